This design comes from an exercise in tuning for small area, a short achievable clock period and few clock cycles on the open sky130 flow, not from production work.
Where RTL was checked, it was by simulation tests only, not by an equivalence proof against the original.
Order is by start time. A run may have started before the one above it ended, and the first run may already hold edits.
Some runs may be left out. An edit can pass the tests and still lose a function that they never use.
For runs 2, 3, 6 to 9 and 11 to 14, only the layout was checked, not whether the RTL still works.
Power figures rest on the tool's default switching activity, not on a simulated workload.

File: config.mk
export PLATFORM = sky130hd
export DESIGN_NAME = soc_top
export DESIGN_NICKNAME = soc_top
export VERILOG_FILES = /design/flow/design.v
export SDC_FILE = /design/flow/constraint.sdc
export NUM_CORES = 4
export LEC_CHECK = 0
export CAP_MARGIN = 20
export CORE_MARGIN = 2
export CORE_UTILIZATION = 40
export SLEW_MARGIN = 20
File: constraint.sdc
create_clock -name core_clock -period 12.0 [get_ports {clk}]
set_input_delay 2.4000 -clock core_clock [delete_from_list [all_inputs] [get_ports {clk}]]
set_output_delay 2.4000 -clock core_clock [all_outputs]
set_load 0.01 [all_outputs]
File: design.v
`default_nettype none
package bus_pkg;
    typedef logic [31:0] addr_t;
    typedef logic [31:0] word_t;
    typedef logic [3:0] strobe_t;
    typedef enum logic [1:0] {
        MSIZE1 = 2'd0,    
        MSIZE4 = 2'd2     
    } msize_t;
    localparam addr_t RESET_PC = 32'hbfc00000;
endpackage
`default_nettype wire
`default_nettype none
package mips_pkg;
    localparam int OPC_LSB = 26;
    localparam int OPC_W   = 6;
    localparam int RS_LSB  = 21;
    localparam int RT_LSB  = 16;
    localparam int RD_LSB  = 11;
    localparam int REG_W   = 5;
    localparam int IMM_W   = 16;
    typedef enum logic [5:0] {
        OP_SPECIAL = 6'h00,
        OP_BEQ     = 6'h04,
        OP_BNE     = 6'h05,
        OP_ADDIU   = 6'h09,
        OP_ORI     = 6'h0d,
        OP_LUI     = 6'h0f,
        OP_LW      = 6'h23,
        OP_SB      = 6'h28,
        OP_SW      = 6'h2b
    } opcode_t;
    typedef enum logic [5:0] {
        FN_ADDU = 6'h21,
        FN_SUBU = 6'h23,
        FN_AND  = 6'h24,
        FN_OR   = 6'h25,
        FN_SLT  = 6'h2a
    } funct_t;
    typedef enum logic [2:0] {
        ALU_ADD,
        ALU_SUB,
        ALU_AND,
        ALU_OR,
        ALU_SLT,    
        ALU_LUI     
    } alu_op_t;
endpackage
`default_nettype wire
`default_nettype none
module addr_translate (
    input  bus_pkg::addr_t vaddr,
    output bus_pkg::addr_t paddr,
    output logic           uncached
);
    assign paddr[27:0] = vaddr[27:0];
    always_comb begin
        case (vaddr[31:28])
            4'h8, 4'ha: paddr[31:28] = 4'h0;   
            4'h9, 4'hb: paddr[31:28] = 4'h1;   
            default:    paddr[31:28] = vaddr[31:28];  
        endcase
    end
    always_comb begin
        case (vaddr[31:28])
            4'ha, 4'hb: uncached = 1'b1;
            default:    uncached = 1'b0;
        endcase
    end
endmodule
`default_nettype wire
`default_nettype none
module regfile (
    input  logic           clk,
    input  logic           rst,
    input  logic [4:0]     ra1,
    input  logic [4:0]     ra2,
    output bus_pkg::word_t rd1,
    output bus_pkg::word_t rd2,
    input  logic           we,
    input  logic [4:0]     wa,
    input  bus_pkg::word_t wd
);
    bus_pkg::word_t regs [0:31];
    always_ff @(posedge clk) begin
        if (rst) begin
            for (int i = 0; i < 32; i++) begin
                regs[i] <= '0;
            end
        end else if (we && wa != 5'd0) begin   
            regs[wa] <= wd;
        end
    end
    assign rd1 = (ra1 == 5'd0) ? '0 : regs[ra1];
    assign rd2 = (ra2 == 5'd0) ? '0 : regs[ra2];
endmodule
`default_nettype wire
`default_nettype none
module alu (
    input  mips_pkg::alu_op_t op,
    input  bus_pkg::word_t    a,
    input  bus_pkg::word_t    b,
    output bus_pkg::word_t    y,
    output logic              zero
);
    bus_pkg::word_t diff;
    logic  lt;
    assign diff = a - b;
    always_comb begin
        if (a[31] != b[31]) begin
            lt = a[31];         
        end else begin
            lt = diff[31];
        end
    end
    always_comb begin
        case (op)
            mips_pkg::ALU_ADD: y = a + b;
            mips_pkg::ALU_SUB: y = diff;
            mips_pkg::ALU_AND: y = a & b;
            mips_pkg::ALU_OR:  y = a | b;
            mips_pkg::ALU_SLT: y = {31'd0, lt};
            mips_pkg::ALU_LUI: y = b;    
            default: y = '0;
        endcase
    end
    assign zero = (diff == '0);
endmodule
`default_nettype wire
`default_nettype none
module mips_core #(
    parameter bus_pkg::addr_t reset_pc = bus_pkg::RESET_PC
) (
    input  logic             clk,
    input  logic             rst,
    output logic             ireq_valid,
    output bus_pkg::addr_t   ireq_vaddr,
    input  logic             iresp_ok,
    input  bus_pkg::word_t   iresp_data,
    output logic             dreq_valid,
    output bus_pkg::addr_t   dreq_vaddr,
    output logic             dreq_write,
    output bus_pkg::msize_t  dreq_size,
    output bus_pkg::strobe_t dreq_strobe,
    output bus_pkg::word_t   dreq_data,
    input  logic             dresp_ok,
    input  bus_pkg::word_t   dresp_data
);
    bus_pkg::addr_t pc;                         
    bus_pkg::addr_t f_target;                   
    logic  f_flush;
    logic  hold_valid;
    bus_pkg::word_t hold_instr;
    bus_pkg::addr_t hold_pc;
    logic  e_valid;
    bus_pkg::word_t e_instr;
    bus_pkg::addr_t e_pc;
    mips_pkg::opcode_t    opc;
    mips_pkg::funct_t     fn;
    logic [4:0] rs, rt, rd, wr_addr;
    bus_pkg::word_t      imm_sext, imm_val, rs_val, rt_val, alu_b, alu_y, rf_wd, br_target;
    mips_pkg::alu_op_t    alu_op;
    logic       use_imm, wr_en, is_load, is_store, is_byte, is_branch, br_ne;
    logic       alu_zero, e_stall, take, rf_we;
    assign opc = mips_pkg::opcode_t'(e_instr[mips_pkg::OPC_LSB +: mips_pkg::OPC_W]);
    assign fn  = mips_pkg::funct_t'(e_instr[mips_pkg::OPC_W-1:0]);
    assign rs  = e_instr[mips_pkg::RS_LSB +: mips_pkg::REG_W];
    assign rt  = e_instr[mips_pkg::RT_LSB +: mips_pkg::REG_W];
    assign rd  = e_instr[mips_pkg::RD_LSB +: mips_pkg::REG_W];
    assign imm_sext = {{(32-mips_pkg::IMM_W){e_instr[mips_pkg::IMM_W-1]}}, e_instr[mips_pkg::IMM_W-1:0]};
    always_comb begin
        alu_op    = mips_pkg::ALU_ADD;
        imm_val   = imm_sext;
        use_imm   = 1'b0;
        wr_en     = 1'b0;
        wr_addr   = rt;
        is_load   = 1'b0;
        is_store  = 1'b0;
        is_byte   = 1'b0;
        is_branch = 1'b0;
        br_ne     = 1'b0;
        case (opc)
            mips_pkg::OP_SPECIAL: begin
                wr_addr = rd;
                wr_en   = 1'b1;
                case (fn)
                    mips_pkg::FN_ADDU: alu_op = mips_pkg::ALU_ADD;
                    mips_pkg::FN_SUBU: alu_op = mips_pkg::ALU_SUB;
                    mips_pkg::FN_AND:  alu_op = mips_pkg::ALU_AND;
                    mips_pkg::FN_OR:   alu_op = mips_pkg::ALU_OR;
                    mips_pkg::FN_SLT:  alu_op = mips_pkg::ALU_SLT;
                    default: wr_en = 1'b0;    
                endcase
            end
            mips_pkg::OP_ADDIU: begin
                use_imm = 1'b1;
                wr_en   = 1'b1;
            end
            mips_pkg::OP_ORI: begin
                alu_op  = mips_pkg::ALU_OR;
                imm_val = {{(32-mips_pkg::IMM_W){1'b0}}, e_instr[mips_pkg::IMM_W-1:0]};   
                use_imm = 1'b1;
                wr_en   = 1'b1;
            end
            mips_pkg::OP_LUI: begin
                alu_op  = mips_pkg::ALU_LUI;
                imm_val = {e_instr[mips_pkg::IMM_W-1:0], {(32-mips_pkg::IMM_W){1'b0}}};
                use_imm = 1'b1;
                wr_en   = 1'b1;
            end
            mips_pkg::OP_LW: begin
                use_imm = 1'b1;
                wr_en   = 1'b1;
                is_load = 1'b1;
            end
            mips_pkg::OP_SW: begin
                use_imm  = 1'b1;
                is_store = 1'b1;
            end
            mips_pkg::OP_SB: begin
                use_imm  = 1'b1;
                is_store = 1'b1;
                is_byte  = 1'b1;
            end
            mips_pkg::OP_BEQ: begin
                alu_op    = mips_pkg::ALU_SUB;
                is_branch = 1'b1;
            end
            mips_pkg::OP_BNE: begin
                alu_op    = mips_pkg::ALU_SUB;
                is_branch = 1'b1;
                br_ne     = 1'b1;
            end
            default: ;
        endcase
    end
    regfile u_regfile (
        .clk (clk),
        .rst (rst),
        .ra1 (rs),
        .ra2 (rt),
        .rd1 (rs_val),
        .rd2 (rt_val),
        .we  (rf_we),
        .wa  (wr_addr),
        .wd  (rf_wd)
    );
    assign alu_b = use_imm ? imm_val : rt_val;
    alu u_alu (
        .op   (alu_op),
        .a    (rs_val),
        .b    (alu_b),
        .y    (alu_y),
        .zero (alu_zero)
    );
    assign e_stall   = e_valid & (is_load | is_store) & ~dresp_ok;
    assign take      = e_valid & is_branch & (alu_zero ^ br_ne);
    assign br_target = e_pc + 32'd4 + {imm_sext[29:0], 2'b00};
    assign rf_we     = e_valid & ~e_stall & wr_en;
    assign rf_wd     = is_load ? dresp_data : alu_y;
    assign dreq_valid  = e_valid & (is_load | is_store);
    assign dreq_vaddr  = alu_y;
    assign dreq_write  = is_store;
    assign dreq_size   = is_byte ? bus_pkg::MSIZE1 : bus_pkg::MSIZE4;
    assign dreq_strobe = !is_store ? 4'b0000 :
                         is_byte   ? bus_pkg::strobe_t'(4'b0001) << alu_y[1:0] : 4'b1111;
    assign dreq_data   = is_byte ? bus_pkg::word_t'(rt_val[7:0]) << {alu_y[1:0], 3'b000} : rt_val;
    assign ireq_vaddr = pc;
    always_ff @(posedge clk) begin
        if (rst) begin
            pc         <= reset_pc;
            ireq_valid <= 1'b0;
            f_flush    <= 1'b0;
            hold_valid <= 1'b0;
        end else if (take) begin
            hold_valid <= 1'b0;      
            if (ireq_valid && !iresp_ok) begin
                f_flush  <= 1'b1;    
                f_target <= br_target;
            end else begin
                pc         <= br_target;
                ireq_valid <= 1'b1;
            end
        end else if (iresp_ok) begin
            if (f_flush) begin
                pc         <= f_target;
                f_flush    <= 1'b0;
                ireq_valid <= 1'b1;
            end else begin
                pc <= pc + 32'd4;
                if (e_stall) begin
                    hold_valid <= 1'b1;
                    hold_instr <= iresp_data;
                    hold_pc    <= pc;
                    ireq_valid <= 1'b0;    
                end else begin
                    ireq_valid <= 1'b1;
                end
            end
        end else if (!ireq_valid && !e_stall) begin
            hold_valid <= 1'b0;      
            ireq_valid <= 1'b1;
        end
    end
    always_ff @(posedge clk) begin
        if (rst) begin
            e_valid <= 1'b0;
        end else if (!e_stall) begin
            if (take) begin
                e_valid <= 1'b0;
            end else if (hold_valid) begin
                e_valid <= 1'b1;
                e_instr <= hold_instr;
                e_pc    <= hold_pc;
            end else if (iresp_ok && !f_flush) begin
                e_valid <= 1'b1;
                e_instr <= iresp_data;
                e_pc    <= pc;
            end else begin
                e_valid <= 1'b0;    
            end
        end
    end
endmodule
`default_nettype wire
`default_nettype none
module bus_arbiter #(
    parameter bit data_first = 1'b1
) (
    input  logic             clk,
    input  logic             rst,
    input  logic             ireq_valid,
    input  bus_pkg::addr_t   ireq_addr,
    input  logic             uncached_i,
    output bus_pkg::word_t   iresp_data,
    output logic             iresp_ok,
    input  logic             dreq_valid,
    input  bus_pkg::addr_t   dreq_addr,
    input  logic             dreq_write,
    input  bus_pkg::msize_t  dreq_size,
    input  bus_pkg::strobe_t dreq_strobe,
    input  bus_pkg::word_t   dreq_data,
    input  logic             uncached_d,
    output bus_pkg::word_t   dresp_data,
    output logic             dresp_ok,
    output logic             mem_valid,
    output bus_pkg::addr_t   mem_addr,
    output logic             mem_write,
    output bus_pkg::strobe_t mem_strobe,
    output bus_pkg::word_t   mem_wdata,
    output logic             mem_uncached,
    input  bus_pkg::word_t   mem_rdata,
    input  logic             mem_ready
);
    typedef enum logic [1:0] {
        ST_IDLE,
        ST_INST,
        ST_DATA
    } state_t;
    state_t state;
    logic   sel_d;
    always_ff @(posedge clk) begin
        if (rst) begin
            state <= ST_IDLE;
        end else begin
            case (state)
                ST_IDLE: begin
                    if (dreq_valid && (data_first || !ireq_valid)) begin
                        state <= ST_DATA;
                    end else if (ireq_valid) begin
                        state <= ST_INST;
                    end
                end
                default: begin
                    if (mem_ready) begin
                        state <= ST_IDLE;    
                    end
                end
            endcase
        end
    end
    assign sel_d = (state == ST_DATA);
    assign mem_valid    = (state != ST_IDLE);
    assign mem_addr     = sel_d ? dreq_addr : ireq_addr;
    assign mem_write    = sel_d & dreq_write;
    assign mem_wdata    = dreq_data;
    assign mem_uncached = sel_d ? uncached_d : uncached_i;
    assign mem_strobe = !mem_write            ? 4'b0000 :
                        (dreq_size == bus_pkg::MSIZE4) ? 4'b1111 : dreq_strobe;
    assign iresp_ok   = (state == ST_INST) & mem_ready;
    assign dresp_ok   = sel_d & mem_ready;
    assign iresp_data = mem_rdata;
    assign dresp_data = mem_rdata;
endmodule
`default_nettype wire
`default_nettype none
module soc_top #(
    parameter bus_pkg::addr_t reset_pc   = bus_pkg::RESET_PC,
    parameter bit             data_first = 1'b1
) (
    input  logic             clk,
    input  logic             rst,
    output logic             mem_valid,
    output logic             mem_write,
    output logic             mem_uncached,
    output bus_pkg::addr_t   mem_addr,
    output bus_pkg::strobe_t mem_strobe,
    output bus_pkg::word_t   mem_wdata,
    input  bus_pkg::word_t   mem_rdata,
    input  logic             mem_ready
);
    logic    ireq_valid, iresp_ok, uncached_i;
    bus_pkg::addr_t   ireq_vaddr, ireq_paddr;
    bus_pkg::word_t   iresp_data;
    logic    dreq_valid, dreq_write, dresp_ok, uncached_d;
    bus_pkg::addr_t   dreq_vaddr, dreq_paddr;
    bus_pkg::msize_t  dreq_size;
    bus_pkg::strobe_t dreq_strobe;
    bus_pkg::word_t   dreq_data, dresp_data;
    mips_core #(
        .reset_pc (reset_pc)
    ) core (
        .clk, .rst,
        .ireq_valid, .ireq_vaddr, .iresp_ok, .iresp_data,
        .dreq_valid, .dreq_vaddr, .dreq_write, .dreq_size,
        .dreq_strobe, .dreq_data, .dresp_ok, .dresp_data
    );
    addr_translate itrans (
        .vaddr    (ireq_vaddr),
        .paddr    (ireq_paddr),
        .uncached (uncached_i)
    );
    addr_translate dtrans (
        .vaddr    (dreq_vaddr),
        .paddr    (dreq_paddr),
        .uncached (uncached_d)
    );
    bus_arbiter #(
        .data_first (data_first)
    ) arbiter (
        .clk, .rst,
        .ireq_valid, .ireq_addr (ireq_paddr), .uncached_i, .iresp_data, .iresp_ok,
        .dreq_valid, .dreq_addr (dreq_paddr), .dreq_write, .dreq_size,
        .dreq_strobe, .dreq_data, .uncached_d, .dresp_data, .dresp_ok,
        .mem_valid, .mem_addr, .mem_write, .mem_strobe, .mem_wdata,
        .mem_uncached, .mem_rdata, .mem_ready
    );
endmodule
`default_nettype wire
File: run.sh
#!/bin/bash
# synth_recipe.tcl (not shown) runs the flow's synth.tcl, then flattens the netlist and writes it again
# the make line also repeats each setting of config.mk as NAME=value (left out here)
make -C /OpenROAD-flow-scripts/flow DESIGN_CONFIG=/design/flow/config.mk WORK_HOME=/design/flow/orfs CLKGATE_MAP_FILE= SYNTH_SCRIPT=/design/flow/synth_recipe.tcl finish
==> flow_results.org, run 1 <==
** Setup path
- Critical-path top delay cell :: clkdlybuf4s50_1
- Among cell families on the critical path, the largest total delay comes from compound AO/OA/AOI/OAI gates.
- For flop-to-flop paths, the worst setup slack is 1.83 ns.
- Delay contributed by the slowest stage of the critical path :: 0.66 ns
- At the worst endpoint, the arrival time is 9.18 ns.
- In this run the worst path has a maximum fanout of 33.
- Together, buffers and inverters on the worst path number 4.
- Req. time, crit path :: 9.60 ns
- The worst register-to-register path ends at core.e_pc[31].
- Kind of start point of the critical path :: flip-flop
- Cell depth of the worst flop-to-flop path :: 30
- Most repeated library cell on the critical path :: o21ai_0
- STA classifies the critical path endpoint as an output port.
- Path type of the worst setup path :: reg2out

** Synth
- Summing every instance area after synthesis gives 69,400 um^2.
- In this run the biggest area consumer among cell types represents 51.2% of the synthesized area.
- The cell count after synthesis came out at 5,292.
- Area leader, netlist :: edfxtp_1
- Synthesized-area fraction occupied by adder cells :: 2.87%
- The synthesized netlist devotes under 10% of its cell area to compound gates.
- Simple-gate share of the synthesized area :: approximately a tenth
- Top post-synthesis cells by area :: edfxtp_1 51%, mux4_2 21%, nor2_1 5.5%, ha_1 2.8%, clkbuf_1 2.1%
- Multiplexer share of the synthesized area :: 22.9%
- For this run, the number of Yosys warnings is 5.
- Largest family of logic cells by synthesized area :: multiplexers
- Synthesized-area fraction occupied by xor and xnor cells :: less than 1%
- Cell variety after synth :: 99
- After synthesis, the mean cell area works out to 13.1 um^2.
- Post-synth EDFFs :: ~1,200
- Most used DFF post-synth :: edfxtp_1
- Fraction of the yosys area taken by sequential cells :: 52.6%
- Counting flops and latches in the post-synthesis netlist gives 1,232.
- Counting flops with an async set or reset pin after synthesis yields a share of 0%.

** Global routing
- Maximum number of pins on one net before global-route repair :: 70
- The via count of the first global-routing pass is 48,767.
- Remaining global-route overflow :: 0
- For this run, the total global-route usage over all layers was measured as 28.9%.
- Antenna violations before repair :: 15
- First-pass GRT wire length :: 361 mm

** Placement
- Post-placement cell area :: around 74,000 um^2
- During placement, the flow inserted port buffers numbering 105.
- Worst slack at placement :: 0.818 ns
- Summed over all nets, the half-perimeter wirelength after detailed placement is 163 mm.
- Gp weighted congestion :: 0.946

** CTS
- Buffers inserted during clock tree synthesis total 138.
- In this run the deepest clock path goes through 3 buffers.
- Clock-pin slew was measured on the worst setup and hold paths at ~0.06 ns.
- The tree is rooted in a clkbuf_16.
- Num Clock Sinks :: 1,232
- H-tree levels :: 4
- Clock latency of the later-clocked register in the worst-skew pair :: 0.82 ns
- TritonCTS built the clock tree.
- For this design, the CTS-stage hold fixing added 0 buffers.

** Floorplanning
- The initialized floorplan defines ~150 standard-cell rows.
- Die Y-Extent :: 421 um
- The floorplan step defined a die boundary enclosing about 180,000 um^2.
- 106 I/O pins were placed.
- Die width :: 421 um
- In this run the standard cell core region covers 172,000 um^2.
- Once the floorplan was initialized, standard cells occupied 40.3% of the core.

** STA
- Share of the clock period used by the worst path after layout :: 96.5%
- Worst clock skew on the final layout :: 0.0441 ns
- Worst Max-Slew Pin Slew :: 1.22 ns
- Min setup slack post-route :: around 0.42 ns
- Setup TNS :: 0 ns
- In this run the tightest slew margin relative to its limit is between 10% and 20%.
- Setup repair after global routing could not meet its margin everywhere.
- Subtracting the final worst setup slack from the clock period gives 11.58 ns.
- Number of endpoints failing setup at the final stage :: 0
- The hold violation total from the final report was 0.
- The max-slew violation count was 0.
- Fmax :: between 80 and 90 MHz

** Finish
- Area of the multi-input gates :: 31,200 um^2
- Counting the fill cells in the layout gives 15,194.
- Final instance area :: 78,300 um^2
- Leaving out fill and tap cells, the most frequent cell in the layout is edfxtp_1.
- In the final layout, the share of cells above drive strength 1 is 24.3%.
- Compared with the post-synthesis result, the final layout area differs by 12.7%.
- Sequential cell area in the final layout :: 36,600 um^2
- Number of nets in the finished design :: between 5,000 and 6,000
- In the layout the commonest cells are 1,184 x edfxtp_1, 1,016 x nor2_1, 640 x mux4_2.

** Worst hold path
- The tightest min-delay check is of the reg2reg type.
- Hold wc startpoint :: core.pc[1]
- Hold-critical path endpoint :: core.hold_pc[1]
- Instance count along the most critical hold path :: 0

** Routing
- Dividing the detail-routed wire length by the instance count gives 33.2 um.
- Initial detailed-routing violation count :: 6,618
- # DRC :: 0
- For this run, the detailed router's first-pass iteration total came to 6.
- DRT Wirelength :: around 260 mm
- Count of vias placed by the detailed router :: 49,583
- Number of nets with antenna violations after detailed routing :: 0
- In the routed layout, each cell is associated on average with a via count of 6.43.

** Flow run
- Across the run, the number of max-cap violations was 0.

** Pwr
- Leak Pwr :: 27.2 nW
- Maximum ir drop on the vdd rail :: 0.155 mV
- Power per cell area :: 142 nW/um^2

** Run status
- Run status :: timing/DRC/antenna clean
-- Yosys cell counts (14+ instances only) --
library cell	number
xor2_1	33
mux4_2	640
a22oi_1	18
o22ai_1	29
nand2b_1	48
edfxtp_1	1184
nor4_1	20
mux2_2	77
nand3_1	56
nor3_1	133
or2_2	40
ha_1	153
a21oi_1	155
o21bai_1	14
xnor2_1	46
a211oi_1	57
nand4_1	21
and3_1	16
buf_2	17
clkbuf_1	385
nand2_1	312
nor2b_1	22
o21a_1	18
buf_1	72
a31oi_1	38
o21ai_0	149
nor2_1	1024
o211ai_1	24
o31ai_1	30
inv_1	134
a21o_1	33
dfxtp_1	48
mux2i_1	51
-- logic make-up after synthesis --
logic type / count (synthesis)
flip-flops: 1232
AND/OR/NAND/NOR: 1743
multiplexers: 776
buffers and inverters: 619
XOR/XNOR: 79
AO/OA/AOI/OAI: 685
adder cells (fa/ha/maj): 157
other: 1
-- registers in the layout (all words and copies together), names as in the netlist, named ones only --
signal and cells:
core.f_flush 1, core.hold_pc 32, core.hold_valid 1, core.e_pc 32, core.pc 32, core.hold_instr 32
core.ireq_valid 1, core.u_regfile.regs 1024, arbiter.state 2, core.e_valid 1, core.f_target 32, core.e_instr 32
-- worst max-delay path by stage --
stage                     slack, ns                to  depth (start not counted)
after floorplan                2.36  core.f_target[0]                         31
after global placement         0.86     mem_wdata[31]                         25
after detailed placement       0.82     mem_wdata[31]                         25
after CTS                      0.10     mem_wdata[27]                         25
after global routing        -0.0008     mem_wdata[10]                         26
final                          0.42     mem_wdata[10]                         26
-- power by group --
part | leakage [nW] | switching [W] | internal, W | total [W]
clock | 2.10 | 0.00180 | 0.00237 | 0.00418
combinational | 12.7 | 0.00139 | 0.000659 | 0.00204
sequential | 12.4 | 0.0000952 | 0.00484 | 0.00493
total | 27.2 | 0.00328 | 0.00787 | 0.0112
-- layout make-up --
type | count | area share [%]
Clock buffer | 175 | 4.74
Tap cell | 2310 | 3.69
Timing Repair Buffer | 309 | 3.59
Clock inverter | 69 | 0.762
Sequential cell | 1232 | 46.7
Multi-Input combinational cell | 3472 | 39.8
Antenna cell | 5 | 0.0160
Inverter | 139 | 0.667
-- per-stage QoR --
step / instances / hold WS (ns) / utilization, % / total power (W)
after floorplan: 5323 / 0.406 / - / 0.00618
after global placement: 7459 / 0.465 / 42.9 / 0.00698
after detailed placement: 7461 / 0.455 / 42.9 / 0.00700
after CTS: 7705 / 0.493 / 45.4 / 0.0111
after global routing: 7710 / 0.509 / 45.5 / 0.0114
final: 7711 / 0.490 / 45.5 / 0.0112
-- repair_timing --
item | 4_1_cts | 5_1_grt
setup buffers | 0 | 1
endpoints found under the setup margin | 1 | 22
gates resized for setup | 1 | 14
endpoints found under the hold margin | 0 | 0
pin swaps | 0 | 0
-- layer usage --
metal,GRT usage [%],vias to the layer above,wire length (um)
met5,0,-,39
met1,36.3,25486,91900
met3,6.36,679,27300
met4,16.1,6,15900
met2,46.3,3194,121000
li1,-,20218,-
Testbench counts, summed over its fixed seeds: cycles 355,863.
==> run 2, diff against run 1 <==
==> design.v (replaced) <==
`default_nettype none
package bus_pkg;
    typedef logic [31:0] addr_t;
    typedef logic [31:0] word_t;
    typedef logic [3:0] strobe_t;
    typedef enum logic [1:0] {
        MSIZE1 = 2'd0,    
        MSIZE4 = 2'd2     
    } msize_t;
    localparam addr_t RESET_PC = 32'hbfc00000;
endpackage
`default_nettype wire
`default_nettype none
package mips_pkg;
    localparam int OPC_LSB = 26;
    localparam int OPC_W   = 6;
    localparam int RS_LSB  = 21;
    localparam int RT_LSB  = 16;
    localparam int RD_LSB  = 11;
    localparam int REG_W   = 5;
    localparam int IMM_W   = 16;
    typedef enum logic [5:0] {
        OP_SPECIAL = 6'h00,
        OP_BEQ     = 6'h04,
        OP_BNE     = 6'h05,
        OP_ADDIU   = 6'h09,
        OP_ORI     = 6'h0d,
        OP_LUI     = 6'h0f,
        OP_LW      = 6'h23,
        OP_SB      = 6'h28,
        OP_SW      = 6'h2b
    } opcode_t;
    typedef enum logic [5:0] {
        FN_ADDU = 6'h21,
        FN_SUBU = 6'h23,
        FN_AND  = 6'h24,
        FN_OR   = 6'h25,
        FN_SLT  = 6'h2a
    } funct_t;
    typedef enum logic [2:0] {
        ALU_ADD,
        ALU_SUB,
        ALU_AND,
        ALU_OR,
        ALU_SLT,    
        ALU_LUI     
    } alu_op_t;
endpackage
`default_nettype wire
`default_nettype none
module addr_translate (
    input  bus_pkg::addr_t vaddr,
    output bus_pkg::addr_t paddr,
    output logic           uncached
);
    assign paddr[27:0]  = vaddr[27:0];
    assign paddr[31:28] = (vaddr[31:30] == 2'b10) ? {3'b000, vaddr[28]} : vaddr[31:28];
    assign uncached     = (vaddr[31:29] == 3'b101);
endmodule
`default_nettype wire
`default_nettype none
module regfile (
    input  logic           clk,
    input  logic           rst,
    input  logic [4:0]     ra,
    output bus_pkg::word_t rd,
    input  logic           we,
    input  logic [4:0]     wa,
    input  bus_pkg::word_t wd
);
    bus_pkg::word_t regs [1:31];
    bus_pkg::word_t wd_r;
    assign wd_r = rst ? '0 : wd;
    always_ff @(posedge clk) begin
        for (int i = 1; i < 32; i++) begin
            if (rst || (we && wa == 5'(i))) regs[i] <= wd_r;
        end
    end
    always_comb begin
        rd = '0;
        for (int i = 1; i < 32; i++) begin
            rd = rd | (regs[i] & {32{ra == 5'(i)}});
        end
    end
endmodule
`default_nettype wire
`default_nettype none
module alu (
    input  logic [2:0]     op,
    input  bus_pkg::word_t a,
    input  bus_pkg::word_t b,
    output bus_pkg::word_t y
);
    logic           sub;
    bus_pkg::word_t sum;
    logic           lt;
    assign sub = (op == 3'd1) | (op == 3'd4);
    assign sum = a + (sub ? ~b : b) + {31'd0, sub};
    assign lt  = (a[31] != b[31]) ? a[31] : sum[31];
    always_comb begin
        case (op)
            3'd2:    y = a & b;
            3'd3:    y = a | b;
            3'd4:    y = {31'd0, lt};
            default: y = sum;
        endcase
    end
endmodule
`default_nettype wire
`default_nettype none
module mips_core (
    input  logic             clk,
    input  logic             rst,
    output logic             mem_valid,
    output logic             mem_write,
    output logic             mem_uncached,
    output bus_pkg::addr_t   mem_addr,
    output bus_pkg::strobe_t mem_strobe,
    output bus_pkg::word_t   mem_wdata,
    input  bus_pkg::word_t   mem_rdata,
    input  logic             mem_ready
);
    logic        first;       
    logic        is_data;     
    logic        ld;          
    logic [4:0]  ld_rd;       
    logic        ex;          
    logic [31:2] pc;          
    bus_pkg::word_t ir;
    bus_pkg::word_t a_q, b_q;
    logic        pend;        
    logic [4:0]  pend_rd;
    logic [2:0]  pend_op;
    logic [5:0] opc, fn;
    logic [4:0] rs, rt, rd;
    logic is_r, is_addiu, is_ori, is_lui, is_lw, is_sw, is_sb, is_beq, is_bne;
    logic is_mem, is_imm;
    logic [2:0] r_op;
    assign opc = ir[31:26];
    assign fn  = ir[5:0];
    assign rs  = ir[25:21];
    assign rt  = ir[20:16];
    assign rd  = ir[15:11];
    always_comb begin
        is_r = 1'b0;
        r_op = 3'd0;
        if (opc == 6'h00) begin
            is_r = 1'b1;
            case (fn)
                6'h21:   r_op = 3'd0;
                6'h23:   r_op = 3'd1;
                6'h24:   r_op = 3'd2;
                6'h25:   r_op = 3'd3;
                6'h2a:   r_op = 3'd4;
                default: is_r = 1'b0;
            endcase
        end
    end
    assign is_addiu = (opc == 6'h09);
    assign is_ori   = (opc == 6'h0d);
    assign is_lui   = (opc == 6'h0f);
    assign is_lw    = (opc == 6'h23);
    assign is_sw    = (opc == 6'h2b);
    assign is_sb    = (opc == 6'h28);
    assign is_beq   = (opc == 6'h04);
    assign is_bne   = (opc == 6'h05);
    assign is_mem   = is_lw | is_sw | is_sb;
    assign is_imm   = is_addiu | is_ori | is_lui;
    bus_pkg::word_t rf_rd, rf_wd, alu_y;
    logic [4:0] rf_ra, rf_wa;
    logic       rf_we;
    assign rf_ra = first ? rs : rt;
    always_comb begin
        if (first) begin
            rf_we = pend;
            rf_wa = pend_rd;
        end else if (is_data) begin
            rf_we = ld;                  
            rf_wa = ld_rd;
        end else begin
            rf_we = ex & is_imm;
            rf_wa = rt;
        end
    end
    assign rf_wd = (is_data & ~first) ? mem_rdata : alu_y;
    regfile u_rf (
        .clk (clk), .rst (rst),
        .ra (rf_ra), .rd (rf_rd),
        .we (rf_we), .wa (rf_wa), .wd (rf_wd)
    );
    bus_pkg::word_t imm_x, alu_a, alu_b;
    logic [2:0] alu_op;
    always_comb begin
        if (is_lui)      imm_x = {ir[15:0], 16'h0000};
        else if (is_ori) imm_x = {16'h0000, ir[15:0]};
        else             imm_x = {{16{ir[15]}}, ir[15:0]};
    end
    assign alu_a  = (~first & is_lui) ? '0 : a_q;
    assign alu_b  = first ? b_q : imm_x;
    assign alu_op = first ? pend_op : (is_ori ? 3'd3 : 3'd0);
    alu u_alu (.op (alu_op), .a (alu_a), .b (alu_b), .y (alu_y));
    logic taken;
    assign taken = ex & (is_beq | is_bne) & ((a_q == rf_rd) ^ is_bne);
    logic [31:2] pc_inc, pc_tgt, npc;
    bus_pkg::addr_t nfetch, ndata;
    logic unc_d;
    assign pc_inc = pc + 30'd1;
    assign pc_tgt = pc + {{14{ir[15]}}, ir[15:0]};
    assign npc    = taken ? pc_tgt : pc_inc;
    addr_translate u_xf (.vaddr ({npc, 2'b00}), .paddr (nfetch), .uncached ());
    addr_translate u_xd (.vaddr (alu_y), .paddr (ndata), .uncached (unc_d));
    always_ff @(posedge clk) begin
        if (rst) begin
            first     <= 1'b1;
            is_data   <= 1'b0;
            ld        <= 1'b0;
            ex        <= 1'b0;
            pend      <= 1'b0;
            pc        <= bus_pkg::RESET_PC[31:2];
            mem_valid <= 1'b1;
            mem_addr  <= 32'h1fc00000;
            mem_write <= 1'b0;
        end else begin
            first <= mem_ready;
            if (first) pend <= 1'b0;
            if (first & ex) begin
                a_q <= (pend && pend_rd == rs) ? alu_y : rf_rd;
            end
            if (~first & ex) begin
                b_q <= is_sb ? {4{rf_rd[7:0]}} : rf_rd;
            end
            if (mem_ready) begin
                if (!is_data) ir <= mem_rdata;
                if (ex & is_r & (rd != 5'd0)) begin
                    pend    <= 1'b1;
                    pend_rd <= rd;
                    pend_op <= r_op;
                end
                if (ex & is_mem) begin
                    is_data      <= 1'b1;
                    ld           <= is_lw;
                    ld_rd        <= rt;
                    ex           <= 1'b0;
                    mem_addr     <= is_sb ? ndata : {ndata[31:2], 2'b00};
                    mem_write    <= ~is_lw;
                    mem_uncached <= unc_d;
                    mem_strobe   <= is_sb ? (4'b0001 << alu_y[1:0]) : 4'b1111;
                end else begin
                    is_data   <= 1'b0;
                    ld        <= 1'b0;
                    ex        <= ~taken;
                    pc        <= npc;
                    mem_addr  <= nfetch;
                    mem_write <= 1'b0;
                end
            end
        end
    end
    assign mem_wdata = b_q;
endmodule
`default_nettype wire
`default_nettype none
module soc_top (
    input  logic             clk,
    input  logic             rst,
    output logic             mem_valid,
    output logic             mem_write,
    output logic             mem_uncached,
    output bus_pkg::addr_t   mem_addr,
    output bus_pkg::strobe_t mem_strobe,
    output bus_pkg::word_t   mem_wdata,
    input  bus_pkg::word_t   mem_rdata,
    input  logic             mem_ready
);
    mips_core core (
        .clk, .rst,
        .mem_valid, .mem_write, .mem_uncached, .mem_addr, .mem_strobe, .mem_wdata,
        .mem_rdata, .mem_ready
    );
endmodule
`default_nettype wire
--- a/config.mk
+++ b/config.mk
@@ -6,6 +6,8 @@
 export NUM_CORES = 4
 export LEC_CHECK = 0
+export ABC_CLOCK_PERIOD_IN_PS = 3500
 export CAP_MARGIN = 20
 export CORE_MARGIN = 2
-export CORE_UTILIZATION = 40
+export CORE_UTILIZATION = 50
+export SETUP_SLACK_MARGIN = 5
 export SLEW_MARGIN = 20
==> run 2 against run 1 <==
Against the previous run:
- register-to-register slack gained 2.8 ns
- global-route usage grew 11 points
- non-clock buffer count grew 212
- largest cell class unchanged
==> flow_results.org, run 2 <==
** Run status
- Run status :: timing/DRC/antenna clean

** Worst hold path
- The worst hold path belongs to the class reg2reg.
- Instance count along the most critical hold path :: 2 (+2)
- The startpoint identified for the worst hold timing path is core.pc[22].
- Hold-critical path endpoint :: core.pc[22]

** STA
- Worst Max-Slew Pin Slew :: 1.23 ns (+0.0155 ns)
- The fraction of the cycle the final worst path needs is 61.2% (-35 points).
- The max-slew violation count was 0 (unchanged).
- Setup repair after global routing could not meet its margin everywhere.
- Fmax :: 136 MHz (+58%)
- Worst clock skew on the final layout :: 0.0714 ns (+0.0273 ns)
- Worst rel slew slack :: 17.9% (-1.0 points)
- The hold violation total from the final report came to 0 (unchanged).
- The final number of setup-violating endpoints came to 0 (unchanged).
- Setup TNS :: 0 ns (unchanged)
- The clock period minus final worst setup slack came to 7.34 ns (-4.24 ns).

** Synth
- The share of the yosys chip area belonging to registers is 66.8% (+14 points).
- Yosys top cell area share :: 64.1% (+13 points)
- The number of standard cells after synthesis came to 3,931 (-26%).
- Number of synthesized register bits :: 1,174 (-4.7%)
- Most used DFF post-synth :: edfxtp_1
- Among all cell types in the netlist, the one instantiated most often is edfxtp_1.
- Cell variety after synth :: 104 (+5.1%)
- Top post-synthesis cells by area :: edfxtp_1 64%, a21oi_1 2.8%, o21ai_0 2.6%, dfxtp_1 2.6%, a22oi_1 2.0%
- Syn Std Cell Area :: 51,800 um^2 (-25%)
- The post-synthesis area per instance was 13.2 um^2 (+0.40%).
- Async set or reset register ratio after synthesis :: 0% (unchanged)
- Ranked by instance count, the synthesized netlist is headed by 1,106 x edfxtp_1, 293 x a21oi_1, 274 x o21ai_0.
- Area leader, netlist :: edfxtp_1
- The number of warnings printed during yosys synthesis was 4 (-1).
- Post-synth EDFFs :: 1,106 (-6.6%)

** CTS
- Clock Tree Root :: clkbuf_16
- The post-CTS clock slew at the launch and capture registers of the worst setup and hold paths is 0.06 ns (about the same).
- The latest clock arrival within the worst-skew pair came to 0.76 ns (-0.06 ns).
- The H-tree depth came to 3 (-1).
- The maximum number of buffers from clock root to sink is 3 (unchanged).
- TritonCTS built the clock tree.
- The hold-fix buffer count after cts is 0 (unchanged).
- Num Clock Sinks :: 1,174 (-4.7%)
- The number of buffers created by CTS is 119 (-14%).

** Floorplanning
- Placeable core area :: 103,000 um^2 (-40%)
- The number of top-level design ports was 106 (unchanged).
- The vertical die dimension is 326 um (-23%).
- The die extent in x is 326 um (-23%).
- Effective utilization at floorplan :: 50.2% (+9.8 points)
- The die outline area is 106,000 um^2 (-40%).
- Row count :: 118 (-22%)

** Routing
- The detailed-route via count came to 40,881 (-18%).
- The final wirelength came to 217 mm (-15%).
- Initial detailed-routing violation count :: 6,748 (+2.0%)
- The post-route DRC violation count came to 0 (unchanged).
- Vias/cell :: 7.04 (+9.6%)
- The number of nets still failing antenna checks after routing came to 0 (unchanged).
- Router iterations before antenna repair :: 7 (+1)
- Routed WL per cell :: 37.4 um (+13%)

** Setup path
- Most repeated library cell on the critical path :: buf_4
- The startpoint identified for the worst register-to-register timing path is core.ir[21].
- The endpoint required time on the critical path was 12.62 ns (+3.02 ns).
- Cell depth of the worst flop-to-flop path :: 39 (+30%)
- Critical-path top delay cell :: nor3b_4
- Delay contributed by the slowest stage of the critical path :: 0.56 ns (-0.10 ns)
- Crit. End Element :: flip-flop
- The worst setup path is launched from a flip-flop.
- The reg-to-reg setup timing slack was 4.66 ns (+2.83 ns).
- Worst R2R End :: core.mem_addr[8]
- Worst Path Arrival :: 7.96 ns (-1.22 ns)
- Largest fanout on the critical path :: 9 (-73%)
- Path type of the worst setup path :: reg2reg

** Finish
- Area added between synthesis and finish :: 22.2%
- The number of fill cells was 7,878 (-48%).
- Counting flops per register, the top entry is core.u_rf.regs.
- The flip-flop count of the largest register after layout is 992 (-3.1%).
- The number of standard cells in the final layout excluding fillers is 5,803 (-25%).
- Most used cells in the layout excluding fill and tap cells :: 1,106 x edfxtp_1, 331 x buf_4, 272 x a21oi_1
- Final core occ :: 61.4% (+16 points)
- Most common cell after layout, fill and taps aside :: edfxtp_1
- Share of cells above drive strength 1 :: 20.3% (-4.1 points)
- Number of nets in the finished design :: 4,411 (-20%)

** Placement
- The number of input and output port buffers inserted was 104 (-0.95%).
- Placed wire-length estimate :: 123 mm (-25%)
- The count of placed standard cells including taps is 5,327 (-29%).
- The routability congestion estimate from global placement came to 0.981 (+3.6%).

** Global routing
- Antenna violations before repair :: 15 (unchanged)
- Number of global-route vias before repair :: 37,626 (-23%)
- The largest net degree at the start of global routing came to 60 (-14%).
- The total global routing overflow was 0 (unchanged).
- The first-pass GRT wire length was 295 mm (-18%).
- The global-route usage over all layers was 39.7% (+11 points).

** Flow run
- Number of max-cap violations :: 0 (unchanged)

** Pwr
- Maximum ir drop on the vdd rail :: 0.129 mV (-17%)
- Total design power :: 0.0101 W (-9.3%)
- Share of power burned in combinational logic :: 13.4% (-4.9 points)
- Power per cell area :: 160 nW/um^2 (+12%)
- The sequential fraction of design power was 50.2% (+6.0 points).
- Sw Ratio :: 26.7% (-2.7 points)
- The portion of total power attributed to the clock network came to 36.4% (-1.0 points).
- The reported net switching power is 0.00270 W (-18%).
- Leak Pwr :: 22.4 nW (-18%)
- Internal Dissipation :: 0.00742 W (-5.8%)
==> run 2: cell count changes in the layout (fill, tap and decap cells not counted), sizes merged, moves of 86 or more <==
cell   before  now
a22oi      18  145
nor2     1025  248
buf       205  410
ha        153   61
nand2     313  227
a21oi     156  293
o21ai     158  276
mux4      640    0
==> run 2: metrics by stage <==
step	area (um^2)	hold slack [ns]	setup WS, ns
finish	63300	0.441	4.66
global route	63300	0.462	4.52
CTS	62600	0.446	4.96
detailed placement	55600	0.435	2.24
global placement	55600	0.433	2.37
floorplan	51800	0.422	5.12
==> run 2: what timing repair did <==
| action | 4_1_cts | 5_1_grt |
|---|---|---|
| gates cloned | 16 | 4 |
| setup buffers | 181 | 42 |
| gates resized for setup | 282 | 63 |
| endpoints found under the setup margin | 89 | 105 |
| pin swaps | 74 | 52 |
==> run 2: cell families (layout without fill, tap and decap cells) <==
kind of cell    Yosys count  after routing  share of synthesized area (%)
compound gates         1339           1341                           17.7
xor+xnor                 99             99                           1.72
fa+ha+maj                77             77                           1.82
buf+inv                 333            809                           2.69
flops                  1174           1174                           66.8
mux                      36             36                          0.715
other cells               1              7                        0.00724
simple gates            872            880                           8.62
==> run 2: final cells by class <==
cell class / count / area (um^2) / area share, %
sequential: 1174 / 34600 / 54.6
tap: 1380 / 1730 / 2.73
antenna: 6 / 15.0 / 0.0237
multi-input combinational: 2434 / 17900 / 28.3
clock buffer: 148 / 3170 / 5.01
inverter: 63 / 240 / 0.379
timing repair buffer: 521 / 5020 / 7.92
clock inverter: 77 / 674 / 1.07
==> run 2: power groups by stage <==
| stage | clock network (W) | registers, W | logic (W) |
|---|---|---|---|
| 3_5_place_dp | 0 | 0.00516 | 0.00114 |
| 5_1_grt | 0.00383 | 0.00510 | 0.00137 |
| 6_report | 0.00368 | 0.00508 | 0.00136 |
| 3_3_place_gp | 0 | 0.00515 | 0.00113 |
| 4_1_cts | 0.00368 | 0.00507 | 0.00128 |
| 2_1_floorplan | 0 | 0.00513 | 0.000543 |
==> run 2: how the worst max path moves through the flow <==
stage,from,slack (ns),cells past startpoint,to
floorplan,core.ir[16],5.12,29,core.mem_addr[31]
global placement,core.ir[25],2.37,26,core.mem_addr[31]
detailed placement,core.ir[25],2.24,26,core.mem_addr[31]
CTS,core.ir[23],4.96,32,core.pc[31]
global route,core.ir[21],4.52,39,core.mem_addr[8]
finish,core.ir[21],4.66,39,core.mem_addr[8]
==> run 2: worst max-delay path, delay by kind of cell, from the launching register on <==
| family | cells | cell delay, ns |
|---|---|---|
| buffers and inverters | 19 | 2.84 |
| and+or+nand+nor | 9 | 2.07 |
| AOI/OAI and AO/OA | 8 | 1.47 |
| DFF | 1 | 0.35 |
| xor gates and xnor gates | 2 | 0.26 |
| adders and majority gates | 1 | 0.20 |
==> run 2: per-layer routing <==
metal	share of wire, %	GRT usage, %	routed length [um]
met5	0.011	0	23
met4	7.6	23.9	16500
met3	14	10.6	30300
met2	44	60.0	94800
met1	35	51.5	75300
==> run 3, diff against run 2 <==
==> design.v (replaced) <==
`default_nettype none
package bus_pkg;
    typedef logic [31:0] addr_t;
    typedef logic [31:0] word_t;
    typedef logic [3:0] strobe_t;
    typedef enum logic [1:0] {
        MSIZE1 = 2'd0,    
        MSIZE4 = 2'd2     
    } msize_t;
    localparam addr_t RESET_PC = 32'hbfc00000;
endpackage
`default_nettype wire
`default_nettype none
package mips_pkg;
    localparam int OPC_LSB = 26;
    localparam int OPC_W   = 6;
    localparam int RS_LSB  = 21;
    localparam int RT_LSB  = 16;
    localparam int RD_LSB  = 11;
    localparam int REG_W   = 5;
    localparam int IMM_W   = 16;
    typedef enum logic [5:0] {
        OP_SPECIAL = 6'h00,
        OP_BEQ     = 6'h04,
        OP_BNE     = 6'h05,
        OP_ADDIU   = 6'h09,
        OP_ORI     = 6'h0d,
        OP_LUI     = 6'h0f,
        OP_LW      = 6'h23,
        OP_SB      = 6'h28,
        OP_SW      = 6'h2b
    } opcode_t;
    typedef enum logic [5:0] {
        FN_ADDU = 6'h21,
        FN_SUBU = 6'h23,
        FN_AND  = 6'h24,
        FN_OR   = 6'h25,
        FN_SLT  = 6'h2a
    } funct_t;
    typedef enum logic [2:0] {
        ALU_ADD,
        ALU_SUB,
        ALU_AND,
        ALU_OR,
        ALU_SLT,    
        ALU_LUI     
    } alu_op_t;
endpackage
`default_nettype wire
`default_nettype none
module addr_translate (
    input  bus_pkg::addr_t vaddr,
    output bus_pkg::addr_t paddr,
    output logic           uncached
);
    assign paddr[27:0]  = vaddr[27:0];
    assign paddr[31:28] = (vaddr[31:30] == 2'b10) ? {3'b000, vaddr[28]} : vaddr[31:28];
    assign uncached     = (vaddr[31:29] == 3'b101);
endmodule
`default_nettype wire
`default_nettype none
module regfile (
    input  logic           clk,
    input  logic [31:1]    rsel,
    output bus_pkg::word_t rd,
    input  logic [31:1]    wen,
    input  bus_pkg::word_t wd
);
    bus_pkg::word_t regs [1:31];
    always_ff @(posedge clk) begin
        for (int i = 1; i < 32; i++) begin
            if (wen[i]) regs[i] <= wd;
        end
    end
    always_comb begin
        rd = '0;
        for (int i = 1; i < 32; i++) begin
            rd = rd | (regs[i] & {32{rsel[i]}});
        end
    end
endmodule
`default_nettype wire
`default_nettype none
module alu (
    input  logic [5:0]     op,
    input  bus_pkg::word_t a,
    input  bus_pkg::word_t b,
    output bus_pkg::word_t y
);
    logic           sub;
    bus_pkg::word_t sum;
    logic           lt;
    assign sub = op[1] | op[4];
    assign sum = a + (sub ? ~b : b) + {31'd0, sub};
    assign lt  = (a[31] != b[31]) ? a[31] : sum[31];
    assign y = (sum & {32{op[0] | op[1]}})
             | (a & b & {32{op[2]}})
             | ((a | b) & {32{op[3]}})
             | ({31'd0, lt} & {32{op[4]}})
             | (b & {32{op[5]}});
endmodule
`default_nettype wire
`default_nettype none
module mips_core (
    input  logic             clk,
    input  logic             rst,
    output logic             mem_valid,
    output logic             mem_write,
    output logic             mem_uncached,
    output bus_pkg::addr_t   mem_addr,
    output bus_pkg::strobe_t mem_strobe,
    output bus_pkg::word_t   mem_wdata,
    input  bus_pkg::word_t   mem_rdata,
    input  logic             mem_ready
);
    logic        first;       
    logic        ex;          
    logic        dslot;       
    logic [31:2] pc;          
    bus_pkg::word_t ir;
    bus_pkg::word_t a_q;      
    bus_pkg::word_t b_q;      
    logic [31:1] rsel;        
    logic [31:1] wen;         
    logic        wd_alu, wd_mem;
    logic [5:0]  aop;
    logic        byp;         
    logic        c_br, c_bne, c_mem, c_lw, c_sb, c_r;
    logic [4:0]  c_rd;
    logic [5:0]  c_rop;
    logic [5:0] opc, fn;
    logic [4:0] rs, rt, rd;
    logic       is_r, is_addiu, is_ori, is_lui, is_lw, is_sw, is_sb, is_beq, is_bne;
    logic [5:0] r_op;
    assign opc = ir[31:26];
    assign fn  = ir[5:0];
    assign rs  = ir[25:21];
    assign rt  = ir[20:16];
    assign rd  = ir[15:11];
    always_comb begin
        r_op = 6'b000000;
        case (fn)
            6'h21:   r_op = 6'b000001;
            6'h23:   r_op = 6'b000010;
            6'h24:   r_op = 6'b000100;
            6'h25:   r_op = 6'b001000;
            6'h2a:   r_op = 6'b010000;
            default: r_op = 6'b000000;
        endcase
    end
    assign is_r     = (opc == 6'h00) & (r_op != 6'b000000);
    assign is_addiu = (opc == 6'h09);
    assign is_ori   = (opc == 6'h0d);
    assign is_lui   = (opc == 6'h0f);
    assign is_lw    = (opc == 6'h23);
    assign is_sw    = (opc == 6'h2b);
    assign is_sb    = (opc == 6'h28);
    assign is_beq   = (opc == 6'h04);
    assign is_bne   = (opc == 6'h05);
    function automatic logic [31:1] onehot(input logic [4:0] r);
        for (int i = 1; i < 32; i++) onehot[i] = (r == 5'(i));
    endfunction
    bus_pkg::word_t rdata, alu_y, wdata;
    assign wdata = ({32{wd_alu}} & alu_y) | ({32{wd_mem}} & mem_rdata);
    regfile u_rf (
        .clk (clk),
        .rsel (rsel), .rd (rdata),
        .wen (wen), .wd (wdata)
    );
    alu u_alu (.op (aop), .a (a_q), .b (b_q), .y (alu_y));
    logic        taken, go_data, nex;
    logic [31:2] pc_inc, pc_tgt;
    bus_pkg::addr_t xinc, xtgt, xdat, naddr;
    logic        unc_d;
    logic [4:0]  nrs;
    assign taken   = ex & c_br & ((a_q == rdata) ^ c_bne);
    assign go_data = ex & c_mem;
    assign nex     = ~go_data & ~taken;
    assign pc_inc  = pc + 30'd1;
    assign pc_tgt  = pc + {{14{ir[15]}}, ir[15:0]};
    addr_translate u_xi (.vaddr ({pc_inc, 2'b00}), .paddr (xinc), .uncached ());
    addr_translate u_xt (.vaddr ({pc_tgt, 2'b00}), .paddr (xtgt), .uncached ());
    addr_translate u_xd (.vaddr (alu_y), .paddr (xdat), .uncached (unc_d));
    assign naddr = go_data ? xdat : (taken ? xtgt : xinc);
    assign nrs   = dslot ? rs : mem_rdata[25:21];
    assign mem_valid = 1'b1;
    assign mem_wdata = b_q;
    always_ff @(posedge clk) begin
        if (rst) begin
            first        <= 1'b1;
            ex           <= 1'b0;
            dslot        <= 1'b0;
            pc           <= bus_pkg::RESET_PC[31:2];
            mem_addr     <= 32'h1fc00000;
            mem_write    <= 1'b0;
            wen          <= '1;       
            wd_alu       <= 1'b0;
            wd_mem       <= 1'b0;
        end else begin
            first <= mem_ready;
            if (mem_ready) begin
                if (!dslot) ir <= mem_rdata;
                dslot     <= go_data;
                ex        <= nex;
                mem_addr  <= naddr;
                mem_write <= go_data & ~c_lw;
                if (!go_data) pc <= npc_w;
                if (go_data) begin
                    mem_uncached <= unc_d;
                    mem_strobe   <= c_sb ? (4'b0001 << alu_y[1:0]) : 4'b1111;
                end
                if (ex) b_q <= c_sb ? {4{rdata[7:0]}} : rdata;
                rsel   <= onehot(nrs);
                aop    <= c_rop;
                byp    <= ex & c_r & (c_rd == nrs);
                wd_alu <= ex & c_r;
                wd_mem <= go_data & c_lw;
                wen    <= (ex & c_r) ? onehot(c_rd) :
                          (go_data & c_lw) ? onehot(rt) : '0;
            end else if (first) begin
                if (ex) begin
                    a_q    <= byp ? alu_y : rdata;
                    b_q    <= is_lui ? {ir[15:0], 16'h0000} :
                              is_ori ? {16'h0000, ir[15:0]} : {{16{ir[15]}}, ir[15:0]};
                    aop    <= is_ori ? 6'b001000 : is_lui ? 6'b100000 : 6'b000001;
                    rsel   <= onehot(rt);
                    wd_alu <= is_addiu | is_ori | is_lui;
                    wd_mem <= 1'b0;
                    wen    <= (is_addiu | is_ori | is_lui) ? onehot(rt) : '0;
                    c_br   <= is_beq | is_bne;
                    c_bne  <= is_bne;
                    c_mem  <= is_lw | is_sw | is_sb;
                    c_lw   <= is_lw;
                    c_sb   <= is_sb;
                    c_r    <= is_r & (rd != 5'd0);
                    c_rd   <= rd;
                    c_rop  <= r_op;
                end else if (!dslot) begin
                    wen    <= '0;
                    wd_alu <= 1'b0;
                    wd_mem <= 1'b0;
                end
            end
        end
    end
    logic [31:2] npc_w;
    assign npc_w = taken ? pc_tgt : pc_inc;
endmodule
`default_nettype wire
`default_nettype none
module soc_top (
    input  logic             clk,
    input  logic             rst,
    output logic             mem_valid,
    output logic             mem_write,
    output logic             mem_uncached,
    output bus_pkg::addr_t   mem_addr,
    output bus_pkg::strobe_t mem_strobe,
    output bus_pkg::word_t   mem_wdata,
    input  bus_pkg::word_t   mem_rdata,
    input  logic             mem_ready
);
    mips_core core (
        .clk, .rst,
        .mem_valid, .mem_write, .mem_uncached, .mem_addr, .mem_strobe, .mem_wdata,
        .mem_rdata, .mem_ready
    );
endmodule
`default_nettype wire
==> flow/run.sh (new file) <==
#!/bin/bash
# Standard layout, with timing repair aimed well below the 12 ns period.
set -o pipefail
bash standard.sh SETUP_SLACK_MARGIN=8.0 finish > standard_make.log 2>&1
==> standard.sh (new file) <==
#!/bin/bash
# synth_recipe.tcl (not shown) runs the flow's synth.tcl, then flattens the netlist and writes it again
# the make line also repeats each setting of config.mk as NAME=value (left out here)
make -C /OpenROAD-flow-scripts/flow DESIGN_CONFIG=/design/flow/config.mk WORK_HOME=/design/flow/orfs CLKGATE_MAP_FILE= SYNTH_SCRIPT=/design/flow/synth_recipe.tcl "${@:-finish}"
removed: run.sh
==> run 3 against run 2 <==
Against the previous run:
- now fails the layout checks on capacitance limit, slew limit
- via count shrank 4.2%
- total power grew 5.4%
- non-clock buffer count shrank 65
- sequential power grew 3%
- final area grew 0.55%
- highest routed layer is now met4
==> flow_results.org, run 3 <==
** Run status
- The run finished, with violations left.
- Reasons for failing layout checks :: capacitance limit, slew limit

** Finish
- Sequential cell area in the final layout :: 36,500 um^2 (+5.5%)
- The flip-flop count of the largest register after layout was 992 (unchanged).
- Fill cells :: 7,660 (-2.8%)
- Share of cells above drive strength 1 :: 21.5% (+1.3 points)
- Ranked by flip-flop count, first place goes to core.u_rf.regs.
- Area of the multi-input gates :: 16,000 um^2 (-10%)
- The final core area utilization came to 62.5% (+1.1 points).
- The layout net count was 4,105 (-6.9%).
- Leaving out fill and tap cells, the most frequent cell in the layout is edfxtp_1.
- Most used cells in the layout excluding fill and tap cells :: 1,147 x edfxtp_1, 302 x a22oi_1, 266 x nand2_1
- Compared with the post-synthesis result, the final layout area differs by 23.8%.

** STA
- Worst Max-Slew Pin Slew :: 1.92 ns (+0.689 ns)
- Setup repair after global routing could not meet its margin everywhere.
- The hold violation total from the final report is 0 (unchanged).
- The worst slew margin relative to its limit was -28.2% (-46 points).
- Number of endpoints failing setup at the final stage :: 0 (unchanged)
- The setup total negative slack came to 0 ns (unchanged).
- Share of the clock period used by the worst path after layout :: 38.3% (-23 points)
- Worst clock skew on the final layout :: 0.0491 ns (-0.0223 ns)
- Final number of max-transition violations :: 26 (+26)
- Final critical path time including I/O delays and setup :: 4.60 ns (-2.74 ns)
- The smallest hold slack came to 0.453 ns (+0.0119 ns).
- The highest attainable clock frequency was 217 MHz (+60%).

** Floorplanning
- Die Y-Extent :: 325 um (-0.35%)
- Effective utilization at floorplan :: 50.5% (+0.29 points)
- Full die area :: 105,000 um^2 (-0.69%)
- Placeable core area :: 102,000 um^2 (-1.3%)
- Ports placed on the boundary :: 106 (unchanged)
- Row count :: 117 (-0.85%)
- Die width :: 325 um (-0.35%)

** Synth
- Number of synthesis warnings :: 3 (-1)
- The count of flip-flops with a built-in enable after synthesis is 1,147 (+3.7%).
- The number of standard cells after synthesis came to 3,576 (-9.0%).
- The post-synthesis area per instance is 14.4 um^2 (+9.2%).
- The register bit count reported by yosys came to 1,246 (+6.1%).
- Area leader, netlist :: edfxtp_1
- By area the synthesized netlist is led by edfxtp_1 67%, a22oi_1 4.5%, dfxtp_1 3.9%, nand2_1 2.0%, a221oi_1 1.9%.
- The top cell type's share of synthesized area is 67.0% (+2.8 points).
- The number of distinct library cell variants in the gate-level netlist after synthesis is 79 (-24%).
- Fraction of the yosys area taken by sequential cells :: 70.8% (+4.1 points)
- The commonest cells after synthesis are 1,147 x edfxtp_1, 306 x a22oi_1, 277 x nand2_1.
- The post-synthesis async set-or-reset flop share is 0% (unchanged).
- The most common cell in the synthesized netlist is edfxtp_1.
- Syn Std Cell Area :: 51,400 um^2 (-0.70%)
- In the synthesized netlist the dominant register cell turns out to be edfxtp_1.

** Routing
- The final wirelength came to 215 mm (-1.1%).
- The post-route DRC violation count is 0 (unchanged).
- The number of nets still failing antenna checks after routing was 0 (unchanged).
- The detailed-route vias per instance was 7.15 (+1.5%).
- The detailed-route via count is 39,183 (-4.2%).
- Router iterations before antenna repair :: 8 (+1)
- The detail-routed net length per standard cell was 39.2 um (+4.7%).
- The DRC violation total after the first TritonRoute iteration came to 7,057 (+4.6%).

** CTS
- TritonCTS built the clock tree.
- The number of buffers created by CTS is 132 (+11%).
- Num Clock Sinks :: 1,246 (+6.1%)
- The tree is rooted in a clkbuf_16.
- The post-CTS clock slew at the launch and capture registers of the worst setup and hold paths is 0.06 ns (about the same).
- Bufs on Longest Clock Path :: 3 (unchanged)
- The H-tree depth was 4 (+1).
- Clock latency of the later-clocked register in the worst-skew pair :: 0.79 ns (+0.03 ns)

** Setup path
- Worst Path Arrival :: 5.27 ns (-2.69 ns)
- The buffering stage count on the worst path with inverters included is 8 (-11).
- Critical-path top delay cell :: nor4b_4
- The largest stage delay on the critical path is 0.59 ns (+0.03 ns).
- The largest driver fanout on the critical path was 32 (+23).
- Most repeated library cell on the critical path :: buf_4
- Path type of the worst setup path :: reg2reg
- The worst setup path is captured at a flip-flop.
- In this design, the largest share of critical-path delay is due to simple AND/OR/NAND/NOR gates.
- Kind of start point of the critical path :: flip-flop
- Req. time, crit path :: 12.67 ns (+0.05 ns)
- The signal on the critical path passes through buf_6 -> a22o_1 -> a221oi_1 -> and4_4 -> buf_4 -> buf_4 -> nand3_1 -> nor4b_4 -> nand4_1 -> nor4_4 -> mux2i_4 -> buf_12 -> buf_4 -> buf_8 -> buf_12 -> buf_16 -> mux2i_2 -> a21oi_1 -> nor3_1.

** Placement
- Placed wire-length estimate :: 117 mm (-4.9%)
- Port Buffers :: 104 (unchanged)
- Gp weighted congestion :: 0.993 (+1.2%)

** Global routing
- The first-pass GRT wire length is 284 mm (-3.6%).
- The via count of the first global-routing pass came to 35,706 (-5.1%).
- Antenna violations before repair :: 2 (-13)
- Remaining global-route overflow :: 0 (unchanged)
- The largest net degree at the start of global routing is 69 (+15%).
- The global-route usage over all layers was 38.8% (-0.90 points).

** Pwr
- Total design power :: 0.0107 W (+5.4%)
- The total power density per cell area was 167 nW/um^2 (+4.8%).
- The largest vdd supply drop is 0.151 mV (+17%).
- Leak Pwr :: 22.9 nW (+2.6%)

** Worst hold path
- The path class of the tightest hold or removal check is reg2reg.

** Flow run
- The reported max-cap violation count is 1 (+1).
run 3: cell count changes in the layout (fill, tap and decap cells not counted), moves of 70 or more:
cell and change:
a21oi_1 -150, a221oi_1 +98, a22oi_1 +166, buf_4 -117, clkdlybuf4s50_1 -70, nor2_1 -81, o21ai_0 -162
run 3: layer usage:
| metal | vias to the layer above | GRT usage [%] | wire length (um) |
|---|---|---|---|
| met4 | 0 | 20.8 | 14700 |
| met3 | 740 | 9.78 | 29800 |
| li1 | 15389 | - | - |
| met2 | 3475 | 58.0 | 93100 |
| met5 | - | 0 | 0 |
| met1 | 19579 | 52.4 | 77100 |
run 3: repair_timing:
action	CTS	global route
hold buffers	0	0
resized for setup	390	168
gates cloned	27	23
setup buffers	141	68
setup endpoints to repair	1093	777
pin swaps	98	72
run 3: power by group:
group          internal [W]  switching (W)  total [W]
registers           0.00509       0.000147    0.00524
clock network       0.00230        0.00176    0.00406
logic              0.000451       0.000907    0.00136
run 3: path summary, 6_finish.rpt:
path	slack (ns)	depth (start not counted)	endpoint	startpoint
worst min register to register	0.45	0	core.u_rf.regs[9][5]	core.wen[9]
worst max register to register	7.40	19	core.mem_addr[9]	core.rsel[22]
worst min-delay path	0.45	0	core.u_rf.regs[9][5]	core.wen[9]
worst max-delay path	7.40	19	core.mem_addr[9]	core.rsel[22]
run 3: kinds of logic (layout without fill, tap and decap cells):
kind of cell | Yosys count | count (layout) | synth area share [%]
flip-flops | 1246 | 1246 | 70.8
AO/OA/AOI/OAI | 1055 | 1082 | 14.8
AND/OR/NAND/NOR | 797 | 799 | 7.71
buffers and inverters | 240 | 741 | 1.92
XOR/XNOR | 115 | 115 | 1.96
adder cells (fa/ha/maj) | 66 | 66 | 1.63
multiplexers | 56 | 56 | 1.14
other | 1 | 5 | 0.00729
run 3: final cells by class:
| type | instances | share of cell area (%) |
|---|---|---|
| sequential | 1246 | 57.3 |
| multi-input combinational | 2119 | 25.2 |
| timing repair buffer | 456 | 7.84 |
| clock buffer | 165 | 5.53 |
| tap | 1368 | 2.69 |
| clock inverter | 71 | 1.17 |
| inverter | 49 | 0.297 |
| antenna | 4 | 0.0157 |
run 3: through the flow:
step | area (um^2) | setup slack (ns) | cells
2_1_floorplan | 51500 | 7.97 | 3576
3_3_place_gp | 54400 | 6.21 | 4975
3_5_place_dp | 54500 | 6.07 | 4978
4_1_cts | 62000 | 7.67 | 5382
5_1_grt | 63700 | 7.40 | 5474
6_report | 63700 | 7.40 | 5478
run 3: worst reg2reg max path: stages, from the launching register on:
cell      delay [ns]
edfxtp_1        0.34
buf_6           0.46
a22o_1          0.30
a221oi_1        0.05
and4_4          0.23
buf_4           0.13
buf_4           0.13
nand3_1         0.07
nor4b_4         0.59
nand4_1         0.26
nor4_4          0.51
mux2i_4         0.34
buf_12          0.14
buf_4           0.11
buf_8           0.11
buf_12          0.10
buf_16          0.12
mux2i_2         0.22
a21oi_1         0.10
nor3_1          0.19
==> run 4, diff against run 3 <==
--- a/design.v
+++ b/design.v
@@ -64,5 +64,7 @@
     input  logic [31:1]    rsel,
     output bus_pkg::word_t rd,
-    input  logic [31:1]    wen,
+    input  logic           clr,
+    input  logic           we,
+    input  logic [4:0]     wa,
     input  bus_pkg::word_t wd
 );
@@ -70,5 +72,5 @@
     always_ff @(posedge clk) begin
         for (int i = 1; i < 32; i++) begin
-            if (wen[i]) regs[i] <= wd;
+            if (clr || (we && wa == 5'(i))) regs[i] <= wd;
         end
     end
@@ -83,20 +85,40 @@
 `default_nettype none
 module alu (
-    input  logic [5:0]     op,
+    input  logic [4:0]     op,
+    input  logic           cin,
     input  bus_pkg::word_t a,
     input  bus_pkg::word_t b,
     output bus_pkg::word_t y
 );
-    logic           sub;
     bus_pkg::word_t sum;
     logic           lt;
-    assign sub = op[1] | op[4];
-    assign sum = a + (sub ? ~b : b) + {31'd0, sub};
-    assign lt  = (a[31] != b[31]) ? a[31] : sum[31];
-    assign y = (sum & {32{op[0] | op[1]}})
-             | (a & b & {32{op[2]}})
-             | ((a | b) & {32{op[3]}})
-             | ({31'd0, lt} & {32{op[4]}})
-             | (b & {32{op[5]}});
+    logic [31:0]    g [0:5];
+    logic [31:0]    p [0:5];
+    logic [32:0]    c;
+    always_comb begin
+        g[0] = a & b;
+        p[0] = a ^ b;
+        g[0][0] = (a[0] & b[0]) | (cin & (a[0] ^ b[0]));
+        for (int l = 0; l < 5; l++) begin
+            for (int i = 0; i < 32; i++) begin
+                if (i >= (1 << l)) begin
+                    g[l+1][i] = g[l][i] | (p[l][i] & g[l][i - (1 << l)]);
+                    p[l+1][i] = p[l][i] & p[l][i - (1 << l)];
+                end else begin
+                    g[l+1][i] = g[l][i];
+                    p[l+1][i] = p[l][i];
+                end
+            end
+        end
+        c[0] = cin;
+        for (int i = 0; i < 32; i++) c[i+1] = g[5][i];
+        sum = p[0] ^ c[31:0];
+    end
+    assign lt  = (a[31] == b[31]) ? a[31] : sum[31];
+    assign y = (sum & {32{op[0]}})
+             | (a & b & {32{op[1]}})
+             | ((a | b) & {32{op[2]}})
+             | ({31'd0, lt} & {32{op[3]}})
+             | (b & {32{op[4]}});
 endmodule
 `default_nettype wire
@@ -117,20 +139,29 @@
     logic        ex;          
     logic        dslot;       
+    logic [3:0]  vtop;        
     logic [31:2] pc;          
     bus_pkg::word_t ir;
     bus_pkg::word_t a_q;      
     bus_pkg::word_t b_q;      
+    bus_pkg::word_t y_q;      
     logic [31:1] rsel;        
-    logic [31:1] wen;         
-    logic        wd_alu, wd_mem;
-    logic [5:0]  aop;
-    logic        byp;         
-    logic        c_br, c_bne, c_mem, c_lw, c_sb, c_r;
-    logic [4:0]  c_rd;
-    logic [5:0]  c_rop;
+    logic        clr;         
+    logic        we;          
+    logic [4:0]  wa;
+    logic        wd_y, wd_mem;
+    logic [4:0]  aop;
+    logic        cin;
+    logic        rpend;       
+    logic [4:0]  rpend_rd;
+    logic        byp_alu;     
+    logic        byp_y;       
+    logic        byp_rt;      
+    logic        c_br, c_bne, c_mem, c_lw, c_sb, c_r, c_imm, c_rsub;
+    logic [4:0]  c_rd, c_rt, c_rop;
     logic [5:0] opc, fn;
     logic [4:0] rs, rt, rd;
     logic       is_r, is_addiu, is_ori, is_lui, is_lw, is_sw, is_sb, is_beq, is_bne;
-    logic [5:0] r_op;
+    logic [4:0] r_op;
+    logic       r_sub;
     assign opc = ir[31:26];
     assign fn  = ir[5:0];
@@ -139,15 +170,16 @@
     assign rd  = ir[15:11];
     always_comb begin
-        r_op = 6'b000000;
+        r_op  = 5'b00000;
+        r_sub = 1'b0;
         case (fn)
-            6'h21:   r_op = 6'b000001;
-            6'h23:   r_op = 6'b000010;
-            6'h24:   r_op = 6'b000100;
-            6'h25:   r_op = 6'b001000;
-            6'h2a:   r_op = 6'b010000;
-            default: r_op = 6'b000000;
+            6'h21:   r_op = 5'b00001;
+            6'h23:   begin r_op = 5'b00001; r_sub = 1'b1; end
+            6'h24:   r_op = 5'b00010;
+            6'h25:   r_op = 5'b00100;
+            6'h2a:   begin r_op = 5'b01000; r_sub = 1'b1; end
+            default: r_op = 5'b00000;
         endcase
     end
-    assign is_r     = (opc == 6'h00) & (r_op != 6'b000000);
+    assign is_r     = (opc == 6'h00) & (r_op != 5'b00000);
     assign is_addiu = (opc == 6'h09);
     assign is_ori   = (opc == 6'h0d);
@@ -161,18 +193,20 @@
         for (int i = 1; i < 32; i++) onehot[i] = (r == 5'(i));
     endfunction
-    bus_pkg::word_t rdata, alu_y, wdata;
-    assign wdata = ({32{wd_alu}} & alu_y) | ({32{wd_mem}} & mem_rdata);
+    bus_pkg::word_t rdata, alu_y, wdata, rt_val;
+    assign wdata  = ({32{wd_y}} & y_q) | ({32{wd_mem}} & mem_rdata);
+    assign rt_val = byp_rt ? y_q : rdata;
     regfile u_rf (
         .clk (clk),
         .rsel (rsel), .rd (rdata),
-        .wen (wen), .wd (wdata)
+        .clr (clr), .we (we), .wa (wa), .wd (wdata)
     );
-    alu u_alu (.op (aop), .a (a_q), .b (b_q), .y (alu_y));
-    logic        taken, go_data, nex;
+    alu u_alu (.op (aop), .cin (cin), .a (a_q), .b (b_q), .y (alu_y));
+    logic        eq, taken, go_data, nex;
     logic [31:2] pc_inc, pc_tgt;
-    bus_pkg::addr_t xinc, xtgt, xdat, naddr;
+    bus_pkg::addr_t xinc, xtgt, xdat, nseq;
     logic        unc_d;
     logic [4:0]  nrs;
-    assign taken   = ex & c_br & ((a_q == rdata) ^ c_bne);
+    assign eq      = byp_rt ? (a_q == y_q) : (a_q == rdata);
+    assign taken   = ex & c_br & (eq ^ c_bne);
     assign go_data = ex & c_mem;
     assign nex     = ~go_data & ~taken;
@@ -182,50 +216,68 @@
     addr_translate u_xt (.vaddr ({pc_tgt, 2'b00}), .paddr (xtgt), .uncached ());
     addr_translate u_xd (.vaddr (alu_y), .paddr (xdat), .uncached (unc_d));
-    assign naddr = go_data ? xdat : (taken ? xtgt : xinc);
-    assign nrs   = dslot ? rs : mem_rdata[25:21];
+    assign nseq = go_data ? xdat : xinc;
+    assign nrs  = dslot ? rs : mem_rdata[25:21];
     assign mem_valid = 1'b1;
     assign mem_wdata = b_q;
     always_ff @(posedge clk) begin
         if (rst) begin
-            first        <= 1'b1;
-            ex           <= 1'b0;
-            dslot        <= 1'b0;
-            pc           <= bus_pkg::RESET_PC[31:2];
-            mem_addr     <= 32'h1fc00000;
-            mem_write    <= 1'b0;
-            wen          <= '1;       
-            wd_alu       <= 1'b0;
-            wd_mem       <= 1'b0;
+            first     <= 1'b1;
+            ex        <= 1'b0;
+            dslot     <= 1'b0;
+            vtop      <= 4'hb;
+            mem_addr  <= 32'h1fc00000;
+            mem_write <= 1'b0;
+            clr       <= 1'b1;        
+            we        <= 1'b0;
+            wd_y      <= 1'b0;
+            wd_mem    <= 1'b0;
+            rpend     <= 1'b0;
         end else begin
             first <= mem_ready;
+            clr   <= 1'b0;
             if (mem_ready) begin
                 if (!dslot) ir <= mem_rdata;
                 dslot     <= go_data;
                 ex        <= nex;
-                mem_addr  <= naddr;
+                mem_addr  <= taken ? xtgt : nseq;
+                if (!go_data) vtop <= taken ? pc_tgt[31:28] : pc_inc[31:28];
                 mem_write <= go_data & ~c_lw;
-                if (!go_data) pc <= npc_w;
                 if (go_data) begin
                     mem_uncached <= unc_d;
                     mem_strobe   <= c_sb ? (4'b0001 << alu_y[1:0]) : 4'b1111;
                 end
-                if (ex) b_q <= c_sb ? {4{rdata[7:0]}} : rdata;
-                rsel   <= onehot(nrs);
-                aop    <= c_rop;
-                byp    <= ex & c_r & (c_rd == nrs);
-                wd_alu <= ex & c_r;
-                wd_mem <= go_data & c_lw;
-                wen    <= (ex & c_r) ? onehot(c_rd) :
-                          (go_data & c_lw) ? onehot(rt) : '0;
+                if (ex) b_q <= c_sb ? {4{rt_val[7:0]}} : (c_rsub ? ~rt_val : rt_val);
+                if (ex & c_imm) y_q <= alu_y;
+                rsel     <= onehot(nrs);
+                aop      <= c_rop;
+                cin      <= c_rsub;
+                rpend    <= ex & c_r;
+                rpend_rd <= c_rd;
+                byp_alu  <= ex & c_r & (c_rd == nrs);
+                byp_y    <= ex & c_imm & (c_rt == nrs);
+                byp_rt   <= 1'b0;
+                we       <= (ex & c_imm) | (go_data & c_lw);
+                wa       <= c_rt;
+                wd_y     <= ex & c_imm;
+                wd_mem   <= go_data & c_lw;
             end else if (first) begin
+                if (!dslot) pc <= {vtop, mem_addr[27:2]};
+                if (rpend) y_q <= alu_y;
+                byp_rt <= rpend & (rpend_rd == rt);
+                if (rpend) begin
+                    we   <= 1'b1;
+                    wa   <= rpend_rd;
+                    wd_y <= 1'b1;
+                end else if (!dslot) begin
+                    we   <= 1'b0;
+                    wd_y <= 1'b0;
+                end
                 if (ex) begin
-                    a_q    <= byp ? alu_y : rdata;
+                    a_q    <= byp_alu ? alu_y : (byp_y ? y_q : rdata);
                     b_q    <= is_lui ? {ir[15:0], 16'h0000} :
                               is_ori ? {16'h0000, ir[15:0]} : {{16{ir[15]}}, ir[15:0]};
-                    aop    <= is_ori ? 6'b001000 : is_lui ? 6'b100000 : 6'b000001;
+                    aop    <= is_ori ? 5'b00100 : is_lui ? 5'b10000 : 5'b00001;
+                    cin    <= 1'b0;
                     rsel   <= onehot(rt);
-                    wd_alu <= is_addiu | is_ori | is_lui;
-                    wd_mem <= 1'b0;
-                    wen    <= (is_addiu | is_ori | is_lui) ? onehot(rt) : '0;
                     c_br   <= is_beq | is_bne;
                     c_bne  <= is_bne;
@@ -234,16 +286,17 @@
                     c_sb   <= is_sb;
                     c_r    <= is_r & (rd != 5'd0);
+                    c_imm  <= is_addiu | is_ori | is_lui;
                     c_rd   <= rd;
+                    c_rt   <= rt;
                     c_rop  <= r_op;
-                end else if (!dslot) begin
-                    wen    <= '0;
-                    wd_alu <= 1'b0;
-                    wd_mem <= 1'b0;
+                    c_rsub <= r_sub;
                 end
+            end else begin
+                byp_rt <= 1'b0;
+                if (!dslot) we <= 1'b0;
+                if (ex & c_imm) y_q <= alu_y;
             end
         end
     end
-    logic [31:2] npc_w;
-    assign npc_w = taken ? pc_tgt : pc_inc;
 endmodule
 `default_nettype wire
==> flow/run.sh (replaced) <==
#!/bin/bash
# Standard layout (standard.sh) with timing repair aimed well below
# the 12 ns period. Gate cloning is skipped: it left high-fanout nets that
# failed the slew check after routing. The clock tree uses clkbuf_8 cells
# and no dummy loads.
set -o pipefail
bash standard.sh SETUP_SLACK_MARGIN=8.8 SKIP_GATE_CLONING=1 \
  "CTS_ARGS=-sink_clustering_enable -repair_clock_nets -buf_list sky130_fd_sc_hd__clkbuf_8 -dont_use_dummy_load" \
  finish > standard_make.log 2>&1
==> config.mk (replaced) <==
export PLATFORM = sky130hd
export DESIGN_NAME = soc_top
export DESIGN_NICKNAME = soc_top
export VERILOG_FILES = /design/flow/design.v
export SDC_FILE = /design/flow/constraint.sdc
export NUM_CORES = 4
export LEC_CHECK = 0
export CAP_MARGIN = 30
export CORE_MARGIN = 2
export CORE_UTILIZATION = 55
export SLEW_MARGIN = 30
==> run 4 against run 3 <==
Against the previous run:
- now clean on timing, DRC and antenna
- wire length decreased by 5.4%
- first-iteration DRC count fell by 21%
- critical path depth fell by 4
- clock skew up 0.031 ns
- cell count shrank 0.86%
- sequential share of layout area grew 1.7 points
- clock power down 27%
- setup slack gained 0.56 ns
- synthesized cell count is 3.0% higher
- sequential power about the same
- flip-flop and latch count rose by 26
- largest cell class unchanged
- largest power group unchanged
- highest routed layer is now met5
==> flow_results.org, run 4 <==
** Finish
- Most used cells in the layout excluding fill and tap cells :: 1,227 x edfxtp_1, 431 x a22oi_1, 243 x nor2_1
- Share of cells above drive strength 1 :: 26.1% (+4.6 points)
- Number of nets in the finished design :: 4,288 (+4.5%)
- core.u_rf.regs holds more flip-flops than any other register.
- Number of flip-flops in the largest register :: 992 (unchanged)
- Leaving out fill and tap cells, the most frequent cell in the layout is edfxtp_1.
- Fill cells :: 6,798 (-11%)
- Area added between synthesis and finish :: 20.5%
- The final cell area excluding filler cells was 64,100 um^2 (+0.75%).

** Placement
- The routability congestion estimate from global placement is 0.953 (-4.0%).
- Port Buffers :: 104 (unchanged)
- Worst slack at placement :: 6.88 ns (+0.812 ns)
- The HPWL reported at the end of detailed placement was 107 mm (-8.7%).
- The placement-stage cell area came to 56,700 um^2 (+4.0%).

** Setup path
- The critical path in this run is classified as reg2reg.
- The endpoint required time on the critical path came to 12.77 ns (+0.10 ns).
- The critical path goes through buf_12 -> buf_12 -> a22oi_1 -> nand4_1 -> nor2_4 -> a31oi_1 -> xnor2_2 -> nand4_1 -> nor4_4 -> nand4_2 -> mux2i_4 -> buf_12 -> buf_12 -> a211o_1 -> a311oi_1.
- The largest stage delay on the critical path came to 0.51 ns (-0.08 ns).
- Crit. End Element :: flip-flop
- The worst register-to-register path begins at core.rsel[25].
- Startpoint of the worst setup timing path :: core.rsel[25]
- STA classifies the critical path startpoint as a flip-flop.
- Critical-path top delay cell :: edfxtp_1
- Cell depth of the worst flop-to-flop path :: 15 (-4)
- Largest fanout on the critical path :: 16 (-50%)
- Counting stages on the worst path, the most repeated cell is buf_12.
- The arrival time at the worst endpoint was 4.81 ns (-0.46 ns).

** Global routing
- The global-route usage over all layers came to 40.4% (+1.6 points).
- Antenna violations before repair :: 2 (unchanged)
- First-pass GRT wire length :: 274 mm (-3.6%)
- Maximum number of pins on one net before global-route repair :: 65 (-5.8%)
- The via count of the first global-routing pass came to 35,502 (-0.57%).
- The total global routing overflow is 0 (unchanged).

** Worst hold path
- Tightest Hold Check Type :: reg2reg
- The count of cells along the worst hold path is 0 (unchanged).
- The startpoint identified for the worst hold timing path is core.vtop[1].

** Synth
- Syn Std Cell Area :: 53,200 um^2 (+3.5%)
- Library cell with the highest instance count after synthesis :: edfxtp_1
- The register bit count reported by yosys is 1,272 (+2.1%).
- Fraction of the yosys area taken by sequential cells :: 70.9% (+0.10 points)
- The largest total area in the synthesized netlist belongs to edfxtp_1.
- The top cell type's share of synthesized area was 69.2% (+2.3 points).
- Cell variety after synth :: 74 (-6.3%)
- The count of flip-flops with a built-in enable after synthesis came to 1,227 (+7.0%).
- The post-synthesis area per instance was 14.4 um^2 (+0.41%).
- Number of synthesis warnings :: 6 (+3)
- By count the netlist is led by 1,227 x edfxtp_1, 437 x a22oi_1, 286 x nor2_1.
- Instance count of the mapped netlist :: 3,685 (+3.0%)
- The post-synthesis async set-or-reset flop share was 0% (unchanged).
- Ranked by total cell area, the synthesized netlist is headed by edfxtp_1 69%, a22oi_1 6.2%, ha_1 2.2%, nor2_1 2.0%, dfxtp_1 1.7%.
- Among all flip-flop cells after synthesis, the most frequent one is edfxtp_1.

** STA
- The highest attainable clock frequency came to 248 MHz (+14%).
- The max-slew violation count came to 0 (-100%).
- The hold violation total from the final report is 0 (unchanged).
- The final number of setup-violating endpoints was 0 (unchanged).
- The clock period minus final worst setup slack is 4.04 ns (-0.562 ns).
- Share of the clock period used by the worst path after layout :: 33.6% (-4.7 points)
- Min setup slack post-route :: 7.96 ns (+0.562 ns)
- The worst slew margin relative to its limit is 32.8% (+61 points).
- The smallest hold slack is 0.434 ns (-0.0193 ns).
- Worst Max-Slew Pin Slew :: 1.01 ns (-0.913 ns)
- RSZ-0062 raised after global routing :: yes
- Setup TNS :: 0 ns (unchanged)
- The clock skew was 0.0804 ns (+0.0313 ns).

** CTS
- The number of buffers created by CTS was 201 (+52%).
- CTS tree :: built
- Clock latency of the later-clocked register in the worst-skew pair :: 0.88 ns (+0.09 ns)
- Clock Tree Root :: clkbuf_8
- The post-CTS clock slew at the launch and capture registers of the worst setup and hold paths came to 0.06 ns (about the same).
- The clock sink total came to 1,272 (+2.1%).
- Bufs on Longest Clock Path :: 3 (unchanged)
- H-tree levels :: 4 (unchanged)

** Floorplanning
- Full die area :: 99,300 um^2 (-5.9%)
- The starting density of the core is 55.3% (+4.8 points).
- The placeable core area is 96,300 um^2 (-5.5%).
- Die Y-Extent :: 315 um (-3.0%)
- Ports placed on the boundary :: 106 (unchanged)
- Die width :: 315 um (-3.0%)
- The number of core rows came to 114 (-2.6%).

** Pwr
- Leak Pwr :: 22.8 nW (-0.58%)
- The largest vdd supply drop is 0.144 mV (-5.1%).
- The total power density per cell area was 146 nW/um^2 (-13%).

** Routing
- Initial detailed-routing violation count :: 5,576 (-21%)
- The number of nets still failing antenna checks after routing was 0 (unchanged).
- The post-route DRC violation count came to 0 (unchanged).
- The detailed-routing iteration count for the pre-antenna-repair pass is 6 (-2).
- Routed WL per cell :: 37.4 um (-4.6%)
- Vias/cell :: 7.00 (-2.2%)
- The final wirelength came to 203 mm (-5.4%).
- The detailed-route via count came to 37,991 (-3.0%).

** Flow run
- Number of max-cap violations :: 0 (-1)

** Run status
- The flow ran to the end and the layout has no timing, DRC or antenna violations.
==> run 4: cell count changes after synthesis, moves of 59 or more <==
cell,change
a22oi_1,+131
nor2_1,+128
a221oi_1,-87
edfxtp_1,+80
nand2_1,-79
a22o_1,-64
clkbuf_1,-59
o22ai_1,-59
==> run 4: final timing paths <==
kind,to,slack (ns)
worst max register to register,core.mem_addr[19],7.96
worst min register to register,core.pc[29],0.43
worst max-delay path,core.mem_addr[19],7.96
worst min-delay path,core.pc[29],0.43
==> run 4: layout make-up <==
class	instances	area (um^2)	area share [%]
sequential	1272	37800	59.0
multi-input combinational	2119	16500	25.8
timing repair buffer	461	4990	7.78
clock buffer	201	2770	4.31
tap	1276	1600	2.49
inverter	101	424	0.661
antenna	1	2.50	0.00390
==> run 4: cells by family after synthesis <==
logic type	synth area share [%]
flops	70.9
compound gates	13.5
simple gates	6.80
buf+inv	2.43
xor+xnor	2.65
fa+ha+maj	2.32
mux	1.40
other cells	0.00705
==> run 4: timing repair <==
action,in CTS,in global routing
pin swaps,86,67
hold buffers,0,0
setup buffers,183,72
resized for setup,682,156
setup endpoints to repair,1142,279
==> run 4: per-stage QoR <==
stage | std cells | total power, W | util, %
after floorplan | 3685 | 0.00580 | -
after global placement | 4962 | 0.00618 | 58.7
after detailed placement | 4974 | 0.00621 | 58.9
after CTS | 5358 | 0.00925 | 65.2
after global routing | 5431 | 0.00957 | 66.6
final | 5431 | 0.00933 | 66.6
==> run 4: per-layer routing <==
layer | wire, um | global-route usage, % | vias to the layer above
met4 | 12900 | 21.6 | 2
met5 | 5 | 0 | -
met2 | 94900 | 64.1 | 2892
met3 | 24900 | 8.95 | 602
met1 | 70200 | 52.2 | 19097
li1 | - | - | 15398
==> run 4: power by group <==
part | leakage, nW | switching (W) | total (W) | internal, W
Combinational | 8.60 | 0.000733 | 0.00109 | 0.000359
Clock | 1.45 | 0.00152 | 0.00298 | 0.00146
Sequential | 12.8 | 0.000104 | 0.00526 | 0.00516
Total | 22.8 | 0.00236 | 0.00933 | 0.00698
==> run 4: worst max-delay path, delay by kind of cell (launching register included) <==
family                    cells  cell delay [ns]
xor gates and xnor gates      1             0.32
muxes                         1             0.25
buffers and inverters         4             0.70
AOI/OAI and AO/OA             4             0.91
DFF                           1             0.51
and+or+nand+nor               5             1.19
Testbench counts for the RTL of run 4, summed over its fixed seeds: cycles 237,370.
==> run 5, diff against run 4 <==
==> flow/run.sh (replaced) <==
#!/bin/bash
# Standard layout (standard.sh) with timing repair aimed well below
# the 12 ns period. Gate cloning is skipped: it left high-fanout nets that
# failed the slew check after routing.
set -o pipefail
bash standard.sh SETUP_SLACK_MARGIN=8.5 SKIP_GATE_CLONING=1 finish > standard_make.log 2>&1
==> run 5 against run 4 <==
Against the previous run:
- flip-flop and latch count stayed put
- global-route usage decreased by 1.2 points
- setup slack got worse by 0.15 ns
- clock-buffer cell count is 26 lower
- final area fell by 1.1%
- clock power grew 35%
- sequential power hardly changed
- fmax decreased by 3.6%
- critical path type unchanged
- critical endpoint is now core.mem_addr[15]
- largest cell class unchanged
==> flow_results.org, run 5 <==
** Synth
- The synthesized-area fraction occupied by and/or/nand/nor cells came to 6.80% (unchanged).
- Top post-synthesis cells by area :: edfxtp_1 69%, a22oi_1 6.2%, ha_1 2.2%, nor2_1 2.0%, dfxtp_1 1.7%
- The number of warnings printed during yosys synthesis is 6 (unchanged).
- Multiplexer share of the synthesized area :: 1.40% (unchanged)
- Library cell with the highest instance count after synthesis :: edfxtp_1
- After synthesis, the largest family of logic cells by area is compound AO/OA/AOI/OAI gates.
- The share of the yosys chip area belonging to registers came to 70.9% (unchanged).
- The register bit count reported by yosys came to 1,272 (unchanged).
- Most used DFF post-synth :: edfxtp_1
- Cell variety after synth :: 74 (unchanged)
- The arithmetic-cell share of the synthesized area counting full adders, half adders and majority gates was 2.32% (unchanged).
- Syn Std Cell Area :: 53,200 um^2 (unchanged)
- Area leader, netlist :: edfxtp_1
- The share of the synthesized area in compound gates (AO/OA/AOI/OAI) came to 13.5% (unchanged).
- Synthesized-area fraction occupied by xor and xnor cells :: 2.65% (unchanged)
- Instance count of the mapped netlist :: 3,685 (unchanged)
- Synthesized area per cell :: 14.4 um^2 (unchanged)
- Post-synth top cells :: 1,227 x edfxtp_1, 437 x a22oi_1, 286 x nor2_1
- The post-synthesis async set-or-reset flop share came to 0% (unchanged).
- The count of flip-flops with a built-in enable after synthesis was 1,227 (unchanged).
- The top cell type's share of synthesized area came to 69.2% (unchanged).

** STA
- Worst rel slew slack :: 30.1% (-2.7 points)
- The clock period minus final worst setup slack is 4.19 ns (+0.149 ns).
- The worst-case setup margin in the final layout is 7.81 ns (-0.149 ns).
- The slew at the pin closest to its max-slew limit is 1.05 ns (+0.0400 ns).
- Worst hold slack :: 0.444 ns (+0.00973 ns)
- Fmax :: 239 MHz (-3.6%)
- The setup total negative slack was 0 ns (unchanged).
- The fraction of the cycle the final worst path needs is 34.9% (+1.2 points).
- Setup repair after global routing could not meet its margin everywhere.
- The max-slew violation count was 0 (unchanged).
- Number of failing hold endpoints at the final stage :: 0 (unchanged)
- Number of endpoints failing setup at the final stage :: 0 (unchanged)
- Worst clock skew on the final layout :: 0.0366 ns (-0.0438 ns)

** Worst hold path
- Tightest Hold Check Type :: reg2reg

** Floorplanning
- The die extent in x was 315 um (unchanged).
- The number of core rows came to 114 (unchanged).
- The die outline area was 99,300 um^2 (unchanged).
- Ports placed on the boundary :: 106 (unchanged)
- The starting density of the core is 55.3% (unchanged).
- Placeable core area :: 96,300 um^2 (unchanged)
- The vertical die dimension was 315 um (unchanged).

** CTS
- The maximum number of buffers from clock root to sink is 3 (unchanged).
- The clock sink total was 1,272 (unchanged).
- Clk pin slew, worst setup/hold paths :: 0.06 ns (about the same)
- TritonCTS built the clock tree.
- The hold-fix buffer count after cts is 0 (unchanged).
- Clock Tree Root :: clkbuf_16
- Total CTS buffers :: 133 (-34%)
- The latest clock arrival within the worst-skew pair was 0.76 ns (-0.12 ns).
- H-tree levels :: 4 (unchanged)

** Finish
- Share of cells above drive strength 1 :: 20.4% (-5.7 points)
- Relative to the synthesized area, the layout overhead comes to 19.2%.
- Most used cells in the layout excluding fill and tap cells :: 1,227 x edfxtp_1, 436 x a22oi_1, 260 x nor2_1
- Area of the multi-input gates :: 15,600 um^2 (-6.0%)
- The flip-flop count of the largest register after layout came to 992 (unchanged).
- The layout net count was 4,142 (-3.4%).
- Fill cells :: 6,868 (+1.0%)
- core.u_rf.regs holds more flip-flops than any other register.
- Most common cell after layout, fill and taps aside :: edfxtp_1
- Final non-filler cell total :: 5,398 (-0.61%)
- Sequential cell area in the final layout :: 37,800 um^2 (about the same)

** Placement
- The pre-CTS setup slack is 6.88 ns (-0.00451 ns).
- DP Cell Count :: 4,979 (+0.10%)
- The number of input and output port buffers inserted was 104 (unchanged).
- The HPWL reported at the end of detailed placement was 108 mm (+1.6%).
- The routability congestion estimate from global placement came to 0.986 (+3.4%).

** Flow run
- Number of max-cap violations :: 0 (unchanged)

** Pwr
- The largest vdd supply drop is 0.156 mV (+8.7%).
- Leak Pwr :: 22.6 nW (-0.95%)
- Power per cell area :: 162 nW/um^2 (+11%)
- The power after layout is 0.0103 W (+10%).

** Setup path
- Worst Path Arrival :: 4.82 ns (about the same)
- Largest fanout on the critical path :: 7 (-9)
- The endpoint required time on the critical path is 12.63 ns (-0.14 ns).
- Crit. End Element :: flip-flop
- STA classifies the critical path startpoint as a flip-flop.
- The setup path with the least slack is of type reg2reg.

** Global routing
- Number of global-route vias before repair :: 35,005 (-1.4%)
- Remaining global-route overflow :: 0 (unchanged)
- Maximum number of pins on one net before global-route repair :: 65 (unchanged)
- The number of antenna violations at the first check in global routing came to 2 (unchanged).
- Combined global-route utilization of all metal layers :: 39.1% (-1.2 points)
- The first-pass GRT wire length came to 268 mm (-2.3%).

** Routing
- Number of nets with antenna violations after detailed routing :: 0 (unchanged)
- The detailed-routing iteration count for the pre-antenna-repair pass was 6 (unchanged).
- The detailed-route via count is 37,395 (-1.6%).
- The final wirelength is 197 mm (-3.0%).
- The detailed-route vias per instance was 6.93 (-0.97%).
- Routed WL per cell :: 36.5 um (-2.4%)
- Initial detailed-routing violation count :: 5,981 (+7.3%)
- The post-route DRC violation count was 0 (unchanged).

** Run status
- Run status :: timing/DRC/antenna clean
==> run 5: cell count changes in the layout (fill, tap and decap cells not counted), moves of 26 or more <==
| cell | change |
|---|---|
| a21oi_2 | -40 |
| buf_6 | -26 |
| clkinv_1 | +27 |
| clkbuf_16 | +135 |
| o21ai_0 | +44 |
| buf_12 | -42 |
| o21ai_1 | -29 |
| clkbuf_8 | -196 |
| a21oi_1 | +45 |
| clkbuf_1 | +37 |
==> run 5: metal layers <==
layer	part of all wire (%)	up-vias	track usage (%)
li1	-	15241	-
met1	36	18918	51.8
met2	46	2738	61.0
met3	12	498	8.31
met4	5.9	0	21.0
met5	0	-	0
==> run 5: logic make-up (layout without fill, tap and decap cells) <==
logic type / after synthesis / in the layout
xor gates and xnor gates: 160 / 160
DFF: 1272 / 1272
AOI/OAI and AO/OA: 1008 / 1008
muxes: 66 / 66
and+or+nand+nor: 787 / 787
buffers and inverters: 294 / 725
other: 1 / 7
adders and majority gates: 97 / 97
==> run 5: through the flow <==
step / instance area (um^2) / utilization (%)
global placement: 56100 / 58.3
CTS: 62300 / 64.7
floorplan: 53500 / -
global route: 63400 / 65.8
detailed placement: 56300 / 58.5
finish: 63400 / 65.9
==> run 5: what timing repair did <==
action	in CTS	in global routing
endpoints found under the hold margin	0	0
setup buffers	109	62
pin swaps	50	47
cloned	0	0
resized for setup	535	115
endpoints found under the setup margin	525	195
==> run 5: where the power goes <==
| group | leakage [nW] | internal (W) | total (W) | switching, W |
|---|---|---|---|---|
| clock | 2.05 | 0.00228 | 0.00402 | 0.00174 |
| sequential | 12.8 | 0.00515 | 0.00526 | 0.000104 |
| combinational | 7.78 | 0.000309 | 0.000993 | 0.000685 |
| total | 22.6 | 0.00774 | 0.0103 | 0.00253 |
==> run 5: final timing paths <==
path / end / start / depth (start not counted) / slack (ns)
setup / recovery: core.mem_addr[15] / core.rsel[9] / 17 / 7.81
hold / removal: core.pc[29] / core.vtop[1] / 0 / 0.44
setup reg to reg: core.mem_addr[15] / core.rsel[9] / 17 / 7.81
hold reg to reg: core.pc[29] / core.vtop[1] / 0 / 0.44
==> run 5: final cells by class <==
class	count	share of cell area [%]
Tap cell	1276	2.52
Timing Repair Buffer	383	6.00
Inverter	101	0.624
Clock buffer	175	5.59
Sequential cell	1272	59.6
Antenna cell	6	0.0237
Multi-Input combinational cell	2119	24.5
Clock inverter	66	1.08
==> run 5: worst max-delay path, cell delays in order, from the launching register on <==
cell and delay, ns:
edfxtp_1 0.52, buf_12 0.20, buf_4 0.14, buf_4 0.14, a22oi_1 0.19, nand4_1 0.10, nor2_1 0.48, a31oi_1 0.27
xnor2_1 0.21, nand4_1 0.20, nor4_4 0.28, nand4_2 0.23, mux2i_4 0.25, buf_12 0.15, buf_16 0.14, buf_8 0.13
and3_4 0.16, a311o_1 0.25
==> run 6, diff against run 5 <==
--- a/design.v
+++ b/design.v
@@ -63,4 +63,6 @@
     input  logic           clk,
     input  logic [31:1]    rsel,
+    input  logic           xsel,
+    input  bus_pkg::word_t xd,
     output bus_pkg::word_t rd,
     input  logic           clr,
@@ -76,5 +78,5 @@
     end
     always_comb begin
-        rd = '0;
+        rd = xd & {32{xsel}};
         for (int i = 1; i < 32; i++) begin
             rd = rd | (regs[i] & {32{rsel[i]}});
@@ -146,4 +148,5 @@
     bus_pkg::word_t y_q;      
     logic [31:1] rsel;        
+    logic        ysel;        
     logic        clr;         
     logic        we;          
@@ -155,6 +158,4 @@
     logic [4:0]  rpend_rd;
     logic        byp_alu;     
-    logic        byp_y;       
-    logic        byp_rt;      
     logic        c_br, c_bne, c_mem, c_lw, c_sb, c_r, c_imm, c_rsub;
     logic [4:0]  c_rd, c_rt, c_rop;
@@ -190,13 +191,23 @@
     assign is_beq   = (opc == 6'h04);
     assign is_bne   = (opc == 6'h05);
+    assign c_br   = is_beq | is_bne;
+    assign c_bne  = is_bne;
+    assign c_mem  = is_lw | is_sw | is_sb;
+    assign c_lw   = is_lw;
+    assign c_sb   = is_sb;
+    assign c_r    = is_r & (rd != 5'd0);
+    assign c_imm  = is_addiu | is_ori | is_lui;
+    assign c_rd   = rd;
+    assign c_rt   = rt;
+    assign c_rop  = r_op;
+    assign c_rsub = r_sub;
     function automatic logic [31:1] onehot(input logic [4:0] r);
         for (int i = 1; i < 32; i++) onehot[i] = (r == 5'(i));
     endfunction
-    bus_pkg::word_t rdata, alu_y, wdata, rt_val;
+    bus_pkg::word_t rdata, alu_y, wdata;
     assign wdata  = ({32{wd_y}} & y_q) | ({32{wd_mem}} & mem_rdata);
-    assign rt_val = byp_rt ? y_q : rdata;
     regfile u_rf (
         .clk (clk),
-        .rsel (rsel), .rd (rdata),
+        .rsel (rsel), .xsel (ysel), .xd (y_q), .rd (rdata),
         .clr (clr), .we (we), .wa (wa), .wd (wdata)
     );
@@ -207,5 +218,5 @@
     logic        unc_d;
     logic [4:0]  nrs;
-    assign eq      = byp_rt ? (a_q == y_q) : (a_q == rdata);
+    assign eq      = (a_q == rdata);
     assign taken   = ex & c_br & (eq ^ c_bne);
     assign go_data = ex & c_mem;
@@ -247,7 +258,8 @@
                     mem_strobe   <= c_sb ? (4'b0001 << alu_y[1:0]) : 4'b1111;
                 end
-                if (ex) b_q <= c_sb ? {4{rt_val[7:0]}} : (c_rsub ? ~rt_val : rt_val);
+                if (ex) b_q <= c_sb ? {4{rdata[7:0]}} : (c_rsub ? ~rdata : rdata);
                 if (ex & c_imm) y_q <= alu_y;
-                rsel     <= onehot(nrs);
+                rsel     <= (ex & c_imm & (c_rt == nrs)) ? '0 : onehot(nrs);
+                ysel     <= ex & c_imm & (c_rt == nrs) & (nrs != 5'd0);
                 aop      <= c_rop;
                 cin      <= c_rsub;
@@ -255,6 +267,4 @@
                 rpend_rd <= c_rd;
                 byp_alu  <= ex & c_r & (c_rd == nrs);
-                byp_y    <= ex & c_imm & (c_rt == nrs);
-                byp_rt   <= 1'b0;
                 we       <= (ex & c_imm) | (go_data & c_lw);
                 wa       <= c_rt;
@@ -264,5 +274,5 @@
                 if (!dslot) pc <= {vtop, mem_addr[27:2]};
                 if (rpend) y_q <= alu_y;
-                byp_rt <= rpend & (rpend_rd == rt);
+                ysel   <= rpend & (rpend_rd == rt);
                 if (rpend) begin
                     we   <= 1'b1;
@@ -274,24 +284,16 @@
                 end
                 if (ex) begin
-                    a_q    <= byp_alu ? alu_y : (byp_y ? y_q : rdata);
+                    a_q    <= byp_alu ? alu_y : rdata;
                     b_q    <= is_lui ? {ir[15:0], 16'h0000} :
                               is_ori ? {16'h0000, ir[15:0]} : {{16{ir[15]}}, ir[15:0]};
                     aop    <= is_ori ? 5'b00100 : is_lui ? 5'b10000 : 5'b00001;
                     cin    <= 1'b0;
-                    rsel   <= onehot(rt);
-                    c_br   <= is_beq | is_bne;
-                    c_bne  <= is_bne;
-                    c_mem  <= is_lw | is_sw | is_sb;
-                    c_lw   <= is_lw;
-                    c_sb   <= is_sb;
-                    c_r    <= is_r & (rd != 5'd0);
-                    c_imm  <= is_addiu | is_ori | is_lui;
-                    c_rd   <= rd;
-                    c_rt   <= rt;
-                    c_rop  <= r_op;
-                    c_rsub <= r_sub;
+                    rsel   <= (rpend & (rpend_rd == rt)) ? '0 : onehot(rt);
                 end
             end else begin
-                byp_rt <= 1'b0;
+                if (ysel) begin
+                    rsel <= onehot(rt);    
+                    ysel <= 1'b0;
+                end
                 if (!dslot) we <= 1'b0;
                 if (ex & c_imm) y_q <= alu_y;
==> flow/run.sh (replaced) <==
#!/bin/bash
# Standard layout (standard.sh) with timing repair aimed well below
# the 12 ns period. Gate cloning is skipped: it left high-fanout nets that
# failed the slew check after routing. The clock tree uses larger sink
# clusters and no dummy loads: fewer buffers and a shorter insertion delay.
set -o pipefail
bash standard.sh SETUP_SLACK_MARGIN=8.8 SKIP_GATE_CLONING=1 \
  "CTS_ARGS=-sink_clustering_enable -repair_clock_nets -sink_clustering_size 30 -sink_clustering_max_diameter 70 -dont_use_dummy_load" \
  finish > standard_make.log 2>&1
==> run 6 against run 5 <==
Against the previous run:
- setup slack got worse by 0.23 ns
- still clean
- non-clock buffer count rose by 89
- total power fell by 19%
- hold slack got worse by 0.011 ns
- wire length rose by 4.6%
- core utilization fell by 0.41 points
==> flow_results.org, run 6 <==
** Synth
- Area leader, netlist :: edfxtp_1
- The cell area after synthesis came to 52,400 um^2 (-1.4%).
- The number of warnings printed during yosys synthesis is 6 (unchanged).
- Yosys top cell area share :: 68.9% (-0.30 points)
- Library cell with the highest instance count after synthesis :: edfxtp_1
- The number of distinct library cell variants in the gate-level netlist after synthesis was 77 (+4.1%).
- The count of flip-flops with a built-in enable after synthesis was 1,204 (-1.9%).
- The register bit count reported by yosys was 1,249 (-1.8%).
- Instance count of the mapped netlist :: 3,644 (-1.1%)
- The share of the yosys chip area belonging to registers was 70.7% (-0.28 points).
- The post-synthesis async set-or-reset flop share came to 0% (unchanged).
- Synthesized area per cell :: 14.4 um^2 (-0.33%)
- By area the synthesized netlist is led by edfxtp_1 69%, a22oi_1 6.7%, ha_1 2.2%, dfxtp_1 1.7%, nand2_1 1.6%.
- Post-synth top cells :: 1,204 x edfxtp_1, 471 x a22oi_1, 219 x nand2_1
- In the synthesized netlist the dominant register cell turns out to be edfxtp_1.

** Pwr
- The largest vdd supply drop came to 0.153 mV (-2.3%).
- Sw Ratio :: 25.2% (+0.52 points)
- The portion of total power attributed to the clock network came to 26.5% (-13 points).
- Total design power :: 0.00834 W (-19%)
- Net load switching power :: 0.00210 W (-17%)
- The internal power summed over all cells came to 0.00624 W (-19%).
- The combinational share of power came to 12.1% (+2.4 points).
- The sequential fraction of design power was 61.4% (+10 points).
- Leak Pwr :: 21.9 nW (-3.0%)
- The total power density per cell area came to 135 nW/um^2 (-17%).

** Routing
- WL met2 :: 90.9 mm (-0.32%)
- The DRC violation total after the first TritonRoute iteration came to 6,003 (+0.37%).
- DRT Wirelength :: 206 mm (+4.6%)
- Count of vias placed by the detailed router :: 38,073 (+1.8%)
- The post-route DRC violation count is 0 (unchanged).
- Router iterations before antenna repair :: 6 (unchanged)
- The highest layer touched by signal routing is met5.
- Vias/cell :: 7.25 (+4.7%)
- Routed metal-1 wire length :: 72.1 mm (+1.9%)
- Routed WL per cell :: 39.2 um (+7.5%)
- The number of nets still failing antenna checks after routing came to 0 (unchanged).
- Met3 wire length :: 27.5 mm (+18%)

** Placement
- The number of input and output port buffers inserted came to 104 (unchanged).
- Gp weighted congestion :: 0.940 (-4.7%)
- The HPWL reported at the end of detailed placement is 115 mm (+5.9%).

** Setup path
- The arrival time at the worst endpoint came to 5.01 ns (+0.19 ns).
- The largest stage delay on the critical path is 0.58 ns (+0.06 ns).
- Walking the worst path, the cells encountered are buf_6 -> buf_12 -> a22oi_1 -> nand4_1 -> nor3_4 -> a21o_1 -> nand4b_1 -> nand4bb_1 -> nor4_4 -> mux2i_4 -> buf_12 -> buf_4 -> buf_12 -> buf_12 -> a31o_2 -> a21oi_1.
- The largest driver fanout on the critical path is 16 (+9).
- The endpoint required time on the critical path was 12.59 ns (-0.04 ns).
- Critical-path top delay cell :: edfxtp_1
- The setup path with the least slack is of type reg2reg.
- The most numerous cell type found on the critical path is buf_12.
- STA classifies the critical path endpoint as a flip-flop.
- Among cell families on the critical path, the largest total delay comes from simple AND/OR/NAND/NOR gates.
- Kind of start point of the critical path :: flip-flop
- The buffering stage count on the worst path with inverters included was 6 (unchanged).

** Floorplanning
- Full die area :: 97,800 um^2 (-1.4%)
- The number of top-level design ports is 106 (unchanged).
- Die Y-Extent :: 313 um (-0.72%)
- Effective utilization at floorplan :: 55.4% (+0.094 points)
- The number of core rows is 113 (-0.88%).
- The die extent in x is 313 um (-0.72%).
- The placeable core area is 94,700 um^2 (-1.6%).

** Finish
- Relative to the synthesized area, the layout overhead comes to 18.2%.
- Share of cells above drive strength 1 :: 21.8% (+1.4 points)
- Most used cells in the layout excluding fill and tap cells :: 1,204 x edfxtp_1, 460 x a22oi_1, 239 x buf_4
- Final core occ :: 65.4% (-0.41 points)
- Register with the most flip-flops :: core.u_rf.regs
- Number of nets in the finished design :: 4,116 (-0.63%)
- The flip-flop count of the largest register after layout was 992 (unchanged).
- Leaving out fill and tap cells, the most frequent cell in the layout is edfxtp_1.

** STA
- The fraction of the cycle the final worst path needs is 36.8% (+1.9 points).
- The clock skew was 0.0796 ns (+0.0430 ns).
- The worst slew margin relative to its limit was 31.0% (+0.83 points).
- Setup repair after global routing could not meet its margin everywhere.
- Setup TNS :: 0 ns (unchanged)
- The smallest hold slack came to 0.433 ns (-0.0106 ns).
- Fmax :: 227 MHz (-5.2%)
- The hold violation total from the final report is 0 (unchanged).
- The slew at the pin closest to its max-slew limit was 1.04 ns (-0.0124 ns).
- The max-slew violation count was 0 (unchanged).
- The clock period minus final worst setup slack is 4.41 ns (+0.229 ns).
- The final number of setup-violating endpoints was 0 (unchanged).

** CTS
- The clock sink total was 1,249 (-1.8%).
- Clk pin slew, worst setup/hold paths :: 0.10 ns (+0.04 ns)
- CTS tree :: built
- H-tree levels :: 2 (-2)
- Bufs on Longest Clock Path :: 3 (unchanged)
- Hold buffer count at CTS :: 0 (unchanged)
- Clock Tree Root :: clkbuf_16
- Clock latency of the later-clocked register in the worst-skew pair :: 0.73 ns (-0.03 ns)
- Total CTS buffers :: 61 (-54%)

** Run status
- The flow ran to the end and the layout has no timing, DRC or antenna violations.

** Global routing
- The global-route usage over all layers was 41.3% (+2.1 points).
- First-pass GRT wire length :: 279 mm (+4.3%)
- The total global routing overflow came to 0 (unchanged).
- The via count of the first global-routing pass came to 35,547 (+1.5%).
- The largest net degree at the start of global routing came to 79 (+22%).
- Antenna violations before repair :: 6 (+4)

** Flow run
- The reported max-cap violation count came to 0 (unchanged).

** Worst hold path
- Tightest Hold Check Type :: reg2reg
## run 6: cells by family (layout without fill, tap and decap cells)
family	count (synthesis)	in the layout	share of synthesized area, %
AO/OA/AOI/OAI	1091	1091	14.6
other	1	5	0.00715
XOR/XNOR	132	132	2.20
buffers and inverters	291	629	2.26
flip-flops	1249	1249	70.7
adder cells (fa/ha/maj)	97	97	2.36
AND/OR/NAND/NOR	743	743	7.09
multiplexers	40	40	0.804
## run 6: final cells by class
type,instances,area (um^2)
repair buffers,472,4890
diodes,4,10.0
multi-input cells,2104,16500
inverters,96,393
fillers,6764,32700
clock buffers,61,1530
well taps,1265,1580
flip-flops and latches,1249,37100
## run 6: repair_timing
action	in CTS	in global routing
endpoints found under the setup margin	1425	484
pin swaps	77	58
setup buffers	219	38
resized for setup	747	108
## run 6: worst paths after layout
| check | from | endpoint | slack, ns | cells after the start |
|---|---|---|---|---|
| worst min register to register | core.vtop[3] | core.pc[31] | 0.43 | 0 |
| worst min-delay path | core.vtop[3] | core.pc[31] | 0.43 | 0 |
| worst max register to register | core.rsel[31] | core.mem_addr[11] | 7.59 | 16 |
| worst max-delay path | core.rsel[31] | core.mem_addr[11] | 7.59 | 16 |
## run 6: routing by layer
layer | track usage, % | vias up
li1 | - | 15133
met1 | 55.1 | 19154
met2 | 62.7 | 3116
met3 | 9.26 | 664
met4 | 24.0 | 6
met5 | 0 | -
## run 6: power groups by stage
stage                     clock (W)  sequential [W]  combinational (W)
final                       0.00221         0.00512            0.00101
after global routing        0.00234         0.00514            0.00103
after CTS                   0.00220         0.00512           0.000940
after detailed placement          0         0.00522           0.000793
after global placement            0         0.00521           0.000779
after floorplan                   0         0.00518           0.000426
## run 6: per-stage QoR
step / instances / setup WS, ns / area, um^2
after global placement: 4920 / 5.99 / 55600
after CTS: 5208 / 7.79 / 61000
after floorplan: 3644 / 8.15 / 52900
final: 5251 / 7.59 / 62000
after detailed placement: 4928 / 5.97 / 55700
after global routing: 5247 / 7.59 / 62000
==> run 7, diff against run 6 <==
--- a/flow/run.sh
+++ b/flow/run.sh
@@ -5,5 +5,5 @@
 # clusters and no dummy loads: fewer buffers and a shorter insertion delay.
 set -o pipefail
-bash standard.sh SETUP_SLACK_MARGIN=8.8 SKIP_GATE_CLONING=1 \
+bash standard.sh SETUP_SLACK_MARGIN=9.2 SKIP_GATE_CLONING=1 \
   "CTS_ARGS=-sink_clustering_enable -repair_clock_nets -sink_clustering_size 30 -sink_clustering_max_diameter 70 -dont_use_dummy_load" \
   finish > standard_make.log 2>&1
==> run 7 against run 6 <==
Against the previous run:
- setup slack better by 0.39 ns
- area after synthesis stayed put
- wire length is 3.5% higher
- still clean on timing, DRC and antenna
- global-route usage is 1.1 points higher
- sequential power hardly changed
- flip-flop and latch count stayed put
- clock power is 5% higher
- largest cell class unchanged
- first-iteration DRC count is 2.5% higher
- synthesized cell count stayed put
- highest routed layer is now met4
- combinational power is 9.9% higher
- die area stayed put
==> flow_results.org, run 7 <==
** Run status
- Run status :: timing/DRC/antenna clean

** Floorplanning
- Die width :: 313 um (unchanged)
- Row count :: 113 (unchanged)
- Ports placed on the boundary :: 106 (unchanged)
- Full die area :: 97,800 um^2 (unchanged)
- The placeable core area is 94,700 um^2 (unchanged).
- Die Y-Extent :: 313 um (unchanged)
- Effective utilization at floorplan :: 55.4% (unchanged)

** CTS
- TritonCTS built the clock tree.
- Hold buffer count at CTS :: 0 (unchanged)
- The number of buffers created by CTS came to 66 (+8.2%).
- Clock latency of the later-clocked register in the worst-skew pair :: 0.67 ns (-0.06 ns)
- The H-tree depth is 3 (+1).
- The clock sink total was 1,249 (unchanged).
- The post-CTS clock slew at the launch and capture registers of the worst setup and hold paths is 0.09 ns (about the same).
- The maximum number of buffers from clock root to sink is 3 (unchanged).
- Clock Tree Root :: clkbuf_16

** Synth
- Instance count of the mapped netlist :: 3,644 (unchanged)
- Top post-synthesis cells by area :: edfxtp_1 69%, a22oi_1 6.7%, ha_1 2.2%, dfxtp_1 1.7%, nand2_1 1.6%
- Async set or reset register ratio after synthesis :: 0% (unchanged)
- The top cell type's share of synthesized area was 68.9% (unchanged).
- The count of flip-flops with a built-in enable after synthesis was 1,204 (unchanged).
- Cell variety after synth :: 77 (unchanged)
- The cell area after synthesis was 52,400 um^2 (unchanged).
- The most used flip-flop cell after synthesis is edfxtp_1.
- Library cell with the highest instance count after synthesis :: edfxtp_1
- Area leader, netlist :: edfxtp_1
- Synthesized area per cell :: 14.4 um^2 (unchanged)
- The register bit count reported by yosys is 1,249 (unchanged).
- Number of synthesis warnings :: 6 (unchanged)
- Fraction of the yosys area taken by sequential cells :: 70.7% (unchanged)
- Post-synth top cells :: 1,204 x edfxtp_1, 471 x a22oi_1, 219 x nand2_1

** Finish
- Leaving out fill and tap cells, the most frequent cells in the layout are 1,204 x edfxtp_1, 457 x a22oi_1, 263 x buf_4.
- Area added between synthesis and finish :: 23.1%
- Register with the most flip-flops :: core.u_rf.regs
- Number of nets in the finished design :: 4,257 (+3.4%)
- The library cell used most frequently in the layout, excluding fill and tap cells, is edfxtp_1.
- The flip-flop count of the largest register after layout is 992 (unchanged).
- Fill cells :: 6,430 (-4.9%)
- The share of post-route cells with drive strength above 1 was 27.3% (+5.5 points).

** STA
- Share of the clock period used by the worst path after layout :: 33.5% (-3.3 points)
- The slew at the pin closest to its max-slew limit is 1.03 ns (-0.00351 ns).
- Final critical path time including I/O delays and setup :: 4.02 ns (-0.392 ns)
- The clock skew was 0.0825 ns (+0.00286 ns).
- Min setup slack post-route :: 7.98 ns (+0.392 ns)
- Fmax :: 249 MHz (+9.7%)
- Setup TNS :: 0 ns (unchanged)
- Number of endpoints failing setup at the final stage :: 0 (unchanged)
- The max-slew violation count is 0 (unchanged).
- Number of failing hold endpoints at the final stage :: 0 (unchanged)
- Setup repair after global routing could not meet its margin everywhere.
- Worst rel slew slack :: 31.1% (+0.14 points)

** Setup path
- Critical Path, Cell by Cell :: buf_6 -> a22oi_1 -> nand4_1 -> nor2_4 -> and3_1 -> nor4_2 -> nand4_1 -> nor4_4 -> mux2i_4 -> buf_12 -> mux2_2 -> a211oi_2
- The most critical setup path has its startpoint at core.rsel[1].
- By startpoint and endpoint, the worst setup path is classified as reg2reg.
- The buffering stage count on the worst path with inverters included was 2 (-4).
- Launch instance of the worst register-to-register path :: core.rsel[1]
- Worst Path Arrival :: 4.54 ns (-0.47 ns)
- The endpoint required time on the critical path was 12.52 ns (-0.07 ns).
- Most repeated library cell on the critical path :: nand4_1
- Crit. End Element :: flip-flop
- The number of cells traversed by the worst register-to-register path was 12 (-4).
- On the critical path, the stage with the largest delay is an instance of buf_6.
- The kind of cell with the highest combined delay along the critical path is simple AND/OR/NAND/NOR gates.
- STA classifies the critical path startpoint as a flip-flop.
- Delay contributed by the slowest stage of the critical path :: 0.50 ns (-0.08 ns)
- The largest driver fanout on the critical path came to 32 (+16).
- Worst R2R End :: core.mem_addr[3]
- Reg-to-reg setup timing slack :: 7.98 ns (+0.39 ns)

** Global routing
- The global-route usage over all layers was 42.4% (+1.1 points).
- The number of antenna violations at the first check in global routing is 4 (-2).
- The total global routing overflow is 0 (unchanged).
- The via count of the first global-routing pass came to 36,499 (+2.7%).
- Maximum number of pins on one net before global-route repair :: 50 (-37%)
- First-pass GRT wire length :: 287 mm (+2.8%)

** Routing
- # DRC :: 0 (unchanged)
- The detail-routed net length per standard cell was 39.5 um (+0.77%).
- The number of nets still failing antenna checks after routing came to 0 (unchanged).
- The DRC violation total after the first TritonRoute iteration was 6,153 (+2.5%).
- The final wirelength came to 213 mm (+3.5%).
- The detailed-routing iteration count for the pre-antenna-repair pass came to 6 (unchanged).
- Vias/cell :: 7.23 (-0.32%)
- The detailed-route via count came to 38,963 (+2.3%).

** Placement
- Worst slack at placement :: 6.73 ns (+0.762 ns)
- Gp weighted congestion :: 0.981 (+4.4%)
- The number of input and output port buffers inserted is 104 (unchanged).
- Placed wire-length estimate :: 116 mm (+0.90%)

** Worst hold path
- The path with the worst hold slack has its endpoint at core.pc[30].
- The worst hold path begins at core.vtop[2].
- Instance count along the most critical hold path :: 0 (unchanged)
- Tightest Hold Check Type :: reg2reg

** Pwr
- Internal Dissipation :: 0.00639 W (+2.3%)
- The portion of total power attributed to the clock network came to 27.0% (+0.5 points).
- Net load switching power :: 0.00216 W (+2.8%)
- The total power density per cell area came to 132 nW/um^2 (-1.7%).
- The largest vdd supply drop was 0.163 mV (+6.8%).
- Sequential share of power :: 59.9% (-1.5 points)
- Sw Ratio :: 25.3% (+0.093 points)
- Total design power :: 0.00854 W (+2.4%)
- The leakage dissipation came to 23.1 nW (+5.6%).
- The combinational share of power is 13.0% (+0.9 points).

** Flow run
- Number of max-cap violations :: 0 (unchanged)
[run 7: cell types whose count changed in the layout (fill, tap and decap cells not counted), sizes merged]
cell | previous run | this run
buf | 442 | 578
clkdlybuf4s50 | 27 | 0
clkbuf | 63 | 78
clkdlybuf4s15 | 0 | 10
dlygate4sd2 | 0 | 8
inv | 92 | 95
clkinv | 2 | 0
clkdlybuf4s18 | 1 | 0
clkinvlp | 2 | 1
diode | 4 | 3
[run 7: final cells by class]
type / instances / area, um^2 / area share (%)
diodes: 3 / 7.51 / 0.0116
clock buffers: 66 / 1650 / 2.56
inverters: 96 / 399 / 0.618
multi-input cells: 2104 / 17100 / 26.5
flip-flops and latches: 1249 / 37100 / 57.5
well taps: 1265 / 1580 / 2.45
repair buffers: 608 / 6700 / 10.4
[run 7: worst max path at each step]
| stage | slack (ns) | end | cells after the start |
|---|---|---|---|
| 2_1_floorplan | 8.16 | core.rsel[10] | 5 |
| 3_3_place_gp | 6.75 | core.mem_addr[3] | 12 |
| 3_5_place_dp | 6.73 | core.mem_addr[3] | 12 |
| 4_1_cts | 8.06 | core.mem_addr[3] | 13 |
| 5_1_grt | 7.93 | core.mem_addr[3] | 14 |
| 6_report | 7.98 | core.mem_addr[3] | 12 |
[run 7: power by group through the flow]
| stage | clock network (W) | logic, W | registers, W |
|---|---|---|---|
| 2_1_floorplan | 0 | 0.000445 | 0.00518 |
| 3_3_place_gp | 0 | 0.000797 | 0.00521 |
| 3_5_place_dp | 0 | 0.000813 | 0.00522 |
| 4_1_cts | 0.00229 | 0.000999 | 0.00512 |
| 5_1_grt | 0.00244 | 0.00113 | 0.00514 |
| 6_report | 0.00231 | 0.00111 | 0.00512 |
[run 7: layer usage]
metal  vias up  part of all wire [%]  GRT usage (%)  wire, um
met1     19352                    34           54.4     71600
li1      15429                     -              -         -
met4         0                   8.5           27.5     18000
met2      3359                    44           64.3     94100
met3       823                    14           11.2     29300
met5         -                     0              0         0
[run 7: stage by stage]
step	cells	hold WS (ns)	cell area [um^2]	util, %
2_1_floorplan	3644	0.409	53600	-
3_3_place_gp	4915	0.414	56000	59.2
3_5_place_dp	4923	0.415	56200	59.3
4_1_cts	5294	0.435	62800	66.3
5_1_grt	5388	0.446	64600	68.2
6_report	5391	0.434	64600	68.2
[run 7: kinds of logic after synthesis]
| family | after synthesis | share of synthesized area [%] |
|---|---|---|
| adders and majority gates | 97 | 2.36 |
| DFF | 1249 | 70.7 |
| other | 1 | 0.00715 |
| xor gates and xnor gates | 132 | 2.20 |
| AOI/OAI and AO/OA | 1091 | 14.6 |
| muxes | 40 | 0.804 |
| buffers and inverters | 291 | 2.26 |
| and+or+nand+nor | 743 | 7.09 |
[run 7: worst register-to-register path, cell delays in order (launching register included)]
cell,delay (ns)
edfxtp_1,0.34
buf_6,0.50
a22oi_1,0.28
nand4_1,0.19
nor2_4,0.07
and3_1,0.20
nor4_2,0.41
nand4_1,0.34
nor4_4,0.48
mux2i_4,0.33
buf_12,0.17
mux2_2,0.35
a211oi_2,0.24
[run 7: timing repair]
action                      CTS  global route
pin swaps                   119            83
gates resized for setup     866           254
hold endpoints to repair      0             0
setup buffers               305            94
setup endpoints to repair  1600           746
==> run 8, diff against run 7 <==
--- a/design.v
+++ b/design.v
@@ -95,13 +95,32 @@
     bus_pkg::word_t sum;
     logic           lt;
-    logic [31:0]    g [0:5];
-    logic [31:0]    p [0:5];
-    logic [32:0]    c;
+    ks_add #(.W (32)) u_add (.a (a), .b (b), .cin (cin), .s (sum));
+    assign lt  = (a[31] == b[31]) ? a[31] : sum[31];
+    assign y = (sum & {32{op[0]}})
+             | (a & b & {32{op[1]}})
+             | ((a | b) & {32{op[2]}})
+             | ({31'd0, lt} & {32{op[3]}})
+             | (b & {32{op[4]}});
+endmodule
+`default_nettype wire
+`default_nettype none
+module ks_add #(
+    parameter int W = 32
+) (
+    input  logic [W-1:0] a,
+    input  logic [W-1:0] b,
+    input  logic         cin,
+    output logic [W-1:0] s
+);
+    localparam int L = $clog2(W);
+    logic [W-1:0] g [0:L];
+    logic [W-1:0] p [0:L];
+    logic [W-1:0] c;
     always_comb begin
         g[0] = a & b;
         p[0] = a ^ b;
         g[0][0] = (a[0] & b[0]) | (cin & (a[0] ^ b[0]));
-        for (int l = 0; l < 5; l++) begin
-            for (int i = 0; i < 32; i++) begin
+        for (int l = 0; l < L; l++) begin
+            for (int i = 0; i < W; i++) begin
                 if (i >= (1 << l)) begin
                     g[l+1][i] = g[l][i] | (p[l][i] & g[l][i - (1 << l)]);
@@ -114,13 +133,7 @@
         end
         c[0] = cin;
-        for (int i = 0; i < 32; i++) c[i+1] = g[5][i];
-        sum = p[0] ^ c[31:0];
+        for (int i = 1; i < W; i++) c[i] = g[L][i-1];
+        s = p[0] ^ c;
     end
-    assign lt  = (a[31] == b[31]) ? a[31] : sum[31];
-    assign y = (sum & {32{op[0]}})
-             | (a & b & {32{op[1]}})
-             | ((a | b) & {32{op[2]}})
-             | ({31'd0, lt} & {32{op[3]}})
-             | (b & {32{op[4]}});
 endmodule
 `default_nettype wire
@@ -223,5 +236,5 @@
     assign nex     = ~go_data & ~taken;
     assign pc_inc  = pc + 30'd1;
-    assign pc_tgt  = pc + {{14{ir[15]}}, ir[15:0]};
+    ks_add #(.W (30)) u_tgt (.a (pc), .b ({{14{ir[15]}}, ir[15:0]}), .cin (1'b0), .s (pc_tgt));
     addr_translate u_xi (.vaddr ({pc_inc, 2'b00}), .paddr (xinc), .uncached ());
     addr_translate u_xt (.vaddr ({pc_tgt, 2'b00}), .paddr (xtgt), .uncached ());
@@ -260,6 +273,4 @@
                 if (ex) b_q <= c_sb ? {4{rdata[7:0]}} : (c_rsub ? ~rdata : rdata);
                 if (ex & c_imm) y_q <= alu_y;
-                rsel     <= (ex & c_imm & (c_rt == nrs)) ? '0 : onehot(nrs);
-                ysel     <= ex & c_imm & (c_rt == nrs) & (nrs != 5'd0);
                 aop      <= c_rop;
                 cin      <= c_rsub;
@@ -274,5 +285,4 @@
                 if (!dslot) pc <= {vtop, mem_addr[27:2]};
                 if (rpend) y_q <= alu_y;
-                ysel   <= rpend & (rpend_rd == rt);
                 if (rpend) begin
                     we   <= 1'b1;
@@ -289,11 +299,6 @@
                     aop    <= is_ori ? 5'b00100 : is_lui ? 5'b10000 : 5'b00001;
                     cin    <= 1'b0;
-                    rsel   <= (rpend & (rpend_rd == rt)) ? '0 : onehot(rt);
                 end
             end else begin
-                if (ysel) begin
-                    rsel <= onehot(rt);    
-                    ysel <= 1'b0;
-                end
                 if (!dslot) we <= 1'b0;
                 if (ex & c_imm) y_q <= alu_y;
@@ -301,4 +306,16 @@
         end
     end
+    always_ff @(posedge clk) begin
+        if (mem_ready) begin
+            rsel <= (ex & c_imm & (c_rt == nrs)) ? '0 : onehot(nrs);
+            ysel <= ex & c_imm & (c_rt == nrs) & (nrs != 5'd0);
+        end else if (first) begin
+            rsel <= (rpend & (rpend_rd == rt)) ? '0 : onehot(rt);
+            ysel <= rpend & (rpend_rd == rt);
+        end else begin
+            rsel <= onehot(rt);    
+            ysel <= 1'b0;
+        end
+    end
 endmodule
 `default_nettype wire
--- a/flow/run.sh
+++ b/flow/run.sh
@@ -5,5 +5,5 @@
 # clusters and no dummy loads: fewer buffers and a shorter insertion delay.
 set -o pipefail
-bash standard.sh SETUP_SLACK_MARGIN=9.2 SKIP_GATE_CLONING=1 \
+bash standard.sh SETUP_SLACK_MARGIN=8.8 SKIP_GATE_CLONING=1 \
   "CTS_ARGS=-sink_clustering_enable -repair_clock_nets -sink_clustering_size 30 -sink_clustering_max_diameter 70 -dont_use_dummy_load" \
   finish > standard_make.log 2>&1
==> run 8 against run 7 <==
Against the previous run:
- sequential power is essentially flat
- clock skew grew 0.069 ns
- fmax grew 0.34%
- register-to-register slack is essentially flat
- final area shrank 3.6%
- synthesized cell count shrank 1.3%
- total power shrank 2.5%
- first-iteration DRC count shrank 9.4%
- wire length shrank 4.1%
- largest cell class unchanged
- largest power group unchanged
==> flow_results.org, run 8 <==
** Run status
- The flow ran to the end and the layout has no timing, DRC or antenna violations.

** STA
- The slew at the pin closest to its max-slew limit is 0.987 ns (-0.0450 ns).
- The setup total negative slack came to 0 ns (unchanged).
- The highest attainable clock frequency was 249 MHz (+0.34%).
- The worst slew margin relative to its limit came to 34.1% (+3.0 points).
- The final number of setup-violating endpoints came to 0 (unchanged).
- Worst clock skew on the final layout :: 0.151 ns (+0.0686 ns)
- Share of the clock period used by the worst path after layout :: 33.4% (-0.11 points)
- Final number of max-transition violations :: 0 (unchanged)
- Final critical path time including I/O delays and setup :: 4.01 ns (-0.0136 ns)
- Setup repair after global routing could not meet its margin everywhere.
- Number of failing hold endpoints at the final stage :: 0 (unchanged)
- Worst hold slack :: 0.443 ns (+0.00980 ns)

** Routing
- Count of vias placed by the detailed router :: 37,373 (-4.1%)
- The detailed-route vias per instance is 7.15 (-1.1%).
- The post-route DRC violation count is 0 (unchanged).
- Number of nets with antenna violations after detailed routing :: 0 (unchanged)
- Router iterations before antenna repair :: 6 (unchanged)
- The detail-routed net length per standard cell was 39.1 um (-1.1%).
- DRT Wirelength :: 204 mm (-4.1%)
- The DRC violation total after the first TritonRoute iteration was 5,573 (-9.4%).

** Synth
- Fraction of the yosys area taken by sequential cells :: 70.5% (-0.16 points)
- Number of synthesized register bits :: 1,249 (unchanged)
- By count the netlist is led by 1,172 x edfxtp_1, 450 x a22oi_1, 248 x nand2_1.
- Most used DFF post-synth :: edfxtp_1
- The cell area after synthesis is 52,100 um^2 (-0.63%).
- Area leader, netlist :: edfxtp_1
- Async set or reset register ratio after synthesis :: 0% (unchanged)
- Post-synth EDFFs :: 1,172 (-2.7%)
- The number of standard cells after synthesis was 3,598 (-1.3%).
- Synthesized area per cell :: 14.5 um^2 (+0.64%)
- The number of distinct library cell variants in the gate-level netlist after synthesis came to 81 (+5.2%).
- Top post-synthesis cells by area :: edfxtp_1 68%, a22oi_1 6.5%, dfxtp_1 3.0%, ha_1 2.3%, nand2_1 1.8%
- Library cell with the highest instance count after synthesis :: edfxtp_1
- The top cell type's share of synthesized area came to 67.5% (-1.4 points).
- The number of warnings printed during yosys synthesis came to 9 (+3).

** CTS
- The maximum number of buffers from clock root to sink was 3 (unchanged).
- Num Clock Sinks :: 1,249 (unchanged)
- CTS tree :: built
- Clk pin slew, worst setup/hold paths :: 0.11 ns (+0.02 ns)
- The number of buffers created by CTS is 60 (-9.1%).
- The hold-fix buffer count after cts was 0 (unchanged).
- Clock latency of the later-clocked register in the worst-skew pair :: 0.77 ns (+0.10 ns)
- The H-tree depth was 2 (-1).
- Clock Tree Root :: clkbuf_16

** Setup path
- The largest driver fanout on the critical path came to 10 (-69%).
- The endpoint required time on the critical path is 12.61 ns (+0.09 ns).
- Crit. End Element :: flip-flop
- Critical Path, Cell by Cell :: a22oi_2 -> nand4_1 -> or4_4 -> xnor2_2 -> nand4_1 -> or4_4 -> mux2_8 -> buf_8 -> or3_1 -> a31oi_1
- Kind of start point of the critical path :: flip-flop
- The buffering stage count on the worst path with inverters included came to 1 (-1).
- Critical-path top delay cell :: or4_4
- Delay contributed by the slowest stage of the critical path :: 0.69 ns (+0.19 ns)
- Path type of the worst setup path :: reg2reg
- Family of cells with the greatest summed delay on the critical path :: simple AND/OR/NAND/NOR gates
- The arrival time at the worst endpoint came to 4.62 ns (+0.08 ns).

** Floorplanning
- Die Y-Extent :: 312 um (-0.31%)
- Effective utilization at floorplan :: 55.7% (+0.31 points)
- Full die area :: 97,200 um^2 (-0.63%)
- Placeable core area :: 93,600 um^2 (-1.2%)
- Die width :: 312 um (-0.31%)
- The number of top-level design ports is 106 (unchanged).
- The number of core rows came to 112 (-0.88%).

** Placement
- The placement-stage cell area was 55,300 um^2 (-1.6%).
- Port Buffers :: 104 (unchanged)
- The routability congestion estimate from global placement is 0.954 (-2.8%).
- Placed wire-length estimate :: 111 mm (-4.0%)

** Global routing
- Antenna violations before repair :: 7 (+3)
- The total global routing overflow was 0 (unchanged).
- The first-pass GRT wire length was 272 mm (-5.3%).
- Combined global-route utilization of all metal layers :: 40.3% (-2.1 points)
- Maximum number of pins on one net before global-route repair :: 44 (-12%)
- Number of global-route vias before repair :: 34,728 (-4.9%)

** Finish
- The top cell types in the final layout, fill and taps aside, are 1,172 x edfxtp_1, 404 x a22oi_1, 228 x buf_4.
- The share of post-route cells with drive strength above 1 came to 24.8% (-2.5 points).
- Leaving out fill and tap cells, the most frequent cell in the layout is edfxtp_1.
- Number of flip-flops in the largest register :: 992 (unchanged)
- The final cell area excluding filler cells is 62,200 um^2 (-3.6%).
- The layout net count is 4,103 (-3.6%).
- Ranked by flip-flop count, first place goes to core.u_rf.regs.
- Fill cells :: 6,690 (+4.0%)
- Area added between synthesis and finish :: 19.4%

** Pwr
- The power after layout is 0.00833 W (-2.5%).
- The leakage dissipation came to 21.9 nW (-5.2%).
- Clock power frac :: 26.3% (-0.7 points)
- The combinational share of power came to 12.5% (-0.5 points).
- Net load switching power :: 0.00209 W (-3.3%)
- Sequential share of power :: 61.3% (+1.4 points)
- The total power density per cell area is 134 nW/um^2 (+1.2%).
- Internal Dissipation :: 0.00625 W (-2.2%)
- The largest vdd supply drop came to 0.185 mV (+14%).
- Sw Ratio :: 25.0% (-0.23 points)

** Worst hold path
- The tightest min-delay check is of the reg2reg type.

** Flow run
- The reported max-cap violation count is 0 (unchanged).
==> run 8: cell types whose count changed after synthesis, sizes merged, moves of 12 or more <==
cell	before	now
xnor2	65	85
o211ai	8	28
edfxtp	1204	1172
clkbuf	123	101
o21ai	139	126
a22oi	471	455
a211o	14	2
a21oi	148	131
nand2	219	248
nor3	17	34
dfxtp	45	77
nand3	49	36
a221o	3	15
==> run 8: power groups by stage <==
stage	Combinational [W]	Sequential (W)	Clock [W]
after floorplan	0.000425	0.00516	0
after global placement	0.000779	0.00519	0
after detailed placement	0.000793	0.00520	0
after CTS	0.000925	0.00510	0.00219
after global routing	0.00106	0.00512	0.00232
final	0.00104	0.00511	0.00219
==> run 8: path summary, 6_finish.rpt <==
kind	startpoint	endpoint	slack, ns	cells after the start
worst max register to register	core.y_q[23]	core.mem_addr[28]	7.99	10
worst max-delay path	core.y_q[23]	core.mem_addr[28]	7.99	10
worst min-delay path	core.vtop[2]	core.pc[30]	0.44	0
worst min register to register	core.vtop[2]	core.pc[30]	0.44	0
==> run 8: area by class of cell <==
| type | instances | area [um^2] | area share (%) |
|---|---|---|---|
| multi-input combinational | 2079 | 16500 | 26.5 |
| timing repair buffer | 492 | 5420 | 8.70 |
| antenna | 5 | 12.5 | 0.0201 |
| tap | 1254 | 1570 | 2.52 |
| sequential | 1249 | 36800 | 59.2 |
| clock buffer | 60 | 1500 | 2.41 |
| inverter | 89 | 372 | 0.597 |
==> run 8: cells by family after synthesis <==
logic type               Yosys count  synth area share, %
AO/OA/AOI/OAI                   1041                 14.3
XOR/XNOR                         141                 2.37
adder cells (fa/ha/maj)           97                 2.37
buffers and inverters            270                 2.43
flip-flops                      1249                 70.5
multiplexers                      40                0.852
other                              1              0.00720
AND/OR/NAND/NOR                  759                 7.17
==> run 8: through the flow <==
step | cells | utilization, % | setup WS [ns]
after global placement | 4866 | 59.0 | 6.95
after global routing | 5223 | 66.5 | 7.98
after detailed placement | 4871 | 59.1 | 6.91
final | 5228 | 66.5 | 7.99
after CTS | 5104 | 64.1 | 8.14
after floorplan | 3598 | - | 7.95
==> run 8: layer usage <==
layer  up-vias  part of all wire, %  global-route usage, %  routed length, um
li1      14982                    -                      -                  -
met1     18806                   34                   51.6              69900
met2      2936                   46                   63.9              93000
met3       649                   13                   9.32              26400
met4         0                  7.3                   22.3              14900
met5         -                    0                      0                  0
==> run 8: what timing repair did <==
action,in CTS,in global routing
endpoints found under the setup margin,1363,487
setup buffers,173,119
resized for setup,738,232
pin swaps,105,79
==> run 9, diff against run 8 <==
==> flow/run.sh (replaced) <==
#!/bin/bash
# Standard layout (standard.sh) with timing repair aimed well below
# the 12 ns period. Gate cloning is skipped: it left high-fanout nets that
# failed the slew check after routing (now kept). The clock tree uses larger sink
# clusters and no dummy loads: fewer buffers and a shorter insertion delay.
set -o pipefail
bash standard.sh SETUP_SLACK_MARGIN=8.8 \
  "CTS_ARGS=-sink_clustering_enable -repair_clock_nets -sink_clustering_size 30 -sink_clustering_max_diameter 70 -dont_use_dummy_load" \
  finish > standard_make.log 2>&1
==> run 9 against run 8 <==
Against the previous run:
- still clean
- critical path type unchanged
- flip-flop and latch count unchanged
- cell count down 1.2%
- largest power group unchanged
- total power decreased by 0.56%
- combinational power is 5% lower
- final area down 1.6%
- wire length decreased by 2.2%
- clock-buffer cell count stayed put
- highest routed layer is now met5
==> flow_results.org, run 9 <==
** Synth
- edfxtp_1 takes more of the synthesized area than any other cell.
- Syn Std Cell Area :: 52,100 um^2 (unchanged)
- Simple-gate share of the synthesized area :: 7.17% (unchanged)
- The xor/xnor cell area share of the yosys netlist came to 2.37% (unchanged).
- The share of the synthesized area in compound gates (AO/OA/AOI/OAI) is 14.3% (unchanged).
- Most used DFF post-synth :: edfxtp_1
- Post-synth top cells :: 1,172 x edfxtp_1, 450 x a22oi_1, 248 x nand2_1
- Cell variety after synth :: 81 (unchanged)
- Post-synth EDFFs :: 1,172 (unchanged)
- Number of synthesis warnings :: 9 (unchanged)
- The number of standard cells after synthesis was 3,598 (unchanged).
- Library cell with the highest instance count after synthesis :: edfxtp_1
- After synthesis, the largest family of logic cells by area is compound AO/OA/AOI/OAI gates.
- The arithmetic-cell share of the synthesized area counting full adders, half adders and majority gates was 2.37% (unchanged).
- The mux contribution to synthesized area was 0.852% (unchanged).
- Async set or reset register ratio after synthesis :: 0% (unchanged)
- The register bit count reported by yosys was 1,249 (unchanged).
- The top cell type's share of synthesized area was 67.5% (unchanged).
- After synthesis, the cell types taking the most area are edfxtp_1 68%, a22oi_1 6.5%, dfxtp_1 3.0%, ha_1 2.3%, nand2_1 1.8%.
- The post-synthesis area per instance came to 14.5 um^2 (unchanged).
- The share of the yosys chip area belonging to registers was 70.5% (unchanged).

** STA
- The fraction of the cycle the final worst path needs came to 34.0% (+0.63 points).
- Worst rel slew slack :: 38.1% (+4.0 points)
- The setup total negative slack was 0 ns (unchanged).
- Worst hold slack :: 0.439 ns (-0.00435 ns)
- The clock period minus final worst setup slack was 4.08 ns (+0.0753 ns).
- Setup repair after global routing could not meet its margin everywhere.
- Fmax :: 245 MHz (-1.8%)
- The slew at the pin closest to its max-slew limit was 0.925 ns (-0.0621 ns).
- The final number of setup-violating endpoints is 0 (unchanged).
- The clock skew was 0.144 ns (-0.00662 ns).
- Final number of max-transition violations :: 0 (unchanged)
- The hold violation total from the final report came to 0 (unchanged).

** Floorplanning
- The number of top-level design ports came to 106 (unchanged).
- The placeable core area came to 93,600 um^2 (unchanged).
- Row count :: 112 (unchanged)
- The starting density of the core is 55.7% (unchanged).
- The die extent in x came to 312 um (unchanged).
- The die outline area was 97,200 um^2 (unchanged).
- Die Y-Extent :: 312 um (unchanged)

** Setup path
- Crit. End Element :: flip-flop
- The largest stage delay on the critical path was 0.67 ns (-0.02 ns).
- Kind of start point of the critical path :: flip-flop
- Buffers & Inverters on Critical Path :: 3 (+2)
- On the critical path, the stage with the largest delay is an instance of or4_4.
- Path type of the worst setup path :: reg2reg
- Worst Path Arrival :: 4.66 ns (+0.04 ns)
- Critical Path, Cell by Cell :: buf_12 -> a22oi_1 -> nand4_1 -> nor2_2 -> a21oi_1 -> nor4_1 -> nand4_1 -> or4_4 -> buf_6 -> mux2i_4 -> buf_6 -> o211ai_1 -> a311oi_1
- The largest driver fanout on the critical path was 9 (-1).
- Family of cells with the greatest summed delay on the critical path :: simple AND/OR/NAND/NOR gates
- The endpoint required time on the critical path is 12.58 ns (-0.03 ns).

** Pwr
- Sequential share of power :: 61.6% (+0.3 points)
- Sw Ratio :: 25.0% (-0.071 points)
- The total power density per cell area was 135 nW/um^2 (+1.1%).
- The largest vdd supply drop is 0.183 mV (-1.2%).
- The combinational share of power was 12.0% (-0.5 points).
- The leakage dissipation was 21.5 nW (-1.8%).
- The internal power summed over all cells was 0.00622 W (-0.46%).
- The portion of total power attributed to the clock network was 26.4% (about the same).
- The reported net switching power was 0.00207 W (-0.84%).

** CTS
- TritonCTS built the clock tree.
- The maximum number of buffers from clock root to sink is 3 (unchanged).
- Clk pin slew, worst setup/hold paths :: 0.07 ns (-0.04 ns)
- Clock Tree Root :: clkbuf_16
- The number of buffers created by CTS is 60 (unchanged).
- Num Clock Sinks :: 1,249 (unchanged)
- The latest clock arrival within the worst-skew pair is 0.77 ns (about the same).
- Hold buffer count at CTS :: 0 (unchanged)
- H-tree levels :: 2 (unchanged)

** Routing
- Number of nets with antenna violations after detailed routing :: 0 (unchanged)
- DRT Wirelength :: 200 mm (-2.2%)
- Initial detailed-routing violation count :: 5,324 (-4.5%)
- # DRC :: 0 (unchanged)
- Routed WL per cell :: 38.7 um (-1.0%)
- Vias/cell :: 7.18 (+0.48%)
- Count of vias placed by the detailed router :: 37,100 (-0.73%)
- The detailed-routing iteration count for the pre-antenna-repair pass is 8 (+2).

** Finish
- The library cell used most frequently in the layout, excluding fill and tap cells, is edfxtp_1.
- The number of fill cells came to 6,807 (+1.7%).
- In the layout the commonest cells are 1,172 x edfxtp_1, 427 x a22oi_1, 226 x nand2_1.
- The footprint of the multi-input gates was 16,400 um^2 (-0.76%).
- Area added between synthesis and finish :: 17.5%
- Register with the most flip-flops :: core.u_rf.regs
- The layout net count is 4,042 (-1.5%).
- Sequential cell area in the final layout :: 36,900 um^2 (about the same)
- The share of post-route cells with drive strength above 1 came to 22.6% (-2.2 points).
- Number of flip-flops in the largest register :: 992 (unchanged)

** Global routing
- Remaining global-route overflow :: 0 (unchanged)
- The global-route usage over all layers is 40.4% (+0.13 points).
- First-pass GRT wire length :: 273 mm (+0.40%)
- The via count of the first global-routing pass was 34,931 (+0.58%).
- Antenna violations before repair :: 5 (-2)
- The largest net degree at the start of global routing is 45 (+2.3%).

** Placement
- The number of input and output port buffers inserted was 104 (unchanged).
- Gp weighted congestion :: 0.954 (unchanged)
- The HPWL reported at the end of detailed placement came to 111 mm (unchanged).

** Worst hold path
- The worst hold path belongs to the class reg2reg.

** Run status
- Run status :: timing/DRC/antenna clean

** Flow run
- The reported max-cap violation count is 0 (unchanged).
-- run 9: logic make-up after synthesis --
logic type,after synthesis
DFF,1249
buffers and inverters,270
and+or+nand+nor,759
muxes,40
xor gates and xnor gates,141
adders and majority gates,97
other,1
AOI/OAI and AO/OA,1041
-- run 9: cell type report --
class | count | share of cell area (%)
diodes | 3 | 0.0123
clock buffers | 60 | 2.45
inverters | 89 | 0.580
multi-input cells | 2089 | 26.8
flip-flops and latches | 1249 | 60.2
well taps | 1254 | 2.56
repair buffers | 421 | 7.43
-- run 9: stage by stage --
step	instances	instance area, um^2	total power [W]	util [%]	worst slack, ns
after floorplan	3598	52700	0.00559	-	7.95
after global placement	4866	55200	0.00597	59.0	6.95
after detailed placement	4871	55300	0.00599	59.1	6.91
after CTS	5123	60400	0.00821	64.5	8.07
after global routing	5162	61200	0.00846	65.4	7.86
final	5165	61200	0.00829	65.4	7.92
-- run 9: routing by layer --
metal | up-vias | share of wire [%] | global-route usage (%) | wire [um]
met3 | 629 | 12 | 8.53 | 24400
met1 | 18766 | 35 | 52.0 | 69900
met2 | 2809 | 45 | 63.7 | 90800
met4 | 4 | 7.3 | 23.9 | 14600
li1 | 14892 | - | - | -
met5 | - | 0.015 | 0 | 29
-- run 9: worst paths after layout --
check                startpoint           endpoint  slack, ns  cells after the start
setup / recovery  core.rsel[11]  core.mem_addr[13]       7.92                     13
hold / removal     core.vtop[1]        core.pc[29]       0.44                      0
setup reg to reg  core.rsel[11]  core.mem_addr[13]       7.92                     13
hold reg to reg    core.vtop[1]        core.pc[29]       0.44                      0
-- run 9: repair_timing --
item / in CTS / in global routing
cloned: 20 / 1
gates resized for setup: 776 / 116
setup buffers: 172 / 36
setup endpoints to repair: 1363 / 446
pin swaps: 119 / 65
-- run 9: power groups by stage --
stage / clock (W) / combinational [W] / sequential (W)
2_1_floorplan: 0 / 0.000425 / 0.00516
3_3_place_gp: 0 / 0.000779 / 0.00519
3_5_place_dp: 0 / 0.000793 / 0.00520
4_1_cts: 0.00219 / 0.000930 / 0.00510
5_1_grt: 0.00232 / 0.00102 / 0.00512
6_report: 0.00219 / 0.000993 / 0.00510
==> run 10, diff against run 9 <==
--- a/design.v
+++ b/design.v
@@ -95,32 +95,13 @@
     bus_pkg::word_t sum;
     logic           lt;
-    ks_add #(.W (32)) u_add (.a (a), .b (b), .cin (cin), .s (sum));
-    assign lt  = (a[31] == b[31]) ? a[31] : sum[31];
-    assign y = (sum & {32{op[0]}})
-             | (a & b & {32{op[1]}})
-             | ((a | b) & {32{op[2]}})
-             | ({31'd0, lt} & {32{op[3]}})
-             | (b & {32{op[4]}});
-endmodule
-`default_nettype wire
-`default_nettype none
-module ks_add #(
-    parameter int W = 32
-) (
-    input  logic [W-1:0] a,
-    input  logic [W-1:0] b,
-    input  logic         cin,
-    output logic [W-1:0] s
-);
-    localparam int L = $clog2(W);
-    logic [W-1:0] g [0:L];
-    logic [W-1:0] p [0:L];
-    logic [W-1:0] c;
+    logic [31:0]    g [0:5];
+    logic [31:0]    p [0:5];
+    logic [32:0]    c;
     always_comb begin
         g[0] = a & b;
         p[0] = a ^ b;
         g[0][0] = (a[0] & b[0]) | (cin & (a[0] ^ b[0]));
-        for (int l = 0; l < L; l++) begin
-            for (int i = 0; i < W; i++) begin
+        for (int l = 0; l < 5; l++) begin
+            for (int i = 0; i < 32; i++) begin
                 if (i >= (1 << l)) begin
                     g[l+1][i] = g[l][i] | (p[l][i] & g[l][i - (1 << l)]);
@@ -133,7 +114,13 @@
         end
         c[0] = cin;
-        for (int i = 1; i < W; i++) c[i] = g[L][i-1];
-        s = p[0] ^ c;
+        for (int i = 0; i < 32; i++) c[i+1] = g[5][i];
+        sum = p[0] ^ c[31:0];
     end
+    assign lt  = (a[31] == b[31]) ? a[31] : sum[31];
+    assign y = (sum & {32{op[0]}})
+             | (a & b & {32{op[1]}})
+             | ((a | b) & {32{op[2]}})
+             | ({31'd0, lt} & {32{op[3]}})
+             | (b & {32{op[4]}});
 endmodule
 `default_nettype wire
@@ -204,15 +191,4 @@
     assign is_beq   = (opc == 6'h04);
     assign is_bne   = (opc == 6'h05);
-    assign c_br   = is_beq | is_bne;
-    assign c_bne  = is_bne;
-    assign c_mem  = is_lw | is_sw | is_sb;
-    assign c_lw   = is_lw;
-    assign c_sb   = is_sb;
-    assign c_r    = is_r & (rd != 5'd0);
-    assign c_imm  = is_addiu | is_ori | is_lui;
-    assign c_rd   = rd;
-    assign c_rt   = rt;
-    assign c_rop  = r_op;
-    assign c_rsub = r_sub;
     function automatic logic [31:1] onehot(input logic [4:0] r);
         for (int i = 1; i < 32; i++) onehot[i] = (r == 5'(i));
@@ -236,5 +212,5 @@
     assign nex     = ~go_data & ~taken;
     assign pc_inc  = pc + 30'd1;
-    ks_add #(.W (30)) u_tgt (.a (pc), .b ({{14{ir[15]}}, ir[15:0]}), .cin (1'b0), .s (pc_tgt));
+    assign pc_tgt  = pc + {{14{ir[15]}}, ir[15:0]};
     addr_translate u_xi (.vaddr ({pc_inc, 2'b00}), .paddr (xinc), .uncached ());
     addr_translate u_xt (.vaddr ({pc_tgt, 2'b00}), .paddr (xtgt), .uncached ());
@@ -273,4 +249,6 @@
                 if (ex) b_q <= c_sb ? {4{rdata[7:0]}} : (c_rsub ? ~rdata : rdata);
                 if (ex & c_imm) y_q <= alu_y;
+                rsel     <= (ex & c_imm & (c_rt == nrs)) ? '0 : onehot(nrs);
+                ysel     <= ex & c_imm & (c_rt == nrs) & (nrs != 5'd0);
                 aop      <= c_rop;
                 cin      <= c_rsub;
@@ -285,4 +263,5 @@
                 if (!dslot) pc <= {vtop, mem_addr[27:2]};
                 if (rpend) y_q <= alu_y;
+                ysel   <= rpend & (rpend_rd == rt);
                 if (rpend) begin
                     we   <= 1'b1;
@@ -299,6 +278,22 @@
                     aop    <= is_ori ? 5'b00100 : is_lui ? 5'b10000 : 5'b00001;
                     cin    <= 1'b0;
+                    rsel   <= (rpend & (rpend_rd == rt)) ? '0 : onehot(rt);
+                    c_br   <= is_beq | is_bne;
+                    c_bne  <= is_bne;
+                    c_mem  <= is_lw | is_sw | is_sb;
+                    c_lw   <= is_lw;
+                    c_sb   <= is_sb;
+                    c_r    <= is_r & (rd != 5'd0);
+                    c_imm  <= is_addiu | is_ori | is_lui;
+                    c_rd   <= rd;
+                    c_rt   <= rt;
+                    c_rop  <= r_op;
+                    c_rsub <= r_sub;
                 end
             end else begin
+                if (ysel) begin
+                    rsel <= onehot(rt);    
+                    ysel <= 1'b0;
+                end
                 if (!dslot) we <= 1'b0;
                 if (ex & c_imm) y_q <= alu_y;
@@ -306,16 +301,4 @@
         end
     end
-    always_ff @(posedge clk) begin
-        if (mem_ready) begin
-            rsel <= (ex & c_imm & (c_rt == nrs)) ? '0 : onehot(nrs);
-            ysel <= ex & c_imm & (c_rt == nrs) & (nrs != 5'd0);
-        end else if (first) begin
-            rsel <= (rpend & (rpend_rd == rt)) ? '0 : onehot(rt);
-            ysel <= rpend & (rpend_rd == rt);
-        end else begin
-            rsel <= onehot(rt);    
-            ysel <= 1'b0;
-        end
-    end
 endmodule
 `default_nettype wire
==> flow/run.sh (replaced) <==
#!/bin/bash
# Standard layout (standard.sh) with timing repair aimed well below
# the 12 ns period. Gate cloning is skipped: it left high-fanout nets that
# failed the slew check after routing. The clock tree uses clkbuf_8 cells
# and no dummy loads.
set -o pipefail
bash standard.sh SETUP_SLACK_MARGIN=8.8 SKIP_GATE_CLONING=1 \
  "CTS_ARGS=-sink_clustering_enable -repair_clock_nets -buf_list sky130_fd_sc_hd__clkbuf_8 -dont_use_dummy_load" \
  finish > standard_make.log 2>&1
==> run 10 against run 9 <==
Against the previous run:
- combinational power barely moved
- critical path depth rose by 1
- first-iteration DRC count rose by 5.5%
- still clean on timing, DRC and antenna
- flip-flop and latch count rose by 22
- clock-buffer cell count rose by 137
- fmax rose by 0.78%
- via count rose by 0.94%
- sequential share of layout area fell by 0.11 points
- cell count rose by 3.1%
- non-clock buffer count rose by 4
==> flow_results.org, run 10 <==
** Routing
- After detailed routing, no signal wire sits above met5.
- Vias/cell :: 7.03 (-2.1%)
- The met2 wirelength from detailed routing came to 90.0 mm (-0.91%).
- Met3 wire length :: 25.5 mm (+4.5%)
- The number of nets still failing antenna checks after routing was 0 (unchanged).
- The detailed-route via count is 37,447 (+0.94%).
- The detail-routed net length per standard cell was 37.2 um (-3.8%).
- The post-route DRC violation count was 0 (unchanged).
- Initial detailed-routing violation count :: 5,617 (+5.5%)
- The wire length on met1 came to 70.9 mm (+1.4%).
- The final wirelength came to 198 mm (-0.87%).
- The detailed-routing iteration count for the pre-antenna-repair pass came to 7 (-1).

** Placement
- The number of input and output port buffers inserted came to 104 (unchanged).
- The placement-stage cell area is 56,500 um^2 (+2.2%).
- Placed wire-length estimate :: 109 mm (-2.1%)
- Worst slack at placement :: 6.83 ns (-0.0775 ns)
- Gp weighted congestion :: 0.922 (-3.3%)

** Floorplanning
- The die extent in x came to 314 um (+0.74%).
- Full die area :: 98,700 um^2 (+1.5%)
- Die Y-Extent :: 314 um (+0.74%)
- The number of core rows came to 113 (+0.89%).
- Ports placed on the boundary :: 106 (unchanged)
- Effective utilization at floorplan :: 55.6% (-0.082 points)
- The placeable core area came to 95,200 um^2 (+1.6%).

** Setup path
- The kind of cell with the highest combined delay along the critical path is simple AND/OR/NAND/NOR gates.
- The arrival time at the worst endpoint was 4.76 ns (+0.10 ns).
- Kind of start point of the critical path :: flip-flop
- The buffering stage count on the worst path with inverters included was 4 (+1).
- Cell depth of the worst flop-to-flop path :: 14 (+1)
- Startpoint of the worst setup timing path :: core.rsel[18]
- Path type of the worst setup path :: reg2reg
- Launch instance of the worst register-to-register path :: core.rsel[18]
- Delay contributed by the slowest stage of the critical path :: 0.42 ns (-0.25 ns)
- Req. time, crit path :: 12.71 ns (+0.13 ns)
- Number of logic stages on the critical path including buffering :: 14 (+1)
- Worst R2R End :: core.mem_addr[19]
- Worst setup path endpoint :: core.mem_addr[19]
- Reg-to-reg setup timing slack :: 7.95 ns (+0.03 ns)
- The largest driver fanout on the critical path was 32 (+23).
- Critical-path top delay cell :: nor4_4
- Traced cell by cell, the critical path runs through buf_12 -> a22oi_1 -> nand4_1 -> nor3_4 -> a21oi_1 -> nor4_2 -> nand4_1 -> nor4_4 -> mux2i_4 -> buf_12 -> buf_16 -> buf_4 -> a211o_1 -> a311oi_2.
- The worst setup path is captured at a flip-flop.

** Synth
- Library cell with the highest instance count after synthesis :: edfxtp_1
- Synthesized area per cell :: 14.6 um^2 (+1.0%)
- Area leader, netlist :: edfxtp_1
- Fraction of the yosys area taken by sequential cells :: 71.3% (+0.81 points)
- Top post-synthesis cells by area :: edfxtp_1 70%, a22oi_1 7.3%, ha_1 2.2%, dfxtp_1 1.7%, nand4_1 1.6%
- In the synthesized netlist the dominant register cell turns out to be edfxtp_1.
- Instance count of the mapped netlist :: 3,614 (+0.44%)
- Post-synth EDFFs :: 1,226 (+4.6%)
- Number of synthesized register bits :: 1,271 (+1.8%)
- The post-synthesis async set-or-reset flop share came to 0% (unchanged).
- The number of warnings printed during yosys synthesis was 6 (-3).
- Post-synth top cells :: 1,226 x edfxtp_1, 512 x a22oi_1, 204 x nor2_1
- Yosys top cell area share :: 69.6% (+2.1 points)
- Cell variety after synth :: 73 (-9.9%)
- Syn Std Cell Area :: 52,900 um^2 (+1.5%)

** CTS
- The number of buffers created by CTS is 197 (+230%).
- Clock latency of the later-clocked register in the worst-skew pair :: 0.91 ns (+0.14 ns)
- The clock sink total was 1,271 (+1.8%).
- CTS tree :: built
- Clock tree synthesis selected as its root buffer the cell clkbuf_8.
- The maximum number of buffers from clock root to sink is 3 (unchanged).
- H-tree levels :: 4 (+2)
- Clk pin slew, worst setup/hold paths :: 0.06 ns (about the same)

** STA
- Worst Max-Slew Pin Slew :: 1.01 ns (+0.0848 ns)
- Worst rel slew slack :: 32.7% (-5.4 points)
- RSZ-0062 raised after global routing :: yes
- The highest attainable clock frequency was 247 MHz (+0.78%).
- The fraction of the cycle the final worst path needs was 33.8% (-0.26 points).
- The setup total negative slack was 0 ns (unchanged).
- The clock skew is 0.104 ns (-0.0401 ns).
- The final number of setup-violating endpoints is 0 (unchanged).
- The max-slew violation count was 0 (unchanged).
- Worst hold slack :: 0.429 ns (-0.00978 ns)
- The hold violation total from the final report was 0 (unchanged).
- Final critical path time including I/O delays and setup :: 4.05 ns (-0.0317 ns)
- Min setup slack post-route :: 7.95 ns (+0.0317 ns)

** Worst hold path
- Tightest Hold Check Type :: reg2reg

** Finish
- The final cell area excluding filler cells was 62,900 um^2 (+2.7%).
- Most used cells in the layout excluding fill and tap cells :: 1,226 x edfxtp_1, 498 x a22oi_1, 201 x buf_4
- The number of fill cells is 6,793 (-0.21%).
- The register with the most flip-flops in the final layout is core.u_rf.regs.
- Most common cell after layout, fill and taps aside :: edfxtp_1
- The layout net count was 4,187 (+3.6%).
- Share of cells above drive strength 1 :: 23.2% (+0.62 points)
- The flip-flop count of the largest register after layout was 992 (unchanged).
- From synthesis to final layout, the design area changed by 18.8%.

** Global routing
- The largest net degree at the start of global routing is 62 (+38%).
- The total global routing overflow came to 0 (unchanged).
- The via count of the first global-routing pass was 35,432 (+1.4%).
- Antenna violations before repair :: 9 (+4)
- The first-pass GRT wire length was 272 mm (-0.46%).
- The global-route usage over all layers came to 39.9% (-0.58 points).

** Run status
- Run status :: timing/DRC/antenna clean

** Pwr
- The total power density per cell area is 147 nW/um^2 (+8.4%).
- Maximum ir drop on the vdd rail :: 0.136 mV (-26%)
- The leakage dissipation came to 22.4 nW (+4.0%).
- Total design power :: 0.00922 W (+11%)

** Flow run
- The reported max-cap violation count came to 0 (unchanged).
==> run 10: cell types whose count changed in the layout (fill, tap and decap cells not counted), sizes merged, moves of 13 or more <==
cell / delta
a22o: -17
clkbuf: +137
dfxtp: -32
nor2: +20
nand2: -61
mux2: -15
a22oi: +57
edfxtp: +54
buf: +13
nor4: +13
a211o: +20
o211ai: -23
a221oi: -23
==> run 10: per-layer routing <==
metal / global-route usage, % / vias to the layer above
met5: 0 / -
met3: 10.3 / 553
met2: 61.9 / 2823
met4: 20.1 / 6
li1: - / 15225
met1: 52.4 / 18840
==> run 10: how the worst min path moves through the flow <==
stage	from	endpoint	slack (ns)	cells after the start
5_1_grt	core.vtop[2]	core.pc[30]	0.44	0
2_1_floorplan	core.vtop[2]	core.pc[30]	0.41	0
4_1_cts	core.vtop[2]	core.pc[30]	0.43	0
6_report	core.vtop[2]	core.pc[30]	0.43	0
3_3_place_gp	core.vtop[0]	core.pc[28]	0.42	0
3_5_place_dp	core.vtop[2]	core.pc[30]	0.42	0
==> run 10: cell families after synthesis <==
logic type      after synthesis  share of synthesized area (%)
compound gates             1049                           14.1
mux                          36                          0.714
xor+xnor                    144                           2.38
buf+inv                     275                           2.07
flops                      1271                           71.3
other cells                   1                        0.00709
simple gates                741                           7.09
fa+ha+maj                    97                           2.34
==> run 10: cell type report <==
| type | count | area (um^2) | share of cell area, % |
|---|---|---|---|
| Sequential cell | 1271 | 37800 | 60.1 |
| Multi-Input combinational cell | 2068 | 15900 | 25.3 |
| Timing Repair Buffer | 425 | 4470 | 7.11 |
| Clock buffer | 197 | 2710 | 4.31 |
| Tap cell | 1265 | 1580 | 2.52 |
| Inverter | 92 | 378 | 0.601 |
| Antenna cell | 5 | 12.5 | 0.0199 |
==> run 10: power breakdown <==
group / internal [W] / total [W] / leakage (nW) / switching (W)
clock network: 0.00144 / 0.00295 / 1.42 / 0.00151
registers: 0.00515 / 0.00526 / 12.7 / 0.000110
logic: 0.000324 / 0.00102 / 8.20 / 0.000692
==> run 10: timing repair <==
action	4_1_cts	5_1_grt
hold buffers	0	0
endpoints found under the hold margin	0	0
setup endpoints to repair	943	255
gates resized for setup	650	109
setup buffers	171	37
pin swaps	89	78
==> run 10: per-stage QoR <==
stage / cells / util [%]
2_1_floorplan: 3614 / -
3_3_place_gp: 4902 / 59.1
3_5_place_dp: 4913 / 59.4
4_1_cts: 5281 / 65.2
5_1_grt: 5319 / 66.0
6_report: 5323 / 66.1
Testbench counts for the RTL of run 10, summed over its fixed seeds: cycles 237,370.
==> run 11, diff against run 10 <==
--- a/design.v
+++ b/design.v
@@ -95,13 +95,32 @@
     bus_pkg::word_t sum;
     logic           lt;
-    logic [31:0]    g [0:5];
-    logic [31:0]    p [0:5];
-    logic [32:0]    c;
+    ks_add #(.W (32)) u_add (.a (a), .b (b), .cin (cin), .s (sum));
+    assign lt  = (a[31] == b[31]) ? a[31] : sum[31];
+    assign y = (sum & {32{op[0]}})
+             | (a & b & {32{op[1]}})
+             | ((a | b) & {32{op[2]}})
+             | ({31'd0, lt} & {32{op[3]}})
+             | (b & {32{op[4]}});
+endmodule
+`default_nettype wire
+`default_nettype none
+module ks_add #(
+    parameter int W = 32
+) (
+    input  logic [W-1:0] a,
+    input  logic [W-1:0] b,
+    input  logic         cin,
+    output logic [W-1:0] s
+);
+    localparam int L = $clog2(W);
+    logic [W-1:0] g [0:L];
+    logic [W-1:0] p [0:L];
+    logic [W-1:0] c;
     always_comb begin
         g[0] = a & b;
         p[0] = a ^ b;
         g[0][0] = (a[0] & b[0]) | (cin & (a[0] ^ b[0]));
-        for (int l = 0; l < 5; l++) begin
-            for (int i = 0; i < 32; i++) begin
+        for (int l = 0; l < L; l++) begin
+            for (int i = 0; i < W; i++) begin
                 if (i >= (1 << l)) begin
                     g[l+1][i] = g[l][i] | (p[l][i] & g[l][i - (1 << l)]);
@@ -114,13 +133,7 @@
         end
         c[0] = cin;
-        for (int i = 0; i < 32; i++) c[i+1] = g[5][i];
-        sum = p[0] ^ c[31:0];
+        for (int i = 1; i < W; i++) c[i] = g[L][i-1];
+        s = p[0] ^ c;
     end
-    assign lt  = (a[31] == b[31]) ? a[31] : sum[31];
-    assign y = (sum & {32{op[0]}})
-             | (a & b & {32{op[1]}})
-             | ((a | b) & {32{op[2]}})
-             | ({31'd0, lt} & {32{op[3]}})
-             | (b & {32{op[4]}});
 endmodule
 `default_nettype wire
@@ -155,4 +168,7 @@
     logic [4:0]  aop;
     logic        cin;
+    logic        bpend;       
+    logic        btk;         
+    logic        sq;          
     logic        rpend;       
     logic [4:0]  rpend_rd;
@@ -191,4 +207,15 @@
     assign is_beq   = (opc == 6'h04);
     assign is_bne   = (opc == 6'h05);
+    assign c_br   = is_beq | is_bne;
+    assign c_bne  = is_bne;
+    assign c_mem  = is_lw | is_sw | is_sb;
+    assign c_lw   = is_lw;
+    assign c_sb   = is_sb;
+    assign c_r    = is_r & (rd != 5'd0);
+    assign c_imm  = is_addiu | is_ori | is_lui;
+    assign c_rd   = rd;
+    assign c_rt   = rt;
+    assign c_rop  = r_op;
+    assign c_rsub = r_sub;
     function automatic logic [31:1] onehot(input logic [4:0] r);
         for (int i = 1; i < 32; i++) onehot[i] = (r == 5'(i));
@@ -202,18 +229,22 @@
     );
     alu u_alu (.op (aop), .cin (cin), .a (a_q), .b (b_q), .y (alu_y));
-    logic        eq, taken, go_data, nex;
+    logic        eq, fastbr, az, taken, sbr, go_data, nex;
     logic [31:2] pc_inc, pc_tgt;
-    bus_pkg::addr_t xinc, xtgt, xdat, nseq;
+    bus_pkg::addr_t xinc, xtgt, xdat, xred, nseq;
     logic        unc_d;
     logic [4:0]  nrs;
     assign eq      = (a_q == rdata);
-    assign taken   = ex & c_br & (eq ^ c_bne);
+    assign fastbr  = (rt == 5'd0);
+    assign az      = (a_q == '0);
+    assign taken   = ex & c_br & fastbr & (az ^ c_bne);
+    assign sbr     = ex & c_br & ~fastbr;
     assign go_data = ex & c_mem;
-    assign nex     = ~go_data & ~taken;
+    assign nex     = ~go_data & ~taken & ~sq;
     assign pc_inc  = pc + 30'd1;
-    assign pc_tgt  = pc + {{14{ir[15]}}, ir[15:0]};
+    ks_add #(.W (30)) u_tgt (.a (pc), .b ({{14{ir[15]}}, ir[15:0]}), .cin (1'b0), .s (pc_tgt));
     addr_translate u_xi (.vaddr ({pc_inc, 2'b00}), .paddr (xinc), .uncached ());
     addr_translate u_xt (.vaddr ({pc_tgt, 2'b00}), .paddr (xtgt), .uncached ());
     addr_translate u_xd (.vaddr (alu_y), .paddr (xdat), .uncached (unc_d));
+    addr_translate u_xr (.vaddr (y_q), .paddr (xred), .uncached ());
     assign nseq = go_data ? xdat : xinc;
     assign nrs  = dslot ? rs : mem_rdata[25:21];
@@ -233,4 +264,6 @@
             wd_mem    <= 1'b0;
             rpend     <= 1'b0;
+            bpend     <= 1'b0;
+            sq        <= 1'b0;
         end else begin
             first <= mem_ready;
@@ -240,6 +273,9 @@
                 dslot     <= go_data;
                 ex        <= nex;
-                mem_addr  <= taken ? xtgt : nseq;
-                if (!go_data) vtop <= taken ? pc_tgt[31:28] : pc_inc[31:28];
+                mem_addr  <= sq ? xred : (taken ? xtgt : nseq);
+                if (!go_data) vtop <= sq ? y_q[31:28] : (taken ? pc_tgt[31:28] : pc_inc[31:28]);
+                sq        <= 1'b0;
+                bpend     <= sbr;
+                btk       <= eq ^ c_bne;
                 mem_write <= go_data & ~c_lw;
                 if (go_data) begin
@@ -249,6 +285,5 @@
                 if (ex) b_q <= c_sb ? {4{rdata[7:0]}} : (c_rsub ? ~rdata : rdata);
                 if (ex & c_imm) y_q <= alu_y;
-                rsel     <= (ex & c_imm & (c_rt == nrs)) ? '0 : onehot(nrs);
-                ysel     <= ex & c_imm & (c_rt == nrs) & (nrs != 5'd0);
+                if (sbr) y_q <= {pc_tgt, 2'b00};
                 aop      <= c_rop;
                 cin      <= c_rsub;
@@ -262,6 +297,10 @@
             end else if (first) begin
                 if (!dslot) pc <= {vtop, mem_addr[27:2]};
+                bpend <= 1'b0;
+                if (bpend & btk) begin
+                    sq <= 1'b1;
+                    ex <= 1'b0;
+                end
                 if (rpend) y_q <= alu_y;
-                ysel   <= rpend & (rpend_rd == rt);
                 if (rpend) begin
                     we   <= 1'b1;
@@ -278,22 +317,6 @@
                     aop    <= is_ori ? 5'b00100 : is_lui ? 5'b10000 : 5'b00001;
                     cin    <= 1'b0;
-                    rsel   <= (rpend & (rpend_rd == rt)) ? '0 : onehot(rt);
-                    c_br   <= is_beq | is_bne;
-                    c_bne  <= is_bne;
-                    c_mem  <= is_lw | is_sw | is_sb;
-                    c_lw   <= is_lw;
-                    c_sb   <= is_sb;
-                    c_r    <= is_r & (rd != 5'd0);
-                    c_imm  <= is_addiu | is_ori | is_lui;
-                    c_rd   <= rd;
-                    c_rt   <= rt;
-                    c_rop  <= r_op;
-                    c_rsub <= r_sub;
                 end
             end else begin
-                if (ysel) begin
-                    rsel <= onehot(rt);    
-                    ysel <= 1'b0;
-                end
                 if (!dslot) we <= 1'b0;
                 if (ex & c_imm) y_q <= alu_y;
@@ -301,4 +324,16 @@
         end
     end
+    always_ff @(posedge clk) begin
+        if (mem_ready) begin
+            rsel <= (ex & c_imm & (c_rt == nrs)) ? '0 : onehot(nrs);
+            ysel <= ex & c_imm & (c_rt == nrs) & (nrs != 5'd0);
+        end else if (first) begin
+            rsel <= (rpend & (rpend_rd == rt)) ? '0 : onehot(rt);
+            ysel <= rpend & (rpend_rd == rt);
+        end else begin
+            rsel <= onehot(rt);    
+            ysel <= 1'b0;
+        end
+    end
 endmodule
 `default_nettype wire
==> flow/run.sh (replaced) <==
#!/bin/bash
# Standard layout (standard.sh) with timing repair aimed well below
# the 12 ns period. Gate cloning is skipped: it left high-fanout nets that
# failed the slew check after routing. The clock tree uses larger sink
# clusters and no dummy loads: fewer buffers and a shorter insertion delay.
set -o pipefail
bash standard.sh SETUP_SLACK_MARGIN=8.8 SKIP_GATE_CLONING=1 \
  "CTS_ARGS=-sink_clustering_enable -repair_clock_nets -sink_clustering_size 30 -sink_clustering_max_diameter 70 -dont_use_dummy_load" \
  finish > standard_make.log 2>&1
==> run 11 against run 10 <==
Against the previous run:
- setup slack better by 0.32 ns
- sequential share of layout area shrank 0.28 points
- cell count down 1.7%
- critical path depth decreased by 13
- total power decreased by 7.8%
- clock power fell by 21%
- sequential power down 3%
- area after synthesis down 0.81%
- core utilization is 0.86 points lower
- register-to-register slack improved by 0.49 ns
==> flow_results.org, run 11 <==
** Global routing
- First-pass GRT wire length :: 279 mm (+2.5%)
- GR met3 Demand/Resource :: 10.3% (+0.025 points)
- The number of antenna violations at the first check in global routing came to 4 (-5).
- Met1 track demand over resource :: 52.0% (-0.38 points)
- After global routing, the most crowded layer is met2.
- Maximum number of pins on one net before global-route repair :: 58 (-6.5%)
- Global Route met2 Usage :: 64.7% (+2.7 points)
- Remaining global-route overflow :: 0 (unchanged)
- The global-route usage over all layers is 41.2% (+1.4 points).
- Number of global-route vias before repair :: 35,394 (-0.11%)

** Finish
- The sequential standard cell area came to 36,900 um^2 (-2.2%).
- The share of post-route cells with drive strength above 1 was 23.3% (+0.12 points).
- The footprint of the multi-input gates was 17,000 um^2 (+6.7%).
- Area added between synthesis and finish :: 17.7%
- The number of fill cells is 6,791 (-0.029%).
- The top cell types in the final layout, fill and taps aside, are 1,173 x edfxtp_1, 419 x a22oi_1, 236 x buf_4.
- The library cell used most frequently in the layout, excluding fill and tap cells, is edfxtp_1.
- Number of flip-flops in the largest register :: 992 (unchanged)
- The final cell area excluding filler cells came to 61,800 um^2 (-1.7%).
- The layout net count was 4,097 (-2.1%).
- Register with the most flip-flops :: core.u_rf.regs

** Pwr
- The portion of total power attributed to the clock network is 27.5% (-4.4 points).
- The internal power summed over all cells is 0.00637 W (-7.8%).
- The sequential fraction of design power is 60.2% (+3.2 points).
- Sw Ratio :: 25.1% (+0.030 points)
- The combinational share of power is 12.3% (+1.3 points).
- Maximum ir drop on the vdd rail :: 0.126 mV (-7.3%)
- The total power density per cell area was 138 nW/um^2 (-6.2%).
- Net load switching power :: 0.00213 W (-7.7%)
- The leakage dissipation came to 21.8 nW (-2.7%).

** STA
- Setup TNS :: 0 ns (unchanged)
- The final number of setup-violating endpoints was 0 (unchanged).
- The fraction of the cycle the final worst path needs was 31.1% (-2.6 points).
- The hold violation total from the final report came to 0 (unchanged).
- The clock skew came to 0.103 ns (-0.00188 ns).
- The clock period minus final worst setup slack came to 3.74 ns (-0.317 ns).
- Final number of max-transition violations :: 0 (unchanged)
- The worst slew margin relative to its limit was 29.9% (-2.8 points).
- RSZ-0062 raised after global routing :: yes
- The slew at the pin closest to its max-slew limit is 1.04 ns (+0.0307 ns).
- Fmax :: 268 MHz (+8.5%)

** Setup path
- The kind of cell with the highest combined delay along the critical path is flip-flops.
- The largest stage delay on the critical path came to 0.52 ns (+0.10 ns).
- The worst setup path is launched from a flip-flop.
- The buffering stage count on the worst path with inverters included was 1 (-3).
- Launch instance of the worst register-to-register path :: core.cin
- The reg-to-reg setup timing slack came to 8.44 ns (+0.49 ns).
- Walking the worst path, the cells encountered are buf_2.
- Critical-path top delay cell :: edfxtp_1
- The largest driver fanout on the critical path came to 2 (-94%).
- Cell depth of the worst flop-to-flop path :: 16 (+2)
- The critical path is of the reg2out type.
- Worst R2R End :: core.mem_addr[31]
- The endpoint required time on the critical path is 9.60 ns (-3.11 ns).
- Crit. End Element :: output port
- The arrival time at the worst endpoint came to 1.34 ns (-3.42 ns).

** Synth
- The top cell type's share of synthesized area came to 67.1% (-2.5 points).
- The largest total area in the synthesized netlist belongs to edfxtp_1.
- Post-synth top cells :: 1,173 x edfxtp_1, 424 x a22oi_1, 197 x nand2_1
- The post-synthesis async set-or-reset flop share came to 0% (unchanged).
- Number of synthesis warnings :: 9 (+3)
- Cell variety after synth :: 79 (+8.2%)
- Library cell with the highest instance count after synthesis :: edfxtp_1
- The count of flip-flops with a built-in enable after synthesis is 1,173 (-4.3%).
- Top post-synthesis cells by area :: edfxtp_1 67%, a22oi_1 6.1%, dfxtp_1 3.0%, ha_1 2.2%, a22o_1 1.7%
- Syn Std Cell Area :: 52,500 um^2 (-0.81%)
- The register bit count reported by yosys was 1,252 (-1.5%).
- The post-synthesis area per instance came to 14.3 um^2 (-2.3%).
- The share of the yosys chip area belonging to registers came to 70.1% (-1.2 points).
- Instance count of the mapped netlist :: 3,670 (+1.5%)
- For this run, the leading register cell type out of synthesis is edfxtp_1.

** Routing
- Initial detailed-routing violation count :: 5,158 (-8.2%)
- The detailed-route vias per instance was 7.24 (+2.9%).
- Number of nets with antenna violations after detailed routing :: 0 (unchanged)
- Router iterations before antenna repair :: 5 (-2)
- The final wirelength was 207 mm (+4.4%).
- The detail-routed net length per standard cell came to 39.5 um (+6.2%).
- The post-route DRC violation count was 0 (unchanged).
- The detailed-route via count is 37,850 (+1.1%).

** CTS
- H-tree levels :: 3 (-1)
- The post-CTS clock slew at the launch and capture registers of the worst setup and hold paths is 0.08 ns (+0.02 ns).
- Clock latency of the later-clocked register in the worst-skew pair :: 0.68 ns (-0.23 ns)
- Num Clock Sinks :: 1,252 (-1.5%)
- The hold-fix buffer count after cts is 0 (unchanged).
- CTS tree :: built
- The number of buffers created by CTS is 68 (-65%).
- In this run the clock root is driven by a clkbuf_16.
- Bufs on Longest Clock Path :: 3 (unchanged)

** Floorplanning
- Die width :: 313 um (-0.40%)
- The number of top-level design ports was 106 (unchanged).
- Row count :: 113 (unchanged)
- Die Y-Extent :: 313 um (-0.40%)
- The starting density of the core is 55.4% (-0.20 points).
- The placeable core area is 94,700 um^2 (-0.45%).
- Full die area :: 97,900 um^2 (-0.80%)

** Worst hold path
- Hold wc startpoint :: core.vtop[3]
- Hold-critical path endpoint :: core.pc[31]
- The min-delay analysis places its worst path in the category reg2reg.
- Instance count along the most critical hold path :: 0 (unchanged)

** Flow run
- The reported max-cap violation count came to 0 (unchanged).

** Run status
- The flow ran to the end and the layout has no timing, DRC or antenna violations.

** Placement
- Placed wire-length estimate :: 117 mm (+7.5%)
- The placement-stage cell area came to 55,900 um^2 (-1.0%).
- The number of input and output port buffers inserted was 104 (unchanged).
- The routability congestion estimate from global placement is 0.976 (+5.9%).
## run 11: repair_timing
item	CTS	global route
gates resized for setup	653	257
pin swaps	111	119
setup endpoints to repair	1423	566
setup buffers	157	64
## run 11: area by class of cell
cell class	count	share of cell area (%)
Sequential cell	1252	59.8
Tap cell	1265	2.56
Timing Repair Buffer	435	6.71
Multi-Input combinational cell	2116	27.5
Inverter	92	0.626
Clock buffer	68	2.76
Antenna cell	3	0.0122
## run 11: how the worst max path moves through the flow
| stage | start | end | slack [ns] | cells after the start |
|---|---|---|---|---|
| global placement | mem_ready | core.b_q[3] | 7.38 | 4 |
| global route | core.b_q[18] | mem_wdata[18] | 8.27 | 1 |
| floorplan | core.wa[2] | core.u_rf.regs[21][0] | 8.17 | 4 |
| finish | core.b_q[18] | mem_wdata[18] | 8.26 | 1 |
| CTS | core.b_q[19] | mem_wdata[19] | 8.27 | 1 |
| detailed placement | mem_ready | core.b_q[2] | 7.35 | 4 |
## run 11: routing by layer
layer | routed length (um) | share of wire, % | up-vias
met5 | 0 | 0 | -
li1 | - | - | 15177
met4 | 15400 | 7.5 | 0
met2 | 94500 | 46 | 2911
met3 | 25900 | 13 | 692
met1 | 70900 | 34 | 19070
## run 11: kinds of logic (layout without fill, tap and decap cells)
family / Yosys count / count (layout) / share of synthesized area [%]
buffers and inverters: 302 / 595 / 2.24
DFF: 1252 / 1252 / 70.1
and+or+nand+nor: 699 / 699 / 6.51
AOI/OAI and AO/OA: 1123 / 1123 / 15.4
adders and majority gates: 97 / 97 / 2.36
muxes: 31 / 31 / 0.620
other: 1 / 4 / 0.00715
xor gates and xnor gates: 165 / 165 / 2.75
## run 11: power by group through the flow
stage / clock network, W / registers, W / logic [W]
after global routing: 0.00248 / 0.00513 / 0.00107
after global placement: 0 / 0.00521 / 0.000807
after detailed placement: 0 / 0.00522 / 0.000818
after floorplan: 0 / 0.00517 / 0.000433
after CTS: 0.00233 / 0.00511 / 0.000941
final: 0.00234 / 0.00511 / 0.00105
## run 11: per-stage QoR
stage               total power (W)  worst slack, ns  hold slack, ns  std cells  util (%)
finish                      0.00850             8.26           0.449       5231      65.2
floorplan                   0.00560             8.17           0.403       3670         -
global route                0.00868             8.27           0.461       5229      65.2
CTS                         0.00839             8.27           0.446       5164      63.4
global placement            0.00602             7.38           0.434       4937      59.0
detailed placement          0.00604             7.35           0.426       4939      59.0
==> run 12, diff against run 11 <==
--- a/design.v
+++ b/design.v
@@ -91,7 +91,7 @@
     input  bus_pkg::word_t a,
     input  bus_pkg::word_t b,
-    output bus_pkg::word_t y
+    output bus_pkg::word_t y,
+    output bus_pkg::word_t sum      
 );
-    bus_pkg::word_t sum;
     logic           lt;
     ks_add #(.W (32)) u_add (.a (a), .b (b), .cin (cin), .s (sum));
@@ -168,7 +168,4 @@
     logic [4:0]  aop;
     logic        cin;
-    logic        bpend;       
-    logic        btk;         
-    logic        sq;          
     logic        rpend;       
     logic [4:0]  rpend_rd;
@@ -221,5 +218,5 @@
         for (int i = 1; i < 32; i++) onehot[i] = (r == 5'(i));
     endfunction
-    bus_pkg::word_t rdata, alu_y, wdata;
+    bus_pkg::word_t rdata, alu_y, alu_s, wdata;
     assign wdata  = ({32{wd_y}} & y_q) | ({32{wd_mem}} & mem_rdata);
     regfile u_rf (
@@ -228,23 +225,19 @@
         .clr (clr), .we (we), .wa (wa), .wd (wdata)
     );
-    alu u_alu (.op (aop), .cin (cin), .a (a_q), .b (b_q), .y (alu_y));
-    logic        eq, fastbr, az, taken, sbr, go_data, nex;
+    alu u_alu (.op (aop), .cin (cin), .a (a_q), .b (b_q), .y (alu_y), .sum (alu_s));
+    logic        eq, taken, go_data, nex;
     logic [31:2] pc_inc, pc_tgt;
-    bus_pkg::addr_t xinc, xtgt, xdat, xred, nseq;
+    bus_pkg::addr_t xinc, xtgt, xdat, nseq;
     logic        unc_d;
     logic [4:0]  nrs;
     assign eq      = (a_q == rdata);
-    assign fastbr  = (rt == 5'd0);
-    assign az      = (a_q == '0);
-    assign taken   = ex & c_br & fastbr & (az ^ c_bne);
-    assign sbr     = ex & c_br & ~fastbr;
+    assign taken   = ex & c_br & (eq ^ c_bne);
     assign go_data = ex & c_mem;
-    assign nex     = ~go_data & ~taken & ~sq;
+    assign nex     = ~go_data & ~taken;
     assign pc_inc  = pc + 30'd1;
     ks_add #(.W (30)) u_tgt (.a (pc), .b ({{14{ir[15]}}, ir[15:0]}), .cin (1'b0), .s (pc_tgt));
     addr_translate u_xi (.vaddr ({pc_inc, 2'b00}), .paddr (xinc), .uncached ());
     addr_translate u_xt (.vaddr ({pc_tgt, 2'b00}), .paddr (xtgt), .uncached ());
-    addr_translate u_xd (.vaddr (alu_y), .paddr (xdat), .uncached (unc_d));
-    addr_translate u_xr (.vaddr (y_q), .paddr (xred), .uncached ());
+    addr_translate u_xd (.vaddr (alu_s), .paddr (xdat), .uncached (unc_d));
     assign nseq = go_data ? xdat : xinc;
     assign nrs  = dslot ? rs : mem_rdata[25:21];
@@ -264,6 +257,4 @@
             wd_mem    <= 1'b0;
             rpend     <= 1'b0;
-            bpend     <= 1'b0;
-            sq        <= 1'b0;
         end else begin
             first <= mem_ready;
@@ -273,17 +264,13 @@
                 dslot     <= go_data;
                 ex        <= nex;
-                mem_addr  <= sq ? xred : (taken ? xtgt : nseq);
-                if (!go_data) vtop <= sq ? y_q[31:28] : (taken ? pc_tgt[31:28] : pc_inc[31:28]);
-                sq        <= 1'b0;
-                bpend     <= sbr;
-                btk       <= eq ^ c_bne;
+                mem_addr  <= taken ? xtgt : nseq;
+                if (!go_data) vtop <= taken ? pc_tgt[31:28] : pc_inc[31:28];
                 mem_write <= go_data & ~c_lw;
                 if (go_data) begin
                     mem_uncached <= unc_d;
-                    mem_strobe   <= c_sb ? (4'b0001 << alu_y[1:0]) : 4'b1111;
+                    mem_strobe   <= c_sb ? (4'b0001 << alu_s[1:0]) : 4'b1111;
                 end
                 if (ex) b_q <= c_sb ? {4{rdata[7:0]}} : (c_rsub ? ~rdata : rdata);
                 if (ex & c_imm) y_q <= alu_y;
-                if (sbr) y_q <= {pc_tgt, 2'b00};
                 aop      <= c_rop;
                 cin      <= c_rsub;
@@ -297,9 +284,4 @@
             end else if (first) begin
                 if (!dslot) pc <= {vtop, mem_addr[27:2]};
-                bpend <= 1'b0;
-                if (bpend & btk) begin
-                    sq <= 1'b1;
-                    ex <= 1'b0;
-                end
                 if (rpend) y_q <= alu_y;
                 if (rpend) begin
==> run 12 against run 11 <==
Against the previous run:
- largest cell class unchanged
- clock-buffer cell count shrank 9
- still clean
- final area fell by 0.30%
- clock skew rose by 0.026 ns
- critical path depth rose by 14
- sequential power barely moved
- global-route usage decreased by 0.73 points
- critical endpoint is now core.mem_addr[31]
==> flow_results.org, run 12 <==
** Run status
- The run finished with no timing, DRC or antenna violations.

** Setup path
- In this run the worst setup path begins at core.rsel[24].
- The startpoint identified for the worst register-to-register timing path is core.rsel[24].
- The largest driver fanout on the critical path came to 19 (+17).
- Crit. End Element :: flip-flop
- Worst R2R End :: core.mem_addr[31]
- The reg-to-reg setup timing slack was 7.94 ns (-0.50 ns).
- Path type of the worst setup path :: reg2reg
- The number of cells traversed by the worst register-to-register path is 15 (-1).
- Worst Path Arrival :: 4.64 ns (+3.30 ns)
- The endpoint required time on the critical path is 12.58 ns (+2.98 ns).
- Kind of start point of the critical path :: flip-flop
- The critical path ends at core.mem_addr[31].

** STA
- The clock skew is 0.129 ns (+0.0261 ns).
- The setup total negative slack is 0 ns (unchanged).
- The final number of setup-violating endpoints is 0 (unchanged).
- Final critical path time including I/O delays and setup :: 4.06 ns (+0.327 ns)
- The highest attainable clock frequency was 246 MHz (-8.0%).
- Share of the clock period used by the worst path after layout :: 33.9% (+2.7 points)
- Min setup slack post-route :: 7.94 ns (-0.327 ns)
- Worst Max-Slew Pin Slew :: 0.994 ns (-0.0465 ns)
- Number of failing hold endpoints at the final stage :: 0 (unchanged)
- The max-slew violation count was 0 (unchanged).
- RSZ-0062 raised after global routing :: yes
- Worst rel slew slack :: 33.7% (+3.8 points)

** Synth
- Yosys top cell area share :: 67.7% (+0.53 points)
- Async set or reset register ratio after synthesis :: 0% (unchanged)
- Multiplexer share of the synthesized area :: 1.07% (+0.45 points)
- The number of standard cells after synthesis came to 3,594 (-2.1%).
- The register bit count reported by yosys is 1,249 (-0.24%).
- The count of flip-flops with a built-in enable after synthesis came to 1,172 (-0.085%).
- Area leader, netlist :: edfxtp_1
- Synthesized area per cell :: 14.5 um^2 (+1.2%)
- Synthesized-area fraction occupied by xor and xnor cells :: 2.37% (-0.38 points)
- For this run, the leading register cell type out of synthesis is edfxtp_1.
- In the post-synthesis netlist, the cell with the most instances is edfxtp_1.
- The number of warnings printed during yosys synthesis was 9 (unchanged).
- Post-synth top cells :: 1,172 x edfxtp_1, 509 x a22oi_1, 196 x nor2_1
- The share of the synthesized area in compound gates (AO/OA/AOI/OAI) came to 14.2% (-1.2 points).
- The share of the yosys chip area belonging to registers was 70.6% (+0.48 points).
- Largest family of logic cells by synthesized area :: compound AO/OA/AOI/OAI gates
- The synthesized-area fraction occupied by and/or/nand/nor cells came to 7.33% (+0.83 points).
- Syn Std Cell Area :: 52,000 um^2 (-0.87%)
- The number of distinct library cell variants in the gate-level netlist after synthesis came to 76 (-3.8%).
- Synthesized-area fraction occupied by adder cells :: 2.38% (+0.021 points)
- Top post-synthesis cells by area :: edfxtp_1 68%, a22oi_1 7.3%, dfxtp_1 3.0%, ha_1 2.3%, nand4_1 1.6%

** Global routing
- The via count of the first global-routing pass was 34,782 (-1.7%).
- The total global routing overflow was 0 (unchanged).
- The number of antenna violations at the first check in global routing is 5 (+1).
- Maximum number of pins on one net before global-route repair :: 51 (-12%)
- First-pass GRT wire length :: 273 mm (-1.9%)
- The global-route usage over all layers was 40.5% (-0.73 points).

** Floorplanning
- The starting density of the core was 55.6% (+0.26 points).
- The die extent in x is 312 um (-0.43%).
- The vertical die dimension was 312 um (-0.43%).
- The number of top-level design ports was 106 (unchanged).
- The number of core rows was 112 (-0.88%).
- Placeable core area :: 93,500 um^2 (-1.3%)
- The die outline area came to 97,000 um^2 (-0.85%).

** Placement
- Worst slack at placement :: 6.75 ns (-0.597 ns)
- Port Buffers :: 104 (unchanged)
- The routability congestion estimate from global placement was 0.931 (-4.6%).
- The HPWL reported at the end of detailed placement was 112 mm (-3.8%).
- The count of placed standard cells including taps is 4,853 (-1.7%).

** Pwr
- The portion of total power attributed to the clock network is 26.2% (-1.3 points).
- Internal Dissipation :: 0.00623 W (-2.2%)
- The reported net switching power was 0.00209 W (-2.2%).
- Maximum ir drop on the vdd rail :: 0.142 mV (+13%)
- Share of power burned in combinational logic :: 12.4% (about the same)
- The switching part of the total was 25.1% (about the same).
- The sequential fraction of design power is 61.4% (+1.2 points).
- Power per cell area :: 135 nW/um^2 (-1.9%)
- Leak Pwr :: 21.8 nW (+0.16%)

** Finish
- Most used cells in the layout excluding fill and tap cells :: 1,172 x edfxtp_1, 480 x a22oi_1, 219 x buf_4
- Register with the most flip-flops :: core.u_rf.regs
- The layout net count was 4,036 (-1.5%).
- The share of post-route cells with drive strength above 1 is 23.4% (+0.057 points).
- Area added between synthesis and finish :: 18.4%
- Number of flip-flops in the largest register :: 992 (unchanged)
- The number of standard cells in the final layout excluding fillers came to 5,162 (-1.3%).
- Most common cell after layout, fill and taps aside :: edfxtp_1

** Flow run
- Number of max-cap violations :: 0 (unchanged)

** Routing
- The detail-routed net length per standard cell was 39.1 um (-0.99%).
- The detailed-route via count is 37,004 (-2.2%).
- The wire length on met1 is 70.3 mm (-0.84%).
- Vias/cell :: 7.17 (-0.93%)
- The DRC violation total after the first TritonRoute iteration came to 5,485 (+6.3%).
- The number of nets still failing antenna checks after routing was 0 (unchanged).
- DRT Wirelength :: 202 mm (-2.3%)
- Met3 wire length :: 25.1 mm (-3.2%)
- The met2 wirelength from detailed routing is 92.0 mm (-2.6%).
- Uppermost signal routing layer after detailed routing :: met5
- # DRC :: 0 (unchanged)
- Router iterations before antenna repair :: 6 (+1)

** CTS
- Total CTS buffers :: 59 (-13%)
- Clock latency of the later-clocked register in the worst-skew pair :: 0.75 ns (+0.07 ns)
- CTS placed an instance of clkbuf_16 at the clock tree root.
- The hold-fix buffer count after cts came to 0 (unchanged).
- TritonCTS built the clock tree.
- The maximum number of buffers from clock root to sink was 3 (unchanged).
- The clock sink total is 1,249 (-0.24%).
- Clk pin slew, worst setup/hold paths :: 0.12 ns (+0.04 ns)
- The H-tree depth was 2 (-1).

** Worst hold path
- The tightest min-delay check is of the reg2reg type.
## run 12: changes by cell type after synthesis, sizes merged, moves of 33 or more
cell and delta:
a22oi +85, a22o -57, a221oi -56, nand3 -43
o21ai -40, nor2 +33
## run 12: layout make-up
| class | instances | area (um^2) |
|---|---|---|
| Sequential cell | 1249 | 36900 |
| Clock buffer | 59 | 1480 |
| Inverter | 89 | 350 |
| Timing Repair Buffer | 431 | 4610 |
| Fill cell | 6640 | 31900 |
| Multi-Input combinational cell | 2074 | 16700 |
| Antenna cell | 6 | 15.0 |
| Tap cell | 1254 | 1570 |
## run 12: kinds of logic after synthesis
logic type | count (synthesis)
flops | 1249
compound gates | 1038
simple gates | 746
buf+inv | 271
xor+xnor | 141
fa+ha+maj | 97
mux | 51
other cells | 1
## run 12: per-stage QoR
step	utilization [%]	total power, W	hold slack, ns	cell area [um^2]
3_3_place_gp	59.0	0.00598	0.414	55100
3_5_place_dp	59.0	0.00600	0.420	55200
5_1_grt	65.9	0.00849	0.465	61600
6_report	65.9	0.00831	0.448	61600
4_1_cts	64.2	0.00821	0.444	60000
2_1_floorplan	-	0.00558	0.408	52600
## run 12: critical path, cell delays in order (launching register included)
cell and delay [ns]:
dfxtp_4 0.46, buf_8 0.25, a22oi_1 0.21, nand4_1 0.16, nor4_2 0.31, buf_4 0.24
xnor2_2 0.09, nor4_2 0.34, nand2_1 0.16, nor4_4 0.49, mux2i_4 0.13, buf_12 0.17
buf_16 0.14, buf_12 0.15, a311o_1 0.27, a311oi_1 0.27
## run 12: metal layers
| metal | up-vias | GRT usage [%] |
|---|---|---|
| met5 | - | 0 |
| met2 | 2797 | 63.7 |
| li1 | 14827 | - |
| met1 | 18746 | 52.2 |
| met4 | 2 | 22.4 |
| met3 | 632 | 9.50 |
## run 12: repair_timing
action                                  4_1_cts  5_1_grt
setup buffers                               171       73
endpoints found under the setup margin     1382      521
gates resized for setup                     771      163
pin swaps                                   101       94
## run 12: how the worst min path moves through the flow
stage                 startpoint     endpoint  slack [ns]  cells past startpoint
global placement    core.vtop[0]  core.pc[28]        0.41                      0
detailed placement  core.vtop[2]  core.pc[30]        0.42                      0
CTS                 core.vtop[1]  core.pc[29]        0.44                      0
global route        core.vtop[2]  core.pc[30]        0.46                      0
finish              core.vtop[1]  core.pc[29]        0.45                      0
floorplan           core.vtop[1]  core.pc[29]        0.41                      0
## run 12: power groups by stage
stage               Clock, W  Sequential (W)  Combinational, W
floorplan                  0         0.00515          0.000430
global placement           0         0.00520          0.000782
detailed placement         0         0.00520          0.000791
CTS                  0.00216         0.00510          0.000948
global route         0.00231         0.00512           0.00106
finish               0.00218         0.00510           0.00103
==> run 13, diff against run 12 <==
--- a/design.v
+++ b/design.v
@@ -87,5 +87,5 @@
 `default_nettype none
 module alu (
-    input  logic [4:0]     op,
+    input  logic [3:0]     op,
     input  logic           cin,
     input  bus_pkg::word_t a,
@@ -100,6 +100,5 @@
              | (a & b & {32{op[1]}})
              | ((a | b) & {32{op[2]}})
-             | ({31'd0, lt} & {32{op[3]}})
-             | (b & {32{op[4]}});
+             | ({31'd0, lt} & {32{op[3]}});
 endmodule
 `default_nettype wire
@@ -166,15 +165,19 @@
     logic [4:0]  wa;
     logic        wd_y, wd_mem;
-    logic [4:0]  aop;
+    logic [3:0]  aop;
     logic        cin;
+    logic        bpend;       
+    logic        btk;         
+    logic        sq;          
     logic        rpend;       
     logic [4:0]  rpend_rd;
     logic        byp_alu;     
     logic        c_br, c_bne, c_mem, c_lw, c_sb, c_r, c_imm, c_rsub;
-    logic [4:0]  c_rd, c_rt, c_rop;
+    logic [4:0]  c_rd, c_rt;
+    logic [3:0]  c_rop;
     logic [5:0] opc, fn;
     logic [4:0] rs, rt, rd;
     logic       is_r, is_addiu, is_ori, is_lui, is_lw, is_sw, is_sb, is_beq, is_bne;
-    logic [4:0] r_op;
+    logic [3:0] r_op;
     logic       r_sub;
     assign opc = ir[31:26];
@@ -184,16 +187,16 @@
     assign rd  = ir[15:11];
     always_comb begin
-        r_op  = 5'b00000;
+        r_op  = 4'b0000;
         r_sub = 1'b0;
         case (fn)
-            6'h21:   r_op = 5'b00001;
-            6'h23:   begin r_op = 5'b00001; r_sub = 1'b1; end
-            6'h24:   r_op = 5'b00010;
-            6'h25:   r_op = 5'b00100;
-            6'h2a:   begin r_op = 5'b01000; r_sub = 1'b1; end
-            default: r_op = 5'b00000;
+            6'h21:   r_op = 4'b0001;
+            6'h23:   begin r_op = 4'b0001; r_sub = 1'b1; end
+            6'h24:   r_op = 4'b0010;
+            6'h25:   r_op = 4'b0100;
+            6'h2a:   begin r_op = 4'b1000; r_sub = 1'b1; end
+            default: r_op = 4'b0000;
         endcase
     end
-    assign is_r     = (opc == 6'h00) & (r_op != 5'b00000);
+    assign is_r     = (opc == 6'h00) & (r_op != 4'b0000);
     assign is_addiu = (opc == 6'h09);
     assign is_ori   = (opc == 6'h0d);
@@ -226,13 +229,16 @@
     );
     alu u_alu (.op (aop), .cin (cin), .a (a_q), .b (b_q), .y (alu_y), .sum (alu_s));
-    logic        eq, taken, go_data, nex;
+    logic        eq, fastbr, az, taken, sbr, go_data, nex;
     logic [31:2] pc_inc, pc_tgt;
-    bus_pkg::addr_t xinc, xtgt, xdat, nseq;
+    bus_pkg::addr_t xinc, xtgt, xdat, xred, nseq;
     logic        unc_d;
     logic [4:0]  nrs;
     assign eq      = (a_q == rdata);
-    assign taken   = ex & c_br & (eq ^ c_bne);
+    assign fastbr  = (rt == 5'd0);
+    assign az      = (a_q == '0);
+    assign taken   = ex & c_br & fastbr & (az ^ c_bne);
+    assign sbr     = ex & c_br & ~fastbr;
     assign go_data = ex & c_mem;
-    assign nex     = ~go_data & ~taken;
+    assign nex     = ~go_data & ~taken & ~sq;
     assign pc_inc  = pc + 30'd1;
     ks_add #(.W (30)) u_tgt (.a (pc), .b ({{14{ir[15]}}, ir[15:0]}), .cin (1'b0), .s (pc_tgt));
@@ -240,4 +246,5 @@
     addr_translate u_xt (.vaddr ({pc_tgt, 2'b00}), .paddr (xtgt), .uncached ());
     addr_translate u_xd (.vaddr (alu_s), .paddr (xdat), .uncached (unc_d));
+    addr_translate u_xr (.vaddr (y_q), .paddr (xred), .uncached ());
     assign nseq = go_data ? xdat : xinc;
     assign nrs  = dslot ? rs : mem_rdata[25:21];
@@ -257,4 +264,6 @@
             wd_mem    <= 1'b0;
             rpend     <= 1'b0;
+            bpend     <= 1'b0;
+            sq        <= 1'b0;
         end else begin
             first <= mem_ready;
@@ -264,6 +273,9 @@
                 dslot     <= go_data;
                 ex        <= nex;
-                mem_addr  <= taken ? xtgt : nseq;
-                if (!go_data) vtop <= taken ? pc_tgt[31:28] : pc_inc[31:28];
+                mem_addr  <= sq ? xred : (taken ? xtgt : nseq);
+                if (!go_data) vtop <= sq ? y_q[31:28] : (taken ? pc_tgt[31:28] : pc_inc[31:28]);
+                sq        <= 1'b0;
+                bpend     <= sbr;
+                btk       <= eq ^ c_bne;
                 mem_write <= go_data & ~c_lw;
                 if (go_data) begin
@@ -273,4 +285,5 @@
                 if (ex) b_q <= c_sb ? {4{rdata[7:0]}} : (c_rsub ? ~rdata : rdata);
                 if (ex & c_imm) y_q <= alu_y;
+                if (sbr) y_q <= {pc_tgt, 2'b00};
                 aop      <= c_rop;
                 cin      <= c_rsub;
@@ -284,4 +297,9 @@
             end else if (first) begin
                 if (!dslot) pc <= {vtop, mem_addr[27:2]};
+                bpend <= 1'b0;
+                if (bpend & btk) begin
+                    sq <= 1'b1;
+                    ex <= 1'b0;
+                end
                 if (rpend) y_q <= alu_y;
                 if (rpend) begin
@@ -294,8 +312,8 @@
                 end
                 if (ex) begin
-                    a_q    <= byp_alu ? alu_y : rdata;
+                    a_q    <= is_lui ? '0 : (byp_alu ? alu_y : rdata);
                     b_q    <= is_lui ? {ir[15:0], 16'h0000} :
                               is_ori ? {16'h0000, ir[15:0]} : {{16{ir[15]}}, ir[15:0]};
-                    aop    <= is_ori ? 5'b00100 : is_lui ? 5'b10000 : 5'b00001;
+                    aop    <= is_ori ? 4'b0100 : 4'b0001;
                     cin    <= 1'b0;
                 end
==> run 13 against run 12 <==
Against the previous run:
- register-to-register slack improved by 0.39 ns
- global-route usage rose by 2.5 points
- largest power group unchanged
- via count rose by 3.8%
- final area rose by 2.3%
==> flow_results.org, run 13 <==
** STA
- Final critical path time including I/O delays and setup :: 3.82 ns (-0.243 ns)
- The fraction of the cycle the final worst path needs is 31.8% (-2.0 points).
- The slew at the pin closest to its max-slew limit came to 1.05 ns (+0.0557 ns).
- Worst rel slew slack :: 29.9% (-3.8 points)
- The max-slew violation count came to 0 (unchanged).
- The setup total negative slack is 0 ns (unchanged).
- Fmax :: 262 MHz (+6.4%)
- Min setup slack post-route :: 8.18 ns (+0.243 ns)
- The clock skew came to 0.0958 ns (-0.0327 ns).
- The final number of setup-violating endpoints came to 0 (unchanged).
- The hold violation total from the final report is 0 (unchanged).
- Setup repair after global routing could not meet its margin everywhere.
- The smallest hold slack was 0.446 ns (-0.00202 ns).

** Setup path
- Critical-path top delay cell :: edfxtp_1
- The worst setup path is captured at an output port.
- Critical Path, Cell by Cell :: buf_2
- Grouping stages by cell kind, the critical path spends the most delay in flip-flops.
- Path type of the worst setup path :: reg2out
- Largest fanout on the critical path :: 3 (-16)
- Kind of start point of the critical path :: flip-flop
- Buffers & Inverters on Critical Path :: 1 (-4)
- The arrival time at the worst endpoint was 1.42 ns (-3.22 ns).
- Req. time, crit path :: 9.60 ns (-2.98 ns)
- The reg-to-reg setup timing slack came to 8.33 ns (+0.39 ns).
- In this run the critical register-to-register path is launched from core.b_q[0].
- Startpoint of the worst setup timing path :: core.b_q[27]
- Delay contributed by the slowest stage of the critical path :: 0.52 ns (+0.03 ns)

** Routing
- The final wirelength is 217 mm (+7.2%).
- # DRC :: 0 (unchanged)
- The detail-routed net length per standard cell was 41.1 um (+5.1%).
- Initial detailed-routing violation count :: 6,173 (+13%)
- The detailed-routing iteration count for the pre-antenna-repair pass was 6 (unchanged).
- The detailed-route via count was 38,402 (+3.8%).
- Number of nets with antenna violations after detailed routing :: 0 (unchanged)
- Vias/cell :: 7.30 (+1.8%)

** Synth
- Library cell with the highest instance count after synthesis :: edfxtp_1
- Area leader, netlist :: edfxtp_1
- The register bit count reported by yosys was 1,251 (+0.16%).
- The share of the yosys chip area belonging to registers is 69.9% (-0.78 points).
- The number of standard cells after synthesis was 3,662 (+1.9%).
- Among all flip-flop cells after synthesis, the most frequent one is edfxtp_1.
- The number of warnings printed during yosys synthesis was 9 (unchanged).
- Top post-synthesis cells by area :: edfxtp_1 67%, a22oi_1 5.9%, dfxtp_1 3.0%, ha_1 2.2%, a22o_1 1.6%
- Cell variety after synth :: 87 (+14%)
- The post-synthesis async set-or-reset flop share was 0% (unchanged).
- The post-synthesis area per instance came to 14.4 um^2 (-0.66%).
- Post-synth EDFFs :: 1,172 (unchanged)
- By count the netlist is led by 1,172 x edfxtp_1, 417 x a22oi_1, 177 x nand2_1.
- Yosys top cell area share :: 66.8% (-0.82 points)
- Syn Std Cell Area :: 52,600 um^2 (+1.2%)

** Floorplanning
- The die outline area was 98,200 um^2 (+1.2%).
- Row count :: 113 (+0.89%)
- The starting density of the core came to 55.5% (-0.15 points).
- Ports placed on the boundary :: 106 (unchanged)
- The vertical die dimension came to 313 um (+0.60%).
- Placeable core area :: 94,900 um^2 (+1.5%)
- Die width :: 313 um (+0.60%)

** Placement
- Placed wire-length estimate :: 126 mm (+12%)
- Post-placement cell area :: 56,000 um^2 (+1.5%)
- Port Buffers :: 104 (unchanged)
- DP Cell Count :: 4,932 (+1.6%)
- Worst slack at placement :: 7.16 ns (+0.415 ns)
- Gp weighted congestion :: 1.01 (+8.3%)

** CTS
- The clock sink total is 1,251 (+0.16%).
- TritonCTS built the clock tree.
- The maximum number of buffers from clock root to sink was 3 (unchanged).
- The post-CTS clock slew at the launch and capture registers of the worst setup and hold paths was 0.08 ns (-0.04 ns).
- Clock tree synthesis selected as its root buffer the cell clkbuf_16.
- The H-tree depth was 2 (unchanged).
- Clock latency of the later-clocked register in the worst-skew pair :: 0.75 ns (about the same)
- The number of buffers created by CTS is 60 (+1.7%).

** Finish
- Most used cells in the layout excluding fill and tap cells :: 1,172 x edfxtp_1, 416 x a22oi_1, 260 x buf_4
- Register with the most flip-flops :: core.u_rf.regs
- Final instance area :: 63,000 um^2 (+2.3%)
- Final non-filler cell total :: 5,264 (+2.0%)
- The layout net count is 4,131 (+2.4%).
- Area added between synthesis and finish :: 19.6%
- Share of cells above drive strength 1 :: 25.6% (+2.2 points)
- The number of fill cells was 6,774 (+2.0%).
- Most common cell after layout, fill and taps aside :: edfxtp_1
- Number of flip-flops in the largest register :: 992 (unchanged)

** Flow run
- The reported max-cap violation count came to 0 (unchanged).

** Worst hold path
- The worst hold path belongs to the class reg2reg.
- The worst hold path begins at core.vtop[2].

** Pwr
- Maximum ir drop on the vdd rail :: 0.116 mV (-19%)
- The leakage dissipation is 22.2 nW (+1.7%).
- Power per cell area :: 135 nW/um^2 (about the same)

** Global routing
- Antenna violations before repair :: 5 (unchanged)
- The via count of the first global-routing pass is 35,985 (+3.5%).
- The total global routing overflow is 0 (unchanged).
- Combined global-route utilization of all metal layers :: 43.0% (+2.5 points)
- Maximum number of pins on one net before global-route repair :: 62 (+22%)
- First-pass GRT wire length :: 289 mm (+5.6%)

** Run status
- The flow ran to the end and the layout has no timing, DRC or antenna violations.
[run 13: cell count changes after synthesis, sizes merged, moves of 36 or more]
cell	previous run	this run
nand4	129	93
nand3	45	86
a22o	46	99
buf	48	98
nor2	196	147
a221oi	21	59
a22oi	509	418
[run 13: through the flow]
stage          power [W]  utilization [%]
3_3_place_gp     0.00605             58.8
6_report         0.00849             66.4
3_5_place_dp     0.00608             59.0
2_1_floorplan    0.00561                -
4_1_cts          0.00834             64.2
5_1_grt          0.00864             66.4
[run 13: worst paths after layout]
check             depth (start not counted)             to
setup / recovery                          1  mem_wdata[27]
setup reg to reg                         14   core.y_q[26]
hold / removal                            0    core.pc[30]
hold reg to reg                           0    core.pc[30]
[run 13: cells by family after synthesis]
group | Yosys count | share of synthesized area [%]
AO/OA/AOI/OAI | 1113 | 15.4
XOR/XNOR | 163 | 2.71
adder cells (fa/ha/maj) | 97 | 2.35
buffers and inverters | 325 | 2.60
flip-flops | 1251 | 69.9
multiplexers | 25 | 0.494
other | 1 | 0.00712
AND/OR/NAND/NOR | 687 | 6.60
[run 13: worst reg2reg max path, stage by stage (launching register included)]
cell      delay [ns]
edfxtp_1        0.48
fa_2            0.44
inv_2           0.07
fa_2            0.20
nand2b_4        0.14
a21oi_4         0.08
o41a_1          0.38
buf_6           0.15
a21oi_4         0.16
a21oi_4         0.11
or4_1           0.43
and3_4          0.19
a222oi_1        0.22
buf_4           0.21
o221ai_1        0.13
[run 13: cell type report]
| class | instances | area [um^2] | area share, % |
|---|---|---|---|
| well taps | 1265 | 1580 | 2.51 |
| repair buffers | 485 | 4850 | 7.70 |
| multi-input cells | 2086 | 17600 | 28.0 |
| clock buffers | 60 | 1500 | 2.38 |
| inverters | 115 | 478 | 0.759 |
| flip-flops and latches | 1251 | 36900 | 58.7 |
| diodes | 2 | 5.00 | 0.00795 |
[run 13: power breakdown]
group          total, W  internal (W)  switching (W)  leakage [nW]
clock           0.00220      0.000887        0.00131         0.739
combinational   0.00118      0.000409       0.000769          8.83
sequential      0.00511       0.00500       0.000115          12.6
[run 13: metal layers]
layer	share of wire [%]	track usage (%)
met5	0.0060	0
met4	9.0	28.8
met3	13	10.7
met2	46	68.4
met1	32	52.3
[run 13: timing repair]
item | CTS | global route
gates resized for setup | 814 | 243
endpoints found under the setup margin | 1371 | 680
hold endpoints to repair | 0 | 0
hold buffers | 0 | 0
setup buffers | 184 | 86
pin swaps | 158 | 183
==> run 14, diff against run 13 <==
--- a/design.v
+++ b/design.v
@@ -266,4 +266,5 @@
             bpend     <= 1'b0;
             sq        <= 1'b0;
+            b_q       <= '0;
         end else begin
             first <= mem_ready;
==> run 14 against run 13 <==
Against the previous run:
- clock-buffer cell count up 8
- fmax up 7.4%
- wire length down 0.66%
- critical endpoint is now mem_addr[4]
- highest routed layer unchanged
- largest cell class unchanged
- via count up 0.30%
- core utilization down 0.49 points
- first-iteration DRC count up 4.8%
- non-clock buffer count down 49
- setup slack better by 0.26 ns
- still clean
==> flow_results.org, run 14 <==
** Placement
- The HPWL reported at the end of detailed placement was 120 mm (-4.2%).
- The pre-CTS setup slack is 6.86 ns (-0.299 ns).
- Gp weighted congestion :: 1.00 (-0.71%)
- Port Buffers :: 104 (unchanged)

** Synth
- Async set or reset register ratio after synthesis :: 0% (unchanged)
- Top post-synthesis cells by area :: edfxtp_1 65%, a22oi_1 6.1%, dfxtp_1 4.2%, ha_1 2.2%, a22o_1 1.8%
- The cell area after synthesis is 52,600 um^2 (-0.13%).
- Library cell with the highest instance count after synthesis :: edfxtp_1
- Number of synthesized register bits :: 1,251 (unchanged)
- The share of the yosys chip area belonging to registers came to 69.3% (-0.52 points).
- Cell variety after synth :: 91 (+4.6%)
- edfxtp_1 takes more of the synthesized area than any other cell.
- Synthesized area per cell :: 14.3 um^2 (-0.78%)
- Post-synth EDFFs :: 1,140 (-2.7%)
- Post-synth top cells :: 1,140 x edfxtp_1, 430 x a22oi_1, 155 x nand2_1
- The number of standard cells after synthesis is 3,686 (+0.66%).
- The number of warnings printed during yosys synthesis was 9 (unchanged).
- Yosys top cell area share :: 65.1% (-1.7 points)
- For this run, the leading register cell type out of synthesis is edfxtp_1.

** Routing
- WL met2 :: 95.4 mm (-3.3%)
- # DRC :: 0 (unchanged)
- Routed metal-1 wire length :: 73.1 mm (+4.2%)
- DRT Wirelength :: 215 mm (-0.66%)
- Router iterations before antenna repair :: 6 (unchanged)
- Initial detailed-routing violation count :: 6,467 (+4.8%)
- The detail-routed net length per standard cell is 41.0 um (-0.24%).
- Met3 wire length :: 29.7 mm (+4.8%)
- Vias/cell :: 7.35 (+0.73%)
- The number of nets still failing antenna checks after routing was 0 (unchanged).
- Uppermost signal routing layer after detailed routing :: met5
- Count of vias placed by the detailed router :: 38,519 (+0.30%)

** Floorplanning
- The placeable core area was 94,900 um^2 (unchanged).
- Die Y-Extent :: 313 um (about the same)
- Die width :: 313 um (about the same)
- The number of top-level design ports was 106 (unchanged).
- The die outline area was 98,100 um^2 (-0.13%).
- The starting density of the core was 55.4% (-0.074 points).
- Row count :: 113 (unchanged)

** STA
- RSZ-0062 raised after global routing :: yes
- The clock skew is 0.113 ns (+0.0172 ns).
- The worst-case setup margin in the final layout came to 8.44 ns (+0.263 ns).
- The highest attainable clock frequency is 281 MHz (+7.4%).
- Number of endpoints failing setup at the final stage :: 0 (unchanged)
- The setup total negative slack is 0 ns (unchanged).
- Number of failing hold endpoints at the final stage :: 0 (unchanged)
- The fraction of the cycle the final worst path needs is 29.6% (-2.2 points).
- The slew at the pin closest to its max-slew limit came to 0.994 ns (-0.0561 ns).
- Final critical path time including I/O delays and setup :: 3.56 ns (-0.263 ns)
- Worst rel slew slack :: 33.8% (+3.8 points)
- Final number of max-transition violations :: 0 (unchanged)

** CTS
- Clock latency of the later-clocked register in the worst-skew pair :: 0.69 ns (-0.06 ns)
- The post-CTS clock slew at the launch and capture registers of the worst setup and hold paths was 0.10 ns (+0.02 ns).
- Clock Tree Root :: clkbuf_16
- CTS tree :: built
- The clock sink total was 1,251 (unchanged).
- The maximum number of buffers from clock root to sink came to 3 (unchanged).
- The number of buffers created by CTS is 68 (+13%).
- H-tree levels :: 3 (+1)

** Run status
- The flow ran to the end and the layout has no timing, DRC or antenna violations.

** Setup path
- Kind of start point of the critical path :: flip-flop
- Tracing the worst setup path back leads to its startpoint at core.mem_addr[4].
- The worst setup path is captured at an output port.
- In this run the critical register-to-register path is launched from core.cin.
- The largest stage delay on the critical path is 0.37 ns (-0.15 ns).
- Req. time, crit path :: 9.60 ns (about the same)
- The largest driver fanout on the critical path came to 2 (-1).
- Worst Path Arrival :: 1.16 ns (-0.26 ns)
- Broken down by cell family, the worst path's largest delay share belongs to flip-flops.
- The critical path is of the reg2out type.
- Critical-path top delay cell :: dfxtp_4
- Buffers & Inverters on Critical Path :: 1 (unchanged)
- Critical Path, Cell by Cell :: buf_6

** Finish
- Register with the most flip-flops :: core.u_rf.regs
- Area added between synthesis and finish :: 18.9%
- Final core occ :: 65.9% (-0.49 points)
- Fill cells :: 6,843 (+1.0%)
- Number of flip-flops in the largest register :: 992 (unchanged)
- Share of cells above drive strength 1 :: 25.2% (-0.38 points)
- Number of nets in the finished design :: 4,108 (-0.56%)
- Most used cells in the layout excluding fill and tap cells :: 1,140 x edfxtp_1, 423 x a22oi_1, 238 x buf_4
- The library cell used most frequently in the layout, excluding fill and tap cells, is edfxtp_1.

** Pwr
- Leak Pwr :: 21.9 nW (-1.2%)
- Maximum ir drop on the vdd rail :: 0.121 mV (+4.5%)
- Power per cell area :: 139 nW/um^2 (+3.3%)

** Flow run
- Number of max-cap violations :: 0 (unchanged)

** Worst hold path
- The startpoint identified for the worst hold timing path is core.vtop[3].
- The worst hold path belongs to the class reg2reg.

** Global routing
- The largest net degree at the start of global routing was 64 (+3.2%).
- The first-pass GRT wire length came to 287 mm (-0.76%).
- Number of global-route vias before repair :: 35,805 (-0.50%)
- Combined global-route utilization of all metal layers :: 42.5% (-0.47 points)
- The number of antenna violations at the first check in global routing was 8 (+3).
- Remaining global-route overflow :: 0 (unchanged)
[run 14: final timing paths]
path / end / slack (ns) / depth (start not counted)
worst min-delay path: core.pc[31] / 0.45 / 0
worst min register to register: core.pc[31] / 0.45 / 0
worst max-delay path: mem_addr[4] / 8.44 / 1
worst max register to register: core.a_q[29] / 8.62 / 15
[run 14: power by group]
part	switching [W]	leakage [nW]	internal, W
clock	0.00133	0.838	0.00101
combinational	0.000819	8.50	0.000435
sequential	0.000124	12.6	0.00499
[run 14: cell type report]
type | instances | area [um^2] | share of cell area, %
Multi-Input combinational cell | 2127 | 17700 | 28.3
Sequential cell | 1251 | 36700 | 58.7
Timing Repair Buffer | 436 | 4500 | 7.20
Tap cell | 1265 | 1580 | 2.53
Antenna cell | 3 | 7.51 | 0.0120
Inverter | 92 | 370 | 0.593
Clock buffer | 68 | 1700 | 2.72
[run 14: metrics by stage]
stage | total power [W] | area (um^2) | hold slack [ns] | cells
6_report | 0.00871 | 62500 | 0.447 | 5242
5_1_grt | 0.00887 | 62500 | 0.456 | 5239
4_1_cts | 0.00856 | 60600 | 0.439 | 5153
3_5_place_dp | 0.00615 | 55800 | 0.421 | 4921
3_3_place_gp | 0.00613 | 55800 | 0.426 | 4921
2_1_floorplan | 0.00565 | 53400 | 0.409 | 3686
[run 14: cells by family after synthesis]
group,after synthesis,synth area share [%]
buffers and inverters,308,2.35
AO/OA/AOI/OAI,1186,16.4
adder cells (fa/ha/maj),97,2.35
multiplexers,15,0.302
AND/OR/NAND/NOR,668,6.61
flip-flops,1251,69.3
other,1,0.00713
XOR/XNOR,160,2.68
[run 14: routing by layer]
layer | GRT usage, % | up-vias
met5 | 0 | -
li1 | - | 15271
met4 | 25.3 | 4
met1 | 54.9 | 19359
met3 | 10.4 | 722
met2 | 65.7 | 3163
[run 14: repair_timing]
action / in CTS / in global routing
setup endpoints to repair: 1359 / 492
setup buffers: 164 / 85
pin swaps: 99 / 139
gates resized for setup: 779 / 219
hold buffers: 0 / 0
==> run 15, diff against run 14 <==
--- a/design.v
+++ b/design.v
@@ -87,11 +87,11 @@
 `default_nettype none
 module alu (
-    input  logic [3:0]     op,
+    input  logic [4:0]     op,
     input  logic           cin,
     input  bus_pkg::word_t a,
     input  bus_pkg::word_t b,
-    output bus_pkg::word_t y,
-    output bus_pkg::word_t sum      
+    output bus_pkg::word_t y
 );
+    bus_pkg::word_t sum;
     logic           lt;
     ks_add #(.W (32)) u_add (.a (a), .b (b), .cin (cin), .s (sum));
@@ -100,10 +100,12 @@
              | (a & b & {32{op[1]}})
              | ((a | b) & {32{op[2]}})
-             | ({31'd0, lt} & {32{op[3]}});
+             | ({31'd0, lt} & {32{op[3]}})
+             | (b & {32{op[4]}});
 endmodule
 `default_nettype wire
 `default_nettype none
 module ks_add #(
-    parameter int W = 32
+    parameter int W = 32,
+    parameter int L = 5      
 ) (
     input  logic [W-1:0] a,
@@ -112,5 +114,4 @@
     output logic [W-1:0] s
 );
-    localparam int L = $clog2(W);
     logic [W-1:0] g [0:L];
     logic [W-1:0] p [0:L];
@@ -165,5 +166,5 @@
     logic [4:0]  wa;
     logic        wd_y, wd_mem;
-    logic [3:0]  aop;
+    logic [4:0]  aop;
     logic        cin;
     logic        bpend;       
@@ -174,10 +175,9 @@
     logic        byp_alu;     
     logic        c_br, c_bne, c_mem, c_lw, c_sb, c_r, c_imm, c_rsub;
-    logic [4:0]  c_rd, c_rt;
-    logic [3:0]  c_rop;
+    logic [4:0]  c_rd, c_rt, c_rop;
     logic [5:0] opc, fn;
     logic [4:0] rs, rt, rd;
     logic       is_r, is_addiu, is_ori, is_lui, is_lw, is_sw, is_sb, is_beq, is_bne;
-    logic [3:0] r_op;
+    logic [4:0] r_op;
     logic       r_sub;
     assign opc = ir[31:26];
@@ -187,16 +187,16 @@
     assign rd  = ir[15:11];
     always_comb begin
-        r_op  = 4'b0000;
+        r_op  = 5'b00000;
         r_sub = 1'b0;
         case (fn)
-            6'h21:   r_op = 4'b0001;
-            6'h23:   begin r_op = 4'b0001; r_sub = 1'b1; end
-            6'h24:   r_op = 4'b0010;
-            6'h25:   r_op = 4'b0100;
-            6'h2a:   begin r_op = 4'b1000; r_sub = 1'b1; end
-            default: r_op = 4'b0000;
+            6'h21:   r_op = 5'b00001;
+            6'h23:   begin r_op = 5'b00001; r_sub = 1'b1; end
+            6'h24:   r_op = 5'b00010;
+            6'h25:   r_op = 5'b00100;
+            6'h2a:   begin r_op = 5'b01000; r_sub = 1'b1; end
+            default: r_op = 5'b00000;
         endcase
     end
-    assign is_r     = (opc == 6'h00) & (r_op != 4'b0000);
+    assign is_r     = (opc == 6'h00) & (r_op != 5'b00000);
     assign is_addiu = (opc == 6'h09);
     assign is_ori   = (opc == 6'h0d);
@@ -221,5 +221,5 @@
         for (int i = 1; i < 32; i++) onehot[i] = (r == 5'(i));
     endfunction
-    bus_pkg::word_t rdata, alu_y, alu_s, wdata;
+    bus_pkg::word_t rdata, alu_y, wdata;
     assign wdata  = ({32{wd_y}} & y_q) | ({32{wd_mem}} & mem_rdata);
     regfile u_rf (
@@ -228,5 +228,5 @@
         .clr (clr), .we (we), .wa (wa), .wd (wdata)
     );
-    alu u_alu (.op (aop), .cin (cin), .a (a_q), .b (b_q), .y (alu_y), .sum (alu_s));
+    alu u_alu (.op (aop), .cin (cin), .a (a_q), .b (b_q), .y (alu_y));
     logic        eq, fastbr, az, taken, sbr, go_data, nex;
     logic [31:2] pc_inc, pc_tgt;
@@ -245,5 +245,5 @@
     addr_translate u_xi (.vaddr ({pc_inc, 2'b00}), .paddr (xinc), .uncached ());
     addr_translate u_xt (.vaddr ({pc_tgt, 2'b00}), .paddr (xtgt), .uncached ());
-    addr_translate u_xd (.vaddr (alu_s), .paddr (xdat), .uncached (unc_d));
+    addr_translate u_xd (.vaddr (alu_y), .paddr (xdat), .uncached (unc_d));
     addr_translate u_xr (.vaddr (y_q), .paddr (xred), .uncached ());
     assign nseq = go_data ? xdat : xinc;
@@ -266,5 +266,4 @@
             bpend     <= 1'b0;
             sq        <= 1'b0;
-            b_q       <= '0;
         end else begin
             first <= mem_ready;
@@ -282,5 +281,5 @@
                 if (go_data) begin
                     mem_uncached <= unc_d;
-                    mem_strobe   <= c_sb ? (4'b0001 << alu_s[1:0]) : 4'b1111;
+                    mem_strobe   <= c_sb ? (4'b0001 << alu_y[1:0]) : 4'b1111;
                 end
                 if (ex) b_q <= c_sb ? {4{rdata[7:0]}} : (c_rsub ? ~rdata : rdata);
@@ -313,8 +312,8 @@
                 end
                 if (ex) begin
-                    a_q    <= is_lui ? '0 : (byp_alu ? alu_y : rdata);
+                    a_q    <= byp_alu ? alu_y : rdata;
                     b_q    <= is_lui ? {ir[15:0], 16'h0000} :
                               is_ori ? {16'h0000, ir[15:0]} : {{16{ir[15]}}, ir[15:0]};
-                    aop    <= is_ori ? 4'b0100 : 4'b0001;
+                    aop    <= is_ori ? 5'b00100 : is_lui ? 5'b10000 : 5'b00001;
                     cin    <= 1'b0;
                 end
==> run 15 against run 14 <==
Against the previous run:
- first-iteration DRC count shrank 20%
- cell count shrank 0.21%
- fmax shrank 4.8%
- final area shrank 1.2%
- flip-flop and latch count grew 1
- sequential share of layout area grew 1.2 points
- clock-buffer cell count is the same
- clock power is essentially flat
- setup slack lost 0.18 ns
- total power shrank 2.4%
- core utilization shrank 0.68 points
- hold slack gained 0.0020 ns
- critical endpoint is now mem_wdata[18]
- largest power group unchanged
- highest routed layer is now met4
==> flow_results.org, run 15 <==
** Run status
- The run finished with no timing, DRC or antenna violations.

** Floorplanning
- The number of top-level design ports was 106 (unchanged).
- The die outline area is 97,900 um^2 (-0.21%).
- Placeable core area :: 94,700 um^2 (-0.15%)
- The vertical die dimension was 313 um (-0.10%).
- The number of core rows was 113 (unchanged).
- Effective utilization at floorplan :: 55.4% (about the same)
- Die width :: 313 um (-0.10%)

** Synth
- The cell area after synthesis is 52,500 um^2 (-0.21%).
- edfxtp_1 takes more of the synthesized area than any other cell.
- The most used flip-flop cell after synthesis is edfxtp_1.
- Top post-synthesis cells by area :: edfxtp_1 67%, a22oi_1 6.1%, dfxtp_1 3.0%, ha_1 2.2%, a22o_1 1.7%
- The number of standard cells after synthesis was 3,670 (-0.43%).
- The share of the yosys chip area belonging to registers came to 70.1% (+0.81 points).
- The number of distinct library cell variants in the gate-level netlist after synthesis came to 79 (-13%).
- Number of synthesis warnings :: 9 (unchanged)
- edfxtp_1 is the most common cell in the netlist.
- The count of flip-flops with a built-in enable after synthesis was 1,173 (+2.9%).
- Async set or reset register ratio after synthesis :: 0% (unchanged)
- The post-synthesis area per instance is 14.3 um^2 (+0.23%).
- Number of synthesized register bits :: 1,252 (+0.080%)
- The top cell type's share of synthesized area is 67.1% (+2.0 points).
- Ranked by instance count, the synthesized netlist is headed by 1,173 x edfxtp_1, 424 x a22oi_1, 197 x nand2_1.

** Routing
- Number of nets with antenna violations after detailed routing :: 0 (unchanged)
- The detailed-route via count came to 37,850 (-1.7%).
- The detailed-routing iteration count for the pre-antenna-repair pass is 5 (-1).
- The detailed-route vias per instance is 7.24 (-1.5%).
- The final wirelength came to 207 mm (-3.9%).
- # DRC :: 0 (unchanged)
- The detail-routed net length per standard cell was 39.5 um (-3.7%).
- The DRC violation total after the first TritonRoute iteration was 5,158 (-20%).

** Pwr
- Total design power :: 0.00850 W (-2.4%)
- The internal power summed over all cells was 0.00637 W (-1.0%).
- Share of power burned in combinational logic :: 12.3% (-2.1 points)
- The portion of total power attributed to the clock network was 27.5% (+0.6 points).
- The largest vdd supply drop came to 0.126 mV (+4.3%).
- Net load switching power :: 0.00213 W (-6.2%)
- The switching part of the total came to 25.1% (-1.0 points).
- Sequential share of power :: 60.2% (+1.5 points)
- The total power density per cell area is 138 nW/um^2 (-1.2%).
- Leak Pwr :: 21.8 nW (-0.66%)

** STA
- The clock skew was 0.103 ns (-0.0105 ns).
- The slew at the pin closest to its max-slew limit came to 1.04 ns (+0.0469 ns).
- Number of failing hold endpoints at the final stage :: 0 (unchanged)
- The clock period minus final worst setup slack is 3.74 ns (+0.179 ns).
- The highest attainable clock frequency came to 268 MHz (-4.8%).
- Worst rel slew slack :: 29.9% (-3.9 points)
- The final number of setup-violating endpoints was 0 (unchanged).
- Final number of max-transition violations :: 0 (unchanged)
- RSZ-0062 raised after global routing :: yes
- Setup TNS :: 0 ns (unchanged)
- Share of the clock period used by the worst path after layout :: 31.1% (+1.5 points)

** Setup path
- The worst setup path is launched from a flip-flop.
- The buffering stage count on the worst path with inverters included was 1 (unchanged).
- The arrival time at the worst endpoint is 1.34 ns (+0.18 ns).
- The largest driver fanout on the critical path was 2 (unchanged).
- The worst setup path is of the reg2out kind.
- The endpoint required time on the critical path is 9.60 ns (about the same).
- The startpoint identified for the worst register-to-register timing path is core.cin.
- Walking the worst path, the cells encountered are buf_2.
- Critical-path top delay cell :: edfxtp_1
- Crit. End Element :: output port
- Delay contributed by the slowest stage of the critical path :: 0.52 ns (+0.15 ns)
- Family of cells with the greatest summed delay on the critical path :: flip-flops
- Startpoint of the worst setup timing path :: core.b_q[18]

** Placement
- Port Buffers :: 104 (unchanged)
- The HPWL reported at the end of detailed placement is 117 mm (-2.9%).
- The routability congestion estimate from global placement is 0.976 (-2.5%).

** CTS
- Total CTS buffers :: 68 (unchanged)
- Clk pin slew, worst setup/hold paths :: 0.08 ns (-0.02 ns)
- The clock sink total came to 1,252 (+0.080%).
- Hold buffer count at CTS :: 0 (unchanged)
- CTS placed an instance of clkbuf_16 at the clock tree root.
- Clock latency of the later-clocked register in the worst-skew pair :: 0.68 ns (about the same)
- The H-tree depth came to 3 (unchanged).
- TritonCTS built the clock tree.
- The maximum number of buffers from clock root to sink came to 3 (unchanged).

** Finish
- Most common cell after layout, fill and taps aside :: edfxtp_1
- Area added between synthesis and finish :: 17.7%
- The flip-flop count of the largest register after layout came to 992 (unchanged).
- In the layout the commonest cells are 1,173 x edfxtp_1, 419 x a22oi_1, 236 x buf_4.
- The share of post-route cells with drive strength above 1 is 23.3% (-1.9 points).
- The layout net count is 4,097 (-0.27%).
- Register with the most flip-flops :: core.u_rf.regs

** Global routing
- Combined global-route utilization of all metal layers :: 41.2% (-1.3 points)
- Antenna violations before repair :: 4 (-4)
- Remaining global-route overflow :: 0 (unchanged)
- The first-pass GRT wire length was 279 mm (-2.8%).
- Number of global-route vias before repair :: 35,394 (-1.1%)
- Maximum number of pins on one net before global-route repair :: 58 (-9.4%)

** Worst hold path
- Tightest Hold Check Type :: reg2reg
- The worst hold path begins at core.vtop[3].

** Flow run
- The reported max-cap violation count came to 0 (unchanged).
## run 15: cell types whose count changed in the layout (fill, tap and decap cells not counted), sizes merged, moves of 21 or more
cell    delta
a211oi    -51
a221o     +22
dfxtp     -32
edfxtp    +33
nand2     +42
nor2      +35
o22ai     +21
## run 15: power groups by stage
stage          combinational (W)  clock (W)  sequential [W]
2_1_floorplan           0.000433          0         0.00517
3_3_place_gp            0.000807          0         0.00521
3_5_place_dp            0.000818          0         0.00522
4_1_cts                 0.000941    0.00233         0.00511
5_1_grt                  0.00107    0.00248         0.00513
6_report                 0.00105    0.00234         0.00511
## run 15: cell families after synthesis
family	after synthesis	synth area share (%)
AND/OR/NAND/NOR	699	6.51
flip-flops	1252	70.1
AO/OA/AOI/OAI	1123	15.4
XOR/XNOR	165	2.75
adder cells (fa/ha/maj)	97	2.36
multiplexers	31	0.620
buffers and inverters	302	2.24
other	1	0.00715
## run 15: metal layers
layer / up-vias / wire [um] / GRT usage (%)
met2: 2911 / 94500 / 64.7
met3: 692 / 25900 / 10.3
met4: 0 / 15400 / 25.1
li1: 15177 / - / -
met1: 19070 / 70900 / 52.0
met5: - / 0 / 0
## run 15: final timing paths
path / endpoint / slack [ns] / depth (start not counted)
max reg2reg: core.mem_addr[31] / 8.44 / 16
max: mem_wdata[18] / 8.26 / 1
min: core.pc[31] / 0.45 / 0
min reg2reg: core.pc[31] / 0.45 / 0
## run 15: repair_timing
item                       in CTS  in global routing
setup endpoints to repair    1423                566
pin swaps                     111                119
setup buffers                 157                 64
resized for setup             653                257
## run 15: through the flow
stage | instance area, um^2 | hold slack, ns | setup WS [ns] | cells | utilization (%)
3_5_place_dp | 55900 | 0.426 | 7.35 | 4939 | 59.0
4_1_cts | 60100 | 0.446 | 8.27 | 5164 | 63.4
2_1_floorplan | 53200 | 0.403 | 8.17 | 3670 | -
3_3_place_gp | 55900 | 0.434 | 7.38 | 4937 | 59.0
5_1_grt | 61700 | 0.461 | 8.27 | 5229 | 65.2
6_report | 61800 | 0.449 | 8.26 | 5231 | 65.2
## run 15: final cells by class
cell class,count,area [um^2]
antenna,3,7.51
clock buffer,68,1700
fill,6791,33000
inverter,92,387
multi-input combinational,2116,17000
sequential,1252,36900
tap,1265,1580
timing repair buffer,435,4140
Testbench counts for the RTL of run 15, summed over its fixed seeds: cycles 244,580.
==> run 16, diff against run 15 <==
--- a/design.v
+++ b/design.v
@@ -87,11 +87,11 @@
 `default_nettype none
 module alu (
-    input  logic [4:0]     op,
+    input  logic [3:0]     op,
     input  logic           cin,
     input  bus_pkg::word_t a,
     input  bus_pkg::word_t b,
-    output bus_pkg::word_t y
+    output bus_pkg::word_t y,
+    output bus_pkg::word_t sum      
 );
-    bus_pkg::word_t sum;
     logic           lt;
     ks_add #(.W (32)) u_add (.a (a), .b (b), .cin (cin), .s (sum));
@@ -100,6 +100,5 @@
              | (a & b & {32{op[1]}})
              | ((a | b) & {32{op[2]}})
-             | ({31'd0, lt} & {32{op[3]}})
-             | (b & {32{op[4]}});
+             | ({31'd0, lt} & {32{op[3]}});
 endmodule
 `default_nettype wire
@@ -166,5 +165,5 @@
     logic [4:0]  wa;
     logic        wd_y, wd_mem;
-    logic [4:0]  aop;
+    logic [3:0]  aop;
     logic        cin;
     logic        bpend;       
@@ -175,9 +174,10 @@
     logic        byp_alu;     
     logic        c_br, c_bne, c_mem, c_lw, c_sb, c_r, c_imm, c_rsub;
-    logic [4:0]  c_rd, c_rt, c_rop;
+    logic [4:0]  c_rd, c_rt;
+    logic [3:0]  c_rop;
     logic [5:0] opc, fn;
     logic [4:0] rs, rt, rd;
     logic       is_r, is_addiu, is_ori, is_lui, is_lw, is_sw, is_sb, is_beq, is_bne;
-    logic [4:0] r_op;
+    logic [3:0] r_op;
     logic       r_sub;
     assign opc = ir[31:26];
@@ -187,16 +187,16 @@
     assign rd  = ir[15:11];
     always_comb begin
-        r_op  = 5'b00000;
+        r_op  = 4'b0000;
         r_sub = 1'b0;
         case (fn)
-            6'h21:   r_op = 5'b00001;
-            6'h23:   begin r_op = 5'b00001; r_sub = 1'b1; end
-            6'h24:   r_op = 5'b00010;
-            6'h25:   r_op = 5'b00100;
-            6'h2a:   begin r_op = 5'b01000; r_sub = 1'b1; end
-            default: r_op = 5'b00000;
+            6'h21:   r_op = 4'b0001;
+            6'h23:   begin r_op = 4'b0001; r_sub = 1'b1; end
+            6'h24:   r_op = 4'b0010;
+            6'h25:   r_op = 4'b0100;
+            6'h2a:   begin r_op = 4'b1000; r_sub = 1'b1; end
+            default: r_op = 4'b0000;
         endcase
     end
-    assign is_r     = (opc == 6'h00) & (r_op != 5'b00000);
+    assign is_r     = (opc == 6'h00) & (r_op != 4'b0000);
     assign is_addiu = (opc == 6'h09);
     assign is_ori   = (opc == 6'h0d);
@@ -221,5 +221,5 @@
         for (int i = 1; i < 32; i++) onehot[i] = (r == 5'(i));
     endfunction
-    bus_pkg::word_t rdata, alu_y, wdata;
+    bus_pkg::word_t rdata, alu_y, alu_s, wdata;
     assign wdata  = ({32{wd_y}} & y_q) | ({32{wd_mem}} & mem_rdata);
     regfile u_rf (
@@ -228,5 +228,5 @@
         .clr (clr), .we (we), .wa (wa), .wd (wdata)
     );
-    alu u_alu (.op (aop), .cin (cin), .a (a_q), .b (b_q), .y (alu_y));
+    alu u_alu (.op (aop), .cin (cin), .a (a_q), .b (b_q), .y (alu_y), .sum (alu_s));
     logic        eq, fastbr, az, taken, sbr, go_data, nex;
     logic [31:2] pc_inc, pc_tgt;
@@ -245,5 +245,5 @@
     addr_translate u_xi (.vaddr ({pc_inc, 2'b00}), .paddr (xinc), .uncached ());
     addr_translate u_xt (.vaddr ({pc_tgt, 2'b00}), .paddr (xtgt), .uncached ());
-    addr_translate u_xd (.vaddr (alu_y), .paddr (xdat), .uncached (unc_d));
+    addr_translate u_xd (.vaddr (alu_s), .paddr (xdat), .uncached (unc_d));
     addr_translate u_xr (.vaddr (y_q), .paddr (xred), .uncached ());
     assign nseq = go_data ? xdat : xinc;
@@ -266,4 +266,5 @@
             bpend     <= 1'b0;
             sq        <= 1'b0;
+            b_q       <= '0;
         end else begin
             first <= mem_ready;
@@ -281,5 +282,5 @@
                 if (go_data) begin
                     mem_uncached <= unc_d;
-                    mem_strobe   <= c_sb ? (4'b0001 << alu_y[1:0]) : 4'b1111;
+                    mem_strobe   <= c_sb ? (4'b0001 << alu_s[1:0]) : 4'b1111;
                 end
                 if (ex) b_q <= c_sb ? {4{rdata[7:0]}} : (c_rsub ? ~rdata : rdata);
@@ -312,8 +313,8 @@
                 end
                 if (ex) begin
-                    a_q    <= byp_alu ? alu_y : rdata;
+                    a_q    <= is_lui ? '0 : (byp_alu ? alu_y : rdata);
                     b_q    <= is_lui ? {ir[15:0], 16'h0000} :
                               is_ori ? {16'h0000, ir[15:0]} : {{16{ir[15]}}, ir[15:0]};
-                    aop    <= is_ori ? 5'b00100 : is_lui ? 5'b10000 : 5'b00001;
+                    aop    <= is_ori ? 4'b0100 : 4'b0001;
                     cin    <= 1'b0;
                 end
==> run 16 against run 15 <==
Against the previous run:
- still clean
- via count up 1.8%
- synthesized cell count up 0.44%
- wire length up 4.1%
- first-iteration DRC count up 25%
- clock skew up 0.010 ns
- die area up 0.21%
- final area up 1.2%
- total power up 2.4%
- cell count up 0.21%
- sequential power about the same
- critical path type unchanged
==> flow_results.org, run 16 <==
** Synth
- The count of flip-flops with a built-in enable after synthesis was 1,140 (-2.8%).
- The post-synthesis area per instance was 14.3 um^2 (-0.23%).
- The top cell type's share of synthesized area is 65.1% (-2.0 points).
- Async set or reset register ratio after synthesis :: 0% (unchanged)
- Number of synthesized register bits :: 1,251 (-0.080%)
- The number of standard cells after synthesis is 3,686 (+0.44%).
- Most used DFF post-synth :: edfxtp_1
- Post-synth top cells :: 1,140 x edfxtp_1, 430 x a22oi_1, 155 x nand2_1
- Area leader, netlist :: edfxtp_1
- The number of warnings printed during yosys synthesis is 9 (unchanged).
- Top post-synthesis cells by area :: edfxtp_1 65%, a22oi_1 6.1%, dfxtp_1 4.2%, ha_1 2.2%, a22o_1 1.8%
- Library cell with the highest instance count after synthesis :: edfxtp_1
- The cell area after synthesis was 52,600 um^2 (+0.21%).
- Fraction of the yosys area taken by sequential cells :: 69.3% (-0.81 points)
- Cell variety after synth :: 91 (+15%)

** Global routing
- The number of antenna violations at the first check in global routing was 8 (+4).
- The global-route usage over all layers is 42.5% (+1.3 points).
- The total global routing overflow came to 0 (unchanged).
- Number of global-route vias before repair :: 35,805 (+1.2%)
- First-pass GRT wire length :: 287 mm (+2.9%)
- The largest net degree at the start of global routing came to 64 (+10%).

** CTS
- Num Clock Sinks :: 1,251 (-0.080%)
- The latest clock arrival within the worst-skew pair is 0.69 ns (about the same).
- Hold buffer count at CTS :: 0 (unchanged)
- Clock Tree Root :: clkbuf_16
- The H-tree depth came to 3 (unchanged).
- Total CTS buffers :: 68 (unchanged)
- The post-CTS clock slew at the launch and capture registers of the worst setup and hold paths was 0.10 ns (+0.02 ns).
- TritonCTS built the clock tree.
- Bufs on Longest Clock Path :: 3 (unchanged)

** Setup path
- Crit. End Element :: output port
- Path type of the worst setup path :: reg2out
- Delay contributed by the slowest stage of the critical path :: 0.37 ns (-0.15 ns)
- On the critical path the largest part of the delay comes from flip-flops.
- Kind of start point of the critical path :: flip-flop
- For this design, the slowest cell found on the critical path is dfxtp_4.
- Critical Path, Cell by Cell :: buf_6
- The largest driver fanout on the critical path is 2 (unchanged).
- Worst Path Arrival :: 1.16 ns (-0.18 ns)
- Req. time, crit path :: 9.60 ns (about the same)
- Buffers & Inverters on Critical Path :: 1 (unchanged)

** Floorplanning
- Ports placed on the boundary :: 106 (unchanged)
- Full die area :: 98,100 um^2 (+0.21%)
- Die width :: 313 um (+0.10%)
- The vertical die dimension was 313 um (+0.10%).
- Effective utilization at floorplan :: 55.4% (about the same)
- The placeable core area is 94,900 um^2 (+0.15%).
- The number of core rows is 113 (unchanged).

** Finish
- The library cell used most frequently in the layout, excluding fill and tap cells, is edfxtp_1.
- Most used cells in the layout excluding fill and tap cells :: 1,140 x edfxtp_1, 423 x a22oi_1, 238 x buf_4
- The layout net count was 4,108 (+0.27%).
- The footprint of the multi-input gates came to 17,700 um^2 (+4.0%).
- Fill cells :: 6,843 (+0.77%)
- The sequential standard cell area was 36,700 um^2 (-0.75%).
- Share of cells above drive strength 1 :: 25.2% (+1.9 points)
- Final non-filler cell total :: 5,242 (+0.21%)
- Area added between synthesis and finish :: 18.9%
- The flip-flop count of the largest register after layout is 992 (unchanged).
- More flip-flops sit in one register than any other, and that register is core.u_rf.regs.

** Routing
- DRT Wirelength :: 215 mm (+4.1%)
- Number of nets with antenna violations after detailed routing :: 0 (unchanged)
- Vias/cell :: 7.35 (+1.6%)
- The detailed-route via count was 38,519 (+1.8%).
- # DRC :: 0 (unchanged)
- Initial detailed-routing violation count :: 6,467 (+25%)
- Routed WL per cell :: 41.0 um (+3.9%)
- Router iterations before antenna repair :: 6 (+1)

** STA
- Worst rel slew slack :: 33.8% (+3.9 points)
- Number of failing hold endpoints at the final stage :: 0 (unchanged)
- Worst Max-Slew Pin Slew :: 0.994 ns (-0.0469 ns)
- The smallest hold slack is 0.447 ns (-0.00204 ns).
- Setup TNS :: 0 ns (unchanged)
- The clock skew came to 0.113 ns (+0.0105 ns).
- RSZ-0062 raised after global routing :: yes
- The max-slew violation count is 0 (unchanged).
- The highest attainable clock frequency was 281 MHz (+5.0%).
- Number of endpoints failing setup at the final stage :: 0 (unchanged)
- Final critical path time including I/O delays and setup :: 3.56 ns (-0.179 ns)
- The fraction of the cycle the final worst path needs came to 29.6% (-1.5 points).

** Placement
- The routability congestion estimate from global placement was 1.00 (+2.6%).
- Port Buffers :: 104 (unchanged)
- The count of placed standard cells including taps came to 4,921 (-0.36%).
- Placed wire-length estimate :: 120 mm (+3.0%)

** Flow run
- Number of max-cap violations :: 0 (unchanged)

** Worst hold path
- Tightest Hold Check Type :: reg2reg

** Pwr
- The total power density per cell area is 139 nW/um^2 (+1.2%).
- The power after layout came to 0.00871 W (+2.4%).
- Maximum ir drop on the vdd rail :: 0.121 mV (-4.1%)
- The leakage dissipation came to 21.9 nW (+0.66%).

** Run status
- Run status :: timing/DRC/antenna clean
## run 16: cell types whose count changed in the layout (fill, tap and decap cells not counted), moves of 20 or more
| cell | change |
|---|---|
| a211oi_1 | +44 |
| a221o_1 | -20 |
| buf_2 | -29 |
| dfxtp_2 | +21 |
| edfxtp_1 | -33 |
| nand2_1 | -23 |
## run 16: through the flow
step / setup WS, ns / utilization, % / area (um^2)
6_report: 8.44 / 65.9 / 62500
3_3_place_gp: 6.87 / 58.8 / 55800
2_1_floorplan: 8.02 / - / 53400
4_1_cts: 8.42 / 63.9 / 60600
5_1_grt: 8.43 / 65.9 / 62500
3_5_place_dp: 6.86 / 58.8 / 55800
## run 16: power breakdown
| part | switching (W) | total (W) | internal, W |
|---|---|---|---|
| clock | 0.00133 | 0.00234 | 0.00101 |
| combinational | 0.000819 | 0.00125 | 0.000435 |
| sequential | 0.000124 | 0.00511 | 0.00499 |
| total | 0.00227 | 0.00871 | 0.00643 |
## run 16: cells by family after synthesis
logic type	share of synthesized area (%)
adders and majority gates	2.35
AOI/OAI and AO/OA	16.4
muxes	0.302
buffers and inverters	2.35
and+or+nand+nor	6.61
DFF	69.3
xor gates and xnor gates	2.68
other	0.00713
## run 16: layer usage
layer	track usage, %	vias to the layer above	routed length (um)
li1	-	15271	-
met1	54.9	19359	73100
met2	65.7	3163	95400
met3	10.4	722	29700
met4	25.3	4	16900
met5	0	-	27
## run 16: layout make-up
cell class,instances,share of cell area (%)
multi-input combinational,2127,28.3
inverter,92,0.593
antenna,3,0.0120
tap,1265,2.53
sequential,1251,58.7
timing repair buffer,436,7.20
clock buffer,68,2.72
## run 16: path summary, 6_finish.rpt
path,startpoint,endpoint,slack [ns],cells after the start
worst max-delay path,core.mem_addr[4],mem_addr[4],8.44,1
worst min-delay path,core.vtop[3],core.pc[31],0.45,0
worst max register to register,core.cin,core.a_q[29],8.62,15
worst min register to register,core.vtop[3],core.pc[31],0.45,0
## run 16: repair_timing
item                       4_1_cts  5_1_grt
setup buffers                  164       85
setup endpoints to repair     1359      492
pin swaps                       99      139
resized for setup              779      219
Testbench counts for the RTL of run 16, summed over its fixed seeds: cycles 244,580.
==> run 17, diff against run 16 <==
--- a/config.mk
+++ b/config.mk
@@ -8,4 +8,4 @@
 export CAP_MARGIN = 30
 export CORE_MARGIN = 2
-export CORE_UTILIZATION = 55
+export CORE_UTILIZATION = 60
 export SLEW_MARGIN = 30
==> run 17 against run 16 <==
Against the previous run:
- die area decreased by 8.2%
- combinational power about the same
- setup slack lost 0.052 ns
- global-route usage increased by 2.5 points
- cell count is 2.2% lower
- fmax down 1.4%
==> flow_results.org, run 17 <==
** Setup path
- The worst setup path is captured at an output port.
- Req. time, crit path :: 9.60 ns (about the same)
- The critical path depth in cells is 1 (unchanged).
- Following the worst setup path forward leads to its endpoint at mem_addr[26].
- The buffering stage count on the worst path with inverters included was 1 (unchanged).
- The reg-to-reg setup timing slack was 8.52 ns (-0.10 ns).
- Launch instance of the worst register-to-register path :: core.a_q[0]
- Largest fanout on the critical path :: 2 (unchanged)
- Critical Path, Cell by Cell :: buf_6
- Cell depth of the worst flop-to-flop path :: 17 (+2)
- Worst R2R End :: core.a_q[26]
- Delay contributed by the slowest stage of the critical path :: 0.41 ns (+0.04 ns)
- The slowest stage of the critical path belongs to the cell dfxtp_4.
- Path type of the worst setup path :: reg2out
- Family of cells with the greatest summed delay on the critical path :: flip-flops
- The arrival time at the worst endpoint was 1.21 ns (+0.05 ns).
- The most critical setup path has its startpoint at core.mem_addr[26].
- The worst setup path is launched from a flip-flop.

** Global routing
- Remaining global-route overflow :: 0 (unchanged)
- The first-pass GRT wire length came to 280 mm (-2.3%).
- The via count of the first global-routing pass was 35,979 (+0.49%).
- Maximum number of pins on one net before global-route repair :: 70 (+9.4%)
- GRT busiest layer :: met2
- The global-route met3 utilization came to 13.7% (+3.3 points).
- Combined global-route utilization of all metal layers :: 45.0% (+2.5 points)
- Antenna violations before repair :: 6 (-2)
- The met1 capacity usage during global routing was 56.7% (+1.8 points).
- Global Route met2 Usage :: 68.5% (+2.7 points)

** Synth
- Library cell with the highest instance count after synthesis :: edfxtp_1
- The post-synthesis area per instance came to 14.3 um^2 (unchanged).
- The number of standard cells after synthesis is 3,686 (unchanged).
- Cell variety after synth :: 91 (unchanged)
- Post-synth EDFFs :: 1,140 (unchanged)
- The cell area after synthesis is 52,600 um^2 (unchanged).
- Number of synthesis warnings :: 9 (unchanged)
- Top post-synthesis cells by area :: edfxtp_1 65%, a22oi_1 6.1%, dfxtp_1 4.2%, ha_1 2.2%, a22o_1 1.8%
- By count the netlist is led by 1,140 x edfxtp_1, 430 x a22oi_1, 155 x nand2_1.
- Number of synthesized register bits :: 1,251 (unchanged)
- The top cell type's share of synthesized area was 65.1% (unchanged).
- For this run, the leading register cell type out of synthesis is edfxtp_1.
- Fraction of the yosys area taken by sequential cells :: 69.3% (unchanged)
- Async set or reset register ratio after synthesis :: 0% (unchanged)
- Area leader, netlist :: edfxtp_1

** Routing
- The detailed-route vias per instance is 7.54 (+2.6%).
- The detailed-routing iteration count for the pre-antenna-repair pass came to 6 (unchanged).
- The final wirelength was 206 mm (-4.2%).
- Number of nets with antenna violations after detailed routing :: 0 (unchanged)
- Initial detailed-routing violation count :: 6,793 (+5.0%)
- Routed WL per cell :: 40.2 um (-2.0%)
- The detailed-route via count was 38,635 (+0.30%).
- # DRC :: 0 (unchanged)

** Run status
- Run status :: timing/DRC/antenna clean

** STA
- The worst slew margin relative to its limit came to 35.8% (+2.0 points).
- The hold violation total from the final report is 0 (unchanged).
- Worst Max-Slew Pin Slew :: 0.963 ns (-0.0306 ns)
- The max-slew violation count was 0 (unchanged).
- RSZ-0062 raised after global routing :: yes
- Setup TNS :: 0 ns (unchanged)
- Worst clock skew on the final layout :: 0.107 ns (-0.00590 ns)
- The final number of setup-violating endpoints is 0 (unchanged).
- The fraction of the cycle the final worst path needs came to 30.1% (+0.44 points).
- Fmax :: 277 MHz (-1.4%)
- Final critical path time including I/O delays and setup :: 3.61 ns (+0.0523 ns)
- Worst hold slack :: 0.451 ns (+0.00380 ns)

** Finish
- Final instance area :: 61,900 um^2 (-1.0%)
- The final core area utilization was 71.3% (+5.4 points).
- Number of nets in the finished design :: 4,103 (-0.12%)
- Most common cell after layout, fill and taps aside :: edfxtp_1
- The flip-flop count of the largest register after layout is 992 (unchanged).
- The number of fill cells is 5,723 (-16%).
- Final non-filler cell total :: 5,126 (-2.2%)
- The register with the most flip-flops in the final layout is core.u_rf.regs.
- Area added between synthesis and finish :: 17.7%
- Share of cells above drive strength 1 :: 25.3% (+0.057 points)
- In the layout the commonest cells are 1,140 x edfxtp_1, 425 x a22oi_1, 238 x buf_4.

** Pwr
- The internal power summed over all cells was 0.00628 W (-2.4%).
- The sequential fraction of design power came to 60.2% (+1.5 points).
- The combinational share of power is 14.7% (+0.3 points).
- The portion of total power attributed to the clock network came to 25.1% (-1.8 points).
- The leakage dissipation came to 21.7 nW (-0.88%).
- Maximum ir drop on the vdd rail :: 0.176 mV (+45%)
- The reported net switching power is 0.00221 W (-2.9%).
- The switching part of the total was 26.0% (-0.089 points).
- The total power density per cell area was 137 nW/um^2 (-1.5%).

** Placement
- Gp weighted congestion :: 1.01 (+1.1%)
- Placed wire-length estimate :: 118 mm (-1.6%)
- The number of input and output port buffers inserted was 104 (unchanged).
- The count of placed standard cells including taps came to 4,818 (-2.1%).
- Post-placement cell area :: 55,700 um^2 (-0.21%)

** Floorplanning
- Effective utilization at floorplan :: 60.6% (+5.2 points)
- The vertical die dimension is 300 um (-4.2%).
- The placeable core area was 86,800 um^2 (-8.6%).
- Die width :: 300 um (-4.2%)
- Full die area :: 90,000 um^2 (-8.2%)
- Row count :: 108 (-4.4%)
- Ports placed on the boundary :: 106 (unchanged)

** CTS
- The clock sink total was 1,251 (unchanged).
- Clk pin slew, worst setup/hold paths :: 0.11 ns (about the same)
- The H-tree depth came to 2 (-1).
- TritonCTS built the clock tree.
- Clock Tree Root :: clkbuf_16
- Bufs on Longest Clock Path :: 3 (unchanged)
- The latest clock arrival within the worst-skew pair came to 0.70 ns (about the same).
- The number of buffers created by CTS is 58 (-15%).

** Worst hold path
- Hold wc startpoint :: core.vtop[2]
- Tightest Hold Check Type :: reg2reg

** Flow run
- The reported max-cap violation count was 0 (unchanged).
==> run 17: final cells by class <==
class                      instances  area (um^2)  area share, %
timing repair buffer             441         4420           7.14
inverter                          92          373          0.603
multi-input combinational       2127        17500           28.3
antenna                            2         5.00        0.00809
clock buffer                      58         1450           2.35
tap                             1155         1450           2.34
sequential                      1251        36700           59.3
==> run 17: kinds of logic (layout without fill, tap and decap cells) <==
group | count (synthesis) | count (layout) | synth area share [%]
simple gates | 668 | 668 | 6.61
other cells | 1 | 3 | 0.00713
flops | 1251 | 1251 | 69.3
mux | 15 | 15 | 0.302
compound gates | 1186 | 1186 | 16.4
fa+ha+maj | 97 | 97 | 2.35
xor+xnor | 160 | 160 | 2.68
buf+inv | 308 | 591 | 2.35
==> run 17: metrics by stage <==
| stage | power (W) | worst slack [ns] |
|---|---|---|
| 6_report | 0.00849 | 8.39 |
| 5_1_grt | 0.00864 | 8.38 |
| 4_1_cts | 0.00832 | 8.39 |
| 3_5_place_dp | 0.00614 | 6.90 |
| 3_3_place_gp | 0.00611 | 6.90 |
| 2_1_floorplan | 0.00565 | 8.02 |
==> run 17: worst min path at each step <==
| stage | to | depth (start not counted) |
|---|---|---|
| floorplan | core.pc[28] | 0 |
| global placement | core.pc[30] | 0 |
| detailed placement | core.pc[30] | 0 |
| CTS | core.pc[30] | 0 |
| global route | core.pc[13] | 0 |
| finish | core.pc[30] | 0 |
==> run 17: repair_timing <==
item	CTS	global route
endpoints found under the setup margin	1347	478
setup buffers	173	75
hold endpoints to repair	0	0
resized for setup	759	208
hold buffers	0	0
pin swaps	92	126
==> run 17: power groups by stage <==
stage / combinational, W / clock, W / sequential, W
floorplan: 0.000495 / 0 / 0.00516
global placement: 0.000918 / 0 / 0.00520
detailed placement: 0.000926 / 0 / 0.00521
CTS: 0.00110 / 0.00211 / 0.00511
global route: 0.00126 / 0.00225 / 0.00512
finish: 0.00124 / 0.00213 / 0.00511
==> run 17: per-layer routing <==
metal  wire, um  share of wire, %
met2      90500                44
met5         20            0.0097
met4      17400               8.5
met1      67500                33
met3      30700                15
==> run 18, diff against run 17 <==
--- a/config.mk
+++ b/config.mk
@@ -8,4 +8,5 @@
 export CAP_MARGIN = 30
 export CORE_MARGIN = 2
-export CORE_UTILIZATION = 60
+export CORE_UTILIZATION = 55
 export SLEW_MARGIN = 30
+export TNS_END_PERCENT = 10
==> run 18 against run 17 <==
Against the previous run:
- hold slack worse by 0.017 ns
- setup slack gained 0.043 ns
- cell count is 0.25% higher
- largest power group unchanged
- fmax grew 1.2%
- largest cell class unchanged
- still clean
- flip-flop and latch count unchanged
==> flow_results.org, run 18 <==
** Synth
- Fraction of the yosys area taken by sequential cells :: 69.3% (unchanged)
- Summed over all instances, the cell type with the most area after synthesis is edfxtp_1.
- Cell variety after synth :: 91 (unchanged)
- Post-synth top cells :: 1,140 x edfxtp_1, 430 x a22oi_1, 155 x nand2_1
- The count of flip-flops with a built-in enable after synthesis came to 1,140 (unchanged).
- The post-synthesis async set-or-reset flop share is 0% (unchanged).
- Yosys attributes the largest share of cell area to edfxtp_1 65%, a22oi_1 6.1%, dfxtp_1 4.2%, ha_1 2.2%, a22o_1 1.8%.
- Most used DFF post-synth :: edfxtp_1
- Number of synthesized register bits :: 1,251 (unchanged)
- Library cell with the highest instance count after synthesis :: edfxtp_1
- Synthesized area per cell :: 14.3 um^2 (unchanged)
- The top cell type's share of synthesized area came to 65.1% (unchanged).
- The number of standard cells after synthesis is 3,686 (unchanged).
- Number of synthesis warnings :: 9 (unchanged)
- The cell area after synthesis was 52,600 um^2 (unchanged).

** Finish
- The layout net count is 4,000 (-2.5%).
- The library cells used most frequently in the layout, excluding fill and tap cells, are 1,140 x edfxtp_1, 429 x a22oi_1, 187 x buf_4.
- Most common cell after layout, fill and taps aside :: edfxtp_1
- Area of the multi-input gates :: 16,300 um^2 (-6.8%)
- Sequential cell area in the final layout :: 36,600 um^2 (-0.13%)
- Number of flip-flops in the largest register :: 992 (unchanged)
- Fill cells :: 6,993 (+22%)
- Share of cells above drive strength 1 :: 18.5% (-6.7 points)
- Area added between synthesis and finish :: 12.8%
- Register with the most flip-flops :: core.u_rf.regs

** CTS
- The root buffer cell chosen for the clock tree is clkbuf_16.
- The number of buffers created by CTS came to 70 (+21%).
- Bufs on Longest Clock Path :: 3 (unchanged)
- The latest clock arrival within the worst-skew pair is 0.69 ns (about the same).
- H-tree levels :: 3 (+1)
- CTS tree :: built
- The clock sink total is 1,251 (unchanged).
- Clk pin slew, worst setup/hold paths :: 0.10 ns (about the same)

** STA
- The smallest hold slack was 0.434 ns (-0.0171 ns).
- The max-slew violation count is 0 (unchanged).
- Setup repair after global routing could not meet its margin everywhere.
- Number of failing hold endpoints at the final stage :: 0 (unchanged)
- The clock period minus final worst setup slack is 3.57 ns (-0.0427 ns).
- Share of the clock period used by the worst path after layout :: 29.7% (-0.36 points)
- Worst Max-Slew Pin Slew :: 1.08 ns (+0.115 ns)
- Worst rel slew slack :: 27.8% (-7.9 points)
- Worst clock skew on the final layout :: 0.0894 ns (-0.0177 ns)
- The highest attainable clock frequency came to 280 MHz (+1.2%).
- The setup total negative slack was 0 ns (unchanged).
- Number of endpoints failing setup at the final stage :: 0 (unchanged)

** Floorplanning
- Placeable core area :: 94,900 um^2 (+9.4%)
- Ports placed on the boundary :: 106 (unchanged)
- The die extent in x is 313 um (+4.4%).
- The starting density of the core was 55.4% (-5.2 points).
- The die outline area was 98,100 um^2 (+9.0%).
- The vertical die dimension came to 313 um (+4.4%).
- Row count :: 113 (+4.6%)

** Setup path
- Path type of the worst setup path :: reg2reg
- Walking the worst path, the cells encountered are buf_4 -> a221oi_1 -> nand3_1 -> or4_1 -> xnor2_1 -> nand4_1 -> nor4_1 -> nand2_1 -> xnor2_1.
- The buffering stage count on the worst path with inverters included was 1 (unchanged).
- Family of cells with the greatest summed delay on the critical path :: simple AND/OR/NAND/NOR gates
- Crit. End Element :: flip-flop
- Launch instance of the worst register-to-register path :: core.rsel[1]
- Worst R2R End :: core.btk
- STA classifies the critical path startpoint as a flip-flop.
- The most numerous cell type found on the critical path is xnor2_1.
- The arrival time at the worst endpoint is 3.97 ns (+2.76 ns).
- The endpoint required time on the critical path came to 12.40 ns (+2.80 ns).
- Delay contributed by the slowest stage of the critical path :: 0.84 ns (+0.43 ns)
- Critical-path top delay cell :: or4_1
- The largest driver fanout on the critical path came to 22 (+20).
- Reg-to-reg setup timing slack :: 8.43 ns (-0.09 ns)
- Cell depth of the worst flop-to-flop path :: 9 (-8)

** Worst hold path
- Hold-critical path endpoint :: core.pc[30]
- Hold wc startpoint :: core.vtop[2]
- Tightest Hold Check Type :: reg2reg
- The count of cells along the worst hold path came to 0 (unchanged).

** Global routing
- The global-route usage over all layers was 42.0% (-3.0 points).
- The number of antenna violations at the first check in global routing is 6 (unchanged).
- Maximum number of pins on one net before global-route repair :: 70 (unchanged)
- The total global routing overflow is 0 (unchanged).
- First-pass GRT wire length :: 283 mm (+1.1%)
- The via count of the first global-routing pass is 35,359 (-1.7%).

** Placement
- The routability congestion estimate from global placement came to 0.977 (-3.4%).
- The HPWL reported at the end of detailed placement is 120 mm (+1.0%).
- Port Buffers :: 104 (unchanged)

** Routing
- Count of vias placed by the detailed router :: 37,944 (-1.8%)
- Initial detailed-routing violation count :: 6,055 (-11%)
- # DRC :: 0 (unchanged)
- The final wirelength came to 209 mm (+1.3%).
- Router iterations before antenna repair :: 6 (unchanged)
- Routed WL per cell :: 40.6 um (+1.1%)
- The number of nets still failing antenna checks after routing was 0 (unchanged).
- Vias/cell :: 7.38 (-2.0%)

** Run status
- Run status :: timing/DRC/antenna clean

** Pwr
- The leakage dissipation came to 20.7 nW (-4.6%).
- The total power density per cell area was 145 nW/um^2 (+5.6%).
- Maximum ir drop on the vdd rail :: 0.120 mV (-31%)

** Flow run
- The reported max-cap violation count is 0 (unchanged).
run 18: layout make-up:
class,count,area share (%)
clock buffer,70,2.95
multi-input combinational,2127,27.5
tap,1265,2.67
timing repair buffer,326,4.49
inverter,92,0.606
sequential,1251,61.8
antenna,8,0.0338
run 18: worst register-to-register path, stage by stage, from the launching register on:
cell and delay, ns:
dfxtp_2 0.51, buf_4 0.43, a221oi_1 0.41, nand3_1 0.12, or4_1 0.84, xnor2_1 0.29
nand4_1 0.10, nor4_1 0.20, nand2_1 0.21, xnor2_1 0.20
run 18: timing repair:
action / CTS / global route
setup endpoints to repair: 1385 / 1064
hold buffers: 0 / 0
pin swaps: 52 / 33
setup buffers: 125 / 13
hold endpoints to repair: 0 / 0
cloned: 0 / 0
gates resized for setup: 589 / 49
run 18: per-stage QoR:
step / area (um^2) / setup slack [ns] / total power, W / util (%) / std cells
2_1_floorplan: 52700 / 8.02 / 0.00562 / - / 3686
4_1_cts: 58900 / 8.43 / 0.00853 / 62.1 / 5118
3_3_place_gp: 55300 / 6.46 / 0.00610 / 58.3 / 4923
6_report: 59300 / 8.43 / 0.00860 / 62.5 / 5139
5_1_grt: 59300 / 8.43 / 0.00876 / 62.5 / 5131
3_5_place_dp: 55300 / 6.21 / 0.00612 / 58.3 / 4923
run 18: worst max-delay path by stage:
stage | from | to | slack, ns | cells after the start
floorplan | rst | core.a_q[0] | 8.02 | 3
global placement | mem_ready | core.y_q[29] | 6.46 | 6
detailed placement | mem_ready | core.y_q[29] | 6.21 | 6
CTS | core.b_q[15] | mem_wdata[15] | 8.43 | 1
global route | core.cin | core.mem_addr[27] | 8.43 | 15
finish | core.rsel[1] | core.btk | 8.43 | 9
run 18: kinds of logic after synthesis:
logic type,after synthesis,synth area share (%)
DFF,1251,69.3
adders and majority gates,97,2.35
other,1,0.00713
muxes,15,0.302
AOI/OAI and AO/OA,1186,16.4
and+or+nand+nor,668,6.61
xor gates and xnor gates,160,2.68
buffers and inverters,308,2.35
run 18: power by group:
part / total, W / switching [W] / leakage, nW / internal (W)
clock: 0.00238 / 0.00134 / 0.863 / 0.00104
sequential: 0.00511 / 0.000122 / 12.6 / 0.00499
combinational: 0.00110 / 0.000760 / 7.29 / 0.000342
run 18: per-layer routing:
layer	share of wire [%]	up-vias	global-route usage, %
met5	0.0062	-	0
met4	7.9	2	27.0
met3	13	684	9.87
met2	44	3089	63.6
met1	35	19150	54.8
li1	-	15019	-
==> run 19, diff against run 18 <==
--- a/flow/run.sh
+++ b/flow/run.sh
@@ -5,5 +5,5 @@
 # clusters and no dummy loads: fewer buffers and a shorter insertion delay.
 set -o pipefail
-bash standard.sh SETUP_SLACK_MARGIN=8.8 SKIP_GATE_CLONING=1 \
+bash standard.sh SETUP_SLACK_MARGIN=8.4 SKIP_GATE_CLONING=1 \
   "CTS_ARGS=-sink_clustering_enable -repair_clock_nets -sink_clustering_size 30 -sink_clustering_max_diameter 70 -dont_use_dummy_load" \
   finish > standard_make.log 2>&1
--- a/config.mk
+++ b/config.mk
@@ -10,3 +10,2 @@
 export CORE_UTILIZATION = 55
 export SLEW_MARGIN = 30
-export TNS_END_PERCENT = 10
==> run 19 against run 18 <==
Against the previous run:
- total power shrank 0.62%
- fmax shrank 3.4%
- synthesized cell count is the same
- clock power is essentially flat
- first-iteration DRC count grew 0.23%
- combinational power shrank 7%
- cell count shrank 1.1%
- core utilization shrank 1.1 points
- via count shrank 1.7%
- global-route usage shrank 0.58 points
- sequential share of layout area grew 1.0 points
==> flow_results.org, run 19 <==
** Synth
- Async set or reset register ratio after synthesis :: 0% (unchanged)
- The top cell type's share of synthesized area was 65.1% (unchanged).
- Instance count of the mapped netlist :: 3,686 (unchanged)
- The number of distinct library cell variants in the gate-level netlist after synthesis was 91 (unchanged).
- Fraction of the yosys area taken by sequential cells :: 69.3% (unchanged)
- Top post-synthesis cells by area :: edfxtp_1 65%, a22oi_1 6.1%, dfxtp_1 4.2%, ha_1 2.2%, a22o_1 1.8%
- The post-synthesis area per instance came to 14.3 um^2 (unchanged).
- edfxtp_1 takes more of the synthesized area than any other cell.
- The count of flip-flops with a built-in enable after synthesis is 1,140 (unchanged).
- In the synthesized netlist, the cells that appear most often are 1,140 x edfxtp_1, 430 x a22oi_1, 155 x nand2_1.
- Among all flip-flop cells after synthesis, the most frequent one is edfxtp_1.
- Library cell with the highest instance count after synthesis :: edfxtp_1
- Number of synthesis warnings :: 9 (unchanged)
- The register bit count reported by yosys was 1,251 (unchanged).
- The cell area after synthesis was 52,600 um^2 (unchanged).

** Pwr
- The total power density per cell area was 147 nW/um^2 (+1.1%).
- Sequential share of power :: 59.8% (+0.4 points)
- The largest vdd supply drop is 0.130 mV (+7.7%).
- The reported net switching power was 0.00219 W (-1.6%).
- The leakage dissipation was 20.3 nW (-2.0%).
- Clock power frac :: 28.2% (+0.5 points)
- The internal power summed over all cells came to 0.00636 W (-0.26%).
- Share of power burned in combinational logic :: 12.0% (-0.8 points)
- Total design power :: 0.00854 W (-0.62%)
- Sw Ratio :: 25.6% (-0.26 points)

** Setup path
- Crit. End Element :: flip-flop
- Worst R2R End :: core.a_q[11]
- The reg-to-reg setup timing slack came to 8.31 ns (-0.12 ns).
- Cell depth of the worst flop-to-flop path :: 11 (+2)
- Largest fanout on the critical path :: 3 (-86%)
- Launch instance of the worst register-to-register path :: core.a_q[4]
- Path type of the worst setup path :: reg2reg
- The arrival time at the worst endpoint was 4.03 ns (+0.06 ns).
- The endpoint required time on the critical path is 12.34 ns (-0.06 ns).
- Kind of start point of the critical path :: flip-flop

** Global routing
- Maximum number of pins on one net before global-route repair :: 64 (-8.6%)
- The global-route usage over all layers came to 41.4% (-0.58 points).
- The total global routing overflow came to 0 (unchanged).
- First-pass GRT wire length :: 279 mm (-1.4%)
- Number of global-route vias before repair :: 34,688 (-1.9%)
- The number of antenna violations at the first check in global routing came to 3 (-3).

** Run status
- The flow ran to the end and the layout has no timing, DRC or antenna violations.

** Floorplanning
- Full die area :: 98,100 um^2 (unchanged)
- Effective utilization at floorplan :: 55.4% (unchanged)
- Die Y-Extent :: 313 um (unchanged)
- Placeable core area :: 94,900 um^2 (unchanged)
- Die width :: 313 um (unchanged)
- The number of core rows is 113 (unchanged).
- Ports placed on the boundary :: 106 (unchanged)

** Placement
- Worst slack at placement :: 7.12 ns (+0.913 ns)
- The number of input and output port buffers inserted came to 104 (unchanged).
- Post-placement cell area :: 55,400 um^2 (+0.25%)
- Placed wire-length estimate :: 121 mm (+1.5%)
- Gp weighted congestion :: 0.971 (-0.60%)

** Finish
- Most used cells in the layout excluding fill and tap cells :: 1,140 x edfxtp_1, 430 x a22oi_1, 154 x nand2_1
- Relative to the synthesized area, the layout overhead comes to 10.9%.
- Number of nets in the finished design :: 3,948 (-1.3%)
- Final instance area :: 58,300 um^2 (-1.7%)
- The footprint of the multi-input gates is 15,800 um^2 (-3.0%).
- Share of cells above drive strength 1 :: 16.5% (-2.1 points)
- Fill cells :: 7,181 (+2.7%)
- Most common cell after layout, fill and taps aside :: edfxtp_1
- The flip-flop count of the largest register after layout is 992 (unchanged).
- Register with the most flip-flops :: core.u_rf.regs
- The sequential standard cell area came to 36,600 um^2 (about the same).

** STA
- The slew at the pin closest to its max-slew limit came to 1.04 ns (-0.0400 ns).
- The hold violation total from the final report was 0 (unchanged).
- Setup TNS :: 0 ns (unchanged)
- The highest attainable clock frequency came to 271 MHz (-3.4%).
- Number of endpoints failing setup at the final stage :: 0 (unchanged)
- Worst rel slew slack :: 30.8% (+2.9 points)
- Final number of max-transition violations :: 0 (unchanged)
- Worst hold slack :: 0.443 ns (+0.00914 ns)
- Setup repair after global routing could not meet its margin everywhere.
- Final critical path time including I/O delays and setup :: 3.69 ns (+0.124 ns)
- The worst-case setup margin in the final layout came to 8.31 ns (-0.124 ns).
- Worst clock skew on the final layout :: 0.103 ns (+0.0136 ns)
- Share of the clock period used by the worst path after layout :: 30.8% (+1.0 points)

** CTS
- Bufs on Longest Clock Path :: 3 (unchanged)
- The clock sink total is 1,251 (unchanged).
- H-tree levels :: 3 (unchanged)
- The tree is rooted in a clkbuf_16.
- The post-CTS clock slew at the launch and capture registers of the worst setup and hold paths is 0.06 ns (-0.04 ns).
- The number of buffers created by CTS is 72 (+2.9%).
- Clock latency of the later-clocked register in the worst-skew pair :: 0.71 ns (+0.02 ns)
- Hold buffer count at CTS :: 0 (unchanged)
- TritonCTS built the clock tree.

** Routing
- # DRC :: 0 (unchanged)
- Routed WL per cell :: 40.4 um (-0.67%)
- Router iterations before antenna repair :: 6 (unchanged)
- The final wirelength was 205 mm (-1.8%).
- The detailed-route via count is 37,312 (-1.7%).
- Vias/cell :: 7.34 (-0.56%)
- The number of nets still failing antenna checks after routing came to 0 (unchanged).
- Initial detailed-routing violation count :: 6,069 (+0.23%)

** Flow run
- Number of max-cap violations :: 0 (unchanged)

** Worst hold path
- The worst hold path begins at core.mem_addr[2].
- The worst hold path belongs to the class reg2reg.
- The worst hold path terminates at core.pc[2].
- Instance count along the most critical hold path :: 0 (unchanged)
-- run 19: cell types whose count changed in the layout (fill, tap and decap cells not counted), sizes merged --
cell,delta
clkbuf,+3
buf,-60
dlymetal6s2s,+1
clkdlybuf4s15,+4
diode,-5
-- run 19: logic make-up (layout without fill, tap and decap cells) --
| group | Yosys count | count (layout) | synth area share [%] |
|---|---|---|---|
| and+or+nand+nor | 668 | 668 | 6.61 |
| buffers and inverters | 308 | 436 | 2.35 |
| AOI/OAI and AO/OA | 1186 | 1186 | 16.4 |
| adders and majority gates | 97 | 97 | 2.35 |
| other | 1 | 4 | 0.00713 |
| xor gates and xnor gates | 160 | 160 | 2.68 |
| DFF | 1251 | 1251 | 69.3 |
| muxes | 15 | 15 | 0.302 |
-- run 19: worst max-delay path, stage by stage (launching register included) --
cell	delay, ns
edfxtp_1	0.50
buf_4	0.19
buf_4	0.16
ha_1	0.23
a21oi_1	0.15
o21ai_2	0.10
o2111a_2	0.29
nand2b_1	0.18
a31oi_1	0.25
xnor2_1	0.28
a21oi_1	0.87
a211oi_1	0.18
-- run 19: metrics by stage --
stage | util (%) | std cells
after floorplan | - | 3686
after global placement | 58.4 | 4927
after detailed placement | 58.4 | 4928
after CTS | 61.0 | 5056
after global routing | 61.4 | 5079
final | 61.4 | 5082
-- run 19: per-layer routing --
| layer | vias to the layer above | part of all wire, % | GRT usage [%] |
|---|---|---|---|
| met1 | 18858 | 35 | 54.7 |
| met4 | 0 | 7.4 | 24.8 |
| met3 | 607 | 13 | 9.59 |
| met5 | - | 0 | 0 |
| met2 | 2928 | 45 | 63.0 |
| li1 | 14919 | - | - |
-- run 19: repair_timing --
| action | CTS | global route |
|---|---|---|
| setup buffers | 56 | 22 |
| setup endpoints to repair | 425 | 264 |
| gates resized for setup | 427 | 68 |
| pin swaps | 17 | 25 |
-- run 19: worst max path at each step --
stage	end	start	slack, ns
2_1_floorplan	core.a_q[0]	rst	8.02
3_3_place_gp	core.y_q[29]	mem_ready	6.81
3_5_place_dp	core.pc[14]	mem_ready	7.12
4_1_cts	core.mem_addr[20]	core.cin	8.33
5_1_grt	core.a_q[31]	core.a_q[3]	8.32
6_report	core.a_q[11]	core.a_q[4]	8.31
-- run 19: cell type report --
type	count	share of cell area (%)
diodes	3	0.0129
clock buffers	72	3.09
inverters	92	0.601
multi-input cells	2127	27.1
flip-flops and latches	1251	62.8
well taps	1265	2.72
repair buffers	272	3.65
-- run 19: power by group through the flow --
stage	combinational, W	sequential, W	clock [W]
2_1_floorplan	0.000466	0.00516	0
3_3_place_gp	0.000912	0.00520	0
3_5_place_dp	0.000918	0.00521	0
4_1_cts	0.000964	0.00511	0.00241
5_1_grt	0.00104	0.00513	0.00255
6_report	0.00102	0.00511	0.00241
==> run 20, diff against run 19 <==
--- a/flow/run.sh
+++ b/flow/run.sh
@@ -5,5 +5,5 @@
 # clusters and no dummy loads: fewer buffers and a shorter insertion delay.
 set -o pipefail
-bash standard.sh SETUP_SLACK_MARGIN=8.4 SKIP_GATE_CLONING=1 \
+bash standard.sh SETUP_SLACK_MARGIN=8.5 SKIP_GATE_CLONING=1 \
   "CTS_ARGS=-sink_clustering_enable -repair_clock_nets -sink_clustering_size 30 -sink_clustering_max_diameter 70 -dont_use_dummy_load" \
   finish > standard_make.log 2>&1
--- a/config.mk
+++ b/config.mk
@@ -10,2 +10,3 @@
 export CORE_UTILIZATION = 55
 export SLEW_MARGIN = 30
+export TNS_END_PERCENT = 10
==> run 20 against run 19 <==
Against the previous run:
- cell count shrank 0.14%
- register-to-register slack worse by 0.03 ns
- setup slack got worse by 0.11 ns
- via count up 0.22%
- clock-buffer cell count down 2
==> flow_results.org, run 20 <==
** CTS
- Bufs on Longest Clock Path :: 3 (unchanged)
- The H-tree depth is 3 (unchanged).
- Clock latency of the later-clocked register in the worst-skew pair :: 0.70 ns (about the same)
- CTS tree :: built
- The cell sitting at the root of the clock tree is a clkbuf_16.
- Total CTS buffers :: 70 (-2.8%)
- Clk pin slew, worst setup/hold paths :: 0.08 ns (+0.02 ns)
- Num Clock Sinks :: 1,251 (unchanged)

** Setup path
- The largest individual stage delay along the critical path comes from the cell dfxtp_2.
- Req. time, crit path :: 9.60 ns (-2.74 ns)
- Buffers & Inverters on Critical Path :: 1 (-1)
- Path type of the worst setup path :: reg2out
- The reg-to-reg setup timing slack is 8.28 ns (-0.03 ns).
- In this design, the largest share of critical-path delay is due to flip-flops.
- The largest driver fanout on the critical path came to 4 (+1).
- Cell depth of the worst flop-to-flop path :: 10 (-1)
- Worst Path Arrival :: 1.40 ns (-2.63 ns)
- Worst R2R End :: core.btk
- The signal on the critical path passes through dlygate4sd2_1.
- Kind of start point of the critical path :: flip-flop
- The startpoint identified for the worst register-to-register timing path is core.rsel[14].
- Delay contributed by the slowest stage of the critical path :: 0.45 ns (-0.42 ns)
- Crit. End Element :: output port

** STA
- The slew at the pin closest to its max-slew limit came to 0.992 ns (-0.0464 ns).
- The fraction of the cycle the final worst path needs came to 31.7% (+0.93 points).
- Final number of max-transition violations :: 0 (unchanged)
- The final number of setup-violating endpoints was 0 (unchanged).
- Setup TNS :: 0 ns (unchanged)
- The highest attainable clock frequency is 263 MHz (-2.9%).
- The worst slew margin relative to its limit was 33.4% (+2.6 points).
- The clock period minus final worst setup slack was 3.80 ns (+0.112 ns).
- Worst clock skew on the final layout :: 0.0958 ns (-0.00731 ns)
- Number of failing hold endpoints at the final stage :: 0 (unchanged)
- RSZ-0062 raised after global routing :: yes

** Placement
- Port Buffers :: 104 (unchanged)
- The HPWL reported at the end of detailed placement is 120 mm (-1.5%).
- The routability congestion estimate from global placement was 0.977 (+0.61%).

** Floorplanning
- Placeable core area :: 94,900 um^2 (unchanged)
- Row count :: 113 (unchanged)
- The die outline area is 98,100 um^2 (unchanged).
- Die Y-Extent :: 313 um (unchanged)
- The starting density of the core is 55.4% (unchanged).
- Die width :: 313 um (unchanged)
- Ports placed on the boundary :: 106 (unchanged)

** Finish
- The flip-flop count of the largest register after layout is 992 (unchanged).
- The library cells used most frequently in the layout, excluding fill and tap cells, are 1,140 x edfxtp_1, 430 x a22oi_1, 152 x nand2_1.
- Area of the multi-input gates :: 15,900 um^2 (+0.70%)
- The library cell used most frequently in the layout, excluding fill and tap cells, is edfxtp_1.
- Ranked by flip-flop count, first place goes to core.u_rf.regs.
- Number of nets in the finished design :: 3,939 (-0.23%)
- Share of cells above drive strength 1 :: 12.8% (-3.6 points)
- Fill cells :: 7,078 (-1.4%)
- The area growth from synthesis to layout is 11.3%.
- The sequential standard cell area came to 36,500 um^2 (-0.23%).

** Synth
- The largest total area in the synthesized netlist belongs to edfxtp_1.
- The number of distinct library cell variants in the gate-level netlist after synthesis came to 91 (unchanged).
- Number of synthesis warnings :: 9 (unchanged)
- Post-synth EDFFs :: 1,140 (unchanged)
- Top post-synthesis cells by area :: edfxtp_1 65%, a22oi_1 6.1%, dfxtp_1 4.2%, ha_1 2.2%, a22o_1 1.8%
- Instance count of the mapped netlist :: 3,686 (unchanged)
- Async set or reset register ratio after synthesis :: 0% (unchanged)
- Yosys top cell area share :: 65.1% (unchanged)
- Synthesized area per cell :: 14.3 um^2 (unchanged)
- The register bit count reported by yosys came to 1,251 (unchanged).
- edfxtp_1 is the most common cell in the netlist.
- Most used DFF post-synth :: edfxtp_1
- The cell area after synthesis is 52,600 um^2 (unchanged).
- The commonest cells after synthesis are 1,140 x edfxtp_1, 430 x a22oi_1, 155 x nand2_1.
- The share of the yosys chip area belonging to registers came to 69.3% (unchanged).

** Pwr
- The total power density per cell area was 146 nW/um^2 (-0.46%).
- The largest vdd supply drop was 0.121 mV (-6.7%).
- Leak Pwr :: 20.4 nW (+0.70%)
- Total design power :: 0.00854 W (about the same)

** Global routing
- Remaining global-route overflow :: 0 (unchanged)
- The first-pass GRT wire length is 279 mm (-0.13%).
- GRT busiest layer :: met2
- The met2 global-route usage was 63.5% (+0.42 points).
- Antenna violations before repair :: 6 (+3)
- Maximum number of pins on one net before global-route repair :: 70 (+9.4%)
- Combined global-route utilization of all metal layers :: 41.4% (about the same)
- The global-route met3 utilization was 9.50% (-0.086 points).
- Met1 track demand over resource :: 54.3% (-0.42 points)
- Number of global-route vias before repair :: 34,645 (-0.12%)

** Worst hold path
- The worst hold path belongs to the class reg2reg.
- Instance count along the most critical hold path :: 0 (unchanged)
- The path with the worst hold slack has its endpoint at core.pc[28].
- In this run the most critical hold path is launched from core.vtop[0].

** Routing
- Initial detailed-routing violation count :: 5,914 (-2.6%)
- The post-route DRC violation count was 0 (unchanged).
- The number of nets still failing antenna checks after routing came to 0 (unchanged).
- DRT Wirelength :: 206 mm (+0.53%)
- Count of vias placed by the detailed router :: 37,393 (+0.22%)
- Vias/cell :: 7.37 (+0.36%)
- The detail-routed net length per standard cell was 40.6 um (+0.67%).
- Router iterations before antenna repair :: 8 (+2)

** Run status
- The run finished with no timing, DRC or antenna violations.

** Flow run
- The reported max-cap violation count was 0 (unchanged).
[run 20: cell count changes in the layout (fill, tap and decap cells not counted), moves of 6 or more]
cell	change
dfxtp_4	-9
dfxtp_2	-41
a21oi_1	+6
dlygate4sd2_1	+69
ha_1	-6
dfxtp_1	+50
buf_2	-66
or4_4	-6
buf_6	-7
or4_1	+6
a21oi_2	-8
[run 20: what timing repair did]
action | 4_1_cts | 5_1_grt
hold endpoints to repair | 0 | 0
pin swaps | 23 | 27
setup endpoints to repair | 1057 | 469
gates resized for setup | 173 | 84
setup buffers | 37 | 40
gates cloned | 0 | 0
hold buffers | 0 | 0
[run 20: cell families (layout without fill, tap and decap cells)]
family | count (synthesis) | after routing | share of synthesized area [%]
flops | 1251 | 1251 | 69.3
compound gates | 1186 | 1186 | 16.4
simple gates | 668 | 668 | 6.61
buf+inv | 308 | 427 | 2.35
xor+xnor | 160 | 160 | 2.68
fa+ha+maj | 97 | 97 | 2.35
mux | 15 | 15 | 0.302
other cells | 1 | 6 | 0.00713
[run 20: per-stage QoR]
step	hold slack, ns	instance area, um^2	cells	utilization [%]	setup WS [ns]
4_1_cts	0.429	57800	5030	61.0	8.17
3_3_place_gp	0.424	55300	4923	58.3	6.46
2_1_floorplan	0.409	52700	3686	-	8.02
5_1_grt	0.437	58500	5070	61.7	8.21
3_5_place_dp	0.425	55300	4923	58.3	6.21
6_report	0.437	58500	5075	61.7	8.20
[run 20: cell type report]
type                       instances  area share (%)
clock buffer                      70            2.99
timing repair buffer             265            4.04
antenna                            5          0.0214
sequential                      1251            62.4
tap                             1265            2.71
inverter                          92           0.592
multi-input combinational       2127            27.2
[run 20: worst max-delay path by stage]
stage	to	slack (ns)	from	cells past startpoint
floorplan	core.a_q[0]	8.02	rst	3
global placement	core.y_q[29]	6.46	mem_ready	6
detailed placement	core.y_q[29]	6.21	mem_ready	6
CTS	core.rsel[9]	8.17	mem_rdata[23]	9
global route	mem_wdata[15]	8.21	core.b_q[15]	1
finish	mem_wdata[15]	8.20	core.b_q[15]	1
[run 20: per-layer routing]
layer	vias up	share of wire [%]
met5	-	0.0053
met4	2	7.5
met3	650	13
met2	3053	44
met1	18775	35
li1	14913	-
[run 20: report_power, final]
group          internal, W  switching, W
sequential         0.00499      0.000124
clock              0.00104       0.00134
combinational     0.000306      0.000731
==> run 21, diff against run 20 <==
--- a/flow/run.sh
+++ b/flow/run.sh
@@ -5,5 +5,5 @@
 # clusters and no dummy loads: fewer buffers and a shorter insertion delay.
 set -o pipefail
-bash standard.sh SETUP_SLACK_MARGIN=8.5 SKIP_GATE_CLONING=1 \
+bash standard.sh SETUP_SLACK_MARGIN=8.6 SKIP_GATE_CLONING=1 \
   "CTS_ARGS=-sink_clustering_enable -repair_clock_nets -sink_clustering_size 30 -sink_clustering_max_diameter 70 -dont_use_dummy_load" \
   finish > standard_make.log 2>&1
--- a/config.mk
+++ b/config.mk
@@ -8,5 +8,4 @@
 export CAP_MARGIN = 30
 export CORE_MARGIN = 2
-export CORE_UTILIZATION = 55
+export CORE_UTILIZATION = 50
 export SLEW_MARGIN = 30
-export TNS_END_PERCENT = 10
==> run 21 against run 20 <==
Against the previous run:
- still clean
- synthesized cell count is the same
- critical path depth is the same
- fmax grew 6.5%
- die area grew 9.9%
- wire length grew 5.4%
- sequential share of layout area shrank 1.9 points
- total power grew 2.3%
- cell count grew 4.3%
- non-clock buffer count grew 99
- critical path type unchanged
- critical endpoint unchanged
- largest power group unchanged
==> flow_results.org, run 21 <==
** Global routing
- The via count of the first global-routing pass was 35,255 (+1.8%).
- Remaining global-route overflow :: 0 (unchanged)
- First-pass GRT wire length :: 290 mm (+4.2%)
- Maximum number of pins on one net before global-route repair :: 64 (-8.6%)
- Combined global-route utilization of all metal layers :: 39.6% (-1.7 points)
- Antenna violations before repair :: 6 (unchanged)

** Synth
- Cell variety after synth :: 91 (unchanged)
- Top post-synthesis cells by area :: edfxtp_1 65%, a22oi_1 6.1%, dfxtp_1 4.2%, ha_1 2.2%, a22o_1 1.8%
- The share of the synthesized area in compound gates (AO/OA/AOI/OAI) was 16.4% (unchanged).
- By count the netlist is led by 1,140 x edfxtp_1, 430 x a22oi_1, 155 x nand2_1.
- Synthesized area per cell :: 14.3 um^2 (unchanged)
- Simple-gate share of the synthesized area :: 6.61% (unchanged)
- Post-synth EDFFs :: 1,140 (unchanged)
- Summed over all instances, the cell type with the most area after synthesis is edfxtp_1.
- In the synthesized netlist the dominant register cell turns out to be edfxtp_1.
- The xor/xnor cell area share of the yosys netlist came to 2.68% (unchanged).
- Instance count of the mapped netlist :: 3,686 (unchanged)
- Syn Std Cell Area :: 52,600 um^2 (unchanged)
- By instance count, the leading cell after synthesis is edfxtp_1.
- Multiplexer share of the synthesized area :: 0.302% (unchanged)
- The share of the yosys chip area belonging to registers is 69.3% (unchanged).
- The post-synthesis async set-or-reset flop share came to 0% (unchanged).
- Number of synthesized register bits :: 1,251 (unchanged)
- Yosys top cell area share :: 65.1% (unchanged)
- The number of warnings printed during yosys synthesis was 9 (unchanged).
- The arithmetic-cell share of the synthesized area counting full adders, half adders and majority gates is 2.35% (unchanged).
- Largest family of logic cells by synthesized area :: compound AO/OA/AOI/OAI gates

** Finish
- Fill cells :: 8,213 (+16%)
- Share of cells above drive strength 1 :: 19.9% (+7.1 points)
- Relative to the synthesized area, the layout overhead comes to 15.2%.
- Most common cell after layout, fill and taps aside :: edfxtp_1
- The footprint of the multi-input gates came to 16,400 um^2 (+2.8%).
- The flip-flop count of the largest register after layout was 992 (unchanged).
- In the layout the commonest cells are 1,140 x edfxtp_1, 429 x a22oi_1, 205 x buf_4.
- More flip-flops sit in one register than any other, and that register is core.u_rf.regs.
- Number of nets in the finished design :: 4,044 (+2.7%)
- The final core area utilization was 58.3% (-3.4 points).
- The sequential standard cell area came to 36,700 um^2 (+0.46%).

** Pwr
- Sw Ratio :: 25.8% (+0.077 points)
- Share of power burned in combinational logic :: 12.9% (+0.8 points)
- The total power density per cell area was 144 nW/um^2 (-1.2%).
- Internal Dissipation :: 0.00647 W (+2.2%)
- Maximum ir drop on the vdd rail :: 0.126 mV (+3.8%)
- Sequential share of power :: 58.6% (-1.3 points)
- The leakage dissipation came to 21.2 nW (+3.5%).
- The reported net switching power was 0.00226 W (+2.6%).
- Clock power frac :: 28.5% (+0.5 points)

** Setup path
- The endpoint required time on the critical path came to 9.60 ns (about the same).
- Startpoint of the worst setup timing path :: core.b_q[15]
- Delay contributed by the slowest stage of the critical path :: 0.41 ns (-0.04 ns)
- Launch instance of the worst register-to-register path :: core.b_q[3]
- Critical Path, Cell by Cell :: buf_6
- The critical path is of the reg2out type.
- The arrival time at the worst endpoint came to 1.17 ns (-0.23 ns).
- The buffering stage count on the worst path with inverters included was 1 (unchanged).
- Reg-to-reg setup timing slack :: 8.52 ns (+0.24 ns)
- Cell depth of the worst flop-to-flop path :: 16 (+6)
- The worst setup path is captured at an output port.
- The critical path depth in cells was 1 (unchanged).
- In this run the critical register-to-register path is captured at core.y_q[31].
- STA classifies the critical path startpoint as a flip-flop.
- Following the worst setup path forward leads to its endpoint at mem_wdata[15].
- Family of cells with the greatest summed delay on the critical path :: flip-flops
- The largest individual stage delay along the critical path comes from the cell dfxtp_4.
- The largest driver fanout on the critical path came to 2 (-2).

** STA
- Number of endpoints failing setup at the final stage :: 0 (unchanged)
- The clock period minus final worst setup slack was 3.57 ns (-0.232 ns).
- The highest attainable clock frequency was 280 MHz (+6.5%).
- Worst Max-Slew Pin Slew :: 1.08 ns (+0.0930 ns)
- Number of failing hold endpoints at the final stage :: 0 (unchanged)
- Worst rel slew slack :: 27.5% (-5.9 points)
- The max-slew violation count is 0 (unchanged).
- The setup total negative slack is 0 ns (unchanged).
- The fraction of the cycle the final worst path needs is 29.8% (-1.9 points).
- RSZ-0062 raised after global routing :: yes
- Worst clock skew on the final layout :: 0.0987 ns (+0.00294 ns)

** Routing
- Vias/cell :: 7.15 (-2.9%)
- Number of nets with antenna violations after detailed routing :: 0 (unchanged)
- The detailed-routing iteration count for the pre-antenna-repair pass came to 6 (-2).
- DRT Wirelength :: 217 mm (+5.4%)
- The detailed-route via count came to 37,846 (+1.2%).
- # DRC :: 0 (unchanged)
- Initial detailed-routing violation count :: 5,682 (-3.9%)
- Routed WL per cell :: 41.1 um (+1.1%)

** Floorplanning
- The placeable core area was 104,000 um^2 (+9.6%).
- The die extent in x came to 328 um (+4.8%).
- The number of core rows is 118 (+4.4%).
- The vertical die dimension was 328 um (+4.8%).
- Effective utilization at floorplan :: 50.6% (-4.8 points)
- Full die area :: 108,000 um^2 (+9.9%)
- The number of top-level design ports came to 106 (unchanged).

** Placement
- The number of input and output port buffers inserted came to 104 (unchanged).
- The routability congestion estimate from global placement is 0.957 (-2.0%).
- The HPWL reported at the end of detailed placement is 127 mm (+6.0%).

** Worst hold path
- The count of cells along the worst hold path is 0 (unchanged).
- Tightest Hold Check Type :: reg2reg

** CTS
- The latest clock arrival within the worst-skew pair came to 0.71 ns (about the same).
- Num Clock Sinks :: 1,251 (unchanged)
- The post-CTS clock slew at the launch and capture registers of the worst setup and hold paths was 0.09 ns (about the same).
- Bufs on Longest Clock Path :: 3 (unchanged)
- The H-tree depth came to 3 (unchanged).
- Clock Tree Root :: clkbuf_16
- Total CTS buffers :: 76 (+8.6%)
- CTS tree :: built

** Flow run
- Number of max-cap violations :: 0 (unchanged)

** Run status
- The flow ran to the end and the layout has no timing, DRC or antenna violations.
-- run 21: how the worst min path moves through the flow --
| stage | from | end | slack (ns) |
|---|---|---|---|
| floorplan | core.vtop[0] | core.pc[28] | 0.41 |
| global placement | core.vtop[2] | core.pc[30] | 0.45 |
| detailed placement | core.mem_addr[30] | core.mem_addr[30] | 0.46 |
| CTS | core.mem_addr[30] | core.mem_addr[30] | 0.47 |
| global route | core.vtop[3] | core.pc[31] | 0.47 |
| finish | core.vtop[3] | core.pc[31] | 0.47 |
-- run 21: power groups by stage --
| stage | Clock (W) | Combinational, W | Sequential [W] |
|---|---|---|---|
| after CTS | 0.00249 | 0.00106 | 0.00511 |
| final | 0.00249 | 0.00113 | 0.00511 |
| after floorplan | 0 | 0.000471 | 0.00516 |
| after detailed placement | 0 | 0.000931 | 0.00522 |
| after global routing | 0.00263 | 0.00115 | 0.00513 |
| after global placement | 0 | 0.000925 | 0.00521 |
-- run 21: through the flow --
stage	hold slack, ns	setup slack, ns	total power (W)	area (um^2)	cells
after floorplan	0.409	8.02	0.00563	52900	3686
after global placement	0.445	6.72	0.00613	55600	5036
after detailed placement	0.457	6.67	0.00615	55600	5039
after CTS	0.473	8.43	0.00866	59700	5242
after global routing	0.470	8.43	0.00890	60600	5290
final	0.472	8.43	0.00873	60600	5292
-- run 21: cells by family (layout without fill, tap and decap cells) --
kind of cell	count (synthesis)	after routing
and+or+nand+nor	668	668
buffers and inverters	308	532
DFF	1251	1251
AOI/OAI and AO/OA	1186	1186
muxes	15	15
xor gates and xnor gates	160	160
adders and majority gates	97	97
other	1	3
-- run 21: area by class of cell --
| type | instances | share of cell area, % |
|---|---|---|
| diodes | 2 | 0.00826 |
| well taps | 1380 | 2.85 |
| repair buffers | 364 | 5.76 |
| clock buffers | 76 | 3.14 |
| multi-input cells | 2127 | 27.0 |
| flip-flops and latches | 1251 | 60.6 |
| inverters | 92 | 0.620 |
-- run 21: what timing repair did --
item | in CTS | in global routing
hold buffers | 0 | 0
resized for setup | 647 | 110
pin swaps | 43 | 48
setup buffers | 127 | 48
endpoints found under the setup margin | 1137 | 285
endpoints found under the hold margin | 0 | 0
-- run 21: routing by layer --
metal	global-route usage, %	wire length (um)	up-vias
li1	-	-	15134
met1	51.3	78000	19232
met2	62.3	98500	2847
met3	8.58	25300	629
met4	22.6	15600	4
met5	0	22	-
==> run 22, diff against run 21 <==
--- a/flow/run.sh
+++ b/flow/run.sh
@@ -5,5 +5,5 @@
 # clusters and no dummy loads: fewer buffers and a shorter insertion delay.
 set -o pipefail
-bash standard.sh SETUP_SLACK_MARGIN=8.6 SKIP_GATE_CLONING=1 \
+bash standard.sh SETUP_SLACK_MARGIN=8.7 SKIP_GATE_CLONING=1 \
   "CTS_ARGS=-sink_clustering_enable -repair_clock_nets -sink_clustering_size 30 -sink_clustering_max_diameter 70 -dont_use_dummy_load" \
   finish > standard_make.log 2>&1
--- a/config.mk
+++ b/config.mk
@@ -8,4 +8,4 @@
 export CAP_MARGIN = 30
 export CORE_MARGIN = 2
-export CORE_UTILIZATION = 50
+export CORE_UTILIZATION = 55
 export SLEW_MARGIN = 30
==> run 22 against run 21 <==
Against the previous run:
- still clean on timing, DRC and antenna
- global-route usage up 2.3 points
- clock power down 11%
- largest cell class unchanged
- area after synthesis stayed put
- clock skew barely moved
- combinational power grew 5%
- largest power group unchanged
==> flow_results.org, run 22 <==
** Setup path
- By startpoint and endpoint, the worst setup path is classified as reg2out.
- The endpoint identified for the worst register-to-register timing path is core.y_q[28].
- The largest stage delay on the critical path came to 0.41 ns (about the same).
- STA classifies the critical path endpoint as an output port.
- Cell depth of the worst flop-to-flop path :: 12 (-4)
- Traced cell by cell, the critical path runs through buf_2.
- Largest fanout on the critical path :: 1 (-1)
- The buffering stage count on the worst path with inverters included is 1 (unchanged).
- Launch instance of the worst register-to-register path :: core.a_q[15]
- The worst setup path is launched from a flip-flop.
- Worst Path Arrival :: 1.25 ns (+0.08 ns)
- The reg-to-reg setup timing slack is 8.47 ns (-0.05 ns).
- Req. time, crit path :: 9.60 ns (about the same)
- For this design, the slowest cell found on the critical path is edfxtp_1.
- Family of cells with the greatest summed delay on the critical path :: flip-flops

** Worst hold path
- Hold wc startpoint :: core.vtop[3]
- The path class of the tightest hold or removal check is reg2reg.
- The path with the worst hold slack has its endpoint at core.pc[31].
- The count of cells along the worst hold path came to 0 (unchanged).

** Synth
- Synthesized area per cell :: 14.3 um^2 (unchanged)
- Top post-synthesis cells by area :: edfxtp_1 65%, a22oi_1 6.1%, dfxtp_1 4.2%, ha_1 2.2%, a22o_1 1.8%
- The number of distinct library cell variants in the gate-level netlist after synthesis is 91 (unchanged).
- The number of warnings printed during yosys synthesis came to 9 (unchanged).
- The number of standard cells after synthesis was 3,686 (unchanged).
- In the synthesized netlist the dominant register cell turns out to be edfxtp_1.
- The post-synthesis async set-or-reset flop share is 0% (unchanged).
- edfxtp_1 takes more of the synthesized area than any other cell.
- The top cell type's share of synthesized area is 65.1% (unchanged).
- Post-synth EDFFs :: 1,140 (unchanged)
- By instance count, the leading cell after synthesis is edfxtp_1.
- Number of synthesized register bits :: 1,251 (unchanged)
- Syn Std Cell Area :: 52,600 um^2 (unchanged)
- Fraction of the yosys area taken by sequential cells :: 69.3% (unchanged)
- The commonest cells after synthesis are 1,140 x edfxtp_1, 430 x a22oi_1, 155 x nand2_1.

** Placement
- The number of input and output port buffers inserted came to 104 (unchanged).
- The HPWL reported at the end of detailed placement was 120 mm (-5.7%).
- The count of placed standard cells including taps was 4,920 (-2.4%).
- Gp weighted congestion :: 1.02 (+6.2%)

** Global routing
- First-pass GRT wire length :: 283 mm (-2.6%)
- The total global routing overflow was 0 (unchanged).
- Antenna violations before repair :: 7 (+1)
- Maximum number of pins on one net before global-route repair :: 70 (+9.4%)
- Number of global-route vias before repair :: 35,509 (+0.72%)
- The global-route usage over all layers is 42.0% (+2.3 points).

** CTS
- The latest clock arrival within the worst-skew pair came to 0.75 ns (+0.04 ns).
- CTS tree :: built
- The clock sink total is 1,251 (unchanged).
- Bufs on Longest Clock Path :: 3 (unchanged)
- The post-CTS clock slew at the launch and capture registers of the worst setup and hold paths was 0.07 ns (-0.02 ns).
- H-tree levels :: 2 (-1)
- Clock Tree Root :: clkbuf_16
- Hold buffer count at CTS :: 0 (unchanged)
- The number of buffers created by CTS is 61 (-20%).

** Floorplanning
- The die extent in x came to 313 um (-4.6%).
- Row count :: 113 (-4.2%)
- The placeable core area was 94,900 um^2 (-8.7%).
- The die outline area is 98,100 um^2 (-9.0%).
- Effective utilization at floorplan :: 55.4% (+4.8 points)
- The vertical die dimension is 313 um (-4.6%).
- Ports placed on the boundary :: 106 (unchanged)

** Routing
- Router iterations before antenna repair :: 6 (unchanged)
- The DRC violation total after the first TritonRoute iteration came to 6,305 (+11%).
- Number of nets with antenna violations after detailed routing :: 0 (unchanged)
- DRT Wirelength :: 210 mm (-3.2%)
- The detail-routed net length per standard cell is 40.5 um (-1.4%).
- The post-route DRC violation count was 0 (unchanged).
- The detailed-route vias per instance was 7.36 (+2.9%).
- The detailed-route via count was 38,232 (+1.0%).

** STA
- Worst rel slew slack :: 26.8% (-0.73 points)
- RSZ-0062 raised after global routing :: yes
- The fraction of the cycle the final worst path needs was 30.4% (+0.62 points).
- Worst Max-Slew Pin Slew :: 1.10 ns (+0.0133 ns)
- The clock skew came to 0.0983 ns (-0.000440 ns).
- The setup total negative slack is 0 ns (unchanged).
- Final critical path time including I/O delays and setup :: 3.65 ns (+0.0747 ns)
- The max-slew violation count was 0 (unchanged).
- The final number of setup-violating endpoints was 0 (unchanged).
- Fmax :: 274 MHz (-2.0%)
- Number of failing hold endpoints at the final stage :: 0 (unchanged)

** Finish
- Compared with the post-synthesis result, the final layout area differs by 16.1%.
- Number of flip-flops in the largest register :: 992 (unchanged)
- The number of fill cells is 6,896 (-16%).
- Most used cells in the layout excluding fill and tap cells :: 1,140 x edfxtp_1, 426 x a22oi_1, 213 x buf_4
- Most common cell after layout, fill and taps aside :: edfxtp_1
- The final core area utilization is 64.3% (+6.1 points).
- The footprint of the multi-input gates came to 17,100 um^2 (+4.2%).
- The layout net count came to 4,059 (+0.37%).
- Final non-filler cell total :: 5,194 (-1.9%)
- Register with the most flip-flops :: core.u_rf.regs
- The sequential standard cell area came to 36,600 um^2 (-0.11%).
- The share of post-route cells with drive strength above 1 was 22.5% (+2.6 points).

** Flow run
- Number of max-cap violations :: 0 (unchanged)

** Run status
- Run status :: timing/DRC/antenna clean

** Pwr
- The largest vdd supply drop came to 0.124 mV (-1.1%).
- The leakage dissipation was 21.3 nW (+0.58%).
- The total power density per cell area is 140 nW/um^2 (-3.2%).
==> run 22: cell types whose count changed in the layout (fill, tap and decap cells not counted), moves of 13 or more <==
cell	delta
buf_6	+16
o21ai_1	+16
dfxtp_4	-16
dfxtp_2	+17
a21oi_1	-16
a221oi_1	-13
o21ai_0	-21
clkbuf_16	-15
==> run 22: report_power, final <==
group          internal (W)  switching, W
registers           0.00499      0.000127
clock network      0.000901       0.00131
logic              0.000396      0.000791
total               0.00629       0.00223
==> run 22: kinds of logic after synthesis <==
family	after synthesis	synth area share, %
xor gates and xnor gates	160	2.68
DFF	1251	69.3
AOI/OAI and AO/OA	1186	16.4
muxes	15	0.302
adders and majority gates	97	2.35
other	1	0.00713
buffers and inverters	308	2.35
and+or+nand+nor	668	6.61
==> run 22: how the worst max path moves through the flow <==
| stage | from | endpoint | slack, ns | depth (start not counted) |
|---|---|---|---|---|
| global placement | mem_ready | core.y_q[15] | 6.96 | 6 |
| floorplan | rst | core.a_q[0] | 8.02 | 3 |
| CTS | core.mem_strobe[3] | mem_strobe[3] | 8.34 | 1 |
| global route | core.mem_strobe[3] | mem_strobe[3] | 8.34 | 1 |
| finish | core.mem_strobe[3] | mem_strobe[3] | 8.35 | 1 |
| detailed placement | mem_ready | core.y_q[18] | 6.90 | 6 |
==> run 22: cell type report <==
class / count / area share [%]
diodes: 4 / 0.0164
clock buffers: 61 / 2.50
inverters: 92 / 0.613
multi-input cells: 2127 / 28.0
flip-flops and latches: 1251 / 60.0
well taps: 1265 / 2.59
repair buffers: 394 / 6.26
==> run 22: stage by stage <==
step	power [W]	cell area, um^2	setup WS [ns]	hold WS (ns)
after floorplan	0.00564	53200	8.02	0.409
after global placement	0.00612	55600	6.96	0.432
after detailed placement	0.00614	55600	6.90	0.420
after CTS	0.00838	59600	8.34	0.431
after global routing	0.00868	61000	8.34	0.432
final	0.00852	61000	8.35	0.432
==> run 22: repair_timing <==
| item | in CTS | in global routing |
|---|---|---|
| endpoints found under the setup margin | 1262 | 400 |
| gates resized for setup | 684 | 165 |
| setup buffers | 138 | 71 |
| pin swaps | 77 | 71 |
==> run 22: per-layer routing <==
metal | vias to the layer above | GRT usage, % | routed length [um]
met2 | 3053 | 64.4 | 93400
met1 | 19301 | 53.8 | 71800
met4 | 12 | 27.1 | 17400
met3 | 723 | 9.97 | 27500
met5 | - | 0.919 | 205
li1 | 15143 | - | -
==> run 23, diff against run 22 <==
--- a/flow/run.sh
+++ b/flow/run.sh
@@ -5,5 +5,5 @@
 # clusters and no dummy loads: fewer buffers and a shorter insertion delay.
 set -o pipefail
-bash standard.sh SETUP_SLACK_MARGIN=8.7 SKIP_GATE_CLONING=1 \
+bash standard.sh SETUP_SLACK_MARGIN=8.6 SKIP_GATE_CLONING=1 \
   "CTS_ARGS=-sink_clustering_enable -repair_clock_nets -sink_clustering_size 30 -sink_clustering_max_diameter 70 -dont_use_dummy_load" \
   finish > standard_make.log 2>&1
--- a/config.mk
+++ b/config.mk
@@ -10,2 +10,3 @@
 export CORE_UTILIZATION = 55
 export SLEW_MARGIN = 30
+export TNS_END_PERCENT = 50
==> run 23 against run 22 <==
Against the previous run:
- wire length down 0.99%
- die area unchanged
- synthesized cell count stayed put
- fmax rose by 1.9%
- core utilization decreased by 0.93 points
- total power is 1.7% higher
==> flow_results.org, run 23 <==
** STA
- The clock period minus final worst setup slack is 3.58 ns (-0.0681 ns).
- The clock skew came to 0.117 ns (+0.0191 ns).
- Worst Max-Slew Pin Slew :: 1.04 ns (-0.0608 ns)
- The fraction of the cycle the final worst path needs was 29.8% (-0.57 points).
- Worst hold slack :: 0.443 ns (+0.0102 ns)
- Setup TNS :: 0 ns (unchanged)
- Final number of max-transition violations :: 0 (unchanged)
- The worst slew margin relative to its limit is 30.9% (+4.1 points).
- Min setup slack post-route :: 8.42 ns (+0.0681 ns)
- Number of failing hold endpoints at the final stage :: 0 (unchanged)
- RSZ-0062 raised after global routing :: yes
- Number of endpoints failing setup at the final stage :: 0 (unchanged)
- Fmax :: 280 MHz (+1.9%)

** Flow run
- Number of max-cap violations :: 0 (unchanged)

** CTS
- Clock latency of the later-clocked register in the worst-skew pair :: 0.72 ns (-0.03 ns)
- Total CTS buffers :: 73 (+20%)
- The clock sink total was 1,251 (unchanged).
- CTS tree :: built
- The post-CTS clock slew at the launch and capture registers of the worst setup and hold paths was 0.11 ns (+0.04 ns).
- CTS placed an instance of clkbuf_16 at the clock tree root.
- Bufs on Longest Clock Path :: 3 (unchanged)
- H-tree levels :: 3 (+1)

** Synth
- Fraction of the yosys area taken by sequential cells :: 69.3% (unchanged)
- Syn Std Cell Area :: 52,600 um^2 (unchanged)
- The post-synthesis area per instance was 14.3 um^2 (unchanged).
- Most used DFF post-synth :: edfxtp_1
- Library cell with the highest instance count after synthesis :: edfxtp_1
- Post-synth top cells :: 1,140 x edfxtp_1, 430 x a22oi_1, 155 x nand2_1
- Yosys top cell area share :: 65.1% (unchanged)
- Cell variety after synth :: 91 (unchanged)
- The number of warnings printed during yosys synthesis was 9 (unchanged).
- Area leader, netlist :: edfxtp_1
- Instance count of the mapped netlist :: 3,686 (unchanged)
- The post-synthesis async set-or-reset flop share came to 0% (unchanged).
- The count of flip-flops with a built-in enable after synthesis was 1,140 (unchanged).
- The register bit count reported by yosys is 1,251 (unchanged).
- Sorting the synthesized cells by area gives the leading types as edfxtp_1 65%, a22oi_1 6.1%, dfxtp_1 4.2%, ha_1 2.2%, a22o_1 1.8%.

** Global routing
- The global-route usage over all layers came to 41.6% (-0.34 points).
- The number of antenna violations at the first check in global routing was 9 (+2).
- The via count of the first global-routing pass came to 35,182 (-0.92%).
- The first-pass GRT wire length came to 281 mm (-0.86%).
- Maximum number of pins on one net before global-route repair :: 69 (-1.4%)
- The total global routing overflow was 0 (unchanged).

** Run status
- Run status :: timing/DRC/antenna clean

** Setup path
- The most critical setup path has its startpoint at core.mem_addr[4].
- Path type of the worst setup path :: reg2out
- Req. time, crit path :: 9.60 ns (about the same)
- The signal on the critical path passes through buf_6.
- Buffers & Inverters on Critical Path :: 1 (unchanged)
- The slowest stage of the critical path is the dfxtp_4 cell.
- Worst Path Arrival :: 1.18 ns (-0.07 ns)
- The largest driver fanout on the critical path is 2 (+1).
- Number of logic stages on the critical path including buffering :: 1 (unchanged)
- The number of cells traversed by the worst register-to-register path is 13 (+1).
- Reg-to-reg setup timing slack :: 8.43 ns (-0.04 ns)
- The cell family contributing the most delay on the critical path is flip-flops.
- Crit. End Element :: output port
- The startpoint identified for the worst register-to-register timing path is core.a_q[4].
- The worst setup path is launched from a flip-flop.
- Worst setup path endpoint :: mem_addr[4]
- The worst register-to-register path ends at core.y_q[9].
- Delay contributed by the slowest stage of the critical path :: 0.38 ns (-0.03 ns)

** Pwr
- The largest vdd supply drop came to 0.132 mV (+5.8%).
- The leakage dissipation was 21.0 nW (-1.3%).
- The total power density per cell area came to 144 nW/um^2 (+3.2%).
- The power after layout is 0.00866 W (+1.7%).

** Routing
- Routed metal-1 wire length :: 71.8 mm (about the same)
- After detailed routing, no signal wire sits above met5.
- Initial detailed-routing violation count :: 5,563 (-12%)
- The detailed-route via count is 37,724 (-1.3%).
- Routed WL per cell :: 40.3 um (-0.38%)
- The final wirelength came to 208 mm (-0.99%).
- Vias/cell :: 7.31 (-0.72%)
- The detailed route wirelength on metal3 is 27.8 mm (+1.3%).
- WL met2 :: 92.3 mm (-1.2%)
- Router iterations before antenna repair :: 6 (unchanged)
- Number of nets with antenna violations after detailed routing :: 0 (unchanged)
- The post-route DRC violation count was 0 (unchanged).

** Finish
- The flip-flop count of the largest register after layout came to 992 (unchanged).
- Number of nets in the finished design :: 4,031 (-0.69%)
- Most common cell after layout, fill and taps aside :: edfxtp_1
- Share of cells above drive strength 1 :: 20.2% (-2.4 points)
- In the layout the commonest cells are 1,140 x edfxtp_1, 429 x a22oi_1, 195 x buf_4.
- Area added between synthesis and finish :: 14.4%
- Antenna diode count :: 0 (-4)
- Register with the most flip-flops :: core.u_rf.regs

** Placement
- The routability congestion estimate from global placement was 0.960 (-5.6%).
- The number of input and output port buffers inserted is 104 (unchanged).
- Placed wire-length estimate :: 120 mm (+0.36%)
- The pre-CTS setup slack was 6.58 ns (-0.328 ns).

** Floorplanning
- The number of top-level design ports is 106 (unchanged).
- Row count :: 113 (unchanged)
- The die outline area came to 98,100 um^2 (unchanged).
- The placeable core area is 94,900 um^2 (unchanged).
- Die Y-Extent :: 313 um (unchanged)
- The die extent in x is 313 um (unchanged).
- Effective utilization at floorplan :: 55.4% (unchanged)

** Worst hold path
- Tightest Hold Check Type :: reg2reg
==> run 23: metal layers <==
metal / track usage, % / up-vias
met5: 0 / -
met4: 26.6 / 2
met3: 10.8 / 694
met2: 63.3 / 3110
met1: 53.4 / 18828
li1: - / 15090
==> run 23: what timing repair did <==
action                                   CTS  global route
pin swaps                                 44            77
hold buffers                               0             0
endpoints found under the setup margin  1244           393
setup buffers                            113            48
endpoints found under the hold margin      0             0
gates resized for setup                  619           136
==> run 23: kinds of logic after synthesis <==
kind of cell,count (synthesis),share of synthesized area (%)
muxes,15,0.302
xor gates and xnor gates,160,2.68
AOI/OAI and AO/OA,1186,16.4
adders and majority gates,97,2.35
buffers and inverters,308,2.35
DFF,1251,69.3
other,1,0.00713
and+or+nand+nor,668,6.61
==> run 23: worst min-delay path by stage <==
stage | start | to | slack, ns | cells past startpoint
floorplan | core.vtop[0] | core.pc[28] | 0.41 | 0
global placement | core.vtop[2] | core.pc[30] | 0.43 | 0
CTS | core.vtop[1] | core.pc[29] | 0.44 | 0
detailed placement | core.vtop[2] | core.pc[30] | 0.42 | 0
global route | core.mem_addr[5] | core.pc[5] | 0.45 | 0
finish | core.mem_addr[5] | core.pc[5] | 0.44 | 0
==> run 23: report_power, final <==
part | internal (W) | total [W] | switching (W)
logic | 0.000357 | 0.00112 | 0.000765
registers | 0.00499 | 0.00511 | 0.000122
clock network | 0.00108 | 0.00243 | 0.00134
==> run 23: through the flow <==
stage / instances / instance area, um^2 / utilization, %
floorplan: 3686 / 52800 / -
global placement: 4925 / 55300 / 58.3
detailed placement: 4926 / 55400 / 58.4
CTS: 5112 / 59100 / 62.3
global route: 5162 / 60200 / 63.4
finish: 5162 / 60200 / 63.4
==> run 23: layout make-up <==
cell class | count | area, um^2
flip-flops and latches | 1251 | 36700
inverters | 92 | 348
clock buffers | 73 | 1830
repair buffers | 354 | 3340
well taps | 1265 | 1580
fillers | 7000 | 34700
multi-input cells | 2127 | 16400
==> run 24, diff against run 23 <==
--- a/config.mk
+++ b/config.mk
@@ -10,3 +10,2 @@
 export CORE_UTILIZATION = 55
 export SLEW_MARGIN = 30
-export TNS_END_PERCENT = 50
==> run 24 against run 23 <==
Against the previous run:
- largest power group unchanged
- clock skew shrank 0.026 ns
- synthesized cell count unchanged
- cell count is the same
- area after synthesis did not move
- sequential share of layout area increased by 0.24 points
- largest cell class unchanged
- wire length is essentially flat
==> flow_results.org, run 24 <==
** Finish
- Share of cells above drive strength 1 :: 19.2% (-0.97 points)
- More flip-flops sit in one register than any other, and that register is core.u_rf.regs.
- Number of nets in the finished design :: 4,025 (-0.15%)
- The final core area utilization is 63.2% (-0.21 points).
- Most used cells in the layout excluding fill and tap cells :: 1,140 x edfxtp_1, 428 x a22oi_1, 202 x buf_4
- Relative to the synthesized area, the layout overhead comes to 14.0%.
- The flip-flop count of the largest register after layout came to 992 (unchanged).
- The number of fill cells was 6,958 (-0.60%).
- The library cell used most frequently in the layout, excluding fill and tap cells, is edfxtp_1.

** Global routing
- First-pass GRT wire length :: 281 mm (+0.30%)
- The largest net degree at the start of global routing is 70 (+1.4%).
- The via count of the first global-routing pass came to 35,203 (+0.060%).
- The total global routing overflow was 0 (unchanged).
- Combined global-route utilization of all metal layers :: 41.9% (+0.26 points)
- The number of antenna violations at the first check in global routing came to 7 (-2).

** Synth
- Fraction of the yosys area taken by sequential cells :: 69.3% (unchanged)
- Number of synthesis warnings :: 9 (unchanged)
- The register bit count reported by yosys was 1,251 (unchanged).
- Multiplexer share of the synthesized area :: 0.302% (unchanged)
- Synthesized-area fraction occupied by xor and xnor cells :: 2.68% (unchanged)
- Synthesized-area fraction occupied by adder cells :: 2.35% (unchanged)
- Post-synth EDFFs :: 1,140 (unchanged)
- Post-synth top cells :: 1,140 x edfxtp_1, 430 x a22oi_1, 155 x nand2_1
- The post-synthesis async set-or-reset flop share was 0% (unchanged).
- For this run, the leading register cell type out of synthesis is edfxtp_1.
- Largest family of logic cells by synthesized area :: compound AO/OA/AOI/OAI gates
- The number of standard cells after synthesis was 3,686 (unchanged).
- The share of the synthesized area in compound gates (AO/OA/AOI/OAI) was 16.4% (unchanged).
- Top post-synthesis cells by area :: edfxtp_1 65%, a22oi_1 6.1%, dfxtp_1 4.2%, ha_1 2.2%, a22o_1 1.8%
- The number of distinct library cell variants in the gate-level netlist after synthesis was 91 (unchanged).
- The synthesized-area fraction occupied by and/or/nand/nor cells came to 6.61% (unchanged).
- The post-synthesis area per instance came to 14.3 um^2 (unchanged).
- The synthesized design spends more area on one cell type than any other, namely edfxtp_1.
- Syn Std Cell Area :: 52,600 um^2 (unchanged)
- edfxtp_1 is the most common cell in the netlist.
- Yosys top cell area share :: 65.1% (unchanged)

** STA
- Number of endpoints failing setup at the final stage :: 0 (unchanged)
- The max-slew violation count is 0 (unchanged).
- RSZ-0062 raised after global routing :: yes
- Fmax :: 281 MHz (+0.41%)
- Final critical path time including I/O delays and setup :: 3.56 ns (-0.0145 ns)
- Worst Max-Slew Pin Slew :: 1.02 ns (-0.0166 ns)
- Worst rel slew slack :: 32.0% (+1.1 points)
- The clock skew is 0.0916 ns (-0.0257 ns).
- The fraction of the cycle the final worst path needs came to 29.7% (-0.12 points).
- Setup TNS :: 0 ns (unchanged)
- Number of failing hold endpoints at the final stage :: 0 (unchanged)

** Routing
- Number of nets with antenna violations after detailed routing :: 0 (unchanged)
- The post-route DRC violation count came to 0 (unchanged).
- Vias/cell :: 7.31 (about the same)
- Initial detailed-routing violation count :: 6,246 (+12%)
- The final wirelength was 208 mm (about the same).
- The detail-routed net length per standard cell is 40.3 um (about the same).
- Router iterations before antenna repair :: 5 (-1)
- Count of vias placed by the detailed router :: 37,715 (-0.024%)

** Floorplanning
- The number of core rows was 113 (unchanged).
- Effective utilization at floorplan :: 55.4% (unchanged)
- Die Y-Extent :: 313 um (unchanged)
- The die outline area is 98,100 um^2 (unchanged).
- Placeable core area :: 94,900 um^2 (unchanged)
- Ports placed on the boundary :: 106 (unchanged)
- The die extent in x was 313 um (unchanged).

** Pwr
- The leakage dissipation came to 21.0 nW (-0.13%).
- Maximum ir drop on the vdd rail :: 0.137 mV (+4.0%)
- Power per cell area :: 144 nW/um^2 (about the same)

** Setup path
- The arrival time at the worst endpoint came to 1.16 ns (-0.02 ns).
- Tracing the worst setup path back leads to its startpoint at core.mem_addr[3].
- Path type of the worst setup path :: reg2out
- Launch instance of the worst register-to-register path :: core.rsel[13]
- The endpoint required time on the critical path was 9.60 ns (about the same).
- Crit. End Element :: output port
- The number of cells traversed by the worst register-to-register path was 10 (-3).
- Buffers & Inverters on Critical Path :: 1 (unchanged)
- The kind of cell with the highest combined delay along the critical path is flip-flops.
- The largest individual stage delay along the critical path comes from the cell dfxtp_4.
- Largest fanout on the critical path :: 2 (unchanged)
- The critical path ends at mem_addr[3].
- Delay contributed by the slowest stage of the critical path :: 0.37 ns (about the same)
- Number of logic stages on the critical path including buffering :: 1 (unchanged)
- The worst register-to-register path ends at core.btk.
- The reg-to-reg setup timing slack is 8.60 ns (+0.17 ns).
- The signal on the critical path passes through buf_6.
- The worst setup path is launched from a flip-flop.

** CTS
- CTS tree :: built
- The clock sink total was 1,251 (unchanged).
- Hold buffer count at CTS :: 0 (unchanged)
- The latest clock arrival within the worst-skew pair is 0.71 ns (about the same).
- The H-tree depth came to 3 (unchanged).
- The tree is rooted in a clkbuf_16.
- The maximum number of buffers from clock root to sink is 3 (unchanged).
- The number of buffers created by CTS came to 72 (-1.4%).
- The post-CTS clock slew at the launch and capture registers of the worst setup and hold paths came to 0.07 ns (-0.04 ns).

** Placement
- Placed wire-length estimate :: 121 mm (+0.68%)
- Gp weighted congestion :: 1.00 (+4.3%)
- Port Buffers :: 104 (unchanged)

** Worst hold path
- The min-delay analysis places its worst path in the category reg2reg.

** Flow run
- The reported max-cap violation count is 0 (unchanged).

** Run status
- Run status :: timing/DRC/antenna clean
==> run 24: how the worst min path moves through the flow <==
stage | start | end | slack, ns | cells after the start
detailed placement | core.vtop[2] | core.pc[30] | 0.44 | 0
CTS | core.vtop[2] | core.pc[30] | 0.46 | 0
floorplan | core.vtop[0] | core.pc[28] | 0.41 | 0
global placement | core.vtop[2] | core.pc[30] | 0.43 | 0
finish | core.mem_addr[1] | core.mem_addr[1] | 0.46 | 2
global route | core.vtop[2] | core.pc[30] | 0.48 | 0
==> run 24: what timing repair did <==
item                                    in CTS  in global routing
setup buffers                              118                 38
resized for setup                          606                106
hold endpoints to repair                     0                  0
endpoints found under the setup margin    1272                415
pin swaps                                   34                 39
==> run 24: metrics by stage <==
| stage | power, W | hold slack (ns) | std cells | worst slack [ns] | cell area, um^2 |
|---|---|---|---|---|---|
| floorplan | 0.00563 | 0.409 | 3686 | 8.02 | 52900 |
| global placement | 0.00611 | 0.435 | 4927 | 6.55 | 55400 |
| detailed placement | 0.00613 | 0.437 | 4928 | 6.89 | 55400 |
| CTS | 0.00855 | 0.461 | 5118 | 8.42 | 59100 |
| global route | 0.00881 | 0.477 | 5156 | 8.42 | 59900 |
| finish | 0.00864 | 0.458 | 5162 | 8.44 | 60000 |
==> run 24: routing by layer <==
metal / up-vias / track usage (%) / wire (um)
li1: 15095 / - / -
met1: 18969 / 53.7 / 72000
met2: 2944 / 64.1 / 93100
met3: 701 / 10.7 / 27000
met4: 6 / 26.5 / 16000
met5: - / 0 / 37
==> run 24: area by class of cell <==
type / count / area, um^2 / area share, %
Clock buffer: 72 / 1800 / 3.01
Antenna cell: 6 / 15.0 / 0.0250
Tap cell: 1265 / 1580 / 2.64
Multi-Input combinational cell: 2127 / 16300 / 27.1
Inverter: 92 / 354 / 0.591
Sequential cell: 1251 / 36700 / 61.2
Timing Repair Buffer: 349 / 3250 / 5.43
==> run 24: cell families (layout without fill, tap and decap cells) <==
group	Yosys count	count (layout)
and+or+nand+nor	668	668
adders and majority gates	97	97
buffers and inverters	308	513
AOI/OAI and AO/OA	1186	1186
muxes	15	15
other	1	7
DFF	1251	1251
xor gates and xnor gates	160	160
==> run 24: power breakdown <==
part / switching, W / internal, W
sequential: 0.000128 / 0.00499
clock: 0.00135 / 0.00107
combinational: 0.000750 / 0.000350
==> run 25, diff against run 24 <==
--- a/config.mk
+++ b/config.mk
@@ -6,6 +6,6 @@
 export NUM_CORES = 4
 export LEC_CHECK = 0
-export CAP_MARGIN = 30
+export CAP_MARGIN = 20
 export CORE_MARGIN = 2
 export CORE_UTILIZATION = 55
-export SLEW_MARGIN = 30
+export SLEW_MARGIN = 20
==> run 25 against run 24 <==
Against the previous run:
- still clean
- non-clock buffer count rose by 4
- die area did not move
- hold slack lost 0.0025 ns
- core utilization rose by 0.19 points
- register-to-register slack lost 0.12 ns
- critical path depth stayed put
- combinational power about the same
- critical path type unchanged
- largest power group unchanged
==> flow_results.org, run 25 <==
** Setup path
- The worst setup path is captured at an output port.
- The signal on the critical path passes through buf_6.
- Kind of start point of the critical path :: flip-flop
- Launch instance of the worst register-to-register path :: core.a_q[0]
- Worst Path Arrival :: 1.16 ns (about the same)
- Critical-path top delay cell :: dfxtp_4
- The endpoint required time on the critical path came to 9.60 ns (about the same).
- Cell depth of the worst flop-to-flop path :: 15 (+5)
- The critical path depth in cells is 1 (unchanged).
- Reg-to-reg setup timing slack :: 8.48 ns (-0.12 ns)
- The worst setup path is of the reg2out kind.
- The largest driver fanout on the critical path is 2 (unchanged).
- The largest stage delay on the critical path was 0.40 ns (+0.03 ns).
- Family of cells with the greatest summed delay on the critical path :: flip-flops
- Buffers & Inverters on Critical Path :: 1 (unchanged)
- Worst R2R End :: core.y_q[28]

** Synth
- The post-synthesis async set-or-reset flop share came to 0% (unchanged).
- The most used flip-flop cell after synthesis is edfxtp_1.
- Instance count of the mapped netlist :: 3,686 (unchanged)
- The number of warnings printed during yosys synthesis is 9 (unchanged).
- The register bit count reported by yosys came to 1,251 (unchanged).
- The count of flip-flops with a built-in enable after synthesis came to 1,140 (unchanged).
- Cell variety after synth :: 91 (unchanged)
- Library cell with the highest instance count after synthesis :: edfxtp_1
- The top cell type's share of synthesized area was 65.1% (unchanged).
- The biggest area contributor in the post-synthesis netlist is edfxtp_1.
- The post-synthesis area per instance came to 14.3 um^2 (unchanged).
- By count the netlist is led by 1,140 x edfxtp_1, 430 x a22oi_1, 155 x nand2_1.
- Top post-synthesis cells by area :: edfxtp_1 65%, a22oi_1 6.1%, dfxtp_1 4.2%, ha_1 2.2%, a22o_1 1.8%
- Fraction of the yosys area taken by sequential cells :: 69.3% (unchanged)
- Syn Std Cell Area :: 52,600 um^2 (unchanged)

** STA
- The final number of setup-violating endpoints came to 0 (unchanged).
- The clock period minus final worst setup slack was 3.56 ns (-0.00148 ns).
- Number of failing hold endpoints at the final stage :: 0 (unchanged)
- RSZ-0062 raised after global routing :: yes
- Worst hold slack :: 0.455 ns (-0.00246 ns)
- The worst slew margin relative to its limit was 15.8% (-16 points).
- Worst Max-Slew Pin Slew :: 1.26 ns (+0.242 ns)
- The clock skew was 0.0795 ns (-0.0120 ns).
- The fraction of the cycle the final worst path needs is 29.7% (about the same).
- Final number of max-transition violations :: 0 (unchanged)
- Setup TNS :: 0 ns (unchanged)
- Fmax :: 281 MHz (about the same)

** Global routing
- The first-pass GRT wire length is 282 mm (+0.25%).
- Maximum number of pins on one net before global-route repair :: 70 (unchanged)
- Antenna violations before repair :: 6 (-1)
- Remaining global-route overflow :: 0 (unchanged)
- The via count of the first global-routing pass is 35,446 (+0.69%).
- Combined global-route utilization of all metal layers :: 41.9% (+0.071 points)

** Run status
- The flow ran to the end and the layout has no timing, DRC or antenna violations.

** Finish
- Area added between synthesis and finish :: 14.4%
- Final instance area :: 60,100 um^2 (+0.29%)
- The layout net count came to 4,028 (+0.075%).
- The flip-flop count of the largest register after layout came to 992 (unchanged).
- Most used cells in the layout excluding fill and tap cells :: 1,140 x edfxtp_1, 428 x a22oi_1, 200 x buf_4
- core.u_rf.regs holds more flip-flops than any other register.
- Leaving out fill and tap cells, the most frequent cell in the layout is edfxtp_1.
- The share of post-route cells with drive strength above 1 was 19.6% (+0.40 points).

** Pwr
- Sequential share of power :: 59.2% (about the same)
- The combinational share of power was 12.9% (+0.2 points).
- The leakage dissipation came to 21.0 nW (+0.34%).
- The largest vdd supply drop is 0.136 mV (-0.45%).
- The total power density per cell area was 144 nW/um^2 (-0.32%).
- The internal power summed over all cells came to 0.00640 W (about the same).
- The portion of total power attributed to the clock network came to 27.8% (-0.2 points).
- Sw Ratio :: 25.8% (about the same)
- The reported net switching power came to 0.00223 W (about the same).

** Routing
- # DRC :: 0 (unchanged)
- The detailed-route vias per instance came to 7.31 (+0.11%).
- Initial detailed-routing violation count :: 6,340 (+1.5%)
- The number of nets still failing antenna checks after routing came to 0 (unchanged).
- Router iterations before antenna repair :: 5 (unchanged)
- The final wirelength came to 208 mm (about the same).
- Routed WL per cell :: 40.4 um (+0.11%)
- The detailed-route via count came to 37,741 (+0.069%).

** CTS
- Total CTS buffers :: 71 (-1.4%)
- Clock latency of the later-clocked register in the worst-skew pair :: 0.71 ns (about the same)
- H-tree levels :: 3 (unchanged)
- CTS tree :: built
- Clock tree synthesis selected as its root buffer the cell clkbuf_16.
- Clk pin slew, worst setup/hold paths :: 0.07 ns (about the same)
- The clock sink total came to 1,251 (unchanged).
- Bufs on Longest Clock Path :: 3 (unchanged)

** Floorplanning
- Row count :: 113 (unchanged)
- Placeable core area :: 94,900 um^2 (unchanged)
- Die Y-Extent :: 313 um (unchanged)
- The die outline area came to 98,100 um^2 (unchanged).
- The starting density of the core came to 55.4% (unchanged).
- Ports placed on the boundary :: 106 (unchanged)
- Die width :: 313 um (unchanged)

** Worst hold path
- Instance count along the most critical hold path :: 2 (unchanged)
- Tightest Hold Check Type :: reg2reg
- The startpoint identified for the worst hold timing path is core.mem_addr[1].
- For hold timing, the worst endpoint is core.mem_addr[1].

** Placement
- The routability congestion estimate from global placement came to 1.00 (unchanged).
- The HPWL reported at the end of detailed placement was 121 mm (+0.36%).
- Post-placement cell area :: 55,400 um^2 (about the same)
- Port Buffers :: 104 (unchanged)

** Flow run
- Number of max-cap violations :: 0 (unchanged)
-- run 25: cell counts after synthesis --
No cell type changed its count.
-- run 25: metal layers --
| metal | GRT usage, % | part of all wire, % | vias up |
|---|---|---|---|
| li1 | - | - | 15104 |
| met1 | 53.8 | 34 | 18977 |
| met2 | 64.4 | 45 | 2996 |
| met3 | 10.5 | 13 | 658 |
| met4 | 26.2 | 7.4 | 6 |
| met5 | 0 | 0.020 | - |
-- run 25: how the worst max path moves through the flow --
stage | start | end | slack [ns]
floorplan | rst | core.a_q[0] | 8.02
global placement | mem_ready | core.y_q[29] | 6.55
detailed placement | mem_ready | core.y_q[29] | 6.49
CTS | core.mem_addr[2] | mem_addr[2] | 8.36
global route | core.a_q[0] | core.y_q[28] | 8.38
finish | core.b_q[15] | mem_wdata[15] | 8.44
-- run 25: kinds of logic after synthesis --
family                     count (synthesis)  share of synthesized area, %
muxes                                     15                         0.302
adders and majority gates                 97                          2.35
buffers and inverters                    308                          2.35
other                                      1                       0.00713
and+or+nand+nor                          668                          6.61
DFF                                     1251                          69.3
xor gates and xnor gates                 160                          2.68
AOI/OAI and AO/OA                       1186                          16.4
-- run 25: through the flow --
step	power [W]	std cells	setup slack (ns)	util (%)
2_1_floorplan	0.00563	3686	8.02	-
6_report	0.00863	5160	8.44	63.4
4_1_cts	0.00854	5120	8.36	62.4
3_5_place_dp	0.00613	4927	6.49	58.4
3_3_place_gp	0.00611	4927	6.55	58.4
5_1_grt	0.00880	5159	8.38	63.4
-- run 25: what timing repair did --
item | CTS | global route
pin swaps | 40 | 56
setup buffers | 122 | 39
hold buffers | 0 | 0
endpoints found under the setup margin | 1262 | 413
gates resized for setup | 630 | 118
-- run 25: final cells by class --
class	count	area, um^2
diodes	1	2.50
repair buffers	353	3330
clock buffers	71	1780
flip-flops and latches	1251	36700
fillers	6977	34700
inverters	92	354
multi-input cells	2127	16400
well taps	1265	1580
-- run 25: power groups by stage --
stage	clock network [W]	logic (W)	registers, W
global route	0.00254	0.00114	0.00513
global placement	0	0.000910	0.00520
finish	0.00240	0.00112	0.00511
detailed placement	0	0.000916	0.00522
floorplan	0	0.000471	0.00516
CTS	0.00240	0.00103	0.00511
==> run 26, diff against run 25 <==
--- a/config.mk
+++ b/config.mk
@@ -6,6 +6,6 @@
 export NUM_CORES = 4
 export LEC_CHECK = 0
-export CAP_MARGIN = 20
+export CAP_MARGIN = 25
 export CORE_MARGIN = 2
 export CORE_UTILIZATION = 55
-export SLEW_MARGIN = 20
+export SLEW_MARGIN = 25
==> run 26 against run 25 <==
Against the previous run:
- via count barely moved
- non-clock buffer count rose by 1
- synthesized cell count did not move
- largest power group unchanged
- clock power barely moved
- final area barely moved
- hold slack barely moved
- fmax barely moved
- critical path depth did not move
- register-to-register slack barely moved
- total power barely moved
- die area did not move
==> flow_results.org, run 26 <==
** Finish
- Number of nets in the finished design :: 4,029 (+0.025%)
- Most common cell after layout, fill and taps aside :: edfxtp_1
- The final core area utilization is 63.4% (about the same).
- In the layout the commonest cells are 1,140 x edfxtp_1, 428 x a22oi_1, 200 x buf_4.
- The layout-stage area growth over the synthesis result was 14.4% (about the same).
- Share of cells above drive strength 1 :: 19.7% (+0.072 points)
- Number of flip-flops in the largest register :: 992 (unchanged)
- Ranked by flip-flop count, first place goes to core.u_rf.regs.

** Setup path
- Broken down by cell family, the worst path's largest delay share belongs to flip-flops.
- Buffers & Inverters on Critical Path :: 1 (unchanged)
- Kind of start point of the critical path :: flip-flop
- The endpoint required time on the critical path came to 9.60 ns (about the same).
- STA classifies the critical path endpoint as an output port.
- Critical Path, Cell by Cell :: buf_6
- Path type of the worst setup path :: reg2out
- Largest fanout on the critical path :: 2 (unchanged)
- Worst Path Arrival :: 1.16 ns (about the same)
- Delay contributed by the slowest stage of the critical path :: 0.40 ns (about the same)
- The slowest stage of the critical path belongs to the cell dfxtp_4.

** STA
- The slew at the pin closest to its max-slew limit was 1.25 ns (-0.0127 ns).
- Fmax :: 281 MHz (about the same)
- Number of endpoints failing setup at the final stage :: 0 (unchanged)
- Setup TNS :: 0 ns (unchanged)
- The fraction of the cycle the final worst path needs is 29.7% (about the same).
- The hold violation total from the final report came to 0 (unchanged).
- The clock period minus final worst setup slack was 3.56 ns (+0.000620 ns).
- Worst rel slew slack :: 16.7% (+0.85 points)
- Setup repair after global routing could not meet its margin everywhere.
- The max-slew violation count came to 0 (unchanged).
- Worst clock skew on the final layout :: 0.0785 ns (-0.00105 ns)

** Synth
- The number of distinct library cell variants in the gate-level netlist after synthesis came to 91 (unchanged).
- The post-synthesis async set-or-reset flop share was 0% (unchanged).
- Simple-gate share of the synthesized area :: 6.61% (unchanged)
- The post-synthesis area per instance came to 14.3 um^2 (unchanged).
- The commonest cells after synthesis are 1,140 x edfxtp_1, 430 x a22oi_1, 155 x nand2_1.
- Syn Std Cell Area :: 52,600 um^2 (unchanged)
- The most used flip-flop cell after synthesis is edfxtp_1.
- Share of the synthesized area in compound gates (AO/OA/AOI/OAI) :: 16.4% (unchanged)
- Instance count of the mapped netlist :: 3,686 (unchanged)
- Top post-synthesis cells by area :: edfxtp_1 65%, a22oi_1 6.1%, dfxtp_1 4.2%, ha_1 2.2%, a22o_1 1.8%
- After synthesis, the largest family of logic cells by area is compound AO/OA/AOI/OAI gates.
- Fraction of the yosys area taken by sequential cells :: 69.3% (unchanged)
- Post-synth EDFFs :: 1,140 (unchanged)
- Synthesized-area fraction occupied by adder cells :: 2.35% (unchanged)
- Synthesized-area fraction occupied by xor and xnor cells :: 2.68% (unchanged)
- Number of synthesized register bits :: 1,251 (unchanged)
- The largest total area in the synthesized netlist belongs to edfxtp_1.
- The number of warnings printed during yosys synthesis was 9 (unchanged).
- Multiplexer share of the synthesized area :: 0.302% (unchanged)
- The top cell type's share of synthesized area was 65.1% (unchanged).
- Library cell with the highest instance count after synthesis :: edfxtp_1

** CTS
- TritonCTS built the clock tree.
- The tree is rooted in a clkbuf_16.
- Num Clock Sinks :: 1,251 (unchanged)
- H-tree levels :: 3 (unchanged)
- Clock latency of the later-clocked register in the worst-skew pair :: 0.71 ns (about the same)
- The number of buffers created by CTS is 71 (unchanged).
- Bufs on Longest Clock Path :: 3 (unchanged)
- The post-CTS clock slew at the launch and capture registers of the worst setup and hold paths was 0.07 ns (about the same).

** Routing
- The DRC violation total after the first TritonRoute iteration came to 6,417 (+1.2%).
- # DRC :: 0 (unchanged)
- Number of nets with antenna violations after detailed routing :: 0 (unchanged)
- The detailed-routing iteration count for the pre-antenna-repair pass is 6 (+1).
- DRT Wirelength :: 209 mm (+0.13%)
- The detail-routed net length per standard cell is 40.4 um (+0.11%).
- The detailed-route vias per instance is 7.32 (about the same).
- The detailed-route via count came to 37,762 (+0.056%).

** Placement
- Port Buffers :: 104 (unchanged)
- The HPWL reported at the end of detailed placement was 121 mm (unchanged).
- Gp weighted congestion :: 1.00 (unchanged)

** Global routing
- Antenna violations before repair :: 6 (unchanged)
- The total global routing overflow came to 0 (unchanged).
- Number of global-route vias before repair :: 35,446 (unchanged)
- Combined global-route utilization of all metal layers :: 41.9% (unchanged)
- The first-pass GRT wire length came to 282 mm (unchanged).
- Maximum number of pins on one net before global-route repair :: 70 (unchanged)

** Floorplanning
- Die width :: 313 um (unchanged)
- The vertical die dimension was 313 um (unchanged).
- The die outline area was 98,100 um^2 (unchanged).
- The starting density of the core is 55.4% (unchanged).
- The number of core rows was 113 (unchanged).
- Placeable core area :: 94,900 um^2 (unchanged)
- Ports placed on the boundary :: 106 (unchanged)

** Run status
- Run status :: timing/DRC/antenna clean

** Worst hold path
- Tightest Hold Check Type :: reg2reg

** Flow run
- The reported max-cap violation count is 0 (unchanged).

** Pwr
- The largest vdd supply drop was 0.136 mV (about the same).
- Leak Pwr :: 21.0 nW (about the same)
- The total power density per cell area is 144 nW/um^2 (about the same).
==> run 26: path summary, 6_finish.rpt <==
kind	to	start	depth (start not counted)	slack (ns)
setup / recovery	mem_wdata[15]	core.b_q[15]	1	8.44
setup reg to reg	core.y_q[28]	core.a_q[0]	15	8.49
hold reg to reg	core.mem_addr[1]	core.mem_addr[1]	2	0.46
hold / removal	core.mem_addr[1]	core.mem_addr[1]	2	0.46
==> run 26: repair_timing <==
action	in CTS	in global routing
setup endpoints to repair	1262	413
gates resized for setup	630	118
gates cloned	0	0
setup buffers	122	39
hold buffers	0	0
pin swaps	40	56
==> run 26: cells by family (layout without fill, tap and decap cells) <==
kind of cell / Yosys count / count (layout)
buf+inv: 308 / 517
fa+ha+maj: 97 / 97
simple gates: 668 / 668
compound gates: 1186 / 1186
flops: 1251 / 1251
xor+xnor: 160 / 160
other cells: 1 / 2
mux: 15 / 15
==> run 26: final cells by class <==
type	count	area, um^2
diodes	1	2.50
clock buffers	71	1780
fillers	6973	34700
inverters	92	354
multi-input cells	2127	16400
flip-flops and latches	1251	36700
well taps	1265	1580
repair buffers	354	3340
==> run 26: metrics by stage <==
stage / hold WS [ns] / setup WS, ns / instances / area, um^2 / power, W
2_1_floorplan: 0.409 / 8.02 / 3686 / 52900 / 0.00563
3_3_place_gp: 0.435 / 6.55 / 4927 / 55400 / 0.00611
3_5_place_dp: 0.436 / 6.49 / 4927 / 55400 / 0.00613
4_1_cts: 0.453 / 8.36 / 5120 / 59200 / 0.00854
5_1_grt: 0.459 / 8.38 / 5160 / 60100 / 0.00880
6_report: 0.455 / 8.44 / 5161 / 60200 / 0.00864
==> run 26: report_power, final <==
part,leakage [nW],switching (W),internal (W)
Sequential,12.6,0.000127,0.00499
Combinational,7.61,0.000759,0.000360
Clock,0.875,0.00135,0.00106
Total,21.0,0.00224,0.00640
==> run 26: metal layers <==
| metal | vias to the layer above | part of all wire [%] | GRT usage [%] |
|---|---|---|---|
| met5 | - | 0.020 | 0 |
| met4 | 6 | 7.4 | 26.2 |
| met3 | 667 | 13 | 10.5 |
| met2 | 2991 | 45 | 64.4 |
| met1 | 18999 | 34 | 53.8 |
| li1 | 15099 | - | - |

[separate check: timing with driven ports]
The flow's constraints put no driver on any port. The routed layouts listed below were extracted and timed again, unchanged, in two steps. Step 1, drivers: a clkbuf_16 drives clk and a buf_2 each remaining input, both assumed. Step 2 times the ports against the registers' clock, not the clock port: input delays grow and output delays shrink by t, the midpoint of the rising clock arrivals with the driver on. Slacks: ideal / step 1 / step 2; pairs: ideal / step 1.
| run | shift t [ns] | setup WS [ns] | hold WS [ns] | worst setup path after step 2 |
|---|---|---|---|---|
| run 1 | 0.886 | 0.421 / 0.327 / 1.213 | 0.490 / 0.490 / 0.490 | register to output |
| run 2 | 0.800 | 4.660 / 4.660 / 4.660 | 0.441 / 0.441 / 0.441 | register to register |
| run 3 | 0.829 | 7.402 / 7.402 / 7.079 | 0.453 / 0.453 / 0.453 | input to register |
| run 4 | 0.911 | 7.964 / 7.964 / 7.859 | 0.434 / 0.434 / 0.434 | input to register |
| run 5 | 0.806 | 7.815 / 7.815 / 7.507 | 0.444 / 0.444 / 0.444 | input to register |
| run 6 | 0.772 | 7.586 / 7.586 / 7.586 | 0.433 / 0.433 / 0.433 | register to register |
| run 7 | 0.704 | 7.977 / 7.977 / 7.849 | 0.434 / 0.434 / 0.434 | input to register |
| run 8 | 0.782 | 7.991 / 7.991 / 7.793 | 0.443 / 0.443 / 0.443 | input to register |
| run 9 | 0.778 | 7.916 / 7.916 / 7.860 | 0.439 / 0.439 / 0.439 | input to register |
| run 10 | 0.932 | 7.947 / 7.947 / 7.871 | 0.429 / 0.429 / 0.429 | input to register |
| run 11 | 0.707 | 8.264 / 8.193 / 8.024 | 0.449 / 0.449 / 0.449 | input to register |
| run 12 | 0.764 | 7.937 / 7.937 / 7.919 | 0.448 / 0.448 / 0.448 | input to register |
| run 13 | 0.779 | 8.180 / 8.105 / 7.930 | 0.446 / 0.446 / 0.446 | input to register |
| run 14 | 0.713 | 8.443 / 8.367 / 7.821 | 0.447 / 0.447 / 0.447 | input to register |
| run 15 | 0.707 | 8.264 / 8.193 / 8.024 | 0.449 / 0.449 / 0.449 | input to register |
| run 16 | 0.713 | 8.443 / 8.367 / 7.821 | 0.447 / 0.447 / 0.447 | input to register |
| run 17 | 0.722 | 8.391 / 8.318 / 7.847 | 0.451 / 0.451 / 0.451 | input to register |
| run 18 | 0.724 | 8.434 / 8.367 / 7.822 | 0.434 / 0.434 / 0.434 | input to register |
| run 19 | 0.721 | 8.310 / 8.310 / 7.734 | 0.443 / 0.443 / 0.443 | input to register |
| run 20 | 0.723 | 8.198 / 8.124 / 7.669 | 0.437 / 0.437 / 0.437 | input to register |
| run 21 | 0.726 | 8.429 / 8.362 / 7.838 | 0.472 / 0.472 / 0.472 | input to register |
| run 22 | 0.772 | 8.355 / 8.281 / 7.878 | 0.432 / 0.432 / 0.432 | input to register |
| run 23 | 0.732 | 8.423 / 8.351 / 7.856 | 0.443 / 0.443 / 0.443 | input to register |
| run 24 | 0.735 | 8.437 / 8.367 / 7.825 | 0.458 / 0.458 / 0.458 | input to register |
| run 25 | 0.738 | 8.439 / 8.371 / 7.850 | 0.455 / 0.455 / 0.455 | input to register |
| run 26 | 0.739 | 8.438 / 8.370 / 7.840 | 0.455 / 0.455 / 0.455 | input to register |
